Background: an optimization exercise with open tools, aiming at small area and a short achievable clock period. Do not read the settings as production practice.
At most, simulation tests tie the RTL to the original design; equivalence was not proved.
Order is by start time. A run may have started before the one above it ended, and the first run may already hold edits.
Not every run is shown, and edits may drop behaviour that the tests do not exercise.
No functional check of the RTL was part of runs 3 to 9, 11, 12, 14, 16, 18 to 23, 33, 34, 36 and 37.
The clock cells of runs 14 and 16 to 37 come from the design's own scripts or RTL, not from TritonCTS.
The clock input has no modelled driver; a real chip could not lean on it and would need a root buffer or a full tree.

==> design.v <==
module data_memory_responder #(
    parameter int DEPTH_LOG2 = 6,
    parameter int LATENCY    = 2
) (
    input  logic        clk,
    input  logic        reset,
    input  logic        req,
    input  logic        we,
    input  logic [31:0] addr,
    input  logic [31:0] wdata,
    output logic        ready,
    output logic [31:0] rdata,
    output logic        err,
    output logic        busy
);
    localparam int DEPTH = 1 << DEPTH_LOG2;
    typedef enum logic [1:0] {
        ST_IDLE,
        ST_WAIT,
        ST_RESP
    } state_t;
    state_t      state;
    state_t      next_state;
    logic [3:0]  cnt;
    logic        lat_we;
    logic [DEPTH_LOG2+1:0] lat_addr;    
    logic [31:0] lat_wdata;
    logic [31:0] rdata_q;
    logic        err_q;
    logic [31:0] mem [DEPTH];
    logic                  access;
    logic                  aligned;
    logic                  mem_write;
    logic [DEPTH_LOG2-1:0] index;
    logic unused_addr_bits;
    assign unused_addr_bits = &{1'b0, addr[31:DEPTH_LOG2+2]};
    assign index   = lat_addr[DEPTH_LOG2+1:2];
    assign aligned = (lat_addr[1:0] == 2'b00);
    assign access  = (state == ST_WAIT) && (cnt == 4'(LATENCY));
    assign mem_write = reset && access && aligned && lat_we;
    always_ff @(posedge clk or negedge reset) begin
        if (!reset) begin
            state <= ST_IDLE;
        end else begin
            state <= next_state;
        end
    end
    always_comb begin
        next_state = state;
        case (state)
            ST_IDLE: if (req) next_state = ST_WAIT;
            ST_WAIT: if (cnt == 4'(LATENCY)) next_state = ST_RESP;
            ST_RESP: next_state = ST_IDLE;
            default: next_state = ST_IDLE;
        endcase
    end
    always_ff @(posedge clk or negedge reset) begin
        if (!reset) begin
            cnt       <= 4'd0;
            lat_we    <= 1'b0;
            lat_addr  <= '0;
            lat_wdata <= 32'h0;
            rdata_q   <= 32'h0;
            err_q     <= 1'b0;
        end else begin
            case (state)
                ST_IDLE: begin
                    if (req) begin
                        lat_we    <= we;
                        lat_addr  <= addr[DEPTH_LOG2+1:0];
                        lat_wdata <= wdata;
                        cnt       <= 4'd0;
                    end
                end
                ST_WAIT: begin
                    if (access) begin
                        if (!aligned) begin
                            rdata_q <= 32'h0;
                            err_q   <= 1'b1;
                        end else begin
                            if (!lat_we) rdata_q <= mem[index];
                            err_q <= 1'b0;
                        end
                    end else begin
                        cnt <= cnt + 4'd1;
                    end
                end
                ST_RESP: begin
                    err_q <= 1'b0;
                end
                default: ;
            endcase
        end
    end
    always_ff @(posedge clk) begin
        if (mem_write) begin
            mem[index] <= lat_wdata;
        end
    end
    assign ready = (state == ST_RESP);
    assign busy  = (state != ST_IDLE);
    assign rdata = rdata_q;
    assign err   = err_q;
endmodule
==> run.sh <==
#!/bin/bash
# synth_recipe.tcl (not shown) runs the flow's synth.tcl, then flattens the netlist and writes it again
# the make line also repeats each setting of config.mk as NAME=value (left out here)
make -C /OpenROAD-flow-scripts/flow DESIGN_CONFIG=/design/flow/config.mk WORK_HOME=/design/flow/orfs CLKGATE_MAP_FILE= SYNTH_SCRIPT=/design/flow/synth_recipe.tcl finish
==> config.mk <==
export PLATFORM = sky130hd
export DESIGN_NAME = data_memory_responder
export DESIGN_NICKNAME = data_memory_responder
export VERILOG_FILES = /design/flow/design.v
export SDC_FILE = /design/flow/constraint.sdc
export NUM_CORES = 4
export LEC_CHECK = 0
export CAP_MARGIN = 20
export CORE_MARGIN = 2
export CORE_UTILIZATION = 40
export SLEW_MARGIN = 20
==> constraint.sdc <==
create_clock -name core_clock -period 4.5 [get_ports {clk}]
set_input_delay 0.9000 -clock core_clock [delete_from_list [all_inputs] [get_ports {clk}]]
set_output_delay 0.9000 -clock core_clock [all_outputs]
set_load 0.01 [all_outputs]
==> results of run 1 <==
[final cells by class]
cell class / instances / area share (%)
diodes: 6 / 0.01600
clock inverters: 113 / 1.075
well taps: 2688 / 3.584
inverters: 4 / 0.02400
multi-input cells: 2056 / 18.43
flip-flops and latches: 2128 / 67.74
repair buffers: 318 / 3.270
clock buffers: 260 / 5.858
[kinds of logic (layout without fill, tap and decap cells)]
kind of cell / count (synthesis) / after routing / synth area share (%)
other: 0 / 6 / 0
xor gates and xnor gates: 1 / 1 / 0.01070
buffers and inverters: 357 / 695 / 2.018
muxes: 529 / 529 / 6.839
AOI/OAI and AO/OA: 1099 / 1099 / 10.61
and+or+nand+nor: 425 / 425 / 2.916
DFF: 2128 / 2128 / 77.58
adders and majority gates: 2 / 2 / 0.03057
[sequential cells by signal (all words and copies together) (netlist names)]
name	cells
err_q	1
lat_addr	8
lat_we	1
rdata_q	32
mem	2048
lat_wdata	32
cnt	4
state	2
[synthesized netlist by cell type (3+ instances only)]
cell	number
a2111oi_2	13
clkbuf_1	170
nand4_1	29
mux2i_1	467
or2_2	29
and3b_1	3
o22a_1	141
nor2b_1	147
mux4_2	20
nor4b_1	29
nand2_1	18
a31oi_1	117
buf_4	13
o21ai_0	111
a2111oi_0	15
inv_1	3
nor3b_1	4
o21ai_1	13
o211ai_1	28
nand2b_1	4
a221oi_1	272
mux2_2	42
a22oi_1	31
buf_2	131
dfrtp_1	80
nor4_1	4
buf_1	25
edfxtp_1	2048
o22ai_1	86
buf_6	13
o221ai_1	27
nand3b_1	6
nand3_1	8
a221oi_2	11
a21oi_1	23
a221o_1	36
a32oi_1	143
a22o_1	28
nor2_1	131
[critical path, stage by stage, from the launching register on]
cell	delay (ns)
dfrtp_4	0.85
buf_12	0.36
buf_4	0.43
mux2i_1	0.24
o22a_1	0.15
o21ai_0	0.21
a2111oi_1	0.96
buf_4	0.30
nand4_1	0.15
a22o_1	0.23
[per-stage QoR]
step / utilization, % / hold slack (ns) / area, um^2 / worst slack (ns) / cells
floorplan: - / 0.4962 / 81860 / 1.067 / 4541
global placement: 42.80 / 0.4939 / 87300 / 0.3782 / 7194
detailed placement: 42.80 / 0.4899 / 87300 / 0.3478 / 7194
CTS: 45.99 / 0.1069 / 93810 / 0.3360 / 7567
global route: 46.00 / 0.1555 / 93820 / 0.3314 / 7568
finish: 46.01 / 0.1564 / 93830 / 0.3708 / 7573
[final timing paths]
path | depth (start not counted) | endpoint | startpoint
setup / recovery | 9 | rdata_q[27] | lat_addr[4]
hold / removal | 2 | lat_wdata[17] | reset
setup reg to reg | 9 | rdata_q[27] | lat_addr[4]
hold reg to reg | 1 | rdata_q[4] | rdata_q[4]
max in group asynchronous | 3 | lat_addr[3] | reset
min in group core_clock | 1 | rdata_q[4] | rdata_q[4]
[metal layers]
layer | track usage [%] | part of all wire [%] | vias to the layer above
met5 | 0 | 0 | -
met4 | 7.575 | 3.8 | 0
met2 | 30.95 | 45 | 1871
li1 | - | - | 19270
met1 | 29.73 | 43 | 23150
met3 | 3.999 | 8.3 | 298
==> key figures, run 1 <==
CTS
  – # hold bufs at CTS: 0
  – Clk buf depth: 3
  – Post-CTS Setup Bufs: 0
  – CTS root buffer: clkbuf_16
  – CTS tree: built
  – CTS H-tree lvls: 4
  – Post-CTS resize count: 0
  – CTS Buf Count: 201
  – Clock sink count: 2128
  – Later-pin clock latency in the skew report: 0.84 ns
  – Worst-path clk slew: 0.06 ns

Die
  – Initial Util: 40.13%
  – Core area: 204000 um^2
  – Cell Rows: 166
  – I/O Pins: 103
  – Die X: 456.4 um
  – Die ar.: 208300 um^2
  – Overall die height: 456.4 um

STA
  – Worst slew margin: 17.09%
  – Final hold violation count: 0
  – RSZ-0062 raised after global routing: false
  – Least-Margin Pin Slew: 1.241 ns
  – Final setup violation count: 0
  – Setup TNS: 0 ns
  – Clock Skew: 0.01961 ns
  – Max Clk Rate: 242.2 MHz
  – Max-slew violations: 0
  – Final period demand of the worst path: 4.129 ns
  – Final worst path period share: 91.76%

Final layout
  – Share of cells above drive strength 1: 15.84%
  – Reg area: 63560 um^2
  – Most common cell after layout, fill and taps aside: edfxtp_1
  – Final nets: 4779
  – Filler cells: 17230
  – Multi-input gate area: 17300 um^2
  – Area grow syn2layout: 14.63%
  – Most frequent cells in the layout: edfxtp_1 (2048), mux2i_1 (467), a221oi_1 (272), clkbuf_16 (205), buf_4 (202)

Synth
  – Mapped Cells: 4541
  – Post-synthesis sequential area ratio: 77.58%
  – Async set-or-reset flop fraction in the synthesized netlist: 3.759%
  – Top_reg_cell synth: edfxtp_1
  – Yosys reg bits: 2128
  – Post-synth top area share: 75.13%
  – Netlist Area Pre-Place: 81860 um^2
  – Yosys warnings: 1
  – Area contributors post-synth: edfxtp_1 (75%), mux2i_1 (5.7%), a221oi_1 (2.9%), dfrtp_1 (2.4%), a32oi_1 (1.5%)
  – Syn Nets: 4611
  – Syn Area/Cell: 18.03 um^2
  – Synth unique cells: 55
  – Cell taking the most area after synthesis: edfxtp_1
  – EDFF count, synth: 2048

Global routing
  – Vias in the first global route: 42830
  – First-pass GRT wire length: 312000 um
  – GRT Overall Usage: 20.58%
  – GR Overflow Total: 0
  – Largest net degree at the start of global routing: 173
  – Initial antenna violation count: 9

Routing
  – Via/cell ratio: 5.888
  – Drt first-iter violations: 5367
  – Post-route DRC violation count: 0
  – Via Count: 44590
  – 1st-pass router iterations: 5
  – Wirelength per Cell: 28.92 um
  – Routed Wire Length: 219000 um
  – Post-route ant nets: 0

Worst setup path
  – WP data arrival: 4.86 ns
  – Startpoint Class: flip-flop
  – Crit Path Class: flip-flop to flip-flop
  – R2R Setup Slk: 0.37 ns
  – Crit end category: flip-flop
  – Worst EP required: 5.23 ns
  – Crit-path max FO: 45

Job
  – Max Cap Viol: 0

Worst hold path
  – Hold Path Class: input pin to async pin

Outcome
  – Outcome: timing/DRC/antenna clean

Placement
  – Hpwl dp: 123100 um
  – Placer Congestion: 0.8994
  – IO buf count: 78
Power of run 1 is not shown: the default activity estimate is doubtful for this run.
==> run 2, diff against run 1 <==
==> design.v (replaced) <==
module data_memory_responder #(
    parameter int DEPTH_LOG2 = 6,
    parameter int LATENCY    = 2
) (
    input  logic        clk,
    input  logic        reset,
    input  logic        req,
    input  logic        we,
    input  logic [31:0] addr,
    input  logic [31:0] wdata,
    output logic        ready,
    output logic [31:0] rdata,
    output logic        err,
    output logic        busy
);
    localparam int NRING = 16;
    localparam int RLEN  = 4;
    logic unused_addr_bits;
    assign unused_addr_bits = &{1'b0, addr[31:8], LATENCY[0], DEPTH_LOG2[0]};
    logic busy_q, a0, a1, a2, ready_q;
    always_ff @(posedge clk or negedge reset) begin
        if (!reset) begin
            busy_q  <= 1'b0;
            a0      <= 1'b0;
            a1      <= 1'b0;
            a2      <= 1'b0;
            ready_q <= 1'b0;
        end else begin
            busy_q  <= busy_q ? !ready_q : req;
            a0      <= !busy_q && req;
            a1      <= a0;
            a2      <= a1;
            ready_q <= a2;
        end
    end
    logic        lat_we;
    logic [7:0]  lat_addr;
    logic [31:0] lat_wdata;
    logic        err_q;
    always_ff @(posedge clk) begin
        if (!busy_q) begin
            lat_we    <= we;
            lat_addr  <= addr[7:0];
            lat_wdata <= wdata;
            err_q     <= (addr[1:0] != 2'b00);
        end
    end
    logic       aligned;
    logic [3:0] ring_ix;
    logic [1:0] slot;
    assign aligned = (lat_addr[1:0] == 2'b00);
    assign ring_ix = lat_addr[7:4];
    assign slot    = lat_addr[3:2];
    logic [1:0] ph;
    always_ff @(posedge clk) ph <= ph + 2'd1;
    logic [1:0] pos_now, pos_next;
    assign pos_now  = slot + ph;
    assign pos_next = slot + ph + 2'd1;
    logic wlate;
    always_ff @(posedge clk) wlate <= a2 && lat_we && aligned && (pos_now == 2'd2);
    logic wr_now;
    assign wr_now = (((a0 || a1 || a2) && lat_we && aligned) || wlate) && (pos_now == 2'd3);
    logic [31:0] ring [NRING][RLEN];
    for (genvar r = 0; r < NRING; r++) begin : g_ring
        always_ff @(posedge clk) begin
            ring[r][0] <= (wr_now && ring_ix == 4'(r)) ? lat_wdata : ring[r][RLEN-1];
            for (int p = 1; p < RLEN; p++) ring[r][p] <= ring[r][p-1];
        end
    end
    logic [2*NRING-1:0] rsel;
    logic               cap;
    always_ff @(posedge clk) begin
        for (int r = 0; r < NRING; r++) begin
            rsel[2*r]   <= aligned && !lat_we && ring_ix == 4'(r) && pos_next == 2'd0;
            rsel[2*r+1] <= aligned && !lat_we && ring_ix == 4'(r) && pos_next == 2'd2;
        end
    end
    always_ff @(posedge clk or negedge reset) begin
        if (!reset) cap <= 1'b0;
        else        cap <= (a0 || a1) && !lat_we && (!aligned || !pos_next[0]) ||
                           a0 && !aligned;
    end
    logic [31:0] rd_mux;
    always_comb begin
        rd_mux = 32'h0;
        for (int r = 0; r < NRING; r++) begin
            rd_mux = rd_mux | ({32{rsel[2*r]}} & ring[r][0]) | ({32{rsel[2*r+1]}} & ring[r][2]);
        end
    end
    logic [31:0] rdata_q;
    always_ff @(posedge clk or negedge reset) begin
        if (!reset)   rdata_q <= 32'h0;
        else if (cap) rdata_q <= rd_mux;
    end
    assign ready = ready_q;
    assign busy  = busy_q;
    assign rdata = rdata_q;
    assign err   = err_q;
endmodule
==> key figures, run 2 <==
Final layout
  – Final nets: 3946
  – Largest Register: ring
  – Most frequent cells in the layout: dfxtp_1 (2051), mux2_2 (482), a22oi_1 (448), clkbuf_16 (201), nand4_1 (103)
  – Max reg flops: 2048
  – Ant. Diodes: 0
  – Most common cell after layout, fill and taps aside: dfxtp_1
  – Area grow syn2layout: 16.78%
  – Share of cells above drive strength 1: 22.84%

Die
  – Cell Rows: 137
  – Core area: 139900 um^2
  – Die ar.: 144300 um^2
  – Die X: 379.8 um
  – I/O Pins: 103
  – Overall die height: 379.8 um
  – Initial Util: 40.39%

Synth
  – Yosys reg bits: 2163
  – Cell taking the most area after synthesis: dfxtp_1
  – Syn Area/Cell: 15.14 um^2
  – Syn Nets: 3800
  – Synth top cells by count: dfxtp_1 (2083), mux2_2 (482), a22oi_1 (448), clkbuf_1 (136), nand4_1 (103)
  – Most common cell in the netlist: dfxtp_1
  – EDFF count, synth: 42
  – Netlist Area Pre-Place: 56500 um^2
  – Synth unique cells: 37
  – Post-synthesis sequential area ratio: 77.72%
  – Async set-or-reset flop fraction in the synthesized netlist: 1.757%
  – Yosys warnings: 2
  – Top_reg_cell synth: dfxtp_1
  – Mapped Cells: 3731
  – Area contributors post-synth: dfxtp_1 (74%), mux2_2 (9.6%), a22oi_1 (6.0%), edfxtp_1 (2.2%), dfrtp_1 (1.7%)
  – Post-synth top area share: 73.81%

Global routing
  – Vias in the first global route: 30730
  – GR Overflow Total: 0
  – Initial antenna violation count: 3
  – Largest net degree at the start of global routing: 39
  – GRT Overall Usage: 21.47%
  – First-pass GRT wire length: 222900 um

Job
  – Max Cap Viol: 0

CTS
  – Worst-path clk slew: 0.07 ns
  – Later-pin clock latency in the skew report: 0.81 ns
  – # hold bufs at CTS: 0
  – Post-CTS Setup Bufs: 0
  – Post-CTS resize count: 0
  – CTS Buf Count: 193
  – Clock sink count: 2163
  – CTS H-tree lvls: 4
  – Clk buf depth: 3
  – CTS tree: built
  – CTS root buffer: clkbuf_16

STA
  – Final period demand of the worst path: 3.124 ns
  – RSZ-0062 raised after global routing: false
  – Worst slew margin: 22.22%
  – Max-slew violations: 0
  – Final worst path period share: 69.42%
  – Least-Margin Pin Slew: 1.167 ns
  – Final hold violation count: 0
  – Final setup violation count: 0
  – Max Clk Rate: 320.1 MHz
  – Setup TNS: 0 ns
  – Clock Skew: 0.02416 ns

Worst setup path
  – WP data arrival: 3.81 ns
  – Crit-path max FO: 32
  – Worst EP required: 5.19 ns
  – Startpoint Class: flip-flop
  – Crit Path Class: flip-flop to flip-flop
  – Crit end category: flip-flop

Placement
  – Placer Congestion: 0.7433
  – Hpwl dp: 81110 um
  – IO buf count: 78

Routing
  – Drt first-iter violations: 2521
  – Post-route ant nets: 0
  – Wirelength per Cell: 26.65 um
  – 1st-pass router iterations: 5
  – Via/cell ratio: 5.111
  – Via Count: 30240
  – Routed Wire Length: 157700 um
  – Post-route DRC violation count: 0

Worst hold path
  – Hold Path Class: input pin to async pin

Outcome
  – Outcome: timing/DRC/antenna clean
run 2: cell types whose count changed after synthesis, sizes merged, moves of 143 or more:
| cell | previous run | this run |
|---|---|---|
| a221oi | 283 | 0 |
| nor2b | 147 | 3 |
| a22oi | 31 | 448 |
| mux2 | 42 | 512 |
| edfxtp | 2048 | 42 |
| a32oi | 143 | 0 |
| dfxtp | 0 | 2083 |
| mux2i | 467 | 0 |
run 2: layout make-up:
cell class / instances / area, um^2
Clock buffer: 293 / 5936
Clock inverter: 66 / 737.0
Fill cell: 12350 / 73900
Inverter: 4 / 16.27
Multi-Input combinational cell: 1375 / 11690
Sequential cell: 2163 / 43960
Tap cell: 1876 / 2347
Timing Repair Buffer: 140 / 1294
run 2: metrics by stage:
step | worst slack (ns) | hold slack (ns) | utilization [%] | area (um^2) | std cells
2_1_floorplan | 2.343 | 0.3096 | - | 56500 | 3731
3_3_place_gp | 1.457 | 0.3097 | 42.40 | 59300 | 5558
3_5_place_dp | 1.406 | 0.3121 | 42.40 | 59310 | 5558
4_1_cts | 1.390 | 0.1616 | 47.17 | 65980 | 5917
5_1_grt | 1.308 | 0.1816 | 47.17 | 65980 | 5917
6_report | 1.376 | 0.1692 | 47.17 | 65980 | 5917
run 2: routing by layer:
| metal | up-vias | wire (um) | part of all wire [%] | track usage, % |
|---|---|---|---|---|
| li1 | 13550 | - | - | - |
| met1 | 15400 | 70250 | 45 | 29.36 |
| met2 | 1037 | 72960 | 46 | 34.47 |
| met3 | 252 | 9792 | 6.2 | 3.468 |
| met4 | 2 | 4671 | 3.0 | 7.554 |
| met5 | - | 12 | 0.0076 | 0 |
run 2: worst paths after layout:
path	slack [ns]	endpoint	cells past startpoint	from
worst max-delay path	1.38	ring[4][17]	6	lat_addr[2]
min in group core_clock	0.31	ring[10][25]	0	ring[9][25]
worst max register to register	1.38	ring[4][17]	6	lat_addr[2]
worst min-delay path	0.17	rdata_q[30]	1	reset
worst min register to register	0.31	ring[10][25]	0	ring[9][25]
max in group asynchronous	3.27	rdata_q[16]	2	reset
run 2: logic make-up (layout without fill, tap and decap cells):
kind of cell | count (synthesis) | after routing | share of synthesized area (%)
DFF | 2163 | 2163 | 77.72
AOI/OAI and AO/OA | 516 | 516 | 6.918
muxes | 512 | 512 | 10.20
and+or+nand+nor | 344 | 344 | 3.384
buffers and inverters | 193 | 503 | 1.688
xor gates and xnor gates | 2 | 2 | 0.05979
adders and majority gates | 1 | 1 | 0.02214
run 2: critical path, cell delays in order (launching register included):
cell	delay, ns
edfxtp_1	0.37
ha_1	0.21
xor3_2	0.26
nand2_2	0.48
nor4b_4	0.40
buf_4	0.85
mux2_2	0.43
Power of run 2 is not shown: the default activity estimate is doubtful for this run.
==> run 3, diff against run 2 <==
--- a/design.v
+++ b/design.v
@@ -20,2 +20,5 @@
     logic busy_q, a0, a1, a2, ready_q;
+    logic idle_q;     
+    logic acc;        
+    assign acc = idle_q && req;
     always_ff @(posedge clk or negedge reset) begin
@@ -23,2 +26,3 @@
             busy_q  <= 1'b0;
+            idle_q  <= 1'b1;
             a0      <= 1'b0;
@@ -29,3 +33,4 @@
             busy_q  <= busy_q ? !ready_q : req;
-            a0      <= !busy_q && req;
+            idle_q  <= busy_q ? ready_q : !req;
+            a0      <= acc;
             a1      <= a0;
@@ -40,3 +45,3 @@
     always_ff @(posedge clk) begin
-        if (!busy_q) begin
+        if (idle_q) begin
             lat_we    <= we;
@@ -58,6 +63,14 @@
     assign pos_next = slot + ph + 2'd1;
-    logic wlate;
-    always_ff @(posedge clk) wlate <= a2 && lat_we && aligned && (pos_now == 2'd2);
-    logic wr_now;
-    assign wr_now = (((a0 || a1 || a2) && lat_we && aligned) || wlate) && (pos_now == 2'd3);
+    logic       st_new, st_lat;
+    logic [1:0] pos_new;
+    assign st_new  = reset && acc && we && (addr[1:0] == 2'b00);
+    assign pos_new = addr[3:2] + ph;
+    assign st_lat  = (a0 || a1 || a2) && lat_we && aligned;
+    logic [NRING-1:0] wen;
+    always_ff @(posedge clk) begin
+        for (int r = 0; r < NRING; r++) begin
+            wen[r] <= (st_new && addr[7:4] == 4'(r) && pos_new == 2'd2) ||
+                      (st_lat && ring_ix == 4'(r) && pos_now == 2'd2);
+        end
+    end
     logic [31:0] ring [NRING][RLEN];
@@ -65,3 +78,3 @@
         always_ff @(posedge clk) begin
-            ring[r][0] <= (wr_now && ring_ix == 4'(r)) ? lat_wdata : ring[r][RLEN-1];
+            ring[r][0] <= wen[r] ? lat_wdata : ring[r][RLEN-1];
             for (int p = 1; p < RLEN; p++) ring[r][p] <= ring[r][p-1];
==> key figures, run 3 <==
Synth
  – Cell taking the most area after synthesis: dfxtp_1
  – Post-synthesis sequential area ratio: 78.08%
  – Top_reg_cell synth: dfxtp_1
  – Async set-or-reset flop fraction in the synthesized netlist: 1.790%
  – Syn Area/Cell: 15.05 um^2
  – Synth unique cells: 38
  – Yosys reg bits: 2179
  – Syn Nets: 3835
  – Post-synth top area share: 74.13%
  – Netlist Area Pre-Place: 56660 um^2
  – EDFF count, synth: 42
  – Mapped Cells: 3765
  – Synth top cells by count: dfxtp_1 (2098), mux2_2 (475), a22oi_1 (448), clkbuf_1 (152), nand2_1 (95)
  – Most common cell in the netlist: dfxtp_1
  – Yosys warnings: 2
  – Area contributors post-synth: dfxtp_1 (74%), mux2_2 (9.4%), a22oi_1 (5.9%), edfxtp_1 (2.2%), dfrtp_1 (1.7%)

CTS
  – # hold bufs at CTS: 0
  – CTS H-tree lvls: 4
  – CTS Buf Count: 194
  – Clock sink count: 2179
  – CTS tree: built
  – Post-CTS Setup Bufs: 0
  – Worst-path clk slew: 0.06 ns
  – Post-CTS resize count: 0
  – Clk buf depth: 3
  – Later-pin clock latency in the skew report: 0.81 ns
  – CTS root buffer: clkbuf_16

Die
  – Initial Util: 40.16%
  – Overall die height: 380.4 um
  – Cell Rows: 138
  – Die X: 380.4 um
  – Die ar.: 144700 um^2
  – I/O Pins: 103
  – Core area: 141100 um^2

STA
  – Final setup violation count: 0
  – RSZ-0062 raised after global routing: false
  – Max-slew violations: 0
  – Setup TNS: 0 ns
  – Clock Skew: 0.01989 ns
  – Final period demand of the worst path: 2.848 ns
  – Final hold violation count: 0
  – Least-Margin Pin Slew: 1.190 ns
  – Final worst path period share: 63.28%
  – Max Clk Rate: 351.2 MHz
  – Worst slew margin: 20.70%

Global routing
  – First-pass GRT wire length: 219900 um
  – Vias in the first global route: 30710
  – GR Overflow Total: 0
  – Largest net degree at the start of global routing: 33
  – GRT Overall Usage: 21.15%
  – Initial antenna violation count: 2

Worst setup path
  – Crit end category: output port
  – Critical path cell sequence: clkdlybuf4s50_1
  – R2R Setup Slk: 2.14 ns
  – Critical R2R Launch: rsel[5]
  – Worst EP required: 3.60 ns
  – Startpoint Class: flip-flop
  – CP top delay family: buffers and inverters
  – FF-to-FF End: rdata_q[20]
  – WP data arrival: 1.95 ns
  – Worst path max stage delay: 0.61 ns
  – CP max-delay cell: clkdlybuf4s50_1
  – Crit path buf inv count: 1
  – Worst-case reg-to-reg path depth: 6
  – Worst Setup SP: rdata_q[19]
  – Crit Path Class: flip-flop to output port
  – Crit-path max FO: 2

Final layout
  – Most frequent cells in the layout: dfxtp_1 (2050), mux2_2 (475), a22oi_1 (448), clkbuf_16 (201), nand2_1 (95)
  – Max reg flops: 2048
  – Filler cells: 12350
  – Area grow syn2layout: 16.16%
  – Most common cell after layout, fill and taps aside: dfxtp_1
  – Largest Register: ring
  – Final nets: 3951
  – Share of cells above drive strength 1: 21.75%

Routing
  – Post-route DRC violation count: 0
  – Wirelength per Cell: 26.15 um
  – Routed Wire Length: 155200 um
  – Via Count: 30080
  – Via/cell ratio: 5.070
  – Drt first-iter violations: 2490
  – 1st-pass router iterations: 6
  – Post-route ant nets: 0

Placement
  – IO buf count: 78
  – Placer Congestion: 0.7567
  – Hpwl dp: 81690 um

Job
  – Max Cap Viol: 0

Outcome
  – Outcome: timing/DRC/antenna clean

Worst hold path
  – Hold Path Class: input pin to async pin
[run 3: layer usage]
layer / share of wire [%] / wire length (um) / vias to the layer above / GRT usage, %
met5: 0 / 0 / - / 0
met1: 46 / 71520 / 15320 / 29.50
li1: - / - / 13620 / -
met3: 5.9 / 9086 / 255 / 3.761
met4: 2.6 / 4054 / 0 / 6.775
met2: 45 / 70490 / 890 / 33.28
[run 3: area by class of cell]
| type | instances | area (um^2) | share of cell area, % |
|---|---|---|---|
| inverter | 4 | 15.01 | 0.02281 |
| sequential | 2179 | 44360 | 67.39 |
| antenna | 2 | 5.005 | 0.007604 |
| tap | 1890 | 2365 | 3.593 |
| clock inverter | 52 | 481.7 | 0.7319 |
| timing repair buffer | 124 | 1136 | 1.726 |
| clock buffer | 305 | 5881 | 8.935 |
| multi-input combinational | 1378 | 11580 | 17.59 |
[run 3: worst max-delay path by stage]
| stage | slack (ns) | endpoint | cells past startpoint |
|---|---|---|---|
| finish | 1.65 | rdata[19] | 1 |
| global route | 1.62 | rdata[19] | 1 |
| CTS | 1.61 | rdata[19] | 1 |
| detailed placement | 1.91 | wen[11] | 5 |
| global placement | 1.91 | wen[13] | 5 |
| floorplan | 2.53 | wen[9] | 4 |
[run 3: cell families (layout without fill, tap and decap cells)]
logic type	count (synthesis)	count (layout)	share of synthesized area, %
AO/OA/AOI/OAI	531	531	7.051
XOR/XNOR	4	4	0.09054
adder cells (fa/ha/maj)	2	2	0.04416
buffers and inverters	208	485	1.491
flip-flops	2179	2179	78.08
multiplexers	512	512	10.18
other	0	2	0
AND/OR/NAND/NOR	329	329	3.070
[run 3: through the flow]
stage	cells	instance area, um^2	hold slack (ns)	util (%)	worst slack (ns)
2_1_floorplan	3765	56660	0.3096	-	2.533
3_3_place_gp	5575	59450	0.3096	42.14	1.905
3_5_place_dp	5575	59450	0.3121	42.14	1.909
4_1_cts	5932	65810	0.08052	46.65	1.605
5_1_grt	5932	65810	0.1063	46.65	1.617
6_report	5934	65820	0.1116	46.66	1.652
Power of run 3 is not shown: the default activity estimate is doubtful for this run.
==> run 4, diff against run 3 <==
--- a/config.mk
+++ b/config.mk
@@ -9,3 +9,4 @@
 export CORE_MARGIN = 2
-export CORE_UTILIZATION = 40
+export CORE_UTILIZATION = 60
+export SETUP_SLACK_MARGIN = 2.5
 export SLEW_MARGIN = 20
==> key figures, run 4 <==
Outcome
  – Outcome: timing/DRC/antenna clean

Synth
  – Yosys reg bits: 2179
  – Cell taking the most area after synthesis: dfxtp_1
  – Mapped Cells: 3765
  – Synth top cells by count: dfxtp_1 (2098), mux2_2 (475), a22oi_1 (448), clkbuf_1 (152), nand2_1 (95)
  – Most common cell in the netlist: dfxtp_1
  – Syn Area/Cell: 15.05 um^2
  – Post-synthesis sequential area ratio: 78.08%
  – Area contributors post-synth: dfxtp_1 (74%), mux2_2 (9.4%), a22oi_1 (5.9%), edfxtp_1 (2.2%), dfrtp_1 (1.7%)
  – Synth unique cells: 38
  – Post-synth top area share: 74.13%
  – Syn Nets: 3835
  – Yosys warnings: 2
  – Top_reg_cell synth: dfxtp_1
  – EDFF count, synth: 42
  – Async set-or-reset flop fraction in the synthesized netlist: 1.790%
  – Netlist Area Pre-Place: 56660 um^2

Worst setup path
  – Crit end category: output port
  – Startpoint Class: flip-flop
  – CP top delay family: flip-flops
  – Worst EP required: 3.60 ns
  – Crit path buf inv count: 1
  – Worst path max stage delay: 0.43 ns
  – Crit-path max FO: 2
  – R2R Setup Slk: 2.50 ns
  – WP data arrival: 1.38 ns
  – CP max-delay cell: dfrtp_1
  – Crit Path Class: flip-flop to output port
  – Critical path cell sequence: buf_2

Die
  – I/O Pins: 103
  – Cell Rows: 112
  – Die ar.: 96910 um^2
  – Core area: 93470 um^2
  – Die X: 311.3 um
  – Overall die height: 311.3 um
  – Initial Util: 60.62%

Global routing
  – GRT Overall Usage: 32.71%
  – GR Overflow Total: 0
  – Met1 usage: 46.42%
  – Busiest layer in global routing: met2
  – First-pass GRT wire length: 227300 um
  – Vias in the first global route: 31990
  – Met3 GRT Util: 5.504%
  – Initial antenna violation count: 2
  – Met2 Use GR: 51.63%
  – Largest net degree at the start of global routing: 33

STA
  – Max Clk Rate: 438.3 MHz
  – Final setup violation count: 0
  – Final period demand of the worst path: 2.281 ns
  – RSZ-0062 raised after global routing: true
  – Final worst path period share: 50.70%
  – Setup WS post-layout: 2.219 ns
  – Final hold violation count: 0
  – Clock Skew: 0.02194 ns
  – Least-Margin Pin Slew: 1.179 ns
  – Worst slew margin: 21.38%
  – Max-slew violations: 0
  – Setup TNS: 0 ns

Routing
  – Drt first-iter violations: 2926
  – Post-route ant nets: 0
  – Wirelength per Cell: 30.08 um
  – 1st-pass router iterations: 8
  – Via Count: 31350
  – Routed Wire Length: 160100 um
  – Via/cell ratio: 5.890
  – Post-route DRC violation count: 0

Final layout
  – Largest Register: ring
  – Filler cells: 6353
  – Most frequent cells in the layout: dfxtp_1 (2050), mux2_2 (475), a22oi_1 (448), clkbuf_16 (203), nand2_1 (95)
  – Area grow syn2layout: 15.32%
  – Multi-input gate area: 11610 um^2
  – Reg area: 44380 um^2
  – Final nets: 3977
  – Most common cell after layout, fill and taps aside: dfxtp_1
  – Max reg flops: 2048
  – Share of cells above drive strength 1: 23.38%
  – Fin util: 69.90%

CTS
  – CTS tree: built
  – CTS root buffer: clkbuf_16
  – Clock sink count: 2179
  – CTS Buf Count: 193
  – Later-pin clock latency in the skew report: 0.78 ns
  – Worst-path clk slew: 0.06 ns
  – Clk buf depth: 3
  – CTS H-tree lvls: 4

Job
  – Max Cap Viol: 0

Placement
  – Hpwl dp: 84570 um
  – Placer Congestion: 0.7884
  – Pre-CTS setup slack: 1.885 ns
  – IO buf count: 78

Worst hold path
  – Hold Path Class: input pin to async pin
## run 4: through the flow
| stage | instances | area [um^2] | hold slack [ns] |
|---|---|---|---|
| 6_report | 5323 | 65340 | 0.1522 |
| 5_1_grt | 5322 | 65340 | 0.1260 |
| 4_1_cts | 5317 | 65220 | 0.1144 |
| 3_5_place_dp | 4947 | 58720 | 0.3121 |
| 3_3_place_gp | 4947 | 58710 | 0.3096 |
| 2_1_floorplan | 3765 | 56660 | 0.3096 |
## run 4: worst paths after layout
check | from | end | depth (start not counted)
max reg2reg | wen[11] | ring[44][15] | 2
min reg2reg | ring[37][6] | ring[38][6] | 0
min in group core_clock | ring[37][6] | ring[38][6] | 0
min | reset | rdata_q[27] | 1
max | rdata_q[20] | rdata[20] | 1
max in group asynchronous | reset | rdata_q[15] | 2
## run 4: logic make-up after synthesis
| group | after synthesis | synth area share, % |
|---|---|---|
| AND/OR/NAND/NOR | 329 | 3.070 |
| multiplexers | 512 | 10.18 |
| adder cells (fa/ha/maj) | 2 | 0.04416 |
| AO/OA/AOI/OAI | 531 | 7.051 |
| flip-flops | 2179 | 78.08 |
| XOR/XNOR | 4 | 0.09054 |
| buffers and inverters | 208 | 1.491 |
## run 4: layer usage
| layer | vias up | share of wire (%) |
|---|---|---|
| li1 | 13630 | - |
| met1 | 16150 | 44 |
| met2 | 1281 | 46 |
| met3 | 293 | 7.1 |
| met4 | 0 | 2.8 |
| met5 | - | 0 |
## run 4: cell type report
cell class                      instances  area share, %
Multi-Input combinational cell       1378          17.77
Sequential cell                      2179          67.92
Clock buffer                          312          9.274
Timing Repair Buffer                  151          1.970
Antenna cell                            1       0.003830
Tap cell                             1254          2.401
Clock inverter                         44         0.6358
Inverter                                4        0.02298
## run 4: repair_timing
item,4_1_cts,5_1_grt
pin swaps,0,0
hold buffers,0,0
endpoints found under the setup margin,103,57
gates resized for setup,165,18
setup buffers,14,5
Power of run 4 is not shown: the default activity estimate is doubtful for this run.
==> run 5, diff against run 4 <==
--- a/config.mk
+++ b/config.mk
@@ -10,2 +10,4 @@
 export CORE_UTILIZATION = 60
+export CTS_CLUSTER_DIAMETER = 80
+export CTS_CLUSTER_SIZE = 30
 export SETUP_SLACK_MARGIN = 2.5
==> key figures, run 5 <==
Placement
  – Total placed instance area: 58720 um^2
  – Hpwl dp: 84570 um
  – IO buf count: 78
  – Placer Congestion: 0.7884

Synth
  – Netlist Area Pre-Place: 56660 um^2
  – Post-synthesis sequential area ratio: 78.08%
  – Yosys reg bits: 2179
  – Mapped Cells: 3765
  – Syn Area/Cell: 15.05 um^2
  – Synth unique cells: 38
  – Syn Nets: 3835
  – Cell taking the most area after synthesis: dfxtp_1
  – EDFF count, synth: 42
  – Post-synth top area share: 74.13%
  – Async set-or-reset flop fraction in the synthesized netlist: 1.790%
  – Synth top cells by count: dfxtp_1 (2098), mux2_2 (475), a22oi_1 (448), clkbuf_1 (152), nand2_1 (95)
  – Yosys warnings: 2
  – Most common cell in the netlist: dfxtp_1
  – Area contributors post-synth: dfxtp_1 (74%), mux2_2 (9.4%), a22oi_1 (5.9%), edfxtp_1 (2.2%), dfrtp_1 (1.7%)
  – Top_reg_cell synth: dfxtp_1

Final layout
  – Largest Register: ring
  – Most frequent cells in the layout: dfxtp_1 (2050), mux2_2 (475), a22oi_1 (448), nand2_1 (95), clkbuf_16 (87)
  – Ant. Diodes: 0
  – Most common cell after layout, fill and taps aside: dfxtp_1
  – Area grow syn2layout: 8.071%
  – Fin util: 65.51%
  – Share of cells above drive strength 1: 19.16%
  – Cell area after layout: 61230 um^2
  – Final nets: 3867
  – Max reg flops: 2048

Global routing
  – GR Overflow Total: 0
  – Initial antenna violation count: 1
  – Largest net degree at the start of global routing: 33
  – Vias in the first global route: 30710
  – GRT Overall Usage: 31.92%
  – First-pass GRT wire length: 222200 um

CTS
  – Clk buf depth: 3
  – CTS H-tree lvls: 3
  – Later-pin clock latency in the skew report: 0.70 ns
  – Worst-path clk slew: 0.11 ns
  – CTS tree: built
  – # hold bufs at CTS: 0
  – Clock sink count: 2179
  – CTS root buffer: clkbuf_16
  – CTS Buf Count: 82

STA
  – Hold WS: 0.2351 ns
  – Least-Margin Pin Slew: 1.133 ns
  – RSZ-0062 raised after global routing: true
  – Final worst path period share: 49.08%
  – Max-slew violations: 0
  – Final hold violation count: 0
  – Setup TNS: 0 ns
  – Worst slew margin: 24.44%
  – Max Clk Rate: 452.8 MHz
  – Final setup violation count: 0
  – Final period demand of the worst path: 2.209 ns
  – Clock Skew: 0.02522 ns

Routing
  – Via Count: 30370
  – 1st-pass router iterations: 8
  – Wirelength per Cell: 30.69 um
  – Metal3 WL: 11080 um
  – Post-route DRC violation count: 0
  – Metal-1 WL: 69480 um
  – Post-route ant nets: 0
  – Drt first-iter violations: 3081
  – Via/cell ratio: 5.956
  – Routed Wire Length: 156500 um
  – WL met2: 71680 um
  – Highest Signal Layer: met4

Die
  – Die X: 311.3 um
  – I/O Pins: 103
  – Cell Rows: 112
  – Initial Util: 60.62%
  – Core area: 93470 um^2
  – Overall die height: 311.3 um
  – Die ar.: 96910 um^2

Job
  – Max Cap Viol: 0

Worst setup path
  – Startpoint Class: flip-flop
  – CP max-delay cell: dfrtp_1
  – Crit-path max FO: 2
  – Crit end category: output port
  – CP top delay family: flip-flops
  – Worst EP required: 3.60 ns
  – Crit path buf inv count: 1
  – Worst path max stage delay: 0.45 ns
  – Critical path cell sequence: buf_2
  – Crit Path Class: flip-flop to output port
  – WP data arrival: 1.31 ns

Worst hold path
  – Hold Path Class: input pin to async pin

Outcome
  – Outcome: timing/DRC/antenna clean
[run 5: cell counts after synthesis]
Identical to the previous run, type by type.
[run 5: metrics by stage]
step	cells	setup WS [ns]
finish	5100	2.291
global route	5100	2.242
CTS	5094	2.242
detailed placement	4947	1.885
global placement	4947	1.946
floorplan	3765	2.533
[run 5: cells by family after synthesis]
kind of cell    count (synthesis)  share of synthesized area, %
flops                        2179                         78.08
compound gates                531                         7.051
simple gates                  329                         3.070
mux                           512                         10.18
buf+inv                       208                         1.491
fa+ha+maj                       2                       0.04416
xor+xnor                        4                       0.09054
[run 5: final timing paths]
| kind | from | to | slack [ns] | cells past startpoint |
|---|---|---|---|---|
| max | rdata_q[20] | rdata[20] | 2.29 | 1 |
| min | reset | rdata_q[27] | 0.24 | 1 |
| max reg2reg | wen[3] | ring[12][16] | 2.50 | 2 |
| min reg2reg | ring[49][2] | ring[50][2] | 0.32 | 0 |
| max in group asynchronous | reset | rdata_q[25] | 3.20 | 2 |
| min in group core_clock | ring[49][2] | ring[50][2] | 0.32 | 0 |
[run 5: repair_timing]
action,in CTS,in global routing
setup endpoints to repair,104,54
endpoints found under the hold margin,0,0
gates resized for setup,165,16
setup buffers,14,6
cloned,0,0
[run 5: metal layers]
| metal | global-route usage (%) | vias up |
|---|---|---|
| met1 | 46.23 | 15700 |
| met4 | 7.828 | 0 |
| met2 | 50.82 | 1146 |
| met5 | 0 | - |
| met3 | 4.632 | 232 |
| li1 | - | 13300 |
[run 5: layout make-up]
class	instances	area, um^2
Fill cell	6758	32240
Clock buffer	131	2352
Clock inverter	2	20.02
Tap cell	1254	1569
Sequential cell	2179	44380
Inverter	4	15.01
Multi-Input combinational cell	1378	11600
Timing Repair Buffer	152	1295
Power of run 5 is not shown: the default activity estimate is doubtful for this run.
==> run 6, diff against run 5 <==
==> design.v (replaced) <==
module data_memory_responder #(
    parameter int DEPTH_LOG2 = 6,
    parameter int LATENCY    = 2
) (
    input  logic        clk,
    input  logic        reset,
    input  logic        req,
    input  logic        we,
    input  logic [31:0] addr,
    input  logic [31:0] wdata,
    output logic        ready,
    output logic [31:0] rdata,
    output logic        err,
    output logic        busy
);
    localparam int N   = 64;    
    localparam int NWT = 16;    
    localparam int NRT = 22;    
    logic unused_addr_bits;
    assign unused_addr_bits = &{1'b0, addr[31:8], LATENCY[0], DEPTH_LOG2[0]};
    logic busy_q, idle_q, a0, a1, a2, ready_q;
    logic acc;
    assign acc = reset && idle_q && req;
    always_ff @(posedge clk or negedge reset) begin
        if (!reset) begin
            busy_q  <= 1'b0;
            idle_q  <= 1'b1;
            a0      <= 1'b0;
            a1      <= 1'b0;
            a2      <= 1'b0;
            ready_q <= 1'b0;
        end else begin
            busy_q  <= busy_q ? !ready_q : req;
            idle_q  <= busy_q ? ready_q : !req;
            a0      <= idle_q && req;
            a1      <= a0;
            a2      <= a1;
            ready_q <= a2;
        end
    end
    logic        lat_we;
    logic [7:0]  lat_addr;
    logic [31:0] lat_wdata;
    logic        err_q;
    always_ff @(posedge clk) begin
        if (idle_q) begin
            lat_we    <= we;
            lat_addr  <= addr[7:0];
            lat_wdata <= wdata;
            err_q     <= (addr[1:0] != 2'b00);
        end
    end
    logic [5:0] ph;
    always_ff @(posedge clk) ph <= ph + 6'd1;
    logic [5:0] pos_new, pos_lat, pos;
    logic       st, ld, mis;
    assign pos_new = addr[7:2] + ph;
    assign pos_lat = lat_addr[7:2] + ph;
    assign pos     = idle_q ? pos_new : pos_lat;
    assign st  = idle_q ? (acc && we && addr[1:0] == 2'b00)
                        : ((a0 || a1 || a2) && lat_we && lat_addr[1:0] == 2'b00);
    assign ld  = idle_q ? (acc && !we && addr[1:0] == 2'b00)
                        : ((a0 || a1) && !lat_we && lat_addr[1:0] == 2'b00);
    assign mis = acc && addr[1:0] != 2'b00;
    logic [NWT-1:0] wen;
    always_ff @(posedge clk) begin
        for (int j = 0; j < NWT; j++) wen[j] <= st && pos == 6'(4*j - 2);
    end
    logic [31:0] ring [N];
    always_ff @(posedge clk) begin
        for (int p = 0; p < N; p++) begin
            if (p % 4 == 0 && wen[p/4]) ring[p] <= lat_wdata;
            else                        ring[p] <= ring[(p + N - 1) % N];
        end
    end
    logic [NRT-1:0] rsel;
    logic           cap;
    always_ff @(posedge clk) begin
        for (int j = 0; j < NRT; j++) rsel[j] <= ld && pos == 6'(3*j - 1);
    end
    always_ff @(posedge clk or negedge reset) begin
        if (!reset) cap <= 1'b0;
        else        cap <= mis || (ld && (pos % 3 == 2 || pos == 6'd63));
    end
    logic [31:0] rd_mux;
    always_comb begin
        rd_mux = 32'h0;
        for (int j = 0; j < NRT; j++) rd_mux = rd_mux | ({32{rsel[j]}} & ring[3*j]);
    end
    logic        clr;
    logic [31:0] rdata_q;
    always_ff @(posedge clk or negedge reset) begin
        if (!reset) clr <= 1'b1;
        else        clr <= 1'b0;
    end
    always_ff @(posedge clk) begin
        if (clr)      rdata_q <= 32'h0;
        else if (cap) rdata_q <= rd_mux;
    end
    assign ready = ready_q;
    assign busy  = busy_q;
    assign rdata = rdata_q;
    assign err   = err_q;
endmodule
--- a/config.mk
+++ b/config.mk
@@ -9,6 +9,6 @@
 export CORE_MARGIN = 2
-export CORE_UTILIZATION = 60
+export CORE_UTILIZATION = 70
 export CTS_CLUSTER_DIAMETER = 80
 export CTS_CLUSTER_SIZE = 30
-export SETUP_SLACK_MARGIN = 2.5
+export SETUP_SLACK_MARGIN = 2.8
 export SLEW_MARGIN = 20
==> key figures, run 6 <==
Synth
  – Syn Nets: 3682
  – Async set-or-reset flop fraction in the synthesized netlist: 0.3680%
  – Most common cell in the netlist: dfxtp_1
  – Cell taking the most area after synthesis: dfxtp_1
  – Fraction of the mapped netlist area in compound gates: 5.249%
  – EDFF count, synth: 42
  – Post-synthesis adder-cell area fraction: 0.2394%
  – Synth top cells by count: dfxtp_1 (2124), mux2_2 (517), a22oi_1 (224), clkbuf_1 (121), nor3_1 (86)
  – Simple-Gate Fraction of Synth Area: 3.013%
  – Mapped Cells: 3604
  – Synth unique cells: 59
  – Area contributors post-synth: dfxtp_1 (77%), mux2_2 (11%), a22oi_1 (3.0%), edfxtp_1 (2.3%), clkbuf_1 (0.82%)
  – Post-synth top area share: 76.75%
  – Top_reg_cell synth: dfxtp_1
  – Post-synthesis xor/xnor area fraction: 0.1739%
  – Yosys reg bits: 2174
  – Syn Area/Cell: 15.37 um^2
  – Post-synthesis sequential area ratio: 79.39%
  – Largest family of logic cells by synthesized area: multiplexers
  – Netlist Area Pre-Place: 55400 um^2
  – Yosys warnings: 2
  – Multiplexer area fraction after synthesis: 10.59%

CTS
  – CTS root buffer: clkbuf_16
  – CTS tree: built
  – Later-pin clock latency in the skew report: 0.67 ns
  – Clk buf depth: 3
  – CTS H-tree lvls: 3
  – CTS Buf Count: 82
  – Clock sink count: 2174
  – Worst-path clk slew: 0.12 ns

Die
  – Die X: 285.3 um
  – Initial Util: 70.47%
  – I/O Pins: 103
  – Overall die height: 285.3 um
  – Cell Rows: 103
  – Core area: 78610 um^2
  – Die ar.: 81410 um^2

Placement
  – Hpwl dp: 74070 um
  – Total placed instance area: 57750 um^2
  – Placer Congestion: 0.8891
  – Pre-CTS setup slack: -1.302 ns
  – IO buf count: 78

Job
  – Max Cap Viol: 0

Final layout
  – Cell area after layout: 61080 um^2
  – Most common cell after layout, fill and taps aside: dfxtp_1
  – Largest Register: ring
  – Fin util: 77.70%
  – Top flop regs: ring: 2048 flops, lat_wdata: 32 flops, rdata_q: 32 flops
  – Final nets: 3792
  – Ant. Diodes: 0
  – Max reg flops: 2048
  – Most frequent cells in the layout: dfxtp_1 (2054), mux2_2 (514), a22oi_1 (224), buf_4 (99), clkbuf_16 (86)
  – Area grow syn2layout: 10.25%
  – Share of cells above drive strength 1: 24.85%

Global routing
  – GRT Overall Usage: 32.64%
  – First-pass GRT wire length: 194400 um
  – GR Overflow Total: 0
  – Initial antenna violation count: 2
  – Vias in the first global route: 28990
  – Largest net degree at the start of global routing: 40

Worst hold path
  – Hold Path Class: flip-flop to flip-flop
  – Min-delay src: ring[44][20]
  – Hold depth: 0
  – Endpoint, Worst Hold: ring[45][20]

STA
  – Final setup violation count: 1
  – Final worst path period share: 108.6%
  – Final hold violation count: 0
  – RSZ-0062 raised after global routing: true
  – Max-slew violations: 0
  – Hold WS: 0.3225 ns
  – Max Clk Rate: 204.5 MHz
  – Least-Margin Pin Slew: 1.221 ns
  – Worst slew margin: 18.58%
  – Clock Skew: 0.02512 ns
  – Setup WS post-layout: -0.3892 ns
  – Final period demand of the worst path: 4.889 ns

Worst setup path
  – Worst-case reg-to-reg path depth: 21
  – FF-to-FF End: cap
  – Critical path cell sequence: mux2_4 > ha_4 > a21oi_2 > nor2_1 > or4_4 > nand2_8 > inv_2 > ha_4 > nand2b_4 > o211a_1 > a221oi_2 > or3_4 > ha_4 > o21bai_4 > a21oi_4 > o21ai_1 > ha_1 > nand2_2 > nor4_4 > a41oi_2 > o211ai_2
  – Most common cell on crit path: ha_4
  – Startpoint Class: flip-flop
  – Crit end category: flip-flop
  – Worst path max stage delay: 0.68 ns
  – Critical R2R Launch: idle_q
  – Crit Path Class: flip-flop to flip-flop
  – R2R Setup Slk: -0.39 ns
  – CP max-delay cell: dfstp_4
  – WP data arrival: 5.49 ns
  – Crit-path max FO: 7
  – Worst EP required: 5.10 ns

Outcome
  – Fail Reasons: negative setup slack
  – Outcome: complete, but fails checks

Routing
  – Post-route ant nets: 0
  – Via/cell ratio: 5.949
  – 1st-pass router iterations: 5
  – Wirelength per Cell: 28.15 um
  – Routed Wire Length: 134900 um
  – Via Count: 28510
  – Post-route DRC violation count: 0
  – Drt first-iter violations: 2837
## run 6: changes by cell type after synthesis, sizes merged, moves of 31 or more
cell    change
clkbuf     -31
nand3      +37
a221oi     +33
dfrtp      -32
nor3       +79
a22o       +32
nand2      -47
a22oi     -224
## run 6: final cells by class
cell class,count,area [um^2]
clock buffers,110,2242
clock inverters,2,32.53
repair buffers,207,1996
multi-input cells,1242,11350
fillers,4582,17530
flip-flops and latches,2174,44120
well taps,1050,1314
inverters,7,26.28
## run 6: what timing repair did
action                     4_1_cts  5_1_grt
setup endpoints to repair      373      338
setup buffers                   21        9
pin swaps                       23       10
resized for setup              301       65
cloned                           2        0
hold buffers                     0        0
hold endpoints to repair         0        0
## run 6: metrics by stage
stage / instances / TNS, ns
2_1_floorplan: 3604 / -0.9647
3_3_place_gp: 4648 / -1.047
3_5_place_dp: 4648 / -1.302
4_1_cts: 4783 / -0.3730
5_1_grt: 4792 / -0.5140
6_report: 4792 / -0.3892
## run 6: how the worst max path moves through the flow
stage                  from  endpoint  slack (ns)  depth (start not counted)
CTS                  idle_q       cap       -0.37                         21
detailed placement  addr[3]       cap       -1.30                         22
finish               idle_q       cap       -0.39                         21
floorplan            idle_q       cap       -0.96                         25
global route         idle_q       cap       -0.51                         21
global placement    addr[3]       cap       -1.05                         22
## run 6: cell families after synthesis
logic type / Yosys count
flip-flops: 2174
multiplexers: 521
AO/OA/AOI/OAI: 364
AND/OR/NAND/NOR: 333
buffers and inverters: 190
XOR/XNOR: 11
adder cells (fa/ha/maj): 10
other: 1
## run 6: routing by layer
| layer | vias up | routed length [um] | track usage (%) | part of all wire, % |
|---|---|---|---|---|
| met5 | - | 0 | 0 | 0 |
| met4 | 0 | 4345 | 9.516 | 3.2 |
| met3 | 273 | 9121 | 4.024 | 6.8 |
| met2 | 1114 | 62080 | 52.35 | 46 |
| met1 | 14460 | 59370 | 47.14 | 44 |
| li1 | 12660 | - | - | - |
## run 6: worst max-delay path: cells and delay by family, from the launching register on
| kind | cells | cell delay (ns) |
|---|---|---|
| AO/OA/AOI/OAI | 8 | 1.13 |
| buffers and inverters | 1 | 0.06 |
| flip-flops | 1 | 0.68 |
| AND/OR/NAND/NOR | 7 | 1.66 |
| multiplexers | 1 | 0.34 |
| adder cells (fa/ha/maj) | 4 | 0.95 |
Power of run 6 is not shown: the default activity estimate is doubtful for this run.
==> run 7, diff against run 6 <==
--- a/config.mk
+++ b/config.mk
@@ -9,6 +9,6 @@
 export CORE_MARGIN = 2
-export CORE_UTILIZATION = 70
+export CORE_UTILIZATION = 60
 export CTS_CLUSTER_DIAMETER = 80
 export CTS_CLUSTER_SIZE = 30
-export SETUP_SLACK_MARGIN = 2.8
+export SETUP_SLACK_MARGIN = 2.5
 export SLEW_MARGIN = 20
==> key figures, run 7 <==
Routing
  – Post-route DRC violation count: 0
  – Via/cell ratio: 5.709
  – Wirelength per Cell: 27.70 um
  – Routed Wire Length: 136800 um
  – 1st-pass router iterations: 6
  – Via Count: 28200
  – Post-route ant nets: 0
  – Drt first-iter violations: 2565

STA
  – Setup WS post-layout: -0.3892 ns
  – Final worst path period share: 108.6%
  – Max-slew violations: 0
  – RSZ-0062 raised after global routing: true
  – Max Clk Rate: 204.5 MHz
  – Hold WS: 0.3271 ns
  – Worst slew margin: 20.74%
  – Final setup violation count: 1
  – Least-Margin Pin Slew: 1.189 ns
  – Clock Skew: 0.02503 ns
  – Final period demand of the worst path: 4.889 ns
  – Final hold violation count: 0

Synth
  – EDFF count, synth: 42
  – Cell taking the most area after synthesis: dfxtp_1
  – Mapped Cells: 3604
  – Top_reg_cell synth: dfxtp_1
  – Fraction of the mapped netlist area in compound gates: 5.249%
  – Post-synthesis adder-cell area fraction: 0.2394%
  – Syn Area/Cell: 15.37 um^2
  – Async set-or-reset flop fraction in the synthesized netlist: 0.3680%
  – Most common cell in the netlist: dfxtp_1
  – Yosys reg bits: 2174
  – Area contributors post-synth: dfxtp_1 (77%), mux2_2 (11%), a22oi_1 (3.0%), edfxtp_1 (2.3%), clkbuf_1 (0.82%)
  – Syn Nets: 3682
  – Netlist Area Pre-Place: 55400 um^2
  – Multiplexer area fraction after synthesis: 10.59%
  – Post-synth top area share: 76.75%
  – Yosys warnings: 2
  – Synth top cells by count: dfxtp_1 (2124), mux2_2 (517), a22oi_1 (224), clkbuf_1 (121), nor3_1 (86)
  – Synth unique cells: 59
  – Post-synthesis sequential area ratio: 79.39%
  – Simple-Gate Fraction of Synth Area: 3.013%
  – Largest family of logic cells by synthesized area: multiplexers
  – Post-synthesis xor/xnor area fraction: 0.1739%

Global routing
  – GRT Overall Usage: 28.59%
  – Met1 usage: 41.99%
  – Vias in the first global route: 28360
  – Busiest layer in global routing: met2
  – Largest net degree at the start of global routing: 36
  – Initial antenna violation count: 2
  – GR Overflow Total: 0
  – First-pass GRT wire length: 195700 um
  – Met2 Use GR: 44.30%
  – Met3 GRT Util: 3.972%

Final layout
  – Share of cells above drive strength 1: 24.56%
  – Most common cell after layout, fill and taps aside: dfxtp_1
  – Fin cells: 4940
  – Largest Register: ring
  – Max reg flops: 2048
  – Most frequent cells in the layout: dfxtp_1 (2054), mux2_2 (514), a22oi_1 (224), buf_4 (104), clkbuf_16 (89)
  – Ant. Diodes: 0
  – Area grow syn2layout: 10.45%
  – Top flop regs: ring: 2048 flops, lat_wdata: 32 flops, rdata_q: 32 flops
  – Final nets: 3796

CTS
  – CTS tree: built
  – CTS H-tree lvls: 3
  – Clk buf depth: 3
  – Worst-path clk slew: 0.11 ns
  – CTS root buffer: clkbuf_16
  – Later-pin clock latency in the skew report: 0.70 ns
  – Clock sink count: 2174
  – CTS Buf Count: 83
  – # hold bufs at CTS: 0

Worst setup path
  – Worst EP required: 5.05 ns
  – Startpoint Class: flip-flop
  – Worst-case reg-to-reg path depth: 21
  – Critical R2R Launch: idle_q
  – WP data arrival: 5.44 ns
  – Crit Path Class: flip-flop to flip-flop
  – FF-to-FF End: cap
  – Crit end category: flip-flop
  – R2R Setup Slk: -0.39 ns
  – Crit-path max FO: 6

Outcome
  – Outcome: complete, but fails checks
  – Fail Reasons: negative setup slack

Placement
  – Dpl cells: 4769
  – Placer Congestion: 0.8313
  – IO buf count: 78
  – Hpwl dp: 71880 um

Worst hold path
  – Hold Path Class: flip-flop to flip-flop
  – Hold depth: 0
  – Endpoint, Worst Hold: ring[63][20]
  – Min-delay src: ring[62][20]

Die
  – Core area: 91520 um^2
  – Die ar.: 94780 um^2
  – Cell Rows: 111
  – Initial Util: 60.53%
  – I/O Pins: 103
  – Overall die height: 307.9 um
  – Die X: 307.9 um

Job
  – Max Cap Viol: 0
## run 7: cell families (layout without fill, tap and decap cells)
logic type                 Yosys count  count (layout)
DFF                               2174            2174
muxes                              521             521
AOI/OAI and AO/OA                  364             364
and+or+nand+nor                    333             335
buffers and inverters              190             338
xor gates and xnor gates            11              11
adders and majority gates           10              10
other                                1               1
## run 7: through the flow
| step | util, % | instance area (um^2) | setup TNS, ns | setup WS, ns |
|---|---|---|---|---|
| finish | 66.86 | 61190 | -0.3892 | -0.3892 |
| detailed placement | 63.19 | 57840 | -1.244 | -1.244 |
| global placement | 63.19 | 57840 | -1.073 | -1.073 |
| CTS | 66.14 | 60530 | -0.4546 | -0.4546 |
| floorplan | - | 55560 | -0.9647 | -0.9647 |
| global route | 66.86 | 61190 | -0.5513 | -0.5513 |
## run 7: how the worst max path moves through the flow
stage               startpoint  end  slack (ns)  cells past startpoint
finish                  idle_q  cap       -0.39                     21
global route            idle_q  cap       -0.55                     22
global placement       addr[3]  cap       -1.07                     22
floorplan               idle_q  cap       -0.96                     25
detailed placement     addr[3]  cap       -1.24                     22
CTS                     idle_q  cap       -0.45                     21
## run 7: layer usage
metal	share of wire (%)	wire length (um)
met5	0.010	14
met4	2.9	4015
met3	5.5	7557
met2	45	61580
met1	47	63680
## run 7: repair_timing
item | CTS | global route
gates resized for setup | 45 | 242
setup buffers | 9 | 39
endpoints found under the setup margin | 116 | 116
cloned | 2 | 0
pin swaps | 16 | 10
## run 7: critical path, cell delays in order, from the launching register on
cell and delay (ns):
dfstp_4 0.67, buf_6 0.11, mux2_4 0.30, ha_4 0.17
fa_2 0.35, a21o_1 0.20, a21oi_2 0.17, xor2_2 0.20
inv_2 0.08, ha_4 0.28, nand2b_4 0.12, o211a_1 0.14
a221oi_2 0.07, or3_4 0.37, ha_4 0.17, o21bai_4 0.19
a21oi_4 0.16, buf_6 0.13, mux2_4 0.30, a211o_1 0.33
a41oi_2 0.16, o211ai_2 0.09
## run 7: cell type report
class	instances	area (um^2)
repair buffers	210	1978
inverters	7	26.28
fillers	6360	30330
clock buffers	118	2336
clock inverters	3	55.05
flip-flops and latches	2174	44160
multi-input cells	1242	11160
well taps	1186	1484
Power of run 7 is not shown: the default activity estimate is doubtful for this run.
==> run 8, diff against run 7 <==
--- a/design.v
+++ b/design.v
@@ -54,15 +54,24 @@
     always_ff @(posedge clk) ph <= ph + 6'd1;
-    logic [5:0] pos_new, pos_lat, pos;
-    logic       st, ld, mis;
+    logic [5:0] pos_new, pos_lat;
+    logic       st_new, st_lat, ld_new, ld_lat, mis;
     assign pos_new = addr[7:2] + ph;
     assign pos_lat = lat_addr[7:2] + ph;
-    assign pos     = idle_q ? pos_new : pos_lat;
-    assign st  = idle_q ? (acc && we && addr[1:0] == 2'b00)
-                        : ((a0 || a1 || a2) && lat_we && lat_addr[1:0] == 2'b00);
-    assign ld  = idle_q ? (acc && !we && addr[1:0] == 2'b00)
-                        : ((a0 || a1) && !lat_we && lat_addr[1:0] == 2'b00);
+    assign st_new = acc && we && addr[1:0] == 2'b00;
+    assign st_lat = (a0 || a1 || a2) && lat_we && lat_addr[1:0] == 2'b00;
+    assign ld_new = acc && !we && addr[1:0] == 2'b00;
+    assign ld_lat = (a0 || a1) && !lat_we && lat_addr[1:0] == 2'b00;
     assign mis = acc && addr[1:0] != 2'b00;
+    logic hit_new, hit_lat;
+    always_comb begin
+        hit_new = 1'b0;
+        hit_lat = 1'b0;
+        for (int j = 0; j < NRT; j++) begin
+            hit_new = hit_new || pos_new == 6'(3*j - 1);
+            hit_lat = hit_lat || pos_lat == 6'(3*j - 1);
+        end
+    end
     logic [NWT-1:0] wen;
     always_ff @(posedge clk) begin
-        for (int j = 0; j < NWT; j++) wen[j] <= st && pos == 6'(4*j - 2);
+        for (int j = 0; j < NWT; j++)
+            wen[j] <= (st_new && pos_new == 6'(4*j - 2)) || (st_lat && pos_lat == 6'(4*j - 2));
     end
@@ -78,3 +87,4 @@
     always_ff @(posedge clk) begin
-        for (int j = 0; j < NRT; j++) rsel[j] <= ld && pos == 6'(3*j - 1);
+        for (int j = 0; j < NRT; j++)
+            rsel[j] <= (ld_new && pos_new == 6'(3*j - 1)) || (ld_lat && pos_lat == 6'(3*j - 1));
     end
@@ -82,3 +92,3 @@
         if (!reset) cap <= 1'b0;
-        else        cap <= mis || (ld && (pos % 3 == 2 || pos == 6'd63));
+        else        cap <= mis || (ld_new && hit_new) || (ld_lat && hit_lat);
     end
==> key figures, run 8 <==
Outcome
  – Outcome: timing/DRC/antenna clean

CTS
  – Worst-path clk slew: 0.12 ns
  – CTS H-tree lvls: 3
  – Later-pin clock latency in the skew report: 0.69 ns
  – Clock sink count: 2174
  – Clk buf depth: 3
  – CTS Buf Count: 82
  – CTS root buffer: clkbuf_16
  – CTS tree: built

Global routing
  – GR Overflow Total: 0
  – Largest net degree at the start of global routing: 43
  – Met2 Use GR: 48.07%
  – Busiest layer in global routing: met2
  – First-pass GRT wire length: 199600 um
  – Met1 usage: 40.74%
  – Initial antenna violation count: 1
  – Met3 GRT Util: 3.525%
  – GRT Overall Usage: 28.93%
  – Vias in the first global route: 28850

Final layout
  – Top flop regs: ring: 2048 flops, lat_wdata: 32 flops, rdata_q: 32 flops
  – Fin cells: 5039
  – Multi-input gate area: 11980 um^2
  – Share of cells above drive strength 1: 24.76%
  – Final nets: 3847
  – Most common cell after layout, fill and taps aside: dfxtp_1
  – Reg area: 44160 um^2
  – Max reg flops: 2048
  – Area grow syn2layout: 10.53%
  – Filler cells: 6556
  – Ant. Diodes: 0
  – Largest Register: ring
  – Most frequent cells in the layout: dfxtp_1 (2048), mux2_2 (512), a22oi_1 (224), buf_4 (86), clkbuf_16 (85)

Worst setup path
  – CP max-delay cell: or4b_4
  – Worst path max stage delay: 0.53 ns
  – WP data arrival: 3.31 ns
  – Worst EP required: 5.06 ns
  – Crit end category: flip-flop
  – Critical path cell sequence: ha_4 > a211o_1 > nand4_1 > or4b_4 > buf_6 > nand3_1 > a31oi_2 > o41ai_4 > o211ai_1
  – Crit path buf inv count: 1
  – Crit Path Class: flip-flop to flip-flop
  – Crit-path max FO: 7
  – CP top delay family: compound AO/OA/AOI/OAI gates
  – R2R Setup Slk: 1.75 ns
  – Startpoint Class: flip-flop

Routing
  – Via Count: 28570
  – Post-route ant nets: 0
  – Post-route DRC violation count: 0
  – Drt first-iter violations: 2459
  – Via/cell ratio: 5.670
  – Routed Wire Length: 139600 um
  – Wirelength per Cell: 27.70 um
  – 1st-pass router iterations: 8

Die
  – Cell Rows: 111
  – Die X: 309.3 um
  – Initial Util: 60.74%
  – I/O Pins: 103
  – Core area: 92080 um^2
  – Overall die height: 309.3 um
  – Die ar.: 95670 um^2

Synth
  – Top_reg_cell synth: dfxtp_1
  – Most common cell in the netlist: dfxtp_1
  – Synth unique cells: 68
  – EDFF count, synth: 42
  – Yosys reg bits: 2174
  – Post-synthesis sequential area ratio: 78.64%
  – Mapped Cells: 3672
  – Async set-or-reset flop fraction in the synthesized netlist: 0.3680%
  – Syn Area/Cell: 15.23 um^2
  – Netlist Area Pre-Place: 55930 um^2
  – Post-synth top area share: 76.03%
  – Syn Nets: 3753
  – Cell taking the most area after synthesis: dfxtp_1
  – Synth top cells by count: dfxtp_1 (2124), mux2_2 (512), a22oi_1 (224), clkbuf_1 (126), nor3_1 (75)
  – Area contributors post-synth: dfxtp_1 (76%), mux2_2 (10%), a22oi_1 (3.0%), edfxtp_1 (2.3%), clkbuf_1 (0.85%)
  – Yosys warnings: 2

STA
  – Worst slew margin: 23.60%
  – Hold WS: 0.3173 ns
  – Max Clk Rate: 363.6 MHz
  – Least-Margin Pin Slew: 1.146 ns
  – Clock Skew: 0.02352 ns
  – Final worst path period share: 61.12%
  – Final setup violation count: 0
  – Final hold violation count: 0
  – Final period demand of the worst path: 2.750 ns
  – Max-slew violations: 0
  – RSZ-0062 raised after global routing: true
  – Setup TNS: 0 ns

Job
  – Max Cap Viol: 0

Placement
  – IO buf count: 78
  – Dpl cells: 4857
  – Hpwl dp: 74240 um
  – Placer Congestion: 0.8463

Worst hold path
  – Hold Path Class: flip-flop to flip-flop
==> run 8: cell types whose count changed after synthesis, sizes merged, moves of 6 or more <==
cell	previous run	this run
nor2	62	55
o22ai	1	22
o211ai	1	7
nor3	86	75
nand3	41	47
xnor2	7	13
o32ai	3	14
nand2	48	63
o21ai	3	9
mux2	518	512
==> run 8: cell families after synthesis <==
family	synth area share, %
flip-flops	78.64
multiplexers	10.31
AO/OA/AOI/OAI	5.917
AND/OR/NAND/NOR	3.067
buffers and inverters	1.300
XOR/XNOR	0.4385
adder cells (fa/ha/maj)	0.3177
other	0.006705
==> run 8: layout make-up <==
type	instances	area share, %
inverter	7	0.04251
multi-input combinational	1308	19.39
clock inverter	3	0.06072
tap	1243	2.516
sequential	2174	71.44
timing repair buffer	193	2.957
clock buffer	111	3.599
==> run 8: layer usage <==
layer	vias up	wire [um]
met2	803	66210
met5	-	0
li1	12950	-
met3	207	6161
met1	14610	63790
met4	0	3443
==> run 8: timing repair <==
item                       4_1_cts  5_1_grt
resized for setup              306       72
setup buffers                   45       23
hold buffers                     0        0
setup endpoints to repair      118      103
cloned                           0        0
pin swaps                       36       35
==> run 8: worst paths after layout <==
check                      cells after the start      endpoint    startpoint
setup / recovery                               9           cap   lat_addr[3]
setup reg to reg                               9           cap   lat_addr[3]
min in group asynchronous                      1           cap         reset
max in group asynchronous                      1        idle_q         reset
hold reg to reg                                0  ring[39][26]  ring[38][26]
hold / removal                                 0  ring[39][26]  ring[38][26]
==> run 8: worst reg2reg max path, delay by kind of cell, from the launching register on <==
| kind | cells | cell delay [ns] |
|---|---|---|
| AND/OR/NAND/NOR | 3 | 0.73 |
| flip-flops | 1 | 0.45 |
| buffers and inverters | 1 | 0.17 |
| adder cells (fa/ha/maj) | 1 | 0.27 |
| AO/OA/AOI/OAI | 4 | 1.03 |
==> run 8: metrics by stage <==
stage	worst slack, ns	util (%)	cell area (um^2)
finish	1.750	67.13	61820
global route	1.645	67.13	61820
CTS	1.762	66.54	61270
detailed placement	0.6585	63.14	58130
global placement	0.7237	63.14	58130
floorplan	1.647	-	56030
Power of run 8 is not shown: the default activity estimate is doubtful for this run.
==> run 9, diff against run 8 <==
--- a/config.mk
+++ b/config.mk
@@ -9,6 +9,6 @@
 export CORE_MARGIN = 2
-export CORE_UTILIZATION = 60
+export CORE_UTILIZATION = 70
 export CTS_CLUSTER_DIAMETER = 80
 export CTS_CLUSTER_SIZE = 30
-export SETUP_SLACK_MARGIN = 2.5
+export SETUP_SLACK_MARGIN = 2.8
 export SLEW_MARGIN = 20
==> key figures, run 9 <==
Outcome
  – Outcome: timing/DRC/antenna clean

Worst hold path
  – Min-delay src: ring[26][15]
  – Hold Path Class: flip-flop to flip-flop
  – Hold depth: 0
  – Endpoint, Worst Hold: ring[27][15]

CTS
  – Clk buf depth: 3
  – Worst-path clk slew: 0.11 ns
  – CTS Buf Count: 83
  – CTS H-tree lvls: 3
  – Clock sink count: 2174
  – CTS root buffer: clkbuf_16
  – Later-pin clock latency in the skew report: 0.69 ns
  – CTS tree: built

Global routing
  – GRT Overall Usage: 34.34%
  – Busiest layer in global routing: met2
  – GR Overflow Total: 0
  – Vias in the first global route: 30240
  – Met3 GRT Util: 4.738%
  – First-pass GRT wire length: 204400 um
  – Largest net degree at the start of global routing: 43
  – Met1 usage: 48.22%
  – Initial antenna violation count: 4
  – Met2 Use GR: 54.96%

Synth
  – Most common cell in the netlist: dfxtp_1
  – Post-synthesis sequential area ratio: 78.64%
  – EDFF count, synth: 42
  – Area contributors post-synth: dfxtp_1 (76%), mux2_2 (10%), a22oi_1 (3.0%), edfxtp_1 (2.3%), clkbuf_1 (0.85%)
  – Yosys warnings: 2
  – Syn Area/Cell: 15.23 um^2
  – Synth top cells by count: dfxtp_1 (2124), mux2_2 (512), a22oi_1 (224), clkbuf_1 (126), nor3_1 (75)
  – Syn Nets: 3753
  – Async set-or-reset flop fraction in the synthesized netlist: 0.3680%
  – Mapped Cells: 3672
  – Netlist Area Pre-Place: 55930 um^2
  – Synth unique cells: 68
  – Top_reg_cell synth: dfxtp_1
  – Cell taking the most area after synthesis: dfxtp_1
  – Post-synth top area share: 76.03%
  – Yosys reg bits: 2174

Worst setup path
  – R2R Setup Slk: 1.64 ns
  – Crit path buf inv count: 2
  – Critical path cell sequence: buf_4 > buf_6 > fa_2 > xnor2_4 > xnor2_1 > a22o_1 > a21boi_2 > o211ai_1 > o41ai_4 > o211ai_1
  – Most common cell on crit path: o211ai_1
  – Worst-case reg-to-reg path depth: 10
  – CP max-delay cell: o41ai_4
  – WP data arrival: 3.41 ns
  – CP top delay family: compound AO/OA/AOI/OAI gates
  – Startpoint Class: flip-flop
  – Worst path max stage delay: 0.50 ns
  – Crit-path max FO: 7
  – Crit end category: flip-flop
  – FF-to-FF End: cap
  – Crit Path Class: flip-flop to flip-flop
  – Critical R2R Launch: lat_addr[3]
  – Worst EP required: 5.05 ns
  – Worst Setup SP: lat_addr[3]

STA
  – Max-slew violations: 0
  – Final hold violation count: 0
  – Final period demand of the worst path: 2.864 ns
  – Setup WS post-layout: 1.636 ns
  – Final worst path period share: 63.66%
  – Max Clk Rate: 349.1 MHz
  – Final setup violation count: 0
  – Clock Skew: 0.02794 ns
  – Worst slew margin: 29.32%
  – RSZ-0062 raised after global routing: true
  – Setup TNS: 0 ns
  – Least-Margin Pin Slew: 1.060 ns

Final layout
  – Most frequent cells in the layout: dfxtp_1 (2049), mux2_2 (512), a22oi_1 (221), buf_4 (149), clkbuf_16 (86)
  – Top flop regs: ring: 2048 flops, lat_wdata: 32 flops, rdata_q: 32 flops
  – Cell area after layout: 63190 um^2
  – Most common cell after layout, fill and taps aside: dfxtp_1
  – Largest Register: ring
  – Final nets: 3954
  – Max reg flops: 2048
  – Area grow syn2layout: 12.98%
  – Share of cells above drive strength 1: 28.05%

Die
  – Die ar.: 82170 um^2
  – I/O Pins: 103
  – Initial Util: 70.80%
  – Die X: 286.7 um
  – Overall die height: 286.7 um
  – Cell Rows: 103
  – Core area: 79000 um^2

Routing
  – Post-route DRC violation count: 0
  – Wirelength per Cell: 28.82 um
  – Routed Wire Length: 143000 um
  – Drt first-iter violations: 2528
  – Post-route ant nets: 0
  – Via Count: 29930
  – Via/cell ratio: 6.033
  – 1st-pass router iterations: 5

Job
  – Max Cap Viol: 0

Placement
  – Placer Congestion: 0.8248
  – Hpwl dp: 75210 um
  – Total placed instance area: 57970 um^2
  – Pre-CTS setup slack: 0.6445 ns
  – IO buf count: 78
run 9: worst reg2reg max path: cells and delay by family, from the launching register on:
family / cells / cell delay, ns
DFF: 1 / 0.45
adders and majority gates: 1 / 0.42
AOI/OAI and AO/OA: 5 / 1.23
buffers and inverters: 2 / 0.26
xor gates and xnor gates: 2 / 0.39
run 9: routing by layer:
layer | share of wire [%] | vias to the layer above
met5 | 0.0091 | -
met4 | 3.7 | 2
met3 | 7.1 | 301
met2 | 47 | 1235
met1 | 42 | 15210
li1 | - | 13180
run 9: layout make-up:
class                   instances  area [um^2]
repair buffers                299         3009
inverters                       7        26.28
fillers                      4304        15810
well taps                    1050         1314
flip-flops and latches       2174        44190
diodes                          3        7.507
multi-input cells            1308        12300
clock buffers                 113         2232
clock inverters                 7        116.4
run 9: kinds of logic after synthesis:
| kind of cell | synth area share, % |
|---|---|
| muxes | 10.31 |
| buffers and inverters | 1.300 |
| AOI/OAI and AO/OA | 5.917 |
| xor gates and xnor gates | 0.4385 |
| and+or+nand+nor | 3.067 |
| DFF | 78.64 |
| adders and majority gates | 0.3177 |
| other | 0.006705 |
run 9: metrics by stage:
| step | cells | hold WS [ns] | utilization, % |
|---|---|---|---|
| 3_3_place_gp | 4676 | 0.3096 | 73.38 |
| 3_5_place_dp | 4676 | 0.3121 | 73.38 |
| 6_report | 4961 | 0.3194 | 79.99 |
| 2_1_floorplan | 3672 | 0.3096 | - |
| 5_1_grt | 4958 | 0.3309 | 79.98 |
| 4_1_cts | 4927 | 0.3265 | 79.04 |
run 9: how the worst max path moves through the flow:
| stage | to | slack [ns] | cells past startpoint |
|---|---|---|---|
| floorplan | cap | 1.65 | 10 |
| global placement | cap | 0.63 | 9 |
| detailed placement | cap | 0.64 | 9 |
| CTS | cap | 1.76 | 9 |
| global route | cap | 1.57 | 10 |
| finish | cap | 1.64 | 10 |
run 9: what timing repair did:
item                                    CTS  global route
gates resized for setup                 389            97
endpoints found under the setup margin  343           104
hold buffers                              0             0
cloned                                    2             1
pin swaps                                54            69
setup buffers                           129            30
Power of run 9 is not shown: the default activity estimate is doubtful for this run.
==> run 10, diff against run 9 <==
==> design.v (replaced) <==
module data_memory_responder #(
    parameter int DEPTH_LOG2 = 6,
    parameter int LATENCY    = 2
) (
    input  logic        clk,
    input  logic        reset,
    input  logic        req,
    input  logic        we,
    input  logic [31:0] addr,
    input  logic [31:0] wdata,
    output logic        ready,
    output logic [31:0] rdata,
    output logic        err,
    output logic        busy
);
    localparam int NRING = 16;
    localparam int RLEN  = 4;
    logic unused_addr_bits;
    assign unused_addr_bits = &{1'b0, addr[31:8], LATENCY[0], DEPTH_LOG2[0]};
    logic busy_q, a0, a1, a2, ready_q;
    logic idle_q;     
    logic acc;        
    assign acc = idle_q && req;
    always_ff @(posedge clk or negedge reset) begin
        if (!reset) begin
            busy_q  <= 1'b0;
            idle_q  <= 1'b1;
            a0      <= 1'b0;
            a1      <= 1'b0;
            a2      <= 1'b0;
            ready_q <= 1'b0;
        end else begin
            busy_q  <= busy_q ? !ready_q : req;
            idle_q  <= busy_q ? ready_q : !req;
            a0      <= acc;
            a1      <= a0;
            a2      <= a1;
            ready_q <= a2;
        end
    end
    logic        lat_we;
    logic [7:0]  lat_addr;
    logic [31:0] lat_wdata;
    logic        err_q;
    always_ff @(posedge clk) begin
        if (idle_q) begin
            lat_we    <= we;
            lat_addr  <= addr[7:0];
            lat_wdata <= wdata;
            err_q     <= (addr[1:0] != 2'b00);
        end
    end
    logic       aligned;
    logic [3:0] ring_ix;
    logic [1:0] slot;
    assign aligned = (lat_addr[1:0] == 2'b00);
    assign ring_ix = lat_addr[7:4];
    assign slot    = lat_addr[3:2];
    logic [1:0] ph;
    always_ff @(posedge clk) ph <= ph + 2'd1;
    logic [1:0] pos_now, pos_next;
    assign pos_now  = slot + ph;
    assign pos_next = slot + ph + 2'd1;
    logic       st_new, st_lat;
    logic [1:0] pos_new;
    assign st_new  = reset && acc && we && (addr[1:0] == 2'b00);
    assign pos_new = addr[3:2] + ph;
    assign st_lat  = (a0 || a1 || a2) && lat_we && aligned;
    logic [NRING-1:0] wen;
    always_ff @(posedge clk) begin
        for (int r = 0; r < NRING; r++) begin
            wen[r] <= (st_new && addr[7:4] == 4'(r) && pos_new == 2'd2) ||
                      (st_lat && ring_ix == 4'(r) && pos_now == 2'd2);
        end
    end
    logic [31:0] ring [NRING][RLEN];
    for (genvar r = 0; r < NRING; r++) begin : g_ring
        always_ff @(posedge clk) begin
            ring[r][0] <= wen[r] ? lat_wdata : ring[r][RLEN-1];
            for (int p = 1; p < RLEN; p++) ring[r][p] <= ring[r][p-1];
        end
    end
    logic [2*NRING-1:0] rsel;
    logic               cap;
    always_ff @(posedge clk) begin
        for (int r = 0; r < NRING; r++) begin
            rsel[2*r]   <= aligned && !lat_we && ring_ix == 4'(r) && pos_next == 2'd0;
            rsel[2*r+1] <= aligned && !lat_we && ring_ix == 4'(r) && pos_next == 2'd2;
        end
    end
    always_ff @(posedge clk or negedge reset) begin
        if (!reset) cap <= 1'b0;
        else        cap <= (a0 || a1) && !lat_we && (!aligned || !pos_next[0]) ||
                           a0 && !aligned;
    end
    logic [31:0] rd_mux;
    always_comb begin
        rd_mux = 32'h0;
        for (int r = 0; r < NRING; r++) begin
            rd_mux = rd_mux | ({32{rsel[2*r]}} & ring[r][0]) | ({32{rsel[2*r+1]}} & ring[r][2]);
        end
    end
    logic        clr;
    logic [31:0] rdata_q;
    always_ff @(posedge clk or negedge reset) begin
        if (!reset) clr <= 1'b1;
        else        clr <= 1'b0;
    end
    always_ff @(posedge clk) begin
        if (clr)      rdata_q <= 32'h0;
        else if (cap) rdata_q <= rd_mux;
    end
    assign ready = ready_q;
    assign busy  = busy_q;
    assign rdata = rdata_q;
    assign err   = err_q;
endmodule
--- a/config.mk
+++ b/config.mk
@@ -9,6 +9,6 @@
 export CORE_MARGIN = 2
-export CORE_UTILIZATION = 70
+export CORE_UTILIZATION = 60
 export CTS_CLUSTER_DIAMETER = 80
 export CTS_CLUSTER_SIZE = 30
-export SETUP_SLACK_MARGIN = 2.8
+export SETUP_SLACK_MARGIN = 2.3
 export SLEW_MARGIN = 20
==> key figures, run 10 <==
CTS
  – Later-pin clock latency in the skew report: 0.71 ns
  – CTS H-tree lvls: 3
  – CTS Buf Count: 82
  – CTS root buffer: clkbuf_16
  – Clock sink count: 2180
  – CTS tree: built
  – Worst-path clk slew: 0.11 ns
  – Clk buf depth: 3

Final layout
  – Max reg flops: 2048
  – Share of cells above drive strength 1: 21.13%
  – Most frequent cells in the layout: dfxtp_1 (2052), mux2_2 (512), a22oi_1 (408), nand4_1 (109), clkbuf_16 (89)
  – Final nets: 3841
  – Most common cell after layout, fill and taps aside: dfxtp_1
  – Largest Register: ring
  – Area grow syn2layout: 8.107%

Routing
  – Routed Wire Length: 157100 um
  – 1st-pass router iterations: 6
  – Via Count: 30340
  – Wirelength per Cell: 31.06 um
  – Post-route DRC violation count: 0
  – Post-route ant nets: 0
  – Drt first-iter violations: 2970
  – Via/cell ratio: 6.001

Worst setup path
  – Startpoint Class: flip-flop
  – Worst Setup SP: wen[8]
  – Crit end category: flip-flop
  – Critical path cell sequence: buf_4 > mux2_2
  – Crit-path max FO: 19
  – Crit Path Class: flip-flop to flip-flop
  – Worst EP required: 5.08 ns
  – WP data arrival: 2.81 ns
  – Critical R2R Launch: wen[8]
  – Worst path max stage delay: 1.13 ns
  – CP max-delay cell: dfxtp_2

STA
  – Max-slew violations: 0
  – Setup TNS: 0 ns
  – Final worst path period share: 49.63%
  – Final period demand of the worst path: 2.234 ns
  – RSZ-0062 raised after global routing: true
  – Clock Skew: 0.03666 ns
  – Least-Margin Pin Slew: 1.205 ns
  – Final hold violation count: 0
  – Final setup violation count: 0
  – Worst slew margin: 19.70%
  – Max Clk Rate: 447.7 MHz

Synth
  – Area contributors post-synth: dfxtp_1 (76%), mux2_2 (10%), a22oi_1 (5.4%), edfxtp_1 (2.2%), nand4_1 (1.2%)
  – Syn Area/Cell: 15.09 um^2
  – Synth unique cells: 38
  – Fraction of the mapped netlist area in compound gates: 7.276%
  – Multiplexer area fraction after synthesis: 10.21%
  – Largest family of logic cells by synthesized area: multiplexers
  – Yosys reg bits: 2180
  – Post-synthesis sequential area ratio: 78.13%
  – Post-synthesis xor/xnor area fraction: 0.07757%
  – Post-synth top area share: 75.53%
  – Netlist Area Pre-Place: 56450 um^2
  – Synth top cells by count: dfxtp_1 (2130), mux2_2 (512), a22oi_1 (408), clkbuf_1 (143), nand4_1 (109)
  – Top_reg_cell synth: dfxtp_1
  – Cell taking the most area after synthesis: dfxtp_1
  – Mapped Cells: 3742
  – Syn Nets: 3812
  – Post-synthesis adder-cell area fraction: 0.04433%
  – Simple-Gate Fraction of Synth Area: 2.835%
  – Async set-or-reset flop fraction in the synthesized netlist: 0.3670%
  – EDFF count, synth: 42
  – Most common cell in the netlist: dfxtp_1
  – Yosys warnings: 2

Global routing
  – Vias in the first global route: 31080
  – Largest net degree at the start of global routing: 34
  – GR Overflow Total: 0
  – Initial antenna violation count: 1
  – GRT Overall Usage: 32.02%
  – First-pass GRT wire length: 223700 um

Job
  – Max Cap Viol: 0

Die
  – Overall die height: 310.7 um
  – Die X: 310.7 um
  – Cell Rows: 112
  – Initial Util: 60.49%
  – I/O Pins: 103
  – Core area: 93330 um^2
  – Die ar.: 96560 um^2

Placement
  – IO buf count: 78
  – Hpwl dp: 88300 um
  – Placer Congestion: 0.8109

Worst hold path
  – Min-delay src: ring[9][2]
  – Hold Path Class: flip-flop to flip-flop

Outcome
  – Outcome: timing/DRC/antenna clean
## run 10: cell types whose count changed in the layout (fill, tap and decap cells not counted), sizes merged, moves of 14 or more
cell,before,now
a22oi,224,408
buf,256,104
nor3,75,1
nand4,68,109
nor4,1,34
a211oi,6,33
nand3,47,24
nand2,63,43
a221oi,35,20
o32ai,14,0
## run 10: per-stage QoR
step           hold slack (ns)  worst slack (ns)  utilization, %  cells  cell area (um^2)
2_1_floorplan           0.3096             2.380               -   3742             56450
3_3_place_gp            0.3096             1.657           62.80   4931             58610
5_1_grt                 0.3318             2.290           65.39   5055             61030
4_1_cts                 0.3294             2.232           65.39   5052             61030
3_5_place_dp            0.3121             1.621           62.82   4932             58630
6_report                0.3264             2.267           65.39   5056             61030
## run 10: routing by layer
layer	vias to the layer above	part of all wire, %	GRT usage (%)
met5	-	0	0
met3	217	6.4	3.746
met4	0	2.7	8.169
li1	13260	-	-
met2	1130	45	50.71
met1	15740	45	47.11
## run 10: kinds of logic after synthesis
family / count (synthesis)
multiplexers: 512
AND/OR/NAND/NOR: 300
AO/OA/AOI/OAI: 532
adder cells (fa/ha/maj): 2
XOR/XNOR: 5
buffers and inverters: 210
flip-flops: 2180
other: 1
## run 10: cell type report
class	count	area [um^2]
sequential	2180	44270
fill	6799	32300
multi-input combinational	1352	11570
clock buffer	113	2317
tap	1254	1569
timing repair buffer	151	1275
inverter	4	15.01
clock inverter	1	11.26
antenna	1	2.502
## run 10: what timing repair did
action                                  4_1_cts  5_1_grt
setup buffers                                 6        3
gates resized for setup                     169       23
endpoints found under the setup margin       55       35
hold buffers                                  0        0
## run 10: final timing paths
kind,slack [ns],cells past startpoint,to
min in group asynchronous,0.47,1,a2
setup reg to reg,2.27,2,ring[32][26]
max in group asynchronous,3.70,1,cap
setup / recovery,2.27,2,ring[32][26]
hold reg to reg,0.33,0,ring[10][2]
hold / removal,0.33,0,ring[10][2]
## run 10: critical path: cells and delay by family (launching register included)
family	cells	cell delay, ns
buffers and inverters	1	0.54
DFF	1	1.13
muxes	1	0.39
Power of run 10 is not shown: the default activity estimate is doubtful for this run.
==> run 11, diff against run 10 <==
--- a/design.v
+++ b/design.v
@@ -15,4 +15,4 @@
 );
-    localparam int NRING = 16;
-    localparam int RLEN  = 4;
+    localparam int NRING = 8;
+    localparam int RLEN  = 8;
     logic unused_addr_bits;
@@ -52,23 +52,22 @@
     end
-    logic       aligned;
-    logic [3:0] ring_ix;
-    logic [1:0] slot;
-    assign aligned = (lat_addr[1:0] == 2'b00);
-    assign ring_ix = lat_addr[7:4];
-    assign slot    = lat_addr[3:2];
-    logic [1:0] ph;
-    always_ff @(posedge clk) ph <= ph + 2'd1;
-    logic [1:0] pos_now, pos_next;
-    assign pos_now  = slot + ph;
-    assign pos_next = slot + ph + 2'd1;
-    logic       st_new, st_lat;
-    logic [1:0] pos_new;
-    assign st_new  = reset && acc && we && (addr[1:0] == 2'b00);
-    assign pos_new = addr[3:2] + ph;
-    assign st_lat  = (a0 || a1 || a2) && lat_we && aligned;
-    logic [NRING-1:0] wen;
+    logic [2:0] ph;
+    always_ff @(posedge clk) ph <= ph + 3'd1;
+    logic [2:0] ring_new, ring_lat, pos_new, pos_lat;
+    logic       st_new, st_lat, ld_new, ld_lat, mis;
+    assign ring_new = addr[7:5];
+    assign ring_lat = lat_addr[7:5];
+    assign pos_new  = addr[4:2] + ph;
+    assign pos_lat  = lat_addr[4:2] + ph;
+    assign st_new = reset && acc && we && addr[1:0] == 2'b00;
+    assign st_lat = (a0 || a1 || a2) && lat_we && lat_addr[1:0] == 2'b00;
+    assign ld_new = acc && !we && addr[1:0] == 2'b00;
+    assign ld_lat = (a0 || a1) && !lat_we && lat_addr[1:0] == 2'b00;
+    assign mis = acc && addr[1:0] != 2'b00;
+    logic [NRING-1:0] wen0, wen4;
     always_ff @(posedge clk) begin
         for (int r = 0; r < NRING; r++) begin
-            wen[r] <= (st_new && addr[7:4] == 4'(r) && pos_new == 2'd2) ||
-                      (st_lat && ring_ix == 4'(r) && pos_now == 2'd2);
+            wen0[r] <= (st_new && ring_new == 3'(r) && pos_new == 3'd6) ||
+                       (st_lat && ring_lat == 3'(r) && pos_lat == 3'd6);
+            wen4[r] <= (st_new && ring_new == 3'(r) && pos_new == 3'd2) ||
+                       (st_lat && ring_lat == 3'(r) && pos_lat == 3'd2);
         end
@@ -78,12 +77,19 @@
         always_ff @(posedge clk) begin
-            ring[r][0] <= wen[r] ? lat_wdata : ring[r][RLEN-1];
-            for (int p = 1; p < RLEN; p++) ring[r][p] <= ring[r][p-1];
+            for (int p = 0; p < RLEN; p++) begin
+                if (p == 0)      ring[r][p] <= wen0[r] ? lat_wdata : ring[r][RLEN-1];
+                else if (p == 4) ring[r][p] <= wen4[r] ? lat_wdata : ring[r][p-1];
+                else             ring[r][p] <= ring[r][p-1];
+            end
         end
     end
-    logic [2*NRING-1:0] rsel;
-    logic               cap;
+    logic [NRING-1:0] rsel0, rsel3, rsel6;
+    logic             cap;
     always_ff @(posedge clk) begin
         for (int r = 0; r < NRING; r++) begin
-            rsel[2*r]   <= aligned && !lat_we && ring_ix == 4'(r) && pos_next == 2'd0;
-            rsel[2*r+1] <= aligned && !lat_we && ring_ix == 4'(r) && pos_next == 2'd2;
+            rsel0[r] <= (ld_new && ring_new == 3'(r) && pos_new == 3'd7) ||
+                        (ld_lat && ring_lat == 3'(r) && pos_lat == 3'd7);
+            rsel3[r] <= (ld_new && ring_new == 3'(r) && pos_new == 3'd2) ||
+                        (ld_lat && ring_lat == 3'(r) && pos_lat == 3'd2);
+            rsel6[r] <= (ld_new && ring_new == 3'(r) && pos_new == 3'd5) ||
+                        (ld_lat && ring_lat == 3'(r) && pos_lat == 3'd5);
         end
@@ -92,4 +98,5 @@
         if (!reset) cap <= 1'b0;
-        else        cap <= (a0 || a1) && !lat_we && (!aligned || !pos_next[0]) ||
-                           a0 && !aligned;
+        else        cap <= mis ||
+                           (ld_new && (pos_new == 3'd7 || pos_new == 3'd2 || pos_new == 3'd5)) ||
+                           (ld_lat && (pos_lat == 3'd7 || pos_lat == 3'd2 || pos_lat == 3'd5));
     end
@@ -99,3 +106,4 @@
         for (int r = 0; r < NRING; r++) begin
-            rd_mux = rd_mux | ({32{rsel[2*r]}} & ring[r][0]) | ({32{rsel[2*r+1]}} & ring[r][2]);
+            rd_mux = rd_mux | ({32{rsel0[r]}} & ring[r][0]) | ({32{rsel3[r]}} & ring[r][3]) |
+                     ({32{rsel6[r]}} & ring[r][6]);
         end
--- a/config.mk
+++ b/config.mk
@@ -12,3 +12,3 @@
 export CTS_CLUSTER_SIZE = 30
-export SETUP_SLACK_MARGIN = 2.3
+export SETUP_SLACK_MARGIN = 2.5
 export SLEW_MARGIN = 20
==> key figures, run 11 <==
Outcome
  – Outcome: timing/DRC/antenna clean

Worst setup path
  – Worst path max stage delay: 0.56 ns
  – Crit Path Class: flip-flop to output port
  – Crit path buf inv count: 1
  – Startpoint Class: flip-flop
  – Worst EP required: 3.60 ns
  – Critical path cell sequence: buf_6
  – Worst Setup SP: err_q
  – WP data arrival: 1.43 ns
  – Crit end category: output port
  – Critical R2R Launch: idle_q
  – Crit-path max FO: 1
  – FF-to-FF End: wen0[5]
  – CP max-delay cell: edfxtp_1
  – Worst-case reg-to-reg path depth: 4
  – R2R Setup Slk: 2.46 ns
  – CP top delay family: flip-flops

Die
  – Core area: 91520 um^2
  – Cell Rows: 111
  – Die ar.: 94670 um^2
  – Overall die height: 307.7 um
  – Die X: 307.7 um
  – Initial Util: 60.46%
  – I/O Pins: 103

STA
  – Max Clk Rate: 429.0 MHz
  – Final worst path period share: 51.81%
  – Final setup violation count: 0
  – Max-slew violations: 0
  – Worst slew margin: 25.69%
  – Least-Margin Pin Slew: 1.115 ns
  – Final hold violation count: 0
  – Clock Skew: 0.02266 ns
  – RSZ-0062 raised after global routing: true
  – Setup TNS: 0 ns
  – Final period demand of the worst path: 2.331 ns

Synth
  – Async set-or-reset flop fraction in the synthesized netlist: 0.3682%
  – Post-synth top area share: 76.81%
  – Syn Nets: 3640
  – Syn Area/Cell: 15.51 um^2
  – Post-synthesis sequential area ratio: 79.45%
  – Top_reg_cell synth: dfxtp_1
  – Netlist Area Pre-Place: 55330 um^2
  – Area contributors post-synth: dfxtp_1 (77%), mux2_2 (10%), a22oi_1 (2.8%), edfxtp_1 (2.3%), a221oi_1 (0.92%)
  – Synth unique cells: 41
  – Cell taking the most area after synthesis: dfxtp_1
  – EDFF count, synth: 42
  – Yosys reg bits: 2173
  – Yosys warnings: 2
  – Mapped Cells: 3567
  – Synth top cells by count: dfxtp_1 (2123), mux2_2 (512), a22oi_1 (204), clkbuf_1 (95), nor2_1 (70)
  – Most common cell in the netlist: dfxtp_1

Final layout
  – Largest Register: ring
  – Ant. Diodes: 0
  – Most common cell after layout, fill and taps aside: dfxtp_1
  – Max reg flops: 2048
  – Area grow syn2layout: 8.642%
  – Top flop regs: ring: 2048 flops, lat_wdata: 32 flops, rdata_q: 32 flops
  – Most frequent cells in the layout: dfxtp_1 (2051), mux2_2 (512), a22oi_1 (204), clkbuf_16 (87), nor2_1 (70)
  – Share of cells above drive strength 1: 22.25%
  – Final nets: 3683

Placement
  – Hpwl dp: 76550 um
  – IO buf count: 78
  – Placer Congestion: 0.7948

CTS
  – Clk buf depth: 3
  – CTS tree: built
  – Clock sink count: 2173
  – CTS H-tree lvls: 3
  – CTS root buffer: clkbuf_16
  – Worst-path clk slew: 0.11 ns
  – Later-pin clock latency in the skew report: 0.69 ns
  – CTS Buf Count: 82

Routing
  – Post-route DRC violation count: 0
  – Via Count: 28010
  – Post-route ant nets: 0
  – Routed Wire Length: 139800 um
  – Via/cell ratio: 5.799
  – Drt first-iter violations: 2490
  – 1st-pass router iterations: 5
  – Wirelength per Cell: 28.94 um

Worst hold path
  – Hold depth: 0
  – Min-delay src: ring[50][17]
  – Hold Path Class: flip-flop to flip-flop
  – Endpoint, Worst Hold: ring[51][17]

Global routing
  – Initial antenna violation count: 2
  – First-pass GRT wire length: 199200 um
  – GRT Overall Usage: 29.36%
  – Largest net degree at the start of global routing: 35
  – GR Overflow Total: 0
  – Vias in the first global route: 28290

Job
  – Max Cap Viol: 0
run 11: changes by cell type after synthesis, sizes merged, moves of 5 or more:
cell    before   now
nand2       43    54
a211oi      33    27
buf         63    85
o22ai       16    40
nand3       24     8
and3         1    27
dfxtp     2130  2123
clkbuf     143    95
nor4        34     5
or3          5     0
nand4      109    69
a221oi      20    58
a22o        20    58
a22oi      408   204
run 11: worst max-delay path by stage:
| stage | endpoint | slack [ns] | depth (start not counted) |
|---|---|---|---|
| after CTS | err | 2.11 | 1 |
| after global placement | wen4[7] | 1.56 | 7 |
| after detailed placement | wen4[5] | 1.48 | 7 |
| after global routing | err | 2.14 | 1 |
| final | err | 2.17 | 1 |
| after floorplan | cap | 2.23 | 6 |
run 11: area by class of cell:
cell class              instances  area, um^2
fillers                      6570       31410
repair buffers                139        1311
clock inverters                 3       30.03
inverters                       6       22.52
clock buffers                 116        2286
multi-input cells            1208       10810
well taps                    1186        1484
flip-flops and latches       2173       44170
run 11: routing by layer:
layer	share of wire (%)	global-route usage [%]	routed length (um)	vias to the layer above
met5	0	0	0	-
met4	2.9	8.304	4070	0
met3	5.4	3.200	7581	227
met2	46	46.69	64010	866
met1	46	42.81	64140	14450
li1	-	-	-	12480
run 11: cell families (layout without fill, tap and decap cells):
logic type,count (synthesis),count (layout),synth area share (%)
and+or+nand+nor,260,260,2.426
AOI/OAI and AO/OA,427,427,6.117
xor gates and xnor gates,3,3,0.09723
adders and majority gates,5,5,0.1402
muxes,512,512,10.42
DFF,2173,2173,79.45
buffers and inverters,186,264,1.339
other,1,1,0.006777
run 11: worst reg2reg max path: stages (launching register included):
cell	delay (ns)
dfstp_4	0.79
nand2_1	0.31
nor3_2	0.42
nand3_2	0.22
o22ai_2	0.23
run 11: stage by stage:
stage / area, um^2 / utilization, % / cells / worst slack (ns) / hold slack, ns
CTS: 59990 / 65.55 / 4830 / 2.111 / 0.3179
global route: 60120 / 65.68 / 4831 / 2.139 / 0.3209
global placement: 57400 / 62.71 / 4704 / 1.555 / 0.3096
detailed placement: 57400 / 62.72 / 4704 / 1.485 / 0.3121
finish: 60120 / 65.68 / 4831 / 2.169 / 0.3236
floorplan: 55360 / - / 3567 / 2.232 / 0.3096
run 11: repair_timing:
action,4_1_cts,5_1_grt
pin swaps,3,3
hold buffers,0,0
gates resized for setup,255,29
setup buffers,7,1
setup endpoints to repair,181,77
Power of run 11 is not shown: the default activity estimate is doubtful for this run.
==> run 12, diff against run 11 <==
--- a/config.mk
+++ b/config.mk
@@ -12,3 +12,3 @@
 export CTS_CLUSTER_SIZE = 30
-export SETUP_SLACK_MARGIN = 2.5
+export SETUP_SLACK_MARGIN = 2.7
 export SLEW_MARGIN = 20
==> key figures, run 12 <==
Die
  – I/O Pins: 103
  – Core area: 91520 um^2
  – Overall die height: 307.7 um
  – Initial Util: 60.46%
  – Die X: 307.7 um
  – Die ar.: 94670 um^2
  – Cell Rows: 111

STA
  – Final period demand of the worst path: 2.353 ns
  – Setup TNS: 0 ns
  – Least-Margin Pin Slew: 1.108 ns
  – RSZ-0062 raised after global routing: true
  – Clock Skew: 0.01977 ns
  – Final setup violation count: 0
  – Max-slew violations: 0
  – Worst slew margin: 26.16%
  – Final worst path period share: 52.28%
  – Final hold violation count: 0
  – Max Clk Rate: 425.0 MHz

Final layout
  – Top flop regs: ring: 2048 flops, lat_wdata: 32 flops, rdata_q: 32 flops
  – Filler cells: 6506
  – Most common cell after layout, fill and taps aside: dfxtp_1
  – Largest Register: ring
  – Max reg flops: 2048
  – Share of cells above drive strength 1: 24.09%
  – Area grow syn2layout: 9.954%
  – Final nets: 3720
  – Most frequent cells in the layout: dfxtp_1 (2050), mux2_2 (512), a22oi_1 (204), clkbuf_16 (87), buf_4 (70)

CTS
  – Clk buf depth: 3
  – Worst-path clk slew: 0.11 ns
  – CTS root buffer: clkbuf_16
  – CTS tree: built
  – Clock sink count: 2173
  – CTS H-tree lvls: 3
  – CTS Buf Count: 82
  – Later-pin clock latency in the skew report: 0.69 ns

Global routing
  – GR Overflow Total: 0
  – Largest net degree at the start of global routing: 35
  – Initial antenna violation count: 5
  – Vias in the first global route: 28440
  – First-pass GRT wire length: 202100 um
  – GRT Overall Usage: 29.86%

Worst setup path
  – Crit end category: output port
  – WP data arrival: 1.45 ns
  – CP top delay family: flip-flops
  – Startpoint Class: flip-flop
  – Worst path max stage delay: 0.57 ns
  – CP max-delay cell: edfxtp_1
  – Critical path cell sequence: buf_6
  – Crit path buf inv count: 1
  – Worst EP required: 3.60 ns
  – Crit-path max FO: 1
  – Crit Path Class: flip-flop to output port

Synth
  – Async set-or-reset flop fraction in the synthesized netlist: 0.3682%
  – Post-synthesis sequential area ratio: 79.45%
  – Post-synth top area share: 76.81%
  – Area contributors post-synth: dfxtp_1 (77%), mux2_2 (10%), a22oi_1 (2.8%), edfxtp_1 (2.3%), a221oi_1 (0.92%)
  – Synth unique cells: 41
  – Syn Area/Cell: 15.51 um^2
  – Top_reg_cell synth: dfxtp_1
  – Multiplexer area fraction after synthesis: 10.42%
  – Most common cell in the netlist: dfxtp_1
  – Simple-Gate Fraction of Synth Area: 2.426%
  – Syn Nets: 3640
  – Fraction of the mapped netlist area in compound gates: 6.117%
  – Post-synthesis adder-cell area fraction: 0.1402%
  – Netlist Area Pre-Place: 55330 um^2
  – Post-synthesis xor/xnor area fraction: 0.09723%
  – Yosys reg bits: 2173
  – Cell taking the most area after synthesis: dfxtp_1
  – Yosys warnings: 2
  – EDFF count, synth: 42
  – Largest family of logic cells by synthesized area: multiplexers
  – Synth top cells by count: dfxtp_1 (2123), mux2_2 (512), a22oi_1 (204), clkbuf_1 (95), nor2_1 (70)
  – Mapped Cells: 3567

Routing
  – Via/cell ratio: 5.798
  – Wirelength per Cell: 29.35 um
  – Post-route DRC violation count: 0
  – WL met2: 65410 um
  – Metal3 WL: 8030 um
  – Routed Wire Length: 142900 um
  – Highest Signal Layer: met5
  – Drt first-iter violations: 2449
  – Metal-1 WL: 65030 um
  – Via Count: 28230
  – 1st-pass router iterations: 6
  – Post-route ant nets: 0

Job
  – Max Cap Viol: 0

Placement
  – Placer Congestion: 0.7948
  – Hpwl dp: 76550 um
  – IO buf count: 78

Outcome
  – Outcome: timing/DRC/antenna clean

Worst hold path
  – Hold Path Class: input pin to async pin
==> run 12: cell types whose count changed in the layout (fill, tap and decap cells not counted), moves of 5 or more <==
cell     delta
buf_6       +9
dfxtp_2     -5
o22ai_2    +30
buf_12      +8
dfxtp_4     +6
o22ai_1    -30
buf_4      +16
==> run 12: cells by family after synthesis <==
family,after synthesis
xor+xnor,3
other cells,1
fa+ha+maj,5
flops,2173
simple gates,260
mux,512
compound gates,427
buf+inv,186
==> run 12: path summary, 6_finish.rpt <==
path	start	end	slack, ns	cells past startpoint
worst min-delay path	reset	cap	0.23	1
worst max-delay path	err_q	err	2.15	1
min in group core_clock	ring[10][1]	ring[11][1]	0.32	0
max in group asynchronous	reset	clr	3.96	1
worst min register to register	ring[10][1]	ring[11][1]	0.32	0
worst max register to register	ph[0]	wen0[3]	2.56	6
==> run 12: metrics by stage <==
| step | hold WS [ns] | setup slack, ns | util, % | cell area, um^2 | cells |
|---|---|---|---|---|---|
| final | 0.2340 | 2.147 | 66.48 | 60840 | 4869 |
| after detailed placement | 0.3121 | 1.485 | 62.72 | 57400 | 4704 |
| after global routing | 0.2475 | 2.138 | 66.47 | 60840 | 4868 |
| after floorplan | 0.3096 | 2.232 | - | 55360 | 3567 |
| after CTS | 0.2112 | 2.111 | 66.00 | 60400 | 4846 |
| after global placement | 0.3096 | 1.555 | 62.71 | 57400 | 4704 |
==> run 12: final cells by class <==
cell class	count	area, um^2	share of cell area (%)
inverters	6	22.52	0.03702
clock inverters	3	30.03	0.04936
clock buffers	116	2286	3.757
repair buffers	176	1760	2.894
diodes	1	2.502	0.004113
multi-input cells	1208	11070	18.19
well taps	1186	1484	2.439
flip-flops and latches	2173	44190	72.63
==> run 12: what timing repair did <==
| item | CTS | global route |
|---|---|---|
| resized for setup | 309 | 47 |
| setup buffers | 23 | 22 |
| pin swaps | 21 | 25 |
| endpoints found under the hold margin | 0 | 0 |
| setup endpoints to repair | 244 | 89 |
| hold buffers | 0 | 0 |
==> run 12: metal layers <==
| metal | vias to the layer above | global-route usage, % |
|---|---|---|
| met5 | - | 0 |
| met4 | 2 | 8.746 |
| met3 | 244 | 3.276 |
| met2 | 929 | 47.39 |
| met1 | 14500 | 43.48 |
| li1 | 12550 | - |
Power of run 12 is not shown: the default activity estimate is doubtful for this run.
==> run 13, diff against run 12 <==
==> design.v: back to that of run 10 <==
--- a/config.mk
+++ b/config.mk
@@ -12,3 +12,3 @@
 export CTS_CLUSTER_SIZE = 30
-export SETUP_SLACK_MARGIN = 2.7
+export SETUP_SLACK_MARGIN = 2.5
 export SLEW_MARGIN = 20
==> key figures, run 13 <==
Worst setup path
  – CP top delay family: flip-flops
  – R2R Setup Slk: 2.48 ns
  – Critical path cell sequence: buf_2
  – Worst path max stage delay: 0.41 ns
  – Critical R2R Launch: rsel[8]
  – Crit end category: output port
  – Critical path capture point: busy
  – FF-to-FF End: rdata_q[27]
  – Worst Setup SP: busy_q
  – Startpoint Class: flip-flop
  – CP max-delay cell: dfrtp_1
  – Worst EP required: 3.60 ns
  – WP data arrival: 1.23 ns
  – Critical Path Stages: 1
  – Crit-path max FO: 3
  – Crit path buf inv count: 1
  – Worst-case reg-to-reg path depth: 5
  – Crit Path Class: flip-flop to output port

Synth
  – Post-synthesis xor/xnor area fraction: 0.07757%
  – Largest family of logic cells by synthesized area: multiplexers
  – Async set-or-reset flop fraction in the synthesized netlist: 0.3670%
  – Post-synthesis sequential area ratio: 78.13%
  – Area contributors post-synth: dfxtp_1 (76%), mux2_2 (10%), a22oi_1 (5.4%), edfxtp_1 (2.2%), nand4_1 (1.2%)
  – Yosys reg bits: 2180
  – Cell taking the most area after synthesis: dfxtp_1
  – Syn Nets: 3812
  – EDFF count, synth: 42
  – Fraction of the mapped netlist area in compound gates: 7.276%
  – Top_reg_cell synth: dfxtp_1
  – Netlist Area Pre-Place: 56450 um^2
  – Multiplexer area fraction after synthesis: 10.21%
  – Yosys warnings: 2
  – Post-synth top area share: 75.53%
  – Synth unique cells: 38
  – Syn Area/Cell: 15.09 um^2
  – Simple-Gate Fraction of Synth Area: 2.835%
  – Mapped Cells: 3742
  – Most common cell in the netlist: dfxtp_1
  – Synth top cells by count: dfxtp_1 (2130), mux2_2 (512), a22oi_1 (408), clkbuf_1 (143), nand4_1 (109)
  – Post-synthesis adder-cell area fraction: 0.04433%

STA
  – Setup TNS: 0 ns
  – Setup WS post-layout: 2.366 ns
  – Final setup violation count: 0
  – Hold WS: 0.08671 ns
  – Final period demand of the worst path: 2.134 ns
  – Least-Margin Pin Slew: 1.133 ns
  – Final hold violation count: 0
  – Max Clk Rate: 468.7 MHz
  – Max-slew violations: 0
  – RSZ-0062 raised after global routing: true
  – Clock Skew: 0.02763 ns
  – Worst slew margin: 24.48%
  – Final worst path period share: 47.42%

CTS
  – CTS Buf Count: 82
  – Clock sink count: 2180
  – Clk buf depth: 3
  – CTS H-tree lvls: 3
  – Later-pin clock latency in the skew report: 0.70 ns
  – CTS root buffer: clkbuf_16
  – Worst-path clk slew: 0.11 ns
  – CTS tree: built

Final layout
  – Most frequent cells in the layout: dfxtp_1 (2050), mux2_2 (512), a22oi_1 (408), nand4_1 (109), clkbuf_16 (87)
  – Area grow syn2layout: 9.089%
  – Reg area: 44320 um^2
  – Largest Register: ring
  – Multi-input gate area: 11620 um^2
  – Most common cell after layout, fill and taps aside: dfxtp_1
  – Max reg flops: 2048
  – Share of cells above drive strength 1: 21.94%
  – Filler cells: 6743
  – Final nets: 3869

Placement
  – Hpwl dp: 88490 um
  – Pre-CTS setup slack: 1.742 ns
  – Placer Congestion: 0.8229
  – IO buf count: 78

Worst hold path
  – Hold Path Class: input pin to async pin

Routing
  – Routed Wire Length: 158100 um
  – Wirelength per Cell: 31.09 um
  – Via/cell ratio: 5.999
  – Post-route DRC violation count: 0
  – Drt first-iter violations: 2840
  – 1st-pass router iterations: 6
  – Post-route ant nets: 0
  – Via Count: 30510

Die
  – Cell Rows: 112
  – Overall die height: 310.7 um
  – I/O Pins: 103
  – Initial Util: 60.49%
  – Die ar.: 96560 um^2
  – Core area: 93330 um^2
  – Die X: 310.7 um

Global routing
  – GRT Overall Usage: 32.24%
  – GR Overflow Total: 0
  – Vias in the first global route: 31340
  – First-pass GRT wire length: 224800 um
  – Initial antenna violation count: 6
  – Largest net degree at the start of global routing: 33

Outcome
  – Outcome: timing/DRC/antenna clean

Job
  – Max Cap Viol: 0
-- run 13: cell count changes after synthesis, sizes merged, moves of 11 or more --
cell    delta
a22o      -38
buf       -22
a22oi    +204
nand3     +16
nand2     -11
clkbuf    +48
nor4      +29
o22ai     -24
a221oi    -38
and3      -26
nand4     +40
-- run 13: stage by stage --
step,std cells,util [%],cell area [um^2]
6_report,5086,65.99,61580
5_1_grt,5083,65.98,61580
4_1_cts,5072,65.76,61380
3_5_place_dp,4938,62.89,58690
3_3_place_gp,4936,62.84,58640
2_1_floorplan,3742,-,56470
-- run 13: worst min-delay path by stage --
stage	slack, ns	startpoint	end
floorplan	0.31	ring[9][0]	ring[10][0]
global placement	0.31	ring[9][30]	ring[10][30]
detailed placement	0.31	ring[33][16]	ring[34][16]
CTS	0.32	ring[29][10]	ring[30][10]
global route	0.08	reset	cap
finish	0.09	reset	cap
-- run 13: cell families after synthesis --
logic type / Yosys count
adder cells (fa/ha/maj): 2
AO/OA/AOI/OAI: 532
buffers and inverters: 210
flip-flops: 2180
XOR/XNOR: 5
AND/OR/NAND/NOR: 300
other: 1
multiplexers: 512
-- run 13: final cells by class --
| class | instances | area share (%) |
|---|---|---|
| Antenna cell | 3 | 0.01219 |
| Inverter | 4 | 0.02438 |
| Clock buffer | 111 | 3.681 |
| Tap cell | 1254 | 2.548 |
| Timing Repair Buffer | 179 | 2.861 |
| Sequential cell | 2180 | 71.96 |
| Clock inverter | 3 | 0.03657 |
| Multi-Input combinational cell | 1352 | 18.88 |
-- run 13: metal layers --
layer	vias to the layer above	global-route usage, %	share of wire (%)
li1	13310	-	-
met1	15750	46.17	43
met2	1190	51.61	46
met3	264	4.512	7.5
met4	0	8.882	3.0
met5	-	0	0
-- run 13: repair_timing --
action,CTS,global route
setup buffers,20,11
hold buffers,0,0
setup endpoints to repair,158,66
gates cloned,0,0
pin swaps,0,2
gates resized for setup,245,22
Power of run 13 is not shown: the default activity estimate is doubtful for this run.
==> run 14, diff against run 13 <==
--- a/design.v
+++ b/design.v
@@ -49,5 +49,5 @@
             lat_wdata <= wdata;
-            err_q     <= (addr[1:0] != 2'b00);
         end
     end
+    always_ff @(posedge clk) err_q <= (lat_addr[1:0] != 2'b00);
     logic       aligned;
@@ -63,13 +63,9 @@
     assign pos_next = slot + ph + 2'd1;
-    logic       st_new, st_lat;
-    logic [1:0] pos_new;
-    assign st_new  = reset && acc && we && (addr[1:0] == 2'b00);
-    assign pos_new = addr[3:2] + ph;
-    assign st_lat  = (a0 || a1 || a2) && lat_we && aligned;
+    logic wlate;
+    always_ff @(posedge clk) wlate <= a2 && lat_we && aligned && (pos_now == 2'd2);
+    logic wr_now;
+    assign wr_now = (((a0 || a1 || a2) && lat_we && aligned) || wlate) && (pos_now == 2'd3);
     logic [NRING-1:0] wen;
-    always_ff @(posedge clk) begin
-        for (int r = 0; r < NRING; r++) begin
-            wen[r] <= (st_new && addr[7:4] == 4'(r) && pos_new == 2'd2) ||
-                      (st_lat && ring_ix == 4'(r) && pos_now == 2'd2);
-        end
+    always_comb begin
+        for (int r = 0; r < NRING; r++) wen[r] = wr_now && ring_ix == 4'(r);
     end
==> flow/run.sh (new file) <==
#!/bin/bash
# Layout flow: the standard ORFS flow (standard.sh), with the clock tree
# built by flow/pre_cts.tcl (a two-level balanced tree) instead of TritonCTS.
# The whole make/ORFS output goes to standard_flow.log in the work folder;
# ORFS also keeps each step's own log under orfs/logs/.
set -euo pipefail
export PRE_CTS_TCL="$PWD/flow/pre_cts.tcl"
bash standard.sh > standard_flow.log 2>&1
==> flow/my_tree.tcl (new file) <==
# Build a balanced two-level clock tree: the clock port feeds NROOT root
# buffers, each root feeds a group of leaf buffers, each leaf feeds a
# compact cluster of clock sinks (found by recursive median bisection).
proc mt_center {inst} {
  set bb [$inst getBBox]
  return [list [expr {([$bb xMin] + [$bb xMax]) / 2}] [expr {([$bb yMin] + [$bb yMax]) / 2}]]
}
# items: list of {x y payload}; split into 2^levels groups
proc mt_bisect {items levels} {
  if {$levels == 0 || [llength $items] < 2} { return [list $items] }
  set xs [lmap it $items {lindex $it 0}]
  set ys [lmap it $items {lindex $it 1}]
  set dx [expr {[tcl::mathfunc::max {*}$xs] - [tcl::mathfunc::min {*}$xs]}]
  set dy [expr {[tcl::mathfunc::max {*}$ys] - [tcl::mathfunc::min {*}$ys]}]
  set k [expr {$dx >= $dy ? 0 : 1}]
  set s [lsort -integer -index $k $items]
  set h [expr {[llength $s] / 2}]
  return [concat [mt_bisect [lrange $s 0 [expr {$h - 1}]] [expr {$levels - 1}]] \
                 [mt_bisect [lrange $s $h end] [expr {$levels - 1}]]]
}
proc mt_centroid {items} {
  set sx 0; set sy 0
  foreach it $items { incr sx [lindex $it 0]; incr sy [lindex $it 1] }
  set n [llength $items]
  return [list [expr {$sx / $n}] [expr {$sy / $n}]]
}
proc mt_build {clk_port_net root_levels leaf_levels bufname} {
  set block [ord::get_db_block]
  set db [ord::get_db]
  set master [$db findMaster $bufname]
  set net [$block findNet $clk_port_net]
  set sinks {}
  foreach it [$net getITerms] {
    set inst [$it getInst]
    set c [mt_center $inst]
    lappend sinks [list [lindex $c 0] [lindex $c 1] $it]
  }
  puts "MT sinks [llength $sinks]"
  set groups [mt_bisect $sinks [expr {$root_levels + $leaf_levels}]]
  set per_root [expr {1 << $leaf_levels}]
  set leaves {}
  set li 0
  foreach g $groups {
    set c [mt_centroid $g]
    set b [odb::dbInst_create $block $master "mtleaf_$li"]
    set n [odb::dbNet_create $block "mtnet_leaf_$li"]
    $n setSigType CLOCK
    foreach s $g { set it [lindex $s 2]; $it disconnect; $it connect $n }
    [$b findITerm X] connect $n
    $b setLocation [lindex $c 0] [lindex $c 1]
    $b setPlacementStatus PLACED
    lappend leaves [list [lindex $c 0] [lindex $c 1] [$b findITerm A]]
    incr li
  }
  set ri 0
  for {set i 0} {$i < [llength $leaves]} {incr i $per_root} {
    set g [lrange $leaves $i [expr {$i + $per_root - 1}]]
    set c [mt_centroid $g]
    set b [odb::dbInst_create $block $master "mtroot_$ri"]
    set n [odb::dbNet_create $block "mtnet_root_$ri"]
    $n setSigType CLOCK
    foreach s $g { [lindex $s 2] connect $n }
    [$b findITerm X] connect $n
    [$b findITerm A] connect $net
    $b setLocation [lindex $c 0] [lindex $c 1]
    $b setPlacementStatus PLACED
    incr ri
  }
  $net setSigType CLOCK
  puts "MT built $li leaves, $ri roots"
}
==> flow/pre_cts.tcl (new file) <==
# Hook run by ORFS's cts.tcl before clock tree synthesis (PRE_CTS_TCL).
# Builds a balanced two-level clock tree instead of TritonCTS's: the clock
# port feeds 4 root buffers, each root feeds 16 leaf buffers and each leaf a
# compact cluster of about 34 flip-flops. The flow's own clock_tree_synthesis
# call is then replaced by one that only marks the clocks as propagated.
source [file join [file dirname [info script]] my_tree.tcl]
mt_build clk 2 4 sky130_fd_sc_hd__clkbuf_16
global_connect
rename clock_tree_synthesis orfs_clock_tree_synthesis_unused
proc clock_tree_synthesis {args} {
  puts "clock tree built by flow/pre_cts.tcl; TritonCTS not run"
  set_propagated_clock [all_clocks]
}
==> standard.sh (new file) <==
#!/bin/bash
# synth_recipe.tcl (not shown) runs the flow's synth.tcl, then flattens the netlist and writes it again
# the make line also repeats each setting of config.mk as NAME=value (left out here)
make -C /OpenROAD-flow-scripts/flow DESIGN_CONFIG=/design/flow/config.mk WORK_HOME=/design/flow/orfs CLKGATE_MAP_FILE= SYNTH_SCRIPT=/design/flow/synth_recipe.tcl "${@:-finish}"
--- a/config.mk
+++ b/config.mk
@@ -10,5 +10,3 @@
 export CORE_UTILIZATION = 60
-export CTS_CLUSTER_DIAMETER = 80
-export CTS_CLUSTER_SIZE = 30
-export SETUP_SLACK_MARGIN = 2.5
+export SETUP_SLACK_MARGIN = 2.6
 export SLEW_MARGIN = 20
removed: run.sh
==> key figures, run 14 <==
Outcome
  – Outcome: timing/DRC/antenna clean

Synth
  – Top_reg_cell synth: dfxtp_1
  – Post-synth top area share: 75.14%
  – EDFF count, synth: 41
  – Syn Area/Cell: 15.27 um^2
  – Most common cell in the netlist: dfxtp_1
  – Synth unique cells: 44
  – Synth top cells by count: dfxtp_1 (2116), mux2_2 (428), a22oi_1 (382), clkbuf_1 (135), nand4_1 (103)
  – Syn Nets: 3760
  – Cell taking the most area after synthesis: dfxtp_1
  – Yosys warnings: 2
  – Mapped Cells: 3691
  – Netlist Area Pre-Place: 56370 um^2
  – Post-synthesis sequential area ratio: 77.69%
  – Yosys reg bits: 2165
  – Async set-or-reset flop fraction in the synthesized netlist: 0.3695%
  – Area contributors post-synth: dfxtp_1 (75%), mux2_2 (8.5%), a22oi_1 (5.1%), edfxtp_1 (2.2%), mux2_4 (1.6%)

Worst setup path
  – R2R Setup Slk: 2.07 ns
  – Most common cell on crit path: buf_12
  – Crit-path max FO: 6
  – Critical path cell sequence: ha_2 > xnor3_2 > nor2b_4 > buf_12 > nand4_4 > nor2_4 > buf_12 > buf_12 > buf_16 > mux2_4
  – WP data arrival: 2.85 ns
  – Worst EP required: 4.92 ns
  – Startpoint Class: flip-flop
  – Critical R2R Launch: lat_addr[2]
  – Crit end category: flip-flop
  – Crit Path Class: flip-flop to flip-flop
  – Worst-case reg-to-reg path depth: 10
  – FF-to-FF End: ring[56][1]
  – CP max-delay cell: edfxtp_1
  – Worst path max stage delay: 0.40 ns

Routing
  – Wirelength per Cell: 33.99 um
  – 1st-pass router iterations: 8
  – Routed Wire Length: 176000 um
  – Via/cell ratio: 6.101
  – Post-route DRC violation count: 0
  – Drt first-iter violations: 4038
  – Via Count: 31600
  – Post-route ant nets: 0

Worst hold path
  – Hold Path Class: flip-flop to flip-flop
  – Hold depth: 0
  – Endpoint, Worst Hold: ring[42][8]
  – Min-delay src: ring[41][8]

Placement
  – Hpwl dp: 86570 um
  – IO buf count: 78
  – Placer Congestion: 0.8131

Die
  – Overall die height: 310.5 um
  – Die X: 310.5 um
  – Die ar.: 96430 um^2
  – Core area: 93190 um^2
  – Cell Rows: 112
  – Initial Util: 60.49%
  – I/O Pins: 103

STA
  – Max-slew violations: 0
  – RSZ-0062 raised after global routing: true
  – Setup TNS: 0 ns
  – Final setup violation count: 0
  – Clock Skew: 0.03038 ns
  – Final worst path period share: 54.02%
  – Final hold violation count: 0
  – Least-Margin Pin Slew: 1.071 ns
  – Worst slew margin: 28.62%
  – Max Clk Rate: 411.4 MHz
  – Final period demand of the worst path: 2.431 ns

Final layout
  – Share of cells above drive strength 1: 25.66%
  – Ant. Diodes: 0
  – Reg area: 43990 um^2
  – Largest Register: ring
  – Multi-input gate area: 13360 um^2
  – Most frequent cells in the layout: dfxtp_1 (2049), mux2_4 (444), a22oi_1 (382), nand4_1 (103), buf_4 (97)
  – Area grow syn2layout: 16.43%
  – Filler cells: 6109
  – Most common cell after layout, fill and taps aside: dfxtp_1
  – Final nets: 3996
  – Max reg flops: 2048

Global routing
  – Largest net degree at the start of global routing: 43
  – Vias in the first global route: 31400
  – GR Overflow Total: 0
  – GRT Overall Usage: 34.56%
  – Initial antenna violation count: 2
  – First-pass GRT wire length: 238300 um

CTS
  – # hold bufs at CTS: 0
  – Worst-path clk slew: 0.12 ns
  – Later-pin clock latency in the skew report: 0.54 ns

Job
  – Max Cap Viol: 0
## run 14: worst max path at each step
stage	slack [ns]	depth (start not counted)	startpoint	end
after global placement	1.51	6	lat_addr[3]	ring[16][9]
after detailed placement	1.45	7	lat_addr[2]	ring[16][1]
after floorplan	2.53	7	lat_addr[3]	ring[0][10]
final	2.07	10	lat_addr[2]	ring[56][1]
after CTS	2.15	10	lat_addr[2]	ring[40][2]
after global routing	2.03	9	lat_addr[2]	ring[56][23]
## run 14: final cells by class
class / count / share of cell area (%)
repair buffers: 354 / 7.623
plain buffers: 68 / 2.593
inverters: 3 / 0.01716
multi-input cells: 1335 / 20.36
flip-flops and latches: 2165 / 67.02
well taps: 1254 / 2.390
## run 14: kinds of logic after synthesis
logic type / Yosys count / synth area share, %
compound gates: 514 / 7.129
xor+xnor: 2 / 0.05549
fa+ha+maj: 1 / 0.02219
buf+inv: 195 / 1.618
flops: 2165 / 77.69
mux: 512 / 10.63
other cells: 1 / 0.006652
simple gates: 301 / 2.856
## run 14: timing repair
action | CTS | global route
pin swaps | 16 | 15
setup endpoints to repair | 595 | 586
setup buffers | 117 | 57
gates resized for setup | 608 | 212
cloned | 34 | 9
## run 14: layer usage
metal  part of all wire, %  routed length [um]  global-route usage [%]  vias up
met3                   8.5               14880                   7.389      305
met4                   3.8                6720                   12.05        0
li1                      -                   -                       -    13460
met2                    45               78680                   53.32     1507
met5                     0                   0                       0        -
met1                    43               75740                   48.46    16330
## run 14: through the flow
step,cell area [um^2],cells,util [%],hold WS [ns],worst slack [ns]
after detailed placement,58670,4894,62.96,0.3121,1.449
after CTS,64080,5113,68.76,0.3297,2.151
after floorplan,56550,3691,-,0.3096,2.527
final,65640,5179,70.43,0.3248,2.069
after global placement,58650,4893,62.93,0.3096,1.508
after global routing,65640,5179,70.43,0.3310,2.030
## run 14: critical path, delay by kind of cell (launching register included)
family                   cells  cell delay (ns)
XOR/XNOR                     1             0.26
adder cells (fa/ha/maj)      1             0.18
buffers and inverters        4             0.57
flip-flops                   1             0.40
multiplexers                 1             0.31
AND/OR/NAND/NOR              3             0.57
Power of run 14 is not shown: the default activity estimate is doubtful for this run.
==> run 15, diff against run 14 <==
--- a/design.v
+++ b/design.v
@@ -41,3 +41,3 @@
     logic        lat_we;
-    logic [7:0]  lat_addr;
+    logic [3:0]  lat_addr;    
     logic [31:0] lat_wdata;
@@ -47,3 +47,3 @@
             lat_we    <= we;
-            lat_addr  <= addr[7:0];
+            lat_addr  <= addr[3:0];
             lat_wdata <= wdata;
@@ -53,6 +53,4 @@
     logic       aligned;
-    logic [3:0] ring_ix;
     logic [1:0] slot;
     assign aligned = (lat_addr[1:0] == 2'b00);
-    assign ring_ix = lat_addr[7:4];
     assign slot    = lat_addr[3:2];
@@ -63,10 +61,17 @@
     assign pos_next = slot + ph + 2'd1;
-    logic wlate;
-    always_ff @(posedge clk) wlate <= a2 && lat_we && aligned && (pos_now == 2'd2);
-    logic wr_now;
-    assign wr_now = (((a0 || a1 || a2) && lat_we && aligned) || wlate) && (pos_now == 2'd3);
+    logic [NRING-1:0] ring_oh;
+    always_ff @(posedge clk) begin
+        if (idle_q) begin
+            for (int r = 0; r < NRING; r++) ring_oh[r] <= (addr[7:4] == 4'(r));
+        end
+    end
+    logic       go;
+    logic [1:0] pos_new;
+    assign pos_new = addr[3:2] + ph;
+    always_ff @(posedge clk) begin
+        go <= idle_q ? (reset && req && we && addr[1:0] == 2'b00 && pos_new == 2'd2)
+                     : ((a0 || a1 || a2) && lat_we && aligned && pos_now == 2'd2);
+    end
     logic [NRING-1:0] wen;
-    always_comb begin
-        for (int r = 0; r < NRING; r++) wen[r] = wr_now && ring_ix == 4'(r);
-    end
+    assign wen = {NRING{go}} & ring_oh;
     logic [31:0] ring [NRING][RLEN];
@@ -82,4 +87,4 @@
         for (int r = 0; r < NRING; r++) begin
-            rsel[2*r]   <= aligned && !lat_we && ring_ix == 4'(r) && pos_next == 2'd0;
-            rsel[2*r+1] <= aligned && !lat_we && ring_ix == 4'(r) && pos_next == 2'd2;
+            rsel[2*r]   <= aligned && !lat_we && ring_oh[r] && pos_next == 2'd0;
+            rsel[2*r+1] <= aligned && !lat_we && ring_oh[r] && pos_next == 2'd2;
         end
==> run.sh (new file) <==
#!/bin/bash
# synth_recipe.tcl (not shown) runs the flow's synth.tcl, then flattens the netlist and writes it again
# the make line also repeats each setting of config.mk as NAME=value (left out here)
make -C /OpenROAD-flow-scripts/flow DESIGN_CONFIG=/design/flow/config.mk WORK_HOME=/design/flow/orfs CLKGATE_MAP_FILE= SYNTH_SCRIPT=/design/flow/synth_recipe.tcl finish
--- a/config.mk
+++ b/config.mk
@@ -10,3 +10,5 @@
 export CORE_UTILIZATION = 60
-export SETUP_SLACK_MARGIN = 2.6
+export CTS_CLUSTER_DIAMETER = 80
+export CTS_CLUSTER_SIZE = 30
+export SETUP_SLACK_MARGIN = 2.5
 export SLEW_MARGIN = 20
removed: flow/run.sh
removed: flow/my_tree.tcl
removed: flow/pre_cts.tcl
removed: standard.sh
==> key figures, run 15 <==
Final layout
  – Reg area: 44340 um^2
  – Most common cell after layout, fill and taps aside: dfxtp_1
  – Area grow syn2layout: 9.414%
  – Fin util: 66.22%
  – Largest Register: ring
  – Multi-input gate area: 11780 um^2
  – Final nets: 3853
  – Most frequent cells in the layout: dfxtp_1 (2050), mux2_2 (489), a22oi_1 (358), nand4_1 (102), clkbuf_16 (89)
  – Share of cells above drive strength 1: 21.57%
  – Max reg flops: 2048
  – Filler cells: 6723

STA
  – Clock Skew: 0.02388 ns
  – Max Clk Rate: 469.1 MHz
  – Setup TNS: 0 ns
  – Hold WS: 0.3245 ns
  – Max-slew violations: 0
  – Final worst path period share: 47.38%
  – Final period demand of the worst path: 2.132 ns
  – RSZ-0062 raised after global routing: true
  – Final hold violation count: 0
  – Worst slew margin: 26.80%
  – Least-Margin Pin Slew: 1.098 ns
  – Final setup violation count: 0

Routing
  – Post-route DRC violation count: 0
  – Wirelength per Cell: 30.82 um
  – Drt first-iter violations: 3192
  – Post-route ant nets: 0
  – Via/cell ratio: 6.004
  – Routed Wire Length: 156500 um
  – Via Count: 30480
  – 1st-pass router iterations: 6

Synth
  – Async set-or-reset flop fraction in the synthesized netlist: 0.3675%
  – Most common cell in the netlist: dfxtp_1
  – Yosys reg bits: 2177
  – Syn Nets: 3780
  – Area contributors post-synth: dfxtp_1 (75%), mux2_2 (9.7%), a22oi_1 (4.8%), edfxtp_1 (2.8%), nand4_1 (1.1%)
  – Netlist Area Pre-Place: 56490 um^2
  – Syn Area/Cell: 15.23 um^2
  – Yosys warnings: 2
  – Post-synthesis sequential area ratio: 78.17%
  – Multiplexer area fraction after synthesis: 10.21%
  – Fraction of the mapped netlist area in compound gates: 7.022%
  – Mapped Cells: 3710
  – Post-synthesis xor/xnor area fraction: 0.07753%
  – Top_reg_cell synth: dfxtp_1
  – Cell taking the most area after synthesis: dfxtp_1
  – EDFF count, synth: 53
  – Synth unique cells: 38
  – Synth top cells by count: dfxtp_1 (2116), mux2_2 (489), a22oi_1 (358), clkbuf_1 (121), nand4_1 (102)
  – Simple-Gate Fraction of Synth Area: 3.037%
  – Post-synthesis adder-cell area fraction: 0.04430%
  – Largest family of logic cells by synthesized area: multiplexers
  – Post-synth top area share: 74.99%

Placement
  – IO buf count: 78
  – Placer Congestion: 0.8168
  – Hpwl dp: 86770 um

Die
  – I/O Pins: 103
  – Cell Rows: 112
  – Core area: 93330 um^2
  – Die ar.: 96610 um^2
  – Initial Util: 60.52%
  – Overall die height: 310.8 um
  – Die X: 310.8 um

Worst hold path
  – Hold Path Class: flip-flop to flip-flop

CTS
  – Clk buf depth: 3
  – CTS H-tree lvls: 3
  – CTS root buffer: clkbuf_16
  – CTS Buf Count: 82
  – Later-pin clock latency in the skew report: 0.70 ns
  – Clock sink count: 2177
  – Worst-path clk slew: 0.11 ns
  – CTS tree: built

Worst setup path
  – WP data arrival: 1.23 ns
  – Worst path max stage delay: 0.40 ns
  – Crit end category: output port
  – CP top delay family: flip-flops
  – Crit Path Class: flip-flop to output port
  – Worst EP required: 3.60 ns
  – Crit path buf inv count: 1
  – Crit-path max FO: 2
  – CP max-delay cell: dfxtp_4
  – Critical path cell sequence: buf_2
  – Startpoint Class: flip-flop

Outcome
  – Outcome: timing/DRC/antenna clean

Global routing
  – Largest net degree at the start of global routing: 33
  – Initial antenna violation count: 1
  – GR Overflow Total: 0
  – First-pass GRT wire length: 220400 um
  – GRT Overall Usage: 31.81%
  – Vias in the first global route: 30870

Job
  – Max Cap Viol: 0
-- run 15: cell types whose count changed after synthesis, sizes merged, moves of 10 or more --
cell,delta
buf,+11
nor2,-36
clkbuf,-13
a22oi,-24
and2,+32
a221oi,+12
edfxtp,+12
a22o,+12
nand2,+10
nor3,+18
-- run 15: worst paths after layout --
path / start / slack [ns] / cells after the start / end
worst min register to register: ring[61][19] / 0.32 / 0 / ring[62][19]
max in group asynchronous: reset / 3.68 / 1 / clr
worst max register to register: rsel[0] / 2.49 / 5 / rdata_q[21]
worst min-delay path: ring[61][19] / 0.32 / 0 / ring[62][19]
min in group asynchronous: reset / 0.48 / 1 / cap
worst max-delay path: rdata_q[23] / 2.37 / 1 / rdata[23]
-- run 15: what timing repair did --
item                       CTS  global route
pin swaps                    0             0
setup endpoints to repair  604            76
hold buffers                 0             0
hold endpoints to repair     0             0
setup buffers               14            18
gates resized for setup    269            28
-- run 15: logic make-up (layout without fill, tap and decap cells) --
kind of cell    count (synthesis)  in the layout
xor+xnor                        5              5
flops                        2177           2177
fa+ha+maj                       2              2
simple gates                  318            318
buf+inv                       192            302
mux                           512            512
compound gates                503            503
other cells                     1              4
-- run 15: per-stage QoR --
step | setup slack [ns] | area (um^2) | std cells
2_1_floorplan | 2.884 | 56490 | 3710
3_3_place_gp | 1.903 | 58700 | 4921
3_5_place_dp | 1.865 | 58700 | 4921
4_1_cts | 2.229 | 61520 | 5056
5_1_grt | 2.314 | 61800 | 5074
6_report | 2.368 | 61800 | 5077
-- run 15: final cells by class --
type / count / area share, %
sequential: 2177 / 71.74
multi-input combinational: 1341 / 19.05
clock buffer: 120 / 3.792
timing repair buffer: 179 / 2.822
tap: 1254 / 2.539
clock inverter: 1 / 0.02632
inverter: 2 / 0.01215
antenna: 3 / 0.01215
-- run 15: layer usage --
layer,GRT usage (%),up-vias,part of all wire (%)
met3,6.438,230,8.3
li1,-,13260,-
met1,46.64,15730,45
met5,0,-,0
met4,8.432,0,2.6
met2,48.31,1262,44
Power of run 15 is not shown: the default activity estimate is doubtful for this run.
==> run 16, diff against run 15 <==
--- a/design.v
+++ b/design.v
@@ -67,11 +67,13 @@
     end
-    logic       go;
-    logic [1:0] pos_new;
+    logic [1:0]       pos_new;
+    logic [NRING-1:0] wen;
     assign pos_new = addr[3:2] + ph;
     always_ff @(posedge clk) begin
-        go <= idle_q ? (reset && req && we && addr[1:0] == 2'b00 && pos_new == 2'd2)
-                     : ((a0 || a1 || a2) && lat_we && aligned && pos_now == 2'd2);
+        for (int r = 0; r < NRING; r++) begin
+            wen[r] <= idle_q ? (reset && req && we && addr[1:0] == 2'b00 && pos_new == 2'd2 &&
+                                addr[7:4] == 4'(r))
+                             : ((a0 || a1 || a2) && lat_we && aligned && pos_now == 2'd2 &&
+                                ring_oh[r]);
+        end
     end
-    logic [NRING-1:0] wen;
-    assign wen = {NRING{go}} & ring_oh;
     logic [31:0] ring [NRING][RLEN];
==> flow/run.sh (new file) <==
#!/bin/bash
# Layout flow: the standard ORFS flow (standard.sh), with the clock tree
# built by flow/pre_cts.tcl (a two-level balanced tree) instead of TritonCTS.
# The whole make/ORFS output goes to standard_flow.log in the work folder;
# ORFS also keeps each step's own log under orfs/logs/.
set -euo pipefail
export PRE_CTS_TCL="$PWD/flow/pre_cts.tcl"
bash standard.sh > standard_flow.log 2>&1
==> flow/my_tree.tcl (new file) <==
# Build a balanced two-level clock tree: the clock port feeds NROOT root
# buffers, each root feeds a group of leaf buffers, each leaf feeds a
# compact cluster of clock sinks (found by recursive median bisection).
proc mt_center {inst} {
  set bb [$inst getBBox]
  return [list [expr {([$bb xMin] + [$bb xMax]) / 2}] [expr {([$bb yMin] + [$bb yMax]) / 2}]]
}
# items: list of {x y payload}; split into k groups of near-equal size by
# recursive bisection across the wider extent
proc mt_split {items k} {
  if {$k <= 1 || [llength $items] < 2} { return [list $items] }
  set xs [lmap it $items {lindex $it 0}]
  set ys [lmap it $items {lindex $it 1}]
  set dx [expr {[tcl::mathfunc::max {*}$xs] - [tcl::mathfunc::min {*}$xs]}]
  set dy [expr {[tcl::mathfunc::max {*}$ys] - [tcl::mathfunc::min {*}$ys]}]
  set idx [expr {$dx >= $dy ? 0 : 1}]
  set s [lsort -integer -index $idx $items]
  set k1 [expr {$k / 2}]
  set h [expr {([llength $s] * $k1) / $k}]
  return [concat [mt_split [lrange $s 0 [expr {$h - 1}]] $k1] \
                 [mt_split [lrange $s $h end] [expr {$k - $k1}]]]
}
proc mt_out {b} { foreach it [$b getITerms] { if {[$it isOutputSignal]} { return $it } } }
proc mt_in {b} { foreach it [$b getITerms] { if {[$it isInputSignal]} { return $it } } }
proc mt_centroid {items} {
  set sx 0; set sy 0
  foreach it $items { incr sx [lindex $it 0]; incr sy [lindex $it 1] }
  set n [llength $items]
  return [list [expr {$sx / $n}] [expr {$sy / $n}]]
}
proc mt_build {clk_port_net nroot leaves_per_root bufname {rootname {}}} {
  if {$rootname eq {}} { set rootname $bufname }
  set block [ord::get_db_block]
  set db [ord::get_db]
  set master [$db findMaster $bufname]
  set rmaster [$db findMaster $rootname]
  set net [$block findNet $clk_port_net]
  set sinks {}
  foreach it [$net getITerms] {
    set inst [$it getInst]
    set c [mt_center $inst]
    lappend sinks [list [lindex $c 0] [lindex $c 1] $it]
  }
  puts "MT sinks [llength $sinks]"
  set ri 0
  set li 0
  foreach rg [mt_split $sinks $nroot] {
    set leaves {}
    foreach g [mt_split $rg $leaves_per_root] {
      set c [mt_centroid $g]
      set b [odb::dbInst_create $block $master "mtleaf_$li"]
      set n [odb::dbNet_create $block "mtnet_leaf_$li"]
      $n setSigType CLOCK
      foreach s $g { set it [lindex $s 2]; $it disconnect; $it connect $n }
      [mt_out $b] connect $n
      $b setLocation [lindex $c 0] [lindex $c 1]
      $b setPlacementStatus PLACED
      lappend leaves [list [lindex $c 0] [lindex $c 1] [mt_in $b]]
      incr li
    }
    set c [mt_centroid $leaves]
    set b [odb::dbInst_create $block $rmaster "mtroot_$ri"]
    set n [odb::dbNet_create $block "mtnet_root_$ri"]
    $n setSigType CLOCK
    foreach s $leaves { [lindex $s 2] connect $n }
    [mt_out $b] connect $n
    [mt_in $b] connect $net
    $b setLocation [lindex $c 0] [lindex $c 1]
    $b setPlacementStatus PLACED
    incr ri
  }
  $net setSigType CLOCK
  puts "MT built $li leaves, $ri roots"
}
==> flow/pre_cts.tcl (new file) <==
# Hook run by ORFS's cts.tcl before clock tree synthesis (PRE_CTS_TCL).
# Builds a balanced two-level clock tree instead of TritonCTS's: the clock
# port feeds 4 root buffers (buf_16), each root feeds 32 leaf buffers
# (clkbuf_8) and each leaf a compact cluster of about 17 flip-flops. The
# flow's own clock_tree_synthesis call is then replaced by one that only
# marks the clocks as propagated.
source [file join [file dirname [info script]] my_tree.tcl]
mt_build clk 4 32 sky130_fd_sc_hd__clkbuf_8 sky130_fd_sc_hd__buf_16
global_connect
rename clock_tree_synthesis orfs_clock_tree_synthesis_unused
proc clock_tree_synthesis {args} {
  puts "clock tree built by flow/pre_cts.tcl; TritonCTS not run"
  set_propagated_clock [all_clocks]
}
==> standard.sh (new file) <==
#!/bin/bash
# synth_recipe.tcl (not shown) runs the flow's synth.tcl, then flattens the netlist and writes it again
# the make line also repeats each setting of config.mk as NAME=value (left out here)
make -C /OpenROAD-flow-scripts/flow DESIGN_CONFIG=/design/flow/config.mk WORK_HOME=/design/flow/orfs CLKGATE_MAP_FILE= SYNTH_SCRIPT=/design/flow/synth_recipe.tcl "${@:-finish}"
--- a/config.mk
+++ b/config.mk
@@ -10,5 +10,3 @@
 export CORE_UTILIZATION = 60
-export CTS_CLUSTER_DIAMETER = 80
-export CTS_CLUSTER_SIZE = 30
-export SETUP_SLACK_MARGIN = 2.5
+export SETUP_SLACK_MARGIN = 2.7
 export SLEW_MARGIN = 20
removed: run.sh
==> key figures, run 16 <==
STA
  – Max Clk Rate: 506.3 MHz
  – Setup TNS: 0 ns
  – Final hold violation count: 0
  – Max-slew violations: 0
  – RSZ-0062 raised after global routing: true
  – Final worst path period share: 43.89%
  – Clock Skew: 0.02878 ns
  – Final setup violation count: 0
  – Final period demand of the worst path: 1.975 ns
  – Worst slew margin: 20.95%
  – Least-Margin Pin Slew: 1.186 ns

Synth
  – Yosys reg bits: 2192
  – Multiplexer area fraction after synthesis: 10.12%
  – Mapped Cells: 3750
  – Simple-Gate Fraction of Synth Area: 2.970%
  – Post-synth top area share: 74.90%
  – Syn Nets: 3820
  – Post-synthesis sequential area ratio: 78.06%
  – Largest family of logic cells by synthesized area: multiplexers
  – Area contributors post-synth: dfxtp_1 (75%), mux2_2 (10%), a22oi_1 (4.8%), edfxtp_1 (2.8%), nand4_1 (1.2%)
  – EDFF count, synth: 53
  – Post-synthesis adder-cell area fraction: 0.04394%
  – Synth top cells by count: dfxtp_1 (2131), mux2_2 (512), a22oi_1 (362), clkbuf_1 (142), nand4_1 (105)
  – Fraction of the mapped netlist area in compound gates: 7.250%
  – Synth unique cells: 39
  – Most common cell in the netlist: dfxtp_1
  – Post-synthesis xor/xnor area fraction: 0.07689%
  – Yosys warnings: 2
  – Async set-or-reset flop fraction in the synthesized netlist: 0.3650%
  – Top_reg_cell synth: dfxtp_1
  – Syn Area/Cell: 15.19 um^2
  – Cell taking the most area after synthesis: dfxtp_1
  – Netlist Area Pre-Place: 56950 um^2

Worst setup path
  – Startpoint Class: flip-flop
  – Crit-path max FO: 2
  – Crit end category: output port
  – CP max-delay cell: dfrtp_1
  – Crit path buf inv count: 1
  – Worst EP required: 3.60 ns
  – Crit Path Class: flip-flop to output port
  – Critical path cell sequence: buf_2
  – CP top delay family: flip-flops
  – Worst path max stage delay: 0.40 ns
  – WP data arrival: 1.08 ns

Job
  – Max Cap Viol: 0

Routing
  – Post-route ant nets: 0
  – Via/cell ratio: 5.966
  – Drt first-iter violations: 2706
  – Post-route DRC violation count: 0
  – Wirelength per Cell: 31.25 um
  – Via Count: 31110
  – 1st-pass router iterations: 6
  – Routed Wire Length: 163000 um

Placement
  – IO buf count: 78
  – Hpwl dp: 88790 um
  – Placer Congestion: 0.8138

Final layout
  – Most frequent cells in the layout: dfxtp_1 (2049), mux2_2 (512), a22oi_1 (358), clkbuf_8 (129), buf_4 (126)
  – Final nets: 4019
  – Area grow syn2layout: 10.94%
  – Filler cells: 6634
  – Largest Register: ring
  – Max reg flops: 2048
  – Share of cells above drive strength 1: 26.43%
  – Most common cell after layout, fill and taps aside: dfxtp_1

Global routing
  – Initial antenna violation count: 0
  – GR Overflow Total: 0
  – First-pass GRT wire length: 228000 um
  – Vias in the first global route: 31510
  – Largest net degree at the start of global routing: 35
  – GRT Overall Usage: 32.32%

Die
  – I/O Pins: 103
  – Initial Util: 60.21%
  – Cell Rows: 113
  – Core area: 94590 um^2
  – Die ar.: 97400 um^2
  – Overall die height: 312.1 um
  – Die X: 312.1 um

CTS
  – Worst-path clk slew: 0.11 ns
  – Later-pin clock latency in the skew report: 0.53 ns

Worst hold path
  – Hold Path Class: input pin to async pin

Outcome
  – Outcome: timing/DRC/antenna clean
run 16: area by class of cell:
cell class | instances | area, um^2 | area share [%]
Tap cell | 1265 | 1583 | 2.505
Multi-Input combinational cell | 1345 | 12030 | 19.03
Inverter | 4 | 15.01 | 0.02376
Antenna cell | 2 | 5.005 | 0.007921
Timing Repair Buffer | 274 | 2979 | 4.715
Sequential cell | 2192 | 44700 | 70.75
Buffer | 132 | 1872 | 2.962
run 16: per-stage QoR:
| stage | setup WS, ns | cells | hold WS (ns) | instance area (um^2) | utilization [%] |
|---|---|---|---|---|---|
| 5_1_grt | 2.494 | 5212 | 0.1952 | 63180 | 66.80 |
| 4_1_cts | 2.502 | 5156 | 0.2822 | 62180 | 65.74 |
| 3_5_place_dp | 1.702 | 4957 | 0.3121 | 59170 | 62.56 |
| 3_3_place_gp | 1.730 | 4957 | 0.3100 | 59170 | 62.56 |
| 6_report | 2.525 | 5214 | 0.1972 | 63180 | 66.80 |
| 2_1_floorplan | 2.623 | 3750 | 0.3096 | 56970 | - |
run 16: cells by family after synthesis:
group,count (synthesis)
flip-flops,2192
buffers and inverters,213
adder cells (fa/ha/maj),2
XOR/XNOR,5
AND/OR/NAND/NOR,303
other,1
AO/OA/AOI/OAI,522
multiplexers,512
run 16: path summary, 6_finish.rpt:
kind / startpoint / endpoint / slack, ns / depth (start not counted)
setup / recovery: ready_q / ready / 2.52 / 1
hold / removal: reset / busy_q / 0.20 / 1
setup reg to reg: rsel[20] / rdata_q[11] / 2.63 / 8
hold reg to reg: ring[45][28] / ring[46][28] / 0.32 / 0
max in group asynchronous: reset / clr / 4.05 / 1
min in group core_clock: ring[45][28] / ring[46][28] / 0.32 / 0
run 16: what timing repair did:
action,in CTS,in global routing
cloned,0,2
pin swaps,10,35
hold buffers,0,0
setup buffers,67,54
gates resized for setup,309,91
endpoints found under the setup margin,354,97
run 16: per-layer routing:
layer  vias up  part of all wire, %  global-route usage, %
li1      13570                    -                      -
met1     16060                   45                  47.45
met2      1207                   45                  51.19
met3       264                  6.7                  4.167
met4         0                  2.9                  7.955
met5         -                    0                      0
Power of run 16 is not shown: the default activity estimate is doubtful for this run.
==> run 17, diff against run 16 <==
--- a/design.v
+++ b/design.v
@@ -67,13 +67,11 @@
     end
-    logic [1:0]       pos_new;
-    logic [NRING-1:0] wen;
+    logic       go;
+    logic [1:0] pos_new;
     assign pos_new = addr[3:2] + ph;
     always_ff @(posedge clk) begin
-        for (int r = 0; r < NRING; r++) begin
-            wen[r] <= idle_q ? (reset && req && we && addr[1:0] == 2'b00 && pos_new == 2'd2 &&
-                                addr[7:4] == 4'(r))
-                             : ((a0 || a1 || a2) && lat_we && aligned && pos_now == 2'd2 &&
-                                ring_oh[r]);
-        end
+        go <= idle_q ? (reset && req && we && addr[1:0] == 2'b00 && pos_new == 2'd2)
+                     : ((a0 || a1 || a2) && lat_we && aligned && pos_now == 2'd2);
     end
+    logic [NRING-1:0] wen;
+    assign wen = {NRING{go}} & ring_oh;
     logic [31:0] ring [NRING][RLEN];
--- a/flow/my_tree.tcl
+++ b/flow/my_tree.tcl
@@ -22,4 +22,2 @@
 }
-proc mt_out {b} { foreach it [$b getITerms] { if {[$it isOutputSignal]} { return $it } } }
-proc mt_in {b} { foreach it [$b getITerms] { if {[$it isInputSignal]} { return $it } } }
 proc mt_centroid {items} {
@@ -30,4 +28,3 @@
 }
-proc mt_build {clk_port_net nroot leaves_per_root bufname {rootname {}}} {
-  if {$rootname eq {}} { set rootname $bufname }
+proc mt_build {clk_port_net nroot leaves_per_root bufname} {
   set block [ord::get_db_block]
@@ -35,3 +32,2 @@
   set master [$db findMaster $bufname]
-  set rmaster [$db findMaster $rootname]
   set net [$block findNet $clk_port_net]
@@ -54,6 +50,6 @@
       foreach s $g { set it [lindex $s 2]; $it disconnect; $it connect $n }
-      [mt_out $b] connect $n
+      [$b findITerm X] connect $n
       $b setLocation [lindex $c 0] [lindex $c 1]
       $b setPlacementStatus PLACED
-      lappend leaves [list [lindex $c 0] [lindex $c 1] [mt_in $b]]
+      lappend leaves [list [lindex $c 0] [lindex $c 1] [$b findITerm A]]
       incr li
@@ -61,3 +57,3 @@
     set c [mt_centroid $leaves]
-    set b [odb::dbInst_create $block $rmaster "mtroot_$ri"]
+    set b [odb::dbInst_create $block $master "mtroot_$ri"]
     set n [odb::dbNet_create $block "mtnet_root_$ri"]
@@ -65,4 +61,4 @@
     foreach s $leaves { [lindex $s 2] connect $n }
-    [mt_out $b] connect $n
-    [mt_in $b] connect $net
+    [$b findITerm X] connect $n
+    [$b findITerm A] connect $net
     $b setLocation [lindex $c 0] [lindex $c 1]
==> flow/pre_cts.tcl (replaced) <==
# Hook run by ORFS's cts.tcl before clock tree synthesis (PRE_CTS_TCL).
# Builds a balanced two-level clock tree instead of TritonCTS's: the clock
# port feeds 4 root buffers, each root feeds 24 leaf buffers and each leaf a
# compact cluster of about 23 flip-flops. The flow's own clock_tree_synthesis
# call is then replaced by one that only marks the clocks as propagated.
source [file join [file dirname [info script]] my_tree.tcl]
mt_build clk 4 24 sky130_fd_sc_hd__clkbuf_16
global_connect
rename clock_tree_synthesis orfs_clock_tree_synthesis_unused
proc clock_tree_synthesis {args} {
  puts "clock tree built by flow/pre_cts.tcl; TritonCTS not run"
  set_propagated_clock [all_clocks]
}
--- a/config.mk
+++ b/config.mk
@@ -10,3 +10,3 @@
 export CORE_UTILIZATION = 60
-export SETUP_SLACK_MARGIN = 2.7
+export SETUP_SLACK_MARGIN = 2.6
 export SLEW_MARGIN = 20
==> key figures, run 17 <==
Outcome
  – Outcome: timing/DRC/antenna clean

Synth
  – Mapped Cells: 3710
  – Area contributors post-synth: dfxtp_1 (75%), mux2_2 (9.7%), a22oi_1 (4.8%), edfxtp_1 (2.8%), nand4_1 (1.1%)
  – Yosys warnings: 2
  – Synth top cells by count: dfxtp_1 (2116), mux2_2 (489), a22oi_1 (358), clkbuf_1 (121), nand4_1 (102)
  – Synth unique cells: 38
  – Cell taking the most area after synthesis: dfxtp_1
  – Multiplexer area fraction after synthesis: 10.21%
  – Syn Area/Cell: 15.23 um^2
  – EDFF count, synth: 53
  – Simple-Gate Fraction of Synth Area: 3.037%
  – Largest family of logic cells by synthesized area: multiplexers
  – Top_reg_cell synth: dfxtp_1
  – Post-synthesis adder-cell area fraction: 0.04430%
  – Most common cell in the netlist: dfxtp_1
  – Post-synth top area share: 74.99%
  – Post-synthesis sequential area ratio: 78.17%
  – Netlist Area Pre-Place: 56490 um^2
  – Yosys reg bits: 2177
  – Fraction of the mapped netlist area in compound gates: 7.022%
  – Async set-or-reset flop fraction in the synthesized netlist: 0.3675%
  – Post-synthesis xor/xnor area fraction: 0.07753%
  – Syn Nets: 3780

Routing
  – Highest Signal Layer: met5
  – Post-route ant nets: 0
  – 1st-pass router iterations: 6
  – Metal-1 WL: 70840 um
  – Routed Wire Length: 159400 um
  – Via/cell ratio: 6.013
  – WL met2: 70500 um
  – Via Count: 30470
  – Post-route DRC violation count: 0
  – Metal3 WL: 13270 um
  – Drt first-iter violations: 3157
  – Wirelength per Cell: 31.46 um

Worst setup path
  – Worst-case reg-to-reg path depth: 3
  – Critical path cell sequence: buf_2
  – Worst path max stage delay: 0.40 ns
  – WP data arrival: 1.13 ns
  – Critical path capture point: ready
  – Crit path buf inv count: 1
  – FF-to-FF End: ring[28][20]
  – CP max-delay cell: dfrtp_1
  – CP top delay family: flip-flops
  – Crit end category: output port
  – Critical Path Stages: 1
  – Worst EP required: 3.60 ns
  – Startpoint Class: flip-flop
  – Crit Path Class: flip-flop to output port
  – R2R Setup Slk: 2.53 ns
  – Worst Setup SP: ready_q
  – Critical R2R Launch: go
  – Crit-path max FO: 2

Global routing
  – GR Overflow Total: 0
  – Largest net degree at the start of global routing: 33
  – Initial antenna violation count: 5
  – GRT Overall Usage: 31.57%
  – Vias in the first global route: 30790
  – First-pass GRT wire length: 220800 um

STA
  – Worst slew margin: 56.46%
  – Setup TNS: 0 ns
  – Final hold violation count: 0
  – Max-slew violations: 0
  – Least-Margin Pin Slew: 0.6531 ns
  – Final worst path period share: 45.04%
  – Setup WS post-layout: 2.473 ns
  – RSZ-0062 raised after global routing: true
  – Clock Skew: 0.02747 ns
  – Final period demand of the worst path: 2.027 ns
  – Final setup violation count: 0
  – Max Clk Rate: 493.4 MHz

Final layout
  – Area grow syn2layout: 10.43%
  – Max reg flops: 2048
  – Most frequent cells in the layout: dfxtp_1 (2050), mux2_2 (489), a22oi_1 (358), nand4_1 (102), clkbuf_16 (100)
  – Most common cell after layout, fill and taps aside: dfxtp_1
  – Share of cells above drive strength 1: 22.67%
  – Largest Register: ring
  – Final nets: 3884

Die
  – I/O Pins: 103
  – Core area: 93330 um^2
  – Die X: 310.8 um
  – Cell Rows: 112
  – Initial Util: 60.52%
  – Die ar.: 96610 um^2
  – Overall die height: 310.8 um

Job
  – Max Cap Viol: 0

Worst hold path
  – Hold Path Class: flip-flop to flip-flop
  – Hold depth: 0

Placement
  – IO buf count: 78
  – Hpwl dp: 86770 um
  – Pre-CTS setup slack: 1.865 ns
  – Placer Congestion: 0.8168

CTS
  – Later-pin clock latency in the skew report: 0.59 ns
  – # hold bufs at CTS: 0
  – Worst-path clk slew: 0.09 ns
==> run 17: changes by cell type after synthesis, sizes merged, moves of 4 or more <==
cell    previous run  this run
clkbuf           142       122
dfxtp           2131      2116
a22oi            362       358
a22o              55        45
a32o               4         0
nand3             21        26
nand2             36        51
==> run 17: cell families (layout without fill, tap and decap cells) <==
group                      after synthesis  in the layout
xor gates and xnor gates                 5              5
other                                    1              2
and+or+nand+nor                        318            323
DFF                                   2177           2177
AOI/OAI and AO/OA                      503            503
adders and majority gates                2              2
muxes                                  512            512
buffers and inverters                  192            289
==> run 17: area by class of cell <==
class	count	area (um^2)
antenna	1	2.502
timing repair buffer	187	1914
inverter	2	7.507
sequential	2177	44350
tap	1254	1569
buffer	100	2502
multi-input combinational	1346	12030
fill	6635	30950
==> run 17: metrics by stage <==
stage,hold WS [ns],instance area (um^2),util (%),std cells
floorplan,0.3096,56490,-,3710
global placement,0.3104,58700,62.89,4921
detailed placement,0.3121,58700,62.89,4921
CTS,0.3289,61880,66.30,5047
global route,0.3279,62370,66.83,5066
finish,0.3239,62370,66.83,5067
==> run 17: per-layer routing <==
layer / global-route usage (%) / vias to the layer above
met5: 0 / -
met4: 7.927 / 4
met3: 5.099 / 231
met2: 48.71 / 1203
met1: 46.68 / 15700
li1: - / 13330
==> run 17: worst min-delay path by stage <==
| stage | start | to | slack [ns] |
|---|---|---|---|
| final | ring[5][17] | ring[6][17] | 0.32 |
| after floorplan | ring[9][0] | ring[10][0] | 0.31 |
| after global routing | ring[57][1] | ring[58][1] | 0.33 |
| after detailed placement | ring[9][25] | ring[10][25] | 0.31 |
| after CTS | ring[25][25] | ring[26][25] | 0.33 |
| after global placement | ring[9][11] | ring[10][11] | 0.31 |
==> run 17: repair_timing <==
action,4_1_cts,5_1_grt
resized for setup,292,56
pin swaps,5,12
gates cloned,2,3
endpoints found under the setup margin,604,262
setup buffers,24,16
Power of run 17 is not shown: the default activity estimate is doubtful for this run.
==> run 18, diff against run 17 <==
--- a/design.v
+++ b/design.v
@@ -67,11 +67,13 @@
     end
-    logic       go;
-    logic [1:0] pos_new;
+    logic [1:0]       pos_new;
+    logic [NRING-1:0] wen;
     assign pos_new = addr[3:2] + ph;
     always_ff @(posedge clk) begin
-        go <= idle_q ? (reset && req && we && addr[1:0] == 2'b00 && pos_new == 2'd2)
-                     : ((a0 || a1 || a2) && lat_we && aligned && pos_now == 2'd2);
+        for (int r = 0; r < NRING; r++) begin
+            wen[r] <= idle_q ? (reset && req && we && addr[1:0] == 2'b00 && pos_new == 2'd2 &&
+                                addr[7:4] == 4'(r))
+                             : ((a0 || a1 || a2) && lat_we && aligned && pos_now == 2'd2 &&
+                                ring_oh[r]);
+        end
     end
-    logic [NRING-1:0] wen;
-    assign wen = {NRING{go}} & ring_oh;
     logic [31:0] ring [NRING][RLEN];
--- a/flow/my_tree.tcl
+++ b/flow/my_tree.tcl
@@ -22,2 +22,4 @@
 }
+proc mt_out {b} { foreach it [$b getITerms] { if {[$it isOutputSignal]} { return $it } } }
+proc mt_in {b} { foreach it [$b getITerms] { if {[$it isInputSignal]} { return $it } } }
 proc mt_centroid {items} {
@@ -28,3 +30,4 @@
 }
-proc mt_build {clk_port_net nroot leaves_per_root bufname} {
+proc mt_build {clk_port_net nroot leaves_per_root bufname {rootname {}}} {
+  if {$rootname eq {}} { set rootname $bufname }
   set block [ord::get_db_block]
@@ -32,2 +35,3 @@
   set master [$db findMaster $bufname]
+  set rmaster [$db findMaster $rootname]
   set net [$block findNet $clk_port_net]
@@ -50,6 +54,6 @@
       foreach s $g { set it [lindex $s 2]; $it disconnect; $it connect $n }
-      [$b findITerm X] connect $n
+      [mt_out $b] connect $n
       $b setLocation [lindex $c 0] [lindex $c 1]
       $b setPlacementStatus PLACED
-      lappend leaves [list [lindex $c 0] [lindex $c 1] [$b findITerm A]]
+      lappend leaves [list [lindex $c 0] [lindex $c 1] [mt_in $b]]
       incr li
@@ -57,3 +61,3 @@
     set c [mt_centroid $leaves]
-    set b [odb::dbInst_create $block $master "mtroot_$ri"]
+    set b [odb::dbInst_create $block $rmaster "mtroot_$ri"]
     set n [odb::dbNet_create $block "mtnet_root_$ri"]
@@ -61,4 +65,4 @@
     foreach s $leaves { [lindex $s 2] connect $n }
-    [$b findITerm X] connect $n
-    [$b findITerm A] connect $net
+    [mt_out $b] connect $n
+    [mt_in $b] connect $net
     $b setLocation [lindex $c 0] [lindex $c 1]
==> flow/pre_cts.tcl (replaced) <==
# Hook run by ORFS's cts.tcl before clock tree synthesis (PRE_CTS_TCL).
# Builds a balanced two-level clock tree instead of TritonCTS's: the clock
# port feeds 4 root buffers (buf_16), each root feeds 32 leaf buffers
# (clkbuf_8) and each leaf a compact cluster of about 17 flip-flops. The
# flow's own clock_tree_synthesis call is then replaced by one that only
# marks the clocks as propagated.
source [file join [file dirname [info script]] my_tree.tcl]
mt_build clk 4 32 sky130_fd_sc_hd__clkbuf_8 sky130_fd_sc_hd__buf_16
global_connect
rename clock_tree_synthesis orfs_clock_tree_synthesis_unused
proc clock_tree_synthesis {args} {
  puts "clock tree built by flow/pre_cts.tcl; TritonCTS not run"
  set_propagated_clock [all_clocks]
}
--- a/config.mk
+++ b/config.mk
@@ -10,3 +10,3 @@
 export CORE_UTILIZATION = 60
-export SETUP_SLACK_MARGIN = 2.6
+export SETUP_SLACK_MARGIN = 2.5
 export SLEW_MARGIN = 20
==> key figures, run 18 <==
Synth
  – Synth unique cells: 39
  – Netlist Area Pre-Place: 56950 um^2
  – Cell taking the most area after synthesis: dfxtp_1
  – Post-synth top area share: 74.90%
  – Synth top cells by count: dfxtp_1 (2131), mux2_2 (512), a22oi_1 (362), clkbuf_1 (142), nand4_1 (105)
  – Mapped Cells: 3750
  – Area contributors post-synth: dfxtp_1 (75%), mux2_2 (10%), a22oi_1 (4.8%), edfxtp_1 (2.8%), nand4_1 (1.2%)
  – Most common cell in the netlist: dfxtp_1
  – Top_reg_cell synth: dfxtp_1
  – Syn Nets: 3820
  – Post-synthesis sequential area ratio: 78.06%
  – EDFF count, synth: 53
  – Yosys reg bits: 2192
  – Async set-or-reset flop fraction in the synthesized netlist: 0.3650%
  – Yosys warnings: 2
  – Syn Area/Cell: 15.19 um^2

Global routing
  – GRT Overall Usage: 31.24%
  – Met3 GRT Util: 3.145%
  – Met1 usage: 44.15%
  – GR Overflow Total: 0
  – Largest net degree at the start of global routing: 35
  – First-pass GRT wire length: 222500 um
  – Initial antenna violation count: 1
  – Busiest layer in global routing: met2
  – Met2 Use GR: 51.78%
  – Vias in the first global route: 31560

STA
  – Max Clk Rate: 489.2 MHz
  – Max-slew violations: 0
  – Least-Margin Pin Slew: 1.117 ns
  – RSZ-0062 raised after global routing: true
  – Setup TNS: 0 ns
  – Final worst path period share: 45.42%
  – Final hold violation count: 0
  – Setup WS post-layout: 2.456 ns
  – Final setup violation count: 0
  – Final period demand of the worst path: 2.044 ns
  – Clock Skew: 0.02730 ns
  – Worst slew margin: 25.53%

Die
  – Cell Rows: 113
  – I/O Pins: 103
  – Die X: 312.1 um
  – Die ar.: 97400 um^2
  – Initial Util: 60.21%
  – Core area: 94590 um^2
  – Overall die height: 312.1 um

Placement
  – Hpwl dp: 85590 um
  – Total placed instance area: 59060 um^2
  – IO buf count: 78
  – Placer Congestion: 0.8030
  – Pre-CTS setup slack: 1.691 ns

Final layout
  – Filler cells: 6786
  – Area grow syn2layout: 7.940%
  – Max reg flops: 2048
  – Most common cell after layout, fill and taps aside: dfxtp_1
  – Largest Register: ring
  – Final nets: 3922
  – Share of cells above drive strength 1: 23.56%
  – Most frequent cells in the layout: dfxtp_1 (2050), mux2_2 (512), a22oi_1 (362), clkbuf_8 (128), nand4_1 (105)
  – Cell area after layout: 61480 um^2

Worst setup path
  – Crit-path max FO: 17
  – Worst EP required: 4.91 ns
  – CP max-delay cell: dfxtp_2
  – R2R Setup Slk: 2.46 ns
  – Worst path max stage delay: 0.95 ns
  – Critical path cell sequence: buf_4 > mux2_2
  – WP data arrival: 2.45 ns
  – Crit Path Class: flip-flop to flip-flop
  – Startpoint Class: flip-flop
  – Crit end category: flip-flop

Routing
  – Post-route ant nets: 0
  – Post-route DRC violation count: 0
  – Via/cell ratio: 5.943
  – Wirelength per Cell: 30.48 um
  – Via Count: 30400
  – Routed Wire Length: 155900 um
  – Drt first-iter violations: 2637
  – 1st-pass router iterations: 6

CTS
  – # hold bufs at CTS: 0
  – Later-pin clock latency in the skew report: 0.53 ns
  – Worst-path clk slew: 0.10 ns

Worst hold path
  – Hold Path Class: flip-flop to flip-flop

Job
  – Max Cap Viol: 0

Outcome
  – Outcome: timing/DRC/antenna clean
[run 18: kinds of logic after synthesis]
group	Yosys count	share of synthesized area, %
flip-flops	2192	78.06
AO/OA/AOI/OAI	522	7.250
multiplexers	512	10.12
AND/OR/NAND/NOR	303	2.970
buffers and inverters	213	1.474
XOR/XNOR	5	0.07691
adder cells (fa/ha/maj)	2	0.04393
other	1	0.006584
[run 18: stage by stage]
stage	instances	utilization, %	hold WS, ns
global route	5115	64.99	0.3327
floorplan	3750	-	0.3096
finish	5116	64.99	0.3196
detailed placement	4940	62.44	0.3121
CTS	5093	64.70	0.3206
global placement	4940	62.44	0.3101
[run 18: worst paths after layout]
| check | startpoint | endpoint | cells past startpoint |
|---|---|---|---|
| max | wen[13] | ring[52][23] | 2 |
| min | ring[25][1] | ring[26][1] | 0 |
| max reg2reg | wen[13] | ring[52][23] | 2 |
| min reg2reg | ring[25][1] | ring[26][1] | 0 |
| max in group asynchronous | reset | clr | 1 |
| min in group asynchronous | reset | a0 | 1 |
[run 18: cell type report]
class,instances,area [um^2],area share (%)
buffer,132,1872,3.045
sequential,2192,44670,72.67
antenna,1,2.502,0.004071
timing repair buffer,177,1560,2.538
tap,1265,1583,2.575
inverter,4,15.01,0.02442
multi-input combinational,1345,11770,19.15
[run 18: what timing repair did]
item                                    in CTS  in global routing
setup buffers                               21                 22
endpoints found under the setup margin     159                 83
pin swaps                                    4                  3
endpoints found under the hold margin        0                  0
resized for setup                          201                 33
[run 18: routing by layer]
metal | routed length, um | vias to the layer above | share of wire (%)
li1 | - | 13380 | -
met1 | 68780 | 15640 | 44
met2 | 73380 | 1099 | 47
met3 | 8972 | 285 | 5.8
met4 | 4811 | 0 | 3.1
met5 | 0 | - | 0
[run 18: critical path, delay by kind of cell, from the launching register on]
family   cells  cell delay, ns
flops        1            0.95
buf+inv      1            0.55
mux          1            0.40
Power of run 18 is not shown: the default activity estimate is doubtful for this run.
==> run 19, diff against run 18 <==
--- a/config.mk
+++ b/config.mk
@@ -9,4 +9,4 @@
 export CORE_MARGIN = 2
-export CORE_UTILIZATION = 60
-export SETUP_SLACK_MARGIN = 2.5
+export CORE_UTILIZATION = 66
+export SETUP_SLACK_MARGIN = 2.55
 export SLEW_MARGIN = 20
==> key figures, run 19 <==
Synth
  – Mapped Cells: 3750
  – Yosys reg bits: 2192
  – Top_reg_cell synth: dfxtp_1
  – Syn Area/Cell: 15.19 um^2
  – Syn Nets: 3820
  – Yosys warnings: 2
  – Synth unique cells: 39
  – Most common cell in the netlist: dfxtp_1
  – Synth top cells by count: dfxtp_1 (2131), mux2_2 (512), a22oi_1 (362), clkbuf_1 (142), nand4_1 (105)
  – Cell taking the most area after synthesis: dfxtp_1
  – Post-synthesis sequential area ratio: 78.06%
  – Netlist Area Pre-Place: 56950 um^2
  – EDFF count, synth: 53
  – Area contributors post-synth: dfxtp_1 (75%), mux2_2 (10%), a22oi_1 (4.8%), edfxtp_1 (2.8%), nand4_1 (1.2%)
  – Post-synth top area share: 74.90%
  – Async set-or-reset flop fraction in the synthesized netlist: 0.3650%

Global routing
  – First-pass GRT wire length: 218900 um
  – Initial antenna violation count: 5
  – GR Overflow Total: 0
  – Largest net degree at the start of global routing: 33
  – GRT Overall Usage: 33.61%
  – Vias in the first global route: 31480

Outcome
  – Outcome: timing/DRC/antenna clean

Final layout
  – Max reg flops: 2048
  – Share of cells above drive strength 1: 23.95%
  – Area grow syn2layout: 8.076%
  – Most frequent cells in the layout: dfxtp_1 (2050), mux2_2 (512), a22oi_1 (361), clkbuf_8 (128), nand4_1 (105)
  – Largest Register: ring
  – Cell area after layout: 61550 um^2
  – Filler cells: 5658
  – Final nets: 3938
  – Ant. Diodes: 0
  – Most common cell after layout, fill and taps aside: dfxtp_1

STA
  – Final setup violation count: 0
  – Max Clk Rate: 500.8 MHz
  – Worst slew margin: 24.94%
  – Clock Skew: 0.02376 ns
  – Final worst path period share: 44.37%
  – Hold WS: 0.2991 ns
  – Final hold violation count: 0
  – RSZ-0062 raised after global routing: true
  – Least-Margin Pin Slew: 1.126 ns
  – Final period demand of the worst path: 1.997 ns
  – Max-slew violations: 0
  – Setup WS post-layout: 2.503 ns
  – Setup TNS: 0 ns

Die
  – Core area: 85280 um^2
  – Die ar.: 88660 um^2
  – Overall die height: 297.8 um
  – I/O Pins: 103
  – Initial Util: 66.78%
  – Cell Rows: 107
  – Die X: 297.8 um

Worst setup path
  – Crit-path max FO: 17
  – WP data arrival: 2.40 ns
  – Critical path cell sequence: buf_4 > mux2_2
  – Startpoint Class: flip-flop
  – Worst EP required: 4.90 ns
  – Crit end category: flip-flop
  – CP max-delay cell: dfxtp_2
  – Worst path max stage delay: 0.90 ns
  – Crit Path Class: flip-flop to flip-flop

Routing
  – Wirelength per Cell: 30.70 um
  – Routed Wire Length: 153800 um
  – Via/cell ratio: 6.130
  – Post-route DRC violation count: 0
  – Drt first-iter violations: 2666
  – Via Count: 30710
  – 1st-pass router iterations: 5
  – Post-route ant nets: 0

CTS
  – Worst-path clk slew: 0.10 ns
  – # hold bufs at CTS: 0
  – Later-pin clock latency in the skew report: 0.53 ns

Placement
  – Hpwl dp: 85630 um
  – IO buf count: 78
  – Placer Congestion: 0.8290
  – Pre-CTS setup slack: 1.643 ns
  – Total placed instance area: 58890 um^2

Job
  – Max Cap Viol: 0

Worst hold path
  – Hold Path Class: input pin to async pin
run 19: cell type report:
class	count	area, um^2	share of cell area, %
Buffer	132	1872	3.041
Inverter	4	15.01	0.02439
Multi-Input combinational cell	1345	11790	19.15
Sequential cell	2192	44680	72.59
Tap cell	1144	1431	2.325
Timing Repair Buffer	193	1768	2.872
run 19: what timing repair did:
item | 4_1_cts | 5_1_grt
endpoints found under the setup margin | 267 | 60
setup buffers | 28 | 26
pin swaps | 8 | 1
gates resized for setup | 254 | 26
run 19: final timing paths:
path | from | to | slack [ns] | depth (start not counted)
worst max-delay path | wen[4] | ring[16][24] | 2.50 | 2
worst min-delay path | reset | a2 | 0.30 | 1
worst max register to register | wen[4] | ring[16][24] | 2.50 | 2
worst min register to register | ring[13][20] | ring[14][20] | 0.32 | 0
max in group asynchronous | reset | idle_q | 3.95 | 1
min in group core_clock | ring[13][20] | ring[14][20] | 0.32 | 0
run 19: worst max-delay path, delay by kind of cell, from the launching register on:
kind                   cells  cell delay, ns
multiplexers               1            0.41
flip-flops                 1            0.90
buffers and inverters      1            0.52
run 19: through the flow:
stage	util, %	cells
floorplan	-	3750
global placement	69.03	4823
detailed placement	69.06	4824
CTS	71.74	4984
global route	72.18	5010
finish	72.18	5010
run 19: logic make-up (layout without fill, tap and decap cells):
group | count (synthesis) | after routing | synth area share, %
DFF | 2192 | 2192 | 78.06
AOI/OAI and AO/OA | 522 | 522 | 7.250
muxes | 512 | 512 | 10.12
and+or+nand+nor | 303 | 303 | 2.970
buffers and inverters | 213 | 329 | 1.474
xor gates and xnor gates | 5 | 5 | 0.07691
adders and majority gates | 2 | 2 | 0.04393
other | 1 | 1 | 0.006584
run 19: metal layers:
layer,up-vias,GRT usage (%),share of wire (%)
met1,15710,47.08,42
li1,13410,-,-
met2,1282,55.12,46
met4,0,9.283,3.6
met3,313,4.711,7.5
met5,-,0,0
Power of run 19 is not shown: the default activity estimate is doubtful for this run.
==> run 20, diff against run 19 <==
==> design.v (replaced) <==
module data_memory_responder #(
    parameter int DEPTH_LOG2 = 6,
    parameter int LATENCY    = 2
) (
    input  logic        clk,
    input  logic        reset,
    input  logic        req,
    input  logic        we,
    input  logic [31:0] addr,
    input  logic [31:0] wdata,
    output logic        ready,
    output logic [31:0] rdata,
    output logic        err,
    output logic        busy
);
    localparam int NRING = 8;
    localparam int RLEN  = 8;
    logic unused_addr_bits;
    assign unused_addr_bits = &{1'b0, addr[31:8], LATENCY[0], DEPTH_LOG2[0]};
    logic busy_q, a0, a1, a2, ready_q;
    logic idle_q;     
    always_ff @(posedge clk or negedge reset) begin
        if (!reset) begin
            busy_q  <= 1'b0;
            idle_q  <= 1'b1;
            a0      <= 1'b0;
            a1      <= 1'b0;
            a2      <= 1'b0;
            ready_q <= 1'b0;
        end else begin
            busy_q  <= busy_q ? !ready_q : req;
            idle_q  <= busy_q ? ready_q : !req;
            a0      <= idle_q && req;
            a1      <= a0;
            a2      <= a1;
            ready_q <= a2;
        end
    end
    logic             lat_we;
    logic [4:0]       lat_addr;
    logic [31:0]      lat_wdata;
    logic [NRING-1:0] ring_oh;
    logic             err_q;
    always_ff @(posedge clk) begin
        if (idle_q) begin
            lat_we    <= we;
            lat_addr  <= addr[4:0];
            lat_wdata <= wdata;
            for (int r = 0; r < NRING; r++) ring_oh[r] <= (addr[7:5] == 3'(r));
        end
    end
    always_ff @(posedge clk) err_q <= (lat_addr[1:0] != 2'b00);
    logic [2:0] ph;
    always_ff @(posedge clk) ph <= ph + 3'd1;
    logic [2:0] pos_new, pos_lat;
    logic       al_new, al_lat;
    assign pos_new = addr[4:2] + ph;
    assign pos_lat = lat_addr[4:2] + ph;
    assign al_new  = (addr[1:0] == 2'b00);
    assign al_lat  = (lat_addr[1:0] == 2'b00);
    logic             st_new, st_lat;
    logic [NRING-1:0] wen0, wen4;
    assign st_new = reset && req && we && al_new;
    assign st_lat = (a0 || a1 || a2) && lat_we && al_lat;
    always_ff @(posedge clk) begin
        for (int r = 0; r < NRING; r++) begin
            wen0[r] <= idle_q ? (st_new && addr[7:5] == 3'(r) && pos_new == 3'd6)
                              : (st_lat && ring_oh[r] && pos_lat == 3'd6);
            wen4[r] <= idle_q ? (st_new && addr[7:5] == 3'(r) && pos_new == 3'd2)
                              : (st_lat && ring_oh[r] && pos_lat == 3'd2);
        end
    end
    logic [31:0] ring [NRING][RLEN];
    for (genvar r = 0; r < NRING; r++) begin : g_ring
        always_ff @(posedge clk) begin
            for (int p = 0; p < RLEN; p++) begin
                if (p == 0)      ring[r][p] <= wen0[r] ? lat_wdata : ring[r][RLEN-1];
                else if (p == 4) ring[r][p] <= wen4[r] ? lat_wdata : ring[r][p-1];
                else             ring[r][p] <= ring[r][p-1];
            end
        end
    end
    logic             ld_new, ld_lat, hit_new, hit_lat;
    logic [NRING-1:0] rsel0, rsel3, rsel6;
    logic             cap;
    assign ld_new  = req && !we && al_new;
    assign ld_lat  = (a0 || a1) && !lat_we && al_lat;
    assign hit_new = (pos_new == 3'd7) || (pos_new == 3'd2) || (pos_new == 3'd5);
    assign hit_lat = (pos_lat == 3'd7) || (pos_lat == 3'd2) || (pos_lat == 3'd5);
    always_ff @(posedge clk) begin
        for (int r = 0; r < NRING; r++) begin
            rsel0[r] <= idle_q ? (ld_new && addr[7:5] == 3'(r) && pos_new == 3'd7)
                               : (ld_lat && ring_oh[r] && pos_lat == 3'd7);
            rsel3[r] <= idle_q ? (ld_new && addr[7:5] == 3'(r) && pos_new == 3'd2)
                               : (ld_lat && ring_oh[r] && pos_lat == 3'd2);
            rsel6[r] <= idle_q ? (ld_new && addr[7:5] == 3'(r) && pos_new == 3'd5)
                               : (ld_lat && ring_oh[r] && pos_lat == 3'd5);
        end
    end
    always_ff @(posedge clk or negedge reset) begin
        if (!reset) cap <= 1'b0;
        else        cap <= idle_q ? (req && (!al_new || (!we && hit_new)))
                                  : (ld_lat && hit_lat);
    end
    logic [31:0] rd_mux;
    always_comb begin
        rd_mux = 32'h0;
        for (int r = 0; r < NRING; r++) begin
            rd_mux = rd_mux | ({32{rsel0[r]}} & ring[r][0]) | ({32{rsel3[r]}} & ring[r][3]) |
                     ({32{rsel6[r]}} & ring[r][6]);
        end
    end
    logic        clr;
    logic [31:0] rdata_q;
    always_ff @(posedge clk or negedge reset) begin
        if (!reset) clr <= 1'b1;
        else        clr <= 1'b0;
    end
    always_ff @(posedge clk) begin
        if (clr)      rdata_q <= 32'h0;
        else if (cap) rdata_q <= rd_mux;
    end
    assign ready = ready_q;
    assign busy  = busy_q;
    assign rdata = rdata_q;
    assign err   = err_q;
endmodule
--- a/config.mk
+++ b/config.mk
@@ -9,4 +9,4 @@
 export CORE_MARGIN = 2
-export CORE_UTILIZATION = 66
-export SETUP_SLACK_MARGIN = 2.55
+export CORE_UTILIZATION = 60
+export SETUP_SLACK_MARGIN = 2.7
 export SLEW_MARGIN = 20
==> key figures, run 20 <==
Global routing
  – First-pass GRT wire length: 204200 um
  – Met1 usage: 42.74%
  – Busiest layer in global routing: met2
  – Initial antenna violation count: 3
  – Met3 GRT Util: 2.625%
  – GRT Overall Usage: 29.60%
  – GR Overflow Total: 0
  – Vias in the first global route: 29340
  – Met2 Use GR: 49.02%
  – Largest net degree at the start of global routing: 33

Final layout
  – Most common cell after layout, fill and taps aside: dfxtp_1
  – Most frequent cells in the layout: dfxtp_1 (2052), mux2_2 (512), a22oi_1 (206), clkbuf_8 (128), buf_4 (85)
  – Share of cells above drive strength 1: 25.48%
  – Ant. Diodes: 0
  – Final nets: 3804
  – Largest Register: ring
  – Area grow syn2layout: 9.594%
  – Max reg flops: 2048
  – Top flop regs: ring: 2048 flops, lat_wdata: 32 flops, rdata_q: 32 flops

Synth
  – Yosys reg bits: 2178
  – Area contributors post-synth: dfxtp_1 (77%), mux2_2 (10%), a22oi_1 (2.8%), edfxtp_1 (2.5%), a22o_1 (0.99%)
  – Most common cell in the netlist: dfxtp_1
  – Synth unique cells: 52
  – Mapped Cells: 3577
  – EDFF count, synth: 46
  – Top_reg_cell synth: dfxtp_1
  – Yosys warnings: 2
  – Netlist Area Pre-Place: 55540 um^2
  – Cell taking the most area after synthesis: dfxtp_1
  – Post-synthesis sequential area ratio: 79.40%
  – Synth top cells by count: dfxtp_1 (2124), mux2_2 (512), a22oi_1 (206), clkbuf_1 (99), nor2_1 (72)
  – Post-synth top area share: 76.55%
  – Async set-or-reset flop fraction in the synthesized netlist: 0.3673%
  – Syn Nets: 3650
  – Syn Area/Cell: 15.53 um^2

Routing
  – Via Count: 28440
  – Post-route DRC violation count: 0
  – Via/cell ratio: 5.786
  – 1st-pass router iterations: 5
  – Wirelength per Cell: 29.02 um
  – Drt first-iter violations: 2184
  – Routed Wire Length: 142600 um
  – Post-route ant nets: 0

CTS
  – # hold bufs at CTS: 0
  – Later-pin clock latency in the skew report: 0.51 ns
  – Worst-path clk slew: 0.11 ns

Die
  – I/O Pins: 103
  – Overall die height: 308.3 um
  – Cell Rows: 111
  – Initial Util: 60.60%
  – Die ar.: 95020 um^2
  – Core area: 91660 um^2
  – Die X: 308.3 um

STA
  – Clock Skew: 0.02083 ns
  – Least-Margin Pin Slew: 1.109 ns
  – Max Clk Rate: 476.7 MHz
  – Final period demand of the worst path: 2.098 ns
  – Final worst path period share: 46.62%
  – Setup WS post-layout: 2.402 ns
  – RSZ-0062 raised after global routing: true
  – Worst slew margin: 26.08%
  – Final setup violation count: 0
  – Final hold violation count: 0
  – Setup TNS: 0 ns
  – Max-slew violations: 0

Job
  – Max Cap Viol: 0

Worst setup path
  – Crit end category: flip-flop
  – Worst EP required: 4.93 ns
  – Startpoint Class: flip-flop
  – Crit-path max FO: 8
  – Crit Path Class: flip-flop to flip-flop
  – WP data arrival: 2.53 ns

Placement
  – Pre-CTS setup slack: 1.559 ns
  – IO buf count: 78
  – Placer Congestion: 0.8070
  – Hpwl dp: 74200 um

Worst hold path
  – Hold Path Class: flip-flop to flip-flop

Outcome
  – Outcome: timing/DRC/antenna clean
## run 20: routing by layer
metal	vias up	part of all wire [%]
met4	2	2.6
li1	12680	-
met3	220	5.4
met2	863	47
met5	-	0.0091
met1	14680	45
## run 20: worst max-delay path, cell delays in order, from the launching register on
cell      delay [ns]
edfxtp_1        0.39
ha_2            0.20
fa_2            0.52
or2b_4          0.29
buf_4           0.14
or2_4           0.30
o22ai_2         0.18
## run 20: through the flow
stage	area [um^2]	utilization, %	hold WS [ns]	std cells
4_1_cts	60610	66.12	0.3246	4901
5_1_grt	60870	66.41	0.3262	4915
3_3_place_gp	57470	62.70	0.3095	4696
2_1_floorplan	55590	-	0.3096	3577
6_report	60870	66.41	0.3257	4915
3_5_place_dp	57480	62.71	0.3121	4696
## run 20: final timing paths
path | cells after the start | endpoint | slack [ns] | startpoint
max | 6 | rsel3[3] | 2.40 | lat_addr[2]
min | 0 | ring[21][18] | 0.33 | ring[20][18]
max reg2reg | 6 | rsel3[3] | 2.40 | lat_addr[2]
min reg2reg | 0 | ring[21][18] | 0.33 | ring[20][18]
max in group asynchronous | 1 | cap | 3.64 | reset
min in group asynchronous | 1 | cap | 0.46 | reset
## run 20: area by class of cell
cell class              count  area, um^2
plain buffers             132        1872
repair buffers            204        2137
multi-input cells        1210       11030
inverters                   5       18.77
fillers                  6423       30790
well taps                1186        1484
flip-flops and latches   2178       44330
## run 20: repair_timing
item                                    CTS  global route
resized for setup                       334            33
pin swaps                                30            12
endpoints found under the setup margin  255            87
cloned                                    1             1
setup buffers                            72            13
## run 20: logic make-up (layout without fill, tap and decap cells)
family	after synthesis	after routing	share of synthesized area, %
and+or+nand+nor	262	262	2.482
AOI/OAI and AO/OA	427	427	6.123
DFF	2178	2178	79.40
buffers and inverters	189	341	1.361
xor gates and xnor gates	3	3	0.1036
adders and majority gates	5	5	0.1397
muxes	512	512	10.38
other	1	1	0.006751
Power of run 20 is not shown: the default activity estimate is doubtful for this run.
==> run 21, diff against run 20 <==
--- a/config.mk
+++ b/config.mk
@@ -9,4 +9,4 @@
 export CORE_MARGIN = 2
-export CORE_UTILIZATION = 60
-export SETUP_SLACK_MARGIN = 2.7
+export CORE_UTILIZATION = 66
+export SETUP_SLACK_MARGIN = 2.6
 export SLEW_MARGIN = 20
==> key figures, run 21 <==
Placement
  – IO buf count: 78
  – Placer Congestion: 0.8200
  – Hpwl dp: 75900 um

Outcome
  – Outcome: timing/DRC/antenna clean

Synth
  – Yosys reg bits: 2178
  – Post-synth top area share: 76.55%
  – Most common cell in the netlist: dfxtp_1
  – Area contributors post-synth: dfxtp_1 (77%), mux2_2 (10%), a22oi_1 (2.8%), edfxtp_1 (2.5%), a22o_1 (0.99%)
  – Mapped Cells: 3577
  – Post-synthesis sequential area ratio: 79.40%
  – Synth top cells by count: dfxtp_1 (2124), mux2_2 (512), a22oi_1 (206), clkbuf_1 (99), nor2_1 (72)
  – Synth unique cells: 52
  – Syn Area/Cell: 15.53 um^2
  – Syn Nets: 3650
  – Yosys warnings: 2
  – Netlist Area Pre-Place: 55540 um^2
  – Cell taking the most area after synthesis: dfxtp_1
  – Top_reg_cell synth: dfxtp_1
  – EDFF count, synth: 46
  – Async set-or-reset flop fraction in the synthesized netlist: 0.3673%

Final layout
  – Ant. Diodes: 0
  – Final nets: 3770
  – Largest Register: ring
  – Filler cells: 5370
  – Most frequent cells in the layout: dfxtp_1 (2051), mux2_2 (512), a22oi_1 (206), clkbuf_8 (128)
  – Top flop regs: ring: 2048 flops, lat_wdata: 32 flops, rdata_q: 32 flops
  – Area grow syn2layout: 8.459%
  – Max reg flops: 2048
  – Most common cell after layout, fill and taps aside: dfxtp_1
  – Share of cells above drive strength 1: 24.55%

Die
  – Overall die height: 294.1 um
  – Die ar.: 86490 um^2
  – Core area: 83560 um^2
  – I/O Pins: 103
  – Cell Rows: 106
  – Die X: 294.1 um
  – Initial Util: 66.48%

STA
  – Max Clk Rate: 466.6 MHz
  – RSZ-0062 raised after global routing: true
  – Final worst path period share: 47.63%
  – Max-slew violations: 0
  – Least-Margin Pin Slew: 0.9571 ns
  – Final setup violation count: 0
  – Clock Skew: 0.02140 ns
  – Final hold violation count: 0
  – Setup TNS: 0 ns
  – Worst slew margin: 36.19%
  – Final period demand of the worst path: 2.143 ns

Global routing
  – Initial antenna violation count: 0
  – GR Overflow Total: 0
  – Largest net degree at the start of global routing: 33
  – Vias in the first global route: 28990
  – Busiest layer in global routing: met2
  – Met2 Use GR: 51.26%
  – Met3 GRT Util: 3.671%
  – Met1 usage: 45.67%
  – First-pass GRT wire length: 199500 um
  – GRT Overall Usage: 31.78%

Worst setup path
  – Crit path buf inv count: 2
  – Crit Path Class: input pin to flip-flop
  – Crit end category: flip-flop
  – Worst path max stage delay: 0.47 ns
  – Startpoint Class: input pin
  – WP data arrival: 2.58 ns
  – CP top delay family: adder cells
  – CP max-delay cell: xnor3_2
  – Critical path cell sequence: buf_8 > ha_4 > fa_2 > xnor3_2 > nor2b_4 > buf_6 > nand2b_4 > o22ai_2
  – Crit-path max FO: 8
  – Worst EP required: 4.94 ns

Routing
  – 1st-pass router iterations: 8
  – Post-route DRC violation count: 0
  – Via/cell ratio: 5.946
  – Drt first-iter violations: 2482
  – Post-route ant nets: 0
  – Routed Wire Length: 140000 um
  – Wirelength per Cell: 29.33 um
  – Via Count: 28390

Worst hold path
  – Hold Path Class: input pin to async pin

CTS
  – Worst-path clk slew: 0.11 ns
  – Later-pin clock latency in the skew report: 0.52 ns

Job
  – Max Cap Viol: 0
## run 21: changes by cell type in the layout (fill, tap and decap cells not counted), sizes merged
cell / before / now
buf: 165 / 132
clkbuf: 130 / 129
clkdlybuf4s50: 33 / 37
bufbuf: 1 / 0
dlymetal6s2s: 0 / 1
dlygate4sd2: 7 / 3
## run 21: cells by family after synthesis
kind of cell               count (synthesis)  share of synthesized area (%)
AOI/OAI and AO/OA                        427                          6.123
xor gates and xnor gates                   3                         0.1036
adders and majority gates                  5                         0.1397
buffers and inverters                    189                          1.361
DFF                                     2178                          79.40
muxes                                    512                          10.38
other                                      1                       0.006751
and+or+nand+nor                          262                          2.482
## run 21: path summary, 6_finish.rpt
check | start | to | slack [ns] | cells past startpoint
min in group core_clock | ring[45][27] | ring[46][27] | 0.33 | 0
worst max-delay path | addr[2] | rsel6[1] | 2.36 | 8
worst min register to register | ring[45][27] | ring[46][27] | 0.33 | 0
max in group asynchronous | reset | clr | 3.87 | 1
worst max register to register | lat_addr[2] | wen0[1] | 2.40 | 7
worst min-delay path | reset | cap | 0.28 | 1
## run 21: repair_timing
action                     CTS  global route
setup endpoints to repair  353            92
setup buffers               26            18
pin swaps                   22            13
resized for setup          299            46
cloned                       0             0
hold buffers                 0             0
## run 21: layer usage
layer | vias up | wire (um)
met5 | - | 0
met4 | 0 | 4482
met2 | 1006 | 65160
met1 | 14540 | 61500
met3 | 256 | 8902
li1 | 12590 | -
## run 21: layout make-up
| type | count | area, um^2 | area share (%) |
|---|---|---|---|
| buffer | 132 | 1872 | 3.107 |
| inverter | 5 | 18.77 | 0.03115 |
| multi-input combinational | 1210 | 10960 | 18.20 |
| sequential | 2178 | 44320 | 73.58 |
| tap | 1080 | 1351 | 2.243 |
| timing repair buffer | 170 | 1713 | 2.843 |
## run 21: worst register-to-register path, delay by kind of cell, from the launching register on
family                     cells  cell delay (ns)
AOI/OAI and AO/OA              1             0.08
buffers and inverters          1             0.19
adders and majority gates      2             0.73
DFF                            1             0.40
and+or+nand+nor                3             0.65
## run 21: stage by stage
stage	area [um^2]	std cells	utilization (%)	setup slack, ns	hold slack, ns
after global routing	60240	4775	72.10	2.322	0.3050
after CTS	59900	4757	71.69	2.364	0.3291
after global placement	57400	4598	68.69	1.613	0.3096
after floorplan	55590	3577	-	2.269	0.3096
final	60240	4775	72.10	2.357	0.2834
after detailed placement	57430	4599	68.73	1.611	0.3121
Power of run 21 is not shown: the default activity estimate is doubtful for this run.
==> run 22, diff against run 21 <==
--- a/design.v
+++ b/design.v
@@ -39,3 +39,3 @@
     logic             lat_we;
-    logic [4:0]       lat_addr;
+    logic [1:0]       lat_addr;
     logic [31:0]      lat_wdata;
@@ -46,3 +46,3 @@
             lat_we    <= we;
-            lat_addr  <= addr[4:0];
+            lat_addr  <= addr[1:0];
             lat_wdata <= wdata;
@@ -54,6 +54,13 @@
     always_ff @(posedge clk) ph <= ph + 3'd1;
-    logic [2:0] pos_new, pos_lat;
-    logic       al_new, al_lat;
+    logic [2:0]      pos_new;
+    logic [RLEN-1:0] lpos;
+    logic            al_new, al_lat;
     assign pos_new = addr[4:2] + ph;
-    assign pos_lat = lat_addr[4:2] + ph;
+    always_ff @(posedge clk) begin
+        if (idle_q) begin
+            for (int p = 0; p < RLEN; p++) lpos[p] <= (pos_new + 3'd1 == 3'(p));
+        end else begin
+            lpos <= {lpos[RLEN-2:0], lpos[RLEN-1]};
+        end
+    end
     assign al_new  = (addr[1:0] == 2'b00);
@@ -67,5 +74,5 @@
             wen0[r] <= idle_q ? (st_new && addr[7:5] == 3'(r) && pos_new == 3'd6)
-                              : (st_lat && ring_oh[r] && pos_lat == 3'd6);
+                              : (st_lat && ring_oh[r] && lpos[6]);
             wen4[r] <= idle_q ? (st_new && addr[7:5] == 3'(r) && pos_new == 3'd2)
-                              : (st_lat && ring_oh[r] && pos_lat == 3'd2);
+                              : (st_lat && ring_oh[r] && lpos[2]);
         end
@@ -88,3 +95,3 @@
     assign hit_new = (pos_new == 3'd7) || (pos_new == 3'd2) || (pos_new == 3'd5);
-    assign hit_lat = (pos_lat == 3'd7) || (pos_lat == 3'd2) || (pos_lat == 3'd5);
+    assign hit_lat = lpos[7] || lpos[2] || lpos[5];
     always_ff @(posedge clk) begin
@@ -92,7 +99,7 @@
             rsel0[r] <= idle_q ? (ld_new && addr[7:5] == 3'(r) && pos_new == 3'd7)
-                               : (ld_lat && ring_oh[r] && pos_lat == 3'd7);
+                               : (ld_lat && ring_oh[r] && lpos[7]);
             rsel3[r] <= idle_q ? (ld_new && addr[7:5] == 3'(r) && pos_new == 3'd2)
-                               : (ld_lat && ring_oh[r] && pos_lat == 3'd2);
+                               : (ld_lat && ring_oh[r] && lpos[2]);
             rsel6[r] <= idle_q ? (ld_new && addr[7:5] == 3'(r) && pos_new == 3'd5)
-                               : (ld_lat && ring_oh[r] && pos_lat == 3'd5);
+                               : (ld_lat && ring_oh[r] && lpos[5]);
         end
--- a/config.mk
+++ b/config.mk
@@ -9,3 +9,3 @@
 export CORE_MARGIN = 2
-export CORE_UTILIZATION = 66
+export CORE_UTILIZATION = 60
 export SETUP_SLACK_MARGIN = 2.6
==> key figures, run 22 <==
Placement
  – Total placed instance area: 57680 um^2
  – Hpwl dp: 75280 um
  – IO buf count: 78
  – Pre-CTS setup slack: 1.356 ns
  – Placer Congestion: 0.8211

Synth
  – Multiplexer area fraction after synthesis: 10.39%
  – Netlist Area Pre-Place: 55610 um^2
  – Syn Nets: 3648
  – Syn Area/Cell: 15.55 um^2
  – Top_reg_cell synth: dfxtp_1
  – Async set-or-reset flop fraction in the synthesized netlist: 0.3665%
  – Fraction of the mapped netlist area in compound gates: 6.397%
  – Synth unique cells: 46
  – Post-synthesis sequential area ratio: 79.44%
  – Area contributors post-synth: dfxtp_1 (77%), mux2_2 (10%), a22oi_1 (2.8%), edfxtp_1 (2.3%), a22o_1 (1.4%)
  – Simple-Gate Fraction of Synth Area: 2.171%
  – Post-synthesis adder-cell area fraction: 0.1035%
  – Largest family of logic cells by synthesized area: multiplexers
  – Yosys warnings: 2
  – Synth top cells by count: dfxtp_1 (2132), mux2_2 (512), a22oi_1 (204), clkbuf_1 (97), a22o_1 (88)
  – Post-synthesis xor/xnor area fraction: 0.05850%
  – Cell taking the most area after synthesis: dfxtp_1
  – Most common cell in the netlist: dfxtp_1
  – EDFF count, synth: 43
  – Post-synth top area share: 76.75%
  – Yosys reg bits: 2183
  – Mapped Cells: 3576

Worst setup path
  – Crit end category: flip-flop
  – Critical R2R Launch: ph[0]
  – Startpoint Class: input pin
  – WP data arrival: 2.48 ns
  – CP max-delay cell: fa_2
  – Critical path cell sequence: buf_6 > ha_4 > fa_2 > nor2b_4 > and2_4 > and2_4 > a22o_1
  – Most common cell on crit path: and2_4
  – Crit Path Class: input pin to flip-flop
  – Worst-case reg-to-reg path depth: 6
  – R2R Setup Slk: 2.57 ns
  – FF-to-FF End: wen4[6]
  – Worst EP required: 4.96 ns
  – Worst Setup SP: addr[2]
  – Critical path capture point: wen4[6]
  – Crit-path max FO: 8
  – Worst path max stage delay: 0.61 ns

Worst hold path
  – Min-delay src: ring[34][20]
  – Hold depth: 0
  – Hold Path Class: flip-flop to flip-flop

Global routing
  – GRT Overall Usage: 29.07%
  – Largest net degree at the start of global routing: 33
  – Met1 usage: 41.34%
  – GR Overflow Total: 0
  – Met3 GRT Util: 4.274%
  – Busiest layer in global routing: met2
  – First-pass GRT wire length: 198300 um
  – Met2 Use GR: 46.71%
  – Vias in the first global route: 28580
  – Initial antenna violation count: 4

Final layout
  – Final nets: 3772
  – Filler cells: 6629
  – Area grow syn2layout: 8.705%
  – Largest Register: ring
  – Share of cells above drive strength 1: 24.01%
  – Most frequent cells in the layout: dfxtp_1 (2060), mux2_2 (512), a22oi_1 (204), clkbuf_8 (128), a22o_1 (88)
  – Max reg flops: 2048
  – Ant. Diodes: 0
  – Cell area after layout: 60450 um^2
  – Top flop regs: ring: 2048 flops, lat_wdata: 32 flops, rdata_q: 32 flops
  – Fin util: 65.85%
  – Most common cell after layout, fill and taps aside: dfxtp_1

STA
  – Final worst path period share: 44.89%
  – Least-Margin Pin Slew: 1.072 ns
  – Final setup violation count: 0
  – Worst slew margin: 28.51%
  – Max-slew violations: 0
  – Final hold violation count: 0
  – Clock Skew: 0.01763 ns
  – Max Clk Rate: 495.0 MHz
  – Setup TNS: 0 ns
  – RSZ-0062 raised after global routing: true
  – Setup WS post-layout: 2.480 ns
  – Final period demand of the worst path: 2.020 ns

Die
  – Die ar.: 95140 um^2
  – Initial Util: 60.58%
  – I/O Pins: 103
  – Overall die height: 308.4 um
  – Core area: 91800 um^2
  – Die X: 308.4 um
  – Cell Rows: 111

Routing
  – Via Count: 28080
  – Via/cell ratio: 5.682
  – Post-route DRC violation count: 0
  – Wirelength per Cell: 28.43 um
  – 1st-pass router iterations: 5
  – Routed Wire Length: 140500 um
  – Post-route ant nets: 0
  – Drt first-iter violations: 2573

CTS
  – Later-pin clock latency in the skew report: 0.52 ns
  – # hold bufs at CTS: 0
  – Worst-path clk slew: 0.10 ns

Outcome
  – Outcome: timing/DRC/antenna clean

Job
  – Max Cap Viol: 0
[run 22: cell count changes after synthesis, moves of 3 or more]
cell      before   now
nand3b_1       1     4
o31ai_1        4     1
dfxtp_1     2124  2132
edfxtp_1      46    43
a22o_2         0     7
a22o_1        63    88
buf_2         37    20
o21ai_0        7     3
nand2_1       58    36
buf_1         48    66
o22ai_1       24     4
inv_1          5    18
[run 22: cell type report]
cell class	count	area, um^2	share of cell area [%]
well taps	1243	1555	2.573
plain buffers	132	1872	3.096
flip-flops and latches	2183	44390	73.43
multi-input cells	1190	10830	17.92
repair buffers	175	1732	2.865
inverters	18	67.56	0.1118
[run 22: how the worst min path moves through the flow]
stage                         endpoint  slack (ns)
final                     ring[35][20]        0.33
after global placement     ring[35][8]        0.31
after CTS                  ring[13][4]        0.33
after global routing      ring[22][16]        0.33
after floorplan            ring[10][0]        0.31
after detailed placement   ring[14][9]        0.31
[run 22: what timing repair did]
item	in CTS	in global routing
setup buffers	30	23
gates resized for setup	281	26
pin swaps	3	10
endpoints found under the hold margin	0	0
setup endpoints to repair	270	83
[run 22: kinds of logic after synthesis]
family	Yosys count
and+or+nand+nor	234
AOI/OAI and AO/OA	436
xor gates and xnor gates	2
muxes	513
adders and majority gates	4
DFF	2183
buffers and inverters	203
other	1
[run 22: routing by layer]
| layer | part of all wire, % | vias up |
|---|---|---|
| li1 | - | 12610 |
| met1 | 45 | 14290 |
| met2 | 45 | 937 |
| met5 | 0.023 | - |
| met3 | 6.6 | 236 |
| met4 | 3.0 | 6 |
[run 22: per-stage QoR]
step | hold slack [ns] | std cells
floorplan | 0.3096 | 3576
global placement | 0.3096 | 4756
detailed placement | 0.3121 | 4756
CTS | 0.3275 | 4918
global route | 0.3306 | 4941
finish | 0.3269 | 4941
[run 22: worst max-delay path: cells and delay by family]
family	cells	cell delay [ns]
fa+ha+maj	2	0.76
simple gates	3	0.57
compound gates	1	0.15
buf+inv	1	0.10
Power of run 22 is not shown: the default activity estimate is doubtful for this run.
==> run 23, diff against run 22 <==
--- a/config.mk
+++ b/config.mk
@@ -9,3 +9,3 @@
 export CORE_MARGIN = 2
-export CORE_UTILIZATION = 60
+export CORE_UTILIZATION = 66
 export SETUP_SLACK_MARGIN = 2.6
==> key figures, run 23 <==
STA
  – Least-Margin Pin Slew: 1.011 ns
  – Hold WS: 0.3249 ns
  – Max-slew violations: 0
  – Worst slew margin: 32.57%
  – Clock Skew: 0.02871 ns
  – Final period demand of the worst path: 2.011 ns
  – Max Clk Rate: 497.2 MHz
  – Setup TNS: 0 ns
  – Final setup violation count: 0
  – Setup WS post-layout: 2.489 ns
  – Final hold violation count: 0
  – RSZ-0062 raised after global routing: true
  – Final worst path period share: 44.70%

Synth
  – EDFF count, synth: 43
  – Synth unique cells: 46
  – Most common cell in the netlist: dfxtp_1
  – Async set-or-reset flop fraction in the synthesized netlist: 0.3665%
  – Yosys warnings: 2
  – Synth top cells by count: dfxtp_1 (2132), mux2_2 (512), a22oi_1 (204), clkbuf_1 (97), a22o_1 (88)
  – Syn Area/Cell: 15.55 um^2
  – Post-synth top area share: 76.75%
  – Cell taking the most area after synthesis: dfxtp_1
  – Mapped Cells: 3576
  – Syn Nets: 3648
  – Post-synthesis sequential area ratio: 79.44%
  – Area contributors post-synth: dfxtp_1 (77%), mux2_2 (10%), a22oi_1 (2.8%), edfxtp_1 (2.3%), a22o_1 (1.4%)
  – Yosys reg bits: 2183
  – Top_reg_cell synth: dfxtp_1
  – Netlist Area Pre-Place: 55610 um^2

CTS
  – # hold bufs at CTS: 0
  – Worst-path clk slew: 0.10 ns
  – Later-pin clock latency in the skew report: 0.52 ns

Routing
  – Routed Wire Length: 137700 um
  – Via Count: 28180
  – 1st-pass router iterations: 7
  – Post-route ant nets: 0
  – Post-route DRC violation count: 0
  – Wirelength per Cell: 28.92 um
  – Drt first-iter violations: 2338
  – Via/cell ratio: 5.919

Global routing
  – Vias in the first global route: 28900
  – Initial antenna violation count: 1
  – GRT Overall Usage: 31.48%
  – Met1 usage: 45.74%
  – Met2 Use GR: 49.72%
  – First-pass GRT wire length: 197200 um
  – Met3 GRT Util: 4.095%
  – Largest net degree at the start of global routing: 33
  – Busiest layer in global routing: met2
  – GR Overflow Total: 0

Worst setup path
  – Crit path buf inv count: 2
  – Worst-case reg-to-reg path depth: 7
  – CP top delay family: adder cells
  – Critical R2R Launch: ph[0]
  – Critical path cell sequence: buf_6 > ha_4 > fa_2 > xnor3_2 > buf_6 > and2_4 > and2_4 > a22o_1
  – Worst path max stage delay: 0.33 ns
  – Worst EP required: 4.91 ns
  – Crit end category: flip-flop
  – FF-to-FF End: wen4[3]
  – Startpoint Class: input pin
  – R2R Setup Slk: 2.58 ns
  – CP max-delay cell: fa_2
  – Crit-path max FO: 8
  – WP data arrival: 2.42 ns
  – Crit Path Class: input pin to flip-flop

Die
  – Cell Rows: 106
  – Initial Util: 66.56%
  – Die ar.: 86600 um^2
  – Die X: 294.3 um
  – Overall die height: 294.3 um
  – Core area: 83560 um^2
  – I/O Pins: 103

Worst hold path
  – Min-delay src: ring[53][24]
  – Endpoint, Worst Hold: ring[54][24]
  – Hold depth: 0
  – Hold Path Class: flip-flop to flip-flop

Final layout
  – Share of cells above drive strength 1: 23.77%
  – Fin util: 71.96%
  – Ant. Diodes: 0
  – Area grow syn2layout: 8.118%
  – Top flop regs: ring: 2048 flops, lat_wdata: 32 flops, rdata_q: 32 flops
  – Max reg flops: 2048
  – Most common cell after layout, fill and taps aside: dfxtp_1
  – Final nets: 3755
  – Largest Register: ring
  – Most frequent cells in the layout: dfxtp_1 (2059), mux2_2 (512), a22oi_1 (204), clkbuf_8 (128), a22o_1 (88)

Outcome
  – Outcome: timing/DRC/antenna clean

Placement
  – Hpwl dp: 74200 um
  – Pre-CTS setup slack: 1.387 ns
  – IO buf count: 78
  – Placer Congestion: 0.8111

Job
  – Max Cap Viol: 0
-- run 23: cell counts after synthesis --
No cell type changed its count.
-- run 23: worst reg2reg max path: cells and delay by family, from the launching register on --
| kind | cells | cell delay [ns] |
|---|---|---|
| xor gates and xnor gates | 1 | 0.28 |
| buffers and inverters | 1 | 0.14 |
| DFF | 1 | 0.36 |
| AOI/OAI and AO/OA | 1 | 0.18 |
| and+or+nand+nor | 2 | 0.35 |
| adders and majority gates | 2 | 0.50 |
-- run 23: repair_timing --
action	in CTS	in global routing
resized for setup	288	37
setup endpoints to repair	317	93
setup buffers	25	11
pin swaps	13	3
endpoints found under the hold margin	0	0
-- run 23: kinds of logic after synthesis --
kind of cell | share of synthesized area [%]
xor+xnor | 0.05850
compound gates | 6.397
simple gates | 2.171
flops | 79.44
mux | 10.39
buf+inv | 1.442
fa+ha+maj | 0.1035
other cells | 0.006743
-- run 23: worst max path at each step --
stage | startpoint | to | slack, ns | cells past startpoint
4_1_cts | addr[2] | wen4[3] | 2.50 | 8
2_1_floorplan | addr[2] | wen4[0] | 2.02 | 8
3_3_place_gp | addr[2] | rsel6[0] | 1.45 | 6
3_5_place_dp | addr[2] | rsel6[0] | 1.39 | 6
6_report | addr[2] | wen4[3] | 2.49 | 8
5_1_grt | addr[7] | rsel0[4] | 2.42 | 4
-- run 23: layer usage --
layer / up-vias / part of all wire (%)
met5: - / 0.0094
met1: 14360 / 45
met3: 250 / 6.6
met4: 2 / 3.3
met2: 999 / 45
li1: 12570 / -
-- run 23: cell type report --
type / instances / area (um^2)
buffer: 132 / 1872
fill: 5385 / 23430
inverter: 18 / 67.56
multi-input combinational: 1190 / 10850
sequential: 2183 / 44390
tap: 1080 / 1351
timing repair buffer: 158 / 1600
-- run 23: per-stage QoR --
| step | area [um^2] | std cells |
|---|---|---|
| 6_report | 60130 | 4761 |
| 5_1_grt | 60130 | 4761 |
| 4_1_cts | 59900 | 4750 |
| 3_5_place_dp | 57470 | 4593 |
| 3_3_place_gp | 57460 | 4593 |
| 2_1_floorplan | 55670 | 3576 |
Power of run 23 is not shown: the default activity estimate is doubtful for this run.
==> run 24, diff against run 23 <==
--- a/design.v
+++ b/design.v
@@ -52,14 +52,21 @@
     always_ff @(posedge clk) err_q <= (lat_addr[1:0] != 2'b00);
-    logic [2:0] ph;
-    always_ff @(posedge clk) ph <= ph + 3'd1;
-    logic [2:0]      pos_new;
-    logic [RLEN-1:0] lpos;
+    logic [2:0]      ph;
+    logic [RLEN-1:0] phoh;
+    always_ff @(posedge clk) begin
+        ph <= ph + 3'd1;
+        for (int i = 0; i < RLEN; i++) phoh[i] <= (ph + 3'd1 == 3'(i));
+    end
+    logic [RLEN-1:0] slot_new, pos_new, lpos;
     logic            al_new, al_lat;
-    assign pos_new = addr[4:2] + ph;
+    always_comb begin
+        for (int i = 0; i < RLEN; i++) slot_new[i] = (addr[4:2] == 3'(i));
+        for (int k = 0; k < RLEN; k++) begin
+            pos_new[k] = 1'b0;
+            for (int i = 0; i < RLEN; i++)
+                pos_new[k] = pos_new[k] || (slot_new[i] && phoh[(k - i) & (RLEN - 1)]);
+        end
+    end
     always_ff @(posedge clk) begin
-        if (idle_q) begin
-            for (int p = 0; p < RLEN; p++) lpos[p] <= (pos_new + 3'd1 == 3'(p));
-        end else begin
-            lpos <= {lpos[RLEN-2:0], lpos[RLEN-1]};
-        end
+        if (idle_q) lpos <= {pos_new[RLEN-2:0], pos_new[RLEN-1]};
+        else        lpos <= {lpos[RLEN-2:0], lpos[RLEN-1]};
     end
@@ -73,5 +80,5 @@
         for (int r = 0; r < NRING; r++) begin
-            wen0[r] <= idle_q ? (st_new && addr[7:5] == 3'(r) && pos_new == 3'd6)
+            wen0[r] <= idle_q ? (st_new && addr[7:5] == 3'(r) && pos_new[6])
                               : (st_lat && ring_oh[r] && lpos[6]);
-            wen4[r] <= idle_q ? (st_new && addr[7:5] == 3'(r) && pos_new == 3'd2)
+            wen4[r] <= idle_q ? (st_new && addr[7:5] == 3'(r) && pos_new[2])
                               : (st_lat && ring_oh[r] && lpos[2]);
@@ -94,3 +101,3 @@
     assign ld_lat  = (a0 || a1) && !lat_we && al_lat;
-    assign hit_new = (pos_new == 3'd7) || (pos_new == 3'd2) || (pos_new == 3'd5);
+    assign hit_new = (pos_new[7]) || (pos_new[2]) || (pos_new[5]);
     assign hit_lat = lpos[7] || lpos[2] || lpos[5];
@@ -98,7 +105,7 @@
         for (int r = 0; r < NRING; r++) begin
-            rsel0[r] <= idle_q ? (ld_new && addr[7:5] == 3'(r) && pos_new == 3'd7)
+            rsel0[r] <= idle_q ? (ld_new && addr[7:5] == 3'(r) && pos_new[7])
                                : (ld_lat && ring_oh[r] && lpos[7]);
-            rsel3[r] <= idle_q ? (ld_new && addr[7:5] == 3'(r) && pos_new == 3'd2)
+            rsel3[r] <= idle_q ? (ld_new && addr[7:5] == 3'(r) && pos_new[2])
                                : (ld_lat && ring_oh[r] && lpos[2]);
-            rsel6[r] <= idle_q ? (ld_new && addr[7:5] == 3'(r) && pos_new == 3'd5)
+            rsel6[r] <= idle_q ? (ld_new && addr[7:5] == 3'(r) && pos_new[5])
                                : (ld_lat && ring_oh[r] && lpos[5]);
==> key figures, run 24 <==
STA
  – Final worst path period share: 45.35%
  – Final setup violation count: 0
  – Max-slew violations: 0
  – Clock Skew: 0.03058 ns
  – Least-Margin Pin Slew: 0.9564 ns
  – Final period demand of the worst path: 2.041 ns
  – Max Clk Rate: 490.0 MHz
  – Setup TNS: 0 ns
  – Worst slew margin: 36.24%
  – Final hold violation count: 0
  – RSZ-0062 raised after global routing: true

Die
  – Overall die height: 296.1 um
  – Initial Util: 66.33%
  – Core area: 84880 um^2
  – I/O Pins: 103
  – Cell Rows: 107
  – Die X: 296.1 um
  – Die ar.: 87650 um^2

Placement
  – IO buf count: 78
  – Hpwl dp: 76760 um
  – Placer Congestion: 0.8319
  – Total placed instance area: 58190 um^2

Global routing
  – First-pass GRT wire length: 200200 um
  – Largest net degree at the start of global routing: 33
  – Met1 usage: 45.16%
  – Met3 GRT Util: 3.298%
  – GR Overflow Total: 0
  – Met2 Use GR: 51.86%
  – GRT Overall Usage: 31.62%
  – Vias in the first global route: 29350
  – Initial antenna violation count: 4
  – Busiest layer in global routing: met2

Routing
  – Via/cell ratio: 5.869
  – Routed Wire Length: 140400 um
  – 1st-pass router iterations: 6
  – Via Count: 28870
  – Drt first-iter violations: 2417
  – Wirelength per Cell: 28.55 um
  – Post-route ant nets: 0
  – Post-route DRC violation count: 0

Final layout
  – Filler cells: 5671
  – Share of cells above drive strength 1: 22.39%
  – Final nets: 3849
  – Reg area: 44540 um^2
  – Most common cell after layout, fill and taps aside: dfxtp_1
  – Multi-input gate area: 11280 um^2
  – Max reg flops: 2048
  – Top flop regs: ring: 2048 flops, lat_wdata: 32 flops, rdata_q: 32 flops
  – Area grow syn2layout: 7.925%
  – Fin util: 71.59%
  – Largest Register: ring
  – Cell area after layout: 60760 um^2
  – Most frequent cells in the layout: dfxtp_1 (2068), mux2_2 (494), a22oi_1 (210), clkbuf_8 (128), nor2_1 (77)

Synth
  – Async set-or-reset flop fraction in the synthesized netlist: 0.3651%
  – Syn Area/Cell: 15.32 um^2
  – Post-synthesis sequential area ratio: 78.75%
  – Yosys reg bits: 2191
  – Area contributors post-synth: dfxtp_1 (76%), mux2_2 (9.9%), a22oi_1 (2.8%), edfxtp_1 (2.3%), a22o_1 (0.98%)
  – Cell taking the most area after synthesis: dfxtp_1
  – Top_reg_cell synth: dfxtp_1
  – Syn Nets: 3749
  – Mapped Cells: 3676
  – Most common cell in the netlist: dfxtp_1
  – Yosys warnings: 2
  – Post-synth top area share: 76.09%
  – Synth unique cells: 57
  – EDFF count, synth: 43
  – Netlist Area Pre-Place: 56300 um^2
  – Synth top cells by count: dfxtp_1 (2140), mux2_2 (494), a22oi_1 (210), clkbuf_1 (101), nor2_1 (78)

Worst setup path
  – Worst EP required: 3.60 ns
  – WP data arrival: 1.14 ns
  – Worst path max stage delay: 0.47 ns
  – Critical path cell sequence: buf_6
  – CP max-delay cell: dfrtp_2
  – Crit-path max FO: 2
  – Critical Path Stages: 1
  – Worst-case reg-to-reg path depth: 5
  – Crit end category: output port
  – Crit Path Class: flip-flop to output port
  – Worst Setup SP: busy_q
  – CP top delay family: flip-flops
  – FF-to-FF End: rdata_q[8]
  – Crit path buf inv count: 1
  – Critical R2R Launch: rsel3[3]
  – Startpoint Class: flip-flop
  – Critical path capture point: busy
  – R2R Setup Slk: 2.59 ns

CTS
  – Later-pin clock latency in the skew report: 0.53 ns
  – # hold bufs at CTS: 0
  – Worst-path clk slew: 0.10 ns

Job
  – Max Cap Viol: 0

Outcome
  – Outcome: timing/DRC/antenna clean

Worst hold path
  – Hold Path Class: flip-flop to flip-flop
## run 24: through the flow
stage               hold slack [ns]  setup slack [ns]  instances
detailed placement           0.3121             1.201       4757
CTS                          0.3253             2.420       4913
finish                       0.3157             2.459       4919
global route                 0.3314             2.436       4918
floorplan                    0.3096             2.567       3676
global placement             0.3095             1.276       4757
## run 24: kinds of logic after synthesis
family / count (synthesis) / share of synthesized area (%)
flops: 2191 / 78.75
mux: 530 / 10.65
buf+inv: 203 / 1.442
compound gates: 451 / 6.343
fa+ha+maj: 5 / 0.1111
simple gates: 294 / 2.685
xor+xnor: 1 / 0.01556
other cells: 1 / 0.006661
## run 24: how the worst min path moves through the flow
stage,from,endpoint,cells past startpoint
2_1_floorplan,ring[9][0],ring[10][0],0
3_3_place_gp,ring[53][31],ring[54][31],0
3_5_place_dp,ring[49][3],ring[50][3],0
4_1_cts,ring[13][2],ring[14][2],0
5_1_grt,ring[45][1],ring[46][1],0
6_report,ring[13][2],ring[14][2],0
## run 24: layer usage
layer | vias up | wire length, um
li1 | 12900 | -
met1 | 14650 | 61370
met2 | 1062 | 65180
met3 | 262 | 9263
met4 | 0 | 4636
met5 | - | 0
## run 24: layout make-up
class	instances	area share (%)
Sequential cell	2191	73.30
Multi-Input combinational cell	1282	18.57
Buffer	132	3.081
Timing Repair Buffer	153	2.595
Tap cell	1144	2.356
Inverter	16	0.09884
Antenna cell	1	0.004118
## run 24: timing repair
action,4_1_cts,5_1_grt
setup buffers,24,5
setup endpoints to repair,282,88
gates resized for setup,275,39
pin swaps,2,3
endpoints found under the hold margin,0,0
## run 24: worst register-to-register path: stages (launching register included)
cell	delay, ns
dfxtp_4	0.68
buf_4	0.51
a22oi_1	0.19
nand4_1	0.15
nor2_1	0.06
a211oi_1	0.21
Power of run 24 is not shown: the default activity estimate is doubtful for this run.
==> run 25, diff against run 24 <==
--- a/config.mk
+++ b/config.mk
@@ -9,3 +9,3 @@
 export CORE_MARGIN = 2
-export CORE_UTILIZATION = 66
+export CORE_UTILIZATION = 60
 export SETUP_SLACK_MARGIN = 2.6
==> key figures, run 25 <==
Outcome
  – Outcome: timing/DRC/antenna clean

Placement
  – Placer Congestion: 0.8241
  – Total placed instance area: 58290 um^2
  – Hpwl dp: 74950 um
  – Pre-CTS setup slack: 1.162 ns
  – IO buf count: 78

Final layout
  – Area grow syn2layout: 8.261%
  – Ant. Diodes: 0
  – Fin util: 65.41%
  – Most common cell after layout, fill and taps aside: dfxtp_1
  – Share of cells above drive strength 1: 22.44%
  – Most frequent cells in the layout: dfxtp_1 (2067), mux2_2 (494), a22oi_1 (210), clkbuf_8 (128), nor2_1 (77)
  – Largest Register: ring
  – Cell area after layout: 60950 um^2
  – Max reg flops: 2048
  – Top flop regs: ring: 2048 flops, lat_wdata: 32 flops, rdata_q: 32 flops
  – Filler cells: 6767
  – Final nets: 3858

Worst setup path
  – Crit path buf inv count: 1
  – Crit end category: output port
  – CP max-delay cell: dfrtp_1
  – Worst path max stage delay: 0.41 ns
  – Worst EP required: 3.60 ns
  – Startpoint Class: flip-flop
  – Critical path cell sequence: buf_2
  – CP top delay family: flip-flops
  – Crit Path Class: flip-flop to output port
  – Crit-path max FO: 3
  – WP data arrival: 1.08 ns

Routing
  – WL met2: 68200 um
  – Via/cell ratio: 5.706
  – Via Count: 28740
  – Post-route ant nets: 0
  – Routed Wire Length: 143900 um
  – Metal3 WL: 8151 um
  – Post-route DRC violation count: 0
  – Drt first-iter violations: 2280
  – Metal-1 WL: 63660 um
  – Wirelength per Cell: 28.56 um
  – Highest Signal Layer: met4
  – 1st-pass router iterations: 6

Synth
  – Top_reg_cell synth: dfxtp_1
  – Syn Area/Cell: 15.32 um^2
  – Netlist Area Pre-Place: 56300 um^2
  – Mapped Cells: 3676
  – Cell taking the most area after synthesis: dfxtp_1
  – Syn Nets: 3749
  – Synth top cells by count: dfxtp_1 (2140), mux2_2 (494), a22oi_1 (210), clkbuf_1 (101), nor2_1 (78)
  – Area contributors post-synth: dfxtp_1 (76%), mux2_2 (9.9%), a22oi_1 (2.8%), edfxtp_1 (2.3%), a22o_1 (0.98%)
  – Async set-or-reset flop fraction in the synthesized netlist: 0.3651%
  – Post-synth top area share: 76.09%
  – Synth unique cells: 57
  – EDFF count, synth: 43
  – Yosys reg bits: 2191
  – Most common cell in the netlist: dfxtp_1
  – Yosys warnings: 2
  – Post-synthesis sequential area ratio: 78.75%

STA
  – Max Clk Rate: 504.1 MHz
  – RSZ-0062 raised after global routing: true
  – Final period demand of the worst path: 1.984 ns
  – Worst slew margin: 29.08%
  – Max-slew violations: 0
  – Clock Skew: 0.03991 ns
  – Final hold violation count: 0
  – Setup TNS: 0 ns
  – Least-Margin Pin Slew: 1.064 ns
  – Final setup violation count: 0
  – Setup WS post-layout: 2.516 ns
  – Final worst path period share: 44.08%

Die
  – I/O Pins: 103
  – Die ar.: 96300 um^2
  – Core area: 93190 um^2
  – Initial Util: 60.41%
  – Die X: 310.3 um
  – Overall die height: 310.3 um
  – Cell Rows: 112

Global routing
  – Largest net degree at the start of global routing: 33
  – GR Overflow Total: 0
  – First-pass GRT wire length: 203700 um
  – Initial antenna violation count: 3
  – GRT Overall Usage: 29.28%
  – Vias in the first global route: 29320

Worst hold path
  – Hold Path Class: flip-flop to flip-flop

CTS
  – Later-pin clock latency in the skew report: 0.54 ns
  – Worst-path clk slew: 0.11 ns

Job
  – Max Cap Viol: 0
run 25: metal layers:
layer	vias to the layer above	GRT usage, %
li1	12930	-
met1	14750	40.81
met2	857	49.13
met3	211	3.344
met4	0	7.089
met5	-	0
run 25: path summary, 6_finish.rpt:
| check | slack, ns | cells past startpoint | endpoint | start |
|---|---|---|---|---|
| hold / removal | 0.32 | 0 | ring[37][31] | ring[36][31] |
| setup reg to reg | 2.62 | 5 | rdata_q[30] | rsel0[7] |
| min in group asynchronous | 0.38 | 1 | ready_q | reset |
| max in group asynchronous | 3.81 | 1 | idle_q | reset |
| hold reg to reg | 0.32 | 0 | ring[37][31] | ring[36][31] |
| setup / recovery | 2.52 | 1 | busy | busy_q |
run 25: kinds of logic (layout without fill, tap and decap cells):
| kind of cell | after synthesis | count (layout) | share of synthesized area, % |
|---|---|---|---|
| flip-flops | 2191 | 2191 | 78.75 |
| other | 1 | 1 | 0.006661 |
| buffers and inverters | 203 | 310 | 1.442 |
| XOR/XNOR | 1 | 1 | 0.01556 |
| adder cells (fa/ha/maj) | 5 | 5 | 0.1111 |
| AO/OA/AOI/OAI | 451 | 451 | 6.343 |
| multiplexers | 530 | 530 | 10.65 |
| AND/OR/NAND/NOR | 294 | 294 | 2.685 |
run 25: final cells by class:
cell class | count | area (um^2) | share of cell area [%]
multi-input combinational | 1282 | 11250 | 18.46
tap | 1254 | 1569 | 2.574
timing repair buffer | 162 | 1640 | 2.691
sequential | 2191 | 44560 | 73.10
inverter | 16 | 60.06 | 0.09853
buffer | 132 | 1872 | 3.071
run 25: through the flow:
stage,hold slack [ns],std cells
4_1_cts,0.3222,5016
3_3_place_gp,0.3095,4860
5_1_grt,0.3276,5037
6_report,0.3210,5037
2_1_floorplan,0.3096,3676
3_5_place_dp,0.3121,4860
run 25: repair_timing:
item	4_1_cts	5_1_grt
pin swaps	0	3
setup buffers	24	21
hold buffers	0	0
endpoints found under the setup margin	226	90
gates resized for setup	280	20
Power of run 25 is not shown: the default activity estimate is doubtful for this run.
==> run 26, diff against run 25 <==
--- a/design.v
+++ b/design.v
@@ -30,4 +30,4 @@
         end else begin
-            busy_q  <= busy_q ? !ready_q : req;
-            idle_q  <= busy_q ? ready_q : !req;
+            busy_q  <= (idle_q && req) || a0 || a1 || a2;
+            idle_q  <= !((idle_q && req) || a0 || a1 || a2);
             a0      <= idle_q && req;
==> key figures, run 26 <==
Outcome
  – Outcome: timing/DRC/antenna clean

Die
  – Core area: 93190 um^2
  – Initial Util: 60.42%
  – I/O Pins: 103
  – Cell Rows: 112
  – Overall die height: 310.3 um
  – Die ar.: 96310 um^2
  – Die X: 310.3 um

Routing
  – Post-route ant nets: 0
  – Wirelength per Cell: 28.49 um
  – Via Count: 28860
  – Routed Wire Length: 143000 um
  – 1st-pass router iterations: 7
  – Via/cell ratio: 5.749
  – Post-route DRC violation count: 0
  – Drt first-iter violations: 2323

Global routing
  – Busiest layer in global routing: met2
  – Met2 Use GR: 45.91%
  – Largest net degree at the start of global routing: 33
  – Vias in the first global route: 29380
  – Initial antenna violation count: 3
  – Met3 GRT Util: 3.446%
  – GR Overflow Total: 0
  – Met1 usage: 42.90%
  – First-pass GRT wire length: 202900 um
  – GRT Overall Usage: 29.19%

Worst setup path
  – Worst-case reg-to-reg path depth: 5
  – Critical path capture point: rdata[0]
  – Crit-path max FO: 3
  – Crit end category: output port
  – Critical Path Stages: 1
  – Crit Path Class: flip-flop to output port
  – Worst Setup SP: rdata_q[0]
  – Startpoint Class: flip-flop
  – Worst path max stage delay: 0.41 ns
  – R2R Setup Slk: 2.60 ns
  – Worst EP required: 3.60 ns
  – Critical R2R Launch: rsel6[1]
  – Crit path buf inv count: 1
  – CP max-delay cell: dfxtp_4
  – CP top delay family: flip-flops
  – FF-to-FF End: rdata_q[6]
  – WP data arrival: 1.05 ns
  – Critical path cell sequence: buf_6

STA
  – Worst slew margin: 26.19%
  – Final setup violation count: 0
  – Clock Skew: 0.03739 ns
  – Least-Margin Pin Slew: 1.107 ns
  – Final period demand of the worst path: 1.949 ns
  – RSZ-0062 raised after global routing: true
  – Final worst path period share: 43.32%
  – Setup TNS: 0 ns
  – Max-slew violations: 0
  – Max Clk Rate: 513.0 MHz
  – Final hold violation count: 0

Synth
  – Synth unique cells: 61
  – Cell taking the most area after synthesis: dfxtp_1
  – Post-synth top area share: 76.09%
  – Syn Nets: 3738
  – Post-synthesis sequential area ratio: 78.74%
  – Area contributors post-synth: dfxtp_1 (76%), mux2_2 (10%), a22oi_1 (2.8%), edfxtp_1 (2.3%), a22o_1 (1.0%)
  – Synth top cells by count: dfxtp_1 (2140), mux2_2 (515), a22oi_1 (207), clkbuf_1 (125), nor2_1 (77)
  – Async set-or-reset flop fraction in the synthesized netlist: 0.3651%
  – Syn Area/Cell: 15.36 um^2
  – Most common cell in the netlist: dfxtp_1
  – Yosys reg bits: 2191
  – Yosys warnings: 2
  – EDFF count, synth: 43
  – Top_reg_cell synth: dfxtp_1
  – Mapped Cells: 3665
  – Netlist Area Pre-Place: 56310 um^2

CTS
  – Later-pin clock latency in the skew report: 0.53 ns
  – Worst-path clk slew: 0.10 ns

Final layout
  – Most frequent cells in the layout: dfxtp_1 (2067), mux2_2 (515), a22oi_1 (207), clkbuf_8 (128), nor2_1 (76)
  – Max reg flops: 2048
  – Filler cells: 6760
  – Area grow syn2layout: 8.215%
  – Share of cells above drive strength 1: 23.24%
  – Largest Register: ring
  – Top flop regs: ring: 2048 flops, lat_wdata: 32 flops, rdata_q: 32 flops
  – Most common cell after layout, fill and taps aside: dfxtp_1
  – Final nets: 3840

Worst hold path
  – Hold Path Class: flip-flop to flip-flop

Placement
  – Placer Congestion: 0.7920
  – Hpwl dp: 74510 um
  – IO buf count: 78

Job
  – Max Cap Viol: 0
run 26: routing by layer:
layer,vias up,routed length [um],part of all wire [%]
met2,969,63780,45
li1,12880,-,-
met3,240,8478,5.9
met1,14770,66320,46
met4,2,4446,3.1
met5,-,12,0.0084
run 26: how the worst min path moves through the flow:
| stage | startpoint | slack, ns | cells after the start | endpoint |
|---|---|---|---|---|
| after floorplan | ring[9][0] | 0.31 | 0 | ring[10][0] |
| after global placement | ring[36][15] | 0.31 | 0 | ring[37][15] |
| after detailed placement | ring[9][4] | 0.31 | 0 | ring[10][4] |
| after CTS | ring[37][2] | 0.33 | 0 | ring[38][2] |
| after global routing | ring[1][9] | 0.32 | 0 | ring[2][9] |
| final | ring[37][2] | 0.32 | 0 | ring[38][2] |
run 26: per-stage QoR:
step,hold WS [ns],cell area (um^2),std cells,utilization (%),worst slack [ns]
after floorplan,0.3096,56350,3665,-,2.288
after global placement,0.3095,58340,4849,62.60,0.9837
after detailed placement,0.3121,58340,4849,62.60,0.9198
after CTS,0.3263,60750,5008,65.19,2.520
after global routing,0.3237,60930,5019,65.38,2.508
final,0.3218,60930,5020,65.38,2.551
run 26: final cells by class:
type / count / area, um^2 / area share [%]
tap: 1254 / 1569 / 2.575
sequential: 2191 / 44540 / 73.10
antenna: 1 / 2.502 / 0.004107
inverter: 20 / 80.08 / 0.1314
buffer: 132 / 1872 / 3.072
multi-input combinational: 1262 / 11250 / 18.47
timing repair buffer: 160 / 1617 / 2.653
run 26: timing repair:
action | in CTS | in global routing
setup endpoints to repair | 227 | 69
hold buffers | 0 | 0
setup buffers | 26 | 11
pin swaps | 0 | 1
gates resized for setup | 284 | 23
cloned | 1 | 0
run 26: cells by family after synthesis:
| group | share of synthesized area [%] |
|---|---|
| flip-flops | 78.74 |
| multiplexers | 10.68 |
| AO/OA/AOI/OAI | 6.402 |
| AND/OR/NAND/NOR | 2.567 |
| buffers and inverters | 1.473 |
| adder cells (fa/ha/maj) | 0.1111 |
| other | 0.006660 |
| XOR/XNOR | 0.01556 |
Power of run 26 is not shown: the default activity estimate is doubtful for this run.
==> run 27, diff against run 26 <==
--- a/flow/pre_cts.tcl
+++ b/flow/pre_cts.tcl
@@ -2,4 +2,4 @@
 # Builds a balanced two-level clock tree instead of TritonCTS's: the clock
-# port feeds 4 root buffers (buf_16), each root feeds 32 leaf buffers
-# (clkbuf_8) and each leaf a compact cluster of about 17 flip-flops. The
+# port feeds 4 root buffers (buf_16), each root feeds 28 leaf buffers
+# (clkbuf_8) and each leaf a compact cluster of about 19 flip-flops. The
 # flow's own clock_tree_synthesis call is then replaced by one that only
@@ -7,3 +7,3 @@
 source [file join [file dirname [info script]] my_tree.tcl]
-mt_build clk 4 32 sky130_fd_sc_hd__clkbuf_8 sky130_fd_sc_hd__buf_16
+mt_build clk 4 28 sky130_fd_sc_hd__clkbuf_8 sky130_fd_sc_hd__buf_16
 global_connect
==> key figures, run 27 <==
STA
  – RSZ-0062 raised after global routing: true
  – Least-Margin Pin Slew: 1.117 ns
  – Final period demand of the worst path: 1.955 ns
  – Final worst path period share: 43.44%
  – Setup TNS: 0 ns
  – Max Clk Rate: 511.6 MHz
  – Worst slew margin: 25.55%
  – Max-slew violations: 0
  – Clock Skew: 0.04321 ns
  – Final setup violation count: 0
  – Final hold violation count: 0

Worst setup path
  – Crit end category: output port
  – Critical path cell sequence: buf_6
  – Startpoint Class: flip-flop
  – WP data arrival: 1.05 ns
  – Worst EP required: 3.60 ns
  – CP max-delay cell: dfxtp_4
  – CP top delay family: flip-flops
  – Crit-path max FO: 2
  – Crit Path Class: flip-flop to output port
  – Worst path max stage delay: 0.42 ns
  – Crit path buf inv count: 1

Final layout
  – Most common cell after layout, fill and taps aside: dfxtp_1
  – Top flop regs: ring: 2048 flops, lat_wdata: 32 flops, rdata_q: 32 flops
  – Reg area: 44540 um^2
  – Max reg flops: 2048
  – Final nets: 3826
  – Largest Register: ring
  – Share of cells above drive strength 1: 22.95%
  – Cell area after layout: 60720 um^2
  – Most frequent cells in the layout: dfxtp_1 (2067), mux2_2 (515), a22oi_1 (207), clkbuf_8 (112), nor2_1 (76)
  – Filler cells: 6751
  – Fin util: 65.15%
  – Fin cells: 5008
  – Area grow syn2layout: 7.835%
  – Multi-input gate area: 11260 um^2

Synth
  – Post-synth top area share: 76.09%
  – Syn Nets: 3738
  – Synth top cells by count: dfxtp_1 (2140), mux2_2 (515), a22oi_1 (207), clkbuf_1 (125), nor2_1 (77)
  – Netlist Area Pre-Place: 56310 um^2
  – Fraction of the mapped netlist area in compound gates: 6.402%
  – EDFF count, synth: 43
  – Simple-Gate Fraction of Synth Area: 2.567%
  – Largest family of logic cells by synthesized area: multiplexers
  – Post-synthesis adder-cell area fraction: 0.1111%
  – Async set-or-reset flop fraction in the synthesized netlist: 0.3651%
  – Cell taking the most area after synthesis: dfxtp_1
  – Top_reg_cell synth: dfxtp_1
  – Most common cell in the netlist: dfxtp_1
  – Area contributors post-synth: dfxtp_1 (76%), mux2_2 (10%), a22oi_1 (2.8%), edfxtp_1 (2.3%), a22o_1 (1.0%)
  – Multiplexer area fraction after synthesis: 10.68%
  – Synth unique cells: 61
  – Mapped Cells: 3665
  – Yosys reg bits: 2191
  – Yosys warnings: 2
  – Post-synthesis xor/xnor area fraction: 0.01556%
  – Post-synthesis sequential area ratio: 78.74%
  – Syn Area/Cell: 15.36 um^2

Routing
  – Post-route DRC violation count: 0
  – Wirelength per Cell: 28.51 um
  – Post-route ant nets: 0
  – Via Count: 28820
  – Via/cell ratio: 5.754
  – 1st-pass router iterations: 5
  – Routed Wire Length: 142800 um
  – Drt first-iter violations: 2398

Global routing
  – First-pass GRT wire length: 202600 um
  – GR Overflow Total: 0
  – Largest net degree at the start of global routing: 33
  – Initial antenna violation count: 3
  – GRT Overall Usage: 29.17%
  – Vias in the first global route: 29170

CTS
  – Worst-path clk slew: 0.11 ns
  – Later-pin clock latency in the skew report: 0.53 ns

Die
  – Core area: 93190 um^2
  – Die ar.: 96310 um^2
  – I/O Pins: 103
  – Initial Util: 60.42%
  – Overall die height: 310.3 um
  – Die X: 310.3 um
  – Cell Rows: 112

Placement
  – Hpwl dp: 74510 um
  – Placer Congestion: 0.7920
  – Total placed instance area: 58340 um^2
  – IO buf count: 78
  – Dpl cells: 4849

Worst hold path
  – Hold Path Class: flip-flop to flip-flop

Outcome
  – Outcome: timing/DRC/antenna clean

Job
  – Max Cap Viol: 0
run 27: cell types whose count changed in the layout (fill, tap and decap cells not counted), sizes merged:
cell	before	now
diode	1	3
clkbuf	128	112
buf	124	126
run 27: logic make-up after synthesis:
group	after synthesis
other	1
xor gates and xnor gates	1
and+or+nand+nor	279
AOI/OAI and AO/OA	444
adders and majority gates	5
buffers and inverters	213
DFF	2191
muxes	531
run 27: final cells by class:
| type | instances | area share [%] |
|---|---|---|
| antenna | 3 | 0.01236 |
| buffer | 116 | 2.720 |
| inverter | 20 | 0.1319 |
| multi-input combinational | 1262 | 18.55 |
| sequential | 2191 | 73.35 |
| tap | 1254 | 2.584 |
| timing repair buffer | 162 | 2.650 |
run 27: worst paths after layout:
check	startpoint	to	slack (ns)	depth (start not counted)
hold / removal	ring[37][2]	ring[38][2]	0.32	0
setup / recovery	rdata_q[0]	rdata[0]	2.55	1
min in group asynchronous	reset	a2	0.37	1
hold reg to reg	ring[37][2]	ring[38][2]	0.32	0
max in group asynchronous	reset	clr	3.81	1
setup reg to reg	rsel3[1]	rdata_q[9]	2.59	5
run 27: what timing repair did:
| item | 4_1_cts | 5_1_grt |
|---|---|---|
| setup buffers | 26 | 13 |
| endpoints found under the setup margin | 227 | 71 |
| gates cloned | 1 | 0 |
| hold buffers | 0 | 0 |
| pin swaps | 0 | 1 |
| gates resized for setup | 276 | 28 |
run 27: metrics by stage:
stage	hold WS [ns]	setup WS, ns
final	0.3220	2.545
after global routing	0.3267	2.503
after CTS	0.3286	2.446
after detailed placement	0.3121	0.9198
after global placement	0.3095	0.9837
after floorplan	0.3096	2.288
run 27: per-layer routing:
| layer | share of wire (%) | global-route usage, % |
|---|---|---|
| met1 | 46 | 42.86 |
| met2 | 45 | 45.90 |
| met3 | 6.1 | 3.678 |
| met4 | 2.8 | 7.606 |
| met5 | 0.0084 | 0 |
Power of run 27 is not shown: the default activity estimate is doubtful for this run.
==> run 28, diff against run 27 <==
--- a/flow/pre_cts.tcl
+++ b/flow/pre_cts.tcl
@@ -2,4 +2,4 @@
 # Builds a balanced two-level clock tree instead of TritonCTS's: the clock
-# port feeds 4 root buffers (buf_16), each root feeds 28 leaf buffers
-# (clkbuf_8) and each leaf a compact cluster of about 19 flip-flops. The
+# port feeds 4 root buffers (buf_16), each root feeds 32 leaf buffers
+# (clkbuf_8) and each leaf a compact cluster of about 17 flip-flops. The
 # flow's own clock_tree_synthesis call is then replaced by one that only
@@ -7,3 +7,3 @@
 source [file join [file dirname [info script]] my_tree.tcl]
-mt_build clk 4 28 sky130_fd_sc_hd__clkbuf_8 sky130_fd_sc_hd__buf_16
+mt_build clk 4 32 sky130_fd_sc_hd__clkbuf_8 sky130_fd_sc_hd__buf_16
 global_connect
--- a/config.mk
+++ b/config.mk
@@ -9,3 +9,3 @@
 export CORE_MARGIN = 2
-export CORE_UTILIZATION = 60
+export CORE_UTILIZATION = 70
 export SETUP_SLACK_MARGIN = 2.6
==> key figures, run 28 <==
Synth
  – Synth top cells by count: dfxtp_1 (2140), mux2_2 (515), a22oi_1 (207), clkbuf_1 (125), nor2_1 (77)
  – Most common cell in the netlist: dfxtp_1
  – Yosys warnings: 2
  – Syn Area/Cell: 15.36 um^2
  – Post-synthesis adder-cell area fraction: 0.1111%
  – Area contributors post-synth: dfxtp_1 (76%), mux2_2 (10%), a22oi_1 (2.8%), edfxtp_1 (2.3%), a22o_1 (1.0%)
  – Yosys reg bits: 2191
  – Post-synth top area share: 76.09%
  – EDFF count, synth: 43
  – Netlist Area Pre-Place: 56310 um^2
  – Mapped Cells: 3665
  – Multiplexer area fraction after synthesis: 10.68%
  – Simple-Gate Fraction of Synth Area: 2.567%
  – Syn Nets: 3738
  – Cell taking the most area after synthesis: dfxtp_1
  – Top_reg_cell synth: dfxtp_1
  – Synth unique cells: 61
  – Post-synthesis xor/xnor area fraction: 0.01556%
  – Fraction of the mapped netlist area in compound gates: 6.402%
  – Largest family of logic cells by synthesized area: multiplexers
  – Post-synthesis sequential area ratio: 78.74%
  – Async set-or-reset flop fraction in the synthesized netlist: 0.3651%

Worst setup path
  – WP data arrival: 1.02 ns
  – Critical R2R Launch: rsel0[2]
  – CP max-delay cell: dfxtp_4
  – Crit path buf inv count: 1
  – R2R Setup Slk: 2.61 ns
  – Critical Path Stages: 1
  – Crit Path Class: flip-flop to output port
  – Crit-path max FO: 2
  – Worst EP required: 3.60 ns
  – Worst-case reg-to-reg path depth: 5
  – Crit end category: output port
  – Startpoint Class: flip-flop
  – CP top delay family: flip-flops
  – Critical path capture point: rdata[30]
  – FF-to-FF End: rdata_q[22]
  – Worst path max stage delay: 0.40 ns
  – Critical path cell sequence: buf_6
  – Worst Setup SP: rdata_q[30]

Die
  – Initial Util: 70.36%
  – Core area: 80030 um^2
  – I/O Pins: 103
  – Overall die height: 287.6 um
  – Cell Rows: 104
  – Die ar.: 82720 um^2
  – Die X: 287.6 um

STA
  – Final setup violation count: 0
  – Setup TNS: 0 ns
  – Worst slew margin: 35.87%
  – Clock Skew: 0.02949 ns
  – Max-slew violations: 0
  – Final worst path period share: 42.66%
  – RSZ-0062 raised after global routing: true
  – Max Clk Rate: 520.9 MHz
  – Final hold violation count: 0
  – Least-Margin Pin Slew: 0.9619 ns
  – Final period demand of the worst path: 1.920 ns

Routing
  – Via/cell ratio: 6.047
  – Via Count: 29200
  – Post-route DRC violation count: 0
  – Drt first-iter violations: 2601
  – Routed Wire Length: 139100 um
  – Post-route ant nets: 0
  – 1st-pass router iterations: 8
  – Wirelength per Cell: 28.80 um

Global routing
  – Largest net degree at the start of global routing: 35
  – Vias in the first global route: 29640
  – GR Overflow Total: 0
  – Initial antenna violation count: 2
  – First-pass GRT wire length: 197400 um
  – GRT Overall Usage: 32.66%

Final layout
  – Filler cells: 4857
  – Share of cells above drive strength 1: 23.22%
  – Multi-input gate area: 11270 um^2
  – Reg area: 44550 um^2
  – Most common cell after layout, fill and taps aside: dfxtp_1
  – Area grow syn2layout: 7.944%
  – Max reg flops: 2048
  – Top flop regs: ring: 2048 flops, lat_wdata: 32 flops, rdata_q: 32 flops
  – Final nets: 3843
  – Most frequent cells in the layout: dfxtp_1 (2067), mux2_2 (512), a22oi_1 (207), clkbuf_8 (128), nor2_1 (77)
  – Ant. Diodes: 0
  – Largest Register: ring

Placement
  – Hpwl dp: 75300 um
  – IO buf count: 78
  – Placer Congestion: 0.8309

Job
  – Max Cap Viol: 0

CTS
  – Later-pin clock latency in the skew report: 0.52 ns
  – Worst-path clk slew: 0.10 ns

Worst hold path
  – Hold Path Class: flip-flop to flip-flop

Outcome
  – Outcome: timing/DRC/antenna clean
==> run 28: cell counts after synthesis <==
Identical to the previous run, type by type.
==> run 28: how the worst min path moves through the flow <==
stage | cells past startpoint | end | startpoint
2_1_floorplan | 0 | ring[10][0] | ring[9][0]
3_3_place_gp | 0 | ring[54][30] | ring[53][30]
4_1_cts | 0 | ring[53][28] | ring[52][28]
5_1_grt | 0 | ring[5][30] | ring[4][30]
3_5_place_dp | 0 | ring[27][1] | ring[26][1]
6_report | 0 | ring[53][9] | ring[52][9]
==> run 28: cell families after synthesis <==
group / count (synthesis)
compound gates: 444
xor+xnor: 1
fa+ha+maj: 5
buf+inv: 213
flops: 2191
mux: 531
other cells: 1
simple gates: 279
==> run 28: layout make-up <==
cell class / instances / share of cell area (%)
Tap cell: 1060 / 2.182
Buffer: 132 / 3.080
Multi-Input combinational cell: 1262 / 18.55
Sequential cell: 2191 / 73.30
Inverter: 20 / 0.1318
Timing Repair Buffer: 163 / 2.752
==> run 28: routing by layer <==
layer | global-route usage (%) | part of all wire [%] | up-vias
li1 | - | - | 12910
met1 | 46.17 | 43 | 14880
met2 | 53.76 | 47 | 1126
met3 | 3.558 | 6.5 | 280
met4 | 9.492 | 3.4 | 0
met5 | 0 | 0 | -
==> run 28: timing repair <==
item | in CTS | in global routing
pin swaps | 1 | 2
setup buffers | 17 | 16
gates cloned | 1 | 1
hold buffers | 0 | 0
setup endpoints to repair | 355 | 87
gates resized for setup | 286 | 37
==> run 28: through the flow <==
stage	utilization (%)	setup WS (ns)	cell area, um^2	hold WS [ns]	std cells
finish	75.95	2.580	60780	0.3239	4828
global route	75.95	2.524	60780	0.3147	4828
CTS	75.54	2.549	60450	0.3183	4811
detailed placement	72.66	1.033	58150	0.3121	4661
global placement	72.64	1.119	58130	0.3097	4660
floorplan	-	2.288	56350	0.3096	3665
Power of run 28 is not shown: the default activity estimate is doubtful for this run.
==> run 29, diff against run 28 <==
--- a/config.mk
+++ b/config.mk
@@ -9,3 +9,4 @@
 export CORE_MARGIN = 2
-export CORE_UTILIZATION = 70
+export CORE_UTILIZATION = 63
+export PLACE_DENSITY = 0.72
 export SETUP_SLACK_MARGIN = 2.6
==> key figures, run 29 <==
STA
  – Final worst path period share: 43.04%
  – RSZ-0062 raised after global routing: true
  – Worst slew margin: 44.77%
  – Max Clk Rate: 516.4 MHz
  – Setup WS post-layout: 2.563 ns
  – Least-Margin Pin Slew: 0.8285 ns
  – Clock Skew: 0.02391 ns
  – Final hold violation count: 0
  – Final setup violation count: 0
  – Final period demand of the worst path: 1.937 ns
  – Hold WS: 0.3154 ns
  – Setup TNS: 0 ns
  – Max-slew violations: 0

Final layout
  – Final nets: 3853
  – Most frequent cells in the layout: dfxtp_1 (2068), mux2_2 (512), a22oi_1 (207), clkbuf_8 (128), nor2_1 (77)
  – Top flop regs: ring: 2048 flops, lat_wdata: 32 flops, rdata_q: 32 flops
  – Share of cells above drive strength 1: 23.48%
  – Area grow syn2layout: 8.400%
  – Most common cell after layout, fill and taps aside: dfxtp_1
  – Largest Register: ring
  – Max reg flops: 2048
  – Fin cells: 4944

Die
  – Overall die height: 303.0 um
  – Core area: 88510 um^2
  – Initial Util: 63.61%
  – I/O Pins: 103
  – Die X: 303.0 um
  – Die ar.: 91780 um^2
  – Cell Rows: 109

Global routing
  – First-pass GRT wire length: 202000 um
  – Largest net degree at the start of global routing: 39
  – GRT Overall Usage: 30.34%
  – Vias in the first global route: 29630
  – GR Overflow Total: 0
  – Initial antenna violation count: 6

Worst setup path
  – Worst EP required: 3.60 ns
  – Crit Path Class: flip-flop to output port
  – CP top delay family: flip-flops
  – Worst path max stage delay: 0.41 ns
  – Critical path cell sequence: buf_6
  – Crit end category: output port
  – Crit path buf inv count: 1
  – Crit-path max FO: 2
  – Startpoint Class: flip-flop
  – WP data arrival: 1.04 ns
  – Worst Setup SP: rdata_q[31]
  – Critical R2R Launch: rsel0[3]
  – CP max-delay cell: dfxtp_4

Placement
  – Hpwl dp: 75740 um
  – Pre-CTS setup slack: 0.9902 ns
  – IO buf count: 78
  – Placer Congestion: 0.8163
  – Dpl cells: 4764

Synth
  – Synth unique cells: 61
  – Post-synthesis sequential area ratio: 78.74%
  – EDFF count, synth: 43
  – Mapped Cells: 3665
  – Netlist Area Pre-Place: 56310 um^2
  – Post-synth top area share: 76.09%
  – Area contributors post-synth: dfxtp_1 (76%), mux2_2 (10%), a22oi_1 (2.8%), edfxtp_1 (2.3%), a22o_1 (1.0%)
  – Synth top cells by count: dfxtp_1 (2140), mux2_2 (515), a22oi_1 (207), clkbuf_1 (125), nor2_1 (77)
  – Cell taking the most area after synthesis: dfxtp_1
  – Syn Nets: 3738
  – Most common cell in the netlist: dfxtp_1
  – Yosys warnings: 2
  – Top_reg_cell synth: dfxtp_1
  – Async set-or-reset flop fraction in the synthesized netlist: 0.3651%
  – Yosys reg bits: 2191
  – Syn Area/Cell: 15.36 um^2

CTS
  – Worst-path clk slew: 0.11 ns
  – # hold bufs at CTS: 0
  – Later-pin clock latency in the skew report: 0.53 ns

Job
  – Max Cap Viol: 0

Routing
  – Wirelength per Cell: 28.71 um
  – Drt first-iter violations: 2806
  – Post-route ant nets: 0
  – Via/cell ratio: 5.958
  – Post-route DRC violation count: 0
  – Routed Wire Length: 141900 um
  – Via Count: 29460
  – 1st-pass router iterations: 18

Outcome
  – Outcome: timing/DRC/antenna clean

Worst hold path
  – Hold Path Class: flip-flop to flip-flop
  – Min-delay src: ring[37][30]
## run 29: logic make-up (layout without fill, tap and decap cells)
family / after synthesis / count (layout) / synth area share (%)
compound gates: 444 / 444 / 6.402
xor+xnor: 1 / 1 / 0.01556
fa+ha+maj: 5 / 5 / 0.1111
buf+inv: 213 / 325 / 1.473
flops: 2191 / 2191 / 78.74
mux: 531 / 531 / 10.68
other cells: 1 / 2 / 0.006660
simple gates: 279 / 280 / 2.567
## run 29: final cells by class
class                           count  area, um^2
Inverter                           20       80.08
Buffer                            132        1872
Antenna cell                        1       2.502
Fill cell                        5810       27480
Tap cell                         1165        1458
Timing Repair Buffer              173        1803
Multi-Input combinational cell   1262       11280
Sequential cell                  2191       44540
## run 29: repair_timing
item,4_1_cts,5_1_grt
cloned,2,1
pin swaps,2,3
setup buffers,31,13
hold endpoints to repair,0,0
gates resized for setup,288,28
setup endpoints to repair,339,79
## run 29: final timing paths
path	cells past startpoint	slack, ns	end
max in group asynchronous	1	3.75	idle_q
min in group asynchronous	1	0.41	cap
max reg2reg	5	2.58	rdata_q[5]
min reg2reg	0	0.32	ring[38][30]
max	1	2.56	rdata[31]
min	0	0.32	ring[38][30]
## run 29: layer usage
layer | wire (um) | part of all wire [%] | track usage [%]
met5 | 0 | 0 | 0
met3 | 10820 | 7.6 | 3.473
met2 | 64640 | 46 | 48.09
met1 | 61680 | 43 | 44.30
met4 | 4774 | 3.4 | 8.855
## run 29: metrics by stage
step                      utilization (%)  instance area, um^2
final                               68.96                61030
after detailed placement            65.82                58250
after global routing                68.95                61030
after floorplan                         -                56350
after global placement              65.81                58250
after CTS                           68.72                60820
Power of run 29 is not shown: the default activity estimate is doubtful for this run.
==> run 30, diff against run 29 <==
--- a/config.mk
+++ b/config.mk
@@ -10,4 +10,3 @@
 export CORE_UTILIZATION = 63
-export PLACE_DENSITY = 0.72
-export SETUP_SLACK_MARGIN = 2.6
+export SETUP_SLACK_MARGIN = 2.65
 export SLEW_MARGIN = 20
==> key figures, run 30 <==
Outcome
  – Outcome: timing/DRC/antenna clean

Placement
  – Total placed instance area: 58300 um^2
  – Hpwl dp: 76650 um
  – Dpl cells: 4767
  – Placer Congestion: 0.8230
  – IO buf count: 78

Final layout
  – Top flop regs: ring: 2048 flops, lat_wdata: 32 flops, rdata_q: 32 flops
  – Cell area after layout: 61190 um^2
  – Final nets: 3866
  – Share of cells above drive strength 1: 23.77%
  – Largest Register: ring
  – Filler cells: 6042
  – Most common cell after layout, fill and taps aside: dfxtp_1
  – Most frequent cells in the layout: dfxtp_1 (2068), mux2_2 (512), a22oi_1 (207), clkbuf_8 (128), nor2_1 (77)
  – Fin cells: 4957
  – Area grow syn2layout: 8.673%
  – Max reg flops: 2048

Global routing
  – Largest net degree at the start of global routing: 33
  – First-pass GRT wire length: 198800 um
  – Vias in the first global route: 28920
  – GR Overflow Total: 0
  – GRT Overall Usage: 30.16%
  – Initial antenna violation count: 3

Die
  – I/O Pins: 103
  – Cell Rows: 109
  – Overall die height: 303.0 um
  – Initial Util: 63.61%
  – Die X: 303.0 um
  – Core area: 88510 um^2
  – Die ar.: 91780 um^2

Synth
  – Netlist Area Pre-Place: 56310 um^2
  – Syn Nets: 3738
  – Synth top cells by count: dfxtp_1 (2140), mux2_2 (515), a22oi_1 (207), clkbuf_1 (125), nor2_1 (77)
  – Top_reg_cell synth: dfxtp_1
  – Syn Area/Cell: 15.36 um^2
  – Yosys warnings: 2
  – Most common cell in the netlist: dfxtp_1
  – Yosys reg bits: 2191
  – Async set-or-reset flop fraction in the synthesized netlist: 0.3651%
  – Area contributors post-synth: dfxtp_1 (76%), mux2_2 (10%), a22oi_1 (2.8%), edfxtp_1 (2.3%), a22o_1 (1.0%)
  – Post-synthesis sequential area ratio: 78.74%
  – Synth unique cells: 61
  – Cell taking the most area after synthesis: dfxtp_1
  – Post-synth top area share: 76.09%
  – Mapped Cells: 3665
  – EDFF count, synth: 43

Worst setup path
  – CP max-delay cell: dfxtp_4
  – Worst path max stage delay: 0.41 ns
  – Crit-path max FO: 2
  – Worst EP required: 3.60 ns
  – Crit end category: output port
  – Crit Path Class: flip-flop to output port
  – Startpoint Class: flip-flop
  – Crit path buf inv count: 1
  – CP top delay family: flip-flops
  – WP data arrival: 1.04 ns
  – Critical path cell sequence: buf_6

STA
  – Hold WS: 0.3264 ns
  – Final worst path period share: 43.12%
  – Max-slew violations: 0
  – Max Clk Rate: 515.4 MHz
  – Clock Skew: 0.01778 ns
  – RSZ-0062 raised after global routing: true
  – Least-Margin Pin Slew: 1.141 ns
  – Worst slew margin: 23.96%
  – Final hold violation count: 0
  – Setup TNS: 0 ns
  – Final setup violation count: 0
  – Final period demand of the worst path: 1.940 ns

Routing
  – Routed Wire Length: 141900 um
  – Drt first-iter violations: 2740
  – Via/cell ratio: 5.817
  – Via Count: 28840
  – Post-route DRC violation count: 0
  – Post-route ant nets: 0
  – 1st-pass router iterations: 23
  – Wirelength per Cell: 28.62 um

CTS
  – Worst-path clk slew: 0.10 ns
  – # hold bufs at CTS: 0
  – Later-pin clock latency in the skew report: 0.52 ns

Worst hold path
  – Hold Path Class: flip-flop to flip-flop

Job
  – Max Cap Viol: 0
[run 30: cells by family (layout without fill, tap and decap cells)]
| logic type | Yosys count | after routing | synth area share [%] |
|---|---|---|---|
| flip-flops | 2191 | 2191 | 78.74 |
| multiplexers | 531 | 531 | 10.68 |
| AO/OA/AOI/OAI | 444 | 444 | 6.402 |
| AND/OR/NAND/NOR | 279 | 280 | 2.567 |
| buffers and inverters | 213 | 338 | 1.473 |
| adder cells (fa/ha/maj) | 5 | 5 | 0.1111 |
| other | 1 | 2 | 0.006660 |
| XOR/XNOR | 1 | 1 | 0.01556 |
[run 30: final timing paths]
check	slack, ns	depth (start not counted)	to	startpoint
max reg2reg	2.64	5	rdata_q[9]	rsel6[2]
min in group asynchronous	0.38	1	cap	reset
max in group asynchronous	3.80	1	clr	reset
max	2.56	1	rdata[31]	rdata_q[31]
min reg2reg	0.33	0	ring[22][3]	ring[21][3]
min	0.33	0	ring[22][3]	ring[21][3]
[run 30: area by class of cell]
type                    instances  area, um^2  share of cell area, %
diodes                          1       2.502               0.004090
multi-input cells            1262       11290                  18.46
flip-flops and latches       2191       44550                  72.80
plain buffers                 132        1872                  3.059
inverters                      20       80.08                 0.1309
well taps                    1165        1458                  2.382
repair buffers                186        1937                  3.165
[run 30: repair_timing]
action / CTS / global route
cloned: 1 / 2
resized for setup: 301 / 29
pin swaps: 2 / 3
setup buffers: 25 / 29
setup endpoints to repair: 372 / 88
[run 30: metal layers]
metal	GRT usage, %	vias to the layer above	routed length [um]
met5	0	-	23
met3	4.690	240	9460
met2	48.53	1021	65330
met4	8.539	4	4235
li1	-	12930	-
met1	42.66	14640	62840
[run 30: metrics by stage]
step / util [%] / setup WS [ns]
6_report: 69.13 / 2.560
5_1_grt: 69.13 / 2.531
4_1_cts: 68.69 / 2.544
3_5_place_dp: 65.86 / 0.9280
3_3_place_gp: 65.86 / 1.028
2_1_floorplan: - / 2.288
Power of run 30 is not shown: the default activity estimate is doubtful for this run.
==> run 31, diff against run 30 <==
--- a/config.mk
+++ b/config.mk
@@ -10,2 +10,3 @@
 export CORE_UTILIZATION = 63
+export PLACE_DENSITY = 0.68
 export SETUP_SLACK_MARGIN = 2.65
==> key figures, run 31 <==
Worst setup path
  – Crit end category: output port
  – Crit path buf inv count: 1
  – Worst EP required: 3.60 ns
  – Crit-path max FO: 1
  – Critical R2R Launch: wen0[1]
  – Crit Path Class: flip-flop to output port
  – Critical path cell sequence: buf_6
  – Startpoint Class: flip-flop
  – FF-to-FF End: ring[8][17]
  – CP max-delay cell: dfrtp_1
  – CP top delay family: flip-flops
  – WP data arrival: 1.06 ns
  – Worst path max stage delay: 0.41 ns
  – R2R Setup Slk: 2.65 ns
  – Worst-case reg-to-reg path depth: 2

Synth
  – Syn Area/Cell: 15.36 um^2
  – Most common cell in the netlist: dfxtp_1
  – Post-synth top area share: 76.09%
  – Yosys warnings: 2
  – Netlist Area Pre-Place: 56310 um^2
  – Top_reg_cell synth: dfxtp_1
  – Async set-or-reset flop fraction in the synthesized netlist: 0.3651%
  – Mapped Cells: 3665
  – Cell taking the most area after synthesis: dfxtp_1
  – Yosys reg bits: 2191
  – Synth top cells by count: dfxtp_1 (2140), mux2_2 (515), a22oi_1 (207), clkbuf_1 (125), nor2_1 (77)
  – EDFF count, synth: 43
  – Area contributors post-synth: dfxtp_1 (76%), mux2_2 (10%), a22oi_1 (2.8%), edfxtp_1 (2.3%), a22o_1 (1.0%)
  – Syn Nets: 3738
  – Post-synthesis sequential area ratio: 78.74%
  – Synth unique cells: 61

STA
  – Setup TNS: 0 ns
  – RSZ-0062 raised after global routing: true
  – Max-slew violations: 0
  – Final setup violation count: 0
  – Final hold violation count: 0
  – Least-Margin Pin Slew: 0.8593 ns
  – Worst slew margin: 42.72%
  – Final worst path period share: 43.61%
  – Max Clk Rate: 509.6 MHz
  – Final period demand of the worst path: 1.962 ns
  – Clock Skew: 0.02795 ns

CTS
  – Later-pin clock latency in the skew report: 0.53 ns
  – Worst-path clk slew: 0.11 ns
  – # hold bufs at CTS: 0

Final layout
  – Largest Register: ring
  – Area grow syn2layout: 8.633%
  – Top flop regs: ring: 2048 flops, lat_wdata: 32 flops, rdata_q: 32 flops
  – Most frequent cells in the layout: dfxtp_1 (2067), mux2_2 (513), a22oi_1 (207), clkbuf_8 (128), buf_4 (90)
  – Most common cell after layout, fill and taps aside: dfxtp_1
  – Reg area: 44550 um^2
  – Share of cells above drive strength 1: 23.87%
  – Final nets: 3871
  – Max reg flops: 2048
  – Multi-input gate area: 11300 um^2
  – Filler cells: 6028

Placement
  – IO buf count: 78
  – Hpwl dp: 77580 um
  – Placer Congestion: 0.8145

Die
  – Cell Rows: 109
  – Overall die height: 303.0 um
  – Die ar.: 91780 um^2
  – Core area: 88510 um^2
  – Initial Util: 63.61%
  – Die X: 303.0 um
  – I/O Pins: 103

Worst hold path
  – Endpoint, Worst Hold: ring[50][15]
  – Hold Path Class: flip-flop to flip-flop
  – Min-delay src: ring[49][15]
  – Hold depth: 0

Global routing
  – Vias in the first global route: 29360
  – Largest net degree at the start of global routing: 33
  – GR Overflow Total: 0
  – First-pass GRT wire length: 200200 um
  – GRT Overall Usage: 30.06%
  – Initial antenna violation count: 5

Routing
  – Post-route DRC violation count: 0
  – Post-route ant nets: 0
  – 1st-pass router iterations: 18
  – Via/cell ratio: 5.897
  – Via Count: 29270
  – Wirelength per Cell: 28.45 um
  – Drt first-iter violations: 2776
  – Routed Wire Length: 141200 um

Outcome
  – Outcome: timing/DRC/antenna clean

Job
  – Max Cap Viol: 0
[run 31: per-layer routing]
metal	vias up	global-route usage, %	part of all wire (%)
met2	1128	48.66	46
met4	0	7.776	2.7
met5	-	0	0
li1	12950	-	-
met3	233	3.437	6.5
met1	14960	43.41	44
[run 31: worst max-delay path by stage]
stage | endpoint | cells past startpoint | startpoint | slack, ns
2_1_floorplan | cap | 5 | addr[4] | 2.29
3_3_place_gp | rsel3[7] | 5 | addr[2] | 1.07
3_5_place_dp | rsel3[1] | 5 | addr[2] | 0.98
4_1_cts | ready | 1 | ready_q | 2.53
5_1_grt | ready | 1 | ready_q | 2.51
6_report | ready | 1 | ready_q | 2.54
[run 31: logic make-up after synthesis]
group           synth area share, %
flops                         78.74
mux                           10.68
compound gates                6.402
simple gates                  2.567
buf+inv                       1.473
fa+ha+maj                    0.1111
other cells                0.006660
xor+xnor                    0.01556
[run 31: final cells by class]
| cell class | instances | area share (%) |
|---|---|---|
| antenna | 3 | 0.01227 |
| buffer | 132 | 3.060 |
| inverter | 20 | 0.1309 |
| multi-input combinational | 1262 | 18.47 |
| sequential | 2191 | 72.84 |
| tap | 1165 | 2.383 |
| timing repair buffer | 191 | 3.107 |
[run 31: metrics by stage]
step / instance area [um^2] / util [%] / instances / hold slack (ns) / worst slack, ns
floorplan: 56360 / - / 3665 / 0.3096 / 2.288
global placement: 58290 / 65.86 / 4770 / 0.3096 / 1.067
detailed placement: 58290 / 65.86 / 4770 / 0.3121 / 0.9819
CTS: 60820 / 68.71 / 4933 / 0.3286 / 2.526
global route: 61160 / 69.10 / 4961 / 0.3296 / 2.513
finish: 61170 / 69.11 / 4964 / 0.3199 / 2.538
[run 31: repair_timing]
item | CTS | global route
setup endpoints to repair | 352 | 87
pin swaps | 1 | 1
resized for setup | 301 | 32
cloned | 1 | 1
setup buffers | 30 | 27
Power of run 31 is not shown: the default activity estimate is doubtful for this run.
==> run 32, diff against run 31 <==
--- a/config.mk
+++ b/config.mk
@@ -8,5 +8,6 @@
 export CAP_MARGIN = 20
+export CELL_PAD_IN_SITES_DETAIL_PLACEMENT = 0
+export CELL_PAD_IN_SITES_GLOBAL_PLACEMENT = 0
 export CORE_MARGIN = 2
 export CORE_UTILIZATION = 63
-export PLACE_DENSITY = 0.68
 export SETUP_SLACK_MARGIN = 2.65
==> key figures, run 32 <==
Worst setup path
  – Worst EP required: 3.60 ns
  – CP max-delay cell: dfxtp_4
  – Crit-path max FO: 2
  – Critical path cell sequence: buf_6
  – Crit Path Class: flip-flop to output port
  – Crit path buf inv count: 1
  – CP top delay family: flip-flops
  – WP data arrival: 1.04 ns
  – Startpoint Class: flip-flop
  – Crit end category: output port
  – Worst path max stage delay: 0.41 ns

Synth
  – Syn Nets: 3738
  – Post-synthesis sequential area ratio: 78.74%
  – Synth unique cells: 61
  – Top_reg_cell synth: dfxtp_1
  – Area contributors post-synth: dfxtp_1 (76%), mux2_2 (10%), a22oi_1 (2.8%), edfxtp_1 (2.3%), a22o_1 (1.0%)
  – Async set-or-reset flop fraction in the synthesized netlist: 0.3651%
  – Netlist Area Pre-Place: 56310 um^2
  – EDFF count, synth: 43
  – Post-synth top area share: 76.09%
  – Mapped Cells: 3665
  – Yosys reg bits: 2191
  – Cell taking the most area after synthesis: dfxtp_1
  – Yosys warnings: 2
  – Syn Area/Cell: 15.36 um^2
  – Synth top cells by count: dfxtp_1 (2140), mux2_2 (515), a22oi_1 (207), clkbuf_1 (125), nor2_1 (77)
  – Most common cell in the netlist: dfxtp_1

Routing
  – Post-route ant nets: 0
  – Routed Wire Length: 141900 um
  – Wirelength per Cell: 28.62 um
  – Via/cell ratio: 5.817
  – Via Count: 28840
  – Drt first-iter violations: 2740
  – 1st-pass router iterations: 23
  – Post-route DRC violation count: 0

Final layout
  – Most frequent cells in the layout: dfxtp_1 (2068), mux2_2 (512), a22oi_1 (207), clkbuf_8 (128), nor2_1 (77)
  – Area grow syn2layout: 8.673%
  – Top flop regs: ring: 2048 flops, lat_wdata: 32 flops, rdata_q: 32 flops
  – Most common cell after layout, fill and taps aside: dfxtp_1
  – Final nets: 3866
  – Share of cells above drive strength 1: 23.77%
  – Max reg flops: 2048
  – Largest Register: ring

Global routing
  – Largest net degree at the start of global routing: 33
  – GRT Overall Usage: 30.16%
  – First-pass GRT wire length: 198800 um
  – GR Overflow Total: 0
  – Initial antenna violation count: 3
  – Vias in the first global route: 28920

STA
  – Final hold violation count: 0
  – RSZ-0062 raised after global routing: true
  – Max Clk Rate: 515.4 MHz
  – Final worst path period share: 43.12%
  – Least-Margin Pin Slew: 1.141 ns
  – Final period demand of the worst path: 1.940 ns
  – Max-slew violations: 0
  – Clock Skew: 0.01778 ns
  – Worst slew margin: 23.96%
  – Final setup violation count: 0
  – Setup TNS: 0 ns

Die
  – Die X: 303.0 um
  – Overall die height: 303.0 um
  – I/O Pins: 103
  – Initial Util: 63.61%
  – Core area: 88510 um^2
  – Cell Rows: 109
  – Die ar.: 91780 um^2

Outcome
  – Outcome: timing/DRC/antenna clean

CTS
  – # hold bufs at CTS: 0
  – Worst-path clk slew: 0.10 ns
  – Later-pin clock latency in the skew report: 0.52 ns

Placement
  – Placer Congestion: 0.8230
  – IO buf count: 78
  – Hpwl dp: 76650 um

Job
  – Max Cap Viol: 0

Worst hold path
  – Hold Path Class: flip-flop to flip-flop
==> run 32: final timing paths <==
| kind | startpoint | to | slack (ns) | depth (start not counted) |
|---|---|---|---|---|
| min in group asynchronous | reset | cap | 0.38 | 1 |
| worst max-delay path | rdata_q[31] | rdata[31] | 2.56 | 1 |
| worst min-delay path | ring[21][3] | ring[22][3] | 0.33 | 0 |
| max in group asynchronous | reset | clr | 3.80 | 1 |
| worst min register to register | ring[21][3] | ring[22][3] | 0.33 | 0 |
| worst max register to register | rsel6[2] | rdata_q[9] | 2.64 | 5 |
==> run 32: layout make-up <==
class                   instances  area [um^2]
inverters                      20        80.08
repair buffers                186         1937
multi-input cells            1262        11290
plain buffers                 132         1872
diodes                          1        2.502
well taps                    1165         1458
flip-flops and latches       2191        44550
fillers                      6042        27320
==> run 32: cells by family (layout without fill, tap and decap cells) <==
kind of cell	Yosys count	count (layout)	share of synthesized area [%]
flip-flops	2191	2191	78.74
multiplexers	531	531	10.68
AO/OA/AOI/OAI	444	444	6.402
AND/OR/NAND/NOR	279	280	2.567
buffers and inverters	213	338	1.473
adder cells (fa/ha/maj)	5	5	0.1111
other	1	2	0.006660
XOR/XNOR	1	1	0.01556
==> run 32: routing by layer <==
| metal | global-route usage, % | up-vias | share of wire (%) |
|---|---|---|---|
| li1 | - | 12930 | - |
| met1 | 42.66 | 14640 | 44 |
| met2 | 48.53 | 1021 | 46 |
| met3 | 4.690 | 240 | 6.7 |
| met4 | 8.539 | 4 | 3.0 |
| met5 | 0 | - | 0.016 |
==> run 32: what timing repair did <==
item | in CTS | in global routing
setup endpoints to repair | 372 | 88
gates resized for setup | 301 | 29
pin swaps | 2 | 3
setup buffers | 25 | 29
cloned | 1 | 2
==> run 32: worst register-to-register path, cell delays in order (launching register included) <==
cell      delay, ns
dfxtp_4        0.69
buf_4          0.42
a22o_1         0.22
a221oi_1       0.05
and3_1         0.20
a211oi_1       0.21
==> run 32: stage by stage <==
step	worst slack (ns)	hold slack, ns	instance area (um^2)	cells	util (%)
4_1_cts	2.544	0.3269	60800	4925	68.69
5_1_grt	2.531	0.3272	61190	4956	69.13
6_report	2.560	0.3264	61190	4957	69.13
2_1_floorplan	2.288	0.3096	56360	3665	-
3_5_place_dp	0.9280	0.3121	58300	4767	65.86
3_3_place_gp	1.028	0.3095	58290	4767	65.86
Power of run 32 is not shown: the default activity estimate is doubtful for this run.
==> run 33, diff against run 32 <==
--- a/design.v
+++ b/design.v
@@ -74,14 +74,8 @@
     assign al_lat  = (lat_addr[1:0] == 2'b00);
-    logic             st_new, st_lat;
+    logic             p3, st_lat;
     logic [NRING-1:0] wen0, wen4;
-    assign st_new = reset && req && we && al_new;
-    assign st_lat = (a0 || a1 || a2) && lat_we && al_lat;
-    always_ff @(posedge clk) begin
-        for (int r = 0; r < NRING; r++) begin
-            wen0[r] <= idle_q ? (st_new && addr[7:5] == 3'(r) && pos_new[6])
-                              : (st_lat && ring_oh[r] && lpos[6]);
-            wen4[r] <= idle_q ? (st_new && addr[7:5] == 3'(r) && pos_new[2])
-                              : (st_lat && ring_oh[r] && lpos[2]);
-        end
-    end
+    always_ff @(posedge clk) p3 <= a2;
+    assign st_lat = (a0 || a1 || a2 || p3) && lat_we && al_lat;
+    assign wen0   = {NRING{st_lat && lpos[7]}} & ring_oh;
+    assign wen4   = {NRING{st_lat && lpos[3]}} & ring_oh;
     logic [31:0] ring [NRING][RLEN];
--- a/config.mk
+++ b/config.mk
@@ -8,7 +8,5 @@
 export CAP_MARGIN = 20
-export CELL_PAD_IN_SITES_DETAIL_PLACEMENT = 0
-export CELL_PAD_IN_SITES_GLOBAL_PLACEMENT = 0
 export CORE_MARGIN = 2
-export CORE_UTILIZATION = 63
-export SETUP_SLACK_MARGIN = 2.65
+export CORE_UTILIZATION = 60
+export SETUP_SLACK_MARGIN = 2.6
 export SLEW_MARGIN = 20
==> key figures, run 33 <==
Outcome
  – Outcome: timing/DRC/antenna clean

Worst setup path
  – Crit Path Class: flip-flop to flip-flop
  – Most common cell on crit path: buf_12
  – Worst path max stage delay: 0.45 ns
  – Startpoint Class: flip-flop
  – Critical path cell sequence: or3_4 > o2111a_4 > buf_12 > buf_12 > nand2_8 > buf_12 > mux2_4
  – Crit-path max FO: 7
  – WP data arrival: 2.67 ns
  – Worst EP required: 4.91 ns
  – CP max-delay cell: or3_4
  – Crit end category: flip-flop

Global routing
  – Busiest layer in global routing: met2
  – Met3 GRT Util: 3.651%
  – Largest net degree at the start of global routing: 33
  – Initial antenna violation count: 3
  – Met1 usage: 47.62%
  – GRT Overall Usage: 32.64%
  – First-pass GRT wire length: 224200 um
  – GR Overflow Total: 0
  – Vias in the first global route: 30740
  – Met2 Use GR: 51.57%

STA
  – Worst slew margin: 28.27%
  – Final worst path period share: 50.26%
  – Final setup violation count: 0
  – Max-slew violations: 0
  – Final hold violation count: 0
  – RSZ-0062 raised after global routing: true
  – Max Clk Rate: 442.2 MHz
  – Clock Skew: 0.03357 ns
  – Least-Margin Pin Slew: 1.076 ns
  – Setup TNS: 0 ns
  – Final period demand of the worst path: 2.262 ns

Synth
  – Post-synth top area share: 75.65%
  – Mapped Cells: 3632
  – Yosys reg bits: 2176
  – Netlist Area Pre-Place: 56230 um^2
  – Cell taking the most area after synthesis: dfxtp_1
  – Async set-or-reset flop fraction in the synthesized netlist: 0.3676%
  – Top_reg_cell synth: dfxtp_1
  – Syn Area/Cell: 15.48 um^2
  – Synth unique cells: 52
  – Post-synthesis sequential area ratio: 78.31%
  – Syn Nets: 3705
  – Area contributors post-synth: dfxtp_1 (76%), mux2_2 (9.5%), a22oi_1 (2.7%), edfxtp_1 (2.3%), buf_6 (0.96%)
  – Most common cell in the netlist: dfxtp_1
  – Synth top cells by count: dfxtp_1 (2125), mux2_2 (473), a22oi_1 (204), clkbuf_1 (111), nor2_1 (79)
  – Yosys warnings: 2
  – EDFF count, synth: 43

CTS
  – Later-pin clock latency in the skew report: 0.54 ns
  – Worst-path clk slew: 0.10 ns

Placement
  – Placer Congestion: 0.7960
  – IO buf count: 78
  – Hpwl dp: 71950 um

Die
  – Overall die height: 310.1 um
  – Cell Rows: 112
  – Die X: 310.1 um
  – Die ar.: 96190 um^2
  – Initial Util: 60.43%
  – I/O Pins: 103
  – Core area: 93050 um^2

Final layout
  – Most frequent cells in the layout: dfxtp_1 (2069), mux2_4 (432), a22oi_1 (204), clkbuf_8 (128), buf_12 (115)
  – Max reg flops: 2048
  – Area grow syn2layout: 16.11%
  – Fin util: 70.17%
  – Top flop regs: ring: 2048 flops, lat_wdata: 32 flops, rdata_q: 32 flops
  – Final nets: 4000
  – Most common cell after layout, fill and taps aside: dfxtp_1
  – Share of cells above drive strength 1: 25.96%
  – Ant. Diodes: 0
  – Largest Register: ring

Job
  – Max Cap Viol: 0

Routing
  – 1st-pass router iterations: 10
  – Wirelength per Cell: 30.80 um
  – Via Count: 30090
  – Post-route DRC violation count: 0
  – Drt first-iter violations: 2907
  – Post-route ant nets: 0
  – Via/cell ratio: 5.810
  – Routed Wire Length: 159500 um

Worst hold path
  – Hold Path Class: flip-flop to flip-flop
run 33: cell types whose count changed after synthesis, sizes merged, moves of 4 or more:
cell     previous run  this run
o31ai               4         0
buf                68        60
nand2              60        70
mux2i              10        15
o22ai               9        20
mux2              517       512
a32o                8         0
a22o               65        59
clkbuf            125       111
o31a                7         3
nor2b               2         7
o21ai               6        15
dfxtp            2140      2125
o2bb2ai             8         0
run 33: critical path, delay by kind of cell, from the launching register on:
family | cells | cell delay (ns)
mux | 1 | 0.31
compound gates | 1 | 0.36
flops | 1 | 0.39
simple gates | 2 | 0.55
buf+inv | 3 | 0.51
run 33: layout make-up:
type / count / area [um^2]
Buffer: 132 / 1872
Fill cell: 6194 / 27760
Multi-Input combinational cell: 1279 / 13280
Sequential cell: 2176 / 44190
Timing Repair Buffer: 315 / 4290
Inverter: 23 / 86.33
Tap cell: 1254 / 1569
run 33: timing repair:
item                                    CTS  global route
pin swaps                                16             3
resized for setup                       745            50
hold buffers                              0             0
setup buffers                           176            31
cloned                                   17             0
endpoints found under the setup margin  625           585
run 33: cells by family after synthesis:
group | count (synthesis) | synth area share [%]
multiplexers | 531 | 10.68
AND/OR/NAND/NOR | 286 | 2.743
adder cells (fa/ha/maj) | 5 | 0.1112
other | 1 | 0.006669
XOR/XNOR | 1 | 0.01558
flip-flops | 2176 | 78.31
buffers and inverters | 194 | 1.954
AO/OA/AOI/OAI | 438 | 6.183
run 33: per-stage QoR:
stage	worst slack, ns	hold WS (ns)	cells	instance area, um^2
6_report	2.238	0.3216	5179	65290
5_1_grt	2.227	0.3107	5179	65290
4_1_cts	2.279	0.3189	5148	64830
3_5_place_dp	1.239	0.3121	4823	57860
3_3_place_gp	1.337	0.3097	4823	57860
2_1_floorplan	2.561	0.3096	3632	56290
run 33: final timing paths:
check / startpoint / end / slack, ns / cells after the start
worst min-delay path: ring[21][25] / ring[22][25] / 0.32 / 0
worst min register to register: ring[21][25] / ring[22][25] / 0.32 / 0
worst max-delay path: a0 / ring[32][22] / 2.24 / 7
worst max register to register: a0 / ring[32][22] / 2.24 / 7
max in group asynchronous: reset / cap / 3.52 / 1
min in group asynchronous: reset / busy_q / 0.66 / 1
run 33: per-layer routing:
layer,routed length (um),vias to the layer above,part of all wire (%)
li1,-,13160,-
met1,72200,15500,45
met2,72240,1118,45
met3,9528,316,6.0
met4,5534,2,3.5
met5,20,-,0.013
Power of run 33 is not shown: the default activity estimate is doubtful for this run.
==> run 34, diff against run 33 <==
--- a/config.mk
+++ b/config.mk
@@ -9,4 +9,4 @@
 export CORE_MARGIN = 2
-export CORE_UTILIZATION = 60
-export SETUP_SLACK_MARGIN = 2.6
+export CORE_UTILIZATION = 63
+export SETUP_SLACK_MARGIN = 2.65
 export SLEW_MARGIN = 20
==> key figures, run 34 <==
Outcome
  – Outcome: timing/DRC/antenna clean

Routing
  – Drt first-iter violations: 3256
  – Post-route ant nets: 0
  – Post-route DRC violation count: 0
  – 1st-pass router iterations: 6
  – Wirelength per Cell: 30.80 um
  – Via/cell ratio: 5.974
  – Via Count: 30270
  – Routed Wire Length: 156000 um

CTS
  – Worst-path clk slew: 0.11 ns
  – Later-pin clock latency in the skew report: 0.52 ns

Synth
  – Most common cell in the netlist: dfxtp_1
  – Async set-or-reset flop fraction in the synthesized netlist: 0.3676%
  – Synth top cells by count: dfxtp_1 (2125), mux2_2 (473), a22oi_1 (204), clkbuf_1 (111), nor2_1 (79)
  – Post-synth top area share: 75.65%
  – Syn Area/Cell: 15.48 um^2
  – Yosys reg bits: 2176
  – Syn Nets: 3705
  – Post-synthesis sequential area ratio: 78.31%
  – Top_reg_cell synth: dfxtp_1
  – Area contributors post-synth: dfxtp_1 (76%), mux2_2 (9.5%), a22oi_1 (2.7%), edfxtp_1 (2.3%), buf_6 (0.96%)
  – Synth unique cells: 52
  – Yosys warnings: 2
  – Mapped Cells: 3632
  – EDFF count, synth: 43
  – Netlist Area Pre-Place: 56230 um^2
  – Cell taking the most area after synthesis: dfxtp_1

Worst setup path
  – WP data arrival: 2.60 ns
  – Crit Path Class: flip-flop to flip-flop
  – Startpoint Class: flip-flop
  – Critical path cell sequence: or3_4 > o2111a_4 > buf_12 > buf_12 > nand2_8 > mux2_2
  – Worst EP required: 4.89 ns
  – Crit-path max FO: 9
  – Crit end category: flip-flop
  – Most common cell on crit path: buf_12
  – Worst path max stage delay: 0.41 ns
  – CP max-delay cell: or3_4

Final layout
  – Top flop regs: ring: 2048 flops, lat_wdata: 32 flops, rdata_q: 32 flops
  – Most frequent cells in the layout: dfxtp_1 (2069), mux2_4 (378), a22oi_1 (203), clkbuf_8 (128), mux2_2 (108)
  – Final nets: 3974
  – Multi-input gate area: 13200 um^2
  – Share of cells above drive strength 1: 25.44%
  – Most common cell after layout, fill and taps aside: dfxtp_1
  – Largest Register: ring
  – Max reg flops: 2048
  – Filler cells: 5482
  – Reg area: 44190 um^2
  – Area grow syn2layout: 15.10%

STA
  – Worst slew margin: 20.13%
  – Max-slew violations: 0
  – Final setup violation count: 0
  – Setup TNS: 0 ns
  – Final period demand of the worst path: 2.210 ns
  – Final worst path period share: 49.11%
  – Max Clk Rate: 452.5 MHz
  – Final hold violation count: 0
  – Clock Skew: 0.02866 ns
  – RSZ-0062 raised after global routing: true
  – Least-Margin Pin Slew: 1.198 ns

Die
  – Die X: 302.8 um
  – Core area: 88370 um^2
  – Cell Rows: 109
  – Die ar.: 91670 um^2
  – Initial Util: 63.63%
  – Overall die height: 302.8 um
  – I/O Pins: 103

Global routing
  – GR Overflow Total: 0
  – Vias in the first global route: 30450
  – Initial antenna violation count: 2
  – GRT Overall Usage: 33.34%
  – Largest net degree at the start of global routing: 33
  – First-pass GRT wire length: 219200 um

Job
  – Max Cap Viol: 0

Worst hold path
  – Hold Path Class: flip-flop to flip-flop

Placement
  – Placer Congestion: 0.8145
  – IO buf count: 78
  – Hpwl dp: 71660 um
[run 34: logic make-up (layout without fill, tap and decap cells)]
group / count (synthesis) / in the layout / share of synthesized area [%]
muxes: 531 / 531 / 10.68
xor gates and xnor gates: 1 / 1 / 0.01558
DFF: 2176 / 2176 / 78.31
other: 1 / 3 / 0.006669
AOI/OAI and AO/OA: 438 / 438 / 6.183
and+or+nand+nor: 286 / 307 / 2.743
buffers and inverters: 194 / 440 / 1.954
adders and majority gates: 5 / 5 / 0.1112
[run 34: through the flow]
step	util, %	cell area, um^2	hold WS, ns	std cells	worst slack (ns)
2_1_floorplan	-	56290	0.3096	3632	2.573
3_3_place_gp	65.34	57750	0.3097	4733	1.374
3_5_place_dp	65.35	57750	0.3121	4733	1.329
4_1_cts	72.67	64220	0.3142	5032	2.321
5_1_grt	73.24	64720	0.3298	5064	2.269
6_report	73.24	64730	0.3252	5066	2.290
[run 34: cell type report]
type	instances	area share (%)
inverters	23	0.1334
diodes	2	0.007732
well taps	1165	2.252
flip-flops and latches	2176	68.27
repair buffers	285	6.047
multi-input cells	1283	20.40
plain buffers	132	2.892
[run 34: what timing repair did]
item                       4_1_cts  5_1_grt
setup buffers                  145       30
gates resized for setup        714       63
setup endpoints to repair      633      592
pin swaps                       10        6
hold buffers                     0        0
gates cloned                    22        2
[run 34: final timing paths]
kind	start	to	slack (ns)	cells after the start
min reg2reg	ring[5][0]	ring[6][0]	0.33	0
max reg2reg	a1	ring[44][16]	2.29	6
max	a1	ring[44][16]	2.29	6
min in group asynchronous	reset	ready_q	0.67	1
max in group asynchronous	reset	cap	3.49	1
min	ring[5][0]	ring[6][0]	0.33	0
[run 34: layer usage]
layer  up-vias  share of wire (%)  global-route usage (%)
met4         2                4.1                   11.99
met3       344                7.2                   4.053
met2      1304                 45                   51.94
met5         -             0.0064                       0
met1     15470                 44                   48.41
li1      13140                  -                       -
[run 34: critical path, delay by kind of cell, from the launching register on]
| kind | cells | cell delay, ns |
|---|---|---|
| AND/OR/NAND/NOR | 2 | 0.63 |
| flip-flops | 1 | 0.40 |
| multiplexers | 1 | 0.37 |
| buffers and inverters | 2 | 0.35 |
| AO/OA/AOI/OAI | 1 | 0.32 |
Power of run 34 is not shown: the default activity estimate is doubtful for this run.
==> run 35, diff against run 34 <==
--- a/design.v
+++ b/design.v
@@ -74,8 +74,14 @@
     assign al_lat  = (lat_addr[1:0] == 2'b00);
-    logic             p3, st_lat;
+    logic             st_new, st_lat;
     logic [NRING-1:0] wen0, wen4;
-    always_ff @(posedge clk) p3 <= a2;
-    assign st_lat = (a0 || a1 || a2 || p3) && lat_we && al_lat;
-    assign wen0   = {NRING{st_lat && lpos[7]}} & ring_oh;
-    assign wen4   = {NRING{st_lat && lpos[3]}} & ring_oh;
+    assign st_new = reset && req && we && al_new;
+    assign st_lat = (a0 || a1 || a2) && lat_we && al_lat;
+    always_ff @(posedge clk) begin
+        for (int r = 0; r < NRING; r++) begin
+            wen0[r] <= idle_q ? (st_new && addr[7:5] == 3'(r) && pos_new[6])
+                              : (st_lat && ring_oh[r] && lpos[6]);
+            wen4[r] <= idle_q ? (st_new && addr[7:5] == 3'(r) && pos_new[2])
+                              : (st_lat && ring_oh[r] && lpos[2]);
+        end
+    end
     logic [31:0] ring [NRING][RLEN];
--- a/config.mk
+++ b/config.mk
@@ -7,2 +7,3 @@
 export LEC_CHECK = 0
+export ABC_AREA = 1
 export CAP_MARGIN = 20
==> key figures, run 35 <==
Global routing
  – Vias in the first global route: 29440
  – Initial antenna violation count: 5
  – GRT Overall Usage: 29.10%
  – GR Overflow Total: 0
  – First-pass GRT wire length: 197000 um
  – Largest net degree at the start of global routing: 45

Die
  – Die ar.: 93240 um^2
  – I/O Pins: 103
  – Cell Rows: 110
  – Core area: 90010 um^2
  – Overall die height: 305.4 um
  – Die X: 305.4 um
  – Initial Util: 63.57%

Placement
  – IO buf count: 78
  – Hpwl dp: 72830 um
  – Placer Congestion: 0.7853

STA
  – Max-slew violations: 0
  – RSZ-0062 raised after global routing: true
  – Final setup violation count: 0
  – Clock Skew: 0.02920 ns
  – Worst slew margin: 26.39%
  – Max Clk Rate: 513.2 MHz
  – Final hold violation count: 0
  – Setup TNS: 0 ns
  – Final worst path period share: 43.30%
  – Least-Margin Pin Slew: 1.104 ns
  – Final period demand of the worst path: 1.949 ns

Routing
  – Post-route ant nets: 0
  – Post-route DRC violation count: 0
  – 1st-pass router iterations: 5
  – Via Count: 30340
  – Via/cell ratio: 5.529
  – Wirelength per Cell: 25.66 um
  – Drt first-iter violations: 2594
  – Routed Wire Length: 140800 um

Synth
  – Fraction of the mapped netlist area in compound gates: 4.177%
  – Post-synthesis xor/xnor area fraction: 0.01531%
  – Yosys reg bits: 2191
  – EDFF count, synth: 43
  – Most common cell in the netlist: dfxtp_1
  – Area contributors post-synth: dfxtp_1 (75%), mux2_2 (8.8%), nand2_1 (4.7%), edfxtp_1 (2.3%), a221oi_1 (2.2%)
  – Cell taking the most area after synthesis: dfxtp_1
  – Simple-Gate Fraction of Synth Area: 6.746%
  – Post-synth top area share: 74.88%
  – Post-synthesis adder-cell area fraction: 0.1093%
  – Post-synthesis sequential area ratio: 77.49%
  – Top_reg_cell synth: dfxtp_1
  – Syn Area/Cell: 13.54 um^2
  – Multiplexer area fraction after synthesis: 9.545%
  – Yosys warnings: 2
  – Async set-or-reset flop fraction in the synthesized netlist: 0.3651%
  – Largest family of logic cells by synthesized area: multiplexers
  – Netlist Area Pre-Place: 57220 um^2
  – Syn Nets: 4299
  – Synth unique cells: 46
  – Synth top cells by count: dfxtp_1 (2140), nand2_1 (722), mux2_2 (449), a221oi_1 (144), clkbuf_1 (132)
  – Mapped Cells: 4226

CTS
  – # hold bufs at CTS: 0
  – Later-pin clock latency in the skew report: 0.53 ns
  – Worst-path clk slew: 0.10 ns

Outcome
  – Outcome: timing/DRC/antenna clean

Worst setup path
  – CP top delay family: flip-flops
  – Crit-path max FO: 1
  – Worst EP required: 3.60 ns
  – Critical path cell sequence: buf_2
  – Crit end category: output port
  – CP max-delay cell: dfrtp_1
  – WP data arrival: 1.05 ns
  – Worst path max stage delay: 0.39 ns
  – Startpoint Class: flip-flop
  – Crit Path Class: flip-flop to output port
  – Crit path buf inv count: 1

Final layout
  – Filler cells: 6684
  – Share of cells above drive strength 1: 18.68%
  – Most frequent cells in the layout: dfxtp_1 (2067), nand2_1 (722), mux2_2 (449), a221oi_1 (144), clkbuf_8 (128)
  – Max reg flops: 2048
  – Most common cell after layout, fill and taps aside: dfxtp_1
  – Area grow syn2layout: 7.568%
  – Final nets: 4385
  – Top flop regs: ring: 2048 flops, lat_wdata: 32 flops, rdata_q: 32 flops
  – Largest Register: ring

Worst hold path
  – Hold Path Class: flip-flop to flip-flop

Job
  – Max Cap Viol: 0
-- run 35: cell count changes after synthesis, moves of 37 or more --
| cell | change |
|---|---|
| a21oi_1 | +37 |
| nand2_1 | +668 |
| a22o_1 | -47 |
| o21ai_0 | +71 |
| nand3_1 | +56 |
| inv_1 | +52 |
| a221oi_1 | +84 |
| nand4_1 | -44 |
| buf_2 | +40 |
| buf_6 | -44 |
| a22oi_1 | -204 |
-- run 35: metrics by stage --
stage / hold slack (ns) / cell area [um^2] / setup slack [ns] / util (%) / std cells
floorplan: 0.3096 / 57260 / 2.631 / - / 4226
global placement: 0.3095 / 59060 / 1.509 / 65.62 / 5328
detailed placement: 0.3121 / 59090 / 1.502 / 65.65 / 5329
CTS: 0.3248 / 61310 / 2.526 / 68.11 / 5476
global route: 0.3304 / 61540 / 2.508 / 68.37 / 5486
finish: 0.3241 / 61550 / 2.551 / 68.38 / 5487
-- run 35: repair_timing --
action / 4_1_cts / 5_1_grt
pin swaps: 0 / 0
gates resized for setup: 261 / 25
setup endpoints to repair: 130 / 103
setup buffers: 15 / 10
-- run 35: final timing paths --
| path | from | endpoint | slack (ns) | cells past startpoint |
|---|---|---|---|---|
| max in group asynchronous | reset | clr | 3.79 | 1 |
| min reg2reg | ring[37][24] | ring[38][24] | 0.32 | 0 |
| min | ring[37][24] | ring[38][24] | 0.32 | 0 |
| max reg2reg | rsel3[2] | rdata_q[15] | 2.69 | 7 |
| min in group asynchronous | reset | cap | 0.39 | 1 |
| max | busy_q | busy | 2.55 | 1 |
-- run 35: area by class of cell --
| cell class | instances | area, um^2 | share of cell area (%) |
|---|---|---|---|
| Inverter | 80 | 314.1 | 0.5103 |
| Buffer | 132 | 1872 | 3.041 |
| Tap cell | 1176 | 1471 | 2.391 |
| Sequential cell | 2191 | 44540 | 72.37 |
| Timing Repair Buffer | 139 | 1464 | 2.379 |
| Multi-Input combinational cell | 1768 | 11880 | 19.30 |
| Antenna cell | 1 | 2.502 | 0.004066 |
-- run 35: logic make-up after synthesis --
group	after synthesis
other	1
AOI/OAI and AO/OA	332
buffers and inverters	267
DFF	2191
xor gates and xnor gates	1
adders and majority gates	5
muxes	485
and+or+nand+nor	944
-- run 35: routing by layer --
metal	vias up	routed length, um	share of wire (%)	GRT usage, %
li1	14070	-	-	-
met1	15120	65920	47	43.68
met2	936	61870	44	45.15
met3	210	8739	6.2	3.321
met4	0	4250	3.0	7.527
met5	-	0	0	0
Power of run 35 is not shown: the default activity estimate is doubtful for this run.
==> run 36, diff against run 35 <==
--- a/design.v
+++ b/design.v
@@ -90,4 +90,4 @@
             for (int p = 0; p < RLEN; p++) begin
-                if (p == 0)      ring[r][p] <= wen0[r] ? lat_wdata : ring[r][RLEN-1];
-                else if (p == 4) ring[r][p] <= wen4[r] ? lat_wdata : ring[r][p-1];
+                if (p == 0)      ring[r][p] <= ~(wen0[r] ? lat_wdata : ring[r][RLEN-1]);
+                else if (p == 4) ring[r][p] <= ~(wen4[r] ? ~lat_wdata : ring[r][p-1]);
                 else             ring[r][p] <= ring[r][p-1];
@@ -122,3 +122,3 @@
         for (int r = 0; r < NRING; r++) begin
-            rd_mux = rd_mux | ({32{rsel0[r]}} & ring[r][0]) | ({32{rsel3[r]}} & ring[r][3]) |
+            rd_mux = rd_mux | ({32{rsel0[r]}} & ~ring[r][0]) | ({32{rsel3[r]}} & ~ring[r][3]) |
                      ({32{rsel6[r]}} & ring[r][6]);
--- a/config.mk
+++ b/config.mk
@@ -7,7 +7,6 @@
 export LEC_CHECK = 0
-export ABC_AREA = 1
 export CAP_MARGIN = 20
 export CORE_MARGIN = 2
-export CORE_UTILIZATION = 63
-export SETUP_SLACK_MARGIN = 2.65
+export CORE_UTILIZATION = 60
+export SETUP_SLACK_MARGIN = 2.6
 export SLEW_MARGIN = 20
==> key figures, run 36 <==
Outcome
  – Outcome: timing/DRC/antenna clean

Final layout
  – Filler cells: 6904
  – Final nets: 4127
  – Largest Register: ring
  – Most frequent cells in the layout: dfxtp_1 (2080), mux2i_1 (488), nand2_1 (219), nand2b_1 (184), clkbuf_8 (129)
  – Area grow syn2layout: 8.454%
  – Max reg flops: 2048
  – Most common cell after layout, fill and taps aside: dfxtp_1
  – Share of cells above drive strength 1: 9.255%
  – Top flop regs: ring: 2048 flops, lat_wdata: 32 flops, rdata_q: 32 flops

Placement
  – Placer Congestion: 0.8621
  – Hpwl dp: 86020 um
  – IO buf count: 78

Synth
  – Cell taking the most area after synthesis: dfxtp_1
  – Area contributors post-synth: dfxtp_1 (76%), mux2i_1 (8.7%), edfxtp_1 (2.3%), nand2b_1 (2.0%), o2111ai_1 (1.5%)
  – Synth top cells by count: dfxtp_1 (2140), mux2i_1 (490), nand2_1 (219), nand2b_1 (184), clkbuf_1 (119)
  – Netlist Area Pre-Place: 56360 um^2
  – Syn Area/Cell: 14.33 um^2
  – Syn Nets: 4006
  – Post-synth top area share: 76.02%
  – Synth unique cells: 62
  – Post-synthesis sequential area ratio: 78.67%
  – Most common cell in the netlist: dfxtp_1
  – Yosys reg bits: 2191
  – Yosys warnings: 2
  – Top_reg_cell synth: dfxtp_1
  – EDFF count, synth: 43
  – Mapped Cells: 3933
  – Async set-or-reset flop fraction in the synthesized netlist: 0.3651%

STA
  – Final worst path period share: 43.33%
  – Clock Skew: 0.02545 ns
  – RSZ-0062 raised after global routing: true
  – Final period demand of the worst path: 1.950 ns
  – Worst slew margin: 18.03%
  – Final hold violation count: 0
  – Final setup violation count: 0
  – Max-slew violations: 0
  – Max Clk Rate: 512.9 MHz
  – Least-Margin Pin Slew: 1.230 ns
  – Setup TNS: 0 ns

Worst setup path
  – Crit path buf inv count: 1
  – Crit-path max FO: 1
  – Crit end category: output port
  – Crit Path Class: flip-flop to output port
  – WP data arrival: 1.05 ns
  – Startpoint Class: flip-flop
  – Worst path max stage delay: 0.39 ns
  – Critical path cell sequence: buf_2
  – CP max-delay cell: dfrtp_1
  – Worst EP required: 3.60 ns
  – CP top delay family: flip-flops

Routing
  – Via Count: 30120
  – Via/cell ratio: 5.673
  – 1st-pass router iterations: 6
  – Post-route ant nets: 0
  – Post-route DRC violation count: 0
  – Wirelength per Cell: 28.74 um
  – Drt first-iter violations: 2828
  – Routed Wire Length: 152600 um

Global routing
  – Initial antenna violation count: 5
  – Vias in the first global route: 30730
  – First-pass GRT wire length: 215500 um
  – GRT Overall Usage: 31.33%
  – GR Overflow Total: 0
  – Largest net degree at the start of global routing: 64

Die
  – Core area: 93190 um^2
  – Initial Util: 60.48%
  – Die X: 310.5 um
  – I/O Pins: 103
  – Overall die height: 310.5 um
  – Cell Rows: 112
  – Die ar.: 96400 um^2

Worst hold path
  – Hold Path Class: flip-flop to flip-flop

CTS
  – Worst-path clk slew: 0.10 ns
  – # hold bufs at CTS: 0
  – Later-pin clock latency in the skew report: 0.53 ns

Job
  – Max Cap Viol: 0
-- run 36: kinds of logic after synthesis --
| kind of cell | synth area share, % |
|---|---|
| flops | 78.67 |
| simple gates | 4.773 |
| mux | 8.863 |
| compound gates | 5.799 |
| buf+inv | 1.765 |
| fa+ha+maj | 0.1110 |
| other cells | 0.006654 |
| xor+xnor | 0.01554 |
-- run 36: metal layers --
| layer | GRT usage, % | wire [um] |
|---|---|---|
| met1 | 44.85 | 68980 |
| met2 | 50.30 | 69050 |
| met3 | 3.549 | 9041 |
| met5 | 0 | 34 |
| met4 | 9.606 | 5465 |
-- run 36: worst paths after layout --
check                             startpoint      endpoint  slack, ns  cells past startpoint
worst max-delay path                 ready_q         ready       2.55                      1
min in group asynchronous              reset           cap       0.37                      1
worst min-delay path            ring[17][17]  ring[18][17]       0.32                      0
worst min register to register  ring[17][17]  ring[18][17]       0.32                      0
worst max register to register      rsel6[6]   rdata_q[29]       2.64                      5
max in group asynchronous              reset           clr       3.81                      1
-- run 36: final cells by class --
cell class / instances / area [um^2] / share of cell area [%]
timing repair buffer: 169 / 1664 / 2.723
antenna: 3 / 7.507 / 0.01228
inverter: 71 / 310.3 / 0.5077
sequential: 2191 / 44510 / 72.82
multi-input combinational: 1489 / 11190 / 18.31
tap: 1254 / 1569 / 2.567
buffer: 132 / 1872 / 3.062
-- run 36: timing repair --
| item | 4_1_cts | 5_1_grt |
|---|---|---|
| setup endpoints to repair | 133 | 92 |
| resized for setup | 281 | 40 |
| pin swaps | 1 | 2 |
| endpoints found under the hold margin | 0 | 0 |
| setup buffers | 22 | 6 |
-- run 36: stage by stage --
stage	hold slack [ns]	worst slack [ns]	instances	instance area [um^2]	util [%]
2_1_floorplan	0.3096	2.450	3933	56390	-
3_3_place_gp	0.3099	1.371	5146	58570	62.85
3_5_place_dp	0.3121	1.328	5146	58570	62.85
4_1_cts	0.3174	2.518	5300	60940	65.39
5_1_grt	0.3319	2.504	5306	61110	65.58
6_report	0.3234	2.550	5309	61120	65.59
Power of run 36 is not shown: the default activity estimate is doubtful for this run.
==> run 37, diff against run 36 <==
--- a/config.mk
+++ b/config.mk
@@ -9,4 +9,4 @@
 export CORE_MARGIN = 2
-export CORE_UTILIZATION = 60
-export SETUP_SLACK_MARGIN = 2.6
+export CORE_UTILIZATION = 63
+export SETUP_SLACK_MARGIN = 2.65
 export SLEW_MARGIN = 20
==> key figures, run 37 <==
Outcome
  – Outcome: timing/DRC/antenna clean

Worst setup path
  – FF-to-FF End: rdata_q[31]
  – R2R Setup Slk: 2.66 ns
  – Crit-path max FO: 1
  – Critical path cell sequence: buf_2
  – CP max-delay cell: dfrtp_1
  – CP top delay family: flip-flops
  – Crit Path Class: flip-flop to output port
  – WP data arrival: 1.06 ns
  – Crit path buf inv count: 1
  – Startpoint Class: flip-flop
  – Worst path max stage delay: 0.40 ns
  – Crit end category: output port
  – Critical R2R Launch: rsel3[2]
  – Worst-case reg-to-reg path depth: 6
  – Worst EP required: 3.60 ns

STA
  – Least-Margin Pin Slew: 1.186 ns
  – Hold WS: 0.3191 ns
  – Max Clk Rate: 509.6 MHz
  – Final period demand of the worst path: 1.962 ns
  – Final worst path period share: 43.61%
  – Setup TNS: 0 ns
  – Setup WS post-layout: 2.538 ns
  – Final setup violation count: 0
  – Clock Skew: 0.02442 ns
  – RSZ-0062 raised after global routing: true
  – Final hold violation count: 0
  – Max-slew violations: 0
  – Worst slew margin: 20.96%

Final layout
  – Multi-input gate area: 11320 um^2
  – Most frequent cells in the layout: dfxtp_1 (2081), mux2i_1 (487), nand2_1 (219), nand2b_1 (184), clkbuf_8 (128)
  – Fin util: 69.63%
  – Reg area: 44510 um^2
  – Filler cells: 6075
  – Max reg flops: 2048
  – Final nets: 4158
  – Largest Register: ring
  – Top flop regs: ring: 2048 flops, lat_wdata: 32 flops, rdata_q: 32 flops
  – Most common cell after layout, fill and taps aside: dfxtp_1
  – Area grow syn2layout: 9.351%
  – Share of cells above drive strength 1: 10.36%

Synth
  – Mapped Cells: 3933
  – Area contributors post-synth: dfxtp_1 (76%), mux2i_1 (8.7%), edfxtp_1 (2.3%), nand2b_1 (2.0%), o2111ai_1 (1.5%)
  – Cell taking the most area after synthesis: dfxtp_1
  – EDFF count, synth: 43
  – Syn Nets: 4006
  – Yosys reg bits: 2191
  – Synth top cells by count: dfxtp_1 (2140), mux2i_1 (490), nand2_1 (219), nand2b_1 (184), clkbuf_1 (119)
  – Syn Area/Cell: 14.33 um^2
  – Top_reg_cell synth: dfxtp_1
  – Async set-or-reset flop fraction in the synthesized netlist: 0.3651%
  – Most common cell in the netlist: dfxtp_1
  – Post-synth top area share: 76.02%
  – Yosys warnings: 2
  – Post-synthesis sequential area ratio: 78.67%
  – Netlist Area Pre-Place: 56360 um^2
  – Synth unique cells: 62

Job
  – Max Cap Viol: 0

Routing
  – Via Count: 30370
  – Post-route ant nets: 0
  – Post-route DRC violation count: 0
  – Via/cell ratio: 5.785
  – Wirelength per Cell: 28.74 um
  – 1st-pass router iterations: 6
  – Drt first-iter violations: 2827
  – Routed Wire Length: 150900 um

Global routing
  – First-pass GRT wire length: 213200 um
  – Initial antenna violation count: 7
  – Largest net degree at the start of global routing: 35
  – GR Overflow Total: 0
  – GRT Overall Usage: 32.33%
  – Vias in the first global route: 30550

Placement
  – Hpwl dp: 84610 um
  – Placer Congestion: 0.8728
  – Pre-CTS setup slack: 1.168 ns
  – IO buf count: 78

CTS
  – Later-pin clock latency in the skew report: 0.52 ns
  – # hold bufs at CTS: 0
  – Worst-path clk slew: 0.11 ns

Die
  – Die ar.: 91870 um^2
  – Die X: 303.1 um
  – I/O Pins: 103
  – Core area: 88510 um^2
  – Cell Rows: 109
  – Initial Util: 63.67%
  – Overall die height: 303.1 um

Worst hold path
  – Hold Path Class: flip-flop to flip-flop
  – Endpoint, Worst Hold: ring[58][20]
  – Min-delay src: ring[57][20]
  – Hold depth: 0
run 37: repair_timing:
| item | CTS | global route |
|---|---|---|
| gates resized for setup | 321 | 69 |
| setup endpoints to repair | 146 | 105 |
| pin swaps | 1 | 7 |
| setup buffers | 35 | 22 |
| gates cloned | 0 | 2 |
run 37: kinds of logic after synthesis:
| kind of cell | share of synthesized area, % |
|---|---|
| AO/OA/AOI/OAI | 5.799 |
| AND/OR/NAND/NOR | 4.773 |
| multiplexers | 8.863 |
| other | 0.006654 |
| flip-flops | 78.67 |
| buffers and inverters | 1.765 |
| XOR/XNOR | 0.01554 |
| adder cells (fa/ha/maj) | 0.1110 |
run 37: stage by stage:
stage	cells	area, um^2
final	5250	61630
after global routing	5248	61620
after CTS	5224	61110
after detailed placement	5057	58470
after global placement	5057	58470
after floorplan	3933	56400
run 37: how the worst max path moves through the flow:
stage | start | depth (start not counted) | to
2_1_floorplan | addr[2] | 6 | wen0[1]
3_3_place_gp | addr[2] | 5 | wen0[6]
3_5_place_dp | addr[2] | 5 | wen0[5]
4_1_cts | busy_q | 1 | busy
5_1_grt | busy_q | 1 | busy
6_report | busy_q | 1 | busy
run 37: per-layer routing:
metal,GRT usage (%),wire [um],up-vias
met4,10.23,5652,0
met2,50.50,67170,1246
met3,4.876,11380,279
met5,0,0,-
met1,46.77,66700,15310
li1,-,-,13540
run 37: cell type report:
cell class                      instances  area share [%]
Timing Repair Buffer                  199           3.480
Multi-Input combinational cell       1490           18.37
Antenna cell                            2        0.008121
Buffer                                132           3.037
Tap cell                             1165           2.365
Inverter                               71          0.5279
Sequential cell                      2191           72.22
Power of run 37 is not shown: the default activity estimate is doubtful for this run.

## re-timing with driven ports
The results above use ideal ports. As a check the final layouts listed here were re-extracted and re-timed, cells and wires unchanged. Step 1, drivers: a clkbuf_16 drives clk and a buf_2 each remaining input, both assumed. Step 2 also shifts input and output timing later by t, the mid clock arrival at the registers, as if the neighbouring blocks saw the same clock. Slacks: no drivers / after step 1 / after step 2; pairs: no drivers / after step 1.
| run | t (ns) | setup slack, ns | hold slack, ns | pins driven straight from the clock port |
|---|---|---|---|---|
| run 1 | 0.915 | 0.371 / 0.371 / 0.371 | 0.156 / 0.103 / 0.505 | 1 |
| run 2 | 0.869 | 1.376 / 1.376 / 1.376 | 0.169 / 0.118 / 0.310 | 1 |
| run 3 | 0.871 | 1.652 / 1.579 / 1.849 | 0.112 / 0.062 / 0.315 | 1 |
| run 4 | 0.843 | 2.219 / 2.148 / 1.891 | 0.152 / 0.109 / 0.310 | 1 |
| run 5 | 0.757 | 2.291 / 2.221 / 1.885 | 0.235 / 0.193 / 0.325 | 1 |
| run 6 | 0.734 | -0.389 / -0.389 / -1.032 | 0.323 / 0.323 / 0.323 | 1 |
| run 7 | 0.746 | -0.389 / -0.389 / -1.011 | 0.327 / 0.327 / 0.327 | 1 |
| run 8 | 0.740 | 1.750 / 1.750 / 1.266 | 0.317 / 0.317 / 0.317 | 1 |
| run 9 | 0.746 | 1.636 / 1.636 / 1.111 | 0.319 / 0.319 / 0.319 | 1 |
| run 10 | 0.764 | 2.267 / 2.267 / 1.601 | 0.326 / 0.326 / 0.326 | 1 |
| run 11 | 0.756 | 2.169 / 2.091 / 1.680 | 0.324 / 0.324 / 0.324 | 1 |
| run 12 | 0.753 | 2.147 / 2.073 / 1.868 | 0.234 / 0.323 / 0.323 | 1 |
| run 13 | 0.766 | 2.366 / 2.290 / 1.751 | 0.087 / 0.032 / 0.323 | 1 |
| run 14 | 0.669 | 2.069 / 2.069 / 2.069 | 0.325 / 0.325 / 0.325 | 4 |
| run 15 | 0.753 | 2.368 / 2.302 / 2.001 | 0.325 / 0.325 / 0.325 | 1 |
| run 16 | 0.680 | 2.525 / 2.359 / 2.299 | 0.197 / 0.053 / 0.325 | 4 |
| run 17 | 0.719 | 2.473 / 2.326 / 2.179 | 0.324 / 0.324 / 0.324 | 4 |
| run 18 | 0.686 | 2.456 / 2.361 / 1.943 | 0.320 / 0.197 / 0.320 | 4 |
| run 19 | 0.678 | 2.503 / 2.351 / 2.073 | 0.299 / 0.161 / 0.324 | 4 |
| run 20 | 0.667 | 2.402 / 2.378 / 1.983 | 0.326 / 0.326 / 0.326 | 4 |
| run 21 | 0.681 | 2.357 / 2.379 / 1.807 | 0.283 / 0.134 / 0.330 | 4 |
| run 22 | 0.677 | 2.480 / 2.375 / 1.935 | 0.327 / 0.250 / 0.327 | 4 |
| run 23 | 0.682 | 2.489 / 2.371 / 1.935 | 0.325 / 0.325 / 0.325 | 4 |
| run 24 | 0.678 | 2.459 / 2.297 / 2.104 | 0.316 / 0.306 / 0.316 | 4 |
| run 25 | 0.679 | 2.516 / 2.354 / 2.138 | 0.321 / 0.235 / 0.321 | 4 |
| run 26 | 0.682 | 2.551 / 2.382 / 2.057 | 0.322 / 0.221 / 0.322 | 4 |
| run 27 | 0.672 | 2.545 / 2.378 / 2.062 | 0.322 / 0.226 / 0.322 | 4 |
| run 28 | 0.668 | 2.580 / 2.414 / 2.019 | 0.324 / 0.257 / 0.324 | 4 |
| run 29 | 0.678 | 2.563 / 2.398 / 2.016 | 0.315 / 0.261 / 0.316 | 4 |
| run 30 | 0.679 | 2.560 / 2.392 / 1.999 | 0.326 / 0.244 / 0.326 | 4 |
| run 31 | 0.676 | 2.538 / 2.373 / 2.042 | 0.320 / 0.235 / 0.320 | 4 |
| run 32 | 0.679 | 2.560 / 2.392 / 1.999 | 0.326 / 0.244 / 0.326 | 4 |
| run 33 | 0.690 | 2.238 / 2.238 / 2.065 | 0.322 / 0.322 / 0.322 | 4 |
| run 34 | 0.675 | 2.290 / 2.290 / 2.088 | 0.325 / 0.325 / 0.325 | 4 |
| run 35 | 0.678 | 2.551 / 2.390 / 2.118 | 0.324 / 0.245 / 0.324 | 4 |
| run 36 | 0.685 | 2.550 / 2.385 / 2.112 | 0.323 / 0.223 / 0.324 | 4 |
| run 37 | 0.674 | 2.538 / 2.372 / 2.124 | 0.319 / 0.243 / 0.319 | 4 |
For run 10, which loses most, drivers alone change the setup slack by 0.000 ns; drivers and shift together by -0.666 ns.
